Context: an optimization exercise on an open-source flow, tuned for small area, a short achievable clock period and few clock cycles per item. The choices shown serve that exercise and are no tape-out recipe.
Where RTL was checked, it was by simulation tests only, not by an equivalence proof against the original.
The runs stand in the order in which they began. Some may have run side by side, so a run need not build on the results above it, and the first need not be the original design.
Some runs may be left out. An edit can pass the tests and still lose a function that they never use.
The RTL of runs 1, 4 to 6, 9 to 15, 18 and 21 was laid out without a check of its function.

===== flow/config.mk =====
export PLATFORM = sky130hd
export DESIGN_NAME = balance_car_motor_drive
export DESIGN_NICKNAME = balance_car_motor_drive
export VERILOG_FILES = /design/flow/design.v
export SDC_FILE = /design/flow/constraint.sdc
export NUM_CORES = 4
export LEC_CHECK = 0
export CAP_MARGIN = 20
export CORE_MARGIN = 2
export CORE_UTILIZATION = 40
export PLACE_DENSITY = 0.6
export SLEW_MARGIN = 20
export SYNTH_HIERARCHICAL = 1
export SYNTH_MINIMUM_KEEP_SIZE = 0

===== flow/constraint.sdc =====
create_clock -name core_clock -period 12.0 [get_ports {clk_i}]
set_input_delay 2.4000 -clock core_clock [delete_from_list [all_inputs] [get_ports {clk_i}]]
set_output_delay 2.4000 -clock core_clock [all_outputs]
set_load 0.01 [all_outputs]

===== flow/design.v =====
`default_nettype none
package bcmd_pkg;
  function automatic logic [9:0] step_of(input logic sg, input logic [16:0] e);
    if (e[16:7] != 10'd0) step_of = 10'd154;
    else begin
      unique case ({sg, e[6:0]})
      8'd0: step_of = 10'd768;
      8'd1: step_of = 10'd768;
      8'd2: step_of = 10'd768;
      8'd3: step_of = 10'd768;
      8'd4: step_of = 10'd768;
      8'd5: step_of = 10'd768;
      8'd6: step_of = 10'd768;
      8'd7: step_of = 10'd768;
      8'd8: step_of = 10'd768;
      8'd9: step_of = 10'd768;
      8'd10: step_of = 10'd768;
      8'd11: step_of = 10'd768;
      8'd12: step_of = 10'd768;
      8'd13: step_of = 10'd768;
      8'd14: step_of = 10'd768;
      8'd15: step_of = 10'd768;
      8'd16: step_of = 10'd768;
      8'd17: step_of = 10'd752;
      8'd18: step_of = 10'd711;
      8'd19: step_of = 10'd673;
      8'd20: step_of = 10'd640;
      8'd21: step_of = 10'd609;
      8'd22: step_of = 10'd581;
      8'd23: step_of = 10'd556;
      8'd24: step_of = 10'd533;
      8'd25: step_of = 10'd512;
      8'd26: step_of = 10'd492;
      8'd27: step_of = 10'd474;
      8'd28: step_of = 10'd457;
      8'd29: step_of = 10'd441;
      8'd30: step_of = 10'd426;
      8'd31: step_of = 10'd412;
      8'd32: step_of = 10'd400;
      8'd33: step_of = 10'd387;
      8'd34: step_of = 10'd376;
      8'd35: step_of = 10'd365;
      8'd36: step_of = 10'd355;
      8'd37: step_of = 10'd345;
      8'd38: step_of = 10'd336;
      8'd39: step_of = 10'd328;
      8'd40: step_of = 10'd320;
      8'd41: step_of = 10'd312;
      8'd42: step_of = 10'd304;
      8'd43: step_of = 10'd297;
      8'd44: step_of = 10'd290;
      8'd45: step_of = 10'd284;
      8'd46: step_of = 10'd278;
      8'd47: step_of = 10'd272;
      8'd48: step_of = 10'd266;
      8'd49: step_of = 10'd261;
      8'd50: step_of = 10'd256;
      8'd51: step_of = 10'd250;
      8'd52: step_of = 10'd246;
      8'd53: step_of = 10'd241;
      8'd54: step_of = 10'd237;
      8'd55: step_of = 10'd232;
      8'd56: step_of = 10'd228;
      8'd57: step_of = 10'd224;
      8'd58: step_of = 10'd220;
      8'd59: step_of = 10'd216;
      8'd60: step_of = 10'd213;
      8'd61: step_of = 10'd209;
      8'd62: step_of = 10'd206;
      8'd63: step_of = 10'd203;
      8'd64: step_of = 10'd200;
      8'd65: step_of = 10'd196;
      8'd66: step_of = 10'd193;
      8'd67: step_of = 10'd191;
      8'd68: step_of = 10'd188;
      8'd69: step_of = 10'd185;
      8'd70: step_of = 10'd182;
      8'd71: step_of = 10'd180;
      8'd72: step_of = 10'd177;
      8'd73: step_of = 10'd175;
      8'd74: step_of = 10'd172;
      8'd75: step_of = 10'd170;
      8'd76: step_of = 10'd168;
      8'd77: step_of = 10'd166;
      8'd78: step_of = 10'd164;
      8'd79: step_of = 10'd162;
      8'd80: step_of = 10'd160;
      8'd81: step_of = 10'd158;
      8'd82: step_of = 10'd156;
      8'd83: step_of = 10'd154;
      8'd84: step_of = 10'd154;
      8'd85: step_of = 10'd154;
      8'd86: step_of = 10'd154;
      8'd87: step_of = 10'd154;
      8'd88: step_of = 10'd154;
      8'd89: step_of = 10'd154;
      8'd90: step_of = 10'd154;
      8'd91: step_of = 10'd154;
      8'd92: step_of = 10'd154;
      8'd93: step_of = 10'd154;
      8'd94: step_of = 10'd154;
      8'd95: step_of = 10'd154;
      8'd96: step_of = 10'd154;
      8'd97: step_of = 10'd154;
      8'd98: step_of = 10'd154;
      8'd99: step_of = 10'd154;
      8'd100: step_of = 10'd154;
      8'd101: step_of = 10'd154;
      8'd102: step_of = 10'd154;
      8'd103: step_of = 10'd154;
      8'd104: step_of = 10'd154;
      8'd105: step_of = 10'd154;
      8'd106: step_of = 10'd154;
      8'd107: step_of = 10'd154;
      8'd108: step_of = 10'd154;
      8'd109: step_of = 10'd154;
      8'd110: step_of = 10'd154;
      8'd111: step_of = 10'd154;
      8'd112: step_of = 10'd154;
      8'd113: step_of = 10'd154;
      8'd114: step_of = 10'd154;
      8'd115: step_of = 10'd154;
      8'd116: step_of = 10'd154;
      8'd117: step_of = 10'd154;
      8'd118: step_of = 10'd154;
      8'd119: step_of = 10'd154;
      8'd120: step_of = 10'd154;
      8'd121: step_of = 10'd154;
      8'd122: step_of = 10'd154;
      8'd123: step_of = 10'd154;
      8'd124: step_of = 10'd154;
      8'd125: step_of = 10'd154;
      8'd126: step_of = 10'd154;
      8'd127: step_of = 10'd154;
      8'd128: step_of = 10'd768;
      8'd129: step_of = 10'd768;
      8'd130: step_of = 10'd768;
      8'd131: step_of = 10'd768;
      8'd132: step_of = 10'd768;
      8'd133: step_of = 10'd768;
      8'd134: step_of = 10'd768;
      8'd135: step_of = 10'd768;
      8'd136: step_of = 10'd768;
      8'd137: step_of = 10'd768;
      8'd138: step_of = 10'd768;
      8'd139: step_of = 10'd768;
      8'd140: step_of = 10'd768;
      8'd141: step_of = 10'd768;
      8'd142: step_of = 10'd768;
      8'd143: step_of = 10'd768;
      8'd144: step_of = 10'd752;
      8'd145: step_of = 10'd711;
      8'd146: step_of = 10'd673;
      8'd147: step_of = 10'd640;
      8'd148: step_of = 10'd609;
      8'd149: step_of = 10'd581;
      8'd150: step_of = 10'd556;
      8'd151: step_of = 10'd533;
      8'd152: step_of = 10'd512;
      8'd153: step_of = 10'd492;
      8'd154: step_of = 10'd474;
      8'd155: step_of = 10'd457;
      8'd156: step_of = 10'd441;
      8'd157: step_of = 10'd426;
      8'd158: step_of = 10'd412;
      8'd159: step_of = 10'd400;
      8'd160: step_of = 10'd387;
      8'd161: step_of = 10'd376;
      8'd162: step_of = 10'd365;
      8'd163: step_of = 10'd355;
      8'd164: step_of = 10'd345;
      8'd165: step_of = 10'd336;
      8'd166: step_of = 10'd328;
      8'd167: step_of = 10'd320;
      8'd168: step_of = 10'd312;
      8'd169: step_of = 10'd304;
      8'd170: step_of = 10'd297;
      8'd171: step_of = 10'd290;
      8'd172: step_of = 10'd284;
      8'd173: step_of = 10'd278;
      8'd174: step_of = 10'd272;
      8'd175: step_of = 10'd266;
      8'd176: step_of = 10'd261;
      8'd177: step_of = 10'd256;
      8'd178: step_of = 10'd250;
      8'd179: step_of = 10'd246;
      8'd180: step_of = 10'd241;
      8'd181: step_of = 10'd237;
      8'd182: step_of = 10'd232;
      8'd183: step_of = 10'd228;
      8'd184: step_of = 10'd224;
      8'd185: step_of = 10'd220;
      8'd186: step_of = 10'd216;
      8'd187: step_of = 10'd213;
      8'd188: step_of = 10'd209;
      8'd189: step_of = 10'd206;
      8'd190: step_of = 10'd203;
      8'd191: step_of = 10'd200;
      8'd192: step_of = 10'd196;
      8'd193: step_of = 10'd193;
      8'd194: step_of = 10'd191;
      8'd195: step_of = 10'd188;
      8'd196: step_of = 10'd185;
      8'd197: step_of = 10'd182;
      8'd198: step_of = 10'd180;
      8'd199: step_of = 10'd177;
      8'd200: step_of = 10'd175;
      8'd201: step_of = 10'd172;
      8'd202: step_of = 10'd170;
      8'd203: step_of = 10'd168;
      8'd204: step_of = 10'd166;
      8'd205: step_of = 10'd164;
      8'd206: step_of = 10'd162;
      8'd207: step_of = 10'd160;
      8'd208: step_of = 10'd158;
      8'd209: step_of = 10'd156;
      8'd210: step_of = 10'd154;
      8'd211: step_of = 10'd154;
      8'd212: step_of = 10'd154;
      8'd213: step_of = 10'd154;
      8'd214: step_of = 10'd154;
      8'd215: step_of = 10'd154;
      8'd216: step_of = 10'd154;
      8'd217: step_of = 10'd154;
      8'd218: step_of = 10'd154;
      8'd219: step_of = 10'd154;
      8'd220: step_of = 10'd154;
      8'd221: step_of = 10'd154;
      8'd222: step_of = 10'd154;
      8'd223: step_of = 10'd154;
      8'd224: step_of = 10'd154;
      8'd225: step_of = 10'd154;
      8'd226: step_of = 10'd154;
      8'd227: step_of = 10'd154;
      8'd228: step_of = 10'd154;
      8'd229: step_of = 10'd154;
      8'd230: step_of = 10'd154;
      8'd231: step_of = 10'd154;
      8'd232: step_of = 10'd154;
      8'd233: step_of = 10'd154;
      8'd234: step_of = 10'd154;
      8'd235: step_of = 10'd154;
      8'd236: step_of = 10'd154;
      8'd237: step_of = 10'd154;
      8'd238: step_of = 10'd154;
      8'd239: step_of = 10'd154;
      8'd240: step_of = 10'd154;
      8'd241: step_of = 10'd154;
      8'd242: step_of = 10'd154;
      8'd243: step_of = 10'd154;
      8'd244: step_of = 10'd154;
      8'd245: step_of = 10'd154;
      8'd246: step_of = 10'd154;
      8'd247: step_of = 10'd154;
      8'd248: step_of = 10'd154;
      8'd249: step_of = 10'd154;
      8'd250: step_of = 10'd154;
      8'd251: step_of = 10'd154;
      8'd252: step_of = 10'd154;
      8'd253: step_of = 10'd154;
      8'd254: step_of = 10'd154;
      8'd255: step_of = 10'd154;
        default: step_of = 10'd154;
      endcase
    end
  endfunction
endpackage
`default_nettype wire
`default_nettype none
module bcmd_fa (
  input  wire a,
  input  wire b,
  input  wire c,
  output wire s,
  output wire co
);
  assign s  = a ^ b ^ c;
  assign co = (a & b) | (a & c) | (b & c);
endmodule
module bcmd_xtree (
  input  wire [16:0] a,
  input  wire [18:0] r,
  input  wire [9:0] kp,
  input  wire [13:0] kd,
  output wire [35:0] xa,
  output wire [35:0] xb
);
  wire x_1 = (a[5] & kp[0]) ^ (a[4] & kp[1]);
  wire x_2 = (a[5] & kp[0]) & (a[4] & kp[1]);
  wire x_3, x_4;
  bcmd_fa u_x_3 (.a((a[6] & kp[0])), .b((a[5] & kp[1])), .c((a[4] & kp[2])), .s(x_3), .co(x_4));
  wire x_5 = (a[3] & kp[3]) ^ (a[2] & kp[4]);
  wire x_6 = (a[3] & kp[3]) & (a[2] & kp[4]);
  wire x_7, x_8;
  bcmd_fa u_x_7 (.a((a[7] & kp[0])), .b((a[6] & kp[1])), .c((a[5] & kp[2])), .s(x_7), .co(x_8));
  wire x_9, x_10;
  bcmd_fa u_x_9 (.a((a[4] & kp[3])), .b((a[3] & kp[4])), .c((a[2] & kp[5])), .s(x_9), .co(x_10));
  wire x_11 = (a[1] & kp[6]) ^ (a[0] & kp[7]);
  wire x_12 = (a[1] & kp[6]) & (a[0] & kp[7]);
  wire x_13, x_14;
  bcmd_fa u_x_13 (.a((a[8] & kp[0])), .b((a[7] & kp[1])), .c((a[6] & kp[2])), .s(x_13), .co(x_14));
  wire x_15, x_16;
  bcmd_fa u_x_15 (.a((a[5] & kp[3])), .b((a[4] & kp[4])), .c((a[3] & kp[5])), .s(x_15), .co(x_16));
  wire x_17, x_18;
  bcmd_fa u_x_17 (.a((a[2] & kp[6])), .b((a[1] & kp[7])), .c((a[0] & kp[8])), .s(x_17), .co(x_18));
  wire x_19 = (r[16] & kd[0]) ^ (r[15] & kd[1]);
  wire x_20 = (r[16] & kd[0]) & (r[15] & kd[1]);
  wire x_21, x_22;
  bcmd_fa u_x_21 (.a((a[9] & kp[0])), .b((a[8] & kp[1])), .c((a[7] & kp[2])), .s(x_21), .co(x_22));
  wire x_23, x_24;
  bcmd_fa u_x_23 (.a((a[6] & kp[3])), .b((a[5] & kp[4])), .c((a[4] & kp[5])), .s(x_23), .co(x_24));
  wire x_25, x_26;
  bcmd_fa u_x_25 (.a((a[3] & kp[6])), .b((a[2] & kp[7])), .c((a[1] & kp[8])), .s(x_25), .co(x_26));
  wire x_27, x_28;
  bcmd_fa u_x_27 (.a((a[0] & kp[9])), .b((r[17] & kd[0])), .c((r[16] & kd[1])), .s(x_27), .co(x_28));
  wire x_29 = (r[15] & kd[2]) ^ (r[14] & kd[3]);
  wire x_30 = (r[15] & kd[2]) & (r[14] & kd[3]);
  wire x_31, x_32;
  bcmd_fa u_x_31 (.a((a[10] & kp[0])), .b((a[9] & kp[1])), .c((a[8] & kp[2])), .s(x_31), .co(x_32));
  wire x_33, x_34;
  bcmd_fa u_x_33 (.a((a[7] & kp[3])), .b((a[6] & kp[4])), .c((a[5] & kp[5])), .s(x_33), .co(x_34));
  wire x_35, x_36;
  bcmd_fa u_x_35 (.a((a[4] & kp[6])), .b((a[3] & kp[7])), .c((a[2] & kp[8])), .s(x_35), .co(x_36));
  wire x_37, x_38;
  bcmd_fa u_x_37 (.a((a[1] & kp[9])), .b(~(r[18] & kd[0])), .c((r[17] & kd[1])), .s(x_37), .co(x_38));
  wire x_39, x_40;
  bcmd_fa u_x_39 (.a((r[16] & kd[2])), .b((r[15] & kd[3])), .c((r[14] & kd[4])), .s(x_39), .co(x_40));
  wire x_41 = (r[13] & kd[5]) ^ (r[12] & kd[6]);
  wire x_42 = (r[13] & kd[5]) & (r[12] & kd[6]);
  wire x_43, x_44;
  bcmd_fa u_x_43 (.a((a[11] & kp[0])), .b((a[10] & kp[1])), .c((a[9] & kp[2])), .s(x_43), .co(x_44));
  wire x_45, x_46;
  bcmd_fa u_x_45 (.a((a[8] & kp[3])), .b((a[7] & kp[4])), .c((a[6] & kp[5])), .s(x_45), .co(x_46));
  wire x_47, x_48;
  bcmd_fa u_x_47 (.a((a[5] & kp[6])), .b((a[4] & kp[7])), .c((a[3] & kp[8])), .s(x_47), .co(x_48));
  wire x_49, x_50;
  bcmd_fa u_x_49 (.a((a[2] & kp[9])), .b(~(r[18] & kd[1])), .c((r[17] & kd[2])), .s(x_49), .co(x_50));
  wire x_51, x_52;
  bcmd_fa u_x_51 (.a((r[16] & kd[3])), .b((r[15] & kd[4])), .c((r[14] & kd[5])), .s(x_51), .co(x_52));
  wire x_53, x_54;
  bcmd_fa u_x_53 (.a((a[12] & kp[0])), .b((a[11] & kp[1])), .c((a[10] & kp[2])), .s(x_53), .co(x_54));
  wire x_55, x_56;
  bcmd_fa u_x_55 (.a((a[9] & kp[3])), .b((a[8] & kp[4])), .c((a[7] & kp[5])), .s(x_55), .co(x_56));
  wire x_57, x_58;
  bcmd_fa u_x_57 (.a((a[6] & kp[6])), .b((a[5] & kp[7])), .c((a[4] & kp[8])), .s(x_57), .co(x_58));
  wire x_59, x_60;
  bcmd_fa u_x_59 (.a((a[3] & kp[9])), .b(~(r[18] & kd[2])), .c((r[17] & kd[3])), .s(x_59), .co(x_60));
  wire x_61, x_62;
  bcmd_fa u_x_61 (.a((a[13] & kp[0])), .b((a[12] & kp[1])), .c((a[11] & kp[2])), .s(x_61), .co(x_62));
  wire x_63, x_64;
  bcmd_fa u_x_63 (.a((a[10] & kp[3])), .b((a[9] & kp[4])), .c((a[8] & kp[5])), .s(x_63), .co(x_64));
  wire x_65, x_66;
  bcmd_fa u_x_65 (.a((a[7] & kp[6])), .b((a[6] & kp[7])), .c((a[5] & kp[8])), .s(x_65), .co(x_66));
  wire x_67, x_68;
  bcmd_fa u_x_67 (.a((a[14] & kp[0])), .b((a[13] & kp[1])), .c((a[12] & kp[2])), .s(x_67), .co(x_68));
  wire x_69, x_70;
  bcmd_fa u_x_69 (.a((a[11] & kp[3])), .b((a[10] & kp[4])), .c((a[9] & kp[5])), .s(x_69), .co(x_70));
  wire x_71, x_72;
  bcmd_fa u_x_71 (.a((a[15] & kp[0])), .b((a[14] & kp[1])), .c((a[13] & kp[2])), .s(x_71), .co(x_72));
  wire x_73 = ~(a[16] & kp[0]) ^ (a[15] & kp[1]);
  wire x_74 = ~(a[16] & kp[0]) & (a[15] & kp[1]);
  wire x_75 = (a[2] & kp[0]) ^ (a[1] & kp[1]);
  wire x_76 = (a[2] & kp[0]) & (a[1] & kp[1]);
  wire x_77, x_78;
  bcmd_fa u_x_77 (.a((a[3] & kp[0])), .b((a[2] & kp[1])), .c((a[1] & kp[2])), .s(x_77), .co(x_78));
  wire x_79, x_80;
  bcmd_fa u_x_79 (.a((a[0] & kp[3])), .b((r[11] & kd[0])), .c((r[10] & kd[1])), .s(x_79), .co(x_80));
  wire x_81, x_82;
  bcmd_fa u_x_81 (.a((a[4] & kp[0])), .b((a[3] & kp[1])), .c((a[2] & kp[2])), .s(x_81), .co(x_82));
  wire x_83, x_84;
  bcmd_fa u_x_83 (.a((a[1] & kp[3])), .b((a[0] & kp[4])), .c((r[12] & kd[0])), .s(x_83), .co(x_84));
  wire x_85, x_86;
  bcmd_fa u_x_85 (.a((r[11] & kd[1])), .b((r[10] & kd[2])), .c((r[9] & kd[3])), .s(x_85), .co(x_86));
  wire x_87 = (r[8] & kd[4]) ^ (r[7] & kd[5]);
  wire x_88 = (r[8] & kd[4]) & (r[7] & kd[5]);
  wire x_89, x_90;
  bcmd_fa u_x_89 (.a((a[3] & kp[2])), .b((a[2] & kp[3])), .c((a[1] & kp[4])), .s(x_89), .co(x_90));
  wire x_91, x_92;
  bcmd_fa u_x_91 (.a((a[0] & kp[5])), .b((r[13] & kd[0])), .c((r[12] & kd[1])), .s(x_91), .co(x_92));
  wire x_93, x_94;
  bcmd_fa u_x_93 (.a((r[11] & kd[2])), .b((r[10] & kd[3])), .c((r[9] & kd[4])), .s(x_93), .co(x_94));
  wire x_95, x_96;
  bcmd_fa u_x_95 (.a((r[8] & kd[5])), .b((r[7] & kd[6])), .c((r[6] & kd[7])), .s(x_95), .co(x_96));
  wire x_97, x_98;
  bcmd_fa u_x_97 (.a((r[5] & kd[8])), .b((r[4] & kd[9])), .c((r[3] & kd[10])), .s(x_97), .co(x_98));
  wire x_99, x_100;
  bcmd_fa u_x_99 (.a((a[1] & kp[5])), .b((a[0] & kp[6])), .c((r[14] & kd[0])), .s(x_99), .co(x_100));
  wire x_101, x_102;
  bcmd_fa u_x_101 (.a((r[13] & kd[1])), .b((r[12] & kd[2])), .c((r[11] & kd[3])), .s(x_101), .co(x_102));
  wire x_103, x_104;
  bcmd_fa u_x_103 (.a((r[10] & kd[4])), .b((r[9] & kd[5])), .c((r[8] & kd[6])), .s(x_103), .co(x_104));
  wire x_105, x_106;
  bcmd_fa u_x_105 (.a((r[7] & kd[7])), .b((r[6] & kd[8])), .c((r[5] & kd[9])), .s(x_105), .co(x_106));
  wire x_107, x_108;
  bcmd_fa u_x_107 (.a((r[4] & kd[10])), .b((r[3] & kd[11])), .c((r[2] & kd[12])), .s(x_107), .co(x_108));
  wire x_109 = (r[1] & kd[13]) ^ x_2;
  wire x_110 = (r[1] & kd[13]) & x_2;
  wire x_111, x_112;
  bcmd_fa u_x_111 (.a((r[15] & kd[0])), .b((r[14] & kd[1])), .c((r[13] & kd[2])), .s(x_111), .co(x_112));
  wire x_113, x_114;
  bcmd_fa u_x_113 (.a((r[12] & kd[3])), .b((r[11] & kd[4])), .c((r[10] & kd[5])), .s(x_113), .co(x_114));
  wire x_115, x_116;
  bcmd_fa u_x_115 (.a((r[9] & kd[6])), .b((r[8] & kd[7])), .c((r[7] & kd[8])), .s(x_115), .co(x_116));
  wire x_117, x_118;
  bcmd_fa u_x_117 (.a((r[6] & kd[9])), .b((r[5] & kd[10])), .c((r[4] & kd[11])), .s(x_117), .co(x_118));
  wire x_119, x_120;
  bcmd_fa u_x_119 (.a((r[3] & kd[12])), .b((r[2] & kd[13])), .c(x_4), .s(x_119), .co(x_120));
  wire x_121, x_122;
  bcmd_fa u_x_121 (.a(x_6), .b(x_7), .c(x_9), .s(x_121), .co(x_122));
  wire x_123, x_124;
  bcmd_fa u_x_123 (.a((r[14] & kd[2])), .b((r[13] & kd[3])), .c((r[12] & kd[4])), .s(x_123), .co(x_124));
  wire x_125, x_126;
  bcmd_fa u_x_125 (.a((r[11] & kd[5])), .b((r[10] & kd[6])), .c((r[9] & kd[7])), .s(x_125), .co(x_126));
  wire x_127, x_128;
  bcmd_fa u_x_127 (.a((r[8] & kd[8])), .b((r[7] & kd[9])), .c((r[6] & kd[10])), .s(x_127), .co(x_128));
  wire x_129, x_130;
  bcmd_fa u_x_129 (.a((r[5] & kd[11])), .b((r[4] & kd[12])), .c((r[3] & kd[13])), .s(x_129), .co(x_130));
  wire x_131, x_132;
  bcmd_fa u_x_131 (.a(x_8), .b(x_10), .c(x_12), .s(x_131), .co(x_132));
  wire x_133, x_134;
  bcmd_fa u_x_133 (.a(x_13), .b(x_15), .c(x_17), .s(x_133), .co(x_134));
  wire x_135, x_136;
  bcmd_fa u_x_135 (.a((r[13] & kd[4])), .b((r[12] & kd[5])), .c((r[11] & kd[6])), .s(x_135), .co(x_136));
  wire x_137, x_138;
  bcmd_fa u_x_137 (.a((r[10] & kd[7])), .b((r[9] & kd[8])), .c((r[8] & kd[9])), .s(x_137), .co(x_138));
  wire x_139, x_140;
  bcmd_fa u_x_139 (.a((r[7] & kd[10])), .b((r[6] & kd[11])), .c((r[5] & kd[12])), .s(x_139), .co(x_140));
  wire x_141, x_142;
  bcmd_fa u_x_141 (.a((r[4] & kd[13])), .b(x_14), .c(x_16), .s(x_141), .co(x_142));
  wire x_143, x_144;
  bcmd_fa u_x_143 (.a(x_18), .b(x_20), .c(x_21), .s(x_143), .co(x_144));
  wire x_145, x_146;
  bcmd_fa u_x_145 (.a(x_23), .b(x_25), .c(x_27), .s(x_145), .co(x_146));
  wire x_147, x_148;
  bcmd_fa u_x_147 (.a((r[11] & kd[7])), .b((r[10] & kd[8])), .c((r[9] & kd[9])), .s(x_147), .co(x_148));
  wire x_149, x_150;
  bcmd_fa u_x_149 (.a((r[8] & kd[10])), .b((r[7] & kd[11])), .c((r[6] & kd[12])), .s(x_149), .co(x_150));
  wire x_151 = (r[5] & kd[13]) ^ 1'b1 ^ x_22;
  wire x_152 = ((r[5] & kd[13]) & 1'b1) | ((r[5] & kd[13]) & x_22) | (1'b1 & x_22);
  wire x_153, x_154;
  bcmd_fa u_x_153 (.a(x_24), .b(x_26), .c(x_28), .s(x_153), .co(x_154));
  wire x_155, x_156;
  bcmd_fa u_x_155 (.a(x_30), .b(x_31), .c(x_33), .s(x_155), .co(x_156));
  wire x_157, x_158;
  bcmd_fa u_x_157 (.a(x_35), .b(x_37), .c(x_39), .s(x_157), .co(x_158));
  wire x_159, x_160;
  bcmd_fa u_x_159 (.a((r[13] & kd[6])), .b((r[12] & kd[7])), .c((r[11] & kd[8])), .s(x_159), .co(x_160));
  wire x_161, x_162;
  bcmd_fa u_x_161 (.a((r[10] & kd[9])), .b((r[9] & kd[10])), .c((r[8] & kd[11])), .s(x_161), .co(x_162));
  wire x_163, x_164;
  bcmd_fa u_x_163 (.a((r[7] & kd[12])), .b((r[6] & kd[13])), .c(x_32), .s(x_163), .co(x_164));
  wire x_165, x_166;
  bcmd_fa u_x_165 (.a(x_34), .b(x_36), .c(x_38), .s(x_165), .co(x_166));
  wire x_167, x_168;
  bcmd_fa u_x_167 (.a(x_40), .b(x_42), .c(x_43), .s(x_167), .co(x_168));
  wire x_169, x_170;
  bcmd_fa u_x_169 (.a(x_45), .b(x_47), .c(x_49), .s(x_169), .co(x_170));
  wire x_171, x_172;
  bcmd_fa u_x_171 (.a((r[16] & kd[4])), .b((r[15] & kd[5])), .c((r[14] & kd[6])), .s(x_171), .co(x_172));
  wire x_173, x_174;
  bcmd_fa u_x_173 (.a((r[13] & kd[7])), .b((r[12] & kd[8])), .c((r[11] & kd[9])), .s(x_173), .co(x_174));
  wire x_175, x_176;
  bcmd_fa u_x_175 (.a((r[10] & kd[10])), .b((r[9] & kd[11])), .c((r[8] & kd[12])), .s(x_175), .co(x_176));
  wire x_177, x_178;
  bcmd_fa u_x_177 (.a((r[7] & kd[13])), .b(x_44), .c(x_46), .s(x_177), .co(x_178));
  wire x_179, x_180;
  bcmd_fa u_x_179 (.a(x_48), .b(x_50), .c(x_52), .s(x_179), .co(x_180));
  wire x_181, x_182;
  bcmd_fa u_x_181 (.a(x_53), .b(x_55), .c(x_57), .s(x_181), .co(x_182));
  wire x_183, x_184;
  bcmd_fa u_x_183 (.a((a[4] & kp[9])), .b(~(r[18] & kd[3])), .c((r[17] & kd[4])), .s(x_183), .co(x_184));
  wire x_185, x_186;
  bcmd_fa u_x_185 (.a((r[16] & kd[5])), .b((r[15] & kd[6])), .c((r[14] & kd[7])), .s(x_185), .co(x_186));
  wire x_187, x_188;
  bcmd_fa u_x_187 (.a((r[13] & kd[8])), .b((r[12] & kd[9])), .c((r[11] & kd[10])), .s(x_187), .co(x_188));
  wire x_189, x_190;
  bcmd_fa u_x_189 (.a((r[10] & kd[11])), .b((r[9] & kd[12])), .c((r[8] & kd[13])), .s(x_189), .co(x_190));
  wire x_191, x_192;
  bcmd_fa u_x_191 (.a(x_54), .b(x_56), .c(x_58), .s(x_191), .co(x_192));
  wire x_193, x_194;
  bcmd_fa u_x_193 (.a(x_60), .b(x_61), .c(x_63), .s(x_193), .co(x_194));
  wire x_195, x_196;
  bcmd_fa u_x_195 (.a((a[8] & kp[6])), .b((a[7] & kp[7])), .c((a[6] & kp[8])), .s(x_195), .co(x_196));
  wire x_197, x_198;
  bcmd_fa u_x_197 (.a((a[5] & kp[9])), .b(~(r[18] & kd[4])), .c((r[17] & kd[5])), .s(x_197), .co(x_198));
  wire x_199, x_200;
  bcmd_fa u_x_199 (.a((r[16] & kd[6])), .b((r[15] & kd[7])), .c((r[14] & kd[8])), .s(x_199), .co(x_200));
  wire x_201, x_202;
  bcmd_fa u_x_201 (.a((r[13] & kd[9])), .b((r[12] & kd[10])), .c((r[11] & kd[11])), .s(x_201), .co(x_202));
  wire x_203, x_204;
  bcmd_fa u_x_203 (.a((r[10] & kd[12])), .b((r[9] & kd[13])), .c(x_62), .s(x_203), .co(x_204));
  wire x_205, x_206;
  bcmd_fa u_x_205 (.a(x_64), .b(x_66), .c(x_67), .s(x_205), .co(x_206));
  wire x_207, x_208;
  bcmd_fa u_x_207 (.a((a[12] & kp[3])), .b((a[11] & kp[4])), .c((a[10] & kp[5])), .s(x_207), .co(x_208));
  wire x_209, x_210;
  bcmd_fa u_x_209 (.a((a[9] & kp[6])), .b((a[8] & kp[7])), .c((a[7] & kp[8])), .s(x_209), .co(x_210));
  wire x_211, x_212;
  bcmd_fa u_x_211 (.a((a[6] & kp[9])), .b(~(r[18] & kd[5])), .c((r[17] & kd[6])), .s(x_211), .co(x_212));
  wire x_213, x_214;
  bcmd_fa u_x_213 (.a((r[16] & kd[7])), .b((r[15] & kd[8])), .c((r[14] & kd[9])), .s(x_213), .co(x_214));
  wire x_215, x_216;
  bcmd_fa u_x_215 (.a((r[13] & kd[10])), .b((r[12] & kd[11])), .c((r[11] & kd[12])), .s(x_215), .co(x_216));
  wire x_217, x_218;
  bcmd_fa u_x_217 (.a((r[10] & kd[13])), .b(x_68), .c(x_70), .s(x_217), .co(x_218));
  wire x_219, x_220;
  bcmd_fa u_x_219 (.a((a[14] & kp[2])), .b((a[13] & kp[3])), .c((a[12] & kp[4])), .s(x_219), .co(x_220));
  wire x_221, x_222;
  bcmd_fa u_x_221 (.a((a[11] & kp[5])), .b((a[10] & kp[6])), .c((a[9] & kp[7])), .s(x_221), .co(x_222));
  wire x_223, x_224;
  bcmd_fa u_x_223 (.a((a[8] & kp[8])), .b((a[7] & kp[9])), .c(~(r[18] & kd[6])), .s(x_223), .co(x_224));
  wire x_225, x_226;
  bcmd_fa u_x_225 (.a((r[17] & kd[7])), .b((r[16] & kd[8])), .c((r[15] & kd[9])), .s(x_225), .co(x_226));
  wire x_227, x_228;
  bcmd_fa u_x_227 (.a((r[14] & kd[10])), .b((r[13] & kd[11])), .c((r[12] & kd[12])), .s(x_227), .co(x_228));
  wire x_229 = (r[11] & kd[13]) ^ 1'b1 ^ x_72;
  wire x_230 = ((r[11] & kd[13]) & 1'b1) | ((r[11] & kd[13]) & x_72) | (1'b1 & x_72);
  wire x_231, x_232;
  bcmd_fa u_x_231 (.a(~(a[16] & kp[1])), .b((a[15] & kp[2])), .c((a[14] & kp[3])), .s(x_231), .co(x_232));
  wire x_233, x_234;
  bcmd_fa u_x_233 (.a((a[13] & kp[4])), .b((a[12] & kp[5])), .c((a[11] & kp[6])), .s(x_233), .co(x_234));
  wire x_235, x_236;
  bcmd_fa u_x_235 (.a((a[10] & kp[7])), .b((a[9] & kp[8])), .c((a[8] & kp[9])), .s(x_235), .co(x_236));
  wire x_237, x_238;
  bcmd_fa u_x_237 (.a(~(r[18] & kd[7])), .b((r[17] & kd[8])), .c((r[16] & kd[9])), .s(x_237), .co(x_238));
  wire x_239, x_240;
  bcmd_fa u_x_239 (.a((r[15] & kd[10])), .b((r[14] & kd[11])), .c((r[13] & kd[12])), .s(x_239), .co(x_240));
  wire x_241, x_242;
  bcmd_fa u_x_241 (.a(~(a[16] & kp[2])), .b((a[15] & kp[3])), .c((a[14] & kp[4])), .s(x_241), .co(x_242));
  wire x_243, x_244;
  bcmd_fa u_x_243 (.a((a[13] & kp[5])), .b((a[12] & kp[6])), .c((a[11] & kp[7])), .s(x_243), .co(x_244));
  wire x_245, x_246;
  bcmd_fa u_x_245 (.a((a[10] & kp[8])), .b((a[9] & kp[9])), .c(~(r[18] & kd[8])), .s(x_245), .co(x_246));
  wire x_247, x_248;
  bcmd_fa u_x_247 (.a(~(a[16] & kp[3])), .b((a[15] & kp[4])), .c((a[14] & kp[5])), .s(x_247), .co(x_248));
  wire x_249 = (a[0] & kp[0]) ^ (r[8] & kd[0]);
  wire x_250 = (a[0] & kp[0]) & (r[8] & kd[0]);
  wire x_251, x_252;
  bcmd_fa u_x_251 (.a((a[1] & kp[0])), .b((a[0] & kp[1])), .c((r[9] & kd[0])), .s(x_251), .co(x_252));
  wire x_253, x_254;
  bcmd_fa u_x_253 (.a((r[8] & kd[1])), .b((r[7] & kd[2])), .c((r[6] & kd[3])), .s(x_253), .co(x_254));
  wire x_255, x_256;
  bcmd_fa u_x_255 (.a((a[0] & kp[2])), .b((r[10] & kd[0])), .c((r[9] & kd[1])), .s(x_255), .co(x_256));
  wire x_257, x_258;
  bcmd_fa u_x_257 (.a((r[8] & kd[2])), .b((r[7] & kd[3])), .c((r[6] & kd[4])), .s(x_257), .co(x_258));
  wire x_259, x_260;
  bcmd_fa u_x_259 (.a((r[5] & kd[5])), .b((r[4] & kd[6])), .c((r[3] & kd[7])), .s(x_259), .co(x_260));
  wire x_261, x_262;
  bcmd_fa u_x_261 (.a((r[9] & kd[2])), .b((r[8] & kd[3])), .c((r[7] & kd[4])), .s(x_261), .co(x_262));
  wire x_263, x_264;
  bcmd_fa u_x_263 (.a((r[6] & kd[5])), .b((r[5] & kd[6])), .c((r[4] & kd[7])), .s(x_263), .co(x_264));
  wire x_265, x_266;
  bcmd_fa u_x_265 (.a((r[3] & kd[8])), .b((r[2] & kd[9])), .c((r[1] & kd[10])), .s(x_265), .co(x_266));
  wire x_267 = (r[0] & kd[11]) ^ x_76;
  wire x_268 = (r[0] & kd[11]) & x_76;
  wire x_269, x_270;
  bcmd_fa u_x_269 (.a((r[6] & kd[6])), .b((r[5] & kd[7])), .c((r[4] & kd[8])), .s(x_269), .co(x_270));
  wire x_271, x_272;
  bcmd_fa u_x_271 (.a((r[3] & kd[9])), .b((r[2] & kd[10])), .c((r[1] & kd[11])), .s(x_271), .co(x_272));
  wire x_273, x_274;
  bcmd_fa u_x_273 (.a((r[0] & kd[12])), .b(x_78), .c(x_80), .s(x_273), .co(x_274));
  wire x_275, x_276;
  bcmd_fa u_x_275 (.a(x_81), .b(x_83), .c(x_85), .s(x_275), .co(x_276));
  wire x_277, x_278;
  bcmd_fa u_x_277 (.a((r[2] & kd[11])), .b((r[1] & kd[12])), .c((r[0] & kd[13])), .s(x_277), .co(x_278));
  wire x_279, x_280;
  bcmd_fa u_x_279 (.a(x_1), .b(x_82), .c(x_84), .s(x_279), .co(x_280));
  wire x_281, x_282;
  bcmd_fa u_x_281 (.a(x_86), .b(x_88), .c(x_89), .s(x_281), .co(x_282));
  wire x_283, x_284;
  bcmd_fa u_x_283 (.a(x_91), .b(x_93), .c(x_95), .s(x_283), .co(x_284));
  wire x_285, x_286;
  bcmd_fa u_x_285 (.a(x_3), .b(x_5), .c(x_90), .s(x_285), .co(x_286));
  wire x_287, x_288;
  bcmd_fa u_x_287 (.a(x_92), .b(x_94), .c(x_96), .s(x_287), .co(x_288));
  wire x_289, x_290;
  bcmd_fa u_x_289 (.a(x_98), .b(x_99), .c(x_101), .s(x_289), .co(x_290));
  wire x_291, x_292;
  bcmd_fa u_x_291 (.a(x_103), .b(x_105), .c(x_107), .s(x_291), .co(x_292));
  wire x_293, x_294;
  bcmd_fa u_x_293 (.a(x_11), .b(x_100), .c(x_102), .s(x_293), .co(x_294));
  wire x_295, x_296;
  bcmd_fa u_x_295 (.a(x_104), .b(x_106), .c(x_108), .s(x_295), .co(x_296));
  wire x_297, x_298;
  bcmd_fa u_x_297 (.a(x_110), .b(x_111), .c(x_113), .s(x_297), .co(x_298));
  wire x_299, x_300;
  bcmd_fa u_x_299 (.a(x_115), .b(x_117), .c(x_119), .s(x_299), .co(x_300));
  wire x_301, x_302;
  bcmd_fa u_x_301 (.a(x_19), .b(x_112), .c(x_114), .s(x_301), .co(x_302));
  wire x_303, x_304;
  bcmd_fa u_x_303 (.a(x_116), .b(x_118), .c(x_120), .s(x_303), .co(x_304));
  wire x_305, x_306;
  bcmd_fa u_x_305 (.a(x_122), .b(x_123), .c(x_125), .s(x_305), .co(x_306));
  wire x_307, x_308;
  bcmd_fa u_x_307 (.a(x_127), .b(x_129), .c(x_131), .s(x_307), .co(x_308));
  wire x_309, x_310;
  bcmd_fa u_x_309 (.a(x_29), .b(x_124), .c(x_126), .s(x_309), .co(x_310));
  wire x_311, x_312;
  bcmd_fa u_x_311 (.a(x_128), .b(x_130), .c(x_132), .s(x_311), .co(x_312));
  wire x_313, x_314;
  bcmd_fa u_x_313 (.a(x_134), .b(x_135), .c(x_137), .s(x_313), .co(x_314));
  wire x_315, x_316;
  bcmd_fa u_x_315 (.a(x_139), .b(x_141), .c(x_143), .s(x_315), .co(x_316));
  wire x_317, x_318;
  bcmd_fa u_x_317 (.a(x_41), .b(x_136), .c(x_138), .s(x_317), .co(x_318));
  wire x_319, x_320;
  bcmd_fa u_x_319 (.a(x_140), .b(x_142), .c(x_144), .s(x_319), .co(x_320));
  wire x_321, x_322;
  bcmd_fa u_x_321 (.a(x_146), .b(x_147), .c(x_149), .s(x_321), .co(x_322));
  wire x_323, x_324;
  bcmd_fa u_x_323 (.a(x_151), .b(x_153), .c(x_155), .s(x_323), .co(x_324));
  wire x_325, x_326;
  bcmd_fa u_x_325 (.a(x_51), .b(x_148), .c(x_150), .s(x_325), .co(x_326));
  wire x_327, x_328;
  bcmd_fa u_x_327 (.a(x_152), .b(x_154), .c(x_156), .s(x_327), .co(x_328));
  wire x_329, x_330;
  bcmd_fa u_x_329 (.a(x_158), .b(x_159), .c(x_161), .s(x_329), .co(x_330));
  wire x_331, x_332;
  bcmd_fa u_x_331 (.a(x_163), .b(x_165), .c(x_167), .s(x_331), .co(x_332));
  wire x_333, x_334;
  bcmd_fa u_x_333 (.a(x_59), .b(x_160), .c(x_162), .s(x_333), .co(x_334));
  wire x_335, x_336;
  bcmd_fa u_x_335 (.a(x_164), .b(x_166), .c(x_168), .s(x_335), .co(x_336));
  wire x_337, x_338;
  bcmd_fa u_x_337 (.a(x_170), .b(x_171), .c(x_173), .s(x_337), .co(x_338));
  wire x_339, x_340;
  bcmd_fa u_x_339 (.a(x_175), .b(x_177), .c(x_179), .s(x_339), .co(x_340));
  wire x_341, x_342;
  bcmd_fa u_x_341 (.a(x_65), .b(x_172), .c(x_174), .s(x_341), .co(x_342));
  wire x_343, x_344;
  bcmd_fa u_x_343 (.a(x_176), .b(x_178), .c(x_180), .s(x_343), .co(x_344));
  wire x_345, x_346;
  bcmd_fa u_x_345 (.a(x_182), .b(x_183), .c(x_185), .s(x_345), .co(x_346));
  wire x_347, x_348;
  bcmd_fa u_x_347 (.a(x_187), .b(x_189), .c(x_191), .s(x_347), .co(x_348));
  wire x_349, x_350;
  bcmd_fa u_x_349 (.a(x_69), .b(x_184), .c(x_186), .s(x_349), .co(x_350));
  wire x_351, x_352;
  bcmd_fa u_x_351 (.a(x_188), .b(x_190), .c(x_192), .s(x_351), .co(x_352));
  wire x_353, x_354;
  bcmd_fa u_x_353 (.a(x_194), .b(x_195), .c(x_197), .s(x_353), .co(x_354));
  wire x_355, x_356;
  bcmd_fa u_x_355 (.a(x_199), .b(x_201), .c(x_203), .s(x_355), .co(x_356));
  wire x_357, x_358;
  bcmd_fa u_x_357 (.a(x_71), .b(x_196), .c(x_198), .s(x_357), .co(x_358));
  wire x_359, x_360;
  bcmd_fa u_x_359 (.a(x_200), .b(x_202), .c(x_204), .s(x_359), .co(x_360));
  wire x_361, x_362;
  bcmd_fa u_x_361 (.a(x_206), .b(x_207), .c(x_209), .s(x_361), .co(x_362));
  wire x_363, x_364;
  bcmd_fa u_x_363 (.a(x_211), .b(x_213), .c(x_215), .s(x_363), .co(x_364));
  wire x_365, x_366;
  bcmd_fa u_x_365 (.a(x_73), .b(x_208), .c(x_210), .s(x_365), .co(x_366));
  wire x_367, x_368;
  bcmd_fa u_x_367 (.a(x_212), .b(x_214), .c(x_216), .s(x_367), .co(x_368));
  wire x_369, x_370;
  bcmd_fa u_x_369 (.a(x_218), .b(x_219), .c(x_221), .s(x_369), .co(x_370));
  wire x_371, x_372;
  bcmd_fa u_x_371 (.a(x_223), .b(x_225), .c(x_227), .s(x_371), .co(x_372));
  wire x_373, x_374;
  bcmd_fa u_x_373 (.a((r[12] & kd[13])), .b(x_74), .c(x_220), .s(x_373), .co(x_374));
  wire x_375, x_376;
  bcmd_fa u_x_375 (.a(x_222), .b(x_224), .c(x_226), .s(x_375), .co(x_376));
  wire x_377, x_378;
  bcmd_fa u_x_377 (.a(x_228), .b(x_230), .c(x_231), .s(x_377), .co(x_378));
  wire x_379, x_380;
  bcmd_fa u_x_379 (.a(x_233), .b(x_235), .c(x_237), .s(x_379), .co(x_380));
  wire x_381, x_382;
  bcmd_fa u_x_381 (.a((r[17] & kd[9])), .b((r[16] & kd[10])), .c((r[15] & kd[11])), .s(x_381), .co(x_382));
  wire x_383, x_384;
  bcmd_fa u_x_383 (.a((r[14] & kd[12])), .b((r[13] & kd[13])), .c(x_232), .s(x_383), .co(x_384));
  wire x_385, x_386;
  bcmd_fa u_x_385 (.a(x_234), .b(x_236), .c(x_238), .s(x_385), .co(x_386));
  wire x_387, x_388;
  bcmd_fa u_x_387 (.a(x_240), .b(x_241), .c(x_243), .s(x_387), .co(x_388));
  wire x_389, x_390;
  bcmd_fa u_x_389 (.a((a[13] & kp[6])), .b((a[12] & kp[7])), .c((a[11] & kp[8])), .s(x_389), .co(x_390));
  wire x_391, x_392;
  bcmd_fa u_x_391 (.a((a[10] & kp[9])), .b(~(r[18] & kd[9])), .c((r[17] & kd[10])), .s(x_391), .co(x_392));
  wire x_393, x_394;
  bcmd_fa u_x_393 (.a((r[16] & kd[11])), .b((r[15] & kd[12])), .c((r[14] & kd[13])), .s(x_393), .co(x_394));
  wire x_395, x_396;
  bcmd_fa u_x_395 (.a(x_242), .b(x_244), .c(x_246), .s(x_395), .co(x_396));
  wire x_397, x_398;
  bcmd_fa u_x_397 (.a(~(a[16] & kp[4])), .b((a[15] & kp[5])), .c((a[14] & kp[6])), .s(x_397), .co(x_398));
  wire x_399, x_400;
  bcmd_fa u_x_399 (.a((a[13] & kp[7])), .b((a[12] & kp[8])), .c((a[11] & kp[9])), .s(x_399), .co(x_400));
  wire x_401, x_402;
  bcmd_fa u_x_401 (.a(~(r[18] & kd[10])), .b((r[17] & kd[11])), .c((r[16] & kd[12])), .s(x_401), .co(x_402));
  wire x_403, x_404;
  bcmd_fa u_x_403 (.a(~(a[16] & kp[5])), .b((a[15] & kp[6])), .c((a[14] & kp[7])), .s(x_403), .co(x_404));
  wire x_405 = (r[6] & kd[0]) ^ (r[5] & kd[1]);
  wire x_406 = (r[6] & kd[0]) & (r[5] & kd[1]);
  wire x_407, x_408;
  bcmd_fa u_x_407 (.a((r[7] & kd[0])), .b((r[6] & kd[1])), .c((r[5] & kd[2])), .s(x_407), .co(x_408));
  wire x_409 = (r[4] & kd[3]) ^ (r[3] & kd[4]);
  wire x_410 = (r[4] & kd[3]) & (r[3] & kd[4]);
  wire x_411, x_412;
  bcmd_fa u_x_411 (.a((r[7] & kd[1])), .b((r[6] & kd[2])), .c((r[5] & kd[3])), .s(x_411), .co(x_412));
  wire x_413, x_414;
  bcmd_fa u_x_413 (.a((r[4] & kd[4])), .b((r[3] & kd[5])), .c((r[2] & kd[6])), .s(x_413), .co(x_414));
  wire x_415 = (r[1] & kd[7]) ^ (r[0] & kd[8]);
  wire x_416 = (r[1] & kd[7]) & (r[0] & kd[8]);
  wire x_417, x_418;
  bcmd_fa u_x_417 (.a((r[5] & kd[4])), .b((r[4] & kd[5])), .c((r[3] & kd[6])), .s(x_417), .co(x_418));
  wire x_419, x_420;
  bcmd_fa u_x_419 (.a((r[2] & kd[7])), .b((r[1] & kd[8])), .c((r[0] & kd[9])), .s(x_419), .co(x_420));
  wire x_421, x_422;
  bcmd_fa u_x_421 (.a(x_250), .b(x_251), .c(x_253), .s(x_421), .co(x_422));
  wire x_423, x_424;
  bcmd_fa u_x_423 (.a((r[2] & kd[8])), .b((r[1] & kd[9])), .c((r[0] & kd[10])), .s(x_423), .co(x_424));
  wire x_425, x_426;
  bcmd_fa u_x_425 (.a(x_75), .b(x_252), .c(x_254), .s(x_425), .co(x_426));
  wire x_427, x_428;
  bcmd_fa u_x_427 (.a(x_255), .b(x_257), .c(x_259), .s(x_427), .co(x_428));
  wire x_429, x_430;
  bcmd_fa u_x_429 (.a(x_77), .b(x_79), .c(x_256), .s(x_429), .co(x_430));
  wire x_431, x_432;
  bcmd_fa u_x_431 (.a(x_258), .b(x_260), .c(x_261), .s(x_431), .co(x_432));
  wire x_433, x_434;
  bcmd_fa u_x_433 (.a(x_263), .b(x_265), .c(x_267), .s(x_433), .co(x_434));
  wire x_435, x_436;
  bcmd_fa u_x_435 (.a(x_87), .b(x_262), .c(x_264), .s(x_435), .co(x_436));
  wire x_437, x_438;
  bcmd_fa u_x_437 (.a(x_266), .b(x_268), .c(x_269), .s(x_437), .co(x_438));
  wire x_439, x_440;
  bcmd_fa u_x_439 (.a(x_271), .b(x_273), .c(x_275), .s(x_439), .co(x_440));
  wire x_441, x_442;
  bcmd_fa u_x_441 (.a(x_97), .b(x_270), .c(x_272), .s(x_441), .co(x_442));
  wire x_443, x_444;
  bcmd_fa u_x_443 (.a(x_274), .b(x_276), .c(x_277), .s(x_443), .co(x_444));
  wire x_445, x_446;
  bcmd_fa u_x_445 (.a(x_279), .b(x_281), .c(x_283), .s(x_445), .co(x_446));
  wire x_447, x_448;
  bcmd_fa u_x_447 (.a(x_109), .b(x_278), .c(x_280), .s(x_447), .co(x_448));
  wire x_449, x_450;
  bcmd_fa u_x_449 (.a(x_282), .b(x_284), .c(x_285), .s(x_449), .co(x_450));
  wire x_451, x_452;
  bcmd_fa u_x_451 (.a(x_287), .b(x_289), .c(x_291), .s(x_451), .co(x_452));
  wire x_453, x_454;
  bcmd_fa u_x_453 (.a(x_121), .b(x_286), .c(x_288), .s(x_453), .co(x_454));
  wire x_455, x_456;
  bcmd_fa u_x_455 (.a(x_290), .b(x_292), .c(x_293), .s(x_455), .co(x_456));
  wire x_457, x_458;
  bcmd_fa u_x_457 (.a(x_295), .b(x_297), .c(x_299), .s(x_457), .co(x_458));
  wire x_459, x_460;
  bcmd_fa u_x_459 (.a(x_133), .b(x_294), .c(x_296), .s(x_459), .co(x_460));
  wire x_461, x_462;
  bcmd_fa u_x_461 (.a(x_298), .b(x_300), .c(x_301), .s(x_461), .co(x_462));
  wire x_463, x_464;
  bcmd_fa u_x_463 (.a(x_303), .b(x_305), .c(x_307), .s(x_463), .co(x_464));
  wire x_465, x_466;
  bcmd_fa u_x_465 (.a(x_145), .b(x_302), .c(x_304), .s(x_465), .co(x_466));
  wire x_467, x_468;
  bcmd_fa u_x_467 (.a(x_306), .b(x_308), .c(x_309), .s(x_467), .co(x_468));
  wire x_469, x_470;
  bcmd_fa u_x_469 (.a(x_311), .b(x_313), .c(x_315), .s(x_469), .co(x_470));
  wire x_471, x_472;
  bcmd_fa u_x_471 (.a(x_157), .b(x_310), .c(x_312), .s(x_471), .co(x_472));
  wire x_473, x_474;
  bcmd_fa u_x_473 (.a(x_314), .b(x_316), .c(x_317), .s(x_473), .co(x_474));
  wire x_475, x_476;
  bcmd_fa u_x_475 (.a(x_319), .b(x_321), .c(x_323), .s(x_475), .co(x_476));
  wire x_477, x_478;
  bcmd_fa u_x_477 (.a(x_169), .b(x_318), .c(x_320), .s(x_477), .co(x_478));
  wire x_479, x_480;
  bcmd_fa u_x_479 (.a(x_322), .b(x_324), .c(x_325), .s(x_479), .co(x_480));
  wire x_481, x_482;
  bcmd_fa u_x_481 (.a(x_327), .b(x_329), .c(x_331), .s(x_481), .co(x_482));
  wire x_483, x_484;
  bcmd_fa u_x_483 (.a(x_181), .b(x_326), .c(x_328), .s(x_483), .co(x_484));
  wire x_485, x_486;
  bcmd_fa u_x_485 (.a(x_330), .b(x_332), .c(x_333), .s(x_485), .co(x_486));
  wire x_487, x_488;
  bcmd_fa u_x_487 (.a(x_335), .b(x_337), .c(x_339), .s(x_487), .co(x_488));
  wire x_489, x_490;
  bcmd_fa u_x_489 (.a(x_193), .b(x_334), .c(x_336), .s(x_489), .co(x_490));
  wire x_491, x_492;
  bcmd_fa u_x_491 (.a(x_338), .b(x_340), .c(x_341), .s(x_491), .co(x_492));
  wire x_493, x_494;
  bcmd_fa u_x_493 (.a(x_343), .b(x_345), .c(x_347), .s(x_493), .co(x_494));
  wire x_495, x_496;
  bcmd_fa u_x_495 (.a(x_205), .b(x_342), .c(x_344), .s(x_495), .co(x_496));
  wire x_497, x_498;
  bcmd_fa u_x_497 (.a(x_346), .b(x_348), .c(x_349), .s(x_497), .co(x_498));
  wire x_499, x_500;
  bcmd_fa u_x_499 (.a(x_351), .b(x_353), .c(x_355), .s(x_499), .co(x_500));
  wire x_501, x_502;
  bcmd_fa u_x_501 (.a(x_217), .b(x_350), .c(x_352), .s(x_501), .co(x_502));
  wire x_503, x_504;
  bcmd_fa u_x_503 (.a(x_354), .b(x_356), .c(x_357), .s(x_503), .co(x_504));
  wire x_505, x_506;
  bcmd_fa u_x_505 (.a(x_359), .b(x_361), .c(x_363), .s(x_505), .co(x_506));
  wire x_507, x_508;
  bcmd_fa u_x_507 (.a(x_229), .b(x_358), .c(x_360), .s(x_507), .co(x_508));
  wire x_509, x_510;
  bcmd_fa u_x_509 (.a(x_362), .b(x_364), .c(x_365), .s(x_509), .co(x_510));
  wire x_511, x_512;
  bcmd_fa u_x_511 (.a(x_367), .b(x_369), .c(x_371), .s(x_511), .co(x_512));
  wire x_513, x_514;
  bcmd_fa u_x_513 (.a(x_239), .b(x_366), .c(x_368), .s(x_513), .co(x_514));
  wire x_515, x_516;
  bcmd_fa u_x_515 (.a(x_370), .b(x_372), .c(x_373), .s(x_515), .co(x_516));
  wire x_517, x_518;
  bcmd_fa u_x_517 (.a(x_375), .b(x_377), .c(x_379), .s(x_517), .co(x_518));
  wire x_519, x_520;
  bcmd_fa u_x_519 (.a(x_245), .b(x_374), .c(x_376), .s(x_519), .co(x_520));
  wire x_521, x_522;
  bcmd_fa u_x_521 (.a(x_378), .b(x_380), .c(x_381), .s(x_521), .co(x_522));
  wire x_523, x_524;
  bcmd_fa u_x_523 (.a(x_383), .b(x_385), .c(x_387), .s(x_523), .co(x_524));
  wire x_525, x_526;
  bcmd_fa u_x_525 (.a(x_247), .b(x_382), .c(x_384), .s(x_525), .co(x_526));
  wire x_527, x_528;
  bcmd_fa u_x_527 (.a(x_386), .b(x_388), .c(x_389), .s(x_527), .co(x_528));
  wire x_529, x_530;
  bcmd_fa u_x_529 (.a(x_391), .b(x_393), .c(x_395), .s(x_529), .co(x_530));
  wire x_531, x_532;
  bcmd_fa u_x_531 (.a((r[15] & kd[13])), .b(x_248), .c(x_390), .s(x_531), .co(x_532));
  wire x_533, x_534;
  bcmd_fa u_x_533 (.a(x_392), .b(x_394), .c(x_396), .s(x_533), .co(x_534));
  wire x_535, x_536;
  bcmd_fa u_x_535 (.a(x_397), .b(x_399), .c(x_401), .s(x_535), .co(x_536));
  wire x_537, x_538;
  bcmd_fa u_x_537 (.a((a[13] & kp[8])), .b((a[12] & kp[9])), .c(~(r[18] & kd[11])), .s(x_537), .co(x_538));
  wire x_539, x_540;
  bcmd_fa u_x_539 (.a((r[17] & kd[12])), .b((r[16] & kd[13])), .c(x_398), .s(x_539), .co(x_540));
  wire x_541, x_542;
  bcmd_fa u_x_541 (.a(x_400), .b(x_402), .c(x_403), .s(x_541), .co(x_542));
  wire x_543, x_544;
  bcmd_fa u_x_543 (.a(~(a[16] & kp[6])), .b((a[15] & kp[7])), .c((a[14] & kp[8])), .s(x_543), .co(x_544));
  wire x_545, x_546;
  bcmd_fa u_x_545 (.a((a[13] & kp[9])), .b(~(r[18] & kd[12])), .c((r[17] & kd[13])), .s(x_545), .co(x_546));
  wire x_547 = (r[4] & kd[0]) ^ (r[3] & kd[1]);
  wire x_548 = (r[4] & kd[0]) & (r[3] & kd[1]);
  wire x_549, x_550;
  bcmd_fa u_x_549 (.a((r[5] & kd[0])), .b((r[4] & kd[1])), .c((r[3] & kd[2])), .s(x_549), .co(x_550));
  wire x_551 = (r[2] & kd[3]) ^ (r[1] & kd[4]);
  wire x_552 = (r[2] & kd[3]) & (r[1] & kd[4]);
  wire x_553, x_554;
  bcmd_fa u_x_553 (.a((r[4] & kd[2])), .b((r[3] & kd[3])), .c((r[2] & kd[4])), .s(x_553), .co(x_554));
  wire x_555, x_556;
  bcmd_fa u_x_555 (.a((r[1] & kd[5])), .b((r[0] & kd[6])), .c(x_405), .s(x_555), .co(x_556));
  wire x_557, x_558;
  bcmd_fa u_x_557 (.a((r[2] & kd[5])), .b((r[1] & kd[6])), .c((r[0] & kd[7])), .s(x_557), .co(x_558));
  wire x_559, x_560;
  bcmd_fa u_x_559 (.a(x_406), .b(x_407), .c(x_409), .s(x_559), .co(x_560));
  wire x_561, x_562;
  bcmd_fa u_x_561 (.a(x_249), .b(x_408), .c(x_410), .s(x_561), .co(x_562));
  wire x_563, x_564;
  bcmd_fa u_x_563 (.a(x_411), .b(x_413), .c(x_415), .s(x_563), .co(x_564));
  wire x_565, x_566;
  bcmd_fa u_x_565 (.a(x_412), .b(x_414), .c(x_416), .s(x_565), .co(x_566));
  wire x_567, x_568;
  bcmd_fa u_x_567 (.a(x_417), .b(x_419), .c(x_421), .s(x_567), .co(x_568));
  wire x_569, x_570;
  bcmd_fa u_x_569 (.a(x_418), .b(x_420), .c(x_422), .s(x_569), .co(x_570));
  wire x_571, x_572;
  bcmd_fa u_x_571 (.a(x_423), .b(x_425), .c(x_427), .s(x_571), .co(x_572));
  wire x_573, x_574;
  bcmd_fa u_x_573 (.a(x_424), .b(x_426), .c(x_428), .s(x_573), .co(x_574));
  wire x_575, x_576;
  bcmd_fa u_x_575 (.a(x_429), .b(x_431), .c(x_433), .s(x_575), .co(x_576));
  wire x_577, x_578;
  bcmd_fa u_x_577 (.a(x_430), .b(x_432), .c(x_434), .s(x_577), .co(x_578));
  wire x_579, x_580;
  bcmd_fa u_x_579 (.a(x_435), .b(x_437), .c(x_439), .s(x_579), .co(x_580));
  wire x_581, x_582;
  bcmd_fa u_x_581 (.a(x_436), .b(x_438), .c(x_440), .s(x_581), .co(x_582));
  wire x_583, x_584;
  bcmd_fa u_x_583 (.a(x_441), .b(x_443), .c(x_445), .s(x_583), .co(x_584));
  wire x_585, x_586;
  bcmd_fa u_x_585 (.a(x_442), .b(x_444), .c(x_446), .s(x_585), .co(x_586));
  wire x_587, x_588;
  bcmd_fa u_x_587 (.a(x_447), .b(x_449), .c(x_451), .s(x_587), .co(x_588));
  wire x_589, x_590;
  bcmd_fa u_x_589 (.a(x_448), .b(x_450), .c(x_452), .s(x_589), .co(x_590));
  wire x_591, x_592;
  bcmd_fa u_x_591 (.a(x_453), .b(x_455), .c(x_457), .s(x_591), .co(x_592));
  wire x_593, x_594;
  bcmd_fa u_x_593 (.a(x_454), .b(x_456), .c(x_458), .s(x_593), .co(x_594));
  wire x_595, x_596;
  bcmd_fa u_x_595 (.a(x_459), .b(x_461), .c(x_463), .s(x_595), .co(x_596));
  wire x_597, x_598;
  bcmd_fa u_x_597 (.a(x_460), .b(x_462), .c(x_464), .s(x_597), .co(x_598));
  wire x_599, x_600;
  bcmd_fa u_x_599 (.a(x_465), .b(x_467), .c(x_469), .s(x_599), .co(x_600));
  wire x_601, x_602;
  bcmd_fa u_x_601 (.a(x_466), .b(x_468), .c(x_470), .s(x_601), .co(x_602));
  wire x_603, x_604;
  bcmd_fa u_x_603 (.a(x_471), .b(x_473), .c(x_475), .s(x_603), .co(x_604));
  wire x_605, x_606;
  bcmd_fa u_x_605 (.a(x_472), .b(x_474), .c(x_476), .s(x_605), .co(x_606));
  wire x_607, x_608;
  bcmd_fa u_x_607 (.a(x_477), .b(x_479), .c(x_481), .s(x_607), .co(x_608));
  wire x_609, x_610;
  bcmd_fa u_x_609 (.a(x_478), .b(x_480), .c(x_482), .s(x_609), .co(x_610));
  wire x_611, x_612;
  bcmd_fa u_x_611 (.a(x_483), .b(x_485), .c(x_487), .s(x_611), .co(x_612));
  wire x_613, x_614;
  bcmd_fa u_x_613 (.a(x_484), .b(x_486), .c(x_488), .s(x_613), .co(x_614));
  wire x_615, x_616;
  bcmd_fa u_x_615 (.a(x_489), .b(x_491), .c(x_493), .s(x_615), .co(x_616));
  wire x_617, x_618;
  bcmd_fa u_x_617 (.a(x_490), .b(x_492), .c(x_494), .s(x_617), .co(x_618));
  wire x_619, x_620;
  bcmd_fa u_x_619 (.a(x_495), .b(x_497), .c(x_499), .s(x_619), .co(x_620));
  wire x_621, x_622;
  bcmd_fa u_x_621 (.a(x_496), .b(x_498), .c(x_500), .s(x_621), .co(x_622));
  wire x_623, x_624;
  bcmd_fa u_x_623 (.a(x_501), .b(x_503), .c(x_505), .s(x_623), .co(x_624));
  wire x_625, x_626;
  bcmd_fa u_x_625 (.a(x_502), .b(x_504), .c(x_506), .s(x_625), .co(x_626));
  wire x_627, x_628;
  bcmd_fa u_x_627 (.a(x_507), .b(x_509), .c(x_511), .s(x_627), .co(x_628));
  wire x_629, x_630;
  bcmd_fa u_x_629 (.a(x_508), .b(x_510), .c(x_512), .s(x_629), .co(x_630));
  wire x_631, x_632;
  bcmd_fa u_x_631 (.a(x_513), .b(x_515), .c(x_517), .s(x_631), .co(x_632));
  wire x_633, x_634;
  bcmd_fa u_x_633 (.a(x_514), .b(x_516), .c(x_518), .s(x_633), .co(x_634));
  wire x_635, x_636;
  bcmd_fa u_x_635 (.a(x_519), .b(x_521), .c(x_523), .s(x_635), .co(x_636));
  wire x_637, x_638;
  bcmd_fa u_x_637 (.a(x_520), .b(x_522), .c(x_524), .s(x_637), .co(x_638));
  wire x_639, x_640;
  bcmd_fa u_x_639 (.a(x_525), .b(x_527), .c(x_529), .s(x_639), .co(x_640));
  wire x_641, x_642;
  bcmd_fa u_x_641 (.a(x_526), .b(x_528), .c(x_530), .s(x_641), .co(x_642));
  wire x_643, x_644;
  bcmd_fa u_x_643 (.a(x_531), .b(x_533), .c(x_535), .s(x_643), .co(x_644));
  wire x_645, x_646;
  bcmd_fa u_x_645 (.a(x_532), .b(x_534), .c(x_536), .s(x_645), .co(x_646));
  wire x_647, x_648;
  bcmd_fa u_x_647 (.a(x_537), .b(x_539), .c(x_541), .s(x_647), .co(x_648));
  wire x_649, x_650;
  bcmd_fa u_x_649 (.a(x_404), .b(x_538), .c(x_540), .s(x_649), .co(x_650));
  wire x_651, x_652;
  bcmd_fa u_x_651 (.a(x_542), .b(x_543), .c(x_545), .s(x_651), .co(x_652));
  wire x_653, x_654;
  bcmd_fa u_x_653 (.a(~(a[16] & kp[7])), .b((a[15] & kp[8])), .c((a[14] & kp[9])), .s(x_653), .co(x_654));
  wire x_655, x_656;
  bcmd_fa u_x_655 (.a(~(r[18] & kd[13])), .b(x_544), .c(x_546), .s(x_655), .co(x_656));
  wire x_657 = ~(a[16] & kp[8]) ^ (a[15] & kp[9]);
  wire x_658 = ~(a[16] & kp[8]) & (a[15] & kp[9]);
  wire x_659 = (r[3] & kd[0]) ^ (r[2] & kd[1]);
  wire x_660 = (r[3] & kd[0]) & (r[2] & kd[1]);
  wire x_661, x_662;
  bcmd_fa u_x_661 (.a((r[2] & kd[2])), .b((r[1] & kd[3])), .c((r[0] & kd[4])), .s(x_661), .co(x_662));
  wire x_663, x_664;
  bcmd_fa u_x_663 (.a((r[0] & kd[5])), .b(x_548), .c(x_549), .s(x_663), .co(x_664));
  wire x_665, x_666;
  bcmd_fa u_x_665 (.a(x_550), .b(x_552), .c(x_553), .s(x_665), .co(x_666));
  wire x_667, x_668;
  bcmd_fa u_x_667 (.a(x_554), .b(x_556), .c(x_557), .s(x_667), .co(x_668));
  wire x_669, x_670;
  bcmd_fa u_x_669 (.a(x_558), .b(x_560), .c(x_561), .s(x_669), .co(x_670));
  wire x_671, x_672;
  bcmd_fa u_x_671 (.a(x_562), .b(x_564), .c(x_565), .s(x_671), .co(x_672));
  wire x_673, x_674;
  bcmd_fa u_x_673 (.a(x_566), .b(x_568), .c(x_569), .s(x_673), .co(x_674));
  wire x_675, x_676;
  bcmd_fa u_x_675 (.a(x_570), .b(x_572), .c(x_573), .s(x_675), .co(x_676));
  wire x_677, x_678;
  bcmd_fa u_x_677 (.a(x_574), .b(x_576), .c(x_577), .s(x_677), .co(x_678));
  wire x_679, x_680;
  bcmd_fa u_x_679 (.a(x_578), .b(x_580), .c(x_581), .s(x_679), .co(x_680));
  wire x_681, x_682;
  bcmd_fa u_x_681 (.a(x_582), .b(x_584), .c(x_585), .s(x_681), .co(x_682));
  wire x_683, x_684;
  bcmd_fa u_x_683 (.a(x_586), .b(x_588), .c(x_589), .s(x_683), .co(x_684));
  wire x_685, x_686;
  bcmd_fa u_x_685 (.a(x_590), .b(x_592), .c(x_593), .s(x_685), .co(x_686));
  wire x_687, x_688;
  bcmd_fa u_x_687 (.a(x_594), .b(x_596), .c(x_597), .s(x_687), .co(x_688));
  wire x_689, x_690;
  bcmd_fa u_x_689 (.a(x_598), .b(x_600), .c(x_601), .s(x_689), .co(x_690));
  wire x_691, x_692;
  bcmd_fa u_x_691 (.a(x_602), .b(x_604), .c(x_605), .s(x_691), .co(x_692));
  wire x_693, x_694;
  bcmd_fa u_x_693 (.a(x_606), .b(x_608), .c(x_609), .s(x_693), .co(x_694));
  wire x_695, x_696;
  bcmd_fa u_x_695 (.a(x_610), .b(x_612), .c(x_613), .s(x_695), .co(x_696));
  wire x_697, x_698;
  bcmd_fa u_x_697 (.a(x_614), .b(x_616), .c(x_617), .s(x_697), .co(x_698));
  wire x_699, x_700;
  bcmd_fa u_x_699 (.a(x_618), .b(x_620), .c(x_621), .s(x_699), .co(x_700));
  wire x_701, x_702;
  bcmd_fa u_x_701 (.a(x_622), .b(x_624), .c(x_625), .s(x_701), .co(x_702));
  wire x_703, x_704;
  bcmd_fa u_x_703 (.a(x_626), .b(x_628), .c(x_629), .s(x_703), .co(x_704));
  wire x_705, x_706;
  bcmd_fa u_x_705 (.a(x_630), .b(x_632), .c(x_633), .s(x_705), .co(x_706));
  wire x_707, x_708;
  bcmd_fa u_x_707 (.a(x_634), .b(x_636), .c(x_637), .s(x_707), .co(x_708));
  wire x_709, x_710;
  bcmd_fa u_x_709 (.a(x_638), .b(x_640), .c(x_641), .s(x_709), .co(x_710));
  wire x_711, x_712;
  bcmd_fa u_x_711 (.a(x_642), .b(x_644), .c(x_645), .s(x_711), .co(x_712));
  wire x_713, x_714;
  bcmd_fa u_x_713 (.a(x_646), .b(x_648), .c(x_649), .s(x_713), .co(x_714));
  wire x_715, x_716;
  bcmd_fa u_x_715 (.a(x_650), .b(x_652), .c(x_653), .s(x_715), .co(x_716));
  wire x_717 = 1'b1 ^ x_654 ^ x_656;
  wire x_718 = (1'b1 & x_654) | (1'b1 & x_656) | (x_654 & x_656);
  wire x_719 = ~(a[16] & kp[9]) ^ 1'b1;
  wire x_720 = ~(a[16] & kp[9]) & 1'b1;
  wire x_721 = (r[2] & kd[0]) ^ (r[1] & kd[1]);
  wire x_722 = (r[2] & kd[0]) & (r[1] & kd[1]);
  wire x_723, x_724;
  bcmd_fa u_x_723 (.a((r[1] & kd[2])), .b((r[0] & kd[3])), .c(x_659), .s(x_723), .co(x_724));
  wire x_725, x_726;
  bcmd_fa u_x_725 (.a(x_547), .b(x_660), .c(x_661), .s(x_725), .co(x_726));
  wire x_727, x_728;
  bcmd_fa u_x_727 (.a(x_551), .b(x_662), .c(x_663), .s(x_727), .co(x_728));
  wire x_729, x_730;
  bcmd_fa u_x_729 (.a(x_555), .b(x_664), .c(x_665), .s(x_729), .co(x_730));
  wire x_731, x_732;
  bcmd_fa u_x_731 (.a(x_559), .b(x_666), .c(x_667), .s(x_731), .co(x_732));
  wire x_733, x_734;
  bcmd_fa u_x_733 (.a(x_563), .b(x_668), .c(x_669), .s(x_733), .co(x_734));
  wire x_735, x_736;
  bcmd_fa u_x_735 (.a(x_567), .b(x_670), .c(x_671), .s(x_735), .co(x_736));
  wire x_737, x_738;
  bcmd_fa u_x_737 (.a(x_571), .b(x_672), .c(x_673), .s(x_737), .co(x_738));
  wire x_739, x_740;
  bcmd_fa u_x_739 (.a(x_575), .b(x_674), .c(x_675), .s(x_739), .co(x_740));
  wire x_741, x_742;
  bcmd_fa u_x_741 (.a(x_579), .b(x_676), .c(x_677), .s(x_741), .co(x_742));
  wire x_743, x_744;
  bcmd_fa u_x_743 (.a(x_583), .b(x_678), .c(x_679), .s(x_743), .co(x_744));
  wire x_745, x_746;
  bcmd_fa u_x_745 (.a(x_587), .b(x_680), .c(x_681), .s(x_745), .co(x_746));
  wire x_747, x_748;
  bcmd_fa u_x_747 (.a(x_591), .b(x_682), .c(x_683), .s(x_747), .co(x_748));
  wire x_749, x_750;
  bcmd_fa u_x_749 (.a(x_595), .b(x_684), .c(x_685), .s(x_749), .co(x_750));
  wire x_751, x_752;
  bcmd_fa u_x_751 (.a(x_599), .b(x_686), .c(x_687), .s(x_751), .co(x_752));
  wire x_753, x_754;
  bcmd_fa u_x_753 (.a(x_603), .b(x_688), .c(x_689), .s(x_753), .co(x_754));
  wire x_755, x_756;
  bcmd_fa u_x_755 (.a(x_607), .b(x_690), .c(x_691), .s(x_755), .co(x_756));
  wire x_757, x_758;
  bcmd_fa u_x_757 (.a(x_611), .b(x_692), .c(x_693), .s(x_757), .co(x_758));
  wire x_759, x_760;
  bcmd_fa u_x_759 (.a(x_615), .b(x_694), .c(x_695), .s(x_759), .co(x_760));
  wire x_761, x_762;
  bcmd_fa u_x_761 (.a(x_619), .b(x_696), .c(x_697), .s(x_761), .co(x_762));
  wire x_763, x_764;
  bcmd_fa u_x_763 (.a(x_623), .b(x_698), .c(x_699), .s(x_763), .co(x_764));
  wire x_765, x_766;
  bcmd_fa u_x_765 (.a(x_627), .b(x_700), .c(x_701), .s(x_765), .co(x_766));
  wire x_767, x_768;
  bcmd_fa u_x_767 (.a(x_631), .b(x_702), .c(x_703), .s(x_767), .co(x_768));
  wire x_769, x_770;
  bcmd_fa u_x_769 (.a(x_635), .b(x_704), .c(x_705), .s(x_769), .co(x_770));
  wire x_771, x_772;
  bcmd_fa u_x_771 (.a(x_639), .b(x_706), .c(x_707), .s(x_771), .co(x_772));
  wire x_773, x_774;
  bcmd_fa u_x_773 (.a(x_643), .b(x_708), .c(x_709), .s(x_773), .co(x_774));
  wire x_775, x_776;
  bcmd_fa u_x_775 (.a(x_647), .b(x_710), .c(x_711), .s(x_775), .co(x_776));
  wire x_777, x_778;
  bcmd_fa u_x_777 (.a(x_651), .b(x_712), .c(x_713), .s(x_777), .co(x_778));
  wire x_779, x_780;
  bcmd_fa u_x_779 (.a(x_655), .b(x_714), .c(x_715), .s(x_779), .co(x_780));
  wire x_781, x_782;
  bcmd_fa u_x_781 (.a(x_657), .b(x_716), .c(x_717), .s(x_781), .co(x_782));
  wire x_783, x_784;
  bcmd_fa u_x_783 (.a(x_658), .b(x_718), .c(x_719), .s(x_783), .co(x_784));
  wire [35:0] x_ra = {1'b1, x_720, x_782, x_780, x_778, x_776, x_774, x_772, x_770, x_768, x_766, x_764, x_762, x_760, x_758, x_756, x_754, x_752, x_750, x_748, x_746, x_744, x_742, x_740, x_738, x_736, x_734, x_732, x_730, x_728, x_726, x_724, x_722, (r[0] & kd[2]), (r[1] & kd[0]), (r[0] & kd[0])};
  wire [35:0] x_rb = {1'b0, x_784, x_783, x_781, x_779, x_777, x_775, x_773, x_771, x_769, x_767, x_765, x_763, x_761, x_759, x_757, x_755, x_753, x_751, x_749, x_747, x_745, x_743, x_741, x_739, x_737, x_735, x_733, x_731, x_729, x_727, x_725, x_723, x_721, (r[0] & kd[1]), 1'b0};
  assign xa = x_ra;
  assign xb = x_rb;
endmodule
module bcmd_shtree (
  input  wire [15:0] l,
  input  wire [15:0] r,
  output wire [15:0] sh
);
  wire [23:0] s_sum;
  wire s_1, s_2;
  bcmd_fa u_s_1 (.a(l[0]), .b(l[3]), .c(l[4]), .s(s_1), .co(s_2));
  wire s_3, s_4;
  bcmd_fa u_s_3 (.a(l[1]), .b(l[4]), .c(l[5]), .s(s_3), .co(s_4));
  wire s_5 = l[7] ^ r[1];
  wire s_6 = l[7] & r[1];
  wire s_7, s_8;
  bcmd_fa u_s_7 (.a(l[2]), .b(l[5]), .c(l[6]), .s(s_7), .co(s_8));
  wire s_9, s_10;
  bcmd_fa u_s_9 (.a(l[8]), .b(r[2]), .c(r[5]), .s(s_9), .co(s_10));
  wire s_11, s_12;
  bcmd_fa u_s_11 (.a(l[3]), .b(l[6]), .c(l[7]), .s(s_11), .co(s_12));
  wire s_13, s_14;
  bcmd_fa u_s_13 (.a(l[9]), .b(r[3]), .c(r[6]), .s(s_13), .co(s_14));
  wire s_15, s_16;
  bcmd_fa u_s_15 (.a(l[4]), .b(l[7]), .c(l[8]), .s(s_15), .co(s_16));
  wire s_17, s_18;
  bcmd_fa u_s_17 (.a(l[10]), .b(r[4]), .c(r[7]), .s(s_17), .co(s_18));
  wire s_19, s_20;
  bcmd_fa u_s_19 (.a(l[5]), .b(l[8]), .c(l[9]), .s(s_19), .co(s_20));
  wire s_21, s_22;
  bcmd_fa u_s_21 (.a(l[11]), .b(r[5]), .c(r[8]), .s(s_21), .co(s_22));
  wire s_23, s_24;
  bcmd_fa u_s_23 (.a(l[6]), .b(l[9]), .c(l[10]), .s(s_23), .co(s_24));
  wire s_25, s_26;
  bcmd_fa u_s_25 (.a(l[12]), .b(r[6]), .c(r[9]), .s(s_25), .co(s_26));
  wire s_27, s_28;
  bcmd_fa u_s_27 (.a(l[7]), .b(l[10]), .c(l[11]), .s(s_27), .co(s_28));
  wire s_29, s_30;
  bcmd_fa u_s_29 (.a(l[13]), .b(r[7]), .c(r[10]), .s(s_29), .co(s_30));
  wire s_31, s_32;
  bcmd_fa u_s_31 (.a(l[8]), .b(l[11]), .c(l[12]), .s(s_31), .co(s_32));
  wire s_33, s_34;
  bcmd_fa u_s_33 (.a(l[14]), .b(r[8]), .c(r[11]), .s(s_33), .co(s_34));
  wire s_35, s_36;
  bcmd_fa u_s_35 (.a(l[9]), .b(l[12]), .c(l[13]), .s(s_35), .co(s_36));
  wire s_37, s_38;
  bcmd_fa u_s_37 (.a(~l[15]), .b(r[9]), .c(r[12]), .s(s_37), .co(s_38));
  wire s_39, s_40;
  bcmd_fa u_s_39 (.a(l[10]), .b(l[13]), .c(l[14]), .s(s_39), .co(s_40));
  wire s_41 = r[10] ^ r[13];
  wire s_42 = r[10] & r[13];
  wire s_43, s_44;
  bcmd_fa u_s_43 (.a(l[11]), .b(l[14]), .c(~l[15]), .s(s_43), .co(s_44));
  wire s_45 = r[11] ^ r[14];
  wire s_46 = r[11] & r[14];
  wire s_47, s_48;
  bcmd_fa u_s_47 (.a(l[0]), .b(l[1]), .c(l[3]), .s(s_47), .co(s_48));
  wire s_49, s_50;
  bcmd_fa u_s_49 (.a(l[1]), .b(l[2]), .c(l[4]), .s(s_49), .co(s_50));
  wire s_51 = r[1] ^ r[2];
  wire s_52 = r[1] & r[2];
  wire s_53, s_54;
  bcmd_fa u_s_53 (.a(l[2]), .b(l[3]), .c(l[5]), .s(s_53), .co(s_54));
  wire s_55, s_56;
  bcmd_fa u_s_55 (.a(r[2]), .b(r[3]), .c(r[5]), .s(s_55), .co(s_56));
  wire s_57, s_58;
  bcmd_fa u_s_57 (.a(l[6]), .b(r[0]), .c(r[3]), .s(s_57), .co(s_58));
  wire s_59, s_60;
  bcmd_fa u_s_59 (.a(r[4]), .b(r[6]), .c(s_1), .s(s_59), .co(s_60));
  wire s_61, s_62;
  bcmd_fa u_s_61 (.a(r[4]), .b(r[5]), .c(r[7]), .s(s_61), .co(s_62));
  wire s_63, s_64;
  bcmd_fa u_s_63 (.a(s_2), .b(s_3), .c(s_5), .s(s_63), .co(s_64));
  wire s_65, s_66;
  bcmd_fa u_s_65 (.a(r[6]), .b(r[8]), .c(s_4), .s(s_65), .co(s_66));
  wire s_67, s_68;
  bcmd_fa u_s_67 (.a(s_6), .b(s_7), .c(s_9), .s(s_67), .co(s_68));
  wire s_69, s_70;
  bcmd_fa u_s_69 (.a(r[7]), .b(r[9]), .c(s_8), .s(s_69), .co(s_70));
  wire s_71, s_72;
  bcmd_fa u_s_71 (.a(s_10), .b(s_11), .c(s_13), .s(s_71), .co(s_72));
  wire s_73, s_74;
  bcmd_fa u_s_73 (.a(r[8]), .b(r[10]), .c(s_12), .s(s_73), .co(s_74));
  wire s_75, s_76;
  bcmd_fa u_s_75 (.a(s_14), .b(s_15), .c(s_17), .s(s_75), .co(s_76));
  wire s_77, s_78;
  bcmd_fa u_s_77 (.a(r[9]), .b(r[11]), .c(s_16), .s(s_77), .co(s_78));
  wire s_79, s_80;
  bcmd_fa u_s_79 (.a(s_18), .b(s_19), .c(s_21), .s(s_79), .co(s_80));
  wire s_81, s_82;
  bcmd_fa u_s_81 (.a(r[10]), .b(r[12]), .c(s_20), .s(s_81), .co(s_82));
  wire s_83, s_84;
  bcmd_fa u_s_83 (.a(s_22), .b(s_23), .c(s_25), .s(s_83), .co(s_84));
  wire s_85, s_86;
  bcmd_fa u_s_85 (.a(r[11]), .b(r[13]), .c(s_24), .s(s_85), .co(s_86));
  wire s_87, s_88;
  bcmd_fa u_s_87 (.a(s_26), .b(s_27), .c(s_29), .s(s_87), .co(s_88));
  wire s_89, s_90;
  bcmd_fa u_s_89 (.a(r[12]), .b(r[14]), .c(s_28), .s(s_89), .co(s_90));
  wire s_91, s_92;
  bcmd_fa u_s_91 (.a(s_30), .b(s_31), .c(s_33), .s(s_91), .co(s_92));
  wire s_93, s_94;
  bcmd_fa u_s_93 (.a(r[13]), .b(~r[15]), .c(s_32), .s(s_93), .co(s_94));
  wire s_95, s_96;
  bcmd_fa u_s_95 (.a(s_34), .b(s_35), .c(s_37), .s(s_95), .co(s_96));
  wire s_97 = r[14] ^ 1'b1 ^ s_36;
  wire s_98 = (r[14] & 1'b1) | (r[14] & s_36) | (1'b1 & s_36);
  wire s_99, s_100;
  bcmd_fa u_s_99 (.a(s_38), .b(s_39), .c(s_41), .s(s_99), .co(s_100));
  wire s_101 = ~r[15] ^ 1'b1 ^ s_40;
  wire s_102 = (~r[15] & 1'b1) | (~r[15] & s_40) | (1'b1 & s_40);
  wire s_103, s_104;
  bcmd_fa u_s_103 (.a(s_42), .b(s_43), .c(s_45), .s(s_103), .co(s_104));
  wire s_105, s_106;
  bcmd_fa u_s_105 (.a(l[12]), .b(~l[15]), .c(r[12]), .s(s_105), .co(s_106));
  wire s_107, s_108;
  bcmd_fa u_s_107 (.a(~r[15]), .b(s_44), .c(s_46), .s(s_107), .co(s_108));
  wire s_109 = l[0] ^ l[2];
  wire s_110 = l[0] & l[2];
  wire s_111, s_112;
  bcmd_fa u_s_111 (.a(r[0]), .b(r[1]), .c(r[3]), .s(s_111), .co(s_112));
  wire s_113, s_114;
  bcmd_fa u_s_113 (.a(r[4]), .b(s_48), .c(s_49), .s(s_113), .co(s_114));
  wire s_115, s_116;
  bcmd_fa u_s_115 (.a(s_50), .b(s_52), .c(s_53), .s(s_115), .co(s_116));
  wire s_117, s_118;
  bcmd_fa u_s_117 (.a(s_54), .b(s_56), .c(s_57), .s(s_117), .co(s_118));
  wire s_119, s_120;
  bcmd_fa u_s_119 (.a(s_58), .b(s_60), .c(s_61), .s(s_119), .co(s_120));
  wire s_121, s_122;
  bcmd_fa u_s_121 (.a(s_62), .b(s_64), .c(s_65), .s(s_121), .co(s_122));
  wire s_123, s_124;
  bcmd_fa u_s_123 (.a(s_66), .b(s_68), .c(s_69), .s(s_123), .co(s_124));
  wire s_125, s_126;
  bcmd_fa u_s_125 (.a(s_70), .b(s_72), .c(s_73), .s(s_125), .co(s_126));
  wire s_127, s_128;
  bcmd_fa u_s_127 (.a(s_74), .b(s_76), .c(s_77), .s(s_127), .co(s_128));
  wire s_129, s_130;
  bcmd_fa u_s_129 (.a(s_78), .b(s_80), .c(s_81), .s(s_129), .co(s_130));
  wire s_131, s_132;
  bcmd_fa u_s_131 (.a(s_82), .b(s_84), .c(s_85), .s(s_131), .co(s_132));
  wire s_133, s_134;
  bcmd_fa u_s_133 (.a(s_86), .b(s_88), .c(s_89), .s(s_133), .co(s_134));
  wire s_135, s_136;
  bcmd_fa u_s_135 (.a(s_90), .b(s_92), .c(s_93), .s(s_135), .co(s_136));
  wire s_137, s_138;
  bcmd_fa u_s_137 (.a(s_94), .b(s_96), .c(s_97), .s(s_137), .co(s_138));
  wire s_139, s_140;
  bcmd_fa u_s_139 (.a(s_98), .b(s_100), .c(s_101), .s(s_139), .co(s_140));
  wire s_141, s_142;
  bcmd_fa u_s_141 (.a(s_102), .b(s_104), .c(s_105), .s(s_141), .co(s_142));
  wire s_143, s_144;
  bcmd_fa u_s_143 (.a(l[13]), .b(r[13]), .c(s_106), .s(s_143), .co(s_144));
  wire s_145 = l[14] ^ r[14];
  wire s_146 = l[14] & r[14];
  wire s_147 = ~l[15] ^ ~r[15];
  wire s_148 = ~l[15] & ~r[15];
  wire s_149 = r[0] ^ r[2];
  wire s_150 = r[0] & r[2];
  wire s_151, s_152;
  bcmd_fa u_s_151 (.a(s_47), .b(s_110), .c(s_111), .s(s_151), .co(s_152));
  wire s_153, s_154;
  bcmd_fa u_s_153 (.a(s_51), .b(s_112), .c(s_113), .s(s_153), .co(s_154));
  wire s_155, s_156;
  bcmd_fa u_s_155 (.a(s_55), .b(s_114), .c(s_115), .s(s_155), .co(s_156));
  wire s_157, s_158;
  bcmd_fa u_s_157 (.a(s_59), .b(s_116), .c(s_117), .s(s_157), .co(s_158));
  wire s_159, s_160;
  bcmd_fa u_s_159 (.a(s_63), .b(s_118), .c(s_119), .s(s_159), .co(s_160));
  wire s_161, s_162;
  bcmd_fa u_s_161 (.a(s_67), .b(s_120), .c(s_121), .s(s_161), .co(s_162));
  wire s_163, s_164;
  bcmd_fa u_s_163 (.a(s_71), .b(s_122), .c(s_123), .s(s_163), .co(s_164));
  wire s_165, s_166;
  bcmd_fa u_s_165 (.a(s_75), .b(s_124), .c(s_125), .s(s_165), .co(s_166));
  wire s_167, s_168;
  bcmd_fa u_s_167 (.a(s_79), .b(s_126), .c(s_127), .s(s_167), .co(s_168));
  wire s_169, s_170;
  bcmd_fa u_s_169 (.a(s_83), .b(s_128), .c(s_129), .s(s_169), .co(s_170));
  wire s_171, s_172;
  bcmd_fa u_s_171 (.a(s_87), .b(s_130), .c(s_131), .s(s_171), .co(s_172));
  wire s_173, s_174;
  bcmd_fa u_s_173 (.a(s_91), .b(s_132), .c(s_133), .s(s_173), .co(s_174));
  wire s_175, s_176;
  bcmd_fa u_s_175 (.a(s_95), .b(s_134), .c(s_135), .s(s_175), .co(s_176));
  wire s_177, s_178;
  bcmd_fa u_s_177 (.a(s_99), .b(s_136), .c(s_137), .s(s_177), .co(s_178));
  wire s_179, s_180;
  bcmd_fa u_s_179 (.a(s_103), .b(s_138), .c(s_139), .s(s_179), .co(s_180));
  wire s_181, s_182;
  bcmd_fa u_s_181 (.a(s_107), .b(s_140), .c(s_141), .s(s_181), .co(s_182));
  wire s_183, s_184;
  bcmd_fa u_s_183 (.a(s_108), .b(s_142), .c(s_143), .s(s_183), .co(s_184));
  wire s_185 = 1'b1 ^ s_144 ^ s_145;
  wire s_186 = (1'b1 & s_144) | (1'b1 & s_145) | (s_144 & s_145);
  wire s_187 = 1'b1 ^ s_146 ^ s_147;
  wire s_188 = (1'b1 & s_146) | (1'b1 & s_147) | (s_146 & s_147);
  wire [23:0] s_ra = {1'b1, s_148, s_186, s_184, s_182, s_180, s_178, s_176, s_174, s_172, s_170, s_168, s_166, s_164, s_162, s_160, s_158, s_156, s_154, s_152, s_150, s_109, l[1], l[0]};
  wire [23:0] s_rb = {1'b0, s_188, s_187, s_185, s_183, s_181, s_179, s_177, s_175, s_173, s_171, s_169, s_167, s_165, s_163, s_161, s_159, s_157, s_155, s_153, s_151, s_149, r[1], r[0]};
  assign s_sum = 24'(s_ra + s_rb);
  assign sh = s_sum[23:8];
endmodule
module bcmd_filt (
  input  wire [17:0] t,
  input  wire c2,
  input  wire [15:0] sh,
  output wire [17:0] tn
);
  wire tm1 = &t;
  wire fneg = t[17] && !(tm1 && c2);
  wire flnz = c2 ? (t[7:0] != 8'hff) : (t[7:0] != 8'h00);
  wire c1 = fneg && flnz;
  wire [25:0] f_sum;
  wire f_1 = t[1] ^ t[3];
  wire f_2 = t[1] & t[3];
  wire f_3 = t[2] ^ t[4];
  wire f_4 = t[2] & t[4];
  wire f_5 = t[3] ^ t[5];
  wire f_6 = t[3] & t[5];
  wire f_7 = t[4] ^ t[6];
  wire f_8 = t[4] & t[6];
  wire f_9 = t[5] ^ t[7];
  wire f_10 = t[5] & t[7];
  wire f_11 = t[6] ^ t[8];
  wire f_12 = t[6] & t[8];
  wire f_13 = t[7] ^ t[9];
  wire f_14 = t[7] & t[9];
  wire f_15 = t[8] ^ t[10];
  wire f_16 = t[8] & t[10];
  wire f_17 = t[9] ^ t[11];
  wire f_18 = t[9] & t[11];
  wire f_19, f_20;
  bcmd_fa u_f_19 (.a(t[10]), .b(t[12]), .c(t[13]), .s(f_19), .co(f_20));
  wire f_21 = t[0] ^ t[1];
  wire f_22 = t[0] & t[1];
  wire f_23 = t[1] ^ t[2];
  wire f_24 = t[1] & t[2];
  wire f_25, f_26;
  bcmd_fa u_f_25 (.a(t[0]), .b(t[2]), .c(t[3]), .s(f_25), .co(f_26));
  wire f_27 = t[6] ^ t[7];
  wire f_28 = t[6] & t[7];
  wire f_29, f_30;
  bcmd_fa u_f_29 (.a(t[4]), .b(t[7]), .c(t[8]), .s(f_29), .co(f_30));
  wire f_31, f_32;
  bcmd_fa u_f_31 (.a(sh[0]), .b(c1), .c(f_1), .s(f_31), .co(f_32));
  wire f_33, f_34;
  bcmd_fa u_f_33 (.a(t[5]), .b(t[8]), .c(t[9]), .s(f_33), .co(f_34));
  wire f_35, f_36;
  bcmd_fa u_f_35 (.a(sh[1]), .b(f_2), .c(f_3), .s(f_35), .co(f_36));
  wire f_37, f_38;
  bcmd_fa u_f_37 (.a(t[6]), .b(t[9]), .c(t[10]), .s(f_37), .co(f_38));
  wire f_39, f_40;
  bcmd_fa u_f_39 (.a(sh[2]), .b(f_4), .c(f_5), .s(f_39), .co(f_40));
  wire f_41, f_42;
  bcmd_fa u_f_41 (.a(t[7]), .b(t[10]), .c(t[11]), .s(f_41), .co(f_42));
  wire f_43, f_44;
  bcmd_fa u_f_43 (.a(sh[3]), .b(f_6), .c(f_7), .s(f_43), .co(f_44));
  wire f_45, f_46;
  bcmd_fa u_f_45 (.a(t[8]), .b(t[11]), .c(t[12]), .s(f_45), .co(f_46));
  wire f_47, f_48;
  bcmd_fa u_f_47 (.a(sh[4]), .b(f_8), .c(f_9), .s(f_47), .co(f_48));
  wire f_49, f_50;
  bcmd_fa u_f_49 (.a(t[9]), .b(t[12]), .c(t[13]), .s(f_49), .co(f_50));
  wire f_51, f_52;
  bcmd_fa u_f_51 (.a(sh[5]), .b(f_10), .c(f_11), .s(f_51), .co(f_52));
  wire f_53, f_54;
  bcmd_fa u_f_53 (.a(t[10]), .b(t[13]), .c(t[14]), .s(f_53), .co(f_54));
  wire f_55, f_56;
  bcmd_fa u_f_55 (.a(sh[6]), .b(f_12), .c(f_13), .s(f_55), .co(f_56));
  wire f_57, f_58;
  bcmd_fa u_f_57 (.a(t[11]), .b(t[14]), .c(t[15]), .s(f_57), .co(f_58));
  wire f_59, f_60;
  bcmd_fa u_f_59 (.a(sh[7]), .b(f_14), .c(f_15), .s(f_59), .co(f_60));
  wire f_61, f_62;
  bcmd_fa u_f_61 (.a(t[12]), .b(t[15]), .c(t[16]), .s(f_61), .co(f_62));
  wire f_63, f_64;
  bcmd_fa u_f_63 (.a(sh[8]), .b(f_16), .c(f_17), .s(f_63), .co(f_64));
  wire f_65, f_66;
  bcmd_fa u_f_65 (.a(t[16]), .b(~t[17]), .c(sh[9]), .s(f_65), .co(f_66));
  wire f_67 = 1'b1 ^ f_18 ^ f_19;
  wire f_68 = (1'b1 & f_18) | (1'b1 & f_19) | (f_18 & f_19);
  wire f_69, f_70;
  bcmd_fa u_f_69 (.a(t[11]), .b(t[13]), .c(t[14]), .s(f_69), .co(f_70));
  wire f_71, f_72;
  bcmd_fa u_f_71 (.a(~t[17]), .b(sh[10]), .c(f_20), .s(f_71), .co(f_72));
  wire f_73, f_74;
  bcmd_fa u_f_73 (.a(t[12]), .b(t[14]), .c(t[15]), .s(f_73), .co(f_74));
  wire f_75 = sh[11] ^ 1'b1;
  wire f_76 = sh[11] & 1'b1;
  wire f_77, f_78;
  bcmd_fa u_f_77 (.a(t[13]), .b(t[15]), .c(t[16]), .s(f_77), .co(f_78));
  wire f_79 = sh[12] ^ 1'b1;
  wire f_80 = sh[12] & 1'b1;
  wire f_81, f_82;
  bcmd_fa u_f_81 (.a(t[14]), .b(t[16]), .c(~t[17]), .s(f_81), .co(f_82));
  wire f_83 = t[0] ^ t[3];
  wire f_84 = t[0] & t[3];
  wire f_85, f_86;
  bcmd_fa u_f_85 (.a(t[4]), .b(t[5]), .c(c2), .s(f_85), .co(f_86));
  wire f_87, f_88;
  bcmd_fa u_f_87 (.a(t[5]), .b(t[6]), .c(f_22), .s(f_87), .co(f_88));
  wire f_89, f_90;
  bcmd_fa u_f_89 (.a(c2), .b(f_24), .c(f_25), .s(f_89), .co(f_90));
  wire f_91, f_92;
  bcmd_fa u_f_91 (.a(f_26), .b(f_28), .c(f_29), .s(f_91), .co(f_92));
  wire f_93, f_94;
  bcmd_fa u_f_93 (.a(f_30), .b(f_32), .c(f_33), .s(f_93), .co(f_94));
  wire f_95, f_96;
  bcmd_fa u_f_95 (.a(f_34), .b(f_36), .c(f_37), .s(f_95), .co(f_96));
  wire f_97, f_98;
  bcmd_fa u_f_97 (.a(f_38), .b(f_40), .c(f_41), .s(f_97), .co(f_98));
  wire f_99, f_100;
  bcmd_fa u_f_99 (.a(f_42), .b(f_44), .c(f_45), .s(f_99), .co(f_100));
  wire f_101, f_102;
  bcmd_fa u_f_101 (.a(f_46), .b(f_48), .c(f_49), .s(f_101), .co(f_102));
  wire f_103, f_104;
  bcmd_fa u_f_103 (.a(f_50), .b(f_52), .c(f_53), .s(f_103), .co(f_104));
  wire f_105, f_106;
  bcmd_fa u_f_105 (.a(f_54), .b(f_56), .c(f_57), .s(f_105), .co(f_106));
  wire f_107, f_108;
  bcmd_fa u_f_107 (.a(f_58), .b(f_60), .c(f_61), .s(f_107), .co(f_108));
  wire f_109, f_110;
  bcmd_fa u_f_109 (.a(f_62), .b(f_64), .c(f_65), .s(f_109), .co(f_110));
  wire f_111, f_112;
  bcmd_fa u_f_111 (.a(f_66), .b(f_68), .c(f_69), .s(f_111), .co(f_112));
  wire f_113, f_114;
  bcmd_fa u_f_113 (.a(f_70), .b(f_72), .c(f_73), .s(f_113), .co(f_114));
  wire f_115, f_116;
  bcmd_fa u_f_115 (.a(f_74), .b(f_76), .c(f_77), .s(f_115), .co(f_116));
  wire f_117, f_118;
  bcmd_fa u_f_117 (.a(sh[13]), .b(f_78), .c(f_80), .s(f_117), .co(f_118));
  wire f_119, f_120;
  bcmd_fa u_f_119 (.a(t[15]), .b(~t[17]), .c(sh[14]), .s(f_119), .co(f_120));
  wire f_121 = t[0] ^ t[1];
  wire f_122 = t[0] & t[1];
  wire f_123 = t[1] ^ t[2];
  wire f_124 = t[1] & t[2];
  wire f_125 = t[2] ^ t[3];
  wire f_126 = t[2] & t[3];
  wire f_127, f_128;
  bcmd_fa u_f_127 (.a(t[4]), .b(c2), .c(f_83), .s(f_127), .co(f_128));
  wire f_129, f_130;
  bcmd_fa u_f_129 (.a(f_21), .b(f_84), .c(f_85), .s(f_129), .co(f_130));
  wire f_131, f_132;
  bcmd_fa u_f_131 (.a(f_23), .b(f_86), .c(f_87), .s(f_131), .co(f_132));
  wire f_133, f_134;
  bcmd_fa u_f_133 (.a(f_27), .b(f_88), .c(f_89), .s(f_133), .co(f_134));
  wire f_135, f_136;
  bcmd_fa u_f_135 (.a(f_31), .b(f_90), .c(f_91), .s(f_135), .co(f_136));
  wire f_137, f_138;
  bcmd_fa u_f_137 (.a(f_35), .b(f_92), .c(f_93), .s(f_137), .co(f_138));
  wire f_139, f_140;
  bcmd_fa u_f_139 (.a(f_39), .b(f_94), .c(f_95), .s(f_139), .co(f_140));
  wire f_141, f_142;
  bcmd_fa u_f_141 (.a(f_43), .b(f_96), .c(f_97), .s(f_141), .co(f_142));
  wire f_143, f_144;
  bcmd_fa u_f_143 (.a(f_47), .b(f_98), .c(f_99), .s(f_143), .co(f_144));
  wire f_145, f_146;
  bcmd_fa u_f_145 (.a(f_51), .b(f_100), .c(f_101), .s(f_145), .co(f_146));
  wire f_147, f_148;
  bcmd_fa u_f_147 (.a(f_55), .b(f_102), .c(f_103), .s(f_147), .co(f_148));
  wire f_149, f_150;
  bcmd_fa u_f_149 (.a(f_59), .b(f_104), .c(f_105), .s(f_149), .co(f_150));
  wire f_151, f_152;
  bcmd_fa u_f_151 (.a(f_63), .b(f_106), .c(f_107), .s(f_151), .co(f_152));
  wire f_153, f_154;
  bcmd_fa u_f_153 (.a(f_67), .b(f_108), .c(f_109), .s(f_153), .co(f_154));
  wire f_155, f_156;
  bcmd_fa u_f_155 (.a(f_71), .b(f_110), .c(f_111), .s(f_155), .co(f_156));
  wire f_157, f_158;
  bcmd_fa u_f_157 (.a(f_75), .b(f_112), .c(f_113), .s(f_157), .co(f_158));
  wire f_159, f_160;
  bcmd_fa u_f_159 (.a(f_79), .b(f_114), .c(f_115), .s(f_159), .co(f_160));
  wire f_161, f_162;
  bcmd_fa u_f_161 (.a(f_81), .b(f_116), .c(f_117), .s(f_161), .co(f_162));
  wire f_163, f_164;
  bcmd_fa u_f_163 (.a(f_82), .b(f_118), .c(f_119), .s(f_163), .co(f_164));
  wire f_165, f_166;
  bcmd_fa u_f_165 (.a(t[16]), .b(~sh[15]), .c(f_120), .s(f_165), .co(f_166));
  wire [25:0] f_ra = {1'b1, ~t[17], f_164, f_162, f_160, f_158, f_156, f_154, f_152, f_150, f_148, f_146, f_144, f_142, f_140, f_138, f_136, f_134, f_132, f_130, f_128, f_126, f_124, f_122, c2, t[0]};
  wire [25:0] f_rb = {1'b0, f_166, f_165, f_163, f_161, f_159, f_157, f_155, f_153, f_151, f_149, f_147, f_145, f_143, f_141, f_139, f_137, f_135, f_133, f_131, f_129, f_127, f_125, f_123, f_121, c2};
  assign f_sum = 26'(f_ra + f_rb);
  assign tn = f_sum[25:8];
endmodule
module bcmd_q1tree (
  input  wire [17:0] t,
  input  wire c2,
  input  wire [9:0] k,
  output wire [28:0] qa,
  output wire [28:0] qb
);
  wire q_1 = (t[8] & k[0]) ^ (t[7] & k[1]);
  wire q_2 = (t[8] & k[0]) & (t[7] & k[1]);
  wire q_3, q_4;
  bcmd_fa u_q_3 (.a((t[9] & k[0])), .b((t[8] & k[1])), .c((t[7] & k[2])), .s(q_3), .co(q_4));
  wire q_5 = (t[6] & k[3]) ^ (t[5] & k[4]);
  wire q_6 = (t[6] & k[3]) & (t[5] & k[4]);
  wire q_7, q_8;
  bcmd_fa u_q_7 (.a((t[10] & k[0])), .b((t[9] & k[1])), .c((t[8] & k[2])), .s(q_7), .co(q_8));
  wire q_9 = (t[7] & k[3]) ^ (t[6] & k[4]);
  wire q_10 = (t[7] & k[3]) & (t[6] & k[4]);
  wire q_11, q_12;
  bcmd_fa u_q_11 (.a((t[11] & k[0])), .b((t[10] & k[1])), .c((t[9] & k[2])), .s(q_11), .co(q_12));
  wire q_13 = (t[8] & k[3]) ^ (t[7] & k[4]);
  wire q_14 = (t[8] & k[3]) & (t[7] & k[4]);
  wire q_15, q_16;
  bcmd_fa u_q_15 (.a((t[12] & k[0])), .b((t[11] & k[1])), .c((t[10] & k[2])), .s(q_15), .co(q_16));
  wire q_17 = (t[9] & k[3]) ^ (t[8] & k[4]);
  wire q_18 = (t[9] & k[3]) & (t[8] & k[4]);
  wire q_19, q_20;
  bcmd_fa u_q_19 (.a((t[13] & k[0])), .b((t[12] & k[1])), .c((t[11] & k[2])), .s(q_19), .co(q_20));
  wire q_21 = (t[10] & k[3]) ^ (t[9] & k[4]);
  wire q_22 = (t[10] & k[3]) & (t[9] & k[4]);
  wire q_23, q_24;
  bcmd_fa u_q_23 (.a((t[14] & k[0])), .b((t[13] & k[1])), .c((t[12] & k[2])), .s(q_23), .co(q_24));
  wire q_25 = (t[11] & k[3]) ^ (t[10] & k[4]);
  wire q_26 = (t[11] & k[3]) & (t[10] & k[4]);
  wire q_27, q_28;
  bcmd_fa u_q_27 (.a((t[15] & k[0])), .b((t[14] & k[1])), .c((t[13] & k[2])), .s(q_27), .co(q_28));
  wire q_29 = (t[12] & k[3]) ^ (t[11] & k[4]);
  wire q_30 = (t[12] & k[3]) & (t[11] & k[4]);
  wire q_31, q_32;
  bcmd_fa u_q_31 (.a((t[16] & k[0])), .b((t[15] & k[1])), .c((t[14] & k[2])), .s(q_31), .co(q_32));
  wire q_33 = (t[13] & k[3]) ^ (t[12] & k[4]);
  wire q_34 = (t[13] & k[3]) & (t[12] & k[4]);
  wire q_35, q_36;
  bcmd_fa u_q_35 (.a(~(t[17] & k[0])), .b((t[16] & k[1])), .c((t[15] & k[2])), .s(q_35), .co(q_36));
  wire q_37, q_38;
  bcmd_fa u_q_37 (.a((t[14] & k[3])), .b((t[13] & k[4])), .c((t[12] & k[5])), .s(q_37), .co(q_38));
  wire q_39, q_40;
  bcmd_fa u_q_39 (.a(~(t[17] & k[1])), .b((t[16] & k[2])), .c((t[15] & k[3])), .s(q_39), .co(q_40));
  wire q_41 = (t[5] & k[0]) ^ (t[4] & k[1]);
  wire q_42 = (t[5] & k[0]) & (t[4] & k[1]);
  wire q_43, q_44;
  bcmd_fa u_q_43 (.a((t[6] & k[0])), .b((t[5] & k[1])), .c((t[4] & k[2])), .s(q_43), .co(q_44));
  wire q_45 = (t[3] & k[3]) ^ (t[2] & k[4]);
  wire q_46 = (t[3] & k[3]) & (t[2] & k[4]);
  wire q_47, q_48;
  bcmd_fa u_q_47 (.a((t[7] & k[0])), .b((t[6] & k[1])), .c((t[5] & k[2])), .s(q_47), .co(q_48));
  wire q_49, q_50;
  bcmd_fa u_q_49 (.a((t[4] & k[3])), .b((t[3] & k[4])), .c((t[2] & k[5])), .s(q_49), .co(q_50));
  wire q_51 = (t[1] & k[6]) ^ (t[0] & k[7]);
  wire q_52 = (t[1] & k[6]) & (t[0] & k[7]);
  wire q_53, q_54;
  bcmd_fa u_q_53 (.a((t[6] & k[2])), .b((t[5] & k[3])), .c((t[4] & k[4])), .s(q_53), .co(q_54));
  wire q_55, q_56;
  bcmd_fa u_q_55 (.a((t[3] & k[5])), .b((t[2] & k[6])), .c((t[1] & k[7])), .s(q_55), .co(q_56));
  wire q_57, q_58;
  bcmd_fa u_q_57 (.a((t[0] & k[8])), .b((c2 & k[8])), .c(q_1), .s(q_57), .co(q_58));
  wire q_59, q_60;
  bcmd_fa u_q_59 (.a((t[4] & k[5])), .b((t[3] & k[6])), .c((t[2] & k[7])), .s(q_59), .co(q_60));
  wire q_61, q_62;
  bcmd_fa u_q_61 (.a((t[1] & k[8])), .b((t[0] & k[9])), .c((c2 & k[9])), .s(q_61), .co(q_62));
  wire q_63, q_64;
  bcmd_fa u_q_63 (.a(q_2), .b(q_3), .c(q_5), .s(q_63), .co(q_64));
  wire q_65, q_66;
  bcmd_fa u_q_65 (.a((t[5] & k[5])), .b((t[4] & k[6])), .c((t[3] & k[7])), .s(q_65), .co(q_66));
  wire q_67, q_68;
  bcmd_fa u_q_67 (.a((t[2] & k[8])), .b((t[1] & k[9])), .c(q_4), .s(q_67), .co(q_68));
  wire q_69, q_70;
  bcmd_fa u_q_69 (.a(q_6), .b(q_7), .c(q_9), .s(q_69), .co(q_70));
  wire q_71, q_72;
  bcmd_fa u_q_71 (.a((t[6] & k[5])), .b((t[5] & k[6])), .c((t[4] & k[7])), .s(q_71), .co(q_72));
  wire q_73, q_74;
  bcmd_fa u_q_73 (.a((t[3] & k[8])), .b((t[2] & k[9])), .c(q_8), .s(q_73), .co(q_74));
  wire q_75, q_76;
  bcmd_fa u_q_75 (.a(q_10), .b(q_11), .c(q_13), .s(q_75), .co(q_76));
  wire q_77, q_78;
  bcmd_fa u_q_77 (.a((t[7] & k[5])), .b((t[6] & k[6])), .c((t[5] & k[7])), .s(q_77), .co(q_78));
  wire q_79, q_80;
  bcmd_fa u_q_79 (.a((t[4] & k[8])), .b((t[3] & k[9])), .c(q_12), .s(q_79), .co(q_80));
  wire q_81, q_82;
  bcmd_fa u_q_81 (.a(q_14), .b(q_15), .c(q_17), .s(q_81), .co(q_82));
  wire q_83, q_84;
  bcmd_fa u_q_83 (.a((t[8] & k[5])), .b((t[7] & k[6])), .c((t[6] & k[7])), .s(q_83), .co(q_84));
  wire q_85, q_86;
  bcmd_fa u_q_85 (.a((t[5] & k[8])), .b((t[4] & k[9])), .c(q_16), .s(q_85), .co(q_86));
  wire q_87, q_88;
  bcmd_fa u_q_87 (.a(q_18), .b(q_19), .c(q_21), .s(q_87), .co(q_88));
  wire q_89, q_90;
  bcmd_fa u_q_89 (.a((t[9] & k[5])), .b((t[8] & k[6])), .c((t[7] & k[7])), .s(q_89), .co(q_90));
  wire q_91, q_92;
  bcmd_fa u_q_91 (.a((t[6] & k[8])), .b((t[5] & k[9])), .c(q_20), .s(q_91), .co(q_92));
  wire q_93, q_94;
  bcmd_fa u_q_93 (.a(q_22), .b(q_23), .c(q_25), .s(q_93), .co(q_94));
  wire q_95, q_96;
  bcmd_fa u_q_95 (.a((t[10] & k[5])), .b((t[9] & k[6])), .c((t[8] & k[7])), .s(q_95), .co(q_96));
  wire q_97, q_98;
  bcmd_fa u_q_97 (.a((t[7] & k[8])), .b((t[6] & k[9])), .c(q_24), .s(q_97), .co(q_98));
  wire q_99, q_100;
  bcmd_fa u_q_99 (.a(q_26), .b(q_27), .c(q_29), .s(q_99), .co(q_100));
  wire q_101, q_102;
  bcmd_fa u_q_101 (.a((t[11] & k[5])), .b((t[10] & k[6])), .c((t[9] & k[7])), .s(q_101), .co(q_102));
  wire q_103, q_104;
  bcmd_fa u_q_103 (.a((t[8] & k[8])), .b((t[7] & k[9])), .c(q_28), .s(q_103), .co(q_104));
  wire q_105, q_106;
  bcmd_fa u_q_105 (.a(q_30), .b(q_31), .c(q_33), .s(q_105), .co(q_106));
  wire q_107, q_108;
  bcmd_fa u_q_107 (.a((t[11] & k[6])), .b((t[10] & k[7])), .c((t[9] & k[8])), .s(q_107), .co(q_108));
  wire q_109 = (t[8] & k[9]) ^ 1'b1 ^ q_32;
  wire q_110 = ((t[8] & k[9]) & 1'b1) | ((t[8] & k[9]) & q_32) | (1'b1 & q_32);
  wire q_111, q_112;
  bcmd_fa u_q_111 (.a(q_34), .b(q_35), .c(q_37), .s(q_111), .co(q_112));
  wire q_113, q_114;
  bcmd_fa u_q_113 (.a((t[14] & k[4])), .b((t[13] & k[5])), .c((t[12] & k[6])), .s(q_113), .co(q_114));
  wire q_115, q_116;
  bcmd_fa u_q_115 (.a((t[11] & k[7])), .b((t[10] & k[8])), .c((t[9] & k[9])), .s(q_115), .co(q_116));
  wire q_117, q_118;
  bcmd_fa u_q_117 (.a(q_36), .b(q_38), .c(q_39), .s(q_117), .co(q_118));
  wire q_119, q_120;
  bcmd_fa u_q_119 (.a(~(t[17] & k[2])), .b((t[16] & k[3])), .c((t[15] & k[4])), .s(q_119), .co(q_120));
  wire q_121, q_122;
  bcmd_fa u_q_121 (.a((t[14] & k[5])), .b((t[13] & k[6])), .c((t[12] & k[7])), .s(q_121), .co(q_122));
  wire q_123, q_124;
  bcmd_fa u_q_123 (.a((t[11] & k[8])), .b((t[10] & k[9])), .c(q_40), .s(q_123), .co(q_124));
  wire q_125, q_126;
  bcmd_fa u_q_125 (.a(~(t[17] & k[3])), .b((t[16] & k[4])), .c((t[15] & k[5])), .s(q_125), .co(q_126));
  wire q_127, q_128;
  bcmd_fa u_q_127 (.a((t[14] & k[6])), .b((t[13] & k[7])), .c((t[12] & k[8])), .s(q_127), .co(q_128));
  wire q_129, q_130;
  bcmd_fa u_q_129 (.a(~(t[17] & k[4])), .b((t[16] & k[5])), .c((t[15] & k[6])), .s(q_129), .co(q_130));
  wire q_131 = (t[3] & k[0]) ^ (t[2] & k[1]);
  wire q_132 = (t[3] & k[0]) & (t[2] & k[1]);
  wire q_133, q_134;
  bcmd_fa u_q_133 (.a((t[4] & k[0])), .b((t[3] & k[1])), .c((t[2] & k[2])), .s(q_133), .co(q_134));
  wire q_135 = (t[1] & k[3]) ^ (t[0] & k[4]);
  wire q_136 = (t[1] & k[3]) & (t[0] & k[4]);
  wire q_137, q_138;
  bcmd_fa u_q_137 (.a((t[3] & k[2])), .b((t[2] & k[3])), .c((t[1] & k[4])), .s(q_137), .co(q_138));
  wire q_139, q_140;
  bcmd_fa u_q_139 (.a((t[0] & k[5])), .b((c2 & k[5])), .c(q_41), .s(q_139), .co(q_140));
  wire q_141, q_142;
  bcmd_fa u_q_141 (.a((t[1] & k[5])), .b((t[0] & k[6])), .c((c2 & k[6])), .s(q_141), .co(q_142));
  wire q_143, q_144;
  bcmd_fa u_q_143 (.a(q_42), .b(q_43), .c(q_45), .s(q_143), .co(q_144));
  wire q_145, q_146;
  bcmd_fa u_q_145 (.a((c2 & k[7])), .b(q_44), .c(q_46), .s(q_145), .co(q_146));
  wire q_147, q_148;
  bcmd_fa u_q_147 (.a(q_47), .b(q_49), .c(q_51), .s(q_147), .co(q_148));
  wire q_149, q_150;
  bcmd_fa u_q_149 (.a(q_48), .b(q_50), .c(q_52), .s(q_149), .co(q_150));
  wire q_151, q_152;
  bcmd_fa u_q_151 (.a(q_53), .b(q_55), .c(q_57), .s(q_151), .co(q_152));
  wire q_153, q_154;
  bcmd_fa u_q_153 (.a(q_54), .b(q_56), .c(q_58), .s(q_153), .co(q_154));
  wire q_155, q_156;
  bcmd_fa u_q_155 (.a(q_59), .b(q_61), .c(q_63), .s(q_155), .co(q_156));
  wire q_157, q_158;
  bcmd_fa u_q_157 (.a(q_60), .b(q_62), .c(q_64), .s(q_157), .co(q_158));
  wire q_159, q_160;
  bcmd_fa u_q_159 (.a(q_65), .b(q_67), .c(q_69), .s(q_159), .co(q_160));
  wire q_161, q_162;
  bcmd_fa u_q_161 (.a(q_66), .b(q_68), .c(q_70), .s(q_161), .co(q_162));
  wire q_163, q_164;
  bcmd_fa u_q_163 (.a(q_71), .b(q_73), .c(q_75), .s(q_163), .co(q_164));
  wire q_165, q_166;
  bcmd_fa u_q_165 (.a(q_72), .b(q_74), .c(q_76), .s(q_165), .co(q_166));
  wire q_167, q_168;
  bcmd_fa u_q_167 (.a(q_77), .b(q_79), .c(q_81), .s(q_167), .co(q_168));
  wire q_169, q_170;
  bcmd_fa u_q_169 (.a(q_78), .b(q_80), .c(q_82), .s(q_169), .co(q_170));
  wire q_171, q_172;
  bcmd_fa u_q_171 (.a(q_83), .b(q_85), .c(q_87), .s(q_171), .co(q_172));
  wire q_173, q_174;
  bcmd_fa u_q_173 (.a(q_84), .b(q_86), .c(q_88), .s(q_173), .co(q_174));
  wire q_175, q_176;
  bcmd_fa u_q_175 (.a(q_89), .b(q_91), .c(q_93), .s(q_175), .co(q_176));
  wire q_177, q_178;
  bcmd_fa u_q_177 (.a(q_90), .b(q_92), .c(q_94), .s(q_177), .co(q_178));
  wire q_179, q_180;
  bcmd_fa u_q_179 (.a(q_95), .b(q_97), .c(q_99), .s(q_179), .co(q_180));
  wire q_181, q_182;
  bcmd_fa u_q_181 (.a(q_96), .b(q_98), .c(q_100), .s(q_181), .co(q_182));
  wire q_183, q_184;
  bcmd_fa u_q_183 (.a(q_101), .b(q_103), .c(q_105), .s(q_183), .co(q_184));
  wire q_185, q_186;
  bcmd_fa u_q_185 (.a(q_102), .b(q_104), .c(q_106), .s(q_185), .co(q_186));
  wire q_187, q_188;
  bcmd_fa u_q_187 (.a(q_107), .b(q_109), .c(q_111), .s(q_187), .co(q_188));
  wire q_189, q_190;
  bcmd_fa u_q_189 (.a(q_108), .b(q_110), .c(q_112), .s(q_189), .co(q_190));
  wire q_191, q_192;
  bcmd_fa u_q_191 (.a(q_113), .b(q_115), .c(q_117), .s(q_191), .co(q_192));
  wire q_193, q_194;
  bcmd_fa u_q_193 (.a(q_114), .b(q_116), .c(q_118), .s(q_193), .co(q_194));
  wire q_195, q_196;
  bcmd_fa u_q_195 (.a(q_119), .b(q_121), .c(q_123), .s(q_195), .co(q_196));
  wire q_197, q_198;
  bcmd_fa u_q_197 (.a((t[11] & k[9])), .b(q_120), .c(q_122), .s(q_197), .co(q_198));
  wire q_199, q_200;
  bcmd_fa u_q_199 (.a(q_124), .b(q_125), .c(q_127), .s(q_199), .co(q_200));
  wire q_201, q_202;
  bcmd_fa u_q_201 (.a((t[14] & k[7])), .b((t[13] & k[8])), .c((t[12] & k[9])), .s(q_201), .co(q_202));
  wire q_203, q_204;
  bcmd_fa u_q_203 (.a(q_126), .b(q_128), .c(q_129), .s(q_203), .co(q_204));
  wire q_205, q_206;
  bcmd_fa u_q_205 (.a(~(t[17] & k[5])), .b((t[16] & k[6])), .c((t[15] & k[7])), .s(q_205), .co(q_206));
  wire q_207, q_208;
  bcmd_fa u_q_207 (.a((t[14] & k[8])), .b((t[13] & k[9])), .c(q_130), .s(q_207), .co(q_208));
  wire q_209, q_210;
  bcmd_fa u_q_209 (.a(~(t[17] & k[6])), .b((t[16] & k[7])), .c((t[15] & k[8])), .s(q_209), .co(q_210));
  wire q_211 = (t[2] & k[0]) ^ (t[1] & k[1]);
  wire q_212 = (t[2] & k[0]) & (t[1] & k[1]);
  wire q_213, q_214;
  bcmd_fa u_q_213 (.a((t[1] & k[2])), .b((t[0] & k[3])), .c((c2 & k[3])), .s(q_213), .co(q_214));
  wire q_215, q_216;
  bcmd_fa u_q_215 (.a((c2 & k[4])), .b(q_132), .c(q_133), .s(q_215), .co(q_216));
  wire q_217, q_218;
  bcmd_fa u_q_217 (.a(q_134), .b(q_136), .c(q_137), .s(q_217), .co(q_218));
  wire q_219, q_220;
  bcmd_fa u_q_219 (.a(q_138), .b(q_140), .c(q_141), .s(q_219), .co(q_220));
  wire q_221, q_222;
  bcmd_fa u_q_221 (.a(q_142), .b(q_144), .c(q_145), .s(q_221), .co(q_222));
  wire q_223, q_224;
  bcmd_fa u_q_223 (.a(q_146), .b(q_148), .c(q_149), .s(q_223), .co(q_224));
  wire q_225, q_226;
  bcmd_fa u_q_225 (.a(q_150), .b(q_152), .c(q_153), .s(q_225), .co(q_226));
  wire q_227, q_228;
  bcmd_fa u_q_227 (.a(q_154), .b(q_156), .c(q_157), .s(q_227), .co(q_228));
  wire q_229, q_230;
  bcmd_fa u_q_229 (.a(q_158), .b(q_160), .c(q_161), .s(q_229), .co(q_230));
  wire q_231, q_232;
  bcmd_fa u_q_231 (.a(q_162), .b(q_164), .c(q_165), .s(q_231), .co(q_232));
  wire q_233, q_234;
  bcmd_fa u_q_233 (.a(q_166), .b(q_168), .c(q_169), .s(q_233), .co(q_234));
  wire q_235, q_236;
  bcmd_fa u_q_235 (.a(q_170), .b(q_172), .c(q_173), .s(q_235), .co(q_236));
  wire q_237, q_238;
  bcmd_fa u_q_237 (.a(q_174), .b(q_176), .c(q_177), .s(q_237), .co(q_238));
  wire q_239, q_240;
  bcmd_fa u_q_239 (.a(q_178), .b(q_180), .c(q_181), .s(q_239), .co(q_240));
  wire q_241, q_242;
  bcmd_fa u_q_241 (.a(q_182), .b(q_184), .c(q_185), .s(q_241), .co(q_242));
  wire q_243, q_244;
  bcmd_fa u_q_243 (.a(q_186), .b(q_188), .c(q_189), .s(q_243), .co(q_244));
  wire q_245, q_246;
  bcmd_fa u_q_245 (.a(q_190), .b(q_192), .c(q_193), .s(q_245), .co(q_246));
  wire q_247, q_248;
  bcmd_fa u_q_247 (.a(q_194), .b(q_196), .c(q_197), .s(q_247), .co(q_248));
  wire q_249, q_250;
  bcmd_fa u_q_249 (.a(q_198), .b(q_200), .c(q_201), .s(q_249), .co(q_250));
  wire q_251, q_252;
  bcmd_fa u_q_251 (.a(q_202), .b(q_204), .c(q_205), .s(q_251), .co(q_252));
  wire q_253, q_254;
  bcmd_fa u_q_253 (.a((t[14] & k[9])), .b(q_206), .c(q_208), .s(q_253), .co(q_254));
  wire q_255, q_256;
  bcmd_fa u_q_255 (.a(~(t[17] & k[7])), .b((t[16] & k[8])), .c((t[15] & k[9])), .s(q_255), .co(q_256));
  wire q_257 = (t[1] & k[0]) ^ (t[0] & k[1]);
  wire q_258 = (t[1] & k[0]) & (t[0] & k[1]);
  wire q_259, q_260;
  bcmd_fa u_q_259 (.a((t[0] & k[2])), .b((c2 & k[2])), .c(q_211), .s(q_259), .co(q_260));
  wire q_261, q_262;
  bcmd_fa u_q_261 (.a(q_131), .b(q_212), .c(q_213), .s(q_261), .co(q_262));
  wire q_263, q_264;
  bcmd_fa u_q_263 (.a(q_135), .b(q_214), .c(q_215), .s(q_263), .co(q_264));
  wire q_265, q_266;
  bcmd_fa u_q_265 (.a(q_139), .b(q_216), .c(q_217), .s(q_265), .co(q_266));
  wire q_267, q_268;
  bcmd_fa u_q_267 (.a(q_143), .b(q_218), .c(q_219), .s(q_267), .co(q_268));
  wire q_269, q_270;
  bcmd_fa u_q_269 (.a(q_147), .b(q_220), .c(q_221), .s(q_269), .co(q_270));
  wire q_271, q_272;
  bcmd_fa u_q_271 (.a(q_151), .b(q_222), .c(q_223), .s(q_271), .co(q_272));
  wire q_273, q_274;
  bcmd_fa u_q_273 (.a(q_155), .b(q_224), .c(q_225), .s(q_273), .co(q_274));
  wire q_275, q_276;
  bcmd_fa u_q_275 (.a(q_159), .b(q_226), .c(q_227), .s(q_275), .co(q_276));
  wire q_277, q_278;
  bcmd_fa u_q_277 (.a(q_163), .b(q_228), .c(q_229), .s(q_277), .co(q_278));
  wire q_279, q_280;
  bcmd_fa u_q_279 (.a(q_167), .b(q_230), .c(q_231), .s(q_279), .co(q_280));
  wire q_281, q_282;
  bcmd_fa u_q_281 (.a(q_171), .b(q_232), .c(q_233), .s(q_281), .co(q_282));
  wire q_283, q_284;
  bcmd_fa u_q_283 (.a(q_175), .b(q_234), .c(q_235), .s(q_283), .co(q_284));
  wire q_285, q_286;
  bcmd_fa u_q_285 (.a(q_179), .b(q_236), .c(q_237), .s(q_285), .co(q_286));
  wire q_287, q_288;
  bcmd_fa u_q_287 (.a(q_183), .b(q_238), .c(q_239), .s(q_287), .co(q_288));
  wire q_289, q_290;
  bcmd_fa u_q_289 (.a(q_187), .b(q_240), .c(q_241), .s(q_289), .co(q_290));
  wire q_291, q_292;
  bcmd_fa u_q_291 (.a(q_191), .b(q_242), .c(q_243), .s(q_291), .co(q_292));
  wire q_293, q_294;
  bcmd_fa u_q_293 (.a(q_195), .b(q_244), .c(q_245), .s(q_293), .co(q_294));
  wire q_295, q_296;
  bcmd_fa u_q_295 (.a(q_199), .b(q_246), .c(q_247), .s(q_295), .co(q_296));
  wire q_297, q_298;
  bcmd_fa u_q_297 (.a(q_203), .b(q_248), .c(q_249), .s(q_297), .co(q_298));
  wire q_299, q_300;
  bcmd_fa u_q_299 (.a(q_207), .b(q_250), .c(q_251), .s(q_299), .co(q_300));
  wire q_301, q_302;
  bcmd_fa u_q_301 (.a(q_209), .b(q_252), .c(q_253), .s(q_301), .co(q_302));
  wire q_303, q_304;
  bcmd_fa u_q_303 (.a(q_210), .b(q_254), .c(q_255), .s(q_303), .co(q_304));
  wire q_305, q_306;
  bcmd_fa u_q_305 (.a(~(t[17] & k[8])), .b((t[16] & k[9])), .c(q_256), .s(q_305), .co(q_306));
  wire [28:0] q_ra = {1'b1, 1'b1, ~(t[17] & k[9]), q_304, q_302, q_300, q_298, q_296, q_294, q_292, q_290, q_288, q_286, q_284, q_282, q_280, q_278, q_276, q_274, q_272, q_270, q_268, q_266, q_264, q_262, q_260, q_258, (c2 & k[1]), (t[0] & k[0])};
  wire [28:0] q_rb = {1'b0, 1'b0, q_306, q_305, q_303, q_301, q_299, q_297, q_295, q_293, q_291, q_289, q_287, q_285, q_283, q_281, q_279, q_277, q_275, q_273, q_271, q_269, q_267, q_265, q_263, q_261, q_259, q_257, (c2 & k[0])};
  assign qa = q_ra;
  assign qb = q_rb;
endmodule
module bcmd_ttree (
  input  wire [28:0] qa,
  input  wire [28:0] qb,
  input  wire [15:0] ig,
  input  wire [9:0] k,
  output wire [36:0] ta,
  output wire [36:0] tb
);
  wire u_1, u_2;
  bcmd_fa u_u_1 (.a(qa[0]), .b(qb[0]), .c((ig[8] & k[0])), .s(u_1), .co(u_2));
  wire u_3, u_4;
  bcmd_fa u_u_3 (.a(qa[1]), .b(qb[1]), .c((ig[9] & k[0])), .s(u_3), .co(u_4));
  wire u_5, u_6;
  bcmd_fa u_u_5 (.a((ig[8] & k[1])), .b((ig[7] & k[2])), .c((ig[6] & k[3])), .s(u_5), .co(u_6));
  wire u_7, u_8;
  bcmd_fa u_u_7 (.a(qa[2]), .b(qb[2]), .c((ig[10] & k[0])), .s(u_7), .co(u_8));
  wire u_9, u_10;
  bcmd_fa u_u_9 (.a((ig[9] & k[1])), .b((ig[8] & k[2])), .c((ig[7] & k[3])), .s(u_9), .co(u_10));
  wire u_11 = (ig[6] & k[4]) ^ (ig[5] & k[5]);
  wire u_12 = (ig[6] & k[4]) & (ig[5] & k[5]);
  wire u_13, u_14;
  bcmd_fa u_u_13 (.a(qa[3]), .b(qb[3]), .c((ig[11] & k[0])), .s(u_13), .co(u_14));
  wire u_15, u_16;
  bcmd_fa u_u_15 (.a((ig[10] & k[1])), .b((ig[9] & k[2])), .c((ig[8] & k[3])), .s(u_15), .co(u_16));
  wire u_17, u_18;
  bcmd_fa u_u_17 (.a((ig[7] & k[4])), .b((ig[6] & k[5])), .c((ig[5] & k[6])), .s(u_17), .co(u_18));
  wire u_19, u_20;
  bcmd_fa u_u_19 (.a(qa[4]), .b(qb[4]), .c((ig[12] & k[0])), .s(u_19), .co(u_20));
  wire u_21, u_22;
  bcmd_fa u_u_21 (.a((ig[11] & k[1])), .b((ig[10] & k[2])), .c((ig[9] & k[3])), .s(u_21), .co(u_22));
  wire u_23, u_24;
  bcmd_fa u_u_23 (.a((ig[8] & k[4])), .b((ig[7] & k[5])), .c((ig[6] & k[6])), .s(u_23), .co(u_24));
  wire u_25, u_26;
  bcmd_fa u_u_25 (.a(qa[5]), .b(qb[5]), .c((ig[13] & k[0])), .s(u_25), .co(u_26));
  wire u_27, u_28;
  bcmd_fa u_u_27 (.a((ig[12] & k[1])), .b((ig[11] & k[2])), .c((ig[10] & k[3])), .s(u_27), .co(u_28));
  wire u_29, u_30;
  bcmd_fa u_u_29 (.a((ig[9] & k[4])), .b((ig[8] & k[5])), .c((ig[7] & k[6])), .s(u_29), .co(u_30));
  wire u_31, u_32;
  bcmd_fa u_u_31 (.a(qa[6]), .b(qb[6]), .c((ig[14] & k[0])), .s(u_31), .co(u_32));
  wire u_33, u_34;
  bcmd_fa u_u_33 (.a((ig[13] & k[1])), .b((ig[12] & k[2])), .c((ig[11] & k[3])), .s(u_33), .co(u_34));
  wire u_35, u_36;
  bcmd_fa u_u_35 (.a((ig[10] & k[4])), .b((ig[9] & k[5])), .c((ig[8] & k[6])), .s(u_35), .co(u_36));
  wire u_37, u_38;
  bcmd_fa u_u_37 (.a(qa[7]), .b(qb[7]), .c(~(ig[15] & k[0])), .s(u_37), .co(u_38));
  wire u_39, u_40;
  bcmd_fa u_u_39 (.a((ig[14] & k[1])), .b((ig[13] & k[2])), .c((ig[12] & k[3])), .s(u_39), .co(u_40));
  wire u_41, u_42;
  bcmd_fa u_u_41 (.a((ig[11] & k[4])), .b((ig[10] & k[5])), .c((ig[9] & k[6])), .s(u_41), .co(u_42));
  wire u_43 = (ig[8] & k[7]) ^ (ig[7] & k[8]);
  wire u_44 = (ig[8] & k[7]) & (ig[7] & k[8]);
  wire u_45, u_46;
  bcmd_fa u_u_45 (.a(qa[8]), .b(qb[8]), .c(~(ig[15] & k[1])), .s(u_45), .co(u_46));
  wire u_47, u_48;
  bcmd_fa u_u_47 (.a((ig[14] & k[2])), .b((ig[13] & k[3])), .c((ig[12] & k[4])), .s(u_47), .co(u_48));
  wire u_49, u_50;
  bcmd_fa u_u_49 (.a((ig[11] & k[5])), .b((ig[10] & k[6])), .c((ig[9] & k[7])), .s(u_49), .co(u_50));
  wire u_51, u_52;
  bcmd_fa u_u_51 (.a(qa[9]), .b(qb[9]), .c(~(ig[15] & k[2])), .s(u_51), .co(u_52));
  wire u_53, u_54;
  bcmd_fa u_u_53 (.a((ig[14] & k[3])), .b((ig[13] & k[4])), .c((ig[12] & k[5])), .s(u_53), .co(u_54));
  wire u_55, u_56;
  bcmd_fa u_u_55 (.a(qa[10]), .b(qb[10]), .c(~(ig[15] & k[3])), .s(u_55), .co(u_56));
  wire u_57 = (ig[6] & k[0]) ^ (ig[5] & k[1]);
  wire u_58 = (ig[6] & k[0]) & (ig[5] & k[1]);
  wire u_59, u_60;
  bcmd_fa u_u_59 (.a((ig[7] & k[0])), .b((ig[6] & k[1])), .c((ig[5] & k[2])), .s(u_59), .co(u_60));
  wire u_61 = (ig[4] & k[3]) ^ (ig[3] & k[4]);
  wire u_62 = (ig[4] & k[3]) & (ig[3] & k[4]);
  wire u_63, u_64;
  bcmd_fa u_u_63 (.a((ig[7] & k[1])), .b((ig[6] & k[2])), .c((ig[5] & k[3])), .s(u_63), .co(u_64));
  wire u_65, u_66;
  bcmd_fa u_u_65 (.a((ig[4] & k[4])), .b((ig[3] & k[5])), .c((ig[2] & k[6])), .s(u_65), .co(u_66));
  wire u_67 = (ig[1] & k[7]) ^ (ig[0] & k[8]);
  wire u_68 = (ig[1] & k[7]) & (ig[0] & k[8]);
  wire u_69, u_70;
  bcmd_fa u_u_69 (.a((ig[5] & k[4])), .b((ig[4] & k[5])), .c((ig[3] & k[6])), .s(u_69), .co(u_70));
  wire u_71, u_72;
  bcmd_fa u_u_71 (.a((ig[2] & k[7])), .b((ig[1] & k[8])), .c((ig[0] & k[9])), .s(u_71), .co(u_72));
  wire u_73, u_74;
  bcmd_fa u_u_73 (.a(u_2), .b(u_3), .c(u_5), .s(u_73), .co(u_74));
  wire u_75, u_76;
  bcmd_fa u_u_75 (.a((ig[4] & k[6])), .b((ig[3] & k[7])), .c((ig[2] & k[8])), .s(u_75), .co(u_76));
  wire u_77, u_78;
  bcmd_fa u_u_77 (.a((ig[1] & k[9])), .b(u_4), .c(u_6), .s(u_77), .co(u_78));
  wire u_79, u_80;
  bcmd_fa u_u_79 (.a(u_7), .b(u_9), .c(u_11), .s(u_79), .co(u_80));
  wire u_81, u_82;
  bcmd_fa u_u_81 (.a((ig[4] & k[7])), .b((ig[3] & k[8])), .c((ig[2] & k[9])), .s(u_81), .co(u_82));
  wire u_83, u_84;
  bcmd_fa u_u_83 (.a(u_8), .b(u_10), .c(u_12), .s(u_83), .co(u_84));
  wire u_85, u_86;
  bcmd_fa u_u_85 (.a(u_13), .b(u_15), .c(u_17), .s(u_85), .co(u_86));
  wire u_87, u_88;
  bcmd_fa u_u_87 (.a((ig[5] & k[7])), .b((ig[4] & k[8])), .c((ig[3] & k[9])), .s(u_87), .co(u_88));
  wire u_89, u_90;
  bcmd_fa u_u_89 (.a(u_14), .b(u_16), .c(u_18), .s(u_89), .co(u_90));
  wire u_91, u_92;
  bcmd_fa u_u_91 (.a(u_19), .b(u_21), .c(u_23), .s(u_91), .co(u_92));
  wire u_93, u_94;
  bcmd_fa u_u_93 (.a((ig[6] & k[7])), .b((ig[5] & k[8])), .c((ig[4] & k[9])), .s(u_93), .co(u_94));
  wire u_95, u_96;
  bcmd_fa u_u_95 (.a(u_20), .b(u_22), .c(u_24), .s(u_95), .co(u_96));
  wire u_97, u_98;
  bcmd_fa u_u_97 (.a(u_25), .b(u_27), .c(u_29), .s(u_97), .co(u_98));
  wire u_99, u_100;
  bcmd_fa u_u_99 (.a((ig[7] & k[7])), .b((ig[6] & k[8])), .c((ig[5] & k[9])), .s(u_99), .co(u_100));
  wire u_101, u_102;
  bcmd_fa u_u_101 (.a(u_26), .b(u_28), .c(u_30), .s(u_101), .co(u_102));
  wire u_103, u_104;
  bcmd_fa u_u_103 (.a(u_31), .b(u_33), .c(u_35), .s(u_103), .co(u_104));
  wire u_105 = (ig[6] & k[9]) ^ 1'b1 ^ u_32;
  wire u_106 = ((ig[6] & k[9]) & 1'b1) | ((ig[6] & k[9]) & u_32) | (1'b1 & u_32);
  wire u_107, u_108;
  bcmd_fa u_u_107 (.a(u_34), .b(u_36), .c(u_37), .s(u_107), .co(u_108));
  wire u_109, u_110;
  bcmd_fa u_u_109 (.a(u_39), .b(u_41), .c(u_43), .s(u_109), .co(u_110));
  wire u_111, u_112;
  bcmd_fa u_u_111 (.a((ig[8] & k[8])), .b((ig[7] & k[9])), .c(u_38), .s(u_111), .co(u_112));
  wire u_113, u_114;
  bcmd_fa u_u_113 (.a(u_40), .b(u_42), .c(u_44), .s(u_113), .co(u_114));
  wire u_115, u_116;
  bcmd_fa u_u_115 (.a(u_45), .b(u_47), .c(u_49), .s(u_115), .co(u_116));
  wire u_117, u_118;
  bcmd_fa u_u_117 (.a((ig[11] & k[6])), .b((ig[10] & k[7])), .c((ig[9] & k[8])), .s(u_117), .co(u_118));
  wire u_119, u_120;
  bcmd_fa u_u_119 (.a((ig[8] & k[9])), .b(u_46), .c(u_48), .s(u_119), .co(u_120));
  wire u_121, u_122;
  bcmd_fa u_u_121 (.a(u_50), .b(u_51), .c(u_53), .s(u_121), .co(u_122));
  wire u_123, u_124;
  bcmd_fa u_u_123 (.a((ig[14] & k[4])), .b((ig[13] & k[5])), .c((ig[12] & k[6])), .s(u_123), .co(u_124));
  wire u_125, u_126;
  bcmd_fa u_u_125 (.a((ig[11] & k[7])), .b((ig[10] & k[8])), .c((ig[9] & k[9])), .s(u_125), .co(u_126));
  wire u_127, u_128;
  bcmd_fa u_u_127 (.a(u_52), .b(u_54), .c(u_55), .s(u_127), .co(u_128));
  wire u_129, u_130;
  bcmd_fa u_u_129 (.a(qa[11]), .b(qb[11]), .c(~(ig[15] & k[4])), .s(u_129), .co(u_130));
  wire u_131, u_132;
  bcmd_fa u_u_131 (.a((ig[14] & k[5])), .b((ig[13] & k[6])), .c((ig[12] & k[7])), .s(u_131), .co(u_132));
  wire u_133, u_134;
  bcmd_fa u_u_133 (.a((ig[11] & k[8])), .b((ig[10] & k[9])), .c(u_56), .s(u_133), .co(u_134));
  wire u_135, u_136;
  bcmd_fa u_u_135 (.a(qa[12]), .b(qb[12]), .c(~(ig[15] & k[5])), .s(u_135), .co(u_136));
  wire u_137, u_138;
  bcmd_fa u_u_137 (.a((ig[14] & k[6])), .b((ig[13] & k[7])), .c((ig[12] & k[8])), .s(u_137), .co(u_138));
  wire u_139, u_140;
  bcmd_fa u_u_139 (.a(qa[13]), .b(qb[13]), .c(~(ig[15] & k[6])), .s(u_139), .co(u_140));
  wire u_141 = (ig[4] & k[0]) ^ (ig[3] & k[1]);
  wire u_142 = (ig[4] & k[0]) & (ig[3] & k[1]);
  wire u_143, u_144;
  bcmd_fa u_u_143 (.a((ig[5] & k[0])), .b((ig[4] & k[1])), .c((ig[3] & k[2])), .s(u_143), .co(u_144));
  wire u_145 = (ig[2] & k[3]) ^ (ig[1] & k[4]);
  wire u_146 = (ig[2] & k[3]) & (ig[1] & k[4]);
  wire u_147, u_148;
  bcmd_fa u_u_147 (.a((ig[4] & k[2])), .b((ig[3] & k[3])), .c((ig[2] & k[4])), .s(u_147), .co(u_148));
  wire u_149, u_150;
  bcmd_fa u_u_149 (.a((ig[1] & k[5])), .b((ig[0] & k[6])), .c(u_57), .s(u_149), .co(u_150));
  wire u_151, u_152;
  bcmd_fa u_u_151 (.a((ig[2] & k[5])), .b((ig[1] & k[6])), .c((ig[0] & k[7])), .s(u_151), .co(u_152));
  wire u_153, u_154;
  bcmd_fa u_u_153 (.a(u_58), .b(u_59), .c(u_61), .s(u_153), .co(u_154));
  wire u_155, u_156;
  bcmd_fa u_u_155 (.a(u_1), .b(u_60), .c(u_62), .s(u_155), .co(u_156));
  wire u_157, u_158;
  bcmd_fa u_u_157 (.a(u_63), .b(u_65), .c(u_67), .s(u_157), .co(u_158));
  wire u_159, u_160;
  bcmd_fa u_u_159 (.a(u_64), .b(u_66), .c(u_68), .s(u_159), .co(u_160));
  wire u_161, u_162;
  bcmd_fa u_u_161 (.a(u_69), .b(u_71), .c(u_73), .s(u_161), .co(u_162));
  wire u_163, u_164;
  bcmd_fa u_u_163 (.a(u_70), .b(u_72), .c(u_74), .s(u_163), .co(u_164));
  wire u_165, u_166;
  bcmd_fa u_u_165 (.a(u_75), .b(u_77), .c(u_79), .s(u_165), .co(u_166));
  wire u_167, u_168;
  bcmd_fa u_u_167 (.a(u_76), .b(u_78), .c(u_80), .s(u_167), .co(u_168));
  wire u_169, u_170;
  bcmd_fa u_u_169 (.a(u_81), .b(u_83), .c(u_85), .s(u_169), .co(u_170));
  wire u_171, u_172;
  bcmd_fa u_u_171 (.a(u_82), .b(u_84), .c(u_86), .s(u_171), .co(u_172));
  wire u_173, u_174;
  bcmd_fa u_u_173 (.a(u_87), .b(u_89), .c(u_91), .s(u_173), .co(u_174));
  wire u_175, u_176;
  bcmd_fa u_u_175 (.a(u_88), .b(u_90), .c(u_92), .s(u_175), .co(u_176));
  wire u_177, u_178;
  bcmd_fa u_u_177 (.a(u_93), .b(u_95), .c(u_97), .s(u_177), .co(u_178));
  wire u_179, u_180;
  bcmd_fa u_u_179 (.a(u_94), .b(u_96), .c(u_98), .s(u_179), .co(u_180));
  wire u_181, u_182;
  bcmd_fa u_u_181 (.a(u_99), .b(u_101), .c(u_103), .s(u_181), .co(u_182));
  wire u_183, u_184;
  bcmd_fa u_u_183 (.a(u_100), .b(u_102), .c(u_104), .s(u_183), .co(u_184));
  wire u_185, u_186;
  bcmd_fa u_u_185 (.a(u_105), .b(u_107), .c(u_109), .s(u_185), .co(u_186));
  wire u_187, u_188;
  bcmd_fa u_u_187 (.a(u_106), .b(u_108), .c(u_110), .s(u_187), .co(u_188));
  wire u_189, u_190;
  bcmd_fa u_u_189 (.a(u_111), .b(u_113), .c(u_115), .s(u_189), .co(u_190));
  wire u_191, u_192;
  bcmd_fa u_u_191 (.a(u_112), .b(u_114), .c(u_116), .s(u_191), .co(u_192));
  wire u_193, u_194;
  bcmd_fa u_u_193 (.a(u_117), .b(u_119), .c(u_121), .s(u_193), .co(u_194));
  wire u_195, u_196;
  bcmd_fa u_u_195 (.a(u_118), .b(u_120), .c(u_122), .s(u_195), .co(u_196));
  wire u_197, u_198;
  bcmd_fa u_u_197 (.a(u_123), .b(u_125), .c(u_127), .s(u_197), .co(u_198));
  wire u_199, u_200;
  bcmd_fa u_u_199 (.a(u_124), .b(u_126), .c(u_128), .s(u_199), .co(u_200));
  wire u_201, u_202;
  bcmd_fa u_u_201 (.a(u_129), .b(u_131), .c(u_133), .s(u_201), .co(u_202));
  wire u_203, u_204;
  bcmd_fa u_u_203 (.a((ig[11] & k[9])), .b(u_130), .c(u_132), .s(u_203), .co(u_204));
  wire u_205, u_206;
  bcmd_fa u_u_205 (.a(u_134), .b(u_135), .c(u_137), .s(u_205), .co(u_206));
  wire u_207, u_208;
  bcmd_fa u_u_207 (.a((ig[14] & k[7])), .b((ig[13] & k[8])), .c((ig[12] & k[9])), .s(u_207), .co(u_208));
  wire u_209, u_210;
  bcmd_fa u_u_209 (.a(u_136), .b(u_138), .c(u_139), .s(u_209), .co(u_210));
  wire u_211, u_212;
  bcmd_fa u_u_211 (.a(qa[14]), .b(qb[14]), .c(~(ig[15] & k[7])), .s(u_211), .co(u_212));
  wire u_213, u_214;
  bcmd_fa u_u_213 (.a((ig[14] & k[8])), .b((ig[13] & k[9])), .c(u_140), .s(u_213), .co(u_214));
  wire u_215, u_216;
  bcmd_fa u_u_215 (.a(qa[15]), .b(qb[15]), .c(~(ig[15] & k[8])), .s(u_215), .co(u_216));
  wire u_217 = (ig[3] & k[0]) ^ (ig[2] & k[1]);
  wire u_218 = (ig[3] & k[0]) & (ig[2] & k[1]);
  wire u_219, u_220;
  bcmd_fa u_u_219 (.a((ig[2] & k[2])), .b((ig[1] & k[3])), .c((ig[0] & k[4])), .s(u_219), .co(u_220));
  wire u_221, u_222;
  bcmd_fa u_u_221 (.a((ig[0] & k[5])), .b(u_142), .c(u_143), .s(u_221), .co(u_222));
  wire u_223, u_224;
  bcmd_fa u_u_223 (.a(u_144), .b(u_146), .c(u_147), .s(u_223), .co(u_224));
  wire u_225, u_226;
  bcmd_fa u_u_225 (.a(u_148), .b(u_150), .c(u_151), .s(u_225), .co(u_226));
  wire u_227, u_228;
  bcmd_fa u_u_227 (.a(u_152), .b(u_154), .c(u_155), .s(u_227), .co(u_228));
  wire u_229, u_230;
  bcmd_fa u_u_229 (.a(u_156), .b(u_158), .c(u_159), .s(u_229), .co(u_230));
  wire u_231, u_232;
  bcmd_fa u_u_231 (.a(u_160), .b(u_162), .c(u_163), .s(u_231), .co(u_232));
  wire u_233, u_234;
  bcmd_fa u_u_233 (.a(u_164), .b(u_166), .c(u_167), .s(u_233), .co(u_234));
  wire u_235, u_236;
  bcmd_fa u_u_235 (.a(u_168), .b(u_170), .c(u_171), .s(u_235), .co(u_236));
  wire u_237, u_238;
  bcmd_fa u_u_237 (.a(u_172), .b(u_174), .c(u_175), .s(u_237), .co(u_238));
  wire u_239, u_240;
  bcmd_fa u_u_239 (.a(u_176), .b(u_178), .c(u_179), .s(u_239), .co(u_240));
  wire u_241, u_242;
  bcmd_fa u_u_241 (.a(u_180), .b(u_182), .c(u_183), .s(u_241), .co(u_242));
  wire u_243, u_244;
  bcmd_fa u_u_243 (.a(u_184), .b(u_186), .c(u_187), .s(u_243), .co(u_244));
  wire u_245, u_246;
  bcmd_fa u_u_245 (.a(u_188), .b(u_190), .c(u_191), .s(u_245), .co(u_246));
  wire u_247, u_248;
  bcmd_fa u_u_247 (.a(u_192), .b(u_194), .c(u_195), .s(u_247), .co(u_248));
  wire u_249, u_250;
  bcmd_fa u_u_249 (.a(u_196), .b(u_198), .c(u_199), .s(u_249), .co(u_250));
  wire u_251, u_252;
  bcmd_fa u_u_251 (.a(u_200), .b(u_202), .c(u_203), .s(u_251), .co(u_252));
  wire u_253, u_254;
  bcmd_fa u_u_253 (.a(u_204), .b(u_206), .c(u_207), .s(u_253), .co(u_254));
  wire u_255, u_256;
  bcmd_fa u_u_255 (.a(u_208), .b(u_210), .c(u_211), .s(u_255), .co(u_256));
  wire u_257, u_258;
  bcmd_fa u_u_257 (.a((ig[14] & k[9])), .b(u_212), .c(u_214), .s(u_257), .co(u_258));
  wire u_259, u_260;
  bcmd_fa u_u_259 (.a(qa[16]), .b(qb[16]), .c(~(ig[15] & k[9])), .s(u_259), .co(u_260));
  wire u_261 = qa[17] ^ qb[17];
  wire u_262 = qa[17] & qb[17];
  wire u_263 = qa[18] ^ qb[18];
  wire u_264 = qa[18] & qb[18];
  wire u_265 = qa[19] ^ qb[19];
  wire u_266 = qa[19] & qb[19];
  wire u_267 = qa[20] ^ qb[20];
  wire u_268 = qa[20] & qb[20];
  wire u_269 = qa[21] ^ qb[21];
  wire u_270 = qa[21] & qb[21];
  wire u_271 = qa[22] ^ qb[22];
  wire u_272 = qa[22] & qb[22];
  wire u_273 = qa[23] ^ qb[23];
  wire u_274 = qa[23] & qb[23];
  wire u_275 = qa[24] ^ qb[24];
  wire u_276 = qa[24] & qb[24];
  wire u_277 = qa[25] ^ qb[25];
  wire u_278 = qa[25] & qb[25];
  wire u_279 = qa[26] ^ qb[26];
  wire u_280 = qa[26] & qb[26];
  wire u_281 = qa[27] ^ qb[27];
  wire u_282 = qa[27] & qb[27];
  wire u_283 = qa[28] ^ qb[28];
  wire u_284 = qa[28] & qb[28];
  wire u_285 = (ig[2] & k[0]) ^ (ig[1] & k[1]);
  wire u_286 = (ig[2] & k[0]) & (ig[1] & k[1]);
  wire u_287, u_288;
  bcmd_fa u_u_287 (.a((ig[1] & k[2])), .b((ig[0] & k[3])), .c(u_217), .s(u_287), .co(u_288));
  wire u_289, u_290;
  bcmd_fa u_u_289 (.a(u_141), .b(u_218), .c(u_219), .s(u_289), .co(u_290));
  wire u_291, u_292;
  bcmd_fa u_u_291 (.a(u_145), .b(u_220), .c(u_221), .s(u_291), .co(u_292));
  wire u_293, u_294;
  bcmd_fa u_u_293 (.a(u_149), .b(u_222), .c(u_223), .s(u_293), .co(u_294));
  wire u_295, u_296;
  bcmd_fa u_u_295 (.a(u_153), .b(u_224), .c(u_225), .s(u_295), .co(u_296));
  wire u_297, u_298;
  bcmd_fa u_u_297 (.a(u_157), .b(u_226), .c(u_227), .s(u_297), .co(u_298));
  wire u_299, u_300;
  bcmd_fa u_u_299 (.a(u_161), .b(u_228), .c(u_229), .s(u_299), .co(u_300));
  wire u_301, u_302;
  bcmd_fa u_u_301 (.a(u_165), .b(u_230), .c(u_231), .s(u_301), .co(u_302));
  wire u_303, u_304;
  bcmd_fa u_u_303 (.a(u_169), .b(u_232), .c(u_233), .s(u_303), .co(u_304));
  wire u_305, u_306;
  bcmd_fa u_u_305 (.a(u_173), .b(u_234), .c(u_235), .s(u_305), .co(u_306));
  wire u_307, u_308;
  bcmd_fa u_u_307 (.a(u_177), .b(u_236), .c(u_237), .s(u_307), .co(u_308));
  wire u_309, u_310;
  bcmd_fa u_u_309 (.a(u_181), .b(u_238), .c(u_239), .s(u_309), .co(u_310));
  wire u_311, u_312;
  bcmd_fa u_u_311 (.a(u_185), .b(u_240), .c(u_241), .s(u_311), .co(u_312));
  wire u_313, u_314;
  bcmd_fa u_u_313 (.a(u_189), .b(u_242), .c(u_243), .s(u_313), .co(u_314));
  wire u_315, u_316;
  bcmd_fa u_u_315 (.a(u_193), .b(u_244), .c(u_245), .s(u_315), .co(u_316));
  wire u_317, u_318;
  bcmd_fa u_u_317 (.a(u_197), .b(u_246), .c(u_247), .s(u_317), .co(u_318));
  wire u_319, u_320;
  bcmd_fa u_u_319 (.a(u_201), .b(u_248), .c(u_249), .s(u_319), .co(u_320));
  wire u_321, u_322;
  bcmd_fa u_u_321 (.a(u_205), .b(u_250), .c(u_251), .s(u_321), .co(u_322));
  wire u_323, u_324;
  bcmd_fa u_u_323 (.a(u_209), .b(u_252), .c(u_253), .s(u_323), .co(u_324));
  wire u_325, u_326;
  bcmd_fa u_u_325 (.a(u_213), .b(u_254), .c(u_255), .s(u_325), .co(u_326));
  wire u_327, u_328;
  bcmd_fa u_u_327 (.a(u_215), .b(u_256), .c(u_257), .s(u_327), .co(u_328));
  wire u_329, u_330;
  bcmd_fa u_u_329 (.a(u_216), .b(u_258), .c(u_259), .s(u_329), .co(u_330));
  wire u_331 = 1'b1 ^ u_260 ^ u_261;
  wire u_332 = (1'b1 & u_260) | (1'b1 & u_261) | (u_260 & u_261);
  wire u_333 = 1'b1 ^ u_262 ^ u_263;
  wire u_334 = (1'b1 & u_262) | (1'b1 & u_263) | (u_262 & u_263);
  wire u_335 = 1'b1 ^ u_264 ^ u_265;
  wire u_336 = (1'b1 & u_264) | (1'b1 & u_265) | (u_264 & u_265);
  wire u_337 = 1'b1 ^ u_266 ^ u_267;
  wire u_338 = (1'b1 & u_266) | (1'b1 & u_267) | (u_266 & u_267);
  wire u_339 = 1'b1 ^ u_268 ^ u_269;
  wire u_340 = (1'b1 & u_268) | (1'b1 & u_269) | (u_268 & u_269);
  wire u_341 = 1'b1 ^ u_270 ^ u_271;
  wire u_342 = (1'b1 & u_270) | (1'b1 & u_271) | (u_270 & u_271);
  wire u_343 = 1'b1 ^ u_272 ^ u_273;
  wire u_344 = (1'b1 & u_272) | (1'b1 & u_273) | (u_272 & u_273);
  wire u_345 = 1'b1 ^ u_274 ^ u_275;
  wire u_346 = (1'b1 & u_274) | (1'b1 & u_275) | (u_274 & u_275);
  wire u_347 = 1'b1 ^ u_276 ^ u_277;
  wire u_348 = (1'b1 & u_276) | (1'b1 & u_277) | (u_276 & u_277);
  wire u_349 = 1'b1 ^ u_278 ^ u_279;
  wire u_350 = (1'b1 & u_278) | (1'b1 & u_279) | (u_278 & u_279);
  wire u_351 = 1'b1 ^ u_280 ^ u_281;
  wire u_352 = (1'b1 & u_280) | (1'b1 & u_281) | (u_280 & u_281);
  wire u_353 = 1'b1 ^ u_282 ^ u_283;
  wire u_354 = (1'b1 & u_282) | (1'b1 & u_283) | (u_282 & u_283);
  wire [36:0] u_ra = {u_352, u_350, u_348, u_346, u_344, u_342, u_340, u_338, u_336, u_334, u_332, u_330, u_328, u_326, u_324, u_322, u_320, u_318, u_316, u_314, u_312, u_310, u_308, u_306, u_304, u_302, u_300, u_298, u_296, u_294, u_292, u_290, u_288, u_286, (ig[0] & k[2]), (ig[1] & k[0]), (ig[0] & k[0])};
  wire [36:0] u_rb = {u_353, u_351, u_349, u_347, u_345, u_343, u_341, u_339, u_337, u_335, u_333, u_331, u_329, u_327, u_325, u_323, u_321, u_319, u_317, u_315, u_313, u_311, u_309, u_307, u_305, u_303, u_301, u_299, u_297, u_295, u_293, u_291, u_289, u_287, u_285, (ig[0] & k[1]), 1'b0};
  assign ta = u_ra;
  assign tb = u_rb;
endmodule
module bcmd_magtree (
  input  wire [15:0] xs,
  input  wire cz,
  output wire [10:0] mag
);
  wire [28:0] m_sum;
  wire m_1 = xs[0] ^ xs[3];
  wire m_2 = xs[0] & xs[3];
  wire m_3 = xs[1] ^ xs[4];
  wire m_4 = xs[1] & xs[4];
  wire m_5, m_6;
  bcmd_fa u_m_5 (.a(xs[0]), .b(xs[2]), .c(xs[5]), .s(m_5), .co(m_6));
  wire m_7 = ~xs[10] ^ ~xs[12];
  wire m_8 = ~xs[10] & ~xs[12];
  wire m_9, m_10;
  bcmd_fa u_m_9 (.a(xs[1]), .b(xs[3]), .c(xs[6]), .s(m_9), .co(m_10));
  wire m_11 = ~xs[11] ^ ~xs[13];
  wire m_12 = ~xs[11] & ~xs[13];
  wire m_13, m_14;
  bcmd_fa u_m_13 (.a(xs[2]), .b(xs[4]), .c(xs[7]), .s(m_13), .co(m_14));
  wire m_15 = ~xs[12] ^ ~xs[14];
  wire m_16 = ~xs[12] & ~xs[14];
  wire m_17, m_18;
  bcmd_fa u_m_17 (.a(xs[3]), .b(xs[5]), .c(xs[8]), .s(m_17), .co(m_18));
  wire m_19 = ~xs[13] ^ ~xs[15];
  wire m_20 = ~xs[13] & ~xs[15];
  wire m_21, m_22;
  bcmd_fa u_m_21 (.a(xs[4]), .b(xs[6]), .c(xs[9]), .s(m_21), .co(m_22));
  wire m_23 = ~xs[14] ^ 1'b1;
  wire m_24 = ~xs[14] & 1'b1;
  wire m_25, m_26;
  bcmd_fa u_m_25 (.a(xs[5]), .b(xs[7]), .c(xs[10]), .s(m_25), .co(m_26));
  wire m_27 = ~xs[15] ^ 1'b1;
  wire m_28 = ~xs[15] & 1'b1;
  wire m_29 = xs[6] ^ xs[8];
  wire m_30 = xs[6] & xs[8];
  wire m_31 = xs[7] ^ xs[9];
  wire m_32 = xs[7] & xs[9];
  wire m_33 = xs[8] ^ xs[10];
  wire m_34 = xs[8] & xs[10];
  wire m_35 = xs[9] ^ xs[11];
  wire m_36 = xs[9] & xs[11];
  wire m_37 = xs[10] ^ xs[12];
  wire m_38 = xs[10] & xs[12];
  wire m_39 = ~xs[8] ^ ~xs[10];
  wire m_40 = ~xs[8] & ~xs[10];
  wire m_41, m_42;
  bcmd_fa u_m_41 (.a(~xs[9]), .b(~xs[11]), .c(m_2), .s(m_41), .co(m_42));
  wire m_43, m_44;
  bcmd_fa u_m_43 (.a(cz), .b(m_4), .c(m_5), .s(m_43), .co(m_44));
  wire m_45, m_46;
  bcmd_fa u_m_45 (.a(m_6), .b(m_8), .c(m_9), .s(m_45), .co(m_46));
  wire m_47, m_48;
  bcmd_fa u_m_47 (.a(m_10), .b(m_12), .c(m_13), .s(m_47), .co(m_48));
  wire m_49, m_50;
  bcmd_fa u_m_49 (.a(m_14), .b(m_16), .c(m_17), .s(m_49), .co(m_50));
  wire m_51, m_52;
  bcmd_fa u_m_51 (.a(m_18), .b(m_20), .c(m_21), .s(m_51), .co(m_52));
  wire m_53, m_54;
  bcmd_fa u_m_53 (.a(m_22), .b(m_24), .c(m_25), .s(m_53), .co(m_54));
  wire m_55, m_56;
  bcmd_fa u_m_55 (.a(xs[11]), .b(m_26), .c(m_28), .s(m_55), .co(m_56));
  wire m_57 = xs[12] ^ 1'b1 ^ m_30;
  wire m_58 = (xs[12] & 1'b1) | (xs[12] & m_30) | (1'b1 & m_30);
  wire m_59 = xs[13] ^ 1'b1 ^ m_32;
  wire m_60 = (xs[13] & 1'b1) | (xs[13] & m_32) | (1'b1 & m_32);
  wire m_61 = xs[14] ^ 1'b1 ^ m_34;
  wire m_62 = (xs[14] & 1'b1) | (xs[14] & m_34) | (1'b1 & m_34);
  wire m_63 = xs[15] ^ 1'b1 ^ m_36;
  wire m_64 = (xs[15] & 1'b1) | (xs[15] & m_36) | (1'b1 & m_36);
  wire m_65 = xs[11] ^ xs[13] ^ 1'b1;
  wire m_66 = (xs[11] & xs[13]) | (xs[11] & 1'b1) | (xs[13] & 1'b1);
  wire m_67 = xs[12] ^ xs[14];
  wire m_68 = xs[12] & xs[14];
  wire m_69 = xs[13] ^ xs[15];
  wire m_70 = xs[13] & xs[15];
  wire m_71 = ~xs[0] ^ cz;
  wire m_72 = ~xs[0] & cz;
  wire m_73 = ~xs[1] ^ cz;
  wire m_74 = ~xs[1] & cz;
  wire m_75 = ~xs[0] ^ ~xs[2] ^ 1'b1;
  wire m_76 = (~xs[0] & ~xs[2]) | (~xs[0] & 1'b1) | (~xs[2] & 1'b1);
  wire m_77, m_78;
  bcmd_fa u_m_77 (.a(~xs[1]), .b(~xs[3]), .c(cz), .s(m_77), .co(m_78));
  wire m_79, m_80;
  bcmd_fa u_m_79 (.a(~xs[2]), .b(~xs[4]), .c(cz), .s(m_79), .co(m_80));
  wire m_81, m_82;
  bcmd_fa u_m_81 (.a(~xs[3]), .b(~xs[5]), .c(cz), .s(m_81), .co(m_82));
  wire m_83, m_84;
  bcmd_fa u_m_83 (.a(~xs[4]), .b(~xs[6]), .c(cz), .s(m_83), .co(m_84));
  wire m_85, m_86;
  bcmd_fa u_m_85 (.a(xs[0]), .b(~xs[5]), .c(~xs[7]), .s(m_85), .co(m_86));
  wire m_87, m_88;
  bcmd_fa u_m_87 (.a(xs[1]), .b(~xs[6]), .c(~xs[8]), .s(m_87), .co(m_88));
  wire m_89, m_90;
  bcmd_fa u_m_89 (.a(xs[2]), .b(~xs[7]), .c(~xs[9]), .s(m_89), .co(m_90));
  wire m_91, m_92;
  bcmd_fa u_m_91 (.a(cz), .b(m_1), .c(m_39), .s(m_91), .co(m_92));
  wire m_93, m_94;
  bcmd_fa u_m_93 (.a(m_3), .b(m_40), .c(m_41), .s(m_93), .co(m_94));
  wire m_95, m_96;
  bcmd_fa u_m_95 (.a(m_7), .b(m_42), .c(m_43), .s(m_95), .co(m_96));
  wire m_97, m_98;
  bcmd_fa u_m_97 (.a(m_11), .b(m_44), .c(m_45), .s(m_97), .co(m_98));
  wire m_99, m_100;
  bcmd_fa u_m_99 (.a(m_15), .b(m_46), .c(m_47), .s(m_99), .co(m_100));
  wire m_101, m_102;
  bcmd_fa u_m_101 (.a(m_19), .b(m_48), .c(m_49), .s(m_101), .co(m_102));
  wire m_103, m_104;
  bcmd_fa u_m_103 (.a(m_23), .b(m_50), .c(m_51), .s(m_103), .co(m_104));
  wire m_105, m_106;
  bcmd_fa u_m_105 (.a(m_27), .b(m_52), .c(m_53), .s(m_105), .co(m_106));
  wire m_107, m_108;
  bcmd_fa u_m_107 (.a(m_29), .b(m_54), .c(m_55), .s(m_107), .co(m_108));
  wire m_109, m_110;
  bcmd_fa u_m_109 (.a(m_31), .b(m_56), .c(m_57), .s(m_109), .co(m_110));
  wire m_111, m_112;
  bcmd_fa u_m_111 (.a(m_33), .b(m_58), .c(m_59), .s(m_111), .co(m_112));
  wire m_113, m_114;
  bcmd_fa u_m_113 (.a(m_35), .b(m_60), .c(m_61), .s(m_113), .co(m_114));
  wire m_115, m_116;
  bcmd_fa u_m_115 (.a(m_37), .b(m_62), .c(m_63), .s(m_115), .co(m_116));
  wire m_117, m_118;
  bcmd_fa u_m_117 (.a(m_38), .b(m_64), .c(m_65), .s(m_117), .co(m_118));
  wire m_119 = 1'b1 ^ m_66 ^ m_67;
  wire m_120 = (1'b1 & m_66) | (1'b1 & m_67) | (m_66 & m_67);
  wire m_121 = 1'b1 ^ m_68 ^ m_69;
  wire m_122 = (1'b1 & m_68) | (1'b1 & m_69) | (m_68 & m_69);
  wire m_123 = xs[14] ^ 1'b1 ^ m_70;
  wire m_124 = (xs[14] & 1'b1) | (xs[14] & m_70) | (1'b1 & m_70);
  wire m_125 = xs[15] ^ 1'b1;
  wire m_126 = xs[15] & 1'b1;
  wire [28:0] m_ra = {m_124, m_122, m_120, m_118, m_116, m_114, m_112, m_110, m_108, m_106, m_104, m_102, m_100, m_98, m_96, m_94, m_92, m_90, m_88, m_86, m_84, m_82, m_80, m_78, m_76, m_74, m_72, 1'b1, 1'b0};
  wire [28:0] m_rb = {m_125, m_123, m_121, m_119, m_117, m_115, m_113, m_111, m_109, m_107, m_105, m_103, m_101, m_99, m_97, m_95, m_93, m_91, m_89, m_87, m_85, m_83, m_81, m_79, m_77, m_75, m_73, m_71, 1'b0};
  assign m_sum = 29'(m_ra + m_rb);
  assign mag = m_sum[28:18];
endmodule
`default_nettype wire
`default_nettype none
module balance_car_motor_drive (
  input  wire logic        clk_i,
  input  wire logic        rst_ni,
  input  wire logic        cfg_we_i,
  input  wire logic [2:0]  cfg_idx_i,
  input  wire logic [14:0] cfg_data_i,
  input  wire logic        s_axis_tvalid_i,
  output logic             s_axis_tready_o,
  input  wire logic [95:0] s_axis_tdata_i,
  output logic             m_axis_tvalid_o,
  input  wire logic        m_axis_tready_i,
  output logic [31:0]      m_axis_tdata_o
);
  logic [9:0]  bkp_q, vkp_q, vki_q;
  logic [13:0] bkd_q;
  logic [12:0] pwm_lim_q;
  logic [14:0] int_lim_q;
  logic [7:0]  drv_spd_q;
  logic [5:0]  trn_lim_q;
  always_ff @(posedge clk_i or negedge rst_ni) begin
    if (!rst_ni) begin
      bkp_q     <= 10'd340;
      bkd_q     <= 14'd4096;
      vkp_q     <= 10'd80;
      vki_q     <= 10'd102;
      pwm_lim_q <= 13'd7000;
      int_lim_q <= 15'd6000;
      drv_spd_q <= 8'd20;
      trn_lim_q <= 6'd30;
    end else if (cfg_we_i) begin
      unique case (cfg_idx_i)
        3'd0: bkp_q     <= cfg_data_i[9:0];
        3'd1: bkd_q     <= cfg_data_i[13:0];
        3'd2: vkp_q     <= cfg_data_i[9:0];
        3'd3: vki_q     <= cfg_data_i[9:0];
        3'd4: pwm_lim_q <= cfg_data_i[12:0];
        3'd5: int_lim_q <= cfg_data_i[14:0];
        3'd6: drv_spd_q <= cfg_data_i[7:0];
        3'd7: trn_lim_q <= cfg_data_i[5:0];
        default: ;
      endcase
    end
  end
  logic v1_q, v2_q, v3_q, v4_q, v5_q, v6_q;
  logic ovalid_q, svalid_q;
  logic [27:0] odata_q, sdata_q;
  logic adv, acc_in;
  assign adv    = !svalid_q;
  assign acc_in = s_axis_tvalid_i && adv;
  logic fwd_q;
  logic dec_fwd, dec_back;
  logic [7:0] in_cmd;
  assign in_cmd = s_axis_tdata_i[91:84];
  always_comb begin
    dec_fwd  = fwd_q;
    dec_back = s_axis_tdata_i[92];
    if (in_cmd[7]) begin
      if (in_cmd[5]) begin
        dec_fwd  = 1'b1;
        dec_back = 1'b0;
      end
      if (in_cmd[4]) begin
        dec_fwd  = 1'b0;
        dec_back = 1'b1;
      end
    end else begin
      dec_fwd  = 1'b0;
      dec_back = 1'b0;
    end
  end
  logic [16:0] s1_angle;
  logic [18:0] s1_rate;
  logic [15:0] s1_yaw, s1_lcnt, s1_rcnt;
  logic        s1_mneg, s1_mpos, s1_turn, s1_tl, s1_gate, s1_stop;
  always_ff @(posedge clk_i) begin
    if (adv) begin
      s1_angle <= s_axis_tdata_i[16:0];
      s1_rate  <= s_axis_tdata_i[35:17];
      s1_yaw   <= (dec_fwd || dec_back) ? s_axis_tdata_i[51:36] : 16'd0;
      s1_lcnt  <= s_axis_tdata_i[67:52];
      s1_rcnt  <= s_axis_tdata_i[83:68];
      s1_mneg  <= dec_fwd && !dec_back;
      s1_mpos  <= dec_back && !dec_fwd;
      s1_turn  <= in_cmd[3];
      s1_tl    <= in_cmd[1];
      s1_gate  <= s_axis_tdata_i[94] && !s_axis_tdata_i[93];
      s1_stop  <= s_axis_tdata_i[93];
    end
  end
  logic [35:0] st1_xa, st1_xb;
  logic [15:0] st1_sh;
  logic [16:0] st1_sum, st1_e;
  bcmd_xtree u_xtree (.a(s1_angle), .r(s1_rate), .kp(bkp_q), .kd(bkd_q),
                      .xa(st1_xa), .xb(st1_xb));
  bcmd_shtree u_shtree (.l(s1_lcnt), .r(s1_rcnt), .sh(st1_sh));
  assign st1_sum = {s1_lcnt[15], s1_lcnt} + {s1_rcnt[15], s1_rcnt};
  assign st1_e   = st1_sum[16] ? ~st1_sum : st1_sum;
  logic [35:0] s2_xa, s2_xb;
  logic [15:0] s2_sh;
  logic        s2_slnz;
  logic [9:0]  s2_stepl;
  logic [15:0] s2_yaw;
  logic        s2_mneg, s2_mpos, s2_turn, s2_tl, s2_gate, s2_stop;
  always_ff @(posedge clk_i) begin
    if (adv) begin
      s2_xa    <= st1_xa;
      s2_xb    <= st1_xb;
      s2_sh    <= st1_sh;
      s2_slnz  <= st1_sum[7:0] != 8'd0;
      s2_stepl <= bcmd_pkg::step_of(st1_sum[16], st1_e);
      s2_yaw   <= s1_yaw;
      s2_mneg  <= s1_mneg;
      s2_mpos  <= s1_mpos;
      s2_turn  <= s1_turn;
      s2_tl    <= s1_tl;
      s2_gate  <= s1_gate;
      s2_stop  <= s1_stop;
    end
  end
  logic [17:0] filt_t_q;
  logic        filt_c_q;
  logic [15:0] target_q;
  logic        started_q;
  logic [9:0]  stepv_q;
  logic [17:0] st2_tn;
  bcmd_filt u_filt (.t(filt_t_q), .c2(filt_c_q), .sh(s2_sh), .tn(st2_tn));
  logic        [9:0]  st2_step;
  logic signed [17:0] st2_tsum, st2_tlim;
  logic        [15:0] st2_target;
  assign st2_step = started_q ? stepv_q : s2_stepl;
  assign st2_tsum = s2_tl ? $signed({{2{target_q[15]}}, target_q}) - $signed({8'd0, st2_step})
                          : $signed({{2{target_q[15]}}, target_q}) + $signed({8'd0, st2_step});
  assign st2_tlim = $signed({4'd0, trn_lim_q, 8'd0});
  always_comb begin
    if (!s2_turn)                  st2_target = '0;
    else if (st2_tsum > st2_tlim)  st2_target = 16'(st2_tlim);
    else if (st2_tsum < -st2_tlim) st2_target = 16'(-st2_tlim);
    else                           st2_target = 16'(st2_tsum);
  end
  logic [35:0] st2_x;
  assign st2_x = s2_xa + s2_xb;
  always_ff @(posedge clk_i or negedge rst_ni) begin
    if (!rst_ni) begin
      filt_t_q  <= '0;
      filt_c_q  <= 1'b0;
      target_q  <= '0;
      started_q <= 1'b0;
    end else if (adv && v2_q) begin
      filt_t_q  <= st2_tn;
      filt_c_q  <= st2_tn[17] && s2_slnz;
      target_q  <= st2_target;
      started_q <= s2_turn;
    end
  end
  always_ff @(posedge clk_i) begin
    if (adv && v2_q) stepv_q <= st2_step;
  end
  logic [19:0] s3_bal;
  logic        s3_bc;
  logic [15:0] s3_yaw;
  logic        s3_mneg, s3_mpos, s3_gate, s3_stop;
  always_ff @(posedge clk_i) begin
    if (adv) begin
      s3_bal  <= st2_x[35:16];
      s3_bc   <= st2_x[35] && (st2_x[15:0] != 16'd0);
      s3_yaw  <= s2_yaw;
      s3_mneg <= s2_mneg;
      s3_mpos <= s2_mpos;
      s3_gate <= s2_gate;
      s3_stop <= s2_stop;
    end
  end
  logic [15:0] integ_q;
  logic        zint_q;
  logic signed [19:0] st3_isum, st3_ilim, st3_mov;
  logic        [15:0] st3_integ;
  assign st3_mov  = s3_mneg ? -$signed({12'd0, drv_spd_q}) :
                    s3_mpos ?  $signed({12'd0, drv_spd_q}) : 20'sd0;
  assign st3_isum = (zint_q ? 20'sd0 : $signed({{4{integ_q[15]}}, integ_q}))
                    + $signed({{2{filt_t_q[17]}}, filt_t_q}) + $signed({19'd0, filt_c_q})
                    - st3_mov;
  assign st3_ilim = $signed({5'd0, int_lim_q});
  always_comb begin
    if (st3_isum > st3_ilim)       st3_integ = 16'(st3_ilim);
    else if (st3_isum < -st3_ilim) st3_integ = 16'(-st3_ilim);
    else                           st3_integ = 16'(st3_isum);
  end
  always_ff @(posedge clk_i or negedge rst_ni) begin
    if (!rst_ni) begin
      integ_q <= '0;
      zint_q  <= 1'b0;
    end else if (adv && v3_q) begin
      integ_q <= st3_integ;
      zint_q  <= s3_stop;
    end
  end
  logic [28:0] st3_qa, st3_qb;
  bcmd_q1tree u_q1 (.t(filt_t_q), .c2(filt_c_q), .k(vkp_q), .qa(st3_qa), .qb(st3_qb));
  logic signed [24:0] st3_a;
  logic               st3_s;
  assign st3_a = ($signed({{9{s3_yaw[15]}}, s3_yaw}) <<< 5)
                 - ($signed({{9{target_q[15]}}, target_q}) <<< 8)
                 + ($signed({{9{target_q[15]}}, target_q}) <<< 5)
                 - $signed({{9{target_q[15]}}, target_q});
  assign st3_s = st3_a[24];
  logic [19:0] s4_bal;
  logic        s4_bc;
  logic [28:0] s4_qa, s4_qb;
  logic [15:0] s4_xs;
  logic        s4_cz, s4_s, s4_gate;
  always_ff @(posedge clk_i) begin
    if (adv) begin
      s4_bal  <= s3_bal;
      s4_bc   <= s3_bc;
      s4_qa   <= st3_qa;
      s4_qb   <= st3_qb;
      s4_xs   <= st3_a[22:7] ^ {16{st3_s}};
      s4_cz   <= st3_s && (st3_a[6:0] == 7'd0);
      s4_s    <= st3_s;
      s4_gate <= s3_gate;
    end
  end
  logic [36:0] st4_ta, st4_tb;
  logic [10:0] st4_mag;
  bcmd_ttree u_ttree (.qa(s4_qa), .qb(s4_qb), .ig(integ_q), .k(vki_q), .ta(st4_ta), .tb(st4_tb));
  bcmd_magtree u_mag (.xs(s4_xs), .cz(s4_cz), .mag(st4_mag));
  logic [19:0] s5_bal;
  logic        s5_bc;
  logic [36:0] s5_ta, s5_tb;
  logic [10:0] s5_mag;
  logic        s5_s, s5_gate;
  always_ff @(posedge clk_i) begin
    if (adv) begin
      s5_bal  <= s4_bal;
      s5_bc   <= s4_bc;
      s5_ta   <= st4_ta;
      s5_tb   <= st4_tb;
      s5_mag  <= st4_mag;
      s5_s    <= s4_s;
      s5_gate <= s4_gate;
    end
  end
  logic [36:0] st5_t, st5_u;
  assign st5_t = s5_ta + s5_tb;
  assign st5_u = s5_ta + s5_tb + {{9{s5_bal[19]}}, s5_bal, 8'd0} + {28'd0, s5_bc, 8'd0};
  logic [28:0] s6_b;
  logic        s6_vc;
  logic [10:0] s6_mag;
  logic        s6_s, s6_gate;
  always_ff @(posedge clk_i) begin
    if (adv) begin
      s6_b    <= st5_u[36:8];
      s6_vc   <= st5_t[36] && (st5_t[7:0] != 8'd0);
      s6_mag  <= s5_mag;
      s6_s    <= s5_s;
      s6_gate <= s5_gate;
    end
  end
  logic [15:0] st6_bh;
  logic        st6_hz, st6_hm1, st6_hp1, st6_hm2;
  assign st6_bh  = s6_b[28:13];
  assign st6_hz  = st6_bh == 16'h0000;
  assign st6_hm1 = st6_bh == 16'hffff;
  assign st6_hp1 = st6_bh == 16'h0001;
  assign st6_hm2 = st6_bh == 16'hfffe;
  logic [11:0] st6_mp, st6_mn;
  assign st6_mp = {1'b0, s6_mag};
  assign st6_mn = -{1'b0, s6_mag};
  function automatic logic [13:0] drive(input logic [12:0] bl, input logic [11:0] m,
                                        input logic vc, input logic hz, input logic hm1,
                                        input logic hp1, input logic hm2, input logic hneg,
                                        input logic [12:0] pl, input logic on);
    logic [14:0] sl;
    logic [1:0]  c;
    logic [12:0] lo;
    logic        is0, ism1;
    logic [13:0] lp;
    sl   = {2'b00, bl} + {{3{m[11]}}, m} + {14'd0, vc};
    c    = sl[14:13];
    lo   = sl[12:0];
    is0  = (hz && c == 2'b00) || (hm1 && c == 2'b01) || (hp1 && c == 2'b11);
    ism1 = (hm1 && c == 2'b00) || (hz && c == 2'b11) || (hm2 && c == 2'b01);
    lp   = {1'b0, lo} + {1'b0, pl};
    if (!on) begin
      drive = {1'b1, 13'd0};
    end else if (is0) begin
      drive[12:0] = (lo > pl) ? pl : lo;
      drive[13]   = (lo == 13'd0) || (pl == 13'd0);
    end else if (ism1) begin
      drive[12:0] = lp[13] ? -lo : pl;
      drive[13]   = 1'b1;
    end else begin
      drive[12:0] = pl;
      drive[13]   = hneg || (pl == 13'd0);
    end
  endfunction
  logic [27:0] st6_res;
  assign st6_res[13:0]  = drive(s6_b[12:0], s6_s ? st6_mp : st6_mn, s6_vc, st6_hz, st6_hm1,
                                st6_hp1, st6_hm2, s6_b[28], pwm_lim_q, s6_gate);
  assign st6_res[27:14] = drive(s6_b[12:0], s6_s ? st6_mn : st6_mp, s6_vc, st6_hz, st6_hm1,
                                st6_hp1, st6_hm2, s6_b[28], pwm_lim_q, s6_gate);
  logic exit_v, take;
  assign exit_v = v6_q && adv;
  assign take   = ovalid_q && m_axis_tready_i;
  always_ff @(posedge clk_i or negedge rst_ni) begin
    if (!rst_ni) begin
      fwd_q    <= 1'b0;
      v1_q     <= 1'b0;
      v2_q     <= 1'b0;
      v3_q     <= 1'b0;
      v4_q     <= 1'b0;
      v5_q     <= 1'b0;
      v6_q     <= 1'b0;
      ovalid_q <= 1'b0;
      svalid_q <= 1'b0;
    end else begin
      if (acc_in) fwd_q <= dec_fwd;
      if (adv) begin
        v1_q <= acc_in;
        v2_q <= v1_q;
        v3_q <= v2_q;
        v4_q <= v3_q;
        v5_q <= v4_q;
        v6_q <= v5_q;
      end
      if (!ovalid_q || take) begin
        ovalid_q <= svalid_q || exit_v;
        svalid_q <= 1'b0;
      end else if (exit_v) begin
        svalid_q <= 1'b1;
      end
    end
  end
  always_ff @(posedge clk_i) begin
    if (!ovalid_q || take) begin
      odata_q <= svalid_q ? sdata_q : st6_res;
    end
    if (!svalid_q) begin
      sdata_q <= st6_res;
    end
  end
  assign s_axis_tready_o = adv;
  assign m_axis_tvalid_o = ovalid_q;
  assign m_axis_tdata_o  = {4'd0, odata_q};
endmodule
`default_nettype wire

===== flow/run.sh =====
#!/bin/bash
# synth_recipe.tcl (not shown) runs the flow's synth.tcl, then flattens the netlist and writes it again
# the make line also repeats each setting of config.mk as NAME=value (left out here)
make -C /OpenROAD-flow-scripts/flow DESIGN_CONFIG=/design/flow/config.mk WORK_HOME=/design/flow/orfs CLKGATE_MAP_FILE= SYNTH_SCRIPT=/design/flow/synth_recipe.tcl finish

==> metrics.md, run 1 <==
| Metric | Value |
|---|---|
| Fin nets | `7787` |
| CTS Buffer Depth | `3` |
| Clock sinks | `715` |
| YS warnings | `7` |
| WL/cell | `20.8 µm` |
| Mux cell area share after synthesis | `0.0206` |
| Setup bufs post-CTS | `0` |
| Clk pin slew, worst setup/hold paths | `60 ps` |
| Setup Skew | `51.8 ps` |
| FFs w/ async S/R, synth | `0.207` |
| Die Area | `180000 µm²` |
| Outcome | `timing/DRC/antenna clean` |
| Initial Utilization | `0.402` |
| Critical path arrival | `approximately 7400 ps` |
| Clk latency of the worst-skew pair | `between 700 and 800 ps` |
| Slew Viols, Final | `0` |
| Share of cells above drive strength 1 | `0.0703` |
| Hold Path Class | `flop to flop` |
| Routed vias | `approximately 47000` |
| H-tree depth | `3` |
| RR Startpoint | `drv_spd_q[0]` |
| R2R Path End | `integ_q[2]` |
| Most frequent cell after synthesis | `fa_1` |
| Post-CTS resize count | `0` |
| Tmin final | `just under 7000 ps` |
| Largest net degree at the start of global routing | `between 80 and 90` |
| Initial antenna violation count | `12` |
| First-pass GRT wire length | `between 200 and 300 mm` |
| DRC errors left | `0` |
| Crit start category | `flop` |
| FF-to-FF path depth | `24` |
| Count of distinct cell types in the synthesized netlist | `120` |
| Main area contributors after synthesis | `fa_1, edfxtp_1, ha_1` |
| Period utilization | `0.567` |
| DRT Wirelength | `179 mm` |
| Post-synth top cells | `fa_1, and2_1, ha_1` |
| Post-synthesis compound-gate area fraction | `0.106` |
| Gate Count Post-Synth | `between 6000 and 7000` |
| Simple-gate area share of the yosys netlist | `0.145` |
| Final setup viols | `0` |
| Total GRT Usage | `0.201` |
| TNS Setup | `0 ps` |
| Main synth FF type | `edfxtp_1` |
| Grt ovf | `0` |
| Placer Congestion | `0.912` |
| Slack of the worst reg-to-reg path | `5200 ps` |
| Row cnt | `154` |
| Die Ht | `~420 µm` |
| Share of the synthesized area in the top cell type | `0.252` |
| Mapped Area | `about 71000 µm²` |
| PortBufs | `around 140` |
| Max Freq | `around 150 MHz` |
| Largest fanout on the critical path | `17` |
| CP required | `12640 ps` |
| Slew @ Worst Pin | `~1200 ps` |
| Avg Cell Area, Syn | `11.2 µm²` |
| Adder-cell share of the synthesized area | `0.348` |
| Area grow syn2layout | `7.75%` |
| Sequential area share after synthesis | `0.290` |
| Ports | `153` |
| Die width | `424 µm` |
| FILL cells | `16633` |
| Drt initial violations | `2840` |
| CTS tree | `built` |
| Final ANT Viol Nets | `0` |
| Number of synthesized flops with an enable pin | `about 540` |
| CTS Root Cell | `clkbuf_16` |
| Critical path class | `flop to flop` |
| Slew headroom | `0.225` |
| Crit end category | `flop` |
| Number of global-route vias before repair | `49313` |
| Yosys top cell by area | `fa_1` |
| Vias/cell | `5.41` |
| CP endpoint | `integ_q[2]` |
| Largest family of logic cells by synthesized area | `adder cells` |
| Hold-fix buffers, CTS | `0` |
| FF+latch count, synth | `715` |
| Post-DP HPWL | `137 mm` |
| CTS Buf Count | `86` |
| XOR/XNOR Fraction of Synth Area | `0.0358` |
| Drt first pass iters | `6` |
| Core box area | `between 150000 and 200000 µm²` |
| Hold Path Stages | `0` |
| Hold Fails Final Rpt | `0` |
| Critical Path Source | `drv_spd_q[0]` |
| RSZ-0062 raised after global routing | `false` |
| Max cap viols | `0` |
-- worst min path at each step --
stage / start / end / slack (ps)
2_1_floorplan: s1_gate / s2_gate / 400
3_3_place_gp: s2_yaw[0] / s3_yaw[0] / 400
3_5_place_dp: s3_bc / s4_bc / 400
4_1_cts: s3_bal[2] / s4_bal[2] / 390
5_1_grt: s3_bal[2] / s4_bal[2] / 400
6_report: s3_bal[2] / s4_bal[2] / 400
-- routing by layer --
| layer | up-vias | wire length [µm] | GRT usage |
|---|---|---|---|
| met5 | - | 71 | 0 |
| met2 | 1178 | 83800 | 0.327 |
| li1 | 21566 | - | - |
| met3 | 271 | 8870 | 0.0287 |
| met4 | 10 | 4540 | 0.0572 |
| met1 | 23775 | 82300 | 0.280 |
-- through the flow --
step | hold slack (ps) | worst slack, ps | area (µm²) | utilization | cells
2_1_floorplan | 400 | 2280 | 70700 | - | 6311
3_3_place_gp | 403 | 5440 | 73000 | 0.416 | 8486
3_5_place_dp | 405 | 5370 | 73000 | 0.416 | 8486
4_1_cts | 395 | 5290 | 76100 | 0.433 | 8646
5_1_grt | 403 | 4670 | 76100 | 0.433 | 8647
6_report | 395 | 5200 | 76100 | 0.433 | 8649
-- worst max-delay path: stages, from the launching register on --
cell	delay (ps)
dfrtp_1	390
inv_1	80
ha_1	200
nand2_1	100
or3_1	360
nor3_1	310
nor2_1	210
fa_1	540
inv_1	40
ha_1	340
a21o_1	200
nor4_1	500
o31ai_1	270
a21oi_1	220
xnor2_1	250
ha_1	340
a22oi_1	190
nand2_1	70
a31oi_1	160
o211ai_1	140
a21oi_1	210
a41o_1	630
nand2_1	510
o21ai_0	320
o21bai_1	140
-- final cells by class --
| type | instances | area, µm² | share of cell area |
|---|---|---|---|
| Antenna cell | 3 | 7.51 | 0.0000986 |
| Clock buffer | 103 | 2280 | 0.0299 |
| Clock inverter | 57 | 768 | 0.0101 |
| Inverter | 378 | 1420 | 0.0187 |
| Multi-Input combinational cell | 4854 | 46400 | 0.609 |
| Sequential cell | 715 | 20500 | 0.269 |
| Tap cell | 2340 | 2930 | 0.0385 |
| Timing Repair Buffer | 199 | 1850 | 0.0244 |
-- modules after synthesis (local to each module, per instance) --
module	cells	copies in the design
balance_car_motor_drive	3742	1
bcmd_xtree	584	1
bcmd_ttree	322	1
bcmd_q1tree	277	1
bcmd_magtree	210	1
bcmd_filt	193	1
bcmd_shtree	149	1
bcmd_fa	1	828
-- sequential cells by signal (all words and copies together) (netlist names), 17 cells and up --
register / flops
filt_t_q: 18
s2_xb: 36
sdata_q: 28
s5_bal: 20
odata_q: 28
s3_bal: 20
s2_xa: 36
s5_tb: 37
s5_ta: 37
s1_rate: 19
s4_qb: 29
s1_angle: 17
s4_qa: 29
s4_bal: 20
s6_b: 29
-- placed cells by master (no fill, tap or decap), types with 30 or more instances in the layout --
cell,n
ha_1,546
fa_1,888
xnor2_1,191
and2_2,44
a21oi_1,280
o21a_1,50
nand4_1,40
nand3_1,70
dfrtp_1,116
nand2b_1,60
o21ai_1,30
o211ai_1,36
mux2i_1,46
nand2_1,356
xor2_1,86
clkbuf_16,86
and3_1,33
a21o_1,104
o21ai_0,216
edfxtp_1,539
nor2_1,255
nor4_1,32
a211oi_1,45
nor2b_1,50
inv_1,371
mux2_2,86
and2_1,729
a31oi_1,45
clkdlybuf4s50_1,142
nor3_1,96
buf_4,54
dfstp_2,31
-- cell families after synthesis --
| kind of cell | count (synthesis) |
|---|---|
| buf+inv | 742 |
| other cells | 6 |
| flops | 715 |
| compound gates | 1112 |
| mux | 133 |
| simple gates | 1880 |
| xor+xnor | 283 |
| fa+ha+maj | 1434 |
Power of run 1 is left out: the tool's default activity adds up to more than one toggle a clock period on the data nets, which glitch-free logic cannot reach.
==> inputs of run 2 (changes only) <==
--- a/flow/design.v
+++ b/flow/design.v
@@ -1,8 +1,8 @@
 `default_nettype none
 package bcmd_pkg;
-  function automatic logic [9:0] step_of(input logic sg, input logic [16:0] e);
-    if (e[16:7] != 10'd0) step_of = 10'd154;
+  function automatic logic [9:0] step_of(input logic [16:0] s);
+    if (s[16:7] != 10'd0 && s[16:7] != 10'h3ff) step_of = 10'd154;
     else begin
-      unique case ({sg, e[6:0]})
+      unique case (s[7:0])
       8'd0: step_of = 10'd768;
       8'd1: step_of = 10'd768;
@@ -133,132 +133,132 @@
       8'd126: step_of = 10'd154;
       8'd127: step_of = 10'd154;
-      8'd128: step_of = 10'd768;
-      8'd129: step_of = 10'd768;
-      8'd130: step_of = 10'd768;
-      8'd131: step_of = 10'd768;
-      8'd132: step_of = 10'd768;
-      8'd133: step_of = 10'd768;
-      8'd134: step_of = 10'd768;
-      8'd135: step_of = 10'd768;
-      8'd136: step_of = 10'd768;
-      8'd137: step_of = 10'd768;
-      8'd138: step_of = 10'd768;
-      8'd139: step_of = 10'd768;
-      8'd140: step_of = 10'd768;
-      8'd141: step_of = 10'd768;
-      8'd142: step_of = 10'd768;
-      8'd143: step_of = 10'd768;
-      8'd144: step_of = 10'd752;
-      8'd145: step_of = 10'd711;
-      8'd146: step_of = 10'd673;
-      8'd147: step_of = 10'd640;
-      8'd148: step_of = 10'd609;
-      8'd149: step_of = 10'd581;
-      8'd150: step_of = 10'd556;
-      8'd151: step_of = 10'd533;
-      8'd152: step_of = 10'd512;
-      8'd153: step_of = 10'd492;
-      8'd154: step_of = 10'd474;
-      8'd155: step_of = 10'd457;
-      8'd156: step_of = 10'd441;
-      8'd157: step_of = 10'd426;
-      8'd158: step_of = 10'd412;
-      8'd159: step_of = 10'd400;
-      8'd160: step_of = 10'd387;
-      8'd161: step_of = 10'd376;
-      8'd162: step_of = 10'd365;
-      8'd163: step_of = 10'd355;
-      8'd164: step_of = 10'd345;
-      8'd165: step_of = 10'd336;
-      8'd166: step_of = 10'd328;
-      8'd167: step_of = 10'd320;
-      8'd168: step_of = 10'd312;
-      8'd169: step_of = 10'd304;
-      8'd170: step_of = 10'd297;
-      8'd171: step_of = 10'd290;
-      8'd172: step_of = 10'd284;
-      8'd173: step_of = 10'd278;
-      8'd174: step_of = 10'd272;
-      8'd175: step_of = 10'd266;
-      8'd176: step_of = 10'd261;
-      8'd177: step_of = 10'd256;
-      8'd178: step_of = 10'd250;
-      8'd179: step_of = 10'd246;
-      8'd180: step_of = 10'd241;
-      8'd181: step_of = 10'd237;
-      8'd182: step_of = 10'd232;
-      8'd183: step_of = 10'd228;
-      8'd184: step_of = 10'd224;
-      8'd185: step_of = 10'd220;
-      8'd186: step_of = 10'd216;
-      8'd187: step_of = 10'd213;
-      8'd188: step_of = 10'd209;
-      8'd189: step_of = 10'd206;
-      8'd190: step_of = 10'd203;
-      8'd191: step_of = 10'd200;
-      8'd192: step_of = 10'd196;
-      8'd193: step_of = 10'd193;
-      8'd194: step_of = 10'd191;
-      8'd195: step_of = 10'd188;
-      8'd196: step_of = 10'd185;
-      8'd197: step_of = 10'd182;
-      8'd198: step_of = 10'd180;
-      8'd199: step_of = 10'd177;
-      8'd200: step_of = 10'd175;
-      8'd201: step_of = 10'd172;
-      8'd202: step_of = 10'd170;
-      8'd203: step_of = 10'd168;
-      8'd204: step_of = 10'd166;
-      8'd205: step_of = 10'd164;
-      8'd206: step_of = 10'd162;
-      8'd207: step_of = 10'd160;
-      8'd208: step_of = 10'd158;
-      8'd209: step_of = 10'd156;
-      8'd210: step_of = 10'd154;
-      8'd211: step_of = 10'd154;
-      8'd212: step_of = 10'd154;
-      8'd213: step_of = 10'd154;
-      8'd214: step_of = 10'd154;
-      8'd215: step_of = 10'd154;
-      8'd216: step_of = 10'd154;
-      8'd217: step_of = 10'd154;
-      8'd218: step_of = 10'd154;
-      8'd219: step_of = 10'd154;
-      8'd220: step_of = 10'd154;
-      8'd221: step_of = 10'd154;
-      8'd222: step_of = 10'd154;
-      8'd223: step_of = 10'd154;
-      8'd224: step_of = 10'd154;
-      8'd225: step_of = 10'd154;
-      8'd226: step_of = 10'd154;
-      8'd227: step_of = 10'd154;
-      8'd228: step_of = 10'd154;
-      8'd229: step_of = 10'd154;
-      8'd230: step_of = 10'd154;
-      8'd231: step_of = 10'd154;
-      8'd232: step_of = 10'd154;
-      8'd233: step_of = 10'd154;
-      8'd234: step_of = 10'd154;
-      8'd235: step_of = 10'd154;
-      8'd236: step_of = 10'd154;
-      8'd237: step_of = 10'd154;
-      8'd238: step_of = 10'd154;
-      8'd239: step_of = 10'd154;
-      8'd240: step_of = 10'd154;
-      8'd241: step_of = 10'd154;
-      8'd242: step_of = 10'd154;
-      8'd243: step_of = 10'd154;
-      8'd244: step_of = 10'd154;
-      8'd245: step_of = 10'd154;
-      8'd246: step_of = 10'd154;
-      8'd247: step_of = 10'd154;
-      8'd248: step_of = 10'd154;
-      8'd249: step_of = 10'd154;
-      8'd250: step_of = 10'd154;
-      8'd251: step_of = 10'd154;
-      8'd252: step_of = 10'd154;
-      8'd253: step_of = 10'd154;
-      8'd254: step_of = 10'd154;
-      8'd255: step_of = 10'd154;
+      8'd128: step_of = 10'd154;
+      8'd129: step_of = 10'd154;
+      8'd130: step_of = 10'd154;
+      8'd131: step_of = 10'd154;
+      8'd132: step_of = 10'd154;
+      8'd133: step_of = 10'd154;
+      8'd134: step_of = 10'd154;
+      8'd135: step_of = 10'd154;
+      8'd136: step_of = 10'd154;
+      8'd137: step_of = 10'd154;
+      8'd138: step_of = 10'd154;
+      8'd139: step_of = 10'd154;
+      8'd140: step_of = 10'd154;
+      8'd141: step_of = 10'd154;
+      8'd142: step_of = 10'd154;
+      8'd143: step_of = 10'd154;
+      8'd144: step_of = 10'd154;
+      8'd145: step_of = 10'd154;
+      8'd146: step_of = 10'd154;
+      8'd147: step_of = 10'd154;
+      8'd148: step_of = 10'd154;
+      8'd149: step_of = 10'd154;
+      8'd150: step_of = 10'd154;
+      8'd151: step_of = 10'd154;
+      8'd152: step_of = 10'd154;
+      8'd153: step_of = 10'd154;
+      8'd154: step_of = 10'd154;
+      8'd155: step_of = 10'd154;
+      8'd156: step_of = 10'd154;
+      8'd157: step_of = 10'd154;
+      8'd158: step_of = 10'd154;
+      8'd159: step_of = 10'd154;
+      8'd160: step_of = 10'd154;
+      8'd161: step_of = 10'd154;
+      8'd162: step_of = 10'd154;
+      8'd163: step_of = 10'd154;
+      8'd164: step_of = 10'd154;
+      8'd165: step_of = 10'd154;
+      8'd166: step_of = 10'd154;
+      8'd167: step_of = 10'd154;
+      8'd168: step_of = 10'd154;
+      8'd169: step_of = 10'd154;
+      8'd170: step_of = 10'd154;
+      8'd171: step_of = 10'd154;
+      8'd172: step_of = 10'd154;
+      8'd173: step_of = 10'd154;
+      8'd174: step_of = 10'd156;
+      8'd175: step_of = 10'd158;
+      8'd176: step_of = 10'd160;
+      8'd177: step_of = 10'd162;
+      8'd178: step_of = 10'd164;
+      8'd179: step_of = 10'd166;
+      8'd180: step_of = 10'd168;
+      8'd181: step_of = 10'd170;
+      8'd182: step_of = 10'd172;
+      8'd183: step_of = 10'd175;
+      8'd184: step_of = 10'd177;
+      8'd185: step_of = 10'd180;
+      8'd186: step_of = 10'd182;
+      8'd187: step_of = 10'd185;
+      8'd188: step_of = 10'd188;
+      8'd189: step_of = 10'd191;
+      8'd190: step_of = 10'd193;
+      8'd191: step_of = 10'd196;
+      8'd192: step_of = 10'd200;
+      8'd193: step_of = 10'd203;
+      8'd194: step_of = 10'd206;
+      8'd195: step_of = 10'd209;
+      8'd196: step_of = 10'd213;
+      8'd197: step_of = 10'd216;
+      8'd198: step_of = 10'd220;
+      8'd199: step_of = 10'd224;
+      8'd200: step_of = 10'd228;
+      8'd201: step_of = 10'd232;
+      8'd202: step_of = 10'd237;
+      8'd203: step_of = 10'd241;
+      8'd204: step_of = 10'd246;
+      8'd205: step_of = 10'd250;
+      8'd206: step_of = 10'd256;
+      8'd207: step_of = 10'd261;
+      8'd208: step_of = 10'd266;
+      8'd209: step_of = 10'd272;
+      8'd210: step_of = 10'd278;
+      8'd211: step_of = 10'd284;
+      8'd212: step_of = 10'd290;
+      8'd213: step_of = 10'd297;
+      8'd214: step_of = 10'd304;
+      8'd215: step_of = 10'd312;
+      8'd216: step_of = 10'd320;
+      8'd217: step_of = 10'd328;
+      8'd218: step_of = 10'd336;
+      8'd219: step_of = 10'd345;
+      8'd220: step_of = 10'd355;
+      8'd221: step_of = 10'd365;
+      8'd222: step_of = 10'd376;
+      8'd223: step_of = 10'd387;
+      8'd224: step_of = 10'd400;
+      8'd225: step_of = 10'd412;
+      8'd226: step_of = 10'd426;
+      8'd227: step_of = 10'd441;
+      8'd228: step_of = 10'd457;
+      8'd229: step_of = 10'd474;
+      8'd230: step_of = 10'd492;
+      8'd231: step_of = 10'd512;
+      8'd232: step_of = 10'd533;
+      8'd233: step_of = 10'd556;
+      8'd234: step_of = 10'd581;
+      8'd235: step_of = 10'd609;
+      8'd236: step_of = 10'd640;
+      8'd237: step_of = 10'd673;
+      8'd238: step_of = 10'd711;
+      8'd239: step_of = 10'd752;
+      8'd240: step_of = 10'd768;
+      8'd241: step_of = 10'd768;
+      8'd242: step_of = 10'd768;
+      8'd243: step_of = 10'd768;
+      8'd244: step_of = 10'd768;
+      8'd245: step_of = 10'd768;
+      8'd246: step_of = 10'd768;
+      8'd247: step_of = 10'd768;
+      8'd248: step_of = 10'd768;
+      8'd249: step_of = 10'd768;
+      8'd250: step_of = 10'd768;
+      8'd251: step_of = 10'd768;
+      8'd252: step_of = 10'd768;
+      8'd253: step_of = 10'd768;
+      8'd254: step_of = 10'd768;
+      8'd255: step_of = 10'd768;
         default: step_of = 10'd154;
       endcase
@@ -1779,6 +1779,8 @@
   input  wire [15:0] ig,
   input  wire [9:0] k,
-  output wire [36:0] ta,
-  output wire [36:0] tb
+  output wire [28:0] ta,
+  output wire [28:0] tb,
+  output wire c8,
+  output wire nz
 );
   wire u_1, u_2;
@@ -2138,6 +2140,485 @@
   wire [36:0] u_ra = {u_352, u_350, u_348, u_346, u_344, u_342, u_340, u_338, u_336, u_334, u_332, u_330, u_328, u_326, u_324, u_322, u_320, u_318, u_316, u_314, u_312, u_310, u_308, u_306, u_304, u_302, u_300, u_298, u_296, u_294, u_292, u_290, u_288, u_286, (ig[0] & k[2]), (ig[1] & k[0]), (ig[0] & k[0])};
   wire [36:0] u_rb = {u_353, u_351, u_349, u_347, u_345, u_343, u_341, u_339, u_337, u_335, u_333, u_331, u_329, u_327, u_325, u_323, u_321, u_319, u_317, u_315, u_313, u_311, u_309, u_307, u_305, u_303, u_301, u_299, u_297, u_295, u_293, u_291, u_289, u_287, u_285, (ig[0] & k[1]), 1'b0};
-  assign ta = u_ra;
-  assign tb = u_rb;
+  wire [8:0] u_lo = {1'b0, u_ra[7:0]} + {1'b0, u_rb[7:0]};
+  assign ta = u_ra[36:8];
+  assign tb = u_rb[36:8];
+  assign c8 = u_lo[8];
+  assign nz = u_lo[7:0] != 8'd0;
+endmodule
+module bcmd_atree (
+  input  wire [15:0] yaw,
+  input  wire [15:0] tg,
+  output wire s,
+  output wire [15:0] xs,
+  output wire cz
+);
+  wire [24:0] a_sum;
+  wire a_1 = yaw[3] ^ ~tg[0];
+  wire a_2 = yaw[3] & ~tg[0];
+  wire a_3 = yaw[4] ^ ~tg[1];
+  wire a_4 = yaw[4] & ~tg[1];
+  wire a_5 = yaw[5] ^ ~tg[2];
+  wire a_6 = yaw[5] & ~tg[2];
+  wire a_7 = yaw[6] ^ ~tg[3];
+  wire a_8 = yaw[6] & ~tg[3];
+  wire a_9 = yaw[7] ^ ~tg[4];
+  wire a_10 = yaw[7] & ~tg[4];
+  wire a_11 = yaw[8] ^ ~tg[5];
+  wire a_12 = yaw[8] & ~tg[5];
+  wire a_13 = yaw[9] ^ ~tg[6];
+  wire a_14 = yaw[9] & ~tg[6];
+  wire a_15, a_16;
+  bcmd_fa u_a_15 (.a(yaw[10]), .b(~tg[7]), .c(tg[10]), .s(a_15), .co(a_16));
+  wire a_17 = yaw[11] ^ ~tg[8];
+  wire a_18 = yaw[11] & ~tg[8];
+  wire a_19 = yaw[12] ^ ~tg[9];
+  wire a_20 = yaw[12] & ~tg[9];
+  wire a_21 = yaw[13] ^ ~tg[10];
+  wire a_22 = yaw[13] & ~tg[10];
+  wire a_23 = yaw[14] ^ ~tg[11];
+  wire a_24 = yaw[14] & ~tg[11];
+  wire a_25 = ~yaw[15] ^ ~tg[12];
+  wire a_26 = ~yaw[15] & ~tg[12];
+  wire a_27 = tg[3] ^ ~tg[8];
+  wire a_28 = tg[3] & ~tg[8];
+  wire a_29, a_30;
+  bcmd_fa u_a_29 (.a(tg[4]), .b(~tg[9]), .c(a_2), .s(a_29), .co(a_30));
+  wire a_31, a_32;
+  bcmd_fa u_a_31 (.a(tg[5]), .b(~tg[10]), .c(a_4), .s(a_31), .co(a_32));
+  wire a_33, a_34;
+  bcmd_fa u_a_33 (.a(tg[6]), .b(~tg[11]), .c(a_6), .s(a_33), .co(a_34));
+  wire a_35, a_36;
+  bcmd_fa u_a_35 (.a(tg[7]), .b(~tg[12]), .c(a_8), .s(a_35), .co(a_36));
+  wire a_37, a_38;
+  bcmd_fa u_a_37 (.a(tg[8]), .b(~tg[13]), .c(a_10), .s(a_37), .co(a_38));
+  wire a_39, a_40;
+  bcmd_fa u_a_39 (.a(tg[9]), .b(~tg[14]), .c(a_12), .s(a_39), .co(a_40));
+  wire a_41 = tg[15] ^ 1'b1 ^ a_14;
+  wire a_42 = (tg[15] & 1'b1) | (tg[15] & a_14) | (1'b1 & a_14);
+  wire a_43 = tg[11] ^ 1'b1 ^ a_16;
+  wire a_44 = (tg[11] & 1'b1) | (tg[11] & a_16) | (1'b1 & a_16);
+  wire a_45 = tg[12] ^ 1'b1 ^ a_18;
+  wire a_46 = (tg[12] & 1'b1) | (tg[12] & a_18) | (1'b1 & a_18);
+  wire a_47 = tg[13] ^ 1'b1 ^ a_20;
+  wire a_48 = (tg[13] & 1'b1) | (tg[13] & a_20) | (1'b1 & a_20);
+  wire a_49 = tg[14] ^ 1'b1 ^ a_22;
+  wire a_50 = (tg[14] & 1'b1) | (tg[14] & a_22) | (1'b1 & a_22);
+  wire a_51 = ~tg[15] ^ 1'b1 ^ a_24;
+  wire a_52 = (~tg[15] & 1'b1) | (~tg[15] & a_24) | (1'b1 & a_24);
+  wire a_53 = yaw[0] ^ tg[0];
+  wire a_54 = yaw[0] & tg[0];
+  wire a_55, a_56;
+  bcmd_fa u_a_55 (.a(yaw[1]), .b(tg[1]), .c(~tg[6]), .s(a_55), .co(a_56));
+  wire a_57, a_58;
+  bcmd_fa u_a_57 (.a(yaw[2]), .b(tg[2]), .c(~tg[7]), .s(a_57), .co(a_58));
+  wire a_59 = 1'b1 ^ a_1 ^ a_27;
+  wire a_60 = (1'b1 & a_1) | (1'b1 & a_27) | (a_1 & a_27);
+  wire a_61, a_62;
+  bcmd_fa u_a_61 (.a(a_3), .b(a_28), .c(a_29), .s(a_61), .co(a_62));
+  wire a_63, a_64;
+  bcmd_fa u_a_63 (.a(a_5), .b(a_30), .c(a_31), .s(a_63), .co(a_64));
+  wire a_65, a_66;
+  bcmd_fa u_a_65 (.a(a_7), .b(a_32), .c(a_33), .s(a_65), .co(a_66));
+  wire a_67, a_68;
+  bcmd_fa u_a_67 (.a(a_9), .b(a_34), .c(a_35), .s(a_67), .co(a_68));
+  wire a_69, a_70;
+  bcmd_fa u_a_69 (.a(a_11), .b(a_36), .c(a_37), .s(a_69), .co(a_70));
+  wire a_71, a_72;
+  bcmd_fa u_a_71 (.a(a_13), .b(a_38), .c(a_39), .s(a_71), .co(a_72));
+  wire a_73, a_74;
+  bcmd_fa u_a_73 (.a(a_15), .b(a_40), .c(a_41), .s(a_73), .co(a_74));
+  wire a_75, a_76;
+  bcmd_fa u_a_75 (.a(a_17), .b(a_42), .c(a_43), .s(a_75), .co(a_76));
+  wire a_77, a_78;
+  bcmd_fa u_a_77 (.a(a_19), .b(a_44), .c(a_45), .s(a_77), .co(a_78));
+  wire a_79, a_80;
+  bcmd_fa u_a_79 (.a(a_21), .b(a_46), .c(a_47), .s(a_79), .co(a_80));
+  wire a_81, a_82;
+  bcmd_fa u_a_81 (.a(a_23), .b(a_48), .c(a_49), .s(a_81), .co(a_82));
+  wire a_83, a_84;
+  bcmd_fa u_a_83 (.a(a_25), .b(a_50), .c(a_51), .s(a_83), .co(a_84));
+  wire a_85, a_86;
+  bcmd_fa u_a_85 (.a(~tg[13]), .b(a_26), .c(a_52), .s(a_85), .co(a_86));
+  wire a_87 = ~tg[14] ^ 1'b1;
+  wire a_88 = ~tg[14] & 1'b1;
+  wire [24:0] a_ra = {1'b1, tg[15], a_86, a_84, a_82, a_80, a_78, a_76, a_74, a_72, a_70, a_68, a_66, a_64, a_62, a_60, a_58, a_56, a_54, ~tg[5], ~tg[4], ~tg[3], ~tg[2], ~tg[1], ~tg[0]};
+  wire [24:0] a_rb = {1'b0, a_88, a_87, a_85, a_83, a_81, a_79, a_77, a_75, a_73, a_71, a_69, a_67, a_65, a_63, a_61, a_59, a_57, a_55, a_53, 1'b0, 1'b0, 1'b0, 1'b0, 1'b1};
+  assign a_sum = 25'(a_ra + a_rb);
+  assign s = a_sum[24];
+  assign xs = a_sum[22:7] ^ {16{a_sum[24]}};
+  assign cz = a_sum[24] && (a_sum[6:0] == 7'd0);
+endmodule
+module bcmd_mixsum (
+  input  wire [28:0] ta,
+  input  wire [28:0] tb,
+  input  wire c8,
+  input  wire nz,
+  input  wire [19:0] bal,
+  input  wire bc,
+  input  wire [11:0] vl,
+  input  wire [11:0] vr,
+  input  wire s,
+  output wire [28:0] lsum,
+  output wire [28:0] rsum,
+  output wire vc
+);
+  wire c_1 = ta[0] ^ tb[0];
+  wire c_2 = ta[0] & tb[0];
+  wire c_3 = bal[0] ^ c8;
+  wire c_4 = bal[0] & c8;
+  wire c_5, c_6;
+  bcmd_fa u_c_5 (.a(ta[1]), .b(tb[1]), .c(bal[1]), .s(c_5), .co(c_6));
+  wire c_7 = ta[2] ^ tb[2];
+  wire c_8 = ta[2] & tb[2];
+  wire c_9 = ta[3] ^ tb[3];
+  wire c_10 = ta[3] & tb[3];
+  wire c_11 = ta[4] ^ tb[4];
+  wire c_12 = ta[4] & tb[4];
+  wire c_13 = ta[5] ^ tb[5];
+  wire c_14 = ta[5] & tb[5];
+  wire c_15 = ta[6] ^ tb[6];
+  wire c_16 = ta[6] & tb[6];
+  wire c_17 = ta[7] ^ tb[7];
+  wire c_18 = ta[7] & tb[7];
+  wire c_19 = ta[8] ^ tb[8];
+  wire c_20 = ta[8] & tb[8];
+  wire c_21 = ta[9] ^ tb[9];
+  wire c_22 = ta[9] & tb[9];
+  wire c_23 = ta[10] ^ tb[10];
+  wire c_24 = ta[10] & tb[10];
+  wire c_25 = ta[11] ^ tb[11];
+  wire c_26 = ta[11] & tb[11];
+  wire c_27 = ta[12] ^ tb[12];
+  wire c_28 = ta[12] & tb[12];
+  wire c_29 = ta[13] ^ tb[13];
+  wire c_30 = ta[13] & tb[13];
+  wire c_31 = ta[14] ^ tb[14];
+  wire c_32 = ta[14] & tb[14];
+  wire c_33 = ta[15] ^ tb[15];
+  wire c_34 = ta[15] & tb[15];
+  wire c_35 = ta[16] ^ tb[16];
+  wire c_36 = ta[16] & tb[16];
+  wire c_37 = ta[17] ^ tb[17];
+  wire c_38 = ta[17] & tb[17];
+  wire c_39 = ta[18] ^ tb[18];
+  wire c_40 = ta[18] & tb[18];
+  wire c_41, c_42;
+  bcmd_fa u_c_41 (.a(ta[19]), .b(tb[19]), .c(~bal[19]), .s(c_41), .co(c_42));
+  wire c_43 = ta[20] ^ tb[20];
+  wire c_44 = ta[20] & tb[20];
+  wire c_45 = ta[21] ^ tb[21];
+  wire c_46 = ta[21] & tb[21];
+  wire c_47 = ta[22] ^ tb[22];
+  wire c_48 = ta[22] & tb[22];
+  wire c_49 = ta[23] ^ tb[23];
+  wire c_50 = ta[23] & tb[23];
+  wire c_51 = ta[24] ^ tb[24];
+  wire c_52 = ta[24] & tb[24];
+  wire c_53 = ta[25] ^ tb[25];
+  wire c_54 = ta[25] & tb[25];
+  wire c_55 = ta[26] ^ tb[26];
+  wire c_56 = ta[26] & tb[26];
+  wire c_57 = ta[27] ^ tb[27];
+  wire c_58 = ta[27] & tb[27];
+  wire c_59 = ta[28] ^ tb[28];
+  wire c_60 = ta[28] & tb[28];
+  wire c_61 = bc ^ c_1;
+  wire c_62 = bc & c_1;
+  wire c_63, c_64;
+  bcmd_fa u_c_63 (.a(c_2), .b(c_4), .c(c_5), .s(c_63), .co(c_64));
+  wire c_65, c_66;
+  bcmd_fa u_c_65 (.a(bal[2]), .b(c_6), .c(c_7), .s(c_65), .co(c_66));
+  wire c_67, c_68;
+  bcmd_fa u_c_67 (.a(bal[3]), .b(c_8), .c(c_9), .s(c_67), .co(c_68));
+  wire c_69, c_70;
+  bcmd_fa u_c_69 (.a(bal[4]), .b(c_10), .c(c_11), .s(c_69), .co(c_70));
+  wire c_71, c_72;
+  bcmd_fa u_c_71 (.a(bal[5]), .b(c_12), .c(c_13), .s(c_71), .co(c_72));
+  wire c_73, c_74;
+  bcmd_fa u_c_73 (.a(bal[6]), .b(c_14), .c(c_15), .s(c_73), .co(c_74));
+  wire c_75, c_76;
+  bcmd_fa u_c_75 (.a(bal[7]), .b(c_16), .c(c_17), .s(c_75), .co(c_76));
+  wire c_77, c_78;
+  bcmd_fa u_c_77 (.a(bal[8]), .b(c_18), .c(c_19), .s(c_77), .co(c_78));
+  wire c_79, c_80;
+  bcmd_fa u_c_79 (.a(bal[9]), .b(c_20), .c(c_21), .s(c_79), .co(c_80));
+  wire c_81, c_82;
+  bcmd_fa u_c_81 (.a(bal[10]), .b(c_22), .c(c_23), .s(c_81), .co(c_82));
+  wire c_83, c_84;
+  bcmd_fa u_c_83 (.a(bal[11]), .b(c_24), .c(c_25), .s(c_83), .co(c_84));
+  wire c_85, c_86;
+  bcmd_fa u_c_85 (.a(bal[12]), .b(c_26), .c(c_27), .s(c_85), .co(c_86));
+  wire c_87, c_88;
+  bcmd_fa u_c_87 (.a(bal[13]), .b(c_28), .c(c_29), .s(c_87), .co(c_88));
+  wire c_89, c_90;
+  bcmd_fa u_c_89 (.a(bal[14]), .b(c_30), .c(c_31), .s(c_89), .co(c_90));
+  wire c_91, c_92;
+  bcmd_fa u_c_91 (.a(bal[15]), .b(c_32), .c(c_33), .s(c_91), .co(c_92));
+  wire c_93, c_94;
+  bcmd_fa u_c_93 (.a(bal[16]), .b(c_34), .c(c_35), .s(c_93), .co(c_94));
+  wire c_95, c_96;
+  bcmd_fa u_c_95 (.a(bal[17]), .b(c_36), .c(c_37), .s(c_95), .co(c_96));
+  wire c_97, c_98;
+  bcmd_fa u_c_97 (.a(bal[18]), .b(c_38), .c(c_39), .s(c_97), .co(c_98));
+  wire c_99 = 1'b1 ^ c_40 ^ c_41;
+  wire c_100 = (1'b1 & c_40) | (1'b1 & c_41) | (c_40 & c_41);
+  wire c_101 = 1'b1 ^ c_42 ^ c_43;
+  wire c_102 = (1'b1 & c_42) | (1'b1 & c_43) | (c_42 & c_43);
+  wire c_103 = 1'b1 ^ c_44 ^ c_45;
+  wire c_104 = (1'b1 & c_44) | (1'b1 & c_45) | (c_44 & c_45);
+  wire c_105 = 1'b1 ^ c_46 ^ c_47;
+  wire c_106 = (1'b1 & c_46) | (1'b1 & c_47) | (c_46 & c_47);
+  wire c_107 = 1'b1 ^ c_48 ^ c_49;
+  wire c_108 = (1'b1 & c_48) | (1'b1 & c_49) | (c_48 & c_49);
+  wire c_109 = 1'b1 ^ c_50 ^ c_51;
+  wire c_110 = (1'b1 & c_50) | (1'b1 & c_51) | (c_50 & c_51);
+  wire c_111 = 1'b1 ^ c_52 ^ c_53;
+  wire c_112 = (1'b1 & c_52) | (1'b1 & c_53) | (c_52 & c_53);
+  wire c_113 = 1'b1 ^ c_54 ^ c_55;
+  wire c_114 = (1'b1 & c_54) | (1'b1 & c_55) | (c_54 & c_55);
+  wire c_115 = 1'b1 ^ c_56 ^ c_57;
+  wire c_116 = (1'b1 & c_56) | (1'b1 & c_57) | (c_56 & c_57);
+  wire c_117 = 1'b1 ^ c_58 ^ c_59;
+  wire c_118 = (1'b1 & c_58) | (1'b1 & c_59) | (c_58 & c_59);
+  wire [28:0] th = ta + tb + {28'd0, c8};
+  assign vc = th[28] && nz;
+  wire l_1 = c_3 ^ c_61;
+  wire l_2 = c_3 & c_61;
+  wire l_3 = c_62 ^ c_63;
+  wire l_4 = c_62 & c_63;
+  wire l_5 = c_64 ^ c_65;
+  wire l_6 = c_64 & c_65;
+  wire l_7 = c_66 ^ c_67;
+  wire l_8 = c_66 & c_67;
+  wire l_9 = c_68 ^ c_69;
+  wire l_10 = c_68 & c_69;
+  wire l_11 = c_70 ^ c_71;
+  wire l_12 = c_70 & c_71;
+  wire l_13 = c_72 ^ c_73;
+  wire l_14 = c_72 & c_73;
+  wire l_15 = c_74 ^ c_75;
+  wire l_16 = c_74 & c_75;
+  wire l_17 = c_76 ^ c_77;
+  wire l_18 = c_76 & c_77;
+  wire l_19 = c_78 ^ c_79;
+  wire l_20 = c_78 & c_79;
+  wire l_21 = c_80 ^ c_81;
+  wire l_22 = c_80 & c_81;
+  wire l_23, l_24;
+  bcmd_fa u_l_23 (.a(c_82), .b(c_83), .c(~vl[11]), .s(l_23), .co(l_24));
+  wire l_25 = c_84 ^ c_85;
+  wire l_26 = c_84 & c_85;
+  wire l_27 = c_86 ^ c_87;
+  wire l_28 = c_86 & c_87;
+  wire l_29 = c_88 ^ c_89;
+  wire l_30 = c_88 & c_89;
+  wire l_31 = c_90 ^ c_91;
+  wire l_32 = c_90 & c_91;
+  wire l_33 = c_92 ^ c_93;
+  wire l_34 = c_92 & c_93;
+  wire l_35 = c_94 ^ c_95;
+  wire l_36 = c_94 & c_95;
+  wire l_37 = c_96 ^ c_97;
+  wire l_38 = c_96 & c_97;
+  wire l_39 = c_98 ^ c_99;
+  wire l_40 = c_98 & c_99;
+  wire l_41 = c_100 ^ c_101;
+  wire l_42 = c_100 & c_101;
+  wire l_43 = c_102 ^ c_103;
+  wire l_44 = c_102 & c_103;
+  wire l_45 = c_104 ^ c_105;
+  wire l_46 = c_104 & c_105;
+  wire l_47 = c_106 ^ c_107;
+  wire l_48 = c_106 & c_107;
+  wire l_49 = c_108 ^ c_109;
+  wire l_50 = c_108 & c_109;
+  wire l_51 = c_110 ^ c_111;
+  wire l_52 = c_110 & c_111;
+  wire l_53 = c_112 ^ c_113;
+  wire l_54 = c_112 & c_113;
+  wire l_55 = c_114 ^ c_115;
+  wire l_56 = c_114 & c_115;
+  wire l_57 = c_116 ^ c_117;
+  wire l_58 = c_116 & c_117;
+  wire l_59 = vl[0] ^ ~s;
+  wire l_60 = vl[0] & ~s;
+  wire l_61, l_62;
+  bcmd_fa u_l_61 (.a(vl[1]), .b(l_2), .c(l_3), .s(l_61), .co(l_62));
+  wire l_63, l_64;
+  bcmd_fa u_l_63 (.a(vl[2]), .b(l_4), .c(l_5), .s(l_63), .co(l_64));
+  wire l_65, l_66;
+  bcmd_fa u_l_65 (.a(vl[3]), .b(l_6), .c(l_7), .s(l_65), .co(l_66));
+  wire l_67, l_68;
+  bcmd_fa u_l_67 (.a(vl[4]), .b(l_8), .c(l_9), .s(l_67), .co(l_68));
+  wire l_69, l_70;
+  bcmd_fa u_l_69 (.a(vl[5]), .b(l_10), .c(l_11), .s(l_69), .co(l_70));
+  wire l_71, l_72;
+  bcmd_fa u_l_71 (.a(vl[6]), .b(l_12), .c(l_13), .s(l_71), .co(l_72));
+  wire l_73, l_74;
+  bcmd_fa u_l_73 (.a(vl[7]), .b(l_14), .c(l_15), .s(l_73), .co(l_74));
+  wire l_75, l_76;
+  bcmd_fa u_l_75 (.a(vl[8]), .b(l_16), .c(l_17), .s(l_75), .co(l_76));
+  wire l_77, l_78;
+  bcmd_fa u_l_77 (.a(vl[9]), .b(l_18), .c(l_19), .s(l_77), .co(l_78));
+  wire l_79, l_80;
+  bcmd_fa u_l_79 (.a(vl[10]), .b(l_20), .c(l_21), .s(l_79), .co(l_80));
+  wire l_81 = 1'b1 ^ l_22 ^ l_23;
+  wire l_82 = (1'b1 & l_22) | (1'b1 & l_23) | (l_22 & l_23);
+  wire l_83 = 1'b1 ^ l_24 ^ l_25;
+  wire l_84 = (1'b1 & l_24) | (1'b1 & l_25) | (l_24 & l_25);
+  wire l_85 = 1'b1 ^ l_26 ^ l_27;
+  wire l_86 = (1'b1 & l_26) | (1'b1 & l_27) | (l_26 & l_27);
+  wire l_87 = 1'b1 ^ l_28 ^ l_29;
+  wire l_88 = (1'b1 & l_28) | (1'b1 & l_29) | (l_28 & l_29);
+  wire l_89 = 1'b1 ^ l_30 ^ l_31;
+  wire l_90 = (1'b1 & l_30) | (1'b1 & l_31) | (l_30 & l_31);
+  wire l_91 = 1'b1 ^ l_32 ^ l_33;
+  wire l_92 = (1'b1 & l_32) | (1'b1 & l_33) | (l_32 & l_33);
+  wire l_93 = 1'b1 ^ l_34 ^ l_35;
+  wire l_94 = (1'b1 & l_34) | (1'b1 & l_35) | (l_34 & l_35);
+  wire l_95 = 1'b1 ^ l_36 ^ l_37;
+  wire l_96 = (1'b1 & l_36) | (1'b1 & l_37) | (l_36 & l_37);
+  wire l_97 = 1'b1 ^ l_38 ^ l_39;
+  wire l_98 = (1'b1 & l_38) | (1'b1 & l_39) | (l_38 & l_39);
+  wire l_99 = 1'b1 ^ l_40 ^ l_41;
+  wire l_100 = (1'b1 & l_40) | (1'b1 & l_41) | (l_40 & l_41);
+  wire l_101 = 1'b1 ^ l_42 ^ l_43;
+  wire l_102 = (1'b1 & l_42) | (1'b1 & l_43) | (l_42 & l_43);
+  wire l_103 = 1'b1 ^ l_44 ^ l_45;
+  wire l_104 = (1'b1 & l_44) | (1'b1 & l_45) | (l_44 & l_45);
+  wire l_105 = 1'b1 ^ l_46 ^ l_47;
+  wire l_106 = (1'b1 & l_46) | (1'b1 & l_47) | (l_46 & l_47);
+  wire l_107 = 1'b1 ^ l_48 ^ l_49;
+  wire l_108 = (1'b1 & l_48) | (1'b1 & l_49) | (l_48 & l_49);
+  wire l_109 = 1'b1 ^ l_50 ^ l_51;
+  wire l_110 = (1'b1 & l_50) | (1'b1 & l_51) | (l_50 & l_51);
+  wire l_111 = 1'b1 ^ l_52 ^ l_53;
+  wire l_112 = (1'b1 & l_52) | (1'b1 & l_53) | (l_52 & l_53);
+  wire l_113 = 1'b1 ^ l_54 ^ l_55;
+  wire l_114 = (1'b1 & l_54) | (1'b1 & l_55) | (l_54 & l_55);
+  wire l_115 = 1'b1 ^ l_56 ^ l_57;
+  wire l_116 = (1'b1 & l_56) | (1'b1 & l_57) | (l_56 & l_57);
+  wire [28:0] l_ra = {l_114, l_112, l_110, l_108, l_106, l_104, l_102, l_100, l_98, l_96, l_94, l_92, l_90, l_88, l_86, l_84, l_82, l_80, l_78, l_76, l_74, l_72, l_70, l_68, l_66, l_64, l_62, l_60, l_1};
+  wire [28:0] l_rb = {l_115, l_113, l_111, l_109, l_107, l_105, l_103, l_101, l_99, l_97, l_95, l_93, l_91, l_89, l_87, l_85, l_83, l_81, l_79, l_77, l_75, l_73, l_71, l_69, l_67, l_65, l_63, l_61, l_59};
+  assign lsum = 29'(l_ra + l_rb);
+  wire r_1 = c_3 ^ c_61;
+  wire r_2 = c_3 & c_61;
+  wire r_3 = c_62 ^ c_63;
+  wire r_4 = c_62 & c_63;
+  wire r_5 = c_64 ^ c_65;
+  wire r_6 = c_64 & c_65;
+  wire r_7 = c_66 ^ c_67;
+  wire r_8 = c_66 & c_67;
+  wire r_9 = c_68 ^ c_69;
+  wire r_10 = c_68 & c_69;
+  wire r_11 = c_70 ^ c_71;
+  wire r_12 = c_70 & c_71;
+  wire r_13 = c_72 ^ c_73;
+  wire r_14 = c_72 & c_73;
+  wire r_15 = c_74 ^ c_75;
+  wire r_16 = c_74 & c_75;
+  wire r_17 = c_76 ^ c_77;
+  wire r_18 = c_76 & c_77;
+  wire r_19 = c_78 ^ c_79;
+  wire r_20 = c_78 & c_79;
+  wire r_21 = c_80 ^ c_81;
+  wire r_22 = c_80 & c_81;
+  wire r_23, r_24;
+  bcmd_fa u_r_23 (.a(c_82), .b(c_83), .c(~vr[11]), .s(r_23), .co(r_24));
+  wire r_25 = c_84 ^ c_85;
+  wire r_26 = c_84 & c_85;
+  wire r_27 = c_86 ^ c_87;
+  wire r_28 = c_86 & c_87;
+  wire r_29 = c_88 ^ c_89;
+  wire r_30 = c_88 & c_89;
+  wire r_31 = c_90 ^ c_91;
+  wire r_32 = c_90 & c_91;
+  wire r_33 = c_92 ^ c_93;
+  wire r_34 = c_92 & c_93;
+  wire r_35 = c_94 ^ c_95;
+  wire r_36 = c_94 & c_95;
+  wire r_37 = c_96 ^ c_97;
+  wire r_38 = c_96 & c_97;
+  wire r_39 = c_98 ^ c_99;
+  wire r_40 = c_98 & c_99;
+  wire r_41 = c_100 ^ c_101;
+  wire r_42 = c_100 & c_101;
+  wire r_43 = c_102 ^ c_103;
+  wire r_44 = c_102 & c_103;
+  wire r_45 = c_104 ^ c_105;
+  wire r_46 = c_104 & c_105;
+  wire r_47 = c_106 ^ c_107;
+  wire r_48 = c_106 & c_107;
+  wire r_49 = c_108 ^ c_109;
+  wire r_50 = c_108 & c_109;
+  wire r_51 = c_110 ^ c_111;
+  wire r_52 = c_110 & c_111;
+  wire r_53 = c_112 ^ c_113;
+  wire r_54 = c_112 & c_113;
+  wire r_55 = c_114 ^ c_115;
+  wire r_56 = c_114 & c_115;
+  wire r_57 = c_116 ^ c_117;
+  wire r_58 = c_116 & c_117;
+  wire r_59 = vr[0] ^ s;
+  wire r_60 = vr[0] & s;
+  wire r_61, r_62;
+  bcmd_fa u_r_61 (.a(vr[1]), .b(r_2), .c(r_3), .s(r_61), .co(r_62));
+  wire r_63, r_64;
+  bcmd_fa u_r_63 (.a(vr[2]), .b(r_4), .c(r_5), .s(r_63), .co(r_64));
+  wire r_65, r_66;
+  bcmd_fa u_r_65 (.a(vr[3]), .b(r_6), .c(r_7), .s(r_65), .co(r_66));
+  wire r_67, r_68;
+  bcmd_fa u_r_67 (.a(vr[4]), .b(r_8), .c(r_9), .s(r_67), .co(r_68));
+  wire r_69, r_70;
+  bcmd_fa u_r_69 (.a(vr[5]), .b(r_10), .c(r_11), .s(r_69), .co(r_70));
+  wire r_71, r_72;
+  bcmd_fa u_r_71 (.a(vr[6]), .b(r_12), .c(r_13), .s(r_71), .co(r_72));
+  wire r_73, r_74;
+  bcmd_fa u_r_73 (.a(vr[7]), .b(r_14), .c(r_15), .s(r_73), .co(r_74));
+  wire r_75, r_76;
+  bcmd_fa u_r_75 (.a(vr[8]), .b(r_16), .c(r_17), .s(r_75), .co(r_76));
+  wire r_77, r_78;
+  bcmd_fa u_r_77 (.a(vr[9]), .b(r_18), .c(r_19), .s(r_77), .co(r_78));
+  wire r_79, r_80;
+  bcmd_fa u_r_79 (.a(vr[10]), .b(r_20), .c(r_21), .s(r_79), .co(r_80));
+  wire r_81 = 1'b1 ^ r_22 ^ r_23;
+  wire r_82 = (1'b1 & r_22) | (1'b1 & r_23) | (r_22 & r_23);
+  wire r_83 = 1'b1 ^ r_24 ^ r_25;
+  wire r_84 = (1'b1 & r_24) | (1'b1 & r_25) | (r_24 & r_25);
+  wire r_85 = 1'b1 ^ r_26 ^ r_27;
+  wire r_86 = (1'b1 & r_26) | (1'b1 & r_27) | (r_26 & r_27);
+  wire r_87 = 1'b1 ^ r_28 ^ r_29;
+  wire r_88 = (1'b1 & r_28) | (1'b1 & r_29) | (r_28 & r_29);
+  wire r_89 = 1'b1 ^ r_30 ^ r_31;
+  wire r_90 = (1'b1 & r_30) | (1'b1 & r_31) | (r_30 & r_31);
+  wire r_91 = 1'b1 ^ r_32 ^ r_33;
+  wire r_92 = (1'b1 & r_32) | (1'b1 & r_33) | (r_32 & r_33);
+  wire r_93 = 1'b1 ^ r_34 ^ r_35;
+  wire r_94 = (1'b1 & r_34) | (1'b1 & r_35) | (r_34 & r_35);
+  wire r_95 = 1'b1 ^ r_36 ^ r_37;
+  wire r_96 = (1'b1 & r_36) | (1'b1 & r_37) | (r_36 & r_37);
+  wire r_97 = 1'b1 ^ r_38 ^ r_39;
+  wire r_98 = (1'b1 & r_38) | (1'b1 & r_39) | (r_38 & r_39);
+  wire r_99 = 1'b1 ^ r_40 ^ r_41;
+  wire r_100 = (1'b1 & r_40) | (1'b1 & r_41) | (r_40 & r_41);
+  wire r_101 = 1'b1 ^ r_42 ^ r_43;
+  wire r_102 = (1'b1 & r_42) | (1'b1 & r_43) | (r_42 & r_43);
+  wire r_103 = 1'b1 ^ r_44 ^ r_45;
+  wire r_104 = (1'b1 & r_44) | (1'b1 & r_45) | (r_44 & r_45);
+  wire r_105 = 1'b1 ^ r_46 ^ r_47;
+  wire r_106 = (1'b1 & r_46) | (1'b1 & r_47) | (r_46 & r_47);
+  wire r_107 = 1'b1 ^ r_48 ^ r_49;
+  wire r_108 = (1'b1 & r_48) | (1'b1 & r_49) | (r_48 & r_49);
+  wire r_109 = 1'b1 ^ r_50 ^ r_51;
+  wire r_110 = (1'b1 & r_50) | (1'b1 & r_51) | (r_50 & r_51);
+  wire r_111 = 1'b1 ^ r_52 ^ r_53;
+  wire r_112 = (1'b1 & r_52) | (1'b1 & r_53) | (r_52 & r_53);
+  wire r_113 = 1'b1 ^ r_54 ^ r_55;
+  wire r_114 = (1'b1 & r_54) | (1'b1 & r_55) | (r_54 & r_55);
+  wire r_115 = 1'b1 ^ r_56 ^ r_57;
+  wire r_116 = (1'b1 & r_56) | (1'b1 & r_57) | (r_56 & r_57);
+  wire [28:0] r_ra = {r_114, r_112, r_110, r_108, r_106, r_104, r_102, r_100, r_98, r_96, r_94, r_92, r_90, r_88, r_86, r_84, r_82, r_80, r_78, r_76, r_74, r_72, r_70, r_68, r_66, r_64, r_62, r_60, r_1};
+  wire [28:0] r_rb = {r_115, r_113, r_111, r_109, r_107, r_105, r_103, r_101, r_99, r_97, r_95, r_93, r_91, r_89, r_87, r_85, r_83, r_81, r_79, r_77, r_75, r_73, r_71, r_69, r_67, r_65, r_63, r_61, r_59};
+  assign rsum = 29'(r_ra + r_rb);
 endmodule
 module bcmd_magtree (
@@ -2278,4 +2759,294 @@
   assign mag = m_sum[28:18];
 endmodule
+module bcmd_integ (
+  input  wire [15:0] ig,
+  input  wire z,
+  input  wire [17:0] t,
+  input  wire c2,
+  input  wire mneg,
+  input  wire mpos,
+  input  wire [7:0] spd,
+  input  wire [14:0] lim,
+  output wire [15:0] integ
+);
+  wire i_1 = (ig[0] & ~z) ^ t[0];
+  wire i_2 = (ig[0] & ~z) & t[0];
+  wire i_3 = c2 ^ ((mneg & spd[0]) | (mpos & ~spd[0]));
+  wire i_4 = c2 & ((mneg & spd[0]) | (mpos & ~spd[0]));
+  wire i_5, i_6;
+  bcmd_fa u_i_5 (.a((ig[1] & ~z)), .b(t[1]), .c(((mneg & spd[1]) | (mpos & ~spd[1]))), .s(i_5), .co(i_6));
+  wire i_7 = (ig[2] & ~z) ^ t[2];
+  wire i_8 = (ig[2] & ~z) & t[2];
+  wire i_9 = (ig[3] & ~z) ^ t[3];
+  wire i_10 = (ig[3] & ~z) & t[3];
+  wire i_11 = (ig[4] & ~z) ^ t[4];
+  wire i_12 = (ig[4] & ~z) & t[4];
+  wire i_13 = (ig[5] & ~z) ^ t[5];
+  wire i_14 = (ig[5] & ~z) & t[5];
+  wire i_15 = (ig[6] & ~z) ^ t[6];
+  wire i_16 = (ig[6] & ~z) & t[6];
+  wire i_17 = (ig[7] & ~z) ^ t[7];
+  wire i_18 = (ig[7] & ~z) & t[7];
+  wire i_19, i_20;
+  bcmd_fa u_i_19 (.a((ig[8] & ~z)), .b(t[8]), .c(~mpos), .s(i_19), .co(i_20));
+  wire i_21 = (ig[9] & ~z) ^ t[9];
+  wire i_22 = (ig[9] & ~z) & t[9];
+  wire i_23 = (ig[10] & ~z) ^ t[10];
+  wire i_24 = (ig[10] & ~z) & t[10];
+  wire i_25 = (ig[11] & ~z) ^ t[11];
+  wire i_26 = (ig[11] & ~z) & t[11];
+  wire i_27 = (ig[12] & ~z) ^ t[12];
+  wire i_28 = (ig[12] & ~z) & t[12];
+  wire i_29 = (ig[13] & ~z) ^ t[13];
+  wire i_30 = (ig[13] & ~z) & t[13];
+  wire i_31 = (ig[14] & ~z) ^ t[14];
+  wire i_32 = (ig[14] & ~z) & t[14];
+  wire i_33 = mpos ^ i_1;
+  wire i_34 = mpos & i_1;
+  wire i_35, i_36;
+  bcmd_fa u_i_35 (.a(i_2), .b(i_4), .c(i_5), .s(i_35), .co(i_36));
+  wire i_37, i_38;
+  bcmd_fa u_i_37 (.a(((mneg & spd[2]) | (mpos & ~spd[2]))), .b(i_6), .c(i_7), .s(i_37), .co(i_38));
+  wire i_39, i_40;
+  bcmd_fa u_i_39 (.a(((mneg & spd[3]) | (mpos & ~spd[3]))), .b(i_8), .c(i_9), .s(i_39), .co(i_40));
+  wire i_41, i_42;
+  bcmd_fa u_i_41 (.a(((mneg & spd[4]) | (mpos & ~spd[4]))), .b(i_10), .c(i_11), .s(i_41), .co(i_42));
+  wire i_43, i_44;
+  bcmd_fa u_i_43 (.a(((mneg & spd[5]) | (mpos & ~spd[5]))), .b(i_12), .c(i_13), .s(i_43), .co(i_44));
+  wire i_45, i_46;
+  bcmd_fa u_i_45 (.a(((mneg & spd[6]) | (mpos & ~spd[6]))), .b(i_14), .c(i_15), .s(i_45), .co(i_46));
+  wire i_47, i_48;
+  bcmd_fa u_i_47 (.a(((mneg & spd[7]) | (mpos & ~spd[7]))), .b(i_16), .c(i_17), .s(i_47), .co(i_48));
+  wire i_49 = 1'b1 ^ i_18 ^ i_19;
+  wire i_50 = (1'b1 & i_18) | (1'b1 & i_19) | (i_18 & i_19);
+  wire i_51 = 1'b1 ^ i_20 ^ i_21;
+  wire i_52 = (1'b1 & i_20) | (1'b1 & i_21) | (i_20 & i_21);
+  wire i_53 = 1'b1 ^ i_22 ^ i_23;
+  wire i_54 = (1'b1 & i_22) | (1'b1 & i_23) | (i_22 & i_23);
+  wire i_55 = 1'b1 ^ i_24 ^ i_25;
+  wire i_56 = (1'b1 & i_24) | (1'b1 & i_25) | (i_24 & i_25);
+  wire i_57 = 1'b1 ^ i_26 ^ i_27;
+  wire i_58 = (1'b1 & i_26) | (1'b1 & i_27) | (i_26 & i_27);
+  wire i_59 = 1'b1 ^ i_28 ^ i_29;
+  wire i_60 = (1'b1 & i_28) | (1'b1 & i_29) | (i_28 & i_29);
+  wire i_61 = 1'b1 ^ i_30 ^ i_31;
+  wire i_62 = (1'b1 & i_30) | (1'b1 & i_31) | (i_30 & i_31);
+  wire i_63, i_64;
+  bcmd_fa u_i_63 (.a(~(ig[15] & ~z)), .b(t[15]), .c(i_32), .s(i_63), .co(i_64));
+  wire i_65 = t[16] ^ 1'b1;
+  wire i_66 = t[16] & 1'b1;
+  wire [19:0] v = {1'b1, 1'b1, ~t[17], i_64, i_62, i_60, i_58, i_56, i_54, i_52, i_50, i_48, i_46, i_44, i_42, i_40, i_38, i_36, i_34, i_3} + {1'b0, 1'b0, i_66, i_65, i_63, i_61, i_59, i_57, i_55, i_53, i_51, i_49, i_47, i_45, i_43, i_41, i_39, i_37, i_35, i_33};
+  wire [19:0] hsum;
+  wire h_1 = i_3 ^ i_33;
+  wire h_2 = i_3 & i_33;
+  wire h_3, h_4;
+  bcmd_fa u_h_3 (.a(i_34), .b(i_35), .c(~lim[1]), .s(h_3), .co(h_4));
+  wire h_5, h_6;
+  bcmd_fa u_h_5 (.a(i_36), .b(i_37), .c(~lim[2]), .s(h_5), .co(h_6));
+  wire h_7, h_8;
+  bcmd_fa u_h_7 (.a(i_38), .b(i_39), .c(~lim[3]), .s(h_7), .co(h_8));
+  wire h_9, h_10;
+  bcmd_fa u_h_9 (.a(i_40), .b(i_41), .c(~lim[4]), .s(h_9), .co(h_10));
+  wire h_11, h_12;
+  bcmd_fa u_h_11 (.a(i_42), .b(i_43), .c(~lim[5]), .s(h_11), .co(h_12));
+  wire h_13, h_14;
+  bcmd_fa u_h_13 (.a(i_44), .b(i_45), .c(~lim[6]), .s(h_13), .co(h_14));
+  wire h_15, h_16;
+  bcmd_fa u_h_15 (.a(i_46), .b(i_47), .c(~lim[7]), .s(h_15), .co(h_16));
+  wire h_17, h_18;
+  bcmd_fa u_h_17 (.a(i_48), .b(i_49), .c(~lim[8]), .s(h_17), .co(h_18));
+  wire h_19, h_20;
+  bcmd_fa u_h_19 (.a(i_50), .b(i_51), .c(~lim[9]), .s(h_19), .co(h_20));
+  wire h_21, h_22;
+  bcmd_fa u_h_21 (.a(i_52), .b(i_53), .c(~lim[10]), .s(h_21), .co(h_22));
+  wire h_23, h_24;
+  bcmd_fa u_h_23 (.a(i_54), .b(i_55), .c(~lim[11]), .s(h_23), .co(h_24));
+  wire h_25, h_26;
+  bcmd_fa u_h_25 (.a(i_56), .b(i_57), .c(~lim[12]), .s(h_25), .co(h_26));
+  wire h_27, h_28;
+  bcmd_fa u_h_27 (.a(i_58), .b(i_59), .c(~lim[13]), .s(h_27), .co(h_28));
+  wire h_29, h_30;
+  bcmd_fa u_h_29 (.a(i_60), .b(i_61), .c(~lim[14]), .s(h_29), .co(h_30));
+  wire h_31 = i_62 ^ i_63 ^ 1'b1;
+  wire h_32 = (i_62 & i_63) | (i_62 & 1'b1) | (i_63 & 1'b1);
+  wire h_33 = i_64 ^ i_65 ^ 1'b1;
+  wire h_34 = (i_64 & i_65) | (i_64 & 1'b1) | (i_65 & 1'b1);
+  wire h_35 = ~t[17] ^ i_66 ^ 1'b1;
+  wire h_36 = (~t[17] & i_66) | (~t[17] & 1'b1) | (i_66 & 1'b1);
+  wire h_37 = 1'b1 ^ 1'b0 ^ 1'b1;
+  wire h_38 = (1'b1 & 1'b0) | (1'b1 & 1'b1) | (1'b0 & 1'b1);
+  wire h_39 = 1'b1 ^ 1'b0 ^ 1'b1;
+  wire h_40 = (1'b1 & 1'b0) | (1'b1 & 1'b1) | (1'b0 & 1'b1);
+  wire [19:0] h_ra = {h_38, h_36, h_34, h_32, h_30, h_28, h_26, h_24, h_22, h_20, h_18, h_16, h_14, h_12, h_10, h_8, h_6, h_4, h_2, ~lim[0]};
+  wire [19:0] h_rb = {h_39, h_37, h_35, h_33, h_31, h_29, h_27, h_25, h_23, h_21, h_19, h_17, h_15, h_13, h_11, h_9, h_7, h_5, h_3, h_1};
+  assign hsum = 20'(h_ra + h_rb);
+  wire [19:0] osum;
+  wire o_1 = i_3 ^ i_33;
+  wire o_2 = i_3 & i_33;
+  wire o_3, o_4;
+  bcmd_fa u_o_3 (.a(i_34), .b(i_35), .c(lim[1]), .s(o_3), .co(o_4));
+  wire o_5, o_6;
+  bcmd_fa u_o_5 (.a(i_36), .b(i_37), .c(lim[2]), .s(o_5), .co(o_6));
+  wire o_7, o_8;
+  bcmd_fa u_o_7 (.a(i_38), .b(i_39), .c(lim[3]), .s(o_7), .co(o_8));
+  wire o_9, o_10;
+  bcmd_fa u_o_9 (.a(i_40), .b(i_41), .c(lim[4]), .s(o_9), .co(o_10));
+  wire o_11, o_12;
+  bcmd_fa u_o_11 (.a(i_42), .b(i_43), .c(lim[5]), .s(o_11), .co(o_12));
+  wire o_13, o_14;
+  bcmd_fa u_o_13 (.a(i_44), .b(i_45), .c(lim[6]), .s(o_13), .co(o_14));
+  wire o_15, o_16;
+  bcmd_fa u_o_15 (.a(i_46), .b(i_47), .c(lim[7]), .s(o_15), .co(o_16));
+  wire o_17, o_18;
+  bcmd_fa u_o_17 (.a(i_48), .b(i_49), .c(lim[8]), .s(o_17), .co(o_18));
+  wire o_19, o_20;
+  bcmd_fa u_o_19 (.a(i_50), .b(i_51), .c(lim[9]), .s(o_19), .co(o_20));
+  wire o_21, o_22;
+  bcmd_fa u_o_21 (.a(i_52), .b(i_53), .c(lim[10]), .s(o_21), .co(o_22));
+  wire o_23, o_24;
+  bcmd_fa u_o_23 (.a(i_54), .b(i_55), .c(lim[11]), .s(o_23), .co(o_24));
+  wire o_25, o_26;
+  bcmd_fa u_o_25 (.a(i_56), .b(i_57), .c(lim[12]), .s(o_25), .co(o_26));
+  wire o_27, o_28;
+  bcmd_fa u_o_27 (.a(i_58), .b(i_59), .c(lim[13]), .s(o_27), .co(o_28));
+  wire o_29, o_30;
+  bcmd_fa u_o_29 (.a(i_60), .b(i_61), .c(lim[14]), .s(o_29), .co(o_30));
+  wire o_31 = i_62 ^ i_63;
+  wire o_32 = i_62 & i_63;
+  wire o_33 = i_64 ^ i_65;
+  wire o_34 = i_64 & i_65;
+  wire o_35 = ~t[17] ^ i_66;
+  wire o_36 = ~t[17] & i_66;
+  wire o_37 = 1'b1 ^ 1'b0;
+  wire o_38 = 1'b1 & 1'b0;
+  wire o_39 = 1'b1 ^ 1'b0;
+  wire o_40 = 1'b1 & 1'b0;
+  wire [19:0] o_ra = {o_38, o_36, o_34, o_32, o_30, o_28, o_26, o_24, o_22, o_20, o_18, o_16, o_14, o_12, o_10, o_8, o_6, o_4, o_2, lim[0]};
+  wire [19:0] o_rb = {o_39, o_37, o_35, o_33, o_31, o_29, o_27, o_25, o_23, o_21, o_19, o_17, o_15, o_13, o_11, o_9, o_7, o_5, o_3, o_1};
+  assign osum = 20'(o_ra + o_rb);
+  assign integ = !hsum[19] ? {1'b0, lim} : osum[19] ? -{1'b0, lim} : v[15:0];
+endmodule
+module bcmd_target (
+  input  wire [15:0] tg,
+  input  wire [9:0] step,
+  input  wire tl,
+  input  wire turn,
+  input  wire [5:0] lim,
+  output wire [15:0] target
+);
+  wire g_1 = tg[0] ^ (step[0] ^ tl);
+  wire g_2 = tg[0] & (step[0] ^ tl);
+  wire g_3 = tg[1] ^ (step[1] ^ tl);
+  wire g_4 = tg[1] & (step[1] ^ tl);
+  wire g_5 = tg[2] ^ (step[2] ^ tl);
+  wire g_6 = tg[2] & (step[2] ^ tl);
+  wire g_7 = tg[3] ^ (step[3] ^ tl);
+  wire g_8 = tg[3] & (step[3] ^ tl);
+  wire g_9 = tg[4] ^ (step[4] ^ tl);
+  wire g_10 = tg[4] & (step[4] ^ tl);
+  wire g_11 = tg[5] ^ (step[5] ^ tl);
+  wire g_12 = tg[5] & (step[5] ^ tl);
+  wire g_13 = tg[6] ^ (step[6] ^ tl);
+  wire g_14 = tg[6] & (step[6] ^ tl);
+  wire g_15 = tg[7] ^ (step[7] ^ tl);
+  wire g_16 = tg[7] & (step[7] ^ tl);
+  wire g_17 = tg[8] ^ (step[8] ^ tl);
+  wire g_18 = tg[8] & (step[8] ^ tl);
+  wire g_19 = tg[9] ^ (step[9] ^ tl);
+  wire g_20 = tg[9] & (step[9] ^ tl);
+  wire g_21 = tg[10] ^ ~tl ^ 1'b1;
+  wire g_22 = (tg[10] & ~tl) | (tg[10] & 1'b1) | (~tl & 1'b1);
+  wire g_23 = tg[11] ^ 1'b1;
+  wire g_24 = tg[11] & 1'b1;
+  wire g_25 = tg[12] ^ 1'b1;
+  wire g_26 = tg[12] & 1'b1;
+  wire g_27 = tg[13] ^ 1'b1;
+  wire g_28 = tg[13] & 1'b1;
+  wire g_29 = tg[14] ^ 1'b1;
+  wire g_30 = tg[14] & 1'b1;
+  wire [17:0] v = {1'b1, 1'b1, ~tg[15], g_28, g_26, g_24, g_22, g_20, g_18, g_16, g_14, g_12, g_10, g_8, g_6, g_4, g_2, tl} + {1'b0, 1'b0, g_30, g_29, g_27, g_25, g_23, g_21, g_19, g_17, g_15, g_13, g_11, g_9, g_7, g_5, g_3, g_1};
+  wire [17:0] hsum;
+  wire h_1 = tl ^ g_1;
+  wire h_2 = tl & g_1;
+  wire h_3 = g_2 ^ g_3 ^ 1'b1;
+  wire h_4 = (g_2 & g_3) | (g_2 & 1'b1) | (g_3 & 1'b1);
+  wire h_5 = g_4 ^ g_5 ^ 1'b1;
+  wire h_6 = (g_4 & g_5) | (g_4 & 1'b1) | (g_5 & 1'b1);
+  wire h_7 = g_6 ^ g_7 ^ 1'b1;
+  wire h_8 = (g_6 & g_7) | (g_6 & 1'b1) | (g_7 & 1'b1);
+  wire h_9 = g_8 ^ g_9 ^ 1'b1;
+  wire h_10 = (g_8 & g_9) | (g_8 & 1'b1) | (g_9 & 1'b1);
+  wire h_11 = g_10 ^ g_11 ^ 1'b1;
+  wire h_12 = (g_10 & g_11) | (g_10 & 1'b1) | (g_11 & 1'b1);
+  wire h_13 = g_12 ^ g_13 ^ 1'b1;
+  wire h_14 = (g_12 & g_13) | (g_12 & 1'b1) | (g_13 & 1'b1);
+  wire h_15 = g_14 ^ g_15 ^ 1'b1;
+  wire h_16 = (g_14 & g_15) | (g_14 & 1'b1) | (g_15 & 1'b1);
+  wire h_17, h_18;
+  bcmd_fa u_h_17 (.a(g_16), .b(g_17), .c(~lim[0]), .s(h_17), .co(h_18));
+  wire h_19, h_20;
+  bcmd_fa u_h_19 (.a(g_18), .b(g_19), .c(~lim[1]), .s(h_19), .co(h_20));
+  wire h_21, h_22;
+  bcmd_fa u_h_21 (.a(g_20), .b(g_21), .c(~lim[2]), .s(h_21), .co(h_22));
+  wire h_23, h_24;
+  bcmd_fa u_h_23 (.a(g_22), .b(g_23), .c(~lim[3]), .s(h_23), .co(h_24));
+  wire h_25, h_26;
+  bcmd_fa u_h_25 (.a(g_24), .b(g_25), .c(~lim[4]), .s(h_25), .co(h_26));
+  wire h_27, h_28;
+  bcmd_fa u_h_27 (.a(g_26), .b(g_27), .c(~lim[5]), .s(h_27), .co(h_28));
+  wire h_29 = g_28 ^ g_29 ^ 1'b1;
+  wire h_30 = (g_28 & g_29) | (g_28 & 1'b1) | (g_29 & 1'b1);
+  wire h_31 = ~tg[15] ^ g_30 ^ 1'b1;
+  wire h_32 = (~tg[15] & g_30) | (~tg[15] & 1'b1) | (g_30 & 1'b1);
+  wire h_33 = 1'b1 ^ 1'b0 ^ 1'b1;
+  wire h_34 = (1'b1 & 1'b0) | (1'b1 & 1'b1) | (1'b0 & 1'b1);
+  wire h_35 = 1'b1 ^ 1'b0 ^ 1'b1;
+  wire h_36 = (1'b1 & 1'b0) | (1'b1 & 1'b1) | (1'b0 & 1'b1);
+  wire [17:0] h_ra = {h_34, h_32, h_30, h_28, h_26, h_24, h_22, h_20, h_18, h_16, h_14, h_12, h_10, h_8, h_6, h_4, h_2, 1'b1};
+  wire [17:0] h_rb = {h_35, h_33, h_31, h_29, h_27, h_25, h_23, h_21, h_19, h_17, h_15, h_13, h_11, h_9, h_7, h_5, h_3, h_1};
+  assign hsum = 18'(h_ra + h_rb);
+  wire [17:0] osum;
+  wire o_1 = tl ^ g_1;
+  wire o_2 = tl & g_1;
+  wire o_3 = g_2 ^ g_3 ^ 1'b0;
+  wire o_4 = (g_2 & g_3) | (g_2 & 1'b0) | (g_3 & 1'b0);
+  wire o_5 = g_4 ^ g_5 ^ 1'b0;
+  wire o_6 = (g_4 & g_5) | (g_4 & 1'b0) | (g_5 & 1'b0);
+  wire o_7 = g_6 ^ g_7 ^ 1'b0;
+  wire o_8 = (g_6 & g_7) | (g_6 & 1'b0) | (g_7 & 1'b0);
+  wire o_9 = g_8 ^ g_9 ^ 1'b0;
+  wire o_10 = (g_8 & g_9) | (g_8 & 1'b0) | (g_9 & 1'b0);
+  wire o_11 = g_10 ^ g_11 ^ 1'b0;
+  wire o_12 = (g_10 & g_11) | (g_10 & 1'b0) | (g_11 & 1'b0);
+  wire o_13 = g_12 ^ g_13 ^ 1'b0;
+  wire o_14 = (g_12 & g_13) | (g_12 & 1'b0) | (g_13 & 1'b0);
+  wire o_15 = g_14 ^ g_15 ^ 1'b0;
+  wire o_16 = (g_14 & g_15) | (g_14 & 1'b0) | (g_15 & 1'b0);
+  wire o_17, o_18;
+  bcmd_fa u_o_17 (.a(g_16), .b(g_17), .c(lim[0]), .s(o_17), .co(o_18));
+  wire o_19, o_20;
+  bcmd_fa u_o_19 (.a(g_18), .b(g_19), .c(lim[1]), .s(o_19), .co(o_20));
+  wire o_21, o_22;
+  bcmd_fa u_o_21 (.a(g_20), .b(g_21), .c(lim[2]), .s(o_21), .co(o_22));
+  wire o_23, o_24;
+  bcmd_fa u_o_23 (.a(g_22), .b(g_23), .c(lim[3]), .s(o_23), .co(o_24));
+  wire o_25, o_26;
+  bcmd_fa u_o_25 (.a(g_24), .b(g_25), .c(lim[4]), .s(o_25), .co(o_26));
+  wire o_27, o_28;
+  bcmd_fa u_o_27 (.a(g_26), .b(g_27), .c(lim[5]), .s(o_27), .co(o_28));
+  wire o_29 = g_28 ^ g_29;
+  wire o_30 = g_28 & g_29;
+  wire o_31 = ~tg[15] ^ g_30;
+  wire o_32 = ~tg[15] & g_30;
+  wire o_33 = 1'b1 ^ 1'b0;
+  wire o_34 = 1'b1 & 1'b0;
+  wire o_35 = 1'b1 ^ 1'b0;
+  wire o_36 = 1'b1 & 1'b0;
+  wire [17:0] o_ra = {o_34, o_32, o_30, o_28, o_26, o_24, o_22, o_20, o_18, o_16, o_14, o_12, o_10, o_8, o_6, o_4, o_2, 1'b0};
+  wire [17:0] o_rb = {o_35, o_33, o_31, o_29, o_27, o_25, o_23, o_21, o_19, o_17, o_15, o_13, o_11, o_9, o_7, o_5, o_3, o_1};
+  assign osum = 18'(o_ra + o_rb);
+  wire [15:0] tl16 = {2'b00, lim, 8'd0};
+  assign target = !turn ? 16'd0 : !hsum[17] ? tl16 : osum[17] ? -tl16 : v[15:0];
+endmodule
 `default_nettype wire
 `default_nettype none
@@ -2371,10 +3142,9 @@
   logic [35:0] st1_xa, st1_xb;
   logic [15:0] st1_sh;
-  logic [16:0] st1_sum, st1_e;
+  logic [16:0] st1_sum;
   bcmd_xtree u_xtree (.a(s1_angle), .r(s1_rate), .kp(bkp_q), .kd(bkd_q),
                       .xa(st1_xa), .xb(st1_xb));
   bcmd_shtree u_shtree (.l(s1_lcnt), .r(s1_rcnt), .sh(st1_sh));
   assign st1_sum = {s1_lcnt[15], s1_lcnt} + {s1_rcnt[15], s1_rcnt};
-  assign st1_e   = st1_sum[16] ? ~st1_sum : st1_sum;
   logic [35:0] s2_xa, s2_xb;
   logic [15:0] s2_sh;
@@ -2389,5 +3159,5 @@
       s2_sh    <= st1_sh;
       s2_slnz  <= st1_sum[7:0] != 8'd0;
-      s2_stepl <= bcmd_pkg::step_of(st1_sum[16], st1_e);
+      s2_stepl <= bcmd_pkg::step_of(st1_sum);
       s2_yaw   <= s1_yaw;
       s2_mneg  <= s1_mneg;
@@ -2406,17 +3176,9 @@
   logic [17:0] st2_tn;
   bcmd_filt u_filt (.t(filt_t_q), .c2(filt_c_q), .sh(s2_sh), .tn(st2_tn));
-  logic        [9:0]  st2_step;
-  logic signed [17:0] st2_tsum, st2_tlim;
-  logic        [15:0] st2_target;
+  logic [9:0]  st2_step;
+  logic [15:0] st2_target;
   assign st2_step = started_q ? stepv_q : s2_stepl;
-  assign st2_tsum = s2_tl ? $signed({{2{target_q[15]}}, target_q}) - $signed({8'd0, st2_step})
-                          : $signed({{2{target_q[15]}}, target_q}) + $signed({8'd0, st2_step});
-  assign st2_tlim = $signed({4'd0, trn_lim_q, 8'd0});
-  always_comb begin
-    if (!s2_turn)                  st2_target = '0;
-    else if (st2_tsum > st2_tlim)  st2_target = 16'(st2_tlim);
-    else if (st2_tsum < -st2_tlim) st2_target = 16'(-st2_tlim);
-    else                           st2_target = 16'(st2_tsum);
-  end
+  bcmd_target u_target (.tg(target_q), .step(st2_step), .tl(s2_tl), .turn(s2_turn),
+                        .lim(trn_lim_q), .target(st2_target));
   logic [35:0] st2_x;
   assign st2_x = s2_xa + s2_xb;
@@ -2454,17 +3216,7 @@
   logic [15:0] integ_q;
   logic        zint_q;
-  logic signed [19:0] st3_isum, st3_ilim, st3_mov;
-  logic        [15:0] st3_integ;
-  assign st3_mov  = s3_mneg ? -$signed({12'd0, drv_spd_q}) :
-                    s3_mpos ?  $signed({12'd0, drv_spd_q}) : 20'sd0;
-  assign st3_isum = (zint_q ? 20'sd0 : $signed({{4{integ_q[15]}}, integ_q}))
-                    + $signed({{2{filt_t_q[17]}}, filt_t_q}) + $signed({19'd0, filt_c_q})
-                    - st3_mov;
-  assign st3_ilim = $signed({5'd0, int_lim_q});
-  always_comb begin
-    if (st3_isum > st3_ilim)       st3_integ = 16'(st3_ilim);
-    else if (st3_isum < -st3_ilim) st3_integ = 16'(-st3_ilim);
-    else                           st3_integ = 16'(st3_isum);
-  end
+  logic [15:0] st3_integ;
+  bcmd_integ u_integ (.ig(integ_q), .z(zint_q), .t(filt_t_q), .c2(filt_c_q), .mneg(s3_mneg),
+                      .mpos(s3_mpos), .spd(drv_spd_q), .lim(int_lim_q), .integ(st3_integ));
   always_ff @(posedge clk_i or negedge rst_ni) begin
     if (!rst_ni) begin
@@ -2478,11 +3230,7 @@
   logic [28:0] st3_qa, st3_qb;
   bcmd_q1tree u_q1 (.t(filt_t_q), .c2(filt_c_q), .k(vkp_q), .qa(st3_qa), .qb(st3_qb));
-  logic signed [24:0] st3_a;
-  logic               st3_s;
-  assign st3_a = ($signed({{9{s3_yaw[15]}}, s3_yaw}) <<< 5)
-                 - ($signed({{9{target_q[15]}}, target_q}) <<< 8)
-                 + ($signed({{9{target_q[15]}}, target_q}) <<< 5)
-                 - $signed({{9{target_q[15]}}, target_q});
-  assign st3_s = st3_a[24];
+  logic        st3_s, st3_cz;
+  logic [15:0] st3_xs;
+  bcmd_atree u_atree (.yaw(s3_yaw), .tg(target_q), .s(st3_s), .xs(st3_xs), .cz(st3_cz));
   logic [19:0] s4_bal;
   logic        s4_bc;
@@ -2496,18 +3244,21 @@
       s4_qa   <= st3_qa;
       s4_qb   <= st3_qb;
-      s4_xs   <= st3_a[22:7] ^ {16{st3_s}};
-      s4_cz   <= st3_s && (st3_a[6:0] == 7'd0);
+      s4_xs   <= st3_xs;
+      s4_cz   <= st3_cz;
       s4_s    <= st3_s;
       s4_gate <= s3_gate;
     end
   end
-  logic [36:0] st4_ta, st4_tb;
+  logic [28:0] st4_ta, st4_tb;
+  logic        st4_c8, st4_nz;
   logic [10:0] st4_mag;
-  bcmd_ttree u_ttree (.qa(s4_qa), .qb(s4_qb), .ig(integ_q), .k(vki_q), .ta(st4_ta), .tb(st4_tb));
+  bcmd_ttree u_ttree (.qa(s4_qa), .qb(s4_qb), .ig(integ_q), .k(vki_q), .ta(st4_ta), .tb(st4_tb),
+                      .c8(st4_c8), .nz(st4_nz));
   bcmd_magtree u_mag (.xs(s4_xs), .cz(s4_cz), .mag(st4_mag));
   logic [19:0] s5_bal;
   logic        s5_bc;
-  logic [36:0] s5_ta, s5_tb;
-  logic [10:0] s5_mag;
+  logic [28:0] s5_ta, s5_tb;
+  logic        s5_c8, s5_nz;
+  logic [11:0] s5_vl, s5_vr;
   logic        s5_s, s5_gate;
   always_ff @(posedge clk_i) begin
@@ -2517,49 +3268,34 @@
       s5_ta   <= st4_ta;
       s5_tb   <= st4_tb;
-      s5_mag  <= st4_mag;
+      s5_c8   <= st4_c8;
+      s5_nz   <= st4_nz;
+      s5_vl   <= {1'b0, st4_mag} ^ {12{~s4_s}};
+      s5_vr   <= {1'b0, st4_mag} ^ {12{s4_s}};
       s5_s    <= s4_s;
       s5_gate <= s4_gate;
     end
   end
-  logic [36:0] st5_t, st5_u;
-  assign st5_t = s5_ta + s5_tb;
-  assign st5_u = s5_ta + s5_tb + {{9{s5_bal[19]}}, s5_bal, 8'd0} + {28'd0, s5_bc, 8'd0};
-  logic [28:0] s6_b;
-  logic        s6_vc;
-  logic [10:0] s6_mag;
-  logic        s6_s, s6_gate;
+  logic [28:0] st5_l, st5_r;
+  logic        st5_vc;
+  bcmd_mixsum u_mix (.ta(s5_ta), .tb(s5_tb), .c8(s5_c8), .nz(s5_nz), .bal(s5_bal), .bc(s5_bc),
+                     .vl(s5_vl), .vr(s5_vr), .s(s5_s), .lsum(st5_l), .rsum(st5_r), .vc(st5_vc));
+  logic [28:0] s6_l, s6_r;
+  logic        s6_vc, s6_gate;
   always_ff @(posedge clk_i) begin
     if (adv) begin
-      s6_b    <= st5_u[36:8];
-      s6_vc   <= st5_t[36] && (st5_t[7:0] != 8'd0);
-      s6_mag  <= s5_mag;
-      s6_s    <= s5_s;
+      s6_l    <= st5_l;
+      s6_r    <= st5_r;
+      s6_vc   <= st5_vc;
       s6_gate <= s5_gate;
     end
   end
-  logic [15:0] st6_bh;
-  logic        st6_hz, st6_hm1, st6_hp1, st6_hm2;
-  assign st6_bh  = s6_b[28:13];
-  assign st6_hz  = st6_bh == 16'h0000;
-  assign st6_hm1 = st6_bh == 16'hffff;
-  assign st6_hp1 = st6_bh == 16'h0001;
-  assign st6_hm2 = st6_bh == 16'hfffe;
-  logic [11:0] st6_mp, st6_mn;
-  assign st6_mp = {1'b0, s6_mag};
-  assign st6_mn = -{1'b0, s6_mag};
-  function automatic logic [13:0] drive(input logic [12:0] bl, input logic [11:0] m,
-                                        input logic vc, input logic hz, input logic hm1,
-                                        input logic hp1, input logic hm2, input logic hneg,
-                                        input logic [12:0] pl, input logic on);
-    logic [14:0] sl;
-    logic [1:0]  c;
-    logic [12:0] lo;
+  function automatic logic [13:0] drive(input logic [28:0] v, input logic [12:0] pl,
+                                        input logic on);
     logic        is0, ism1;
+    logic [12:0] lo;
     logic [13:0] lp;
-    sl   = {2'b00, bl} + {{3{m[11]}}, m} + {14'd0, vc};
-    c    = sl[14:13];
-    lo   = sl[12:0];
-    is0  = (hz && c == 2'b00) || (hm1 && c == 2'b01) || (hp1 && c == 2'b11);
-    ism1 = (hm1 && c == 2'b00) || (hz && c == 2'b11) || (hm2 && c == 2'b01);
+    lo   = v[12:0];
+    is0  = v[28:13] == 16'h0000;
+    ism1 = v[28:13] == 16'hffff;
     lp   = {1'b0, lo} + {1'b0, pl};
     if (!on) begin
@@ -2573,12 +3309,12 @@
     end else begin
       drive[12:0] = pl;
-      drive[13]   = hneg || (pl == 13'd0);
+      drive[13]   = v[28] || (pl == 13'd0);
     end
   endfunction
   logic [27:0] st6_res;
-  assign st6_res[13:0]  = drive(s6_b[12:0], s6_s ? st6_mp : st6_mn, s6_vc, st6_hz, st6_hm1,
-                                st6_hp1, st6_hm2, s6_b[28], pwm_lim_q, s6_gate);
-  assign st6_res[27:14] = drive(s6_b[12:0], s6_s ? st6_mn : st6_mp, s6_vc, st6_hz, st6_hm1,
-                                st6_hp1, st6_hm2, s6_b[28], pwm_lim_q, s6_gate);
+  logic [28:0] st6_l, st6_r;
+  assign st6_l   = s6_l + {28'd0, s6_vc};
+  assign st6_r   = s6_r + {28'd0, s6_vc};
+  assign st6_res = {drive(st6_r, pwm_lim_q, s6_gate), drive(st6_l, pwm_lim_q, s6_gate)};
   logic exit_v, take;
   assign exit_v = v6_q && adv;
--- a/flow/config.mk
+++ b/flow/config.mk
@@ -10,4 +10,5 @@
 export CORE_UTILIZATION = 40
 export PLACE_DENSITY = 0.6
+export SETUP_SLACK_MARGIN = 5
 export SLEW_MARGIN = 20
 export SYNTH_HIERARCHICAL = 1
==> run 2 against run 1 <==
Still clean on timing, DRC and antenna; register-to-register slack gained 1700 ps; non-clock buffer count shrank 6; synthesized cell count grew 3.4%; clock-buffer cell count grew 22; die area grew 5.0%; worst setup slack gained 1700 ps; first-iteration DRC count grew 18%; cell area grew 5.1%; sequential cell count grew 15; via count grew 4.1%; routed wire length grew 5.0%; global-route usage grew 0.15 points; critical path type unchanged; highest routed layer unchanged.
==> metrics.md, run 2 <==
| Metric | Value |
|---|---|
| Vias/cell | `5.41 (about the same)` |
| FF+latch count, synth | `730 (+2.1%)` |
| Multi-input logic area | `49000 µm² (+5.8%)` |
| Die Ht | `435 µm (+2.5%)` |
| Most frequent cell after synthesis | `fa_1` |
| RSZ-0062 raised after global routing | `false` |
| Post-DP HPWL | `142 mm (+3.7%)` |
| Die width | `435 µm (+2.5%)` |
| Design area | `80000 µm² (+5.1%)` |
| Critical path class | `flop to flop` |
| Share of the synthesized area in the top cell type | `0.259 (+0.00723)` |
| Hold Path Class | `flop to flop` |
| TNS Setup | `0 ps (unchanged)` |
| Placer Congestion | `0.895 (-1.8%)` |
| Number of global-route vias before repair | `52038 (+5.5%)` |
| Critical path arrival | `5710 ps (-1730 ps)` |
| Min-delay src | `s3_bal[16]` |
| Clk pin slew, worst setup/hold paths | `60 ps (about the same)` |
| Routed vias | `48697 (+4.1%)` |
| PortBufs | `144 (unchanged)` |
| CTS Root Cell | `clkbuf_16` |
| Clock sinks | `730 (+2.1%)` |
| Main synth FF type | `edfxtp_1` |
| Register area | `20900 µm² (+2.2%)` |
| Yosys top cell by area | `fa_1` |
| Slew headroom | `0.259 (+0.0336)` |
| FFs w/ async S/R, synth | `0.203 (-0.00425)` |
| Area grow syn2layout | `7.73% (about the same)` |
| Setup bufs post-CTS | `0 (unchanged)` |
| Main area contributors after synthesis | `fa_1, edfxtp_1, ha_1` |
| Final setup viols | `0 (unchanged)` |
| Count of distinct cell types in the synthesized netlist | `132 (+10%)` |
| Biggest regs | `s2_xa x36, s2_xb x36` |
| Max cap viols | `0 (unchanged)` |
| Die Area | `189000 µm² (+5.0%)` |
| Period utilization | `0.425 (-0.141)` |
| CP required | `12600 ps (-40 ps)` |
| Hold Fails Final Rpt | `0 (unchanged)` |
| Ports | `153 (unchanged)` |
| Post-CTS resize count | `0 (unchanged)` |
| Tmin final | `5100 ps (-1700 ps)` |
| Drt first pass iters | `10 (+4)` |
| Initial antenna violation count | `11 (-1)` |
| Max Freq | `196 MHz (+33%)` |
| H-tree depth | `3 (unchanged)` |
| DRT Wirelength | `188 mm (+5.0%)` |
| Slew Viols, Final | `0 (unchanged)` |
| FILL cells | `17115 (+2.9%)` |
| Area after DPL | `76800 µm² (+5.1%)` |
| Grt ovf | `0 (unchanged)` |
| CTS tree | `built` |
| Initial Utilization | `0.402 (about the same)` |
| YS warnings | `7 (unchanged)` |
| Avg Cell Area, Syn | `11.4 µm² (+1.6%)` |
| Clk latency of the worst-skew pair | `730 ps (+20 ps)` |
| CTS Buffer Depth | `3 (unchanged)` |
| Post-synth top cells | `fa_1, and2_1, ha_1` |
| Outcome | `timing/DRC/antenna clean` |
| Largest fanout on the critical path | `15 (-2)` |
| WL/cell | `20.9 µm (+0.82%)` |
| Slew @ Worst Pin | `1110 ps (-50.3 ps)` |
| Crit end category | `flop` |
| Most common cell after layout, fill and taps aside | `fa_1` |
| Row cnt | `158 (+2.6%)` |
| Critical Path Source | `started_q` |
| Gate Count Post-Synth | `6520 (+3.4%)` |
| Total GRT Usage | `0.203 (+0.00149)` |
| Most frequent cells in the layout | `fa_1, and2_1, ha_1` |
| Crit start category | `flop` |
| Number of synthesized flops with an enable pin | `554 (+2.8%)` |
| First-pass GRT wire length | `302 mm (+6.2%)` |
| Final ANT Viol Nets | `0 (unchanged)` |
| Hold-fix buffers, CTS | `0 (unchanged)` |
| Hold slack | `401 ps (+5.60 ps)` |
| DRC errors left | `0 (unchanged)` |
| Fin nets | `8169 (+4.9%)` |
| Core box area | `185000 µm² (+5.2%)` |
| Drt initial violations | `3354 (+18%)` |
| Setup Skew | `47.0 ps (-4.82 ps)` |
| Largest net degree at the start of global routing | `150 (+72%)` |
| Sequential area share after synthesis | `0.282 (-0.00798)` |
| Mapped Area | `74200 µm² (+5.1%)` |
| CTS Buf Count | `89 (+3.5%)` |
| Final core utilization | `0.433 (-0.000511)` |
| Share of cells above drive strength 1 | `0.0829 (+0.0126)` |
| RR Startpoint | `started_q` |
## run 2: cell types whose count changed after synthesis, moves of 26 or more
cell,delta
a21o_1,-29
fa_1,+72
ha_1,+104
inv_1,+135
mux2_2,+53
nand2_1,-35
nand2b_1,-28
nor2_1,-33
o21a_1,-26
xnor2_1,-44
## run 2: final timing paths
kind                           endpoint  slack [ps]  cells after the start
min in group asynchronous  filt_t_q[14]        1560                      1
max in group asynchronous      svalid_q        9190                      2
hold reg to reg              s4_bal[16]         400                      0
setup reg to reg           target_q[13]        6900                     14
hold / removal               s4_bal[16]         400                      0
setup / recovery           target_q[13]        6900                     14
## run 2: per-stage QoR
| step | setup WS [ps] | instances |
|---|---|---|
| after floorplan | 2820 | 6526 |
| after global routing | 6410 | 9001 |
| after detailed placement | 6830 | 8828 |
| after global placement | 6870 | 8828 |
| final | 6900 | 9005 |
| after CTS | 6830 | 8995 |
## run 2: worst max-delay path: stages, from the launching register on
cell and delay (ps):
dfrtp_1 600, mux2_2 410, xor2_1 160, ha_1 350, inv_1 60, ha_1 340
ha_1 310, a21oi_1 130, o21ai_0 150, a221oi_1 540, nor3_1 100, nand4b_1 660
nand3_1 640, o221ai_1 210, mux2_2 310
## run 2: per-module statistics from Yosys (local to each module, per instance), a selection
module | cells inside | flip-flops and latches
bcmd_ttree | 350 | 0
bcmd_q1tree | 277 | 0
bcmd_mixsum | 628 | 0
bcmd_shtree | 182 | 0
bcmd_fa | 1 | 0
bcmd_target | 283 | 0
bcmd_integ | 380 | 0
## run 2: area by class of cell
type,instances,area share
Antenna cell,9,0.000282
Sequential cell,730,0.262
Multi-Input combinational cell,4918,0.613
Clock buffer,125,0.0320
Timing Repair Buffer,193,0.0231
Tap cell,2480,0.0388
Inverter,508,0.0239
Clock inverter,42,0.00687
## run 2: kinds of logic (layout without fill, tap and decap cells)
| family | count (synthesis) | after routing | share of synthesized area |
|---|---|---|---|
| AO/OA/AOI/OAI | 1027 | 1027 | 0.0939 |
| XOR/XNOR | 264 | 264 | 0.0324 |
| adder cells (fa/ha/maj) | 1610 | 1610 | 0.369 |
| buffers and inverters | 878 | 868 | 0.0585 |
| flip-flops | 730 | 730 | 0.282 |
| multiplexers | 167 | 167 | 0.0252 |
| other | 5 | 20 | 0.000253 |
| AND/OR/NAND/NOR | 1839 | 1839 | 0.139 |
## run 2: per-layer routing
layer / GRT usage / up-vias / wire [µm]
met5: 0 / - / 28
met4: 0.0620 / 6 / 5450
met3: 0.0262 / 285 / 10000
met2: 0.331 / 1332 / 88800
met1: 0.281 / 24845 / 84100
li1: - / 22229 / -
Testbench counts for the RTL of run 2, summed over its fixed seeds: cycles 3,264, items 3,200.
Power of run 2 is left out for the same reason.
==> inputs of run 3 (changes only) <==
--- a/flow/config.mk
+++ b/flow/config.mk
@@ -6,10 +6,10 @@
 export NUM_CORES = 4
 export LEC_CHECK = 0
-export CAP_MARGIN = 20
+export CAP_MARGIN = 60
 export CORE_MARGIN = 2
-export CORE_UTILIZATION = 40
-export PLACE_DENSITY = 0.6
+export CORE_UTILIZATION = 60
+export PLACE_DENSITY = 0.75
 export SETUP_SLACK_MARGIN = 5
-export SLEW_MARGIN = 20
+export SLEW_MARGIN = 60
 export SYNTH_HIERARCHICAL = 1
 export SYNTH_MINIMUM_KEEP_SIZE = 0
==> run 3 against run 2 <==
Still clean; register-to-register slack better by 110 ps; cell count shrank 9.2%; cell area is 0.71% lower; sequential share of layout area up 0.26 points; via count rose by 1.9%; area after synthesis unchanged; maximum frequency grew 2.2%.
==> metrics.md, run 3 <==
| Metric | Value |
|---|---|
| Core box area | `123000 µm² (-33%)` |
| Drt initial violations | `4084 (+22%)` |
| Slew @ Worst Pin | `619 ps (-489 ps)` |
| CP endpoint | `integ_q[0]` |
| Critical path class | `flop to flop` |
| Max Freq | `200 MHz (+2.2%)` |
| Post-synth top cells | `fa_1, and2_1, ha_1` |
| Ports | `153 (unchanged)` |
| Gate Count Post-Synth | `6520 (unchanged)` |
| Most common cell after layout, fill and taps aside | `fa_1` |
| Final setup viols | `0 (unchanged)` |
| RR Startpoint | `s3_mpos` |
| FILL cells | `9410 (-45%)` |
| RSZ-0062 raised after global routing | `false` |
| Final core utilization | `0.645 (+0.212)` |
| TNS Setup | `0 ps (unchanged)` |
| Max cap viols | `0 (unchanged)` |
| Routed vias | `49629 (+1.9%)` |
| H-tree depth | `3 (unchanged)` |
| Avg Cell Area, Syn | `11.4 µm² (unchanged)` |
| Number of global-route vias before repair | `52416 (+0.73%)` |
| Main synth FF type | `edfxtp_1` |
| Hold-fix buffers, CTS | `0 (unchanged)` |
| Die width | `356 µm (-18%)` |
| Setup Skew | `37.5 ps (-9.49 ps)` |
| Drt first pass iters | `5 (-5)` |
| Initial Utilization | `0.603 (+0.201)` |
| Count of distinct cell types in the synthesized netlist | `132 (unchanged)` |
| Initial antenna violation count | `7 (-4)` |
| Largest net degree at the start of global routing | `83 (-45%)` |
| Clk latency of the worst-skew pair | `720 ps (about the same)` |
| Die Ht | `356 µm (-18%)` |
| Share of the synthesized area in the top cell type | `0.259 (unchanged)` |
| Register area | `21000 µm² (+0.27%)` |
| Most frequent cell after synthesis | `fa_1` |
| Grt ovf | `0 (unchanged)` |
| Setup bufs post-CTS | `0 (unchanged)` |
| R2R Path End | `integ_q[0]` |
| CTS Root Cell | `clkbuf_16` |
| FF+latch count, synth | `730 (unchanged)` |
| Die Area | `127000 µm² (-33%)` |
| Fin nets | `8193 (+0.29%)` |
| Slew headroom | `0.585 (+0.326)` |
| CTS tree | `built` |
| Tmin final | `4990 ps (-108 ps)` |
| PortBufs | `144 (unchanged)` |
| Yosys top cell by area | `fa_1` |
| Total GRT Usage | `0.293 (+0.0906)` |
| DRT Wirelength | `181 mm (-4.0%)` |
| CTS Buffer Depth | `3 (unchanged)` |
| WL/cell | `22.1 µm (+5.7%)` |
| Vias/cell | `6.07 (+12%)` |
| Clock sinks | `730 (unchanged)` |
| Period utilization | `0.416 (-0.00902)` |
| Post-DP HPWL | `137 mm (-3.3%)` |
| DRC errors left | `0 (unchanged)` |
| Hold Fails Final Rpt | `0 (unchanged)` |
| Crit end category | `flop` |
| Multi-input logic area | `49200 µm² (+0.37%)` |
| Hold Path Class | `flop to flop` |
| Crit start category | `flop` |
| CP required | `12590 ps (about the same)` |
| Critical path arrival | `5580 ps (-130 ps)` |
| Row cnt | `129 (-18%)` |
| Most frequent cells in the layout | `fa_1, and2_1, ha_1` |
| Area grow syn2layout | `6.96%` |
| Number of synthesized flops with an enable pin | `554 (unchanged)` |
| Main area contributors after synthesis | `fa_1, edfxtp_1, ha_1` |
| Share of cells above drive strength 1 | `0.0988 (+0.0159)` |
| First-pass GRT wire length | `291 mm (-3.7%)` |
| CTS Buf Count | `87 (-2.2%)` |
| Sequential area share after synthesis | `0.282 (unchanged)` |
| Clk pin slew, worst setup/hold paths | `60 ps (about the same)` |
| Placer Congestion | `0.942 (+5.2%)` |
| FFs w/ async S/R, synth | `0.203 (unchanged)` |
| Slack of the worst reg-to-reg path | `7010 ps (+110 ps)` |
| Post-CTS resize count | `0 (unchanged)` |
| Biggest regs | `s2_xa x36, s2_xb x36` |
| Slew Viols, Final | `0 (unchanged)` |
| Largest fanout on the critical path | `14 (-1)` |
| Final ANT Viol Nets | `0 (unchanged)` |
| FF-to-FF path depth | `15 (+1)` |
| Mapped Area | `74200 µm² (unchanged)` |
| YS warnings | `7 (unchanged)` |
| Critical Path Source | `s3_mpos` |
| Outcome | `timing/DRC/antenna clean` |
-- run 3: kinds of logic (layout without fill, tap and decap cells) --
| family | count (synthesis) | in the layout | synth area share |
|---|---|---|---|
| AO/OA/AOI/OAI | 1027 | 1027 | 0.0939 |
| buffers and inverters | 878 | 891 | 0.0585 |
| other | 5 | 12 | 0.000253 |
| adder cells (fa/ha/maj) | 1610 | 1610 | 0.369 |
| XOR/XNOR | 264 | 264 | 0.0324 |
| multiplexers | 167 | 167 | 0.0252 |
| AND/OR/NAND/NOR | 1839 | 1839 | 0.139 |
| flip-flops | 730 | 730 | 0.282 |
-- run 3: layout make-up --
type / instances / area share
multi-input cells: 4918 / 0.620
diodes: 1 / 0.0000315
inverters: 508 / 0.0241
flip-flops and latches: 730 / 0.265
well taps: 1637 / 0.0258
repair buffers: 219 / 0.0270
clock inverters: 55 / 0.00876
clock buffers: 109 / 0.0300
-- run 3: through the flow --
stage                     cells  hold slack, ps  instance area [µm²]  setup slack [ps]
after floorplan            6526             400                74200              2820
after global placement     7977             402                75700              7050
after detailed placement   7999             405                76100              7050
after CTS                  8163             409                79100              6980
after global routing       8176             419                79400              6800
final                      8177             412                79400              7010
-- run 3: how the worst min path moves through the flow --
stage	startpoint	end	slack, ps	cells after the start
global route	s1_tl	s2_tl	420	0
global placement	s1_yaw[1]	s2_yaw[1]	400	0
finish	s1_tl	s2_tl	410	0
floorplan	s1_gate	s2_gate	400	0
detailed placement	s1_turn	s2_turn	400	0
CTS	s1_tl	s2_tl	410	0
-- run 3: worst max-delay path: stages (launching register included) --
cell and delay, ps:
edfxtp_1 430, inv_1 280, o21ai_0 170, fa_1 460
fa_1 640, fa_1 470, ha_1 310, nand4b_1 100
nand2_1 100, a221oi_1 410, a2111oi_1 170, or2_0 220
buf_4 190, a21oi_1 440, o21ai_0 180, mux2_2 290
-- run 3: Yosys stat by module (local to each module, per instance), excerpt --
module	cells	area (µm²)
bcmd_fa	1	20.0
bcmd_q1tree	277	1930
balance_car_motor_drive	2291	31800
bcmd_ttree	350	2340
bcmd_target	283	2140
bcmd_magtree	187	1440
bcmd_mixsum	628	4560
-- run 3: layer usage --
layer	routed length (µm)	global-route usage	up-vias
li1	-	-	22279
met1	76900	0.404	25260
met2	86400	0.481	1725
met3	11900	0.0459	359
met4	5650	0.0907	6
met5	29	0	-
Power of run 3 is left out for the same reason.
## Run 4: large edit since run 3, in outline
flow/design.v: 3363 -> 3390 lines; modules unchanged: 10
  bcmd_xtree: edited, 797 -> 817 lines, not shown
  balance_car_motor_drive: edited, 310 -> 317 lines, not shown
--- a/flow/config.mk
+++ b/flow/config.mk
@@ -6,10 +6,10 @@
 export NUM_CORES = 4
 export LEC_CHECK = 0
-export CAP_MARGIN = 60
+export CAP_MARGIN = 20
 export CORE_MARGIN = 2
-export CORE_UTILIZATION = 60
+export CORE_UTILIZATION = 65
 export PLACE_DENSITY = 0.75
 export SETUP_SLACK_MARGIN = 5
-export SLEW_MARGIN = 60
+export SLEW_MARGIN = 20
 export SYNTH_HIERARCHICAL = 1
 export SYNTH_MINIMUM_KEEP_SIZE = 0
==> run 4 against run 3 <==
Sequential share of layout area increased by 0.61 points; area after synthesis decreased by 0.74%; global-route usage increased by 1.6 points; non-clock buffer count decreased by 35; cell area decreased by 2.4%; die area decreased by 8.3%.
==> metrics.md, run 4 <==
| Metric | Value |
|---|---|
| Outcome | `timing/DRC/antenna clean` |
| Main area contributors after synthesis | `fa_1, edfxtp_1, ha_1` |
| Slowest-stage cell, CP | `dfrtp_1` |
| DRT Wirelength | `176 mm (-2.9%)` |
| Number of synthesized flops with an enable pin | `554 (unchanged)` |
| CTS Root Cell | `clkbuf_16` |
| PortBufs | `144 (unchanged)` |
| Core box area | `112000 µm² (-8.7%)` |
| Total GRT Usage | `0.309 (+0.0162)` |
| Max cap viols | `0 (unchanged)` |
| CTS tree | `built` |
| Vias/cell | `6.16 (+1.5%)` |
| CP peak stage delay | `710 ps (+70 ps)` |
| Min-delay src | `s4_bal[4]` |
| Hold Path Stages | `0 (unchanged)` |
| Number of global-route vias before repair | `52263 (-0.29%)` |
| Period utilization | `0.434 (+0.0174)` |
| DRC errors left | `0 (unchanged)` |
| Gate Count Post-Synth | `6573 (+0.81%)` |
| Critical path class | `flop to flop` |
| Largest fanout on the critical path | `17 (+3)` |
| Most frequent cells in the layout | `fa_1, nand2_1, ha_1` |
| Final ANT Viol Nets | `0 (unchanged)` |
| Post-DP HPWL | `135 mm (-2.0%)` |
| Main synth FF type | `edfxtp_1` |
| Most frequent cell after synthesis | `fa_1` |
| TNS Setup | `0 ps (unchanged)` |
| R2R Path End | `integ_q[0]` |
| Mapped Area | `73700 µm² (-0.74%)` |
| RR Startpoint | `zint_q` |
| Setup bufs post-CTS | `0 (unchanged)` |
| Row cnt | `123 (-4.7%)` |
| FF+latch count, synth | `731 (+0.14%)` |
| Hold Path Class | `flop to flop` |
| Worst Path Buf+Inv | `1 (-1)` |
| Final setup viols | `0 (unchanged)` |
| FF-to-FF path depth | `14 (-1)` |
| Crit end category | `flop` |
| Most common cell after layout, fill and taps aside | `fa_1` |
| Share of the synthesized area in the top cell type | `0.261 (+0.00220)` |
| Largest delay contributor family on the critical path | `adder cells` |
| Hold Fails Final Rpt | `0 (unchanged)` |
| Hold-fix buffers, CTS | `0 (unchanged)` |
| H-tree depth | `3 (unchanged)` |
| Share of cells above drive strength 1 | `0.0788 (-0.0200)` |
| CTS Buffer Depth | `3 (unchanged)` |
| Slew headroom | `0.208 (-0.377)` |
| Placer Congestion | `0.942 (unchanged)` |
| Slew Viols, Final | `0 (unchanged)` |
| Critical path arrival | `5770 ps (+190 ps)` |
| Biggest regs | `s2_xa x36, s2_xb x36` |
| Grt ovf | `0 (unchanged)` |
| Die Area | `116000 µm² (-8.3%)` |
| Area grow syn2layout | `5.15%` |
| Crit start category | `flop` |
| Routed vias | `49393 (-0.48%)` |
| Largest net degree at the start of global routing | `183 (+120%)` |
| Sequential area share after synthesis | `0.285 (+0.00246)` |
| Die width | `341 µm (-4.2%)` |
| Count of distinct cell types in the synthesized netlist | `142 (+7.6%)` |
| Clock sinks | `731 (+0.14%)` |
| Die Ht | `341 µm (-4.2%)` |
| Initial antenna violation count | `5 (-2)` |
| Hold worst-path end | `s5_bal[4]` |
| Drt initial violations | `4216 (+3.2%)` |
| Tmin final | `5200 ps (+209 ps)` |
| Clk latency of the worst-skew pair | `710 ps (about the same)` |
| WL/cell | `21.9 µm (-0.91%)` |
| Initial Utilization | `0.655 (+0.0522)` |
| Yosys top cell by area | `fa_1` |
| Clk pin slew, worst setup/hold paths | `60 ps (about the same)` |
| Slew @ Worst Pin | `1190 ps (+570 ps)` |
| Drt first pass iters | `8 (+3)` |
| CTS Buf Count | `86 (-1.1%)` |
| First-pass GRT wire length | `282 mm (-2.9%)` |
| CP Cell Sequence | `nor2b_1, fa_1, fa_1, fa_1, ha_1, a21oi_1, nand2_1, a221oi_1, a2111oi_1, or2_0, buf_4, a21oi_1, o21ai_0, mux2_2` |
| Avg Cell Area, Syn | `11.2 µm² (-1.5%)` |
| Fin nets | `8170 (-0.28%)` |
| Post-synth top cells | `fa_1, nand2_1, ha_1` |
| RSZ-0062 raised after global routing | `false` |
| FFs w/ async S/R, synth | `0.204 (+0.00109)` |
| Ports | `153 (unchanged)` |
| Max Freq | `192 MHz (-4.0%)` |
| Setup Skew | `40.8 ps (+3.23 ps)` |
| Post-CTS resize count | `0 (unchanged)` |
| Crit-path most repeated cell | `fa_1` |
| Slack of the worst reg-to-reg path | `6800 ps (-210 ps)` |
| YS warnings | `7 (unchanged)` |
| CP required | `12570 ps (-20 ps)` |
## run 4: changes by cell type in the layout (fill, tap and decap cells not counted), sizes merged, moves of 21 or more
cell    previous run  this run
nand2            323       666
and2             776       395
xnor2            158       126
a211oi            51        72
inv              516       615
buf               87        41
a21oi            293       270
## run 4: area by class of cell
cell class	count	area, µm²
sequential	731	21000
antenna	3	7.51
timing repair buffer	184	1760
fill	8296	35000
clock buffer	104	2300
tap	1500	1880
clock inverter	57	626
multi-input combinational	4834	47700
inverter	604	2270
## run 4: logic make-up (layout without fill, tap and decap cells)
group                    Yosys count  in the layout  synth area share
other                              5             14          0.000255
buffers and inverters           1014            949            0.0696
adder cells (fa/ha/maj)         1610           1610             0.371
multiplexers                     166            166            0.0253
XOR/XNOR                         216            216            0.0271
AO/OA/AOI/OAI                   1064           1064             0.100
flip-flops                       731            731             0.285
AND/OR/NAND/NOR                 1767           1767             0.122
## run 4: Yosys stat by module, one instance, submodules excluded, a selection
module                   area, µm²  copies in the design  cells inside  flip-flops and latches
bcmd_atree                    1710                     1           223                       0
bcmd_filt                     1490                     1           193                       0
bcmd_shtree                   1330                     1           182                       0
bcmd_ttree                    2340                     1           350                       0
bcmd_magtree                  1440                     1           187                       0
bcmd_target                   2200                     1           279                       0
bcmd_mixsum                   4560                     1           628                       0
bcmd_fa                       20.0                   943             1                       0
balance_car_motor_drive      31600                     1          2267                     731
bcmd_integ                    2750                     1           380                       0
## run 4: worst reg2reg max path: stages (launching register included)
cell       delay, ps
dfrtp_1          710
nor2b_1          150
fa_1             600
fa_1             520
fa_1             440
ha_1             320
a21oi_1          160
nand2_1          120
a221oi_1         460
a2111oi_1        200
or2_0            230
buf_4            190
a21oi_1          510
o21ai_0          210
mux2_2           290
## run 4: metrics by stage
step	setup slack, ps	utilization	cell area [µm²]	hold WS, ps	cells
floorplan	2770	-	73700	400	6579
global placement	6770	0.662	74500	401	7852
detailed placement	6610	0.662	74500	405	7853
CTS	6600	0.688	77400	414	8014
global route	6510	0.689	77500	421	8015
finish	6800	0.689	77500	407	8017
## run 4: metal layers
layer | track usage | routed length [µm] | up-vias
li1 | - | - | 22142
met1 | 0.405 | 71000 | 24758
met2 | 0.516 | 84700 | 2012
met3 | 0.0549 | 13200 | 477
met4 | 0.122 | 6760 | 4
met5 | 0 | 27 | -
## run 4: how the worst max path moves through the flow
stage / slack [ps] / cells after the start / start / to
after floorplan: 2770 / 5 / svalid_q / odata_q[16]
after global placement: 6770 / 13 / zint_q / integ_q[12]
after detailed placement: 6610 / 13 / zint_q / integ_q[11]
after CTS: 6600 / 13 / zint_q / integ_q[11]
after global routing: 6510 / 14 / zint_q / integ_q[0]
final: 6800 / 14 / zint_q / integ_q[0]
Power of run 4 is left out for the same reason.
==> inputs of run 5 (changes only) <==
--- a/flow/design.v
+++ b/flow/design.v
@@ -2276,10 +2276,15 @@
   input  wire [19:0] bal,
   input  wire bc,
-  input  wire [11:0] vl,
-  input  wire [11:0] vr,
+  input  wire [10:0] mag,
   input  wire s,
-  output wire [28:0] lsum,
-  output wire [28:0] rsum,
-  output wire vc
+  output wire vc,
+  output wire hp1,
+  output wire h0,
+  output wire hm1,
+  output wire hm2,
+  output wire hm3,
+  output wire hneg,
+  output wire [15:0] lsl,
+  output wire [15:0] rsl
 );
   wire c_1 = ta[0] ^ tb[0];
@@ -2403,4 +2408,13 @@
   wire [28:0] th = ta + tb + {28'd0, c8};
   assign vc = th[28] && nz;
+  wire [15:0] h = {c_116, c_114, c_112, c_110, c_108, c_106, c_104, c_102, c_100, c_98, c_96, c_94, c_92, c_90, c_88, c_86} + {c_117, c_115, c_113, c_111, c_109, c_107, c_105, c_103, c_101, c_99, c_97, c_95, c_93, c_91, c_89, c_87};
+  assign hp1 = h == 16'h0001;
+  assign h0  = h == 16'h0000;
+  assign hm1 = h == 16'hffff;
+  assign hm2 = h == 16'hfffe;
+  assign hm3 = h == 16'hfffd;
+  assign hneg = h[15];
+  wire [11:0] vl = {1'b0, mag} ^ {12{~s}};
+  wire [11:0] vr = {1'b0, mag} ^ {12{s}};
   wire l_1 = c_3 ^ c_61;
   wire l_2 = c_3 & c_61;
@@ -2429,97 +2443,35 @@
   wire l_25 = c_84 ^ c_85;
   wire l_26 = c_84 & c_85;
-  wire l_27 = c_86 ^ c_87;
-  wire l_28 = c_86 & c_87;
-  wire l_29 = c_88 ^ c_89;
-  wire l_30 = c_88 & c_89;
-  wire l_31 = c_90 ^ c_91;
-  wire l_32 = c_90 & c_91;
-  wire l_33 = c_92 ^ c_93;
-  wire l_34 = c_92 & c_93;
-  wire l_35 = c_94 ^ c_95;
-  wire l_36 = c_94 & c_95;
-  wire l_37 = c_96 ^ c_97;
-  wire l_38 = c_96 & c_97;
-  wire l_39 = c_98 ^ c_99;
-  wire l_40 = c_98 & c_99;
-  wire l_41 = c_100 ^ c_101;
-  wire l_42 = c_100 & c_101;
-  wire l_43 = c_102 ^ c_103;
-  wire l_44 = c_102 & c_103;
-  wire l_45 = c_104 ^ c_105;
-  wire l_46 = c_104 & c_105;
-  wire l_47 = c_106 ^ c_107;
-  wire l_48 = c_106 & c_107;
-  wire l_49 = c_108 ^ c_109;
-  wire l_50 = c_108 & c_109;
-  wire l_51 = c_110 ^ c_111;
-  wire l_52 = c_110 & c_111;
-  wire l_53 = c_112 ^ c_113;
-  wire l_54 = c_112 & c_113;
-  wire l_55 = c_114 ^ c_115;
-  wire l_56 = c_114 & c_115;
-  wire l_57 = c_116 ^ c_117;
-  wire l_58 = c_116 & c_117;
-  wire l_59 = vl[0] ^ ~s;
-  wire l_60 = vl[0] & ~s;
-  wire l_61, l_62;
-  bcmd_fa u_l_61 (.a(vl[1]), .b(l_2), .c(l_3), .s(l_61), .co(l_62));
-  wire l_63, l_64;
-  bcmd_fa u_l_63 (.a(vl[2]), .b(l_4), .c(l_5), .s(l_63), .co(l_64));
-  wire l_65, l_66;
-  bcmd_fa u_l_65 (.a(vl[3]), .b(l_6), .c(l_7), .s(l_65), .co(l_66));
-  wire l_67, l_68;
-  bcmd_fa u_l_67 (.a(vl[4]), .b(l_8), .c(l_9), .s(l_67), .co(l_68));
-  wire l_69, l_70;
-  bcmd_fa u_l_69 (.a(vl[5]), .b(l_10), .c(l_11), .s(l_69), .co(l_70));
-  wire l_71, l_72;
-  bcmd_fa u_l_71 (.a(vl[6]), .b(l_12), .c(l_13), .s(l_71), .co(l_72));
-  wire l_73, l_74;
-  bcmd_fa u_l_73 (.a(vl[7]), .b(l_14), .c(l_15), .s(l_73), .co(l_74));
-  wire l_75, l_76;
-  bcmd_fa u_l_75 (.a(vl[8]), .b(l_16), .c(l_17), .s(l_75), .co(l_76));
-  wire l_77, l_78;
-  bcmd_fa u_l_77 (.a(vl[9]), .b(l_18), .c(l_19), .s(l_77), .co(l_78));
-  wire l_79, l_80;
-  bcmd_fa u_l_79 (.a(vl[10]), .b(l_20), .c(l_21), .s(l_79), .co(l_80));
-  wire l_81 = 1'b1 ^ l_22 ^ l_23;
-  wire l_82 = (1'b1 & l_22) | (1'b1 & l_23) | (l_22 & l_23);
-  wire l_83 = 1'b1 ^ l_24 ^ l_25;
-  wire l_84 = (1'b1 & l_24) | (1'b1 & l_25) | (l_24 & l_25);
-  wire l_85 = 1'b1 ^ l_26 ^ l_27;
-  wire l_86 = (1'b1 & l_26) | (1'b1 & l_27) | (l_26 & l_27);
-  wire l_87 = 1'b1 ^ l_28 ^ l_29;
-  wire l_88 = (1'b1 & l_28) | (1'b1 & l_29) | (l_28 & l_29);
-  wire l_89 = 1'b1 ^ l_30 ^ l_31;
-  wire l_90 = (1'b1 & l_30) | (1'b1 & l_31) | (l_30 & l_31);
-  wire l_91 = 1'b1 ^ l_32 ^ l_33;
-  wire l_92 = (1'b1 & l_32) | (1'b1 & l_33) | (l_32 & l_33);
-  wire l_93 = 1'b1 ^ l_34 ^ l_35;
-  wire l_94 = (1'b1 & l_34) | (1'b1 & l_35) | (l_34 & l_35);
-  wire l_95 = 1'b1 ^ l_36 ^ l_37;
-  wire l_96 = (1'b1 & l_36) | (1'b1 & l_37) | (l_36 & l_37);
-  wire l_97 = 1'b1 ^ l_38 ^ l_39;
-  wire l_98 = (1'b1 & l_38) | (1'b1 & l_39) | (l_38 & l_39);
-  wire l_99 = 1'b1 ^ l_40 ^ l_41;
-  wire l_100 = (1'b1 & l_40) | (1'b1 & l_41) | (l_40 & l_41);
-  wire l_101 = 1'b1 ^ l_42 ^ l_43;
-  wire l_102 = (1'b1 & l_42) | (1'b1 & l_43) | (l_42 & l_43);
-  wire l_103 = 1'b1 ^ l_44 ^ l_45;
-  wire l_104 = (1'b1 & l_44) | (1'b1 & l_45) | (l_44 & l_45);
-  wire l_105 = 1'b1 ^ l_46 ^ l_47;
-  wire l_106 = (1'b1 & l_46) | (1'b1 & l_47) | (l_46 & l_47);
-  wire l_107 = 1'b1 ^ l_48 ^ l_49;
-  wire l_108 = (1'b1 & l_48) | (1'b1 & l_49) | (l_48 & l_49);
-  wire l_109 = 1'b1 ^ l_50 ^ l_51;
-  wire l_110 = (1'b1 & l_50) | (1'b1 & l_51) | (l_50 & l_51);
-  wire l_111 = 1'b1 ^ l_52 ^ l_53;
-  wire l_112 = (1'b1 & l_52) | (1'b1 & l_53) | (l_52 & l_53);
-  wire l_113 = 1'b1 ^ l_54 ^ l_55;
-  wire l_114 = (1'b1 & l_54) | (1'b1 & l_55) | (l_54 & l_55);
-  wire l_115 = 1'b1 ^ l_56 ^ l_57;
-  wire l_116 = (1'b1 & l_56) | (1'b1 & l_57) | (l_56 & l_57);
-  wire [28:0] l_ra = {l_114, l_112, l_110, l_108, l_106, l_104, l_102, l_100, l_98, l_96, l_94, l_92, l_90, l_88, l_86, l_84, l_82, l_80, l_78, l_76, l_74, l_72, l_70, l_68, l_66, l_64, l_62, l_60, l_1};
-  wire [28:0] l_rb = {l_115, l_113, l_111, l_109, l_107, l_105, l_103, l_101, l_99, l_97, l_95, l_93, l_91, l_89, l_87, l_85, l_83, l_81, l_79, l_77, l_75, l_73, l_71, l_69, l_67, l_65, l_63, l_61, l_59};
-  assign lsum = 29'(l_ra + l_rb);
+  wire l_27 = vl[0] ^ ~s;
+  wire l_28 = vl[0] & ~s;
+  wire l_29, l_30;
+  bcmd_fa u_l_29 (.a(vl[1]), .b(l_2), .c(l_3), .s(l_29), .co(l_30));
+  wire l_31, l_32;
+  bcmd_fa u_l_31 (.a(vl[2]), .b(l_4), .c(l_5), .s(l_31), .co(l_32));
+  wire l_33, l_34;
+  bcmd_fa u_l_33 (.a(vl[3]), .b(l_6), .c(l_7), .s(l_33), .co(l_34));
+  wire l_35, l_36;
+  bcmd_fa u_l_35 (.a(vl[4]), .b(l_8), .c(l_9), .s(l_35), .co(l_36));
+  wire l_37, l_38;
+  bcmd_fa u_l_37 (.a(vl[5]), .b(l_10), .c(l_11), .s(l_37), .co(l_38));
+  wire l_39, l_40;
+  bcmd_fa u_l_39 (.a(vl[6]), .b(l_12), .c(l_13), .s(l_39), .co(l_40));
+  wire l_41, l_42;
+  bcmd_fa u_l_41 (.a(vl[7]), .b(l_14), .c(l_15), .s(l_41), .co(l_42));
+  wire l_43, l_44;
+  bcmd_fa u_l_43 (.a(vl[8]), .b(l_16), .c(l_17), .s(l_43), .co(l_44));
+  wire l_45, l_46;
+  bcmd_fa u_l_45 (.a(vl[9]), .b(l_18), .c(l_19), .s(l_45), .co(l_46));
+  wire l_47, l_48;
+  bcmd_fa u_l_47 (.a(vl[10]), .b(l_20), .c(l_21), .s(l_47), .co(l_48));
+  wire l_49 = 1'b1 ^ l_22 ^ l_23;
+  wire l_50 = (1'b1 & l_22) | (1'b1 & l_23) | (l_22 & l_23);
+  wire l_51 = 1'b1 ^ l_24 ^ l_25;
+  wire l_52 = (1'b1 & l_24) | (1'b1 & l_25) | (l_24 & l_25);
+  wire l_53 = 1'b1 ^ l_26;
+  wire l_54 = 1'b1 & l_26;
+  wire [15:0] l_ra = {1'b1, 1'b1, l_52, l_50, l_48, l_46, l_44, l_42, l_40, l_38, l_36, l_34, l_32, l_30, l_28, l_1};
+  wire [15:0] l_rb = {1'b0, l_54, l_53, l_51, l_49, l_47, l_45, l_43, l_41, l_39, l_37, l_35, l_33, l_31, l_29, l_27};
+  assign lsl = 16'(l_ra + l_rb);
   wire r_1 = c_3 ^ c_61;
   wire r_2 = c_3 & c_61;
@@ -2548,97 +2500,35 @@
   wire r_25 = c_84 ^ c_85;
   wire r_26 = c_84 & c_85;
-  wire r_27 = c_86 ^ c_87;
-  wire r_28 = c_86 & c_87;
-  wire r_29 = c_88 ^ c_89;
-  wire r_30 = c_88 & c_89;
-  wire r_31 = c_90 ^ c_91;
-  wire r_32 = c_90 & c_91;
-  wire r_33 = c_92 ^ c_93;
-  wire r_34 = c_92 & c_93;
-  wire r_35 = c_94 ^ c_95;
-  wire r_36 = c_94 & c_95;
-  wire r_37 = c_96 ^ c_97;
-  wire r_38 = c_96 & c_97;
-  wire r_39 = c_98 ^ c_99;
-  wire r_40 = c_98 & c_99;
-  wire r_41 = c_100 ^ c_101;
-  wire r_42 = c_100 & c_101;
-  wire r_43 = c_102 ^ c_103;
-  wire r_44 = c_102 & c_103;
-  wire r_45 = c_104 ^ c_105;
-  wire r_46 = c_104 & c_105;
-  wire r_47 = c_106 ^ c_107;
-  wire r_48 = c_106 & c_107;
-  wire r_49 = c_108 ^ c_109;
-  wire r_50 = c_108 & c_109;
-  wire r_51 = c_110 ^ c_111;
-  wire r_52 = c_110 & c_111;
-  wire r_53 = c_112 ^ c_113;
-  wire r_54 = c_112 & c_113;
-  wire r_55 = c_114 ^ c_115;
-  wire r_56 = c_114 & c_115;
-  wire r_57 = c_116 ^ c_117;
-  wire r_58 = c_116 & c_117;
-  wire r_59 = vr[0] ^ s;
-  wire r_60 = vr[0] & s;
-  wire r_61, r_62;
-  bcmd_fa u_r_61 (.a(vr[1]), .b(r_2), .c(r_3), .s(r_61), .co(r_62));
-  wire r_63, r_64;
-  bcmd_fa u_r_63 (.a(vr[2]), .b(r_4), .c(r_5), .s(r_63), .co(r_64));
-  wire r_65, r_66;
-  bcmd_fa u_r_65 (.a(vr[3]), .b(r_6), .c(r_7), .s(r_65), .co(r_66));
-  wire r_67, r_68;
-  bcmd_fa u_r_67 (.a(vr[4]), .b(r_8), .c(r_9), .s(r_67), .co(r_68));
-  wire r_69, r_70;
-  bcmd_fa u_r_69 (.a(vr[5]), .b(r_10), .c(r_11), .s(r_69), .co(r_70));
-  wire r_71, r_72;
-  bcmd_fa u_r_71 (.a(vr[6]), .b(r_12), .c(r_13), .s(r_71), .co(r_72));
-  wire r_73, r_74;
-  bcmd_fa u_r_73 (.a(vr[7]), .b(r_14), .c(r_15), .s(r_73), .co(r_74));
-  wire r_75, r_76;
-  bcmd_fa u_r_75 (.a(vr[8]), .b(r_16), .c(r_17), .s(r_75), .co(r_76));
-  wire r_77, r_78;
-  bcmd_fa u_r_77 (.a(vr[9]), .b(r_18), .c(r_19), .s(r_77), .co(r_78));
-  wire r_79, r_80;
-  bcmd_fa u_r_79 (.a(vr[10]), .b(r_20), .c(r_21), .s(r_79), .co(r_80));
-  wire r_81 = 1'b1 ^ r_22 ^ r_23;
-  wire r_82 = (1'b1 & r_22) | (1'b1 & r_23) | (r_22 & r_23);
-  wire r_83 = 1'b1 ^ r_24 ^ r_25;
-  wire r_84 = (1'b1 & r_24) | (1'b1 & r_25) | (r_24 & r_25);
-  wire r_85 = 1'b1 ^ r_26 ^ r_27;
-  wire r_86 = (1'b1 & r_26) | (1'b1 & r_27) | (r_26 & r_27);
-  wire r_87 = 1'b1 ^ r_28 ^ r_29;
-  wire r_88 = (1'b1 & r_28) | (1'b1 & r_29) | (r_28 & r_29);
-  wire r_89 = 1'b1 ^ r_30 ^ r_31;
-  wire r_90 = (1'b1 & r_30) | (1'b1 & r_31) | (r_30 & r_31);
-  wire r_91 = 1'b1 ^ r_32 ^ r_33;
-  wire r_92 = (1'b1 & r_32) | (1'b1 & r_33) | (r_32 & r_33);
-  wire r_93 = 1'b1 ^ r_34 ^ r_35;
-  wire r_94 = (1'b1 & r_34) | (1'b1 & r_35) | (r_34 & r_35);
-  wire r_95 = 1'b1 ^ r_36 ^ r_37;
-  wire r_96 = (1'b1 & r_36) | (1'b1 & r_37) | (r_36 & r_37);
-  wire r_97 = 1'b1 ^ r_38 ^ r_39;
-  wire r_98 = (1'b1 & r_38) | (1'b1 & r_39) | (r_38 & r_39);
-  wire r_99 = 1'b1 ^ r_40 ^ r_41;
-  wire r_100 = (1'b1 & r_40) | (1'b1 & r_41) | (r_40 & r_41);
-  wire r_101 = 1'b1 ^ r_42 ^ r_43;
-  wire r_102 = (1'b1 & r_42) | (1'b1 & r_43) | (r_42 & r_43);
-  wire r_103 = 1'b1 ^ r_44 ^ r_45;
-  wire r_104 = (1'b1 & r_44) | (1'b1 & r_45) | (r_44 & r_45);
-  wire r_105 = 1'b1 ^ r_46 ^ r_47;
-  wire r_106 = (1'b1 & r_46) | (1'b1 & r_47) | (r_46 & r_47);
-  wire r_107 = 1'b1 ^ r_48 ^ r_49;
-  wire r_108 = (1'b1 & r_48) | (1'b1 & r_49) | (r_48 & r_49);
-  wire r_109 = 1'b1 ^ r_50 ^ r_51;
-  wire r_110 = (1'b1 & r_50) | (1'b1 & r_51) | (r_50 & r_51);
-  wire r_111 = 1'b1 ^ r_52 ^ r_53;
-  wire r_112 = (1'b1 & r_52) | (1'b1 & r_53) | (r_52 & r_53);
-  wire r_113 = 1'b1 ^ r_54 ^ r_55;
-  wire r_114 = (1'b1 & r_54) | (1'b1 & r_55) | (r_54 & r_55);
-  wire r_115 = 1'b1 ^ r_56 ^ r_57;
-  wire r_116 = (1'b1 & r_56) | (1'b1 & r_57) | (r_56 & r_57);
-  wire [28:0] r_ra = {r_114, r_112, r_110, r_108, r_106, r_104, r_102, r_100, r_98, r_96, r_94, r_92, r_90, r_88, r_86, r_84, r_82, r_80, r_78, r_76, r_74, r_72, r_70, r_68, r_66, r_64, r_62, r_60, r_1};
-  wire [28:0] r_rb = {r_115, r_113, r_111, r_109, r_107, r_105, r_103, r_101, r_99, r_97, r_95, r_93, r_91, r_89, r_87, r_85, r_83, r_81, r_79, r_77, r_75, r_73, r_71, r_69, r_67, r_65, r_63, r_61, r_59};
-  assign rsum = 29'(r_ra + r_rb);
+  wire r_27 = vr[0] ^ s;
+  wire r_28 = vr[0] & s;
+  wire r_29, r_30;
+  bcmd_fa u_r_29 (.a(vr[1]), .b(r_2), .c(r_3), .s(r_29), .co(r_30));
+  wire r_31, r_32;
+  bcmd_fa u_r_31 (.a(vr[2]), .b(r_4), .c(r_5), .s(r_31), .co(r_32));
+  wire r_33, r_34;
+  bcmd_fa u_r_33 (.a(vr[3]), .b(r_6), .c(r_7), .s(r_33), .co(r_34));
+  wire r_35, r_36;
+  bcmd_fa u_r_35 (.a(vr[4]), .b(r_8), .c(r_9), .s(r_35), .co(r_36));
+  wire r_37, r_38;
+  bcmd_fa u_r_37 (.a(vr[5]), .b(r_10), .c(r_11), .s(r_37), .co(r_38));
+  wire r_39, r_40;
+  bcmd_fa u_r_39 (.a(vr[6]), .b(r_12), .c(r_13), .s(r_39), .co(r_40));
+  wire r_41, r_42;
+  bcmd_fa u_r_41 (.a(vr[7]), .b(r_14), .c(r_15), .s(r_41), .co(r_42));
+  wire r_43, r_44;
+  bcmd_fa u_r_43 (.a(vr[8]), .b(r_16), .c(r_17), .s(r_43), .co(r_44));
+  wire r_45, r_46;
+  bcmd_fa u_r_45 (.a(vr[9]), .b(r_18), .c(r_19), .s(r_45), .co(r_46));
+  wire r_47, r_48;
+  bcmd_fa u_r_47 (.a(vr[10]), .b(r_20), .c(r_21), .s(r_47), .co(r_48));
+  wire r_49 = 1'b1 ^ r_22 ^ r_23;
+  wire r_50 = (1'b1 & r_22) | (1'b1 & r_23) | (r_22 & r_23);
+  wire r_51 = 1'b1 ^ r_24 ^ r_25;
+  wire r_52 = (1'b1 & r_24) | (1'b1 & r_25) | (r_24 & r_25);
+  wire r_53 = 1'b1 ^ r_26;
+  wire r_54 = 1'b1 & r_26;
+  wire [15:0] r_ra = {1'b1, 1'b1, r_52, r_50, r_48, r_46, r_44, r_42, r_40, r_38, r_36, r_34, r_32, r_30, r_28, r_1};
+  wire [15:0] r_rb = {1'b0, r_54, r_53, r_51, r_49, r_47, r_45, r_43, r_41, r_39, r_37, r_35, r_33, r_31, r_29, r_27};
+  assign rsl = 16'(r_ra + r_rb);
 endmodule
 module bcmd_magtree (
@@ -3280,5 +3170,5 @@
   logic [28:0] s5_ta, s5_tb;
   logic        s5_c8, s5_nz;
-  logic [11:0] s5_vl, s5_vr;
+  logic [10:0] s5_mag;
   logic        s5_s, s5_gate;
   always_ff @(posedge clk_i) begin
@@ -3290,39 +3180,48 @@
       s5_c8   <= st4_c8;
       s5_nz   <= st4_nz;
-      s5_vl   <= {1'b0, st4_mag} ^ {12{~s4_s}};
-      s5_vr   <= {1'b0, st4_mag} ^ {12{s4_s}};
+      s5_mag  <= st4_mag;
       s5_s    <= s4_s;
       s5_gate <= s4_gate;
     end
   end
-  logic [28:0] st5_l, st5_r;
-  logic        st5_vc;
+  logic        st5_vc, st5_hp1, st5_h0, st5_hm1, st5_hm2, st5_hm3, st5_hneg;
+  logic [15:0] st5_lsl, st5_rsl;
   bcmd_mixsum u_mix (.ta(s5_ta), .tb(s5_tb), .c8(s5_c8), .nz(s5_nz), .bal(s5_bal), .bc(s5_bc),
-                     .vl(s5_vl), .vr(s5_vr), .s(s5_s), .lsum(st5_l), .rsum(st5_r), .vc(st5_vc));
-  logic [28:0] s6_l, s6_r;
-  logic        s6_vc, s6_gate;
+                     .mag(s5_mag), .s(s5_s), .vc(st5_vc), .hp1(st5_hp1), .h0(st5_h0),
+                     .hm1(st5_hm1), .hm2(st5_hm2), .hm3(st5_hm3), .hneg(st5_hneg),
+                     .lsl(st5_lsl), .rsl(st5_rsl));
+  logic [15:0] s6_lsl, s6_rsl;
+  logic        s6_vc, s6_hp1, s6_h0, s6_hm1, s6_hm2, s6_hm3, s6_hneg, s6_gate;
   always_ff @(posedge clk_i) begin
     if (adv) begin
-      s6_l    <= st5_l;
-      s6_r    <= st5_r;
+      s6_lsl  <= st5_lsl;
+      s6_rsl  <= st5_rsl;
       s6_vc   <= st5_vc;
+      s6_hp1  <= st5_hp1;
+      s6_h0   <= st5_h0;
+      s6_hm1  <= st5_hm1;
+      s6_hm2  <= st5_hm2;
+      s6_hm3  <= st5_hm3;
+      s6_hneg <= st5_hneg;
       s6_gate <= s5_gate;
     end
   end
-  function automatic logic [13:0] drive(input logic [28:0] v0, input logic vc,
+  function automatic logic [13:0] drive(input logic [15:0] sl, input logic vc,
+                                        input logic hp1, input logic h0, input logic hm1,
+                                        input logic hm2, input logic hm3, input logic hneg,
                                         input logic [12:0] pl, input logic on);
     logic [13:0] lo1;
     logic [12:0] lo;
-    logic        co, h0, hm1, hm2, is0, ism1, neg;
+    logic [2:0]  c;
+    logic        is0, ism1, neg;
     logic [13:0] lp;
-    lo1  = {1'b0, v0[12:0]} + {13'd0, vc};
+    lo1  = {1'b0, sl[12:0]} + {13'd0, vc};
     lo   = lo1[12:0];
-    co   = lo1[13];
-    h0   = v0[28:13] == 16'h0000;
-    hm1  = v0[28:13] == 16'hffff;
-    hm2  = v0[28:13] == 16'hfffe;
-    is0  = co ? hm1 : h0;
-    ism1 = co ? hm2 : hm1;
-    neg  = v0[28] && !(co && hm1);
+    c    = sl[15:13] + {2'd0, lo1[13]};
+    is0  = (c == 3'b111 && hp1) || (c == 3'b000 && h0) || (c == 3'b001 && hm1) ||
+           (c == 3'b010 && hm2);
+    ism1 = (c == 3'b111 && h0) || (c == 3'b000 && hm1) || (c == 3'b001 && hm2) ||
+           (c == 3'b010 && hm3);
+    neg  = hneg && !(hm1 && c == 3'b010);
     lp   = {1'b0, lo} + {1'b0, pl};
     if (!on) begin
@@ -3340,5 +3239,8 @@
   endfunction
   logic [27:0] st6_res;
-  assign st6_res = {drive(s6_r, s6_vc, pwm_lim_q, s6_gate), drive(s6_l, s6_vc, pwm_lim_q, s6_gate)};
+  assign st6_res = {drive(s6_rsl, s6_vc, s6_hp1, s6_h0, s6_hm1, s6_hm2, s6_hm3, s6_hneg,
+                          pwm_lim_q, s6_gate),
+                    drive(s6_lsl, s6_vc, s6_hp1, s6_h0, s6_hm1, s6_hm2, s6_hm3, s6_hneg,
+                          pwm_lim_q, s6_gate)};
   logic exit_v, take;
   assign exit_v = v6_q && adv;
==> run 5 against run 4 <==
Sequential cell count fell by 32; via count fell by 4.3%; die area fell by 3.8%; non-clock buffer count fell by 1; cell count fell by 4.6%; area after synthesis fell by 3.9%; global-route usage rose by 0.34 points; clock-buffer cell count fell by 1; clock skew fell by 12 ps; hold slack improved by 4.6 ps; maximum frequency fell by 5.9%; critical path depth fell by 1.
==> metrics.md, run 5 <==
| Metric | Value |
|---|---|
| Post-CTS resize count | `0 (unchanged)` |
| FF+latch count, synth | `699 (-4.4%)` |
| Mux cell area share after synthesis | `0.0268 (+0.00154)` |
| Core box area | `108000 µm² (-3.6%)` |
| CTS Buf Count | `83 (-3.5%)` |
| Tmin final | `5530 ps (+327 ps)` |
| Placer Congestion | `0.931 (-1.2%)` |
| Mapped Area | `70800 µm² (-3.9%)` |
| CTS Buffer Depth | `3 (unchanged)` |
| Crit-path most repeated cell | `fa_1` |
| Biggest regs | `s2_xa x36, s2_xb x36` |
| Number of global-route vias before repair | `49635 (-5.0%)` |
| Share of the synthesized area in the top cell type | `0.272 (+0.0108)` |
| Slew @ Worst Pin | `1130 ps (-60.1 ps)` |
| Routed vias | `47248 (-4.3%)` |
| Setup Skew | `29.1 ps (-11.6 ps)` |
| Critical path arrival | `6090 ps (+320 ps)` |
| Area grow syn2layout | `5.32%` |
| Hold-fix buffers, CTS | `0 (unchanged)` |
| Grt ovf | `0 (unchanged)` |
| FF-to-FF path depth | `13 (-1)` |
| Crit end category | `flop` |
| DRC errors left | `0 (unchanged)` |
| Setup bufs post-CTS | `0 (unchanged)` |
| Final setup viols | `0 (unchanged)` |
| Ports | `153 (unchanged)` |
| Largest family of logic cells by synthesized area | `adder cells` |
| Count of distinct cell types in the synthesized netlist | `131 (-7.7%)` |
| Fin nets | `7876 (-3.6%)` |
| TNS Setup | `0 ps (unchanged)` |
| Final ANT Viol Nets | `0 (unchanged)` |
| H-tree depth | `3 (unchanged)` |
| Slowest-stage cell, CP | `or2_0` |
| Clock sinks | `699 (-4.4%)` |
| CTS tree | `built` |
| FILL cells | `8067 (-2.8%)` |
| Initial antenna violation count | `3 (-2)` |
| CP peak stage delay | `790 ps (+80 ps)` |
| Post-synth top cells | `fa_1, nand2_1, ha_1` |
| WL/cell | `22.2 µm (+1.5%)` |
| Main area contributors after synthesis | `fa_1, edfxtp_1, ha_1` |
| Adder-cell share of the synthesized area | `0.383 (+0.0115)` |
| PortBufs | `144 (unchanged)` |
| Largest fanout on the critical path | `17 (unchanged)` |
| Avg Cell Area, Syn | `11.3 µm² (+0.64%)` |
| Initial Utilization | `0.653 (-0.00146)` |
| Most frequent cells in the layout | `fa_1, nand2_1, ha_1` |
| First-pass GRT wire length | `272 mm (-3.7%)` |
| Post-DP HPWL | `130 mm (-3.7%)` |
| Clk pin slew, worst setup/hold paths | `60 ps (about the same)` |
| Max Freq | `181 MHz (-5.9%)` |
| Outcome | `timing/DRC/antenna clean` |
| XOR/XNOR Fraction of Synth Area | `0.0297 (+0.00259)` |
| Drt initial violations | `3620 (-14%)` |
| Most common cell after layout, fill and taps aside | `fa_1` |
| Vias/cell | `6.18 (+0.23%)` |
| Slew Viols, Final | `0 (unchanged)` |
| Total GRT Usage | `0.313 (+0.00342)` |
| Sequential area share after synthesis | `0.282 (-0.00214)` |
| Die Area | `112000 µm² (-3.8%)` |
| Hold Path Class | `flop to flop` |
| CP required | `12560 ps (about the same)` |
| DRT Wirelength | `170 mm (-3.1%)` |
| Share of cells above drive strength 1 | `0.0757 (-0.00306)` |
| Number of synthesized flops with an enable pin | `522 (-5.8%)` |
| Largest net degree at the start of global routing | `180 (-1.6%)` |
| Die Ht | `334 µm (-1.9%)` |
| Max cap viols | `0 (unchanged)` |
| Main synth FF type | `edfxtp_1` |
| Die width | `334 µm (-1.9%)` |
| Drt first pass iters | `6 (-2)` |
| Period utilization | `0.461 (+0.0273)` |
| Most frequent cell after synthesis | `fa_1` |
| Simple-gate area share of the yosys netlist | `0.122 (about the same)` |
| Post-synthesis compound-gate area fraction | `0.0904 (-0.00988)` |
| RSZ-0062 raised after global routing | `false` |
| CP Cell Sequence | `nor2b_1, fa_1, fa_1, fa_1, ha_1, nand4b_1, nand2_1, a221oi_1, a2111oi_1, or2_0, a21oi_1, a221o_1, mux2_2` |
| CTS Root Cell | `clkbuf_16` |
| YS warnings | `7 (unchanged)` |
| Gate Count Post-Synth | `6279 (-4.5%)` |
| Hold Path Stages | `0 (unchanged)` |
| Clk latency of the worst-skew pair | `680 ps (-30 ps)` |
| Yosys top cell by area | `fa_1` |
| Slew headroom | `0.248 (+0.0400)` |
| Hold Fails Final Rpt | `0 (unchanged)` |
| FFs w/ async S/R, synth | `0.213 (+0.00933)` |
| Crit start category | `flop` |
| Row cnt | `121 (-1.6%)` |
| Critical path class | `flop to flop` |
[run 5: routing by layer]
| metal | GRT usage | wire [µm] | vias up |
|---|---|---|---|
| met1 | 0.409 | 69100 | 23817 |
| li1 | - | - | 21065 |
| met3 | 0.0567 | 12100 | 438 |
| met2 | 0.523 | 82300 | 1928 |
| met4 | 0.121 | 6750 | 0 |
| met5 | 0 | 0 | - |
[run 5: final timing paths]
path | start | endpoint | slack, ps
hold reg to reg | s1_turn | s2_turn | 410
setup reg to reg | zint_q | integ_q[12] | 6470
min in group asynchronous | rst_ni | filt_t_q[14] | 1700
setup / recovery | zint_q | integ_q[12] | 6470
max in group asynchronous | rst_ni | target_q[15] | 9090
hold / removal | s1_turn | s2_turn | 410
[run 5: cell families after synthesis]
group,Yosys count
AND/OR/NAND/NOR,1711
multiplexers,171
XOR/XNOR,229
AO/OA/AOI/OAI,954
flip-flops,699
buffers and inverters,920
adder cells (fa/ha/maj),1590
other,5
[run 5: per-module statistics from Yosys, one instance, submodules excluded, excerpt]
module / flops+latches / cell area [µm²] / times used / cells
bcmd_atree: 0 / 1710 / 1 / 223
bcmd_target: 0 / 2150 / 1 / 283
bcmd_shtree: 0 / 1330 / 1 / 182
bcmd_q1tree: 0 / 1930 / 1 / 277
bcmd_fa: 0 / 20.0 / 943 / 1
bcmd_mixsum: 0 / 3510 / 1 / 456
bcmd_ttree: 0 / 2340 / 1 / 350
balance_car_motor_drive: 699 / 29800 / 1 / 2141
bcmd_filt: 0 / 1490 / 1 / 193
[run 5: worst max-delay path: cells and delay by family (launching register included)]
kind,cells,cell delay (ps)
adders and majority gates,4,1910
AOI/OAI and AO/OA,4,1350
and+or+nand+nor,4,1170
DFF,1,730
muxes,1,260
[run 5: cell type report]
type	count	area (µm²)	area share
clock inverters	51	526	0.00704
diodes	1	2.50	0.0000335
well taps	1414	1770	0.0237
multi-input cells	4666	46300	0.620
clock buffers	103	2260	0.0303
inverters	534	2010	0.0269
flip-flops and latches	699	20000	0.268
repair buffers	183	1760	0.0236
[run 5: stage by stage]
step | area (µm²) | std cells | hold slack (ps) | utilization | setup WS (ps)
finish | 74600 | 7651 | 411 | 0.688 | 6470
detailed placement | 71800 | 7496 | 405 | 0.662 | 6700
global route | 74600 | 7651 | 423 | 0.688 | 6220
CTS | 74600 | 7650 | 416 | 0.688 | 6670
floorplan | 70900 | 6285 | 400 | - | 3340
global placement | 71800 | 7496 | 401 | 0.662 | 6740
Power of run 5 is left out for the same reason.
==> inputs of run 6 (changes only) <==
--- a/flow/config.mk
+++ b/flow/config.mk
@@ -6,10 +6,10 @@
 export NUM_CORES = 4
 export LEC_CHECK = 0
-export CAP_MARGIN = 20
+export CAP_MARGIN = 50
 export CORE_MARGIN = 2
 export CORE_UTILIZATION = 65
 export PLACE_DENSITY = 0.75
 export SETUP_SLACK_MARGIN = 5
-export SLEW_MARGIN = 20
+export SLEW_MARGIN = 80
 export SYNTH_HIERARCHICAL = 1
 export SYNTH_MINIMUM_KEEP_SIZE = 0
==> run 6 against run 5 <==
Die area is the same; sequential cell count did not move; routed wire length is 3.6% higher; still clean on timing, DRC and antenna; critical endpoint is now integ_q[14]; maximum frequency increased by 1.7%; worst setup slack improved by 92 ps; sequential share of layout area shrank 1.5 points.
==> metrics.md, run 6 <==
| Metric | Value |
|---|---|
| Crit start category | `flop` |
| Die width | `334 µm (unchanged)` |
| CP Cell Sequence | `inv_2, o21ai_0, fa_1, fa_1, fa_1, ha_1, a21oi_1, nand2_1, a221oi_4, a2111oi_4, clkdlybuf4s50_1, clkdlybuf4s50_1, or2_4, or4_1, o211ai_1, mux2_2` |
| Post-synth top cells | `fa_1, nand2_1, ha_1` |
| Final setup viols | `0 (unchanged)` |
| Share of cells above drive strength 1 | `0.168 (+0.0928)` |
| Mapped Area | `70800 µm² (unchanged)` |
| Initial antenna violation count | `5 (+2)` |
| Setup Skew | `30.5 ps (+1.36 ps)` |
| DRT Wirelength | `176 mm (+3.6%)` |
| Max cap viols | `0 (unchanged)` |
| FFs w/ async S/R, synth | `0.213 (unchanged)` |
| CP required | `12600 ps (+40 ps)` |
| CTS Buffer Depth | `3 (unchanged)` |
| Share of the synthesized area in the top cell type | `0.272 (unchanged)` |
| Setup bufs post-CTS | `0 (unchanged)` |
| CTS Buf Count | `82 (-1.2%)` |
| Hold Fails Final Rpt | `0 (unchanged)` |
| DRC errors left | `0 (unchanged)` |
| Yosys top cell by area | `fa_1` |
| Fin nets | `8205 (+4.2%)` |
| PortBufs | `144 (unchanged)` |
| Post-CTS resize count | `0 (unchanged)` |
| Biggest regs | `s2_xa x36, s2_xb x36` |
| Routed vias | `48836 (+3.4%)` |
| Vias/cell | `6.12 (-0.88%)` |
| Post-DP HPWL | `139 mm (+7.1%)` |
| Hold Path Class | `flop to flop` |
| Crit end category | `flop` |
| Core box area | `108000 µm² (unchanged)` |
| Critical path class | `flop to flop` |
| Drt first pass iters | `6 (unchanged)` |
| Register area | `20200 µm² (+1.2%)` |
| Largest fanout on the critical path | `14 (-3)` |
| Hold-fix buffers, CTS | `0 (unchanged)` |
| Initial Utilization | `0.653 (unchanged)` |
| Drt initial violations | `3889 (+7.4%)` |
| Main synth FF type | `edfxtp_1` |
| Period utilization | `0.453 (-0.00770)` |
| Critical path arrival | `6040 ps (-50 ps)` |
| Area grow syn2layout | `12.8%` |
| FILL cells | `7252 (-10%)` |
| Multi-input logic area | `48500 µm² (+4.9%)` |
| Max Freq | `184 MHz (+1.7%)` |
| Most frequent cell after synthesis | `fa_1` |
| RSZ-0062 raised after global routing | `false` |
| CTS tree | `built` |
| Clk latency of the worst-skew pair | `670 ps (about the same)` |
| Largest net degree at the start of global routing | `42 (-77%)` |
| Avg Cell Area, Syn | `11.3 µm² (unchanged)` |
| Number of synthesized flops with an enable pin | `522 (unchanged)` |
| Ports | `153 (unchanged)` |
| Slew Viols, Final | `0 (unchanged)` |
| YS warnings | `7 (unchanged)` |
| Clk pin slew, worst setup/hold paths | `70 ps (about the same)` |
| First-pass GRT wire length | `281 mm (+3.1%)` |
| Clock sinks | `699 (unchanged)` |
| Count of distinct cell types in the synthesized netlist | `131 (unchanged)` |
| Die Area | `112000 µm² (unchanged)` |
| H-tree depth | `3 (unchanged)` |
| FF+latch count, synth | `699 (unchanged)` |
| Most frequent cells in the layout | `fa_1, nand2_1, ha_1` |
| TNS Setup | `0 ps (unchanged)` |
| Inserted Diodes | `0 (-1)` |
| Grt ovf | `0 (unchanged)` |
| Placer Congestion | `0.931 (unchanged)` |
| Crit-path most repeated cell | `fa_1` |
| Slowest-stage cell, CP | `fa_1` |
| Tmin final | `5440 ps (-92.4 ps)` |
| Outcome | `timing/DRC/antenna clean` |
| Most common cell after layout, fill and taps aside | `fa_1` |
| Main area contributors after synthesis | `fa_1, edfxtp_1, ha_1` |
| Row cnt | `121 (unchanged)` |
| CP peak stage delay | `640 ps (-150 ps)` |
| Number of global-route vias before repair | `51794 (+4.3%)` |
| Gate Count Post-Synth | `6279 (unchanged)` |
| WL/cell | `22.1 µm (-0.63%)` |
| Final ANT Viol Nets | `0 (unchanged)` |
| Sequential area share after synthesis | `0.282 (unchanged)` |
| CTS Root Cell | `clkbuf_16` |
| Die Ht | `334 µm (unchanged)` |
| Total GRT Usage | `0.321 (+0.00853)` |
## run 6: cell counts after synthesis
Identical to the previous run, type by type.
## run 6: logic make-up after synthesis
| family | share of synthesized area |
|---|---|
| compound gates | 0.0904 |
| xor+xnor | 0.0297 |
| fa+ha+maj | 0.383 |
| buf+inv | 0.0660 |
| flops | 0.282 |
| mux | 0.0268 |
| other cells | 0.000265 |
| simple gates | 0.122 |
## run 6: final timing paths
path | start | to | slack (ps) | cells past startpoint
worst min-delay path | s4_bal[13] | s5_bal[13] | 400 | 0
worst max-delay path | s3_mpos | integ_q[14] | 6560 | 16
worst max register to register | s3_mpos | integ_q[14] | 6560 | 16
max in group asynchronous | rst_ni | tready_q | 9210 | 6
worst min register to register | s4_bal[13] | s5_bal[13] | 400 | 0
min in group asynchronous | rst_ni | started_q | 1560 | 1
## run 6: critical path: cells and delay by family, from the launching register on
kind / cells / cell delay, ps
AO/OA/AOI/OAI: 5 / 840
adder cells (fa/ha/maj): 4 / 1810
flip-flops: 1 / 450
AND/OR/NAND/NOR: 3 / 1000
buffers and inverters: 3 / 1100
multiplexers: 1 / 170
## run 6: layout make-up
cell class,instances,area share
multi-input combinational,4666,0.607
sequential,699,0.253
timing repair buffer,513,0.0573
clock buffer,99,0.0279
inverter,534,0.0252
tap,1414,0.0221
clock inverter,53,0.00669
## run 6: Yosys stat by module (local to each module, per instance), a selection
module	flip-flops and latches	copies in the design
bcmd_ttree	0	1
bcmd_target	0	1
bcmd_mixsum	0	1
bcmd_atree	0	1
bcmd_filt	0	1
balance_car_motor_drive	699	1
bcmd_shtree	0	1
bcmd_xtree	0	1
bcmd_q1tree	0	1
bcmd_magtree	0	1
## run 6: metrics by stage
stage	instance area, µm²	instances	setup slack (ps)	hold slack, ps	util
after floorplan	70900	6285	3340	400	-
after global placement	71800	7496	6740	401	0.662
after detailed placement	76100	7800	6520	405	0.702
after CTS	78900	7952	6490	399	0.728
after global routing	79900	7978	6420	414	0.737
final	79900	7978	6560	400	0.737
## run 6: per-layer routing
metal  global-route usage  share of wire
met1                0.417           0.40
met2                0.549           0.50
met3               0.0501          0.070
met4                0.121          0.038
met5                    0              0
Power of run 6 is left out for the same reason.
==> run 7: too many edits to list; what changed since run 6 <==
flow/design.v: 3292 -> 3172 lines; modules unchanged: 9
  bcmd_shtree: edited, 199 -> 78 lines, not shown
  bcmd_integ: edited, 168 -> 167 lines, not shown
  balance_car_motor_drive: edited, 329 -> 331 lines, not shown
--- a/flow/config.mk
+++ b/flow/config.mk
@@ -6,10 +6,10 @@
 export NUM_CORES = 4
 export LEC_CHECK = 0
-export CAP_MARGIN = 50
+export CAP_MARGIN = 20
 export CORE_MARGIN = 2
-export CORE_UTILIZATION = 65
-export PLACE_DENSITY = 0.75
+export CORE_UTILIZATION = 75
+export PLACE_DENSITY = 0.85
 export SETUP_SLACK_MARGIN = 5
-export SLEW_MARGIN = 80
+export SLEW_MARGIN = 20
 export SYNTH_HIERARCHICAL = 1
 export SYNTH_MINIMUM_KEEP_SIZE = 0
==> run 7 against run 6 <==
Die area shrank 14%; hold slack lost 2.7 ps; sequential cell count grew 19; still clean on timing, DRC and antenna; first-iteration DRC count grew 19%.
==> metrics.md, run 7 <==
| Metric | Value |
|---|---|
| Outcome | `timing/DRC/antenna clean` |
| Met2 global-route usage | `0.594 (+0.0453)` |
| Hold Fails Final Rpt | `0 (unchanged)` |
| Met1 usage | `0.460 (+0.0437)` |
| CTS Root Cell | `clkbuf_16` |
| Worst Path Buf+Inv | `1 (-2)` |
| CTS Buffer Depth | `3 (unchanged)` |
| Die Area | `95700 µm² (-14%)` |
| YS warnings | `7 (unchanged)` |
| Slowest-stage cell, CP | `edfxtp_1` |
| Clk latency of the worst-skew pair | `700 ps (+30 ps)` |
| Period utilization | `0.436 (-0.0175)` |
| Setup Skew | `37.5 ps (+7.02 ps)` |
| Slew @ Worst Pin | `about 1100 ps` |
| Most common cell after layout, fill and taps aside | `fa_1` |
| Number of synthesized flops with an enable pin | `542 (+3.8%)` |
| Mapped Area | `69900 µm² (-1.3%)` |
| Post-DP HPWL | `126 mm (-9.3%)` |
| Crit end category | `flop` |
| DRT Wirelength | `169 mm (-4.0%)` |
| Ports | `153 (unchanged)` |
| Largest net degree at the start of global routing | `193 (+360%)` |
| Critical path class | `flop to flop` |
| Avg Cell Area, Syn | `11.3 µm² (-0.21%)` |
| Setup bufs post-CTS | `0 (unchanged)` |
| WL/cell | `22.9 µm (+3.4%)` |
| Final ANT Viol Nets | `0 (unchanged)` |
| Most frequent cell after synthesis | `fa_1` |
| Max Freq | `191 MHz (+4.0%)` |
| H-tree depth | `3 (unchanged)` |
| Post-CTS resize count | `0 (unchanged)` |
| RR Startpoint | `s6_vc` |
| CTS tree | `built` |
| Die width | `309 µm (-7.4%)` |
| Final setup viols | `0 (unchanged)` |
| Crit-path most repeated cell | `ha_1` |
| Die Ht | `309 µm (-7.4%)` |
| Gate Count Post-Synth | `6213 (-1.1%)` |
| Total GRT Usage | `0.361 (+0.0398)` |
| PortBufs | `144 (unchanged)` |
| Max cap viols | `0 (unchanged)` |
| Count of distinct cell types in the synthesized netlist | `124 (-5.3%)` |
| CP peak stage delay | `540 ps (-100 ps)` |
| Row cnt | `112 (-7.4%)` |
| Most frequent cells in the layout | `fa_1, nand2_1, ha_1` |
| Core box area | `92900 µm² (-14%)` |
| Main area contributors after synthesis | `fa_1, edfxtp_1, ha_1` |
| Hold-fix buffers, CTS | `0 (unchanged)` |
| Number of global-route vias before repair | `49651 (-4.1%)` |
| GRT busiest layer | `met2` |
| Sequential area share after synthesis | `0.294 (+0.0118)` |
| Routed vias | `47572 (-2.6%)` |
| Critical Path Source | `s6_vc` |
| FFs w/ async S/R, synth | `0.206 (-0.00703)` |
| Clk pin slew, worst setup/hold paths | `60 ps (about the same)` |
| Slew Viols, Final | `0 (unchanged)` |
| RSZ-0062 raised after global routing | `false` |
| Fin nets | `7729 (-5.8%)` |
| TNS Setup | `0 ps (unchanged)` |
| Vias/cell | `6.43 (+5.0%)` |
| DRC errors left | `0 (unchanged)` |
| CP Cell Sequence | `ha_1, ha_1, nand4_1, nor2_1, xnor2_1, inv_1, ha_1, or3_1, a2111oi_0, o31ai_1, a221oi_1, o31a_2, or2_1, nor2_1, o31ai_1` |
| FILL cells | `5560 (-23%)` |
| Biggest regs | `s2_xa x36, s2_xb x36` |
| Largest delay contributor family on the critical path | `compound AO/OA/AOI/OAI gates` |
| Grt ovf | `0 (unchanged)` |
| CP required | `12420 ps (-180 ps)` |
| Slew headroom | `0.257` |
| Share of the synthesized area in the top cell type | `0.259 (-0.0126)` |
| First-pass GRT wire length | `267 mm (-4.9%)` |
| Critical path arrival | `5650 ps (-390 ps)` |
| CTS Buf Count | `80 (-2.4%)` |
| Initial antenna violation count | `8 (+3)` |
| Initial Utilization | `0.753 (+0.0994)` |
| M3 GR Usage | `0.0809 (+0.0308)` |
| Share of cells above drive strength 1 | `0.0707 (-0.0978)` |
| Crit start category | `flop` |
| Yosys top cell by area | `fa_1` |
| Clock sinks | `718 (+2.7%)` |
| Tmin final | `5230 ps (-210 ps)` |
| Hold Path Class | `flop to flop` |
| Min-delay src | `s1_gate` |
| Drt initial violations | `4626 (+19%)` |
| Post-synth top cells | `fa_1, nand2_1, ha_1` |
| Placer Congestion | `0.974 (+4.6%)` |
| Area grow syn2layout | `4.82%` |
| Main synth FF type | `edfxtp_1` |
| Drt first pass iters | `6 (unchanged)` |
| Largest fanout on the critical path | `24 (+10)` |
| FF+latch count, synth | `718 (+2.7%)` |
## run 7: cell count changes in the layout (fill, tap and decap cells not counted), sizes merged, moves of 11 or more
cell           previous run  this run
mux2                    140       127
o22ai                    19         8
nor3                     81        57
edfxtp                  522       542
clkbuf                  110        99
o21ai                   213       224
clkdlybuf4s18            59         0
fa                      962       906
clkdlybuf4s15            20         0
buf                     269        28
## run 7: worst paths after layout
path                            cells past startpoint  slack [ps]    endpoint
worst max-delay path                               15        6770  odata_q[4]
worst min-delay path                                0         400     s2_gate
worst max register to register                     15        6770  odata_q[4]
worst min register to register                      0         400     s2_gate
max in group asynchronous                           2        8800    vki_q[8]
min in group asynchronous                           1        1810        v6_q
## run 7: stage by stage
stage / hold WS, ps / util / cells / setup WS, ps / instance area, µm²
after global placement: 401 / 0.759 / 7253 / 6290 / 70500
after floorplan: 400 / - / 6219 / 3500 / 70000
after CTS: 407 / 0.789 / 7403 / 6860 / 73300
final: 398 / 0.789 / 7404 / 6770 / 73300
after detailed placement: 405 / 0.759 / 7253 / 6190 / 70500
after global routing: 424 / 0.789 / 7403 / 6530 / 73300
## run 7: metal layers
layer	part of all wire	wire length [µm]
met5	0.00055	93
met2	0.48	80800
met4	0.053	9040
met1	0.38	64100
met3	0.090	15200
## run 7: area by class of cell
class	instances	area, µm²	share of cell area
antenna	1	2.50	0.0000341
clock buffer	99	2220	0.0302
clock inverter	51	551	0.00751
inverter	542	2040	0.0278
multi-input combinational	4568	44700	0.610
sequential	718	20600	0.281
tap	1254	1570	0.0214
timing repair buffer	171	1660	0.0226
## run 7: per-module statistics from Yosys, one instance, submodules excluded, a selection
| module | cells | cell area [µm²] |
|---|---|---|
| bcmd_magtree | 187 | 1440 |
| bcmd_fa | 1 | 20.0 |
| bcmd_xtree | 664 | 3470 |
| bcmd_atree | 223 | 1710 |
| bcmd_q1tree | 277 | 1930 |
| bcmd_integ | 372 | 2620 |
| bcmd_target | 283 | 2140 |
## run 7: worst reg2reg max path: stages, from the launching register on
cell and delay (ps):
edfxtp_1 540, ha_1 280, ha_1 260, nand4_1 150, nor2_1 80, xnor2_1 320, inv_1 180, ha_1 350
or3_1 400, a2111oi_0 380, o31ai_1 160, a221oi_1 340, o31a_2 470, or2_1 490, nor2_1 90, o31ai_1 480
## run 7: logic make-up (layout without fill, tap and decap cells)
family | count (synthesis) | count (layout) | synth area share
flops | 718 | 718 | 0.294
mux | 155 | 155 | 0.0250
fa+ha+maj | 1529 | 1529 | 0.371
buf+inv | 933 | 863 | 0.0674
xor+xnor | 226 | 226 | 0.0298
other cells | 5 | 12 | 0.000268
compound gates | 955 | 955 | 0.0914
simple gates | 1692 | 1692 | 0.121
Testbench counts for the RTL of run 7, summed over its fixed seeds: cycles 3,264, items 3,200.
Power of run 7 is left out for the same reason.
==> inputs of run 8 (changes only) <==
--- a/flow/config.mk
+++ b/flow/config.mk
@@ -8,6 +8,6 @@
 export CAP_MARGIN = 20
 export CORE_MARGIN = 2
-export CORE_UTILIZATION = 75
-export PLACE_DENSITY = 0.85
+export CORE_UTILIZATION = 65
+export PLACE_DENSITY = 0.75
 export SETUP_SLACK_MARGIN = 5
 export SLEW_MARGIN = 20
==> run 8 against run 7 <==
Still clean on timing, DRC and antenna; synthesized cell count unchanged; area after synthesis unchanged; utilization shrank 10 points; cell count rose by 2.1%; maximum frequency up 2.2%; sequential cell count did not move; register-to-register slack better by 110 ps; worst setup slack improved by 110 ps; clock-buffer cell count increased by 3; non-clock buffer count up 1; first-iteration DRC count down 18%; global-route usage shrank 5.3 points; largest cell class unchanged.
==> metrics.md, run 8 <==
| Metric | Value |
|---|---|
| Gate Count Post-Synth | `6213 (unchanged)` |
| Post-CTS resize count | `0 (unchanged)` |
| R2R Path End | `odata_q[14]` |
| Post-DP HPWL | `127 mm (+0.90%)` |
| YS warnings | `7 (unchanged)` |
| Clk pin slew, worst setup/hold paths | `70 ps (about the same)` |
| Total GRT Usage | `0.308 (-0.0533)` |
| Critical path arrival | `5480 ps (-170 ps)` |
| Number of synthesized flops with an enable pin | `542 (unchanged)` |
| FF-to-FF path depth | `15 (unchanged)` |
| CTS tree | `built` |
| Die Ht | `332 µm (+7.3%)` |
| Crit end category | `flop` |
| Layout Cells excl Fill | `7556 (+2.1%)` |
| Largest fanout on the critical path | `23 (-4.2%)` |
| Crit. path cell count | `15 (unchanged)` |
| Share of the synthesized area in the top cell type | `0.259 (unchanged)` |
| FFs w/ async S/R, synth | `0.206 (unchanged)` |
| Clk latency of the worst-skew pair | `670 ps (-30 ps)` |
| FF+latch count, synth | `718 (unchanged)` |
| Biggest regs | `s2_xa x36, s2_xb x36` |
| Drt first pass iters | `6 (unchanged)` |
| Critical path class | `flop to flop` |
| Sequential area share after synthesis | `0.294 (unchanged)` |
| DRT Wirelength | `166 mm (-1.7%)` |
| Routed vias | `45973 (-3.4%)` |
| CTS Root Cell | `clkbuf_16` |
| Largest net degree at the start of global routing | `186 (-3.6%)` |
| Number of global-route vias before repair | `47980 (-3.4%)` |
| Period utilization | `0.426 (-0.00918)` |
| Register area | `20600 µm² (unchanged)` |
| Initial Utilization | `0.654 (-0.0985)` |
| Multi-input logic area | `44700 µm² (about the same)` |
| Most frequent cell after synthesis | `fa_1` |
| Area grow syn2layout | `5.12%` |
| Max cap viols | `0 (unchanged)` |
| Hold slack | `409 ps (+11.0 ps)` |
| Initial antenna violation count | `9 (+1)` |
| Most common cell after layout, fill and taps aside | `fa_1` |
| Largest delay contributor family on the critical path | `simple AND/OR/NAND/NOR gates` |
| Row cnt | `120 (+7.1%)` |
| Main synth FF type | `edfxtp_1` |
| Avg Cell Area, Syn | `11.3 µm² (unchanged)` |
| Hold Fails Final Rpt | `0 (unchanged)` |
| PortBufs | `144 (unchanged)` |
| Crit-path most repeated cell | `ha_1` |
| Clock sinks | `718 (unchanged)` |
| Count of distinct cell types in the synthesized netlist | `124 (unchanged)` |
| WL/cell | `22.0 µm (-3.7%)` |
| Setup Skew | `28.3 ps (-9.18 ps)` |
| Slowest-stage cell, CP | `or4_1` |
| Outcome | `timing/DRC/antenna clean` |
| Die width | `332 µm (+7.3%)` |
| Main area contributors after synthesis | `fa_1, edfxtp_1, ha_1` |
| Min-delay src | `s2_yaw[0]` |
| Slew headroom | `0.260 (+0.00294)` |
| RR Startpoint | `s6_vc` |
| CP Cell Sequence | `ha_1, nand4_1, nor2_1, nand2_1, xor2_1, inv_1, ha_1, or4_1, nor3_1, o221ai_1, a311oi_2, buf_4, or2_2, mux2i_1, o21ai_0` |
| Final setup viols | `0 (unchanged)` |
| Final ANT Viol Nets | `0 (unchanged)` |
| RSZ-0062 raised after global routing | `false` |
| Max Freq | `195 MHz (+2.2%)` |
| Slack of the worst reg-to-reg path | `6880 ps (+110 ps)` |
| Most frequent cells in the layout | `fa_1, nand2_1, ha_1` |
| Hold-fix buffers, CTS | `0 (unchanged)` |
| First-pass GRT wire length | `266 mm (-0.36%)` |
| Setup bufs post-CTS | `0 (unchanged)` |
| Placer Congestion | `0.939 (-3.5%)` |
| CP endpoint | `odata_q[14]` |
| Slew Viols, Final | `0 (unchanged)` |
| Hold Path Class | `flop to flop` |
| CP required | `12360 ps (-60 ps)` |
| Vias/cell | `6.08 (-5.3%)` |
| CTS Buffer Depth | `3 (unchanged)` |
| Crit start category | `flop` |
| Share of cells above drive strength 1 | `0.0701 (-0.000673)` |
| Die Area | `110000 µm² (+15%)` |
| Post-synth top cells | `fa_1, nand2_1, ha_1` |
| TNS Setup | `0 ps (unchanged)` |
| CP peak stage delay | `580 ps (+40 ps)` |
| Critical Path Source | `s6_vc` |
| Tmin final | `5120 ps (-110 ps)` |
| Yosys top cell by area | `fa_1` |
| Grt ovf | `0 (unchanged)` |
| Drt initial violations | `3786 (-18%)` |
| Slew @ Worst Pin | `1110 ps (-4.41 ps)` |
| DRC errors left | `0 (unchanged)` |
| CTS Buf Count | `81 (+1.3%)` |
| FILL cells | `8011 (+44%)` |
| # placed instances | `7403 (+2.1%)` |
| Core box area | `107000 µm² (+15%)` |
| Ports | `153 (unchanged)` |
| Worst Path Buf+Inv | `2 (+1)` |
| Mapped Area | `69900 µm² (unchanged)` |
| Fin nets | `7731 (+0.026%)` |
| H-tree depth | `3 (unchanged)` |
==> run 8: cell counts after synthesis <==
No cell type changed its count.
==> run 8: kinds of logic after synthesis <==
kind of cell	count (synthesis)	share of synthesized area
flops	718	0.294
xor+xnor	226	0.0298
mux	155	0.0250
simple gates	1692	0.121
compound gates	955	0.0914
fa+ha+maj	1529	0.371
other cells	5	0.000268
buf+inv	933	0.0674
==> run 8: worst min-delay path by stage <==
stage	slack, ps	end	cells past startpoint
2_1_floorplan	400	s2_gate	0
3_3_place_gp	400	s5_s	0
3_5_place_dp	400	s2_mpos	0
4_1_cts	420	s3_yaw[0]	0
5_1_grt	420	s5_bal[16]	0
6_report	410	s3_yaw[0]	0
==> run 8: layout make-up <==
cell class,instances,area share
diodes,2,0.0000681
clock buffers,102,0.0302
clock inverters,49,0.00764
inverters,542,0.0277
multi-input cells,4568,0.608
flip-flops and latches,718,0.280
well taps,1403,0.0239
repair buffers,172,0.0227
==> run 8: worst reg2reg max path, delay by kind of cell, from the launching register on <==
kind            cells  cell delay [ps]
compound gates      3              610
xor+xnor            1              490
fa+ha+maj           2              720
buf+inv             2              500
flops               1              520
mux                 1              300
simple gates        6             1670
==> run 8: stage by stage <==
stage / setup slack [ps] / util / instance area, µm²
detailed placement: 6320 / 0.662 / 70700
finish: 6880 / 0.688 / 73500
floorplan: 3500 / - / 70000
global placement: 6360 / 0.662 / 70700
global route: 6570 / 0.688 / 73500
CTS: 6870 / 0.688 / 73500
==> run 8: Yosys stat by module, one instance, submodules excluded, excerpt <==
module / cells / flip-flops and latches
bcmd_atree: 223 / 0
bcmd_magtree: 187 / 0
bcmd_integ: 372 / 0
bcmd_target: 283 / 0
bcmd_xtree: 664 / 0
bcmd_filt: 193 / 0
bcmd_fa: 1 / 0
bcmd_shtree: 133 / 0
bcmd_mixsum: 456 / 0
bcmd_ttree: 350 / 0
==> run 8: routing by layer <==
metal | vias up | track usage | share of wire
li1 | 20768 | - | -
met1 | 22993 | 0.415 | 0.41
met2 | 1837 | 0.508 | 0.48
met3 | 367 | 0.0538 | 0.074
met4 | 8 | 0.107 | 0.035
met5 | - | 0 | 0.00034
Power of run 8 is left out for the same reason.
==> inputs of run 9 (changes only) <==
--- a/flow/design.v
+++ b/flow/design.v
@@ -2352,5 +2352,5 @@
   wire [15:0] l_ra = {1'b1, 1'b1, l_52, l_50, l_48, l_46, l_44, l_42, l_40, l_38, l_36, l_34, l_32, l_30, l_28, l_1};
   wire [15:0] l_rb = {1'b0, l_54, l_53, l_51, l_49, l_47, l_45, l_43, l_41, l_39, l_37, l_35, l_33, l_31, l_29, l_27};
-  assign lsl = 16'(l_ra + l_rb);
+  assign lsl = 16'(l_ra + l_rb + {15'd0, vc});
   wire r_1 = c_3 ^ c_61;
   wire r_2 = c_3 & c_61;
@@ -2409,5 +2409,5 @@
   wire [15:0] r_ra = {1'b1, 1'b1, r_52, r_50, r_48, r_46, r_44, r_42, r_40, r_38, r_36, r_34, r_32, r_30, r_28, r_1};
   wire [15:0] r_rb = {1'b0, r_54, r_53, r_51, r_49, r_47, r_45, r_43, r_41, r_39, r_37, r_35, r_33, r_31, r_29, r_27};
-  assign rsl = 16'(r_ra + r_rb);
+  assign rsl = 16'(r_ra + r_rb + {15'd0, vc});
 endmodule
 module bcmd_magtree (
@@ -2552,16 +2552,15 @@
   input  wire [17:0] t,
   input  wire c2,
-  input  wire mneg,
+  input  wire [8:0] nm,
   input  wire mpos,
-  input  wire [7:0] spd,
   input  wire [14:0] lim,
   output wire [15:0] integ
 );
-  wire i_1 = ig[0] ^ t[0];
-  wire i_2 = ig[0] & t[0];
-  wire i_3 = c2 ^ ((mneg & spd[0]) | (mpos & ~spd[0]));
-  wire i_4 = c2 & ((mneg & spd[0]) | (mpos & ~spd[0]));
-  wire i_5, i_6;
-  bcmd_fa u_i_5 (.a(ig[1]), .b(t[1]), .c(((mneg & spd[1]) | (mpos & ~spd[1]))), .s(i_5), .co(i_6));
+  wire i_1 = ig[8] ^ t[8];
+  wire i_2 = ig[8] & t[8];
+  wire i_3 = ig[0] ^ t[0];
+  wire i_4 = ig[0] & t[0];
+  wire i_5 = ig[1] ^ t[1];
+  wire i_6 = ig[1] & t[1];
   wire i_7 = ig[2] ^ t[2];
   wire i_8 = ig[2] & t[2];
@@ -2576,8 +2575,8 @@
   wire i_17 = ig[7] ^ t[7];
   wire i_18 = ig[7] & t[7];
-  wire i_19, i_20;
-  bcmd_fa u_i_19 (.a(ig[8]), .b(t[8]), .c(~mpos), .s(i_19), .co(i_20));
-  wire i_21 = ig[9] ^ t[9];
-  wire i_22 = ig[9] & t[9];
+  wire i_19 = nm[8] ^ ~mpos ^ 1'b1;
+  wire i_20 = (nm[8] & ~mpos) | (nm[8] & 1'b1) | (~mpos & 1'b1);
+  wire i_21 = ig[9] ^ t[9] ^ 1'b1;
+  wire i_22 = (ig[9] & t[9]) | (ig[9] & 1'b1) | (t[9] & 1'b1);
   wire i_23 = ig[10] ^ t[10];
   wire i_24 = ig[10] & t[10];
@@ -2590,24 +2589,24 @@
   wire i_31 = ig[14] ^ t[14];
   wire i_32 = ig[14] & t[14];
-  wire i_33 = mpos ^ i_1;
-  wire i_34 = mpos & i_1;
+  wire i_33 = c2 ^ nm[0];
+  wire i_34 = c2 & nm[0];
   wire i_35, i_36;
-  bcmd_fa u_i_35 (.a(i_2), .b(i_4), .c(i_5), .s(i_35), .co(i_36));
+  bcmd_fa u_i_35 (.a(nm[1]), .b(i_4), .c(i_5), .s(i_35), .co(i_36));
   wire i_37, i_38;
-  bcmd_fa u_i_37 (.a(((mneg & spd[2]) | (mpos & ~spd[2]))), .b(i_6), .c(i_7), .s(i_37), .co(i_38));
+  bcmd_fa u_i_37 (.a(nm[2]), .b(i_6), .c(i_7), .s(i_37), .co(i_38));
   wire i_39, i_40;
-  bcmd_fa u_i_39 (.a(((mneg & spd[3]) | (mpos & ~spd[3]))), .b(i_8), .c(i_9), .s(i_39), .co(i_40));
+  bcmd_fa u_i_39 (.a(nm[3]), .b(i_8), .c(i_9), .s(i_39), .co(i_40));
   wire i_41, i_42;
-  bcmd_fa u_i_41 (.a(((mneg & spd[4]) | (mpos & ~spd[4]))), .b(i_10), .c(i_11), .s(i_41), .co(i_42));
+  bcmd_fa u_i_41 (.a(nm[4]), .b(i_10), .c(i_11), .s(i_41), .co(i_42));
   wire i_43, i_44;
-  bcmd_fa u_i_43 (.a(((mneg & spd[5]) | (mpos & ~spd[5]))), .b(i_12), .c(i_13), .s(i_43), .co(i_44));
+  bcmd_fa u_i_43 (.a(nm[5]), .b(i_12), .c(i_13), .s(i_43), .co(i_44));
   wire i_45, i_46;
-  bcmd_fa u_i_45 (.a(((mneg & spd[6]) | (mpos & ~spd[6]))), .b(i_14), .c(i_15), .s(i_45), .co(i_46));
+  bcmd_fa u_i_45 (.a(nm[6]), .b(i_14), .c(i_15), .s(i_45), .co(i_46));
   wire i_47, i_48;
-  bcmd_fa u_i_47 (.a(((mneg & spd[7]) | (mpos & ~spd[7]))), .b(i_16), .c(i_17), .s(i_47), .co(i_48));
-  wire i_49 = 1'b1 ^ i_18 ^ i_19;
-  wire i_50 = (1'b1 & i_18) | (1'b1 & i_19) | (i_18 & i_19);
-  wire i_51 = 1'b1 ^ i_20 ^ i_21;
-  wire i_52 = (1'b1 & i_20) | (1'b1 & i_21) | (i_20 & i_21);
+  bcmd_fa u_i_47 (.a(nm[7]), .b(i_16), .c(i_17), .s(i_47), .co(i_48));
+  wire i_49, i_50;
+  bcmd_fa u_i_49 (.a(i_1), .b(i_18), .c(i_19), .s(i_49), .co(i_50));
+  wire i_51, i_52;
+  bcmd_fa u_i_51 (.a(i_2), .b(i_20), .c(i_21), .s(i_51), .co(i_52));
   wire i_53 = 1'b1 ^ i_22 ^ i_23;
   wire i_54 = (1'b1 & i_22) | (1'b1 & i_23) | (i_22 & i_23);
@@ -2912,5 +2911,6 @@
   logic [18:0] s1_rate;
   logic [15:0] s1_yaw;
-  logic [16:0] s1_sum;
+  logic [12:0] s1_slo;
+  logic [3:0]  s1_lh, s1_rh;
   logic        s1_mneg, s1_mpos, s1_turn, s1_tl, s1_gate, s1_stop;
   always_ff @(posedge clk_i) begin
@@ -2919,6 +2919,7 @@
       s1_rate  <= s_axis_tdata_i[35:17];
       s1_yaw   <= (dec_fwd || dec_back) ? s_axis_tdata_i[51:36] : 16'd0;
-      s1_sum   <= {s_axis_tdata_i[67], s_axis_tdata_i[67:52]}
-                  + {s_axis_tdata_i[83], s_axis_tdata_i[83:68]};
+      s1_slo   <= {1'b0, s_axis_tdata_i[63:52]} + {1'b0, s_axis_tdata_i[79:68]};
+      s1_lh    <= s_axis_tdata_i[67:64];
+      s1_rh    <= s_axis_tdata_i[83:80];
       s1_mneg  <= dec_fwd && !dec_back;
       s1_mpos  <= dec_back && !dec_fwd;
@@ -2933,5 +2934,7 @@
   bcmd_xtree u_xtree (.a(s1_angle), .r(s1_rate), .kp(bkp_q), .kd(bkd_q),
                       .xan(st1_xa), .xbn(st1_xb));
-  bcmd_shtree u_shtree (.sm(s1_sum), .sh(st1_sh));
+  logic [16:0] st1_sum;
+  assign st1_sum = {{s1_lh[3], s1_lh} + {s1_rh[3], s1_rh} + {4'd0, s1_slo[12]}, s1_slo[11:0]};
+  bcmd_shtree u_shtree (.sm(st1_sum), .sh(st1_sh));
   logic [35:0] s2_xa, s2_xb;
   logic [15:0] s2_sh;
@@ -2945,6 +2948,6 @@
       s2_xb    <= st1_xb;
       s2_sh    <= st1_sh;
-      s2_slnz  <= s1_sum[7:0] != 8'd0;
-      s2_stepl <= bcmd_pkg::step_of(s1_sum);
+      s2_slnz  <= s1_slo[7:0] != 8'd0;
+      s2_stepl <= bcmd_pkg::step_of(st1_sum);
       s2_yaw   <= s1_yaw;
       s2_mneg  <= s1_mneg;
@@ -2991,5 +2994,6 @@
   logic        s3_fc;
   logic [15:0] s3_yaw;
-  logic        s3_mneg, s3_mpos, s3_gate, s3_stop;
+  logic [8:0]  s3_nm;
+  logic        s3_mpos, s3_gate, s3_stop;
   always_ff @(posedge clk_i) begin
     if (adv) begin
@@ -2999,5 +3003,5 @@
       s3_bc   <= st2_x[35] && (st2_x[15:0] != 16'd0);
       s3_yaw  <= s2_yaw;
-      s3_mneg <= s2_mneg;
+      s3_nm   <= s2_mneg ? {1'b0, drv_spd_q} : s2_mpos ? 9'd256 - {1'b0, drv_spd_q} : 9'd0;
       s3_mpos <= s2_mpos;
       s3_gate <= s2_gate;
@@ -3007,6 +3011,6 @@
   logic [15:0] integ_q;
   logic [15:0] st3_integ;
-  bcmd_integ u_integ (.ig(integ_q), .t(s3_ft), .c2(s3_fc), .mneg(s3_mneg),
-                      .mpos(s3_mpos), .spd(drv_spd_q), .lim(int_lim_q), .integ(st3_integ));
+  bcmd_integ u_integ (.ig(integ_q), .t(s3_ft), .c2(s3_fc), .nm(s3_nm), .mpos(s3_mpos),
+                      .lim(int_lim_q), .integ(st3_integ));
   always_ff @(posedge clk_i or negedge rst_ni) begin
     if (!rst_ni) begin
@@ -3072,10 +3076,9 @@
                      .lsl(st5_lsl), .rsl(st5_rsl));
   logic [15:0] s6_lsl, s6_rsl;
-  logic        s6_vc, s6_hp1, s6_h0, s6_hm1, s6_hm2, s6_hm3, s6_hneg, s6_gate;
+  logic        s6_hp1, s6_h0, s6_hm1, s6_hm2, s6_hm3, s6_hneg, s6_gate;
   always_ff @(posedge clk_i) begin
     if (adv) begin
       s6_lsl  <= st5_lsl;
       s6_rsl  <= st5_rsl;
-      s6_vc   <= st5_vc;
       s6_hp1  <= st5_hp1;
       s6_h0   <= st5_h0;
@@ -3087,16 +3090,14 @@
     end
   end
-  function automatic logic [13:0] drive(input logic [15:0] sl, input logic vc,
+  function automatic logic [13:0] drive(input logic [15:0] sl,
                                         input logic hp1, input logic h0, input logic hm1,
                                         input logic hm2, input logic hm3, input logic hneg,
                                         input logic [12:0] pl, input logic on);
-    logic [13:0] lo1;
     logic [12:0] lo;
     logic [2:0]  c;
     logic        is0, ism1, neg;
     logic [13:0] lp;
-    lo1  = {1'b0, sl[12:0]} + {13'd0, vc};
-    lo   = lo1[12:0];
-    c    = sl[15:13] + {2'd0, lo1[13]};
+    lo   = sl[12:0];
+    c    = sl[15:13];
     is0  = (c == 3'b111 && hp1) || (c == 3'b000 && h0) || (c == 3'b001 && hm1) ||
            (c == 3'b010 && hm2);
@@ -3119,7 +3120,7 @@
   endfunction
   logic [27:0] st6_res;
-  assign st6_res = {drive(s6_rsl, s6_vc, s6_hp1, s6_h0, s6_hm1, s6_hm2, s6_hm3, s6_hneg,
+  assign st6_res = {drive(s6_rsl, s6_hp1, s6_h0, s6_hm1, s6_hm2, s6_hm3, s6_hneg,
                           pwm_lim_q, s6_gate),
-                    drive(s6_lsl, s6_vc, s6_hp1, s6_h0, s6_hm1, s6_hm2, s6_hm3, s6_hneg,
+                    drive(s6_lsl, s6_hp1, s6_h0, s6_hm1, s6_hm2, s6_hm3, s6_hneg,
                           pwm_lim_q, s6_gate)};
   logic exit_v, take;
==> run 9 against run 8 <==
Still clean; first-iteration DRC count shrank 7.2%; cell area grew 0.30%; non-clock buffer count grew 9; synthesized cell count shrank 0.47%; die area is essentially flat; worst setup slack gained 56 ps; critical endpoint is now s6_lsl[14].
==> metrics.md, run 9 <==
| Metric | Value |
|---|---|
| CTS tree | `built` |
| Tmin final | `5060 ps (-56.4 ps)` |
| Critical Path Source | `s5_ta[9]` |
| TNS Setup | `0 ps (unchanged)` |
| CTS Buf Count | `85 (+4.9%)` |
| Period utilization | `0.422 (-0.00470)` |
| Slew headroom | `0.231 (-0.0288)` |
| Placer Congestion | `0.947 (+0.84%)` |
| Post-CTS resize count | `0 (unchanged)` |
| Share of cells above drive strength 1 | `0.0706 (+0.000543)` |
| Biggest regs | `s2_xa x36, s2_xb x36` |
| Slew Viols, Final | `0 (unchanged)` |
| CP endpoint | `s6_lsl[14]` |
| CTS Buffer Depth | `3 (unchanged)` |
| Avg Cell Area, Syn | `11.3 µm² (+0.46%)` |
| Hold Path Class | `flop to flop` |
| Fin worst setup slack | `6940 ps (+56.4 ps)` |
| Most frequent cells in the layout | `fa_1, nand2_1, ha_1` |
| CP required | `12410 ps (+50 ps)` |
| First-pass GRT wire length | `269 mm (+1.0%)` |
| FF-to-FF path depth | `20 (+5)` |
| Max cap viols | `0 (unchanged)` |
| WL/cell | `22.4 µm (+1.6%)` |
| Vias/cell | `6.16 (+1.3%)` |
| Drt initial violations | `3514 (-7.2%)` |
| Hold-fix buffers, CTS | `0 (unchanged)` |
| PortBufs | `144 (unchanged)` |
| Die width | `332 µm (about the same)` |
| Outcome | `timing/DRC/antenna clean` |
| Initial Utilization | `0.654 (about the same)` |
| Most common cell after layout, fill and taps aside | `fa_1` |
| Setup bufs post-CTS | `0 (unchanged)` |
| Hold Fails Final Rpt | `0 (unchanged)` |
| H-tree depth | `3 (unchanged)` |
| FILL cells | `7812 (-2.5%)` |
| Critical path class | `flop to flop` |
| Number of global-route vias before repair | `48751 (+1.6%)` |
| Crit end category | `flop` |
| DRT Wirelength | `169 mm (+1.4%)` |
| DRC errors left | `0 (unchanged)` |
| Mapped Area | `69900 µm² (about the same)` |
| Row cnt | `120 (unchanged)` |
| Initial antenna violation count | `5 (-4)` |
| Routed vias | `46443 (+1.0%)` |
| Die Area | `110000 µm² (about the same)` |
| Slew @ Worst Pin | `1150 ps (+43.1 ps)` |
| RSZ-0062 raised after global routing | `false` |
| Grt ovf | `0 (unchanged)` |
| Gate Count Post-Synth | `6184 (-0.47%)` |
| Largest net degree at the start of global routing | `165 (-11%)` |
| Slack of the worst reg-to-reg path | `6940 ps (+60 ps)` |
| Layout Cells excl Fill | `7539 (-0.22%)` |
| Total GRT Usage | `0.312 (+0.00419)` |
| Final ANT Viol Nets | `0 (unchanged)` |
| Fin nets | `7701 (-0.39%)` |
| Post-DP HPWL | `128 mm (+0.67%)` |
| Core box area | `107000 µm² (unchanged)` |
| Clk latency of the worst-skew pair | `680 ps (about the same)` |
| # placed instances | `7375 (-0.38%)` |
| Clock sinks | `729 (+1.5%)` |
| Clk pin slew, worst setup/hold paths | `60 ps (about the same)` |
| Worst slack, placed | `6950 ps (+631 ps)` |
| Die Ht | `332 µm (about the same)` |
| CTS Root Cell | `clkbuf_16` |
| Largest fanout on the critical path | `3 (-87%)` |
| Critical path arrival | `5470 ps (about the same)` |
| Drt first pass iters | `6 (unchanged)` |
| R2R Path End | `s6_lsl[14]` |
| Crit start category | `flop` |
| Setup Skew | `39.8 ps (+11.5 ps)` |
| YS warnings | `7 (unchanged)` |
| RR Startpoint | `s5_ta[9]` |
| Ports | `153 (unchanged)` |
| Final setup viols | `0 (unchanged)` |
| Max Freq | `198 MHz (+1.1%)` |
| Area grow syn2layout | `5.44%` |
==> run 9: worst min path at each step <==
| stage | startpoint | end | slack (ps) | cells past startpoint |
|---|---|---|---|---|
| global route | s2_yaw[3] | s3_yaw[3] | 420 | 0 |
| CTS | s3_bal[4] | s4_bal[4] | 410 | 0 |
| global placement | s2_gate | s3_gate | 400 | 0 |
| floorplan | s1_gate | s2_gate | 400 | 0 |
| detailed placement | s2_yaw[3] | s3_yaw[3] | 400 | 0 |
| finish | s3_bal[4] | s4_bal[4] | 410 | 0 |
==> run 9: critical path, cell delays in order (launching register included) <==
cell	delay (ps)
edfxtp_1	390
ha_1	360
a21o_1	190
a21o_1	170
a21oi_1	300
o211ai_1	180
a21oi_1	280
o41ai_1	120
xnor2_1	160
nand2_1	310
fa_1	260
inv_1	60
fa_1	400
a21o_1	180
a21oi_1	230
nor2b_1	110
o41ai_1	410
o21ai_0	250
nor4_1	220
nor3_1	100
xnor2_1	120
==> run 9: cell type report <==
type,count,area [µm²],share of cell area
Multi-Input combinational cell,4521,44300,0.601
Clock inverter,51,659,0.00894
Inverter,543,2040,0.0277
Sequential cell,729,20900,0.284
Tap cell,1403,1760,0.0238
Antenna cell,4,10.0,0.000136
Clock buffer,107,2260,0.0307
Timing Repair Buffer,181,1760,0.0238
==> run 9: metrics by stage <==
| stage | hold slack, ps | utilization | area [µm²] |
|---|---|---|---|
| CTS | 410 | 0.689 | 73700 |
| detailed placement | 405 | 0.662 | 70800 |
| global placement | 402 | 0.662 | 70800 |
| finish | 406 | 0.690 | 73700 |
| floorplan | 400 | - | 70000 |
| global route | 419 | 0.690 | 73700 |
==> run 9: layer usage <==
| metal | GRT usage | vias to the layer above | wire length [µm] | share of wire |
|---|---|---|---|---|
| met1 | 0.415 | 23484 | 68400 | 0.41 |
| li1 | - | 20616 | - | - |
| met5 | 0 | - | 21 | 0.00012 |
| met3 | 0.0628 | 403 | 13500 | 0.080 |
| met2 | 0.511 | 1936 | 79800 | 0.47 |
| met4 | 0.117 | 4 | 6940 | 0.041 |
Power of run 9 is left out for the same reason.
==> inputs of run 10 (changes only) <==
--- a/flow/config.mk
+++ b/flow/config.mk
@@ -8,6 +8,6 @@
 export CAP_MARGIN = 20
 export CORE_MARGIN = 2
-export CORE_UTILIZATION = 65
-export PLACE_DENSITY = 0.75
+export CORE_UTILIZATION = 55
+export PLACE_DENSITY = 0.65
 export SETUP_SLACK_MARGIN = 5
 export SLEW_MARGIN = 20
==> run 10 against run 9 <==
First-iteration DRC count shrank 0.40%; routed wire length shrank 3.0%; non-clock buffer count grew 3; clock-buffer cell count shrank 11; clock skew shrank 6.6 ps; via count shrank 3.4%; still clean on timing, DRC and antenna; cell count grew 3.3%; largest cell class unchanged; register-to-register slack is essentially flat; sequential share of layout area shrank 0.11 points.
==> metrics.md, run 10 <==
| Metric | Value |
|---|---|
| Clock sinks | `729 (unchanged)` |
| Drt initial violations | `3500 (-0.40%)` |
| Critical path arrival | `5490 ps (+20 ps)` |
| CP Cell Sequence | `ha_1, a21o_1, a21o_1, a21oi_1, o211ai_1, a21oi_1, o41ai_1, xnor2_1, nand2_1, fa_1, inv_1, fa_1, a21o_1, a21oi_1, nor2b_1, o41ai_1, o21ai_0, nor4_1, nor3_1, xnor2_1` |
| PortBufs | `144 (unchanged)` |
| Total GRT Usage | `0.256 (-0.0564)` |
| Max Freq | `198 MHz (about the same)` |
| Most common cell after layout, fill and taps aside | `fa_1` |
| FILL cells | `10461 (+34%)` |
| CTS Buffer Depth | `3 (unchanged)` |
| Hold Fails Final Rpt | `0 (unchanged)` |
| Hold-fix buffers, CTS | `0 (unchanged)` |
| YS warnings | `7 (unchanged)` |
| CTS Root Cell | `clkbuf_16` |
| Ports | `153 (unchanged)` |
| Drt first pass iters | `5 (-1)` |
| Die width | `361 µm (+8.6%)` |
| TNS Setup | `0 ps (unchanged)` |
| Core box area | `126000 µm² (+18%)` |
| Most frequent cells in the layout | `fa_1, nand2_1, ha_1` |
| Final ANT Viol Nets | `0 (unchanged)` |
| Clk latency of the worst-skew pair | `700 ps (+20 ps)` |
| DRC errors left | `0 (unchanged)` |
| Post-DP HPWL | `126 mm (-1.7%)` |
| Initial Utilization | `0.555 (-0.0987)` |
| Slowest-stage cell, CP | `fa_1` |
| Slew Viols, Final | `0 (unchanged)` |
| Die Ht | `361 µm (+8.6%)` |
| DRT Wirelength | `164 mm (-3.0%)` |
| Fin nets | `7704 (+0.039%)` |
| H-tree depth | `3 (unchanged)` |
| First-pass GRT wire length | `261 mm (-2.8%)` |
| Setup Skew | `33.2 ps (-6.64 ps)` |
| Outcome | `timing/DRC/antenna clean` |
| Mapped Area | `69900 µm² (unchanged)` |
| Die Area | `130000 µm² (+18%)` |
| Slew headroom | `0.222 (-0.00958)` |
| Gate Count Post-Synth | `6184 (unchanged)` |
| Crit end category | `flop` |
| Post-CTS resize count | `0 (unchanged)` |
| CTS Buf Count | `85 (unchanged)` |
| RSZ-0062 raised after global routing | `false` |
| Tmin final | `5060 ps (-2.76 ps)` |
| Clk pin slew, worst setup/hold paths | `60 ps (about the same)` |
| Period utilization | `0.422 (about the same)` |
| Final setup viols | `0 (unchanged)` |
| Share of cells above drive strength 1 | `0.0735 (+0.00289)` |
| Number of global-route vias before repair | `46737 (-4.1%)` |
| Biggest regs | `s2_xa x36, s2_xb x36` |
| Largest net degree at the start of global routing | `134 (-19%)` |
| Critical path class | `flop to flop` |
| CP required | `12430 ps (+20 ps)` |
| Hold Path Class | `flop to flop` |
| Initial antenna violation count | `9 (+4)` |
| Multi-input logic area | `44300 µm² (about the same)` |
| Crit start category | `flop` |
| Max cap viols | `0 (unchanged)` |
| Grt ovf | `0 (unchanged)` |
| Row cnt | `130 (+8.3%)` |
| Vias/cell | `5.76 (-6.5%)` |
| Routed vias | `44864 (-3.4%)` |
| CTS tree | `built` |
| Placer Congestion | `0.928 (-2.1%)` |
| Slew @ Worst Pin | `1170 ps (+14.4 ps)` |
| Setup bufs post-CTS | `0 (unchanged)` |
| CP peak stage delay | `400 ps (about the same)` |
| Register area | `20900 µm² (unchanged)` |
| Avg Cell Area, Syn | `11.3 µm² (unchanged)` |
| Largest fanout on the critical path | `3 (unchanged)` |
| Area grow syn2layout | `5.84%` |
| WL/cell | `21.0 µm (-6.1%)` |
## run 10: layer usage
metal  GRT usage  vias to the layer above  routed length [µm]
met5           0                        -                  61
met2       0.419                     1440               77200
li1            -                    20638                   -
met4      0.0695                       10                4290
met3      0.0464                      251               10500
met1       0.352                    22525               71600
## run 10: area by class of cell
class / instances / share of cell area
multi-input combinational: 4521 / 0.599
sequential: 729 / 0.283
clock buffer: 96 / 0.0301
tap: 1650 / 0.0279
inverter: 543 / 0.0276
timing repair buffer: 184 / 0.0238
clock inverter: 63 / 0.00894
antenna: 1 / 0.0000338
## run 10: final timing paths
check                         start      endpoint  slack [ps]  cells past startpoint
setup / recovery           s5_ta[9]    s6_lsl[14]        6940                     20
hold / removal                 s4_s          s5_s         410                      0
min in group asynchronous    rst_ni  filt_t_q[17]        1650                      1
setup reg to reg           s5_ta[9]    s6_lsl[14]        6940                     20
max in group asynchronous    rst_ni      bkd_q[5]        9210                      2
hold reg to reg                s4_s          s5_s         410                      0
## run 10: stage by stage
step | util | instance area (µm²) | hold WS (ps) | cells | setup slack (ps)
floorplan | - | 70000 | 400 | 6190 | 3050
global placement | 0.565 | 71100 | 401 | 7626 | 6800
detailed placement | 0.565 | 71100 | 405 | 7626 | 6750
CTS | 0.588 | 74000 | 415 | 7785 | 6730
global route | 0.588 | 74000 | 422 | 7786 | 6560
finish | 0.588 | 74000 | 413 | 7787 | 6940
## run 10: critical path: cells and delay by family (launching register included)
kind	cells	cell delay, ps
AOI/OAI and AO/OA	10	2330
and+or+nand+nor	4	650
buffers and inverters	1	60
xor gates and xnor gates	2	390
adders and majority gates	3	990
DFF	1	370
Power of run 10 is left out for the same reason.
==> inputs of run 11 (changes only) <==
--- a/flow/config.mk
+++ b/flow/config.mk
@@ -8,6 +8,7 @@
 export CAP_MARGIN = 20
 export CORE_MARGIN = 2
-export CORE_UTILIZATION = 55
-export PLACE_DENSITY = 0.65
+export CORE_UTILIZATION = 65
+export GPL_ROUTABILITY_DRIVEN = 0
+export PLACE_DENSITY = 0.75
 export SETUP_SLACK_MARGIN = 5
 export SLEW_MARGIN = 20
==> run 11 against run 10 <==
Critical path type unchanged; routed wire length rose by 1.6%; critical endpoint unchanged; highest routed layer unchanged; register-to-register slack worse by 40 ps; clock skew fell by 1.0 ps; cell area down 0.54%; still clean on timing, DRC and antenna; utilization grew 10 points; first-iteration DRC count grew 14%; sequential cell count unchanged; sequential share of layout area rose by 0.15 points; hold slack worse by 6.0 ps; synthesized cell count did not move; largest cell class unchanged; maximum frequency fell by 0.78%; critical path depth stayed put.
==> metrics.md, run 11 <==
| Metric | Value |
|---|---|
| Outcome | `timing/DRC/antenna clean` |
| Hold worst-path end | `s5_bal[6]` |
| Total GRT Usage | `0.308 (+0.0522)` |
| TNS Setup | `0 ps (unchanged)` |
| Max Freq | `196 MHz (-0.78%)` |
| Most common cell after layout, fill and taps aside | `fa_1` |
| First-pass GRT wire length | `266 mm (+1.9%)` |
| Die Area | `110000 µm² (-15%)` |
| Hold Fails Final Rpt | `0 (unchanged)` |
| Critical path arrival | `5490 ps (about the same)` |
| Hold slack | `407 ps (-6.02 ps)` |
| Crit-path most repeated cell | `a21o_1` |
| Mapped Area | `69900 µm² (unchanged)` |
| Avg Cell Area, Syn | `11.3 µm² (unchanged)` |
| Largest delay contributor family on the critical path | `compound AO/OA/AOI/OAI gates` |
| CTS tree | `built` |
| Number of global-route vias before repair | `48558 (+3.9%)` |
| CTS Buf Count | `83 (-2.4%)` |
| Hold Path Stages | `0 (unchanged)` |
| Slowest-stage cell, CP | `o41ai_1` |
| Post-DP HPWL | `126 mm (-0.11%)` |
| Slew headroom | `0.193 (-0.0285)` |
| Slew Viols, Final | `0 (unchanged)` |
| Tmin final | `5100 ps (+39.9 ps)` |
| Min-delay src | `s4_bal[6]` |
| Clk pin slew, worst setup/hold paths | `60 ps (about the same)` |
| Max Used Layer | `met5` |
| FF-to-FF path depth | `20 (unchanged)` |
| Final ANT Viol Nets | `0 (unchanged)` |
| Gate Count Post-Synth | `6184 (unchanged)` |
| Initial Utilization | `0.654 (+0.0987)` |
| WL/cell | `22.1 µm (+5.1%)` |
| Clk latency of the worst-skew pair | `670 ps (-30 ps)` |
| Die Ht | `332 µm (-7.9%)` |
| WL met3 | `13.5 mm (+28%)` |
| Row cnt | `120 (-7.7%)` |
| Hold Path Class | `flop to flop` |
| CP required | `12390 ps (-40 ps)` |
| H-tree depth | `3 (unchanged)` |
| DRT Wirelength | `166 mm (+1.6%)` |
| RR Startpoint | `s5_ta[0]` |
| Core box area | `107000 µm² (-15%)` |
| Setup bufs post-CTS | `0 (unchanged)` |
| Critical path class | `flop to flop` |
| Clock sinks | `729 (unchanged)` |
| Period utilization | `0.425 (+0.00332)` |
| Ports | `153 (unchanged)` |
| Hold-fix buffers, CTS | `0 (unchanged)` |
| Drt initial violations | `4000 (+14%)` |
| Vias/cell | `6.17 (+7.0%)` |
| DRC errors left | `0 (unchanged)` |
| Slack of the worst reg-to-reg path | `6900 ps (-40 ps)` |
| CTS Root Cell | `clkbuf_16` |
| Fin nets | `7695 (-0.12%)` |
| CP Cell Sequence | `ha_1, a21o_1, a21o_1, a211oi_1, o211ai_1, a21oi_1, o41ai_1, xnor2_1, nand2_1, fa_1, inv_1, fa_1, a21o_1, a21oi_1, nor2b_1, o41ai_1, o21ai_0, nor4_1, nor3_1, xnor2_1` |
| Crit start category | `flop` |
| YS warnings | `7 (unchanged)` |
| Grt ovf | `0 (unchanged)` |
| Most frequent cells in the layout | `fa_1, nand2_1, ha_1` |
| Max cap viols | `0 (unchanged)` |
| Met2 routed WL | `77.1 mm (about the same)` |
| Area grow syn2layout | `5.26%` |
| Routed vias | `46423 (+3.5%)` |
| Biggest regs | `s2_xa x36, s2_xb x36` |
| Drt first pass iters | `8 (+3)` |
| R2R Path End | `s6_lsl[14]` |
| RSZ-0062 raised after global routing | `false` |
| Met1 Routed Length | `67.5 mm (-5.6%)` |
| Initial antenna violation count | `10 (+1)` |
| Final setup viols | `0 (unchanged)` |
| Largest fanout on the critical path | `2 (-1)` |
| PortBufs | `144 (unchanged)` |
| Setup Skew | `32.1 ps (-1.04 ps)` |
| Share of cells above drive strength 1 | `0.0710 (-0.00247)` |
| Die width | `332 µm (-7.9%)` |
| Worst Path Buf+Inv | `1 (unchanged)` |
| CP peak stage delay | `420 ps (+20 ps)` |
| Crit end category | `flop` |
| Post-CTS resize count | `0 (unchanged)` |
| Largest net degree at the start of global routing | `190 (+42%)` |
| CTS Buffer Depth | `3 (unchanged)` |
| Slew @ Worst Pin | `1210 ps (+42.8 ps)` |
## run 11: how the worst max path moves through the flow
stage / startpoint / depth (start not counted) / endpoint
after floorplan: svalid_q / 6 / odata_q[14]
after global placement: s5_ta[0] / 20 / s6_lsl[14]
after detailed placement: s_axis_tdata_i[52] / 12 / s1_slo[10]
after CTS: s5_ta[0] / 20 / s6_lsl[14]
after global routing: s5_ta[9] / 20 / s6_lsl[14]
final: s5_ta[0] / 20 / s6_lsl[14]
## run 11: final cells by class
| cell class | count | area, µm² |
|---|---|---|
| Sequential cell | 729 | 20900 |
| Tap cell | 1403 | 1760 |
| Timing Repair Buffer | 177 | 1720 |
| Multi-Input combinational cell | 4521 | 44300 |
| Fill cell | 7718 | 33300 |
| Inverter | 543 | 2040 |
| Clock buffer | 110 | 2370 |
| Clock inverter | 44 | 465 |
| Antenna cell | 1 | 2.50 |
## run 11: per-layer routing
layer,vias up,track usage
met5,-,0
met1,23187,0.416
li1,20608,-
met3,458,0.0583
met2,2164,0.491
met4,6,0.134
## run 11: per-stage QoR
stage / std cells / cell area, µm² / setup slack, ps / util
2_1_floorplan: 6190 / 70000 / 3050 / -
3_3_place_gp: 7372 / 70700 / 6990 / 0.662
3_5_place_dp: 7372 / 70800 / 6900 / 0.662
4_1_cts: 7526 / 73600 / 6930 / 0.688
5_1_grt: 7528 / 73600 / 6560 / 0.689
6_report: 7528 / 73600 / 6900 / 0.689
Power of run 11 is left out for the same reason.
==> inputs of run 12 (changes only) <==
--- a/flow/design.v
+++ b/flow/design.v
@@ -2352,5 +2352,56 @@
   wire [15:0] l_ra = {1'b1, 1'b1, l_52, l_50, l_48, l_46, l_44, l_42, l_40, l_38, l_36, l_34, l_32, l_30, l_28, l_1};
   wire [15:0] l_rb = {1'b0, l_54, l_53, l_51, l_49, l_47, l_45, l_43, l_41, l_39, l_37, l_35, l_33, l_31, l_29, l_27};
-  assign lsl = 16'(l_ra + l_rb + {15'd0, vc});
+  wire [15:0] l_p = {1'b1, 1'b1, l_52, l_50, l_48, l_46, l_44, l_42, l_40, l_38, l_36, l_34, l_32, l_30, l_28, l_1} ^ {1'b0, l_54, l_53, l_51, l_49, l_47, l_45, l_43, l_41, l_39, l_37, l_35, l_33, l_31, l_29, l_27};
+  wire [15:0] l_g = {1'b1, 1'b1, l_52, l_50, l_48, l_46, l_44, l_42, l_40, l_38, l_36, l_34, l_32, l_30, l_28, l_1} & {1'b0, l_54, l_53, l_51, l_49, l_47, l_45, l_43, l_41, l_39, l_37, l_35, l_33, l_31, l_29, l_27};
+  wire l_s0_1g = l_g[1] | (l_p[1] & (l_g[0] | (l_p[0] & vc)));
+  wire l_s0_3g = l_g[3] | (l_p[3] & l_g[2]);
+  wire l_s0_3p = l_p[3] & l_p[2];
+  wire l_s0_5g = l_g[5] | (l_p[5] & l_g[4]);
+  wire l_s0_5p = l_p[5] & l_p[4];
+  wire l_s0_7g = l_g[7] | (l_p[7] & l_g[6]);
+  wire l_s0_7p = l_p[7] & l_p[6];
+  wire l_s0_9g = l_g[9] | (l_p[9] & l_g[8]);
+  wire l_s0_9p = l_p[9] & l_p[8];
+  wire l_s0_11g = l_g[11] | (l_p[11] & l_g[10]);
+  wire l_s0_11p = l_p[11] & l_p[10];
+  wire l_s0_13g = l_g[13] | (l_p[13] & l_g[12]);
+  wire l_s0_13p = l_p[13] & l_p[12];
+  wire l_s0_15g = l_g[15] | (l_p[15] & l_g[14]);
+  wire l_s0_15p = l_p[15] & l_p[14];
+  wire l_s1_2g = l_g[2] | (l_p[2] & l_s0_1g);
+  wire l_s1_3g = l_s0_3g | (l_s0_3p & l_s0_1g);
+  wire l_s1_6g = l_g[6] | (l_p[6] & l_s0_5g);
+  wire l_s1_6p = l_p[6] & l_s0_5p;
+  wire l_s1_7g = l_s0_7g | (l_s0_7p & l_s0_5g);
+  wire l_s1_7p = l_s0_7p & l_s0_5p;
+  wire l_s1_10g = l_g[10] | (l_p[10] & l_s0_9g);
+  wire l_s1_10p = l_p[10] & l_s0_9p;
+  wire l_s1_11g = l_s0_11g | (l_s0_11p & l_s0_9g);
+  wire l_s1_11p = l_s0_11p & l_s0_9p;
+  wire l_s1_14g = l_g[14] | (l_p[14] & l_s0_13g);
+  wire l_s1_14p = l_p[14] & l_s0_13p;
+  wire l_s1_15g = l_s0_15g | (l_s0_15p & l_s0_13g);
+  wire l_s1_15p = l_s0_15p & l_s0_13p;
+  wire l_s2_4g = l_g[4] | (l_p[4] & l_s1_3g);
+  wire l_s2_5g = l_s0_5g | (l_s0_5p & l_s1_3g);
+  wire l_s2_6g = l_s1_6g | (l_s1_6p & l_s1_3g);
+  wire l_s2_7g = l_s1_7g | (l_s1_7p & l_s1_3g);
+  wire l_s2_12g = l_g[12] | (l_p[12] & l_s1_11g);
+  wire l_s2_12p = l_p[12] & l_s1_11p;
+  wire l_s2_13g = l_s0_13g | (l_s0_13p & l_s1_11g);
+  wire l_s2_13p = l_s0_13p & l_s1_11p;
+  wire l_s2_14g = l_s1_14g | (l_s1_14p & l_s1_11g);
+  wire l_s2_14p = l_s1_14p & l_s1_11p;
+  wire l_s2_15g = l_s1_15g | (l_s1_15p & l_s1_11g);
+  wire l_s2_15p = l_s1_15p & l_s1_11p;
+  wire l_s3_8g = l_g[8] | (l_p[8] & l_s2_7g);
+  wire l_s3_9g = l_s0_9g | (l_s0_9p & l_s2_7g);
+  wire l_s3_10g = l_s1_10g | (l_s1_10p & l_s2_7g);
+  wire l_s3_11g = l_s1_11g | (l_s1_11p & l_s2_7g);
+  wire l_s3_12g = l_s2_12g | (l_s2_12p & l_s2_7g);
+  wire l_s3_13g = l_s2_13g | (l_s2_13p & l_s2_7g);
+  wire l_s3_14g = l_s2_14g | (l_s2_14p & l_s2_7g);
+  wire l_s3_15g = l_s2_15g | (l_s2_15p & l_s2_7g);
+  assign lsl = {(l_p[15] ^ l_s3_14g), (l_p[14] ^ l_s3_13g), (l_p[13] ^ l_s3_12g), (l_p[12] ^ l_s3_11g), (l_p[11] ^ l_s3_10g), (l_p[10] ^ l_s3_9g), (l_p[9] ^ l_s3_8g), (l_p[8] ^ l_s2_7g), (l_p[7] ^ l_s2_6g), (l_p[6] ^ l_s2_5g), (l_p[5] ^ l_s2_4g), (l_p[4] ^ l_s1_3g), (l_p[3] ^ l_s1_2g), (l_p[2] ^ l_s0_1g), (l_p[1] ^ (l_g[0] | (l_p[0] & vc))), (l_p[0] ^ vc)};
   wire r_1 = c_3 ^ c_61;
   wire r_2 = c_3 & c_61;
@@ -2409,5 +2460,56 @@
   wire [15:0] r_ra = {1'b1, 1'b1, r_52, r_50, r_48, r_46, r_44, r_42, r_40, r_38, r_36, r_34, r_32, r_30, r_28, r_1};
   wire [15:0] r_rb = {1'b0, r_54, r_53, r_51, r_49, r_47, r_45, r_43, r_41, r_39, r_37, r_35, r_33, r_31, r_29, r_27};
-  assign rsl = 16'(r_ra + r_rb + {15'd0, vc});
+  wire [15:0] r_p = {1'b1, 1'b1, r_52, r_50, r_48, r_46, r_44, r_42, r_40, r_38, r_36, r_34, r_32, r_30, r_28, r_1} ^ {1'b0, r_54, r_53, r_51, r_49, r_47, r_45, r_43, r_41, r_39, r_37, r_35, r_33, r_31, r_29, r_27};
+  wire [15:0] r_g = {1'b1, 1'b1, r_52, r_50, r_48, r_46, r_44, r_42, r_40, r_38, r_36, r_34, r_32, r_30, r_28, r_1} & {1'b0, r_54, r_53, r_51, r_49, r_47, r_45, r_43, r_41, r_39, r_37, r_35, r_33, r_31, r_29, r_27};
+  wire r_s0_1g = r_g[1] | (r_p[1] & (r_g[0] | (r_p[0] & vc)));
+  wire r_s0_3g = r_g[3] | (r_p[3] & r_g[2]);
+  wire r_s0_3p = r_p[3] & r_p[2];
+  wire r_s0_5g = r_g[5] | (r_p[5] & r_g[4]);
+  wire r_s0_5p = r_p[5] & r_p[4];
+  wire r_s0_7g = r_g[7] | (r_p[7] & r_g[6]);
+  wire r_s0_7p = r_p[7] & r_p[6];
+  wire r_s0_9g = r_g[9] | (r_p[9] & r_g[8]);
+  wire r_s0_9p = r_p[9] & r_p[8];
+  wire r_s0_11g = r_g[11] | (r_p[11] & r_g[10]);
+  wire r_s0_11p = r_p[11] & r_p[10];
+  wire r_s0_13g = r_g[13] | (r_p[13] & r_g[12]);
+  wire r_s0_13p = r_p[13] & r_p[12];
+  wire r_s0_15g = r_g[15] | (r_p[15] & r_g[14]);
+  wire r_s0_15p = r_p[15] & r_p[14];
+  wire r_s1_2g = r_g[2] | (r_p[2] & r_s0_1g);
+  wire r_s1_3g = r_s0_3g | (r_s0_3p & r_s0_1g);
+  wire r_s1_6g = r_g[6] | (r_p[6] & r_s0_5g);
+  wire r_s1_6p = r_p[6] & r_s0_5p;
+  wire r_s1_7g = r_s0_7g | (r_s0_7p & r_s0_5g);
+  wire r_s1_7p = r_s0_7p & r_s0_5p;
+  wire r_s1_10g = r_g[10] | (r_p[10] & r_s0_9g);
+  wire r_s1_10p = r_p[10] & r_s0_9p;
+  wire r_s1_11g = r_s0_11g | (r_s0_11p & r_s0_9g);
+  wire r_s1_11p = r_s0_11p & r_s0_9p;
+  wire r_s1_14g = r_g[14] | (r_p[14] & r_s0_13g);
+  wire r_s1_14p = r_p[14] & r_s0_13p;
+  wire r_s1_15g = r_s0_15g | (r_s0_15p & r_s0_13g);
+  wire r_s1_15p = r_s0_15p & r_s0_13p;
+  wire r_s2_4g = r_g[4] | (r_p[4] & r_s1_3g);
+  wire r_s2_5g = r_s0_5g | (r_s0_5p & r_s1_3g);
+  wire r_s2_6g = r_s1_6g | (r_s1_6p & r_s1_3g);
+  wire r_s2_7g = r_s1_7g | (r_s1_7p & r_s1_3g);
+  wire r_s2_12g = r_g[12] | (r_p[12] & r_s1_11g);
+  wire r_s2_12p = r_p[12] & r_s1_11p;
+  wire r_s2_13g = r_s0_13g | (r_s0_13p & r_s1_11g);
+  wire r_s2_13p = r_s0_13p & r_s1_11p;
+  wire r_s2_14g = r_s1_14g | (r_s1_14p & r_s1_11g);
+  wire r_s2_14p = r_s1_14p & r_s1_11p;
+  wire r_s2_15g = r_s1_15g | (r_s1_15p & r_s1_11g);
+  wire r_s2_15p = r_s1_15p & r_s1_11p;
+  wire r_s3_8g = r_g[8] | (r_p[8] & r_s2_7g);
+  wire r_s3_9g = r_s0_9g | (r_s0_9p & r_s2_7g);
+  wire r_s3_10g = r_s1_10g | (r_s1_10p & r_s2_7g);
+  wire r_s3_11g = r_s1_11g | (r_s1_11p & r_s2_7g);
+  wire r_s3_12g = r_s2_12g | (r_s2_12p & r_s2_7g);
+  wire r_s3_13g = r_s2_13g | (r_s2_13p & r_s2_7g);
+  wire r_s3_14g = r_s2_14g | (r_s2_14p & r_s2_7g);
+  wire r_s3_15g = r_s2_15g | (r_s2_15p & r_s2_7g);
+  assign rsl = {(r_p[15] ^ r_s3_14g), (r_p[14] ^ r_s3_13g), (r_p[13] ^ r_s3_12g), (r_p[12] ^ r_s3_11g), (r_p[11] ^ r_s3_10g), (r_p[10] ^ r_s3_9g), (r_p[9] ^ r_s3_8g), (r_p[8] ^ r_s2_7g), (r_p[7] ^ r_s2_6g), (r_p[6] ^ r_s2_5g), (r_p[5] ^ r_s2_4g), (r_p[4] ^ r_s1_3g), (r_p[3] ^ r_s1_2g), (r_p[2] ^ r_s0_1g), (r_p[1] ^ (r_g[0] | (r_p[0] & vc))), (r_p[0] ^ vc)};
 endmodule
 module bcmd_magtree (
--- a/flow/config.mk
+++ b/flow/config.mk
@@ -9,5 +9,4 @@
 export CORE_MARGIN = 2
 export CORE_UTILIZATION = 65
-export GPL_ROUTABILITY_DRIVEN = 0
 export PLACE_DENSITY = 0.75
 export SETUP_SLACK_MARGIN = 5
==> run 12 against run 11 <==
Worst setup slack improved by 66 ps; non-clock buffer count increased by 3; clock-buffer cell count decreased by 5; area after synthesis about the same; maximum frequency increased by 1.3%.
==> metrics.md, run 12 <==
| Metric | Value |
|---|---|
| Outcome | `timing/DRC/antenna clean` |
| Mapped Area | `70000 µm² (about the same)` |
| Routed vias | `45879 (-1.2%)` |
| Placer Congestion | `0.968` |
| Largest delay contributor family on the critical path | `compound AO/OA/AOI/OAI gates` |
| Core box area | `107000 µm² (unchanged)` |
| FF-to-FF path depth | `18 (-10%)` |
| Clock sinks | `729 (unchanged)` |
| CTS tree | `built` |
| Number of global-route vias before repair | `48274 (-0.58%)` |
| Area grow syn2layout | `5.09%` |
| YS warnings | `7 (unchanged)` |
| Slowest-stage cell, CP | `mux2i_1` |
| Slew Viols, Final | `0 (unchanged)` |
| Setup bufs post-CTS | `0 (unchanged)` |
| Critical path class | `flop to flop` |
| Post-DP HPWL | `125 mm (-0.34%)` |
| Ports | `153 (unchanged)` |
| Hold-fix buffers, CTS | `0 (unchanged)` |
| Most frequent cells in the layout | `fa_1, nand2_1, ha_1` |
| Crit start category | `flop` |
| First-pass GRT wire length | `264 mm (-0.79%)` |
| CTS Root Cell | `clkbuf_16` |
| CP peak stage delay | `670 ps (+250 ps)` |
| Initial antenna violation count | `8 (-2)` |
| Drt first pass iters | `8 (unchanged)` |
| Fin nets | `7698 (+0.039%)` |
| Share of cells above drive strength 1 | `0.0704 (-0.000642)` |
| PortBufs | `144 (unchanged)` |
| Clk pin slew, worst setup/hold paths | `60 ps (about the same)` |
| Die width | `332 µm (about the same)` |
| H-tree depth | `3 (unchanged)` |
| Die Ht | `332 µm (about the same)` |
| Tmin final | `5030 ps (-65.7 ps)` |
| CTS Buffer Depth | `3 (unchanged)` |
| Final setup viols | `0 (unchanged)` |
| Max Freq | `199 MHz (+1.3%)` |
| Post-CTS resize count | `0 (unchanged)` |
| Total GRT Usage | `0.305 (-0.00250)` |
| Biggest regs | `s2_xa x36, s2_xb x36` |
| Most common cell after layout, fill and taps aside | `fa_1` |
| Drt initial violations | `3292 (-18%)` |
| Avg Cell Area, Syn | `11.3 µm² (about the same)` |
| Final core utilization | `0.688 (-0.000749)` |
| Grt ovf | `0 (unchanged)` |
| Gate Count Post-Synth | `6184 (unchanged)` |
| CP required | `12550 ps (+160 ps)` |
| Largest net degree at the start of global routing | `159 (-16%)` |
| Worst Path Buf+Inv | `1 (unchanged)` |
| Slew @ Worst Pin | `1170 ps (-41.6 ps)` |
| CTS Buf Count | `82 (-1.2%)` |
| Hold slack | `408 ps (+0.904 ps)` |
| Design area | `73500 µm² (-0.11%)` |
| Hold Path Class | `flop to flop` |
| Setup Skew | `31.7 ps (-0.417 ps)` |
| CP Cell Sequence | `ha_1, a22o_1, nor4_1, o21ai_0, o2111ai_1, a31oi_1, nor3_1, mux2i_1, fa_1, inv_1, fa_1, a21oi_1, o2111ai_1, nand4_1, a311oi_1, o21a_1, nor3_1, nand2b_1` |
| Crit end category | `flop` |
| Final ANT Viol Nets | `0 (unchanged)` |
| Hold Fails Final Rpt | `0 (unchanged)` |
| RSZ-0062 raised after global routing | `false` |
| WL/cell | `21.9 µm (-0.68%)` |
| Die Area | `110000 µm² (about the same)` |
| Slew headroom | `0.221 (+0.0278)` |
| Clk latency of the worst-skew pair | `690 ps (+20 ps)` |
| Area after DPL | `70800 µm² (about the same)` |
| Initial Utilization | `0.654 (about the same)` |
| TNS Setup | `0 ps (unchanged)` |
| Crit. path cell count | `18 (-10%)` |
| Vias/cell | `6.10 (-1.2%)` |
| DRC errors left | `0 (unchanged)` |
| Row cnt | `120 (unchanged)` |
| Max cap viols | `0 (unchanged)` |
| Period utilization | `0.419 (-0.00547)` |
| Hold Path Stages | `0 (unchanged)` |
| DRT Wirelength | `165 mm (-0.70%)` |
| Largest fanout on the critical path | `3 (+1)` |
| Critical path arrival | `5580 ps (+90 ps)` |
-- run 12: routing by layer --
layer | up-vias | share of wire | GRT usage
met1 | 22975 | 0.40 | 0.400
met3 | 357 | 0.081 | 0.0634
met5 | - | 0.00030 | 0
met4 | 8 | 0.036 | 0.110
met2 | 1930 | 0.48 | 0.507
li1 | 20609 | - | -
-- run 12: cell type report --
| type | count | area (µm²) |
|---|---|---|
| antenna | 1 | 2.50 |
| clock buffer | 105 | 2210 |
| clock inverter | 46 | 505 |
| fill | 7793 | 33400 |
| inverter | 558 | 2100 |
| multi-input combinational | 4505 | 44300 |
| sequential | 729 | 20900 |
| tap | 1403 | 1760 |
| timing repair buffer | 180 | 1740 |
-- run 12: final timing paths --
check / startpoint / end / slack (ps)
worst max-delay path: s5_ta[3] / s6_lsl[14] / 6970
worst min-delay path: s1_yaw[5] / s2_yaw[5] / 410
worst max register to register: s5_ta[3] / s6_lsl[14] / 6970
worst min register to register: s1_yaw[5] / s2_yaw[5] / 410
max in group asynchronous: rst_ni / pwm_lim_q[10] / 8510
min in group asynchronous: rst_ni / filt_t_q[17] / 1690
-- run 12: worst register-to-register path: stages, from the launching register on --
cell	delay (ps)
edfxtp_1	370
ha_1	350
a22o_1	220
nor4_1	130
o21ai_0	160
o2111ai_1	210
a31oi_1	140
nor3_1	290
mux2i_1	670
fa_1	310
inv_1	60
fa_1	420
a21oi_1	280
o2111ai_1	300
nand4_1	240
a311oi_1	150
o21a_1	230
nor3_1	220
nand2b_1	140
-- run 12: through the flow --
stage / std cells / setup slack [ps]
detailed placement: 7375 / 6980
floorplan: 6190 / 3050
global route: 7527 / 6700
CTS: 7526 / 6940
global placement: 7374 / 7010
finish: 7527 / 6970
Power of run 12 is left out for the same reason.
--- run 13: outline of the changes from run 12 ---
flow/design.v: 3275 -> 3879 lines; modules unchanged: 6
  bcmd_shtree: edited, 78 -> 161 lines, not shown
  bcmd_filt: edited, 182 -> 273 lines, not shown
  bcmd_atree: edited, 103 -> 189 lines, not shown
  bcmd_magtree: edited, 137 -> 245 lines, not shown
  bcmd_integ: edited, 166 -> 292 lines, not shown
  bcmd_target: edited, 122 -> 232 lines, not shown
==> run 13 against run 12 <==
Non-clock buffer count grew 2; clock skew about the same; global-route usage decreased by 0.86 points; sequential share of layout area up 0.37 points; die area decreased by 1.8%; routed wire length is 5.3% lower; sequential cell count unchanged; maximum frequency fell by 4.9%; synthesized cell count decreased by 3.2%; cell area decreased by 1.3%; still clean; critical path depth grew 2; first-iteration DRC count grew 4.1%.
==> metrics.md, run 13 <==
| Metric | Value |
|---|---|
| Clk latency of the worst-skew pair | `660 ps (-30 ps)` |
| CTS Root Cell | `clkbuf_16` |
| Hold-fix buffers, CTS | `0 (unchanged)` |
| Layout Cells excl Fill | `7343 (-2.4%)` |
| Slew Viols, Final | `0 (unchanged)` |
| First-pass GRT wire length | `251 mm (-5.0%)` |
| Core box area | `105000 µm² (-1.7%)` |
| WL/cell | `21.3 µm (-3.0%)` |
| Post-CTS resize count | `0 (unchanged)` |
| Vias/cell | `6.01 (-1.5%)` |
| Crit start category | `flop` |
| Max Freq | `189 MHz (-4.9%)` |
| Row cnt | `119 (-0.83%)` |
| DRC errors left | `0 (unchanged)` |
| CP required | `12400 ps (-150 ps)` |
| Most frequent cells in the layout | `fa_1, nand2_1, ha_1` |
| FF-to-FF path depth | `20 (+2)` |
| Die width | `329 µm (-0.89%)` |
| Post-DP HPWL | `119 mm (-4.8%)` |
| Routed vias | `44096 (-3.9%)` |
| Crit end category | `flop` |
| Mapped Area | `68700 µm² (-1.8%)` |
| Outcome | `timing/DRC/antenna clean` |
| Gate Count Post-Synth | `5986 (-3.2%)` |
| Number of global-route vias before repair | `46444 (-3.8%)` |
| Initial Utilization | `0.654 (-0.000841)` |
| Hold Path Stages | `0 (unchanged)` |
| DRT Wirelength | `156 mm (-5.3%)` |
| Largest fanout on the critical path | `5 (+2)` |
| Max cap viols | `0 (unchanged)` |
| Critical path class | `flop to flop` |
| Critical path arrival | `5700 ps (+120 ps)` |
| Biggest regs | `s2_xa x36, s2_xb x36` |
| Hold Fails Final Rpt | `0 (unchanged)` |
| Initial antenna violation count | `7 (-1)` |
| H-tree depth | `3 (unchanged)` |
| Hold Path Class | `flop to flop` |
| Fin nets | `7528 (-2.2%)` |
| Drt first pass iters | `7 (-1)` |
| Clk pin slew, worst setup/hold paths | `60 ps (about the same)` |
| CTS tree | `built` |
| Setup Skew | `31.3 ps (-0.410 ps)` |
| Final setup viols | `0 (unchanged)` |
| CTS Buffer Depth | `3 (unchanged)` |
| Largest net degree at the start of global routing | `88 (-45%)` |
| Clock sinks | `729 (unchanged)` |
| YS warnings | `7 (unchanged)` |
| Slew @ Worst Pin | `1110 ps (-56.5 ps)` |
| Avg Cell Area, Syn | `11.5 µm² (+1.5%)` |
| Setup bufs post-CTS | `0 (unchanged)` |
| Ports | `153 (unchanged)` |
| Drt initial violations | `3426 (+4.1%)` |
| TNS Setup | `0 ps (unchanged)` |
| PortBufs | `144 (unchanged)` |
| CTS Buf Count | `82 (unchanged)` |
| Total GRT Usage | `0.297 (-0.00861)` |
| RSZ-0062 raised after global routing | `false` |
| Share of cells above drive strength 1 | `0.0698 (-0.000631)` |
| Tmin final | `5290 ps (+262 ps)` |
| Die Ht | `329 µm (-0.89%)` |
| Area grow syn2layout | `5.63%` |
| Final ANT Viol Nets | `0 (unchanged)` |
| # placed instances | `7185 (-2.6%)` |
| Period utilization | `0.441 (+0.0218)` |
| Grt ovf | `0 (unchanged)` |
| Placer Congestion | `0.940 (-2.9%)` |
| Slew headroom | `0.259 (+0.0377)` |
| Most common cell after layout, fill and taps aside | `fa_1` |
| Die Area | `108000 µm² (-1.8%)` |
-- run 13: critical path, stage by stage (launching register included) --
cell and delay [ps]:
edfxtp_1 370, ha_1 330, a211oi_1 250, o21bai_1 130, a211oi_1 250, o21ai_0 220, a211o_1 330, o21ai_1 150
xnor2_1 240, nand2_1 230, fa_1 200, inv_1 60, fa_1 410, a21o_1 180, a21oi_1 280, o21ai_1 180
o41ai_2 430, o21ai_1 250, o211ai_1 250, a21oi_1 90, or2_1 200
-- run 13: final timing paths --
kind	from	to	slack (ps)
worst max-delay path	s5_ta[0]	s6_lsl[14]	6710
worst min-delay path	s1_yaw[7]	s2_yaw[7]	400
worst max register to register	s5_ta[0]	s6_lsl[14]	6710
worst min register to register	s1_yaw[7]	s2_yaw[7]	400
max in group asynchronous	rst_ni	vkp_q[0]	8720
min in group asynchronous	rst_ni	target_q[6]	1820
-- run 13: per-stage QoR --
stage          instance area, µm²  utilization  hold WS [ps]  setup slack, ps
6_report                    72600        0.690           403             6710
5_1_grt                     72600        0.690           408             6280
4_1_cts                     72500        0.690           406             6610
3_5_place_dp                69700        0.663           405             6630
3_3_place_gp                69600        0.663           401             6700
2_1_floorplan               68700            -           400             2870
-- run 13: area by class of cell --
type / count / area, µm²
clock buffer: 96 / 2240
sequential: 729 / 20900
inverter: 559 / 2100
multi-input combinational: 4326 / 43200
antenna: 3 / 7.51
clock inverter: 57 / 642
tap: 1391 / 1740
fill: 7660 / 32500
timing repair buffer: 182 / 1740
-- run 13: layer usage --
metal,global-route usage,up-vias,wire (µm)
li1,-,19864,-
met1,0.400,22104,64300
met2,0.488,1787,74500
met3,0.0562,337,12400
met4,0.100,4,5170
met5,0,-,29
Power of run 13 is left out for the same reason.
==> run 14: too many edits to list; what changed since run 13 <==
flow/design.v: 3879 -> 3383 lines; modules unchanged: 5
  bcmd_shtree: edited, 161 -> 78 lines, not shown
  bcmd_filt: edited, 273 -> 182 lines, not shown
  bcmd_atree: edited, 189 -> 103 lines, not shown
  bcmd_mixsum: edited, 365 -> 473 lines, not shown
  bcmd_magtree: edited, 245 -> 137 lines, not shown
  bcmd_integ: edited, 292 -> 166 lines, not shown
  bcmd_target: edited, 232 -> 122 lines, not shown
==> run 14 against run 13 <==
Routed wire length rose by 4.0%; critical path type unchanged; cell count up 2.7%; sequential share of layout area is 0.48 points lower.
==> metrics.md, run 14 <==
| Metric | Value |
|---|---|
| Slew Viols, Final | `0 (unchanged)` |
| Fin nets | `7711 (+2.4%)` |
| Total GRT Usage | `0.301 (+0.00466)` |
| Crit start category | `flop` |
| RR Startpoint | `filt_t_q[7]` |
| Slew headroom | `0.281 (+0.0217)` |
| First-pass GRT wire length | `263 mm (+4.7%)` |
| Die Area | `111000 µm² (+2.1%)` |
| Post-CTS resize count | `0 (unchanged)` |
| Die Ht | `333 µm (+1.0%)` |
| RSZ-0062 raised after global routing | `false` |
| Critical Path Source | `filt_t_q[7]` |
| Clk pin slew, worst setup/hold paths | `60 ps (about the same)` |
| Clk latency of the worst-skew pair | `690 ps (+30 ps)` |
| Most common cell after layout, fill and taps aside | `fa_1` |
| YS warnings | `7 (unchanged)` |
| Setup Skew | `53.7 ps (+22.4 ps)` |
| Number of global-route vias before repair | `48338 (+4.1%)` |
| Die width | `333 µm (+1.0%)` |
| Max cap viols | `0 (unchanged)` |
| Largest fanout on the critical path | `7 (+2)` |
| CP required | `12600 ps (+200 ps)` |
| Tmin final | `4900 ps (-398 ps)` |
| H-tree depth | `3 (unchanged)` |
| Routed vias | `46103 (+4.6%)` |
| Core box area | `107000 µm² (+1.8%)` |
| Mapped Area | `70200 µm² (+2.1%)` |
| TNS Setup | `0 ps (unchanged)` |
| FF-to-FF path depth | `15 (-25%)` |
| Most frequent cells in the layout | `fa_1, nand2_1, ha_1` |
| Critical path class | `flop to flop` |
| Vias/cell | `6.11 (+1.8%)` |
| Setup bufs post-CTS | `0 (unchanged)` |
| Ports | `153 (unchanged)` |
| Hold Fails Final Rpt | `0 (unchanged)` |
| Grt ovf | `0 (unchanged)` |
| DRC errors left | `0 (unchanged)` |
| Final ANT Viol Nets | `0 (unchanged)` |
| Max Freq | `204 MHz (+8.1%)` |
| Hold Path Class | `flop to flop` |
| CTS Buf Count | `84 (+2.4%)` |
| Clock sinks | `729 (unchanged)` |
| Post-DP HPWL | `124 mm (+4.0%)` |
| Largest net degree at the start of global routing | `185 (+110%)` |
| Slowest-stage cell, CP | `dfrtp_1` |
| CP Cell Sequence | `ha_1, and4_2, a311oi_1, fa_1, fa_1, fa_1, ha_1, a21oi_1, o21ai_0, a21oi_1, o21ai_1, a211o_1, a21oi_1, and2_1, mux2_2` |
| Initial Utilization | `0.655 (+0.00178)` |
| Crit end category | `flop` |
| CP peak stage delay | `610 ps (+180 ps)` |
| Final setup viols | `0 (unchanged)` |
| WL met3 | `12.9 mm (+4.2%)` |
| Hold-fix buffers, CTS | `0 (unchanged)` |
| Drt first pass iters | `5 (-2)` |
| Gate Count Post-Synth | `6198 (+3.5%)` |
| WL/cell | `21.6 µm (+1.3%)` |
| R2R Path End | `filt_c_q` |
| Critical path arrival | `5500 ps (-200 ps)` |
| Drt initial violations | `3729 (+8.8%)` |
| Outcome | `timing/DRC/antenna clean` |
| CTS Root Cell | `clkbuf_16` |
| Met2 routed WL | `76.2 mm (+2.3%)` |
| Share of cells above drive strength 1 | `0.0704 (+0.000622)` |
| Row cnt | `120 (+0.84%)` |
| CP endpoint | `filt_c_q` |
| Min-delay src | `s4_bal[11]` |
| Period utilization | `0.408 (-0.0332)` |
| DRT Wirelength | `163 mm (+4.0%)` |
| Slew @ Worst Pin | `1080 ps (-32.6 ps)` |
| Area grow syn2layout | `5.19%` |
| CTS tree | `built` |
| Met1 Routed Length | `67.3 mm (+4.8%)` |
| CTS Buffer Depth | `3 (unchanged)` |
| PortBufs | `144 (unchanged)` |
| Max Used Layer | `met5` |
| Placer Congestion | `0.939 (about the same)` |
| Biggest regs | `s2_xa x36, s2_xb x36` |
| Initial antenna violation count | `11 (+4)` |
| Slack of the worst reg-to-reg path | `7100 ps (+400 ps)` |
| Avg Cell Area, Syn | `11.3 µm² (-1.4%)` |
run 14: metal layers:
layer  global-route usage  vias to the layer above
li1                     -                    20708
met1                0.406                    23069
met2                0.489                     1915
met3               0.0598                      399
met4                0.111                       12
met5                    0                        -
run 14: final cells by class:
type                    instances  area, µm²
well taps                    1403       1760
clock buffers                 111       2330
diodes                          2       5.00
flip-flops and latches        729      20900
inverters                     546       2050
multi-input cells            4529      44600
repair buffers                177       1720
fillers                      7794      33200
clock inverters                46        479
run 14: metrics by stage:
| stage | worst slack (ps) | hold WS [ps] | utilization | instances | instance area [µm²] |
|---|---|---|---|---|---|
| finish | 7100 | 413 | 0.689 | 7543 | 73800 |
| CTS | 7170 | 412 | 0.689 | 7541 | 73800 |
| detailed placement | 6910 | 405 | 0.663 | 7384 | 71000 |
| global route | 6860 | 420 | 0.689 | 7541 | 73800 |
| floorplan | 3050 | 400 | - | 6204 | 70200 |
| global placement | 7000 | 401 | 0.663 | 7383 | 71000 |
run 14: worst min path at each step:
stage | endpoint | slack (ps) | depth (start not counted)
after CTS | s3_yaw[8] | 410 | 0
after global routing | s5_bal[11] | 420 | 0
final | s5_bal[11] | 410 | 0
after global placement | s3_yaw[0] | 400 | 0
after detailed placement | s2_tl | 400 | 0
after floorplan | s2_gate | 400 | 0
run 14: worst max-delay path: cells and delay by family, from the launching register on:
kind / cells / cell delay (ps)
adders and majority gates: 5 / 1980
AOI/OAI and AO/OA: 7 / 1620
DFF: 1 / 610
and+or+nand+nor: 2 / 480
muxes: 1 / 150
Power of run 14 is left out for the same reason.
--- run 15: outline of the changes from run 14 ---
flow/design.v: 3383 -> 3392 lines; modules unchanged: 10
  bcmd_xtree: edited, 817 -> 819 lines, not shown
  balance_car_motor_drive: edited, 333 -> 340 lines, not shown
==> run 15 against run 14 <==
Still clean; clock skew fell by 25 ps; area after synthesis is 0.13% higher; critical path depth shrank 1; sequential share of layout area rose by 0.46 points; via count about the same; clock-buffer cell count grew 5; first-iteration DRC count is 7.8% lower; non-clock buffer count increased by 2; synthesized cell count fell by 0.29%; cell area rose by 0.67%; worst setup slack worse by 180 ps; critical path type unchanged; highest routed layer unchanged.
==> metrics.md, run 15 <==
| Metric | Value |
|---|---|
| RSZ-0062 raised after global routing | `false` |
| DRC errors left | `0 (unchanged)` |
| Post-DP HPWL | `128 mm (+3.3%)` |
| Biggest regs | `s2_xa x36, s2_xb x36` |
| PortBufs | `144 (unchanged)` |
| Hold Fails Final Rpt | `0 (unchanged)` |
| Clk latency of the worst-skew pair | `680 ps (about the same)` |
| Clock sinks | `753 (+3.3%)` |
| Hold-fix buffers, CTS | `0 (unchanged)` |
| Largest fanout on the critical path | `36 (+29)` |
| Ports | `153 (unchanged)` |
| Min-delay src | `s1_turn` |
| Clk pin slew, worst setup/hold paths | `60 ps (about the same)` |
| TNS Setup | `0 ps (unchanged)` |
| Die Area | `111000 µm² (+0.12%)` |
| Area grow syn2layout | `5.76%` |
| Hold Path Stages | `0 (unchanged)` |
| Hold worst-path end | `s2_turn` |
| Avg Cell Area, Syn | `11.4 µm² (+0.42%)` |
| Slew @ Worst Pin | `1100 ps (+25.1 ps)` |
| Initial antenna violation count | `16 (+5)` |
| Die Ht | `333 µm (about the same)` |
| CTS Root Cell | `clkbuf_16` |
| DRT Wirelength | `165 mm (+1.5%)` |
| WL/cell | `21.9 µm (+1.4%)` |
| Slew headroom | `0.261 (-0.0191)` |
| Largest net degree at the start of global routing | `160 (-14%)` |
| Setup bufs post-CTS | `0 (unchanged)` |
| H-tree depth | `3 (unchanged)` |
| Number of global-route vias before repair | `48270 (-0.14%)` |
| Most common cell after layout, fill and taps aside | `fa_1` |
| Total GRT Usage | `0.306 (+0.00412)` |
| Tmin final | `5080 ps (+182 ps)` |
| Max Freq | `197 MHz (-3.6%)` |
| FF-to-FF path depth | `14 (-1)` |
| Critical path arrival | `5670 ps (+170 ps)` |
| Max cap viols | `0 (unchanged)` |
| Row cnt | `120 (unchanged)` |
| CTS tree | `built` |
| Core box area | `107000 µm² (+0.14%)` |
| Vias/cell | `6.10 (-0.12%)` |
| Outcome | `timing/DRC/antenna clean` |
| Fin nets | `7708 (-0.039%)` |
| Grt ovf | `0 (unchanged)` |
| Period utilization | `0.423 (+0.0152)` |
| Drt first pass iters | `6 (+1)` |
| Final ANT Viol Nets | `0 (unchanged)` |
| CP required | `12590 ps (about the same)` |
| Crit start category | `flop` |
| First-pass GRT wire length | `265 mm (+1.1%)` |
| Crit end category | `flop` |
| Most frequent cells in the layout | `fa_1, nand2_1, ha_1` |
| Post-CTS resize count | `0 (unchanged)` |
| Routed vias | `46065 (-0.082%)` |
| Die width | `333 µm (about the same)` |
| YS warnings | `7 (unchanged)` |
| Critical Path Source | `s3_ft[3]` |
| Slack of the worst reg-to-reg path | `6920 ps (-180 ps)` |
| Initial Utilization | `0.655 (about the same)` |
| Setup Skew | `28.9 ps (-24.8 ps)` |
| CTS Buf Count | `86 (+2.4%)` |
| Hold Path Class | `flop to flop` |
| Final setup viols | `0 (unchanged)` |
| Mapped Area | `70300 µm² (+0.13%)` |
| Drt initial violations | `3440 (-7.8%)` |
| CTS Buffer Depth | `3 (unchanged)` |
| Gate Count Post-Synth | `6180 (-0.29%)` |
| Share of cells above drive strength 1 | `0.0732 (+0.00278)` |
| R2R Path End | `integ_q[15]` |
| Slew Viols, Final | `0 (unchanged)` |
| Placer Congestion | `0.917 (-2.4%)` |
| Critical path class | `flop to flop` |
| RR Startpoint | `s3_ft[3]` |
run 15: critical path: stages (launching register included):
cell	delay, ps
edfxtp_1	640
ha_1	360
fa_1	640
fa_1	470
ha_1	310
a21oi_1	160
nor2b_1	80
o41ai_2	590
o2111ai_2	150
buf_4	280
nand2_1	110
mux2i_1	80
nor3_1	820
nand2b_1	100
o21ai_0	190
run 15: per-stage QoR:
| stage | util | worst slack (ps) | hold WS [ps] | cells | area, µm² |
|---|---|---|---|---|---|
| 2_1_floorplan | - | 3350 | 359 | 6186 | 70300 |
| 3_3_place_gp | 0.665 | 6770 | 401 | 7378 | 71300 |
| 3_5_place_dp | 0.665 | 6760 | 405 | 7378 | 71300 |
| 4_1_cts | 0.693 | 7110 | 409 | 7539 | 74300 |
| 5_1_grt | 0.693 | 6730 | 420 | 7540 | 74300 |
| 6_report | 0.693 | 6920 | 409 | 7546 | 74300 |
run 15: how the worst max path moves through the flow:
stage	cells after the start	endpoint	slack (ps)
floorplan	2	s1_angle[0]	3350
global placement	13	s1_slo[12]	6770
detailed placement	13	s1_slo[12]	6760
CTS	13	integ_q[7]	7110
global route	13	integ_q[11]	6730
finish	14	integ_q[15]	6920
run 15: area by class of cell:
class | instances | area [µm²]
diodes | 6 | 15.0
clock buffers | 116 | 2420
clock inverters | 45 | 517
fillers | 7797 | 32900
inverters | 541 | 2030
multi-input cells | 4503 | 44400
flip-flops and latches | 753 | 21400
well taps | 1403 | 1760
repair buffers | 179 | 1740
run 15: per-layer routing:
layer  track usage  vias up  wire [µm]
li1              -    20672          -
met5             0        -         20
met2         0.494     1808      78500
met4         0.108        4       5490
met3        0.0574      365      12600
met1         0.417    23216      68400
Power of run 15 is left out for the same reason.
==> inputs of run 16 (changes only) <==
--- a/flow/design.v
+++ b/flow/design.v
@@ -1181,177 +1181,189 @@
   output wire [17:0] tn
 );
-  wire tm1 = &t;
-  wire fneg = t[17] && !(tm1 && c2);
-  wire flnz = c2 ? (t[7:0] != 8'hff) : (t[7:0] != 8'h00);
-  wire c1 = fneg && flnz;
   wire [25:0] f_sum;
-  wire f_1 = t[1] ^ t[3];
-  wire f_2 = t[1] & t[3];
-  wire f_3 = t[2] ^ t[4];
-  wire f_4 = t[2] & t[4];
-  wire f_5 = t[3] ^ t[5];
-  wire f_6 = t[3] & t[5];
-  wire f_7 = t[4] ^ t[6];
-  wire f_8 = t[4] & t[6];
-  wire f_9 = t[5] ^ t[7];
-  wire f_10 = t[5] & t[7];
-  wire f_11 = t[6] ^ t[8];
-  wire f_12 = t[6] & t[8];
-  wire f_13 = t[7] ^ t[9];
-  wire f_14 = t[7] & t[9];
-  wire f_15 = t[8] ^ t[10];
-  wire f_16 = t[8] & t[10];
-  wire f_17 = t[9] ^ t[11];
-  wire f_18 = t[9] & t[11];
-  wire f_19, f_20;
-  bcmd_fa u_f_19 (.a(t[10]), .b(t[12]), .c(t[13]), .s(f_19), .co(f_20));
-  wire f_21 = t[0] ^ t[1];
-  wire f_22 = t[0] & t[1];
-  wire f_23 = t[1] ^ t[2];
-  wire f_24 = t[1] & t[2];
+  wire f_1 = t[0] ^ t[2];
+  wire f_2 = t[0] & t[2];
+  wire f_3 = t[1] ^ t[3];
+  wire f_4 = t[1] & t[3];
+  wire f_5 = t[2] ^ t[4];
+  wire f_6 = t[2] & t[4];
+  wire f_7 = t[3] ^ t[5];
+  wire f_8 = t[3] & t[5];
+  wire f_9 = t[4] ^ t[6];
+  wire f_10 = t[4] & t[6];
+  wire f_11 = t[5] ^ t[7];
+  wire f_12 = t[5] & t[7];
+  wire f_13 = t[6] ^ t[8];
+  wire f_14 = t[6] & t[8];
+  wire f_15 = t[7] ^ t[9];
+  wire f_16 = t[7] & t[9];
+  wire f_17 = t[8] ^ t[10];
+  wire f_18 = t[8] & t[10];
+  wire f_19 = t[9] ^ t[11];
+  wire f_20 = t[9] & t[11];
+  wire f_21, f_22;
+  bcmd_fa u_f_21 (.a(t[10]), .b(t[12]), .c(t[13]), .s(f_21), .co(f_22));
+  wire f_23 = t[0] ^ t[3];
+  wire f_24 = t[0] & t[3];
   wire f_25, f_26;
-  bcmd_fa u_f_25 (.a(t[0]), .b(t[2]), .c(t[3]), .s(f_25), .co(f_26));
-  wire f_27 = t[6] ^ t[7];
-  wire f_28 = t[6] & t[7];
+  bcmd_fa u_f_25 (.a(t[0]), .b(t[1]), .c(t[4]), .s(f_25), .co(f_26));
+  wire f_27 = t[5] ^ c2;
+  wire f_28 = t[5] & c2;
   wire f_29, f_30;
-  bcmd_fa u_f_29 (.a(t[4]), .b(t[7]), .c(t[8]), .s(f_29), .co(f_30));
-  wire f_31, f_32;
-  bcmd_fa u_f_31 (.a(sh[0]), .b(c1), .c(f_1), .s(f_31), .co(f_32));
+  bcmd_fa u_f_29 (.a(t[1]), .b(t[2]), .c(t[5]), .s(f_29), .co(f_30));
+  wire f_31 = t[6] ^ t[17];
+  wire f_32 = t[6] & t[17];
   wire f_33, f_34;
-  bcmd_fa u_f_33 (.a(t[5]), .b(t[8]), .c(t[9]), .s(f_33), .co(f_34));
+  bcmd_fa u_f_33 (.a(t[3]), .b(t[6]), .c(t[7]), .s(f_33), .co(f_34));
   wire f_35, f_36;
-  bcmd_fa u_f_35 (.a(sh[1]), .b(f_2), .c(f_3), .s(f_35), .co(f_36));
+  bcmd_fa u_f_35 (.a(c2), .b(t[17]), .c(f_1), .s(f_35), .co(f_36));
   wire f_37, f_38;
-  bcmd_fa u_f_37 (.a(t[6]), .b(t[9]), .c(t[10]), .s(f_37), .co(f_38));
+  bcmd_fa u_f_37 (.a(t[4]), .b(t[7]), .c(t[8]), .s(f_37), .co(f_38));
   wire f_39, f_40;
-  bcmd_fa u_f_39 (.a(sh[2]), .b(f_4), .c(f_5), .s(f_39), .co(f_40));
+  bcmd_fa u_f_39 (.a(sh[0]), .b(f_2), .c(f_3), .s(f_39), .co(f_40));
   wire f_41, f_42;
-  bcmd_fa u_f_41 (.a(t[7]), .b(t[10]), .c(t[11]), .s(f_41), .co(f_42));
+  bcmd_fa u_f_41 (.a(t[5]), .b(t[8]), .c(t[9]), .s(f_41), .co(f_42));
   wire f_43, f_44;
-  bcmd_fa u_f_43 (.a(sh[3]), .b(f_6), .c(f_7), .s(f_43), .co(f_44));
+  bcmd_fa u_f_43 (.a(sh[1]), .b(f_4), .c(f_5), .s(f_43), .co(f_44));
   wire f_45, f_46;
-  bcmd_fa u_f_45 (.a(t[8]), .b(t[11]), .c(t[12]), .s(f_45), .co(f_46));
+  bcmd_fa u_f_45 (.a(t[6]), .b(t[9]), .c(t[10]), .s(f_45), .co(f_46));
   wire f_47, f_48;
-  bcmd_fa u_f_47 (.a(sh[4]), .b(f_8), .c(f_9), .s(f_47), .co(f_48));
+  bcmd_fa u_f_47 (.a(sh[2]), .b(f_6), .c(f_7), .s(f_47), .co(f_48));
   wire f_49, f_50;
-  bcmd_fa u_f_49 (.a(t[9]), .b(t[12]), .c(t[13]), .s(f_49), .co(f_50));
+  bcmd_fa u_f_49 (.a(t[7]), .b(t[10]), .c(t[11]), .s(f_49), .co(f_50));
   wire f_51, f_52;
-  bcmd_fa u_f_51 (.a(sh[5]), .b(f_10), .c(f_11), .s(f_51), .co(f_52));
+  bcmd_fa u_f_51 (.a(sh[3]), .b(f_8), .c(f_9), .s(f_51), .co(f_52));
   wire f_53, f_54;
-  bcmd_fa u_f_53 (.a(t[10]), .b(t[13]), .c(t[14]), .s(f_53), .co(f_54));
+  bcmd_fa u_f_53 (.a(t[8]), .b(t[11]), .c(t[12]), .s(f_53), .co(f_54));
   wire f_55, f_56;
-  bcmd_fa u_f_55 (.a(sh[6]), .b(f_12), .c(f_13), .s(f_55), .co(f_56));
+  bcmd_fa u_f_55 (.a(sh[4]), .b(f_10), .c(f_11), .s(f_55), .co(f_56));
   wire f_57, f_58;
-  bcmd_fa u_f_57 (.a(t[11]), .b(t[14]), .c(t[15]), .s(f_57), .co(f_58));
+  bcmd_fa u_f_57 (.a(t[9]), .b(t[12]), .c(t[13]), .s(f_57), .co(f_58));
   wire f_59, f_60;
-  bcmd_fa u_f_59 (.a(sh[7]), .b(f_14), .c(f_15), .s(f_59), .co(f_60));
+  bcmd_fa u_f_59 (.a(sh[5]), .b(f_12), .c(f_13), .s(f_59), .co(f_60));
   wire f_61, f_62;
-  bcmd_fa u_f_61 (.a(t[12]), .b(t[15]), .c(t[16]), .s(f_61), .co(f_62));
+  bcmd_fa u_f_61 (.a(t[10]), .b(t[13]), .c(t[14]), .s(f_61), .co(f_62));
   wire f_63, f_64;
-  bcmd_fa u_f_63 (.a(sh[8]), .b(f_16), .c(f_17), .s(f_63), .co(f_64));
+  bcmd_fa u_f_63 (.a(sh[6]), .b(f_14), .c(f_15), .s(f_63), .co(f_64));
   wire f_65, f_66;
-  bcmd_fa u_f_65 (.a(t[16]), .b(~t[17]), .c(sh[9]), .s(f_65), .co(f_66));
-  wire f_67 = 1'b1 ^ f_18 ^ f_19;
-  wire f_68 = (1'b1 & f_18) | (1'b1 & f_19) | (f_18 & f_19);
+  bcmd_fa u_f_65 (.a(t[11]), .b(t[14]), .c(t[15]), .s(f_65), .co(f_66));
+  wire f_67, f_68;
+  bcmd_fa u_f_67 (.a(sh[7]), .b(f_16), .c(f_17), .s(f_67), .co(f_68));
   wire f_69, f_70;
-  bcmd_fa u_f_69 (.a(t[11]), .b(t[13]), .c(t[14]), .s(f_69), .co(f_70));
+  bcmd_fa u_f_69 (.a(t[12]), .b(t[15]), .c(t[16]), .s(f_69), .co(f_70));
   wire f_71, f_72;
-  bcmd_fa u_f_71 (.a(~t[17]), .b(sh[10]), .c(f_20), .s(f_71), .co(f_72));
+  bcmd_fa u_f_71 (.a(sh[8]), .b(f_18), .c(f_19), .s(f_71), .co(f_72));
   wire f_73, f_74;
-  bcmd_fa u_f_73 (.a(t[12]), .b(t[14]), .c(t[15]), .s(f_73), .co(f_74));
-  wire f_75 = sh[11] ^ 1'b1;
-  wire f_76 = sh[11] & 1'b1;
+  bcmd_fa u_f_73 (.a(t[16]), .b(~t[17]), .c(sh[9]), .s(f_73), .co(f_74));
+  wire f_75 = 1'b1 ^ f_20 ^ f_21;
+  wire f_76 = (1'b1 & f_20) | (1'b1 & f_21) | (f_20 & f_21);
   wire f_77, f_78;
-  bcmd_fa u_f_77 (.a(t[13]), .b(t[15]), .c(t[16]), .s(f_77), .co(f_78));
-  wire f_79 = sh[12] ^ 1'b1;
-  wire f_80 = sh[12] & 1'b1;
+  bcmd_fa u_f_77 (.a(t[11]), .b(t[13]), .c(t[14]), .s(f_77), .co(f_78));
+  wire f_79, f_80;
+  bcmd_fa u_f_79 (.a(~t[17]), .b(sh[10]), .c(f_22), .s(f_79), .co(f_80));
   wire f_81, f_82;
-  bcmd_fa u_f_81 (.a(t[14]), .b(t[16]), .c(~t[17]), .s(f_81), .co(f_82));
-  wire f_83 = t[0] ^ t[3];
-  wire f_84 = t[0] & t[3];
+  bcmd_fa u_f_81 (.a(t[12]), .b(t[14]), .c(t[15]), .s(f_81), .co(f_82));
+  wire f_83 = sh[11] ^ 1'b1;
+  wire f_84 = sh[11] & 1'b1;
   wire f_85, f_86;
-  bcmd_fa u_f_85 (.a(t[4]), .b(t[5]), .c(c2), .s(f_85), .co(f_86));
-  wire f_87, f_88;
-  bcmd_fa u_f_87 (.a(t[5]), .b(t[6]), .c(f_22), .s(f_87), .co(f_88));
+  bcmd_fa u_f_85 (.a(t[13]), .b(t[15]), .c(t[16]), .s(f_85), .co(f_86));
+  wire f_87 = sh[12] ^ 1'b1;
+  wire f_88 = sh[12] & 1'b1;
   wire f_89, f_90;
-  bcmd_fa u_f_89 (.a(c2), .b(f_24), .c(f_25), .s(f_89), .co(f_90));
-  wire f_91, f_92;
-  bcmd_fa u_f_91 (.a(f_26), .b(f_28), .c(f_29), .s(f_91), .co(f_92));
-  wire f_93, f_94;
-  bcmd_fa u_f_93 (.a(f_30), .b(f_32), .c(f_33), .s(f_93), .co(f_94));
-  wire f_95, f_96;
-  bcmd_fa u_f_95 (.a(f_34), .b(f_36), .c(f_37), .s(f_95), .co(f_96));
+  bcmd_fa u_f_89 (.a(t[14]), .b(t[16]), .c(~t[17]), .s(f_89), .co(f_90));
+  wire f_91 = t[0] ^ t[1];
+  wire f_92 = t[0] & t[1];
+  wire f_93 = t[1] ^ t[2];
+  wire f_94 = t[1] & t[2];
+  wire f_95 = t[2] ^ t[3];
+  wire f_96 = t[2] & t[3];
   wire f_97, f_98;
-  bcmd_fa u_f_97 (.a(f_38), .b(f_40), .c(f_41), .s(f_97), .co(f_98));
+  bcmd_fa u_f_97 (.a(t[4]), .b(c2), .c(t[17]), .s(f_97), .co(f_98));
   wire f_99, f_100;
-  bcmd_fa u_f_99 (.a(f_42), .b(f_44), .c(f_45), .s(f_99), .co(f_100));
+  bcmd_fa u_f_99 (.a(t[17]), .b(f_24), .c(f_25), .s(f_99), .co(f_100));
   wire f_101, f_102;
-  bcmd_fa u_f_101 (.a(f_46), .b(f_48), .c(f_49), .s(f_101), .co(f_102));
+  bcmd_fa u_f_101 (.a(f_26), .b(f_28), .c(f_29), .s(f_101), .co(f_102));
   wire f_103, f_104;
-  bcmd_fa u_f_103 (.a(f_50), .b(f_52), .c(f_53), .s(f_103), .co(f_104));
+  bcmd_fa u_f_103 (.a(f_30), .b(f_32), .c(f_33), .s(f_103), .co(f_104));
   wire f_105, f_106;
-  bcmd_fa u_f_105 (.a(f_54), .b(f_56), .c(f_57), .s(f_105), .co(f_106));
+  bcmd_fa u_f_105 (.a(f_34), .b(f_36), .c(f_37), .s(f_105), .co(f_106));
   wire f_107, f_108;
-  bcmd_fa u_f_107 (.a(f_58), .b(f_60), .c(f_61), .s(f_107), .co(f_108));
+  bcmd_fa u_f_107 (.a(f_38), .b(f_40), .c(f_41), .s(f_107), .co(f_108));
   wire f_109, f_110;
-  bcmd_fa u_f_109 (.a(f_62), .b(f_64), .c(f_65), .s(f_109), .co(f_110));
+  bcmd_fa u_f_109 (.a(f_42), .b(f_44), .c(f_45), .s(f_109), .co(f_110));
   wire f_111, f_112;
-  bcmd_fa u_f_111 (.a(f_66), .b(f_68), .c(f_69), .s(f_111), .co(f_112));
+  bcmd_fa u_f_111 (.a(f_46), .b(f_48), .c(f_49), .s(f_111), .co(f_112));
   wire f_113, f_114;
-  bcmd_fa u_f_113 (.a(f_70), .b(f_72), .c(f_73), .s(f_113), .co(f_114));
+  bcmd_fa u_f_113 (.a(f_50), .b(f_52), .c(f_53), .s(f_113), .co(f_114));
   wire f_115, f_116;
-  bcmd_fa u_f_115 (.a(f_74), .b(f_76), .c(f_77), .s(f_115), .co(f_116));
+  bcmd_fa u_f_115 (.a(f_54), .b(f_56), .c(f_57), .s(f_115), .co(f_116));
   wire f_117, f_118;
-  bcmd_fa u_f_117 (.a(sh[13]), .b(f_78), .c(f_80), .s(f_117), .co(f_118));
+  bcmd_fa u_f_117 (.a(f_58), .b(f_60), .c(f_61), .s(f_117), .co(f_118));
   wire f_119, f_120;
-  bcmd_fa u_f_119 (.a(t[15]), .b(~t[17]), .c(sh[14]), .s(f_119), .co(f_120));
-  wire f_121 = t[0] ^ t[1];
-  wire f_122 = t[0] & t[1];
-  wire f_123 = t[1] ^ t[2];
-  wire f_124 = t[1] & t[2];
-  wire f_125 = t[2] ^ t[3];
-  wire f_126 = t[2] & t[3];
+  bcmd_fa u_f_119 (.a(f_62), .b(f_64), .c(f_65), .s(f_119), .co(f_120));
+  wire f_121, f_122;
+  bcmd_fa u_f_121 (.a(f_66), .b(f_68), .c(f_69), .s(f_121), .co(f_122));
+  wire f_123, f_124;
+  bcmd_fa u_f_123 (.a(f_70), .b(f_72), .c(f_73), .s(f_123), .co(f_124));
+  wire f_125, f_126;
+  bcmd_fa u_f_125 (.a(f_74), .b(f_76), .c(f_77), .s(f_125), .co(f_126));
   wire f_127, f_128;
-  bcmd_fa u_f_127 (.a(t[4]), .b(c2), .c(f_83), .s(f_127), .co(f_128));
+  bcmd_fa u_f_127 (.a(f_78), .b(f_80), .c(f_81), .s(f_127), .co(f_128));
   wire f_129, f_130;
-  bcmd_fa u_f_129 (.a(f_21), .b(f_84), .c(f_85), .s(f_129), .co(f_130));
+  bcmd_fa u_f_129 (.a(f_82), .b(f_84), .c(f_85), .s(f_129), .co(f_130));
   wire f_131, f_132;
-  bcmd_fa u_f_131 (.a(f_23), .b(f_86), .c(f_87), .s(f_131), .co(f_132));
+  bcmd_fa u_f_131 (.a(sh[13]), .b(f_86), .c(f_88), .s(f_131), .co(f_132));
   wire f_133, f_134;
-  bcmd_fa u_f_133 (.a(f_27), .b(f_88), .c(f_89), .s(f_133), .co(f_134));
-  wire f_135, f_136;
-  bcmd_fa u_f_135 (.a(f_31), .b(f_90), .c(f_91), .s(f_135), .co(f_136));
+  bcmd_fa u_f_133 (.a(t[15]), .b(~t[17]), .c(sh[14]), .s(f_133), .co(f_134));
+  wire f_135 = t[0] ^ c2;
+  wire f_136 = t[0] & c2;
   wire f_137, f_138;
-  bcmd_fa u_f_137 (.a(f_35), .b(f_92), .c(f_93), .s(f_137), .co(f_138));
+  bcmd_fa u_f_137 (.a(c2), .b(t[17]), .c(f_91), .s(f_137), .co(f_138));
   wire f_139, f_140;
-  bcmd_fa u_f_139 (.a(f_39), .b(f_94), .c(f_95), .s(f_139), .co(f_140));
+  bcmd_fa u_f_139 (.a(t[17]), .b(f_92), .c(f_93), .s(f_139), .co(f_140));
   wire f_141, f_142;
-  bcmd_fa u_f_141 (.a(f_43), .b(f_96), .c(f_97), .s(f_141), .co(f_142));
+  bcmd_fa u_f_141 (.a(t[17]), .b(f_94), .c(f_95), .s(f_141), .co(f_142));
   wire f_143, f_144;
-  bcmd_fa u_f_143 (.a(f_47), .b(f_98), .c(f_99), .s(f_143), .co(f_144));
+  bcmd_fa u_f_143 (.a(f_23), .b(f_96), .c(f_97), .s(f_143), .co(f_144));
   wire f_145, f_146;
-  bcmd_fa u_f_145 (.a(f_51), .b(f_100), .c(f_101), .s(f_145), .co(f_146));
+  bcmd_fa u_f_145 (.a(f_27), .b(f_98), .c(f_99), .s(f_145), .co(f_146));
   wire f_147, f_148;
-  bcmd_fa u_f_147 (.a(f_55), .b(f_102), .c(f_103), .s(f_147), .co(f_148));
+  bcmd_fa u_f_147 (.a(f_31), .b(f_100), .c(f_101), .s(f_147), .co(f_148));
   wire f_149, f_150;
-  bcmd_fa u_f_149 (.a(f_59), .b(f_104), .c(f_105), .s(f_149), .co(f_150));
+  bcmd_fa u_f_149 (.a(f_35), .b(f_102), .c(f_103), .s(f_149), .co(f_150));
   wire f_151, f_152;
-  bcmd_fa u_f_151 (.a(f_63), .b(f_106), .c(f_107), .s(f_151), .co(f_152));
+  bcmd_fa u_f_151 (.a(f_39), .b(f_104), .c(f_105), .s(f_151), .co(f_152));
   wire f_153, f_154;
-  bcmd_fa u_f_153 (.a(f_67), .b(f_108), .c(f_109), .s(f_153), .co(f_154));
+  bcmd_fa u_f_153 (.a(f_43), .b(f_106), .c(f_107), .s(f_153), .co(f_154));
   wire f_155, f_156;
-  bcmd_fa u_f_155 (.a(f_71), .b(f_110), .c(f_111), .s(f_155), .co(f_156));
+  bcmd_fa u_f_155 (.a(f_47), .b(f_108), .c(f_109), .s(f_155), .co(f_156));
   wire f_157, f_158;
-  bcmd_fa u_f_157 (.a(f_75), .b(f_112), .c(f_113), .s(f_157), .co(f_158));
+  bcmd_fa u_f_157 (.a(f_51), .b(f_110), .c(f_111), .s(f_157), .co(f_158));
   wire f_159, f_160;
-  bcmd_fa u_f_159 (.a(f_79), .b(f_114), .c(f_115), .s(f_159), .co(f_160));
+  bcmd_fa u_f_159 (.a(f_55), .b(f_112), .c(f_113), .s(f_159), .co(f_160));
   wire f_161, f_162;
-  bcmd_fa u_f_161 (.a(f_81), .b(f_116), .c(f_117), .s(f_161), .co(f_162));
+  bcmd_fa u_f_161 (.a(f_59), .b(f_114), .c(f_115), .s(f_161), .co(f_162));
   wire f_163, f_164;
-  bcmd_fa u_f_163 (.a(f_82), .b(f_118), .c(f_119), .s(f_163), .co(f_164));
+  bcmd_fa u_f_163 (.a(f_63), .b(f_116), .c(f_117), .s(f_163), .co(f_164));
   wire f_165, f_166;
-  bcmd_fa u_f_165 (.a(t[16]), .b(~sh[15]), .c(f_120), .s(f_165), .co(f_166));
-  wire [25:0] f_ra = {1'b1, ~t[17], f_164, f_162, f_160, f_158, f_156, f_154, f_152, f_150, f_148, f_146, f_144, f_142, f_140, f_138, f_136, f_134, f_132, f_130, f_128, f_126, f_124, f_122, c2, t[0]};
-  wire [25:0] f_rb = {1'b0, f_166, f_165, f_163, f_161, f_159, f_157, f_155, f_153, f_151, f_149, f_147, f_145, f_143, f_141, f_139, f_137, f_135, f_133, f_131, f_129, f_127, f_125, f_123, f_121, c2};
+  bcmd_fa u_f_165 (.a(f_67), .b(f_118), .c(f_119), .s(f_165), .co(f_166));
+  wire f_167, f_168;
+  bcmd_fa u_f_167 (.a(f_71), .b(f_120), .c(f_121), .s(f_167), .co(f_168));
+  wire f_169, f_170;
+  bcmd_fa u_f_169 (.a(f_75), .b(f_122), .c(f_123), .s(f_169), .co(f_170));
+  wire f_171, f_172;
+  bcmd_fa u_f_171 (.a(f_79), .b(f_124), .c(f_125), .s(f_171), .co(f_172));
+  wire f_173, f_174;
+  bcmd_fa u_f_173 (.a(f_83), .b(f_126), .c(f_127), .s(f_173), .co(f_174));
+  wire f_175, f_176;
+  bcmd_fa u_f_175 (.a(f_87), .b(f_128), .c(f_129), .s(f_175), .co(f_176));
+  wire f_177, f_178;
+  bcmd_fa u_f_177 (.a(f_89), .b(f_130), .c(f_131), .s(f_177), .co(f_178));
+  wire f_179, f_180;
+  bcmd_fa u_f_179 (.a(f_90), .b(f_132), .c(f_133), .s(f_179), .co(f_180));
+  wire f_181, f_182;
+  bcmd_fa u_f_181 (.a(t[16]), .b(~sh[15]), .c(f_134), .s(f_181), .co(f_182));
+  wire [25:0] f_ra = {1'b1, ~t[17], f_180, f_178, f_176, f_174, f_172, f_170, f_168, f_166, f_164, f_162, f_160, f_158, f_156, f_154, f_152, f_150, f_148, f_146, f_144, f_142, f_140, f_138, f_136, t[17]};
+  wire [25:0] f_rb = {1'b0, f_182, f_181, f_179, f_177, f_175, f_173, f_171, f_169, f_167, f_165, f_163, f_161, f_159, f_157, f_155, f_153, f_151, f_149, f_147, f_145, f_143, f_141, f_139, f_137, f_135};
   assign f_sum = 26'(f_ra + f_rb);
   assign tn = f_sum[25:8];
@@ -3230,5 +3242,5 @@
   logic [15:0] integ_q;
   logic [15:0] st3_integ;
-  bcmd_integ u_integ (.ig(integ_q), .t(s3_ft), .c2(s3_fc), .nm(s3_nm), .mpos(s3_mpos),
+  bcmd_integ u_integ (.ig(integ_q), .t(filt_t_q), .c2(filt_c_q), .nm(s3_nm), .mpos(s3_mpos),
                       .lim(int_lim_q), .integ(st3_integ));
   always_ff @(posedge clk_i or negedge rst_ni) begin
==> run 16 against run 15 <==
Maximum frequency is 1.1% higher; clock-buffer cell count is 4 lower; first-iteration DRC count is 5.2% higher; still clean on timing, DRC and antenna; non-clock buffer count is 6 lower; highest routed layer unchanged.
==> metrics.md, run 16 <==
| Metric | Value |
|---|---|
| # placed instances | `7374 (-0.054%)` |
| Routed vias | `46036 (-0.063%)` |
| Tmin final | `5020 ps (-54.9 ps)` |
| Period utilization | `0.419 (-0.00458)` |
| Hold Fails Final Rpt | `0 (unchanged)` |
| Total GRT Usage | `0.303 (-0.00256)` |
| Share of cells above drive strength 1 | `0.0724 (-0.000756)` |
| Layout Cells excl Fill | `7535 (-0.15%)` |
| Final ANT Viol Nets | `0 (unchanged)` |
| Critical path class | `flop to flop` |
| Slew headroom | `0.254 (-0.00757)` |
| YS warnings | `7 (unchanged)` |
| CTS Root Cell | `clkbuf_16` |
| Hold-fix buffers, CTS | `0 (unchanged)` |
| Gate Count Post-Synth | `6179 (-0.016%)` |
| Number of global-route vias before repair | `48146 (-0.26%)` |
| Die Area | `111000 µm² (+0.14%)` |
| Avg Cell Area, Syn | `11.4 µm² (+0.16%)` |
| Setup bufs post-CTS | `0 (unchanged)` |
| Clock sinks | `753 (unchanged)` |
| Ports | `153 (unchanged)` |
| Final core utilization | `0.693 (about the same)` |
| Slew @ Worst Pin | `1120 ps (+14.8 ps)` |
| Slew Viols, Final | `0 (unchanged)` |
| Grt ovf | `0 (unchanged)` |
| Fin nets | `7711 (+0.039%)` |
| Critical path arrival | `5570 ps (-100 ps)` |
| Crit start category | `flop` |
| Drt first pass iters | `5 (-1)` |
| First-pass GRT wire length | `263 mm (-0.85%)` |
| Area grow syn2layout | `5.57%` |
| H-tree depth | `3 (unchanged)` |
| Final setup viols | `0 (unchanged)` |
| Die width | `333 µm (about the same)` |
| Initial antenna violation count | `7 (-9)` |
| DRT Wirelength | `164 mm (-0.47%)` |
| CTS Buffer Depth | `3 (unchanged)` |
| WL/cell | `21.8 µm (-0.33%)` |
| Most frequent cells in the layout | `fa_1, nand2_1, ha_1` |
| Most common cell after layout, fill and taps aside | `fa_1` |
| Inserted Diodes | `0 (-6)` |
| Post-CTS resize count | `0 (unchanged)` |
| Max Freq | `199 MHz (+1.1%)` |
| Biggest regs | `s2_xa x36, s2_xb x36` |
| CTS tree | `built` |
| Max cap viols | `0 (unchanged)` |
| Mapped Area | `70400 µm² (+0.15%)` |
| Placer Congestion | `0.925 (+0.88%)` |
| Setup Skew | `33.0 ps (+4.09 ps)` |
| TNS Setup | `0 ps (unchanged)` |
| PortBufs | `144 (unchanged)` |
| Hold Path Class | `flop to flop` |
| Clk latency of the worst-skew pair | `690 ps (about the same)` |
| Row cnt | `120 (unchanged)` |
| Core box area | `107000 µm² (unchanged)` |
| Initial Utilization | `0.656 (+0.000957)` |
| Largest fanout on the critical path | `13 (-64%)` |
| Outcome | `timing/DRC/antenna clean` |
| CTS Buf Count | `87 (+1.2%)` |
| RSZ-0062 raised after global routing | `false` |
| Clk pin slew, worst setup/hold paths | `70 ps (about the same)` |
| DRC errors left | `0 (unchanged)` |
| Die Ht | `333 µm (about the same)` |
| CP required | `12540 ps (-50 ps)` |
| Post-DP HPWL | `127 mm (-1.2%)` |
| Drt initial violations | `3618 (+5.2%)` |
| Crit end category | `flop` |
| Largest net degree at the start of global routing | `172 (+7.5%)` |
| Vias/cell | `6.11 (about the same)` |
run 16: routing by layer:
layer,vias up,GRT usage,wire (µm)
met3,421,0.0554,12500
met4,4,0.117,7060
li1,20654,-,-
met2,1856,0.482,76300
met1,23101,0.417,68400
met5,-,0,23
run 16: final cells by class:
type                            count  area [µm²]
Clock buffer                      112        2330
Clock inverter                     49         531
Fill cell                        7864       32900
Inverter                          535        2010
Multi-Input combinational cell   4510       44600
Sequential cell                   753       21400
Tap cell                         1403        1760
Timing Repair Buffer              173        1690
run 16: worst max-delay path, cell delays in order, from the launching register on:
cell and delay (ps):
dfrtp_1 790, inv_1 390, fa_1 530, fa_1 570, fa_1 410, ha_1 440
and3_4 250, nand2_1 120, o41ai_2 570, o31a_1 200, nor2_1 140, and2_1 210
mux2_2 260
run 16: metrics by stage:
step	hold WS [ps]	area [µm²]	setup WS [ps]
floorplan	359	70400	3350
global placement	400	71400	6800
detailed placement	405	71400	6700
CTS	381	74300	6930
global route	404	74300	6650
finish	389	74300	6980
run 16: path summary, 6_finish.rpt:
path / startpoint / to / slack (ps) / cells after the start
worst max register to register: filt_t_q[17] / filt_c_q / 6980 / 12
worst min register to register: s2_yaw[6] / s3_yaw[6] / 390 / 0
worst max-delay path: filt_t_q[17] / filt_c_q / 6980 / 12
worst min-delay path: s2_yaw[6] / s3_yaw[6] / 390 / 0
min in group asynchronous: rst_ni / target_q[5] / 1760 / 1
max in group asynchronous: rst_ni / bkp_q[5] / 8740 / 2
Testbench counts for the RTL of run 16, summed over its fixed seeds: cycles 3,264, items 3,200.
Power of run 16 is left out for the same reason.
==> inputs of run 17 (changes only) <==
--- a/flow/config.mk
+++ b/flow/config.mk
@@ -8,6 +8,6 @@
 export CAP_MARGIN = 20
 export CORE_MARGIN = 2
-export CORE_UTILIZATION = 65
-export PLACE_DENSITY = 0.75
+export CORE_UTILIZATION = 60
+export PLACE_DENSITY = 0.7
 export SETUP_SLACK_MARGIN = 5
 export SLEW_MARGIN = 20
==> run 17 against run 16 <==
Still clean; first-iteration DRC count shrank 8.2%; sequential cell count did not move; sequential share of layout area shrank 0.15 points; critical path type unchanged.
==> metrics.md, run 17 <==
| Metric | Value |
|---|---|
| Outcome | `timing/DRC/antenna clean` |
| CP Cell Sequence | `ha_1, fa_1, fa_1, fa_1, ha_1, a21oi_1, o21ai_1, a31oi_1, o21ai_1, o31a_1, nor2_1, and2_1, mux2_2` |
| Grt ovf | `0 (unchanged)` |
| RR Startpoint | `filt_t_q[6]` |
| Largest delay contributor family on the critical path | `adder cells` |
| Critical path class | `flop to flop` |
| Clk pin slew, worst setup/hold paths | `60 ps (about the same)` |
| Hold Fails Final Rpt | `0 (unchanged)` |
| FF-to-FF path depth | `13 (+1)` |
| Slack of the worst reg-to-reg path | `7180 ps (+200 ps)` |
| Hold-fix buffers, CTS | `0 (unchanged)` |
| Post-CTS resize count | `0 (unchanged)` |
| Fin worst setup slack | `7180 ps (+202 ps)` |
| Post-DP HPWL | `127 mm (+0.60%)` |
| Drt initial violations | `3323 (-8.2%)` |
| Most common cell after layout, fill and taps aside | `fa_1` |
| CTS Buf Count | `87 (unchanged)` |
| Number of global-route vias before repair | `47629 (-1.1%)` |
| Crit. path cell count | `13 (+1)` |
| Total GRT Usage | `0.279 (-0.0236)` |
| CTS Buffer Depth | `3 (unchanged)` |
| CP required | `12590 ps (+50 ps)` |
| Die Area | `120000 µm² (+8.2%)` |
| Ports | `153 (unchanged)` |
| Vias/cell | `5.94 (-2.7%)` |
| Period utilization | `0.402 (-0.0168)` |
| Min-delay src | `s2_yaw[6]` |
| Biggest regs | `s2_xa x36, s2_xb x36` |
| TNS Setup | `0 ps (unchanged)` |
| Core box area | `116000 µm² (+8.4%)` |
| Worst Path Buf+Inv | `0 (-1)` |
| CP peak stage delay | `680 ps (-110 ps)` |
| Routed vias | `45536 (-1.1%)` |
| WL/cell | `21.5 µm (-1.2%)` |
| Critical path arrival | `5410 ps (-160 ps)` |
| Max cap viols | `0 (unchanged)` |
| Clk latency of the worst-skew pair | `680 ps (about the same)` |
| Setup bufs post-CTS | `0 (unchanged)` |
| Crit start category | `flop` |
| DRC errors left | `0 (unchanged)` |
| PortBufs | `144 (unchanged)` |
| Share of cells above drive strength 1 | `0.0756 (+0.00321)` |
| R2R Path End | `filt_c_q` |
| Largest fanout on the critical path | `8 (-5)` |
| First-pass GRT wire length | `263 mm (-0.10%)` |
| Hold Path Stages | `0 (unchanged)` |
| Hold Path Class | `flop to flop` |
| Row cnt | `125 (+4.2%)` |
| Initial Utilization | `0.605 (-0.0508)` |
| Crit-path most repeated cell | `fa_1` |
| H-tree depth | `3 (unchanged)` |
| Mapped Area | `70400 µm² (unchanged)` |
| Final ANT Viol Nets | `0 (unchanged)` |
| YS warnings | `7 (unchanged)` |
| Final setup viols | `0 (unchanged)` |
| Placer Congestion | `0.920 (-0.55%)` |
| CTS tree | `built` |
| RSZ-0062 raised after global routing | `false` |
| Clock sinks | `753 (unchanged)` |
| Fin nets | `7713 (+0.026%)` |
| Initial antenna violation count | `7 (unchanged)` |
| Slowest-stage cell, CP | `dfrtp_1` |
| Avg Cell Area, Syn | `11.4 µm² (unchanged)` |
| Tmin final | `4820 ps (-202 ps)` |
| Setup Skew | `25.4 ps (-7.58 ps)` |
| Area grow syn2layout | `6.11%` |
| Largest net degree at the start of global routing | `191 (+11%)` |
| Hold slack | `409 ps (+20.0 ps)` |
| DRT Wirelength | `165 mm (+0.43%)` |
| Hold worst-path end | `s3_yaw[6]` |
| Slew @ Worst Pin | `1210 ps (+86.5 ps)` |
| CTS Root Cell | `clkbuf_16` |
| Die width | `346 µm (+4.0%)` |
| Worst slack, placed | `6810 ps (+108 ps)` |
| Slew Viols, Final | `0 (unchanged)` |
| Die Ht | `346 µm (+4.0%)` |
| Max Freq | `207 MHz (+4.2%)` |
| Gate Count Post-Synth | `6179 (unchanged)` |
| Most frequent cells in the layout | `fa_1, nand2_1, ha_1` |
| Crit end category | `flop` |
| Drt first pass iters | `5 (unchanged)` |
| Slew headroom | `0.194 (-0.0602)` |
run 17: worst max path at each step:
stage                       start          end
2_1_floorplan            svalid_q  s1_angle[0]
3_3_place_gp   s_axis_tdata_i[52]   s1_slo[12]
3_5_place_dp   s_axis_tdata_i[52]   s1_slo[12]
4_1_cts              filt_t_q[10]     filt_c_q
5_1_grt              filt_t_q[10]     filt_c_q
6_report              filt_t_q[6]     filt_c_q
run 17: area by class of cell:
class	count	area [µm²]
Antenna cell	1	2.50
Clock inverter	54	678
Clock buffer	109	2400
Multi-Input combinational cell	4510	44600
Sequential cell	753	21400
Fill cell	9097	41600
Timing Repair Buffer	175	1690
Tap cell	1524	1910
Inverter	535	2010
run 17: routing by layer:
metal,track usage,vias to the layer above,routed length (µm)
met1,0.385,23001,71200
li1,-,20673,-
met4,0.0964,12,5670
met5,0,-,75
met3,0.0500,314,11300
met2,0.450,1536,76700
run 17: stage by stage:
stage	utilization	cells	area, µm²
2_1_floorplan	-	6185	70400
3_5_place_dp	0.616	7497	71600
3_3_place_gp	0.616	7497	71600
4_1_cts	0.642	7660	74600
5_1_grt	0.642	7660	74700
6_report	0.642	7661	74700
Power of run 17 is left out for the same reason.
==> run 18: too many edits to list; what changed since run 17 <==
flow/design.v: 3404 -> 3429 lines; modules unchanged: 9
  bcmd_filt: edited, 194 -> 215 lines, not shown
  bcmd_integ: edited, 166 -> 167 lines, not shown
  balance_car_motor_drive: edited, 340 -> 343 lines, not shown
==> run 18 against run 17 <==
Via count increased by 0.85%; cell count grew 2.1%; clock-buffer cell count is 2 higher; maximum frequency fell by 6.1%; first-iteration DRC count is 0.93% higher; area after synthesis grew 0.65%; worst setup slack lost 310 ps.
==> metrics.md, run 18 <==
| Metric | Value |
|---|---|
| Row cnt | `126 (+0.80%)` |
| Max cap viols | `0 (unchanged)` |
| R2R Path End | `filt_c_q` |
| Die Area | `121000 µm² (+0.64%)` |
| Hold-fix buffers, CTS | `0 (unchanged)` |
| PortBufs | `144 (unchanged)` |
| Clock sinks | `754 (+0.13%)` |
| Die Ht | `348 µm (+0.32%)` |
| Most frequent cells in the layout | `fa_1, nand2_1, ha_1` |
| Post-CTS resize count | `0 (unchanged)` |
| TNS Setup | `0 ps (unchanged)` |
| Vias/cell | `5.87 (-1.3%)` |
| Slack of the worst reg-to-reg path | `6860 ps (-310 ps)` |
| Final ANT Viol Nets | `0 (unchanged)` |
| Post-DP HPWL | `129 mm (+0.98%)` |
| Slew headroom | `0.308 (+0.114)` |
| Period utilization | `0.428 (+0.0262)` |
| CP required | `12620 ps (+30 ps)` |
| Hold slack | `402 ps (-6.36 ps)` |
| CTS Buffer Depth | `3 (unchanged)` |
| Area grow syn2layout | `5.79%` |
| First-pass GRT wire length | `265 mm (+0.89%)` |
| Slew @ Worst Pin | `1030 ps (-173 ps)` |
| Placer Congestion | `0.923 (+0.37%)` |
| Largest fanout on the critical path | `8 (unchanged)` |
| Ports | `153 (unchanged)` |
| Tmin final | `5140 ps (+314 ps)` |
| Clk latency of the worst-skew pair | `700 ps (+20 ps)` |
| Largest net degree at the start of global routing | `187 (-2.1%)` |
| Biggest regs | `s2_xa x36, s2_xb x36` |
| Critical path class | `flop to flop` |
| CP endpoint | `filt_c_q` |
| Fin nets | `7876 (+2.1%)` |
| FF-to-FF path depth | `13 (unchanged)` |
| CTS tree | `built` |
| Hold Fails Final Rpt | `0 (unchanged)` |
| Share of cells above drive strength 1 | `0.0655 (-0.0101)` |
| DRT Wirelength | `165 mm (about the same)` |
| Inserted Diodes | `0 (-1)` |
| Max Freq | `195 MHz (-6.1%)` |
| Gate Count Post-Synth | `6340 (+2.6%)` |
| Avg Cell Area, Syn | `11.2 µm² (-1.9%)` |
| Drt first pass iters | `6 (+1)` |
| DRC errors left | `0 (unchanged)` |
| Most common cell after layout, fill and taps aside | `fa_1` |
| Critical path arrival | `5760 ps (+350 ps)` |
| Total GRT Usage | `0.280 (+0.000923)` |
| Routed vias | `45923 (+0.85%)` |
| Worst slack, placed | `6910 ps (+104 ps)` |
| Mapped Area | `70800 µm² (+0.65%)` |
| H-tree depth | `3 (unchanged)` |
| Grt ovf | `0 (unchanged)` |
| Slew Viols, Final | `0 (unchanged)` |
| YS warnings | `7 (unchanged)` |
| Critical Path Source | `filt_t_q[4]` |
| Hold Path Class | `flop to flop` |
| Drt initial violations | `3354 (+0.93%)` |
| CTS Buf Count | `85 (-2.3%)` |
| WL/cell | `21.1 µm (-2.0%)` |
| RR Startpoint | `filt_t_q[4]` |
| Initial Utilization | `0.602 (-0.00336)` |
| CTS Root Cell | `clkbuf_16` |
| Number of global-route vias before repair | `47687 (+0.12%)` |
| Initial antenna violation count | `7 (unchanged)` |
| Setup Skew | `26.4 ps (+1.06 ps)` |
| Outcome | `timing/DRC/antenna clean` |
| Crit end category | `flop` |
| RSZ-0062 raised after global routing | `false` |
| Crit start category | `flop` |
| Setup bufs post-CTS | `0 (unchanged)` |
| Clk pin slew, worst setup/hold paths | `70 ps (about the same)` |
| Core box area | `118000 µm² (+1.2%)` |
| Final setup viols | `0 (unchanged)` |
| Fin worst setup slack | `6860 ps (-314 ps)` |
| Die width | `348 µm (+0.32%)` |
## run 18: changes by cell type in the layout (fill, tap and decap cells not counted), moves of 8 or more
cell and change:
nor2_1 -8, o211ai_1 +10, xor2_1 -11, a21o_1 -13, nand2_1 +107, mux2_2 -35
o31ai_1 +18, inv_1 +64, ha_1 +12, o21ai_1 -17, o21ai_0 +31, a21oi_1 -8
## run 18: critical path, stage by stage, from the launching register on
cell and delay [ps]:
dfrtp_1 670, fa_1 540, fa_1 430, fa_1 540, fa_1 420, ha_1 410
a21oi_1 270, o21ai_0 160, a21oi_1 270, o211a_1 220, o31ai_4 80, a21oi_1 680
and2_1 240, mux2_2 140
## run 18: routing by layer
metal / vias up / share of wire / track usage
met5: - / 0.00042 / 0
met4: 12 / 0.027 / 0.0829
met3: 263 / 0.072 / 0.0501
met2: 1566 / 0.47 / 0.460
met1: 22993 / 0.43 / 0.384
li1: 21089 / - / -
## run 18: cell type report
class                   instances  area, µm²
fillers                      9262      42700
repair buffers                174       1680
well taps                    1536       1920
multi-input cells            4602      44700
clock buffers                 111       2410
flip-flops and latches        754      21400
clock inverters                47        518
inverters                     600       2260
## run 18: per-stage QoR
stage                     area [µm²]  std cells  utilization
after floorplan                70900       6346            -
after global placement         72000       7666        0.612
after detailed placement       72000       7666        0.612
after CTS                      74900       7824        0.637
after global routing           74900       7824        0.637
final                          74900       7824        0.637
## run 18: worst min path at each step
stage	depth (start not counted)	from	end
2_1_floorplan	0	bkd_q[0]	bkd2_q[0]
3_3_place_gp	0	s1_yaw[3]	s2_yaw[3]
3_5_place_dp	0	s1_turn	s2_turn
4_1_cts	0	s3_bal[13]	s4_bal[13]
5_1_grt	0	s4_bal[4]	s5_bal[4]
6_report	0	s3_bal[13]	s4_bal[13]
Power of run 18 is left out for the same reason.
==> run 19: too many edits to list; what changed since run 18 <==
flow/design.v: 3429 -> 3406 lines; modules unchanged: 9
  bcmd_filt: edited, 215 -> 194 lines, not shown
  bcmd_integ: edited, 167 -> 166 lines, not shown
  balance_car_motor_drive: edited, 343 -> 342 lines, not shown
--- a/flow/config.mk
+++ b/flow/config.mk
@@ -8,6 +8,6 @@
 export CAP_MARGIN = 20
 export CORE_MARGIN = 2
-export CORE_UTILIZATION = 60
-export PLACE_DENSITY = 0.7
+export CORE_UTILIZATION = 65
+export PLACE_DENSITY = 0.75
 export SETUP_SLACK_MARGIN = 5
 export SLEW_MARGIN = 20
==> run 19 against run 18 <==
Highest routed layer unchanged; largest cell class unchanged; area after synthesis down 0.30%; critical endpoint is now filt_t_q[13]; die area down 7.9%; still clean on timing, DRC and antenna; critical path type unchanged; global-route usage up 2.2 points; via count up 0.48%; hold slack worse by 5.2 ps; maximum frequency up 7.2%; clock skew up 10 ps.
==> metrics.md, run 19 <==
| Metric | Value |
|---|---|
| Outcome | `timing/DRC/antenna clean` |
| Die Ht | `334 µm (-4.0%)` |
| Setup Skew | `36.6 ps (+10.1 ps)` |
| Routed vias | `46145 (+0.48%)` |
| DRC errors left | `0 (unchanged)` |
| Row cnt | `120 (-4.8%)` |
| CP required | `12540 ps (-80 ps)` |
| Initial Utilization | `0.658 (+0.0555)` |
| YS warnings | `7 (unchanged)` |
| Die width | `334 µm (-4.0%)` |
| CTS Buf Count | `88 (+3.5%)` |
| Hold Path Class | `flop to flop` |
| Slew Viols, Final | `0 (unchanged)` |
| Slew headroom | `0.230 (-0.0778)` |
| Largest fanout on the critical path | `14 (+6)` |
| Share of cells above drive strength 1 | `0.0737 (+0.00821)` |
| Number of global-route vias before repair | `48116 (+0.90%)` |
| Core box area | `107000 µm² (-8.7%)` |
| Hold Fails Final Rpt | `0 (unchanged)` |
| Total GRT Usage | `0.302 (+0.0220)` |
| Setup bufs post-CTS | `0 (unchanged)` |
| Hold-fix buffers, CTS | `0 (unchanged)` |
| Max cap viols | `0 (unchanged)` |
| Die Area | `111000 µm² (-7.9%)` |
| Grt ovf | `0 (unchanged)` |
| FF-to-FF path depth | `11 (-2)` |
| Slew @ Worst Pin | `1150 ps (+119 ps)` |
| Max Freq | `209 MHz (+7.2%)` |
| WL/cell | `21.6 µm (+2.6%)` |
| Critical path arrival | `5330 ps (-430 ps)` |
| Vias/cell | `6.08 (+3.6%)` |
| RSZ-0062 raised after global routing | `false` |
| CTS Root Cell | `clkbuf_16` |
| Crit end category | `flop` |
| Most common cell after layout, fill and taps aside | `fa_1` |
| Hold Path Stages | `0 (unchanged)` |
| Mapped Area | `70600 µm² (-0.30%)` |
| Drt first pass iters | `6 (unchanged)` |
| Avg Cell Area, Syn | `11.3 µm² (+1.3%)` |
| First-pass GRT wire length | `263 mm (-0.81%)` |
| Register area | `21400 µm² (-0.12%)` |
| CTS tree | `built` |
| Biggest regs | `s2_xa x36, s2_xb x36` |
| Tmin final | `4790 ps (-345 ps)` |
| TNS Setup | `0 ps (unchanged)` |
| Post-CTS resize count | `0 (unchanged)` |
| Period utilization | `0.399 (-0.0287)` |
| Critical path class | `flop to flop` |
| Most frequent cells in the layout | `fa_1, nand2_1, ha_1` |
| Drt initial violations | `3546 (+5.7%)` |
| Fin nets | `7762 (-1.4%)` |
| CTS Buffer Depth | `3 (unchanged)` |
| Initial antenna violation count | `10 (+3)` |
| Largest net degree at the start of global routing | `193 (+3.2%)` |
| Gate Count Post-Synth | `6241 (-1.6%)` |
| FILL cells | `7693 (-17%)` |
| Crit start category | `flop` |
| Multi-input logic area | `44700 µm² (about the same)` |
| Ports | `153 (unchanged)` |
| Post-DP HPWL | `126 mm (-1.8%)` |
| Clk latency of the worst-skew pair | `690 ps (about the same)` |
| Placer Congestion | `0.946 (+2.5%)` |
| Hold slack | `397 ps (-5.18 ps)` |
| Clock sinks | `753 (-0.13%)` |
| Final ANT Viol Nets | `0 (unchanged)` |
| Clk pin slew, worst setup/hold paths | `60 ps (about the same)` |
| Final setup viols | `0 (unchanged)` |
| Inserted Diodes | `0 (unchanged)` |
| DRT Wirelength | `164 mm (-0.53%)` |
| Area grow syn2layout | `5.68%` |
| PortBufs | `144 (unchanged)` |
| H-tree depth | `3 (unchanged)` |
run 19: cell types whose count changed in the layout (fill, tap and decap cells not counted), moves of 9 or more:
cell | previous run | this run
o21ai_1 | 5 | 23
ha_1 | 625 | 613
nand3_1 | 67 | 77
nand2_1 | 790 | 685
o21ai_0 | 195 | 174
nor2_1 | 184 | 211
a31oi_1 | 36 | 50
a211o_1 | 11 | 20
mux2_2 | 92 | 128
inv_1 | 597 | 545
o31ai_1 | 38 | 26
run 19: final timing paths:
path | endpoint | from | slack, ps
max | filt_t_q[13] | filt_t_q[17] | 7210
min | s4_bal[9] | s3_bal[9] | 400
max reg2reg | filt_t_q[13] | filt_t_q[17] | 7210
min reg2reg | s4_bal[9] | s3_bal[9] | 400
max in group asynchronous | bkp_q[5] | rst_ni | 8660
min in group asynchronous | pwm_lim_q[1] | rst_ni | 1770
run 19: per-stage QoR:
step	setup slack, ps	area [µm²]	cells	utilization
6_report	7210	74600	7588	0.695
5_1_grt	6910	74600	7588	0.695
4_1_cts	7180	74600	7586	0.695
3_5_place_dp	7090	71600	7422	0.667
3_3_place_gp	7090	71600	7422	0.667
2_1_floorplan	2810	70600	6247	-
run 19: metal layers:
layer | GRT usage | vias to the layer above | share of wire
met4 | 0.110 | 14 | 0.038
met1 | 0.398 | 23228 | 0.41
met3 | 0.0652 | 351 | 0.075
met2 | 0.497 | 1695 | 0.48
met5 | 0 | - | 0.00058
li1 | - | 20857 | -
run 19: worst max-delay path, cell delays in order, from the launching register on:
cell     delay [ps]
dfrtp_1         840
inv_1           350
fa_1            520
fa_1            590
fa_1            430
ha_1            430
and3_4          250
nand2_1         120
o41ai_2         570
nor2_1          110
xnor2_1         180
mux2_2          280
run 19: final cells by class:
| type | count | area share |
|---|---|---|
| clock buffers | 118 | 0.0336 |
| clock inverters | 46 | 0.00621 |
| inverters | 546 | 0.0275 |
| multi-input cells | 4547 | 0.599 |
| flip-flops and latches | 753 | 0.287 |
| well taps | 1403 | 0.0235 |
| repair buffers | 175 | 0.0231 |
Testbench counts for the RTL of run 19, summed over its fixed seeds: cycles 3,264, items 3,200.
Power of run 19 is left out for the same reason.
==> inputs of run 20 (changes only) <==
--- a/flow/config.mk
+++ b/flow/config.mk
@@ -8,6 +8,6 @@
 export CAP_MARGIN = 20
 export CORE_MARGIN = 2
-export CORE_UTILIZATION = 65
-export PLACE_DENSITY = 0.75
+export CORE_UTILIZATION = 60
+export PLACE_DENSITY = 0.7
 export SETUP_SLACK_MARGIN = 5
 export SLEW_MARGIN = 20
==> run 20 against run 19 <==
Via count shrank 0.62%; still clean on timing, DRC and antenna; synthesized cell count unchanged; sequential share of layout area fell by 0.057 points; critical path depth increased by 2; first-iteration DRC count is 1.7% higher; critical path type unchanged; routed wire length up 1.2%; hold slack improved by 16 ps.
==> metrics.md, run 20 <==
| Metric | Value |
|---|---|
| Drt initial violations | `3608 (+1.7%)` |
| Die Ht | `347 µm (+4.0%)` |
| Die Area | `120000 µm² (+8.2%)` |
| H-tree depth | `3 (unchanged)` |
| Max cap viols | `0 (unchanged)` |
| CTS Buffer Depth | `3 (unchanged)` |
| Avg Cell Area, Syn | `11.3 µm² (unchanged)` |
| CTS Buf Count | `87 (-1.1%)` |
| Most common cell after layout, fill and taps aside | `fa_1` |
| Critical path arrival | `5150 ps (-180 ps)` |
| Crit-path most repeated cell | `fa_1` |
| Post-DP HPWL | `128 mm (+1.5%)` |
| Gate Count Post-Synth | `6241 (unchanged)` |
| Fin worst setup slack | `7300 ps (+92.7 ps)` |
| Outcome | `timing/DRC/antenna clean` |
| Setup bufs post-CTS | `0 (unchanged)` |
| CTS Root Cell | `clkbuf_16` |
| Final setup viols | `0 (unchanged)` |
| Period utilization | `0.392 (-0.00773)` |
| YS warnings | `7 (unchanged)` |
| Critical path class | `flop to flop` |
| Initial antenna violation count | `14 (+4)` |
| Mapped Area | `70600 µm² (unchanged)` |
| Hold Path Class | `flop to flop` |
| Slowest-stage cell, CP | `fa_1` |
| Final ANT Viol Nets | `0 (unchanged)` |
| Share of cells above drive strength 1 | `0.0733 (-0.000383)` |
| WL/cell | `21.5 µm (-0.50%)` |
| Core box area | `117000 µm² (+8.5%)` |
| Biggest regs | `s2_xa x36, s2_xb x36` |
| Final core utilization | `0.642 (-0.0534)` |
| Crit end category | `flop` |
| Most frequent cells in the layout | `fa_1, nand2_1, ha_1` |
| Clk latency of the worst-skew pair | `720 ps (+30 ps)` |
| Hold Fails Final Rpt | `0 (unchanged)` |
| Clk pin slew, worst setup/hold paths | `60 ps (about the same)` |
| Initial Utilization | `0.606 (-0.0517)` |
| Crit start category | `flop` |
| Largest net degree at the start of global routing | `90 (-53%)` |
| Slew @ Worst Pin | `1170 ps (+19.0 ps)` |
| Setup Skew | `48.9 ps (+12.4 ps)` |
| Worst slack, placed | `7040 ps (-50.2 ps)` |
| Hold-fix buffers, CTS | `0 (unchanged)` |
| TNS Setup | `0 ps (unchanged)` |
| CTS tree | `built` |
| First-pass GRT wire length | `266 mm (+1.1%)` |
| Fin nets | `7767 (+0.064%)` |
| Grt ovf | `0 (unchanged)` |
| Clock sinks | `753 (unchanged)` |
| Multi-input logic area | `44700 µm² (unchanged)` |
| CP peak stage delay | `560 ps (-280 ps)` |
| CP Cell Sequence | `fa_1, fa_1, ha_1, fa_1, ha_1, nor2b_1, o21a_1, nor3_1, mux2i_1, nand3_1, a31oi_1, a21oi_1, o21a_1` |
| Vias/cell | `5.94 (-2.3%)` |
| Slew headroom | `0.220 (-0.0103)` |
| Die width | `347 µm (+4.0%)` |
| DRT Wirelength | `166 mm (+1.2%)` |
| Area grow syn2layout | `5.89%` |
| Routed vias | `45859 (-0.62%)` |
| Tmin final | `4700 ps (-92.7 ps)` |
| Largest fanout on the critical path | `4 (-10)` |
| Total GRT Usage | `0.283 (-0.0194)` |
| DRC errors left | `0 (unchanged)` |
| Number of global-route vias before repair | `47754 (-0.75%)` |
| Max Freq | `213 MHz (+2.0%)` |
| Row cnt | `125 (+4.2%)` |
| CP required | `12450 ps (-90 ps)` |
| Register area | `21400 µm² (unchanged)` |
| PortBufs | `144 (unchanged)` |
| Drt first pass iters | `6 (unchanged)` |
| FILL cells | `9119 (+19%)` |
| Slew Viols, Final | `0 (unchanged)` |
| Placer Congestion | `0.936 (-1.1%)` |
| Post-CTS resize count | `0 (unchanged)` |
| Ports | `153 (unchanged)` |
| RSZ-0062 raised after global routing | `false` |
## run 20: path summary, 6_finish.rpt
check                           slack [ps]  startpoint           to  cells past startpoint
worst max-delay path                  7300   s5_bal[1]   s6_rsl[15]                     13
worst min-delay path                   410     s4_gate      s5_gate                      0
worst max register to register        7300   s5_bal[1]   s6_rsl[15]                     13
worst min register to register         410     s4_gate      s5_gate                      0
max in group asynchronous             8740      rst_ni  filt_t_q[2]                      2
min in group asynchronous             1770      rst_ni  target_q[1]                      1
## run 20: cell type report
| cell class | count | share of cell area |
|---|---|---|
| diodes | 4 | 0.000134 |
| clock buffers | 105 | 0.0311 |
| clock inverters | 58 | 0.00840 |
| inverters | 546 | 0.0275 |
| multi-input cells | 4547 | 0.598 |
| flip-flops and latches | 753 | 0.286 |
| well taps | 1524 | 0.0255 |
| repair buffers | 181 | 0.0231 |
## run 20: through the flow
stage                     hold WS (ps)  instances  area [µm²]
after floorplan                    359       6247       70600
after global placement             401       7551       71800
after detailed placement           405       7551       71800
after CTS                          415       7714       74700
after global routing               417       7716       74700
final                              414       7718       74800
## run 20: worst max-delay path, delay by kind of cell, from the launching register on
family                     cells  cell delay, ps
DFF                            1             540
AOI/OAI and AO/OA              4            1020
and+or+nand+nor                3             440
adders and majority gates      5            2130
muxes                          1             290
## run 20: routing by layer
layer / vias up / track usage / part of all wire
met4: 6 / 0.103 / 0.036
met1: 23093 / 0.385 / 0.42
met3: 330 / 0.0519 / 0.067
li1: 20847 / - / -
met5: - / 0 / 0.00026
met2: 1583 / 0.457 / 0.47
Power of run 20 is left out for the same reason.
## Run 21: large edit since run 20, in outline
flow/design.v: 3406 -> 3426 lines; modules unchanged: 11
  bcmd_filt: edited, 194 -> 214 lines, not shown
==> run 21 against run 20 <==
Via count is 1.2% higher; worst setup slack got worse by 43 ps; sequential cell count stayed put; area after synthesis is 0.34% higher; cell area is 0.24% higher; non-clock buffer count is 4 lower; register-to-register slack worse by 40 ps; largest cell class unchanged; still clean; global-route usage decreased by 0.15 points; sequential share of layout area shrank 0.067 points; utilization is 0.44 points lower; hold slack better by 0.83 ps; routed wire length is essentially flat.
==> metrics.md, run 21 <==
| Metric | Value |
|---|---|
| First-pass GRT wire length | `268 mm (+0.62%)` |
| Number of global-route vias before repair | `48975 (+2.6%)` |
| Drt first pass iters | `7 (+1)` |
| Hold Path Stages | `0 (unchanged)` |
| Most frequent cells in the layout | `fa_1, nand2_1, ha_1` |
| Final core utilization | `0.637 (-0.00445)` |
| Slack of the worst reg-to-reg path | `7260 ps (-40 ps)` |
| CTS Root Cell | `clkbuf_16` |
| Final setup viols | `0 (unchanged)` |
| Grt ovf | `0 (unchanged)` |
| Largest net degree at the start of global routing | `82 (-8.9%)` |
| CTS tree | `built` |
| Total GRT Usage | `0.282 (-0.00146)` |
| Final ANT Viol Nets | `0 (unchanged)` |
| Fin nets | `7834 (+0.86%)` |
| Crit end category | `flop` |
| Avg Cell Area, Syn | `11.2 µm² (-0.73%)` |
| Setup bufs post-CTS | `0 (unchanged)` |
| DRC errors left | `0 (unchanged)` |
| Period utilization | `0.395 (+0.00357)` |
| Hold Path Class | `flop to flop` |
| Clk latency of the worst-skew pair | `680 ps (-40 ps)` |
| Slew @ Worst Pin | `1150 ps (-19.3 ps)` |
| RSZ-0062 raised after global routing | `false` |
| R2R Path End | `s2_xb[21]` |
| Most common cell after layout, fill and taps aside | `fa_1` |
| TNS Setup | `0 ps (unchanged)` |
| FILL cells | `9137 (+0.20%)` |
| Die Ht | `348 µm (+0.17%)` |
| CTS Buf Count | `85 (-2.3%)` |
| Initial antenna violation count | `7 (-7)` |
| PortBufs | `144 (unchanged)` |
| Max Freq | `211 MHz (-0.90%)` |
| Clock sinks | `753 (unchanged)` |
| Ports | `153 (unchanged)` |
| Multi-input logic area | `44700 µm² (about the same)` |
| Hold Fails Final Rpt | `0 (unchanged)` |
| Min-delay src | `s2_yaw[5]` |
| Post-DP HPWL | `128 mm (+0.14%)` |
| Mapped Area | `70800 µm² (+0.34%)` |
| WL/cell | `21.3 µm (-0.85%)` |
| CTS Buffer Depth | `3 (unchanged)` |
| CP required | `12400 ps (-50 ps)` |
| Critical path class | `flop to flop` |
| Largest fanout on the critical path | `14 (+10)` |
| Worst slack, placed | `7040 ps (+1.68 ps)` |
| Core box area | `118000 µm² (+0.94%)` |
| Hold worst-path end | `s3_yaw[5]` |
| Post-CTS resize count | `0 (unchanged)` |
| Gate Count Post-Synth | `6308 (+1.1%)` |
| Slew Viols, Final | `0 (unchanged)` |
| Placer Congestion | `0.930 (-0.63%)` |
| Clk pin slew, worst setup/hold paths | `60 ps (about the same)` |
| Crit start category | `flop` |
| FF-to-FF path depth | `8 (-5)` |
| Die width | `348 µm (+0.17%)` |
| Routed vias | `46420 (+1.2%)` |
| Hold-fix buffers, CTS | `0 (unchanged)` |
| Area grow syn2layout | `5.78%` |
| Register area | `21400 µm² (unchanged)` |
| Outcome | `timing/DRC/antenna clean` |
| Die Area | `121000 µm² (+0.33%)` |
| Critical path arrival | `5150 ps (about the same)` |
| RR Startpoint | `s1_rate[17]` |
| Setup Skew | `28.4 ps (-20.5 ps)` |
| YS warnings | `7 (unchanged)` |
| Drt initial violations | `3627 (+0.53%)` |
| Initial Utilization | `0.602 (-0.00359)` |
| DRT Wirelength | `166 mm (about the same)` |
| Slew headroom | `0.230 (+0.0104)` |
| Share of cells above drive strength 1 | `0.0701 (-0.00324)` |
| Fin worst setup slack | `7260 ps (-42.9 ps)` |
| H-tree depth | `3 (unchanged)` |
| Max cap viols | `0 (unchanged)` |
| Vias/cell | `5.96 (+0.27%)` |
| Tmin final | `4740 ps (+42.9 ps)` |
| Row cnt | `126 (+0.80%)` |
| Biggest regs | `s2_xa x36, s2_xb x36` |
-- run 21: worst max-delay path, stage by stage (launching register included) --
cell and delay, ps:
edfxtp_1 860, nand2_1 180, fa_1 500, fa_1 440
fa_1 510, fa_1 470, fa_1 450, fa_1 560
fa_1 480
-- run 21: worst max path at each step --
stage | from | end | slack (ps)
floorplan | svalid_q | odata_q[15] | 2810
finish | s1_rate[17] | s2_xb[21] | 7260
global placement | s_axis_tdata_i[52] | s1_slo[10] | 7120
global route | filt_t_q[6] | filt_t_q[11] | 7060
CTS | s1_rate[17] | s2_xb[21] | 7330
detailed placement | s_axis_tdata_i[68] | s1_slo[10] | 7040
-- run 21: area by class of cell --
| class | count | share of cell area |
|---|---|---|
| Antenna cell | 7 | 0.000234 |
| Clock buffer | 108 | 0.0308 |
| Clock inverter | 52 | 0.00790 |
| Inverter | 608 | 0.0305 |
| Multi-Input combinational cell | 4550 | 0.597 |
| Sequential cell | 753 | 0.285 |
| Tap cell | 1536 | 0.0256 |
| Timing Repair Buffer | 177 | 0.0226 |
-- run 21: per-layer routing --
| layer | global-route usage | vias up | part of all wire |
|---|---|---|---|
| met1 | 0.380 | 23439 | 0.43 |
| li1 | - | 21016 | - |
| met4 | 0.100 | 6 | 0.036 |
| met2 | 0.461 | 1621 | 0.47 |
| met3 | 0.0509 | 338 | 0.066 |
| met5 | 0 | - | 0.00022 |
-- run 21: stage by stage --
stage / hold WS [ps] / cells / instance area, µm²
6_report: 415 / 7791 / 74900
5_1_grt: 421 / 7785 / 74900
4_1_cts: 417 / 7783 / 74900
3_5_place_dp: 405 / 7623 / 72000
3_3_place_gp: 401 / 7623 / 72000
2_1_floorplan: 359 / 6314 / 70900
Power of run 21 is left out for the same reason.
==> run 22: too many edits to list; what changed since run 21 <==
flow/design.v: 3426 -> 3361 lines; modules unchanged: 7
  bcmd_filt: edited, 214 -> 194 lines, not shown
  bcmd_ttree: edited, 372 -> 646 lines, not shown
  bcmd_mixsum: edited, 473 -> 476 lines, not shown
  balance_car_motor_drive: edited, 342 -> 338 lines, not shown
  removed: bcmd_q1tree
==> run 22 against run 21 <==
Still clean on timing, DRC and antenna; clock-buffer cell count grew 3; sequential cell count shrank 25; synthesized cell count shrank 4.6%; critical path type unchanged; largest cell class unchanged; highest routed layer unchanged.
==> metrics.md, run 22 <==
| Metric | Value |
|---|---|
| Post-CTS resize count | `0 (unchanged)` |
| Tmin final | `4980 ps (+239 ps)` |
| Sequential area share after synthesis | `0.300` |
| CP peak stage delay | `660 ps (-200 ps)` |
| Final setup viols | `0 (unchanged)` |
| Hold Fails Final Rpt | `0 (unchanged)` |
| Routed vias | `44660 (-3.8%)` |
| Fin nets | `7577 (-3.3%)` |
| FFs w/ async S/R, synth | `0.203` |
| Grt ovf | `0 (unchanged)` |
| Number of global-route vias before repair | `46676 (-4.7%)` |
| Final ANT Viol Nets | `0 (unchanged)` |
| Main synth FF type | `edfxtp_1` |
| CP required | `12550 ps (+150 ps)` |
| Max cap viols | `0 (unchanged)` |
| Hold Path Stages | `0 (unchanged)` |
| Slew @ Worst Pin | `1180 ps (+30.9 ps)` |
| Initial antenna violation count | `11 (+4)` |
| Total GRT Usage | `0.286 (+0.00467)` |
| Crit start category | `flop` |
| Mapped Area | `68800 µm² (-2.9%)` |
| Post-DP HPWL | `126 mm (-1.7%)` |
| Max Freq | `201 MHz (-4.8%)` |
| Die Ht | `343 µm (-1.5%)` |
| Biggest regs | `s5_ta x37, s5_tb x37` |
| DRC errors left | `0 (unchanged)` |
| Clk latency of the worst-skew pair | `680 ps (about the same)` |
| Crit end category | `flop` |
| CTS Buf Count | `84 (-1.2%)` |
| Outcome | `timing/DRC/antenna clean` |
| Hold slack | `402 ps (-12.5 ps)` |
| Initial Utilization | `0.603 (+0.000649)` |
| Yosys top cell by area | `fa_1` |
| CTS Root Cell | `clkbuf_16` |
| Critical path class | `flop to flop` |
| Main area contributors after synthesis | `fa_1, edfxtp_1, ha_1` |
| Drt first pass iters | `7 (unchanged)` |
| Slew Viols, Final | `0 (unchanged)` |
| Clk pin slew, worst setup/hold paths | `60 ps (about the same)` |
| # placed instances | `7366 (-3.4%)` |
| TNS Setup | `0 ps (unchanged)` |
| Share of cells above drive strength 1 | `0.0762 (+0.00608)` |
| Placer Congestion | `0.936 (+0.61%)` |
| Vias/cell | `5.93 (-0.39%)` |
| Share of the synthesized area in the top cell type | `0.268` |
| First-pass GRT wire length | `261 mm (-2.6%)` |
| DRT Wirelength | `164 mm (-1.3%)` |
| Setup bufs post-CTS | `0 (unchanged)` |
| Post-synth top cells | `fa_1, nand2_1, ha_1` |
| CTS Buffer Depth | `3 (unchanged)` |
| Hold-fix buffers, CTS | `0 (unchanged)` |
| Most common cell after layout, fill and taps aside | `fa_1` |
| Largest fanout on the critical path | `15 (+1)` |
| Row cnt | `124 (-1.6%)` |
| FILL cells | `8806 (-3.6%)` |
| Ports | `153 (unchanged)` |
| WL/cell | `21.8 µm (+2.2%)` |
| Slew headroom | `0.206 (-0.0249)` |
| Slowest-stage cell, CP | `nand4b_1` |
| Setup Skew | `31.7 ps (+3.24 ps)` |
| H-tree depth | `3 (unchanged)` |
| CTS tree | `built` |
| Most frequent cell after synthesis | `fa_1` |
| Clock sinks | `728 (-3.3%)` |
| RSZ-0062 raised after global routing | `false` |
| YS warnings | `7 (unchanged)` |
| Layout Cells excl Fill | `7525 (-3.4%)` |
| Die Area | `117000 µm² (-2.9%)` |
| Crit-path most repeated cell | `ha_1` |
| Count of distinct cell types in the synthesized netlist | `134` |
| Most frequent cells in the layout | `fa_1, nand2_1, ha_1` |
| Period utilization | `0.415 (+0.0199)` |
| Gate Count Post-Synth | `6020 (-4.6%)` |
| PortBufs | `144 (unchanged)` |
| Critical path arrival | `5530 ps (+380 ps)` |
| Number of synthesized flops with an enable pin | `528` |
| FF+latch count, synth | `approximately 730` |
| Core box area | `114000 µm² (-3.0%)` |
| Hold Path Class | `flop to flop` |
| Area grow syn2layout | `6.47%` |
| Avg Cell Area, Syn | `11.4 µm² (+1.7%)` |
| FF-to-FF path depth | `14 (+6)` |
| CP Cell Sequence | `mux2_2, xor2_1, ha_1, inv_1, ha_1, ha_1, a21oi_1, o21ai_0, a221oi_1, nor3_1, nand4b_1, nand3_1, o221ai_1, mux2_2` |
| Drt initial violations | `3467 (-4.4%)` |
| Die width | `343 µm (-1.5%)` |
| Largest net degree at the start of global routing | `144 (+76%)` |
[run 22: logic make-up (layout without fill, tap and decap cells)]
group	count (synthesis)	after routing	share of synthesized area
flip-flops	728	728	0.300
other	5	12	0.000273
adder cells (fa/ha/maj)	1517	1517	0.376
AO/OA/AOI/OAI	885	885	0.0864
buffers and inverters	827	813	0.0576
XOR/XNOR	207	207	0.0278
multiplexers	183	183	0.0292
AND/OR/NAND/NOR	1668	1668	0.122
[run 22: final cells by class]
cell class              instances  area [µm²]  share of cell area
clock buffers                 111        2330              0.0318
clock inverters                46         626             0.00855
inverters                     483        1820              0.0248
diodes                          1        2.50           0.0000342
flip-flops and latches        728       20600               0.282
repair buffers                173        1690              0.0231
multi-input cells            4471       44200               0.604
well taps                    1512        1890              0.0258
[run 22: layer usage]
metal,wire length [µm],share of wire,global-route usage,up-vias
met3,11400,0.069,0.0528,316
met5,69,0.00042,0,-
met2,78000,0.48,0.469,1538
met4,4840,0.030,0.0827,12
met1,69800,0.43,0.393,22532
li1,-,-,-,20262
[run 22: stage by stage]
stage               cell area (µm²)  utilization  setup WS (ps)
finish                        73200        0.642           7020
global placement              70200        0.616           6990
CTS                           73200        0.642           7020
floorplan                     68800            -           3830
global route                  73200        0.642           6780
detailed placement            70200        0.616           6960
[run 22: critical path: cells and delay by family, from the launching register on]
kind	cells	cell delay, ps
DFF	1	610
and+or+nand+nor	3	1390
xor gates and xnor gates	1	160
buffers and inverters	1	70
adders and majority gates	3	1010
muxes	2	700
AOI/OAI and AO/OA	4	930
[run 22: per-module statistics from Yosys, one instance, submodules excluded]
module                   cell area [µm²]  cells inside  times used  flops+latches
bcmd_ttree                          3350           484           1              0
bcmd_fa                             20.0             1         896              0
bcmd_shtree                         1040           133           1              0
bcmd_target                         2140           283           1              0
bcmd_mixsum                         3670           463           1              0
balance_car_motor_drive            30200          2151           1            728
bcmd_magtree                        1440           187           1              0
bcmd_integ                          2520           351           1              0
bcmd_xtree                          3270           664           1              0
bcmd_filt                           1460           185           1              0
bcmd_atree                          1710           223           1              0
[run 22: final timing paths]
| path | startpoint | to | slack (ps) |
|---|---|---|---|
| setup reg to reg | started_q | target_q[11] | 7020 |
| setup / recovery | started_q | target_q[11] | 7020 |
| min in group asynchronous | rst_ni | v1_q | 1820 |
| max in group asynchronous | rst_ni | vkp_q[5] | 8730 |
| hold / removal | s1_yaw[15] | s2_yaw[15] | 400 |
| hold reg to reg | s1_yaw[15] | s2_yaw[15] | 400 |
Testbench counts for the RTL of run 22, summed over its fixed seeds: cycles 3,264, items 3,200.
Power of run 22 is left out for the same reason.

[afterwards: timing with drivers on the ports]
The flow's constraints put no driver on any port. The routed layouts listed below were extracted and timed again, unchanged, in two steps. Step 1 (the two cells are an assumption about what drives the block):
set clk [get_ports {clk_i}]
set_driving_cell -lib_cell sky130_fd_sc_hd__clkbuf_16 $clk
set_driving_cell -lib_cell sky130_fd_sc_hd__buf_2 [delete_from_list [all_inputs] $clk]
Step 2 times the ports against the registers' clock, not the clock port: input delays grow and output delays shrink by t, the midpoint of the rising clock arrivals with the driver on. Three values: ideal, step 1, step 2; two values: the first two.
run	t, ns	slack for setup (ns)	worst setup path after step 2	worst slew at a driven data input, ns	cell pins on the clock port's net
run 1	0.775	5.200 / 5.200 / 5.200	register to register	0.07	1
run 2	0.789	6.898 / 6.898 / 6.898	register to register	0.09	1
run 3	0.768	7.006 / 7.006 / 7.006	register to register	0.08	1
run 4	0.768	6.797 / 6.797 / 6.797	register to register	0.10	1
run 5	0.744	6.469 / 6.469 / 6.469	register to register	0.10	1
run 6	0.730	6.562 / 6.562 / 6.562	register to register	0.09	1
run 7	0.754	6.772 / 6.772 / 6.155	input to register	0.12	1
run 8	0.736	6.882 / 6.882 / 6.335	input to register	0.14	1
run 9	0.732	6.938 / 6.938 / 6.930	input to register	0.12	1
run 10	0.768	6.941 / 6.941 / 6.941	register to register	0.14	1
run 11	0.732	6.901 / 6.901 / 6.901	register to register	0.11	1
run 12	0.750	6.967 / 6.967 / 6.937	input to register	0.13	1
run 13	0.722	6.705 / 6.705 / 6.705	register to register	0.12	1
run 14	0.735	7.103 / 7.103 / 6.872	input to register	0.13	1
run 15	0.747	6.921 / 6.921 / 6.772	input to register	0.06	1
run 16	0.741	6.976 / 6.976 / 6.727	input to register	0.12	1
run 17	0.733	7.178 / 7.178 / 6.784	input to register	0.11	1
run 18	0.768	6.864 / 6.864 / 6.864	register to register	0.11	1
run 19	0.744	7.208 / 7.208 / 7.070	input to register	0.11	1
run 20	0.778	7.301 / 7.301 / 6.955	input to register	0.13	1
run 21	0.757	7.258 / 7.258 / 6.966	input to register	0.13	1
run 22	0.734	7.020 / 7.020 / 6.943	input to register	0.12	1
After both steps setup and hold are still met in every run listed. The setup slack of run 7, which loses most, moves by 0.000 ns with the drivers and by -0.617 ns with both steps.
